Context: an optimization exercise on an open-source flow, tuned for small area and a short achievable clock period. The choices shown serve that exercise and are no tape-out recipe. Function was checked by simulation only, so behaviour that the tests miss may differ from the original. The runs stand in the order in which they began. Some may have run side by side, so a run need not build on the results above it, and the first need not be the original design. Not every run is shown, and edits may drop behaviour that the tests do not exercise. The flow treats the clock pin as an ideal source, which a real chip does not have. Power is estimated from default activity; no workload was simulated.

### flow/run.sh
#!/bin/bash
# synth_recipe.tcl (not shown) runs the flow's synth.tcl, then flattens the netlist and writes it again
# the make line also repeats each setting of config.mk as NAME=value (left out here)
make -C /OpenROAD-flow-scripts/flow DESIGN_CONFIG=/design/flow/config.mk WORK_HOME=/design/flow/orfs CLKGATE_MAP_FILE= SYNTH_SCRIPT=/design/flow/synth_recipe.tcl finish
### flow/constraint.sdc
create_clock -name core_clock -period 10.0 [get_ports {clk}]
set_input_delay 2.0000 -clock core_clock [delete_from_list [all_inputs] [get_ports {clk}]]
set_output_delay 2.0000 -clock core_clock [all_outputs]
set_load 0.01 [all_outputs]
### flow/config.mk
export PLATFORM = sky130hd
export DESIGN_NAME = rvCore
export DESIGN_NICKNAME = rvCore
export VERILOG_FILES = /design/flow/design.v
export SDC_FILE = /design/flow/constraint.sdc
export NUM_CORES = 4
export LEC_CHECK = 0
export CAP_MARGIN = 20
export CORE_MARGIN = 2
export CORE_UTILIZATION = 30
export PLACE_DENSITY = 0.5
export SLEW_MARGIN = 20
### flow/design.v
`default_nettype none
package rvPkg;
    localparam logic [6:0] opLoad   = 7'd3;
    localparam logic [6:0] opStore  = 7'd35;
    localparam logic [6:0] opRType  = 7'd51;
    localparam logic [6:0] opBranch = 7'd99;
    localparam logic [6:0] opIType  = 7'd19;
    localparam logic [6:0] opJal    = 7'd111;
    localparam int resSrcW  = 2;
    localparam int immSrcW  = 2;
    localparam int aluOpW   = 2;
    localparam int aluCtrlW = 3;
    localparam logic [resSrcW-1:0] resAlu     = 2'b00;
    localparam logic [resSrcW-1:0] resMem     = 2'b01;
    localparam logic [resSrcW-1:0] resPcPlus4 = 2'b10;
    localparam logic [immSrcW-1:0] immI = 2'b00;
    localparam logic [immSrcW-1:0] immS = 2'b01;
    localparam logic [immSrcW-1:0] immB = 2'b10;
    localparam logic [immSrcW-1:0] immJ = 2'b11;
    localparam logic [aluOpW-1:0] aluOpAdd   = 2'b00;
    localparam logic [aluOpW-1:0] aluOpSub   = 2'b01;
    localparam logic [aluOpW-1:0] aluOpFunct = 2'b10;
    localparam logic [aluCtrlW-1:0] aluAdd = 3'b000;
    localparam logic [aluCtrlW-1:0] aluSub = 3'b001;
    localparam logic [aluCtrlW-1:0] aluAnd = 3'b010;
    localparam logic [aluCtrlW-1:0] aluOr  = 3'b011;
    localparam logic [aluCtrlW-1:0] aluSlt = 3'b101;
    typedef struct packed {
        logic [6:0] funct7;
        logic [4:0] rs2;
        logic [4:0] rs1;
        logic [2:0] funct3;
        logic [4:0] rd;
        logic [6:0] opcode;
    } rTypeT;
    typedef struct packed {
        logic [11:0] imm;
        logic [4:0]  rs1;
        logic [2:0]  funct3;
        logic [4:0]  rd;
        logic [6:0]  opcode;
    } iTypeT;
    typedef struct packed {
        logic [6:0] immHi;
        logic [4:0] rs2;
        logic [4:0] rs1;
        logic [2:0] funct3;
        logic [4:0] immLo;
        logic [6:0] opcode;
    } sTypeT;
    typedef struct packed {
        logic       imm12;
        logic [5:0] imm10To5;
        logic [4:0] rs2;
        logic [4:0] rs1;
        logic [2:0] funct3;
        logic [3:0] imm4To1;
        logic       imm11;
        logic [6:0] opcode;
    } bTypeT;
    typedef struct packed {
        logic       imm20;
        logic [9:0] imm10To1;
        logic       imm11;
        logic [7:0] imm19To12;
        logic [4:0] rd;
        logic [6:0] opcode;
    } jTypeT;
    typedef union packed {
        rTypeT r;
        iTypeT i;
        sTypeT s;
        bTypeT b;
        jTypeT j;
    } rvInstr;
endpackage
`default_nettype wire
`timescale 1ns/1ps
`default_nettype none
module mainDeco (
    input  wire logic [6:0]                  op,
    output logic                             branch,
    output logic                             jump,
    output logic [rvPkg::resSrcW-1:0]        resSrc,
    output logic                             memWrite,
    output logic                             aluSrc,
    output logic [rvPkg::immSrcW-1:0]        immSrc,
    output logic                             regWrite,
    output logic [rvPkg::aluOpW-1:0]         aluOp
);
    always_comb
    begin
        branch   = 1'b0;
        jump     = 1'b0;
        resSrc   = rvPkg::resAlu;
        memWrite = 1'b0;
        aluSrc   = 1'b0;
        immSrc   = rvPkg::immI;
        regWrite = 1'b0;
        aluOp    = rvPkg::aluOpAdd;
        case (op)
            rvPkg::opLoad:
            begin
                resSrc   = rvPkg::resMem;
                aluSrc   = 1'b1;
                immSrc   = rvPkg::immI;
                regWrite = 1'b1;
                aluOp    = rvPkg::aluOpAdd;
            end
            rvPkg::opStore:
            begin
                memWrite = 1'b1;
                aluSrc   = 1'b1;
                immSrc   = rvPkg::immS;
                aluOp    = rvPkg::aluOpAdd;
            end
            rvPkg::opRType:
            begin
                regWrite = 1'b1;
                aluOp    = rvPkg::aluOpFunct;
            end
            rvPkg::opBranch:
            begin
                branch = 1'b1;
                immSrc = rvPkg::immB;
                aluOp  = rvPkg::aluOpSub;
            end
            rvPkg::opIType:
            begin
                aluSrc   = 1'b1;
                immSrc   = rvPkg::immI;
                regWrite = 1'b1;
                aluOp    = rvPkg::aluOpFunct;
            end
            rvPkg::opJal:
            begin
                jump     = 1'b1;
                resSrc   = rvPkg::resPcPlus4;
                immSrc   = rvPkg::immJ;
                regWrite = 1'b1;
            end
            default:
            begin
                regWrite = 1'b0;
            end
        endcase
    end
endmodule
`default_nettype wire
`timescale 1ns/1ps
`default_nettype none
module aluDeco (
    input  wire logic [rvPkg::aluOpW-1:0]    aluOp,
    input  wire logic [2:0]                  funct3,
    input  wire logic                        funct7b5,
    input  wire logic                        opb5,
    output logic [rvPkg::aluCtrlW-1:0]       aluCtrl
);
    always_comb
    begin
        aluCtrl = rvPkg::aluAdd;
        case (aluOp)
            rvPkg::aluOpAdd:
            begin
                aluCtrl = rvPkg::aluAdd;
            end
            rvPkg::aluOpSub:
            begin
                aluCtrl = rvPkg::aluSub;
            end
            rvPkg::aluOpFunct:
            begin
                case (funct3)
                    3'b000:  aluCtrl = (opb5 && funct7b5) ? rvPkg::aluSub : rvPkg::aluAdd;
                    3'b010:  aluCtrl = rvPkg::aluSlt;
                    3'b110:  aluCtrl = rvPkg::aluOr;
                    3'b111:  aluCtrl = rvPkg::aluAnd;
                    default: aluCtrl = rvPkg::aluAdd;
                endcase
            end
            default:
            begin
                aluCtrl = rvPkg::aluAdd;
            end
        endcase
    end
endmodule
`default_nettype wire
`timescale 1ns/1ps
`default_nettype none
module immExtend (
    input  wire rvPkg::rvInstr                instr,
    input  wire logic [rvPkg::immSrcW-1:0]    immSrc,
    output logic [31:0]                       immExt
);
    always_comb
    begin
        case (immSrc)
            rvPkg::immI:
            begin
                immExt = {{20{instr.i.imm[11]}}, instr.i.imm};
            end
            rvPkg::immS:
            begin
                immExt = {{20{instr.s.immHi[6]}}, instr.s.immHi, instr.s.immLo};
            end
            rvPkg::immB:
            begin
                immExt = {{19{instr.b.imm12}}, instr.b.imm12, instr.b.imm11,
                          instr.b.imm10To5, instr.b.imm4To1, 1'b0};
            end
            default:
            begin
                immExt = {{11{instr.j.imm20}}, instr.j.imm20, instr.j.imm19To12,
                          instr.j.imm11, instr.j.imm10To1, 1'b0};
            end
        endcase
    end
endmodule
`default_nettype wire
`timescale 1ns/1ps
`default_nettype none
module regFile (
    input  wire logic          clk,
    input  wire logic          arstN,
    input  wire logic [4:0]    ra1,
    input  wire logic [4:0]    ra2,
    input  wire logic [4:0]    wa,
    input  wire logic          we,
    input  wire logic [31:0]   wd,
    output logic [31:0]        rd1,
    output logic [31:0]        rd2
);
    logic [31:0] regs [32];
    always_ff @(posedge clk or negedge arstN)
    begin
        if (!arstN)
        begin
            for (int k = 0; k < 32; k++)
            begin
                regs[k] <= '0;
            end
        end
        else if (we && (wa != 5'd0))
        begin
            regs[wa] <= wd;
        end
    end
    assign rd1 = (ra1 == 5'd0) ? 32'd0 : regs[ra1];
    assign rd2 = (ra2 == 5'd0) ? 32'd0 : regs[ra2];
endmodule
`default_nettype wire
`timescale 1ns/1ps
`default_nettype none
module alu (
    input  wire logic [31:0]                   a,
    input  wire logic [31:0]                   b,
    input  wire logic [rvPkg::aluCtrlW-1:0]    aluCtrl,
    output logic [31:0]                        result,
    output logic                               zero
);
    always_comb
    begin
        case (aluCtrl)
            rvPkg::aluAdd:
            begin
                result = a + b;
            end
            rvPkg::aluSub:
            begin
                result = a - b;
            end
            rvPkg::aluAnd:
            begin
                result = a & b;
            end
            rvPkg::aluOr:
            begin
                result = a | b;
            end
            rvPkg::aluSlt:
            begin
                result = ($signed(a) < $signed(b)) ? 32'd1 : 32'd0;
            end
            default:
            begin
                result = a + b;
            end
        endcase
    end
    assign zero = (result == 32'd0);
endmodule
`default_nettype wire
`timescale 1ns/1ps
`default_nettype none
module rvCore #(
    parameter logic [31:0] resetAddr = 32'h0000_0000
) (
    input  wire logic          clk,
    input  wire logic          arstN,
    output logic [31:0]        instrAddr,
    input  wire logic [31:0]   instr,
    output logic [31:0]        dataAddr,
    output logic [31:0]        writeData,
    output logic               memWrite,
    input  wire logic [31:0]   readData
);
    rvPkg::rvInstr instrView;
    logic [31:0] pc;
    logic [31:0] pcNext;
    logic [31:0] pcPlus4;
    logic [31:0] pcTarget;
    logic        pcSrc;
    logic                            branch;
    logic                            jump;
    logic [rvPkg::resSrcW-1:0]       resSrc;
    logic                            memWriteDec;
    logic                            aluSrc;
    logic [rvPkg::immSrcW-1:0]       immSrc;
    logic                            regWrite;
    logic [rvPkg::aluOpW-1:0]        aluOp;
    logic [rvPkg::aluCtrlW-1:0]      aluCtrl;
    logic [31:0] immExt;
    logic [31:0] rd1;
    logic [31:0] rd2;
    logic [31:0] srcB;
    logic [31:0] aluResult;
    logic        zero;
    logic [31:0] result;
    assign instrView = instr;
    mainDeco mainDecoder (
        .op       (instrView.r.opcode),
        .branch   (branch),
        .jump     (jump),
        .resSrc   (resSrc),
        .memWrite (memWriteDec),
        .aluSrc   (aluSrc),
        .immSrc   (immSrc),
        .regWrite (regWrite),
        .aluOp    (aluOp)
    );
    aluDeco aluDecoder (
        .aluOp    (aluOp),
        .funct3   (instrView.r.funct3),
        .funct7b5 (instrView.r.funct7[5]),
        .opb5     (instrView.r.opcode[5]),
        .aluCtrl  (aluCtrl)
    );
    assign pcPlus4  = pc + 32'd4;
    assign pcTarget = pc + immExt;
    assign pcSrc    = jump | (branch & zero);
    assign pcNext   = pcSrc ? pcTarget : pcPlus4;
    always_ff @(posedge clk or negedge arstN)
    begin
        if (!arstN)
        begin
            pc <= resetAddr;
        end
        else
        begin
            pc <= pcNext;
        end
    end
    assign instrAddr = pc;
    immExtend immExtender (
        .instr  (instrView),
        .immSrc (immSrc),
        .immExt (immExt)
    );
    regFile registers (
        .clk   (clk),
        .arstN (arstN),
        .ra1   (instrView.r.rs1),
        .ra2   (instrView.r.rs2),
        .wa    (instrView.r.rd),
        .we    (regWrite),
        .wd    (result),
        .rd1   (rd1),
        .rd2   (rd2)
    );
    assign srcB = aluSrc ? immExt : rd2;
    alu aluUnit (
        .a       (rd1),
        .b       (srcB),
        .aluCtrl (aluCtrl),
        .result  (aluResult),
        .zero    (zero)
    );
    always_comb
    begin
        case (resSrc)
            rvPkg::resMem:     result = readData;
            rvPkg::resPcPlus4: result = pcPlus4;
            default:           result = aluResult;
        endcase
    end
    assign dataAddr  = aluResult;
    assign writeData = rd2;
    assign memWrite  = memWriteDec & arstN;
endmodule
`default_nettype wire
==> results of run 1 <==
kinds of logic (layout without fill, tap and decap cells):
logic type,Yosys count,in the layout
AND/OR/NAND/NOR,1946,1946
AO/OA/AOI/OAI,2492,2492
buffers and inverters,692,1423
flip-flops,1024,1024
multiplexers,50,50
adder cells (fa/ha/maj),136,136
other,0,12
XOR/XNOR,64,64
path summary, 6_finish.rpt:
| kind | startpoint | endpoint | slack (ps) |
|---|---|---|---|
| min in group asynchronous | arstN | registers.regs[30][24] | 1110 |
| max in group asynchronous | arstN | registers.regs[15][0] | 5790 |
| max | instr[16] | dataAddr[31] | 150 |
| min | registers.regs[18][17] | registers.regs[18][17] | 510 |
| min reg2reg | registers.regs[18][17] | registers.regs[18][17] | 510 |
| max reg2reg | registers.regs[27][0] | pc[0] | 2880 |
power groups by stage:
| stage | sequential (mW) | clock (mW) | combinational [mW] |
|---|---|---|---|
| 5_1_grt | 4.41 | 4.63 | 1.81 |
| 3_5_place_dp | 4.48 | 0 | 1.66 |
| 2_1_floorplan | 4.43 | 0 | 0.755 |
| 3_3_place_gp | 4.47 | 0 | 1.65 |
| 4_1_cts | 4.40 | 4.46 | 1.66 |
| 6_report | 4.41 | 4.45 | 1.71 |
per-layer routing:
layer	GRT usage, %	up-vias	part of all wire, %
met3	9.650	1310	11
met5	0	-	0.0096
met4	22.36	6	7.8
li1	-	24820	-
met1	44.40	29050	38
met2	53.90	4383	43
flip-flops by register name, indices dropped and copies added, names as in the netlist:
name	count
registers.regs	992
pc	32
worst min-delay path, delay by kind of cell, from the launching register on:
family	cells	cell delay, ps
and+or+nand+nor	1	50
AOI/OAI and AO/OA	1	60
DFF	1	360
cells in the mapped netlist (all sizes together), types with 13 or more instances:
master / count
nor2: 264
clkbuf: 515
a21oi: 225
o211ai: 46
a222oi: 65
nand4: 115
a221oi: 198
buf: 56
xor2: 30
or3: 13
a21o: 33
inv: 120
o21bai: 15
xnor2: 34
nand3: 163
nand2b: 18
ha: 133
nand2: 1211
o21ai: 1092
nor2b: 17
mux2i: 44
a211oi: 17
a22oi: 467
a22o: 219
and3: 14
o31ai: 14
nor3: 62
dfrtp: 1024
per-stage QoR:
stage,cell area (um2),TNS [ps]
6_report,71960,0
5_1_grt,71930,-55.97
4_1_cts,71440,0
3_5_place_dp,67490,-9718
3_3_place_gp,67490,-9726
2_1_floorplan,55680,0
cell type report:
type                            count  area share, %
Sequential cell                  1024          35.61
Timing Repair Buffer             1094          14.26
Inverter                          121         0.6312
Clock buffer                      155          4.498
Tap cell                         2480          4.312
Multi-Input combinational cell   4688          39.78
Antenna cell                       12        0.04173
Clock inverter                     53         0.8659
repair_timing:
| item | in CTS | in global routing |
|---|---|---|
| pin swaps | 2 | 27 |
| gates resized for setup | 19 | 62 |
| endpoints found under the setup margin | 18 | 17 |
| hold endpoints to repair | 0 | 0 |
| setup buffers | 2 | 20 |
==> impl_metrics.json, run 1 <==
{
  "max_slew_margin_pct": 21.45,
  "hold_path_class": "reg -> reg",
  "io_pins": 163,
  "max_freq_mhz": 101.5,
  "gp_congestion": 1.022,
  "synth_edf_count": 0,
  "hold_buffers": 0,
  "utilization_pct": 38.93,
  "cts_buffer_depth": 3,
  "ys_warn_count": 7,
  "worst_pin_slew_ps": 1178,
  "synth_comb_area_leader": "compound AO/OA/AOI/OAI gates",
  "fin_nets": 7244,
  "cts.clk_slew.worst_paths_ps": 60,
  "rows": 158,
  "status": "timing/DRC/antenna clean",
  "grt_pass1_vias": 56640,
  "cts_tree": "built",
  "ant_nets": 0,
  "cp.arrival_ps": 7850,
  "grt-ovfl-total": 0,
  "final_cell_count_no_fill": 9627,
  "finalPower_mw": 10.57,
  "hpwlAfterDp_um": 242400,
  "required_ps": 8000,
  "power.internal_mw": 7.389,
  "wl_um": 345000,
  "clk_latency_ps": 820,
  "vias_per_cell": 6.187,
  "ir_worst_vdd_uv": 144.4,
  "die_area_mm2": 0.1891,
  "wl_per_cell_um": 35.84,
  "synth_nets": 6606,
  "avgSynthCellArea_um2": 8.695,
  "layout_common_cells": "nand2_1 (1,185), o21ai_0 (1,046), dfrtp_1 (1,024)",
  "fin_crit_sh_pct": 98.48,
  "period_needed_ps": 9848,
  "synth-compound-area-share_pct": 29.23,
  "yosys_register_bits": 1024,
  "grt_use_total_pct": 35.44,
  "numPortBuffers": 162,
  "numCtsBuffers": 113,
  "timing.final.ws_setup_ps": 152.2,
  "pwr-share-comb_pct": 16.2,
  "synthCells": 6404,
  "drc": 0,
  "synth-main-ff-cell": "dfrtp_1",
  "async_flop_share_pct": 100.0,
  "final_hold_viol_count": 0,
  "switching_share_pct": 30.10,
  "core_region_area_mm2": 0.1848,
  "rr_worst_depth": 27,
  "switchingPower_mw": 3.182,
  "worst_setup_path_start_kind": "input port",
  "max_stage_delay_ps": 530,
  "p_leak_nw": 31.17,
  "seq_power_share_pct": 41.7,
  "yosysSeqAreaShare_pct": 46.02,
  "cp_common_cell": "buf_4",
  "cp_top_family": "buffers and inverters",
  "dr.pass1.iters": 10,
  "cts.sinks": 1024,
  "hold_depth": 2,
  "post-place-ws_ps": -537.3,
  "synth.largest_area_cell": "dfrtp_1",
  "register_area_mm2": 0.02562,
  "mostFrequentLayoutCell": "nand2_1",
  "cts_max_level": 3,
  "multi_input_area_mm2": 0.02863,
  "cap_violations": 0,
  "fillers": 18600,
  "end_kind": "primary output",
  "die_h_um": 434.8,
  "grt_pass1_wl_um": 474100,
  "powerDensity_mw_per_mm2": 146.9,
  "holdWs_ps": 508.8,
  "crit_buf_inv": 11,
  "drive_above_1_share_pct": 19.07,
  "synth_simple_gate_area_share_pct": 14.91,
  "yosys.area.top_type_share_pct": 46.02,
  "slowest_stage": "clkdlybuf4s50_1",
  "synth_cell_types": 92,
  "drv_slew": 0,
  "num_vias": 59560,
  "crit_cells": 27,
  "synthAdderAreaFrac_pct": 3.096,
  "setup-violations-final": 0,
  "antenna_found_initial": 13,
  "netlist_area_mm2": 0.05568,
  "drt_iter0_markers": 9359,
  "synth_mux_area_share_pct": 0.9325,
  "dp_cells": 9385,
  "grt_start_max_net_pins": 153,
  "clockPowerShare_pct": 42.1,
  "yosys.area_share.xor_xnor_pct": 1.007,
  "cts_root_buf": "clkbuf_16",
  "crit_type": "in -> out",
  "cp_max_fo": 19,
  "yosys-top-cells-area": "dfrtp_1 (46%), o21ai_0 (9.7%), nand2_1 (8.2%), a22oi_1 (6.3%), clkbuf_1 (3.5%)",
  "die_x_um": 434.8,
  "start_util_pct": 30.13,
  "syn2layout_area_growth_pct": 29.23,
  "clock_skew_ps": 54.27
}
==> run 2, diff against run 1 <==
==> flow/design.v (replaced) <==
`default_nettype none
package rvPkg;
    localparam logic [6:0] opLoad   = 7'd3;
    localparam logic [6:0] opStore  = 7'd35;
    localparam logic [6:0] opRType  = 7'd51;
    localparam logic [6:0] opBranch = 7'd99;
    localparam logic [6:0] opIType  = 7'd19;
    localparam logic [6:0] opJal    = 7'd111;
    localparam int resSrcW  = 2;
    localparam int immSrcW  = 2;
    localparam int aluOpW   = 2;
    localparam int aluCtrlW = 3;
    localparam logic [resSrcW-1:0] resAlu     = 2'b00;
    localparam logic [resSrcW-1:0] resMem     = 2'b01;
    localparam logic [resSrcW-1:0] resPcPlus4 = 2'b10;
    localparam logic [immSrcW-1:0] immI = 2'b00;
    localparam logic [immSrcW-1:0] immS = 2'b01;
    localparam logic [immSrcW-1:0] immB = 2'b10;
    localparam logic [immSrcW-1:0] immJ = 2'b11;
    localparam logic [aluOpW-1:0] aluOpAdd   = 2'b00;
    localparam logic [aluOpW-1:0] aluOpSub   = 2'b01;
    localparam logic [aluOpW-1:0] aluOpFunct = 2'b10;
    localparam logic [aluCtrlW-1:0] aluAdd = 3'b000;
    localparam logic [aluCtrlW-1:0] aluSub = 3'b001;
    localparam logic [aluCtrlW-1:0] aluAnd = 3'b010;
    localparam logic [aluCtrlW-1:0] aluOr  = 3'b011;
    localparam logic [aluCtrlW-1:0] aluSlt = 3'b101;
    typedef struct packed {
        logic [6:0] funct7;
        logic [4:0] rs2;
        logic [4:0] rs1;
        logic [2:0] funct3;
        logic [4:0] rd;
        logic [6:0] opcode;
    } rTypeT;
    typedef struct packed {
        logic [11:0] imm;
        logic [4:0]  rs1;
        logic [2:0]  funct3;
        logic [4:0]  rd;
        logic [6:0]  opcode;
    } iTypeT;
    typedef struct packed {
        logic [6:0] immHi;
        logic [4:0] rs2;
        logic [4:0] rs1;
        logic [2:0] funct3;
        logic [4:0] immLo;
        logic [6:0] opcode;
    } sTypeT;
    typedef struct packed {
        logic       imm12;
        logic [5:0] imm10To5;
        logic [4:0] rs2;
        logic [4:0] rs1;
        logic [2:0] funct3;
        logic [3:0] imm4To1;
        logic       imm11;
        logic [6:0] opcode;
    } bTypeT;
    typedef struct packed {
        logic       imm20;
        logic [9:0] imm10To1;
        logic       imm11;
        logic [7:0] imm19To12;
        logic [4:0] rd;
        logic [6:0] opcode;
    } jTypeT;
    typedef union packed {
        rTypeT r;
        iTypeT i;
        sTypeT s;
        bTypeT b;
        jTypeT j;
    } rvInstr;
endpackage
`default_nettype wire
`timescale 1ns/1ps
`default_nettype none
module mainDeco (
    input  wire logic [6:0]    op,
    output logic               isLoad,
    output logic               isStore,
    output logic               isRType,
    output logic               isIType,
    output logic               isBranch,
    output logic               isJal,
    output logic               regWrite
);
    assign isLoad   = (op == rvPkg::opLoad);
    assign isStore  = (op == rvPkg::opStore);
    assign isRType  = (op == rvPkg::opRType);
    assign isIType  = (op == rvPkg::opIType);
    assign isBranch = (op == rvPkg::opBranch);
    assign isJal    = (op == rvPkg::opJal);
    assign regWrite = isLoad | isRType | isIType | isJal;
endmodule
`default_nettype wire
`timescale 1ns/1ps
`default_nettype none
module eqCmp (
    input  wire logic [31:0]    aN,
    input  wire logic [31:0]    bN,
    output logic                eq
);
    assign eq = (aN == bN);
endmodule
module pcInc (
    input  wire logic [31:0]    pc,
    output logic [31:0]         pcPlus4
);
    assign pcPlus4 = pc + 32'd4;
endmodule
module pcSelBit (
    input  wire logic    taken,
    input  wire logic    target,
    input  wire logic    pcPlus4,
    output logic         next
);
    assign next = taken ? target : pcPlus4;
endmodule
module pcNext (
    input  wire logic [31:0]    pc,
    input  wire logic [31:0]    immBj,
    input  wire logic [31:0]    aN,
    input  wire logic [31:0]    bN,
    input  wire logic           isBranch,
    input  wire logic           isJal,
    output logic [31:0]         pcPlus4,
    output logic [31:0]         next
);
    logic [31:0] target;
    logic        eq;
    logic        taken;
    pcInc inc (
        .pc      (pc),
        .pcPlus4 (pcPlus4)
    );
    addSmall targetAdder (
        .a   (pc),
        .b   (immBj),
        .sum (target)
    );
    eqCmp cmp (
        .aN (aN),
        .bN (bN),
        .eq (eq)
    );
    assign taken = isJal | (isBranch & eq);
    for (genvar i = 0; i < 32; i++)
    begin : gBit
        pcSelBit sel (
            .taken   (taken),
            .target  (target[i]),
            .pcPlus4 (pcPlus4[i]),
            .next    (next[i])
        );
    end
endmodule
`default_nettype wire
`timescale 1ns/1ps
`default_nettype none
module immExtend (
    input  wire logic [31:0]    instr,
    output logic [31:0]         immLs,
    output logic [31:0]         immBj
);
    assign immLs = {{21{instr[31]}}, instr[30:25],
                    instr[5] ? instr[11:7] : instr[24:20]};
    assign immBj = instr[3]
                 ? {{12{instr[31]}}, instr[19:12], instr[20], instr[30:21], 1'b0}
                 : {{20{instr[31]}}, instr[7], instr[30:25], instr[11:8], 1'b0};
endmodule
`default_nettype wire
`timescale 1ns/1ps
`default_nettype none
module holdBit (
    input  wire logic    wen,
    input  wire logic    hold,
    input  wire logic    wd,
    input  wire logic    q,
    output logic         d
);
    assign d = (wen & wd) | (hold & q);
endmodule
module regWrDec (
    input  wire logic          we,
    input  wire logic [4:0]    wa,
    output logic [31:1]        wen,
    output logic [31:1]        hold
);
    always_comb
    begin
        for (int k = 1; k < 32; k++)
        begin
            wen[k]  = we && (wa == 5'(k));
            hold[k] = !wen[k];
        end
    end
endmodule
module regSel (
    input  wire logic [31:1]   valid,
    input  wire logic [4:0]    ra,
    output logic [31:1]        sel
);
    always_comb
    begin
        for (int k = 1; k < 32; k++)
        begin
            sel[k] = valid[k] && (ra == 5'(k));
        end
    end
endmodule
module aoi222 (
    input  wire logic [2:0]    s,
    input  wire logic [2:0]    d,
    output logic               yN
);
    assign yN = ~|(s & d);
endmodule
module aoi2 (
    input  wire logic    s,
    input  wire logic    d,
    output logic         yN
);
    assign yN = ~(s & d);
endmodule
module regBit (
    input  wire logic [31:1]   sel,
    input  wire logic [31:1]   d,
    output logic               qN
);
    logic [10:0] tN;
    for (genvar g = 0; g < 10; g++)
    begin : gGroup
        aoi222 grp (
            .s  (sel[3*g+3 -: 3]),
            .d  (d[3*g+3 -: 3]),
            .yN (tN[g])
        );
    end
    aoi2 last (
        .s  (sel[31]),
        .d  (d[31]),
        .yN (tN[10])
    );
    assign qN = &tN;
endmodule
module regRead (
    input  wire logic [31*32-1:0]  regs,
    input  wire logic [31:1]       valid,
    input  wire logic [4:0]        ra,
    output logic [31:0]            rdN
);
    logic [31:1] sel;
    regSel decoder (
        .valid (valid),
        .ra    (ra),
        .sel   (sel)
    );
    for (genvar j = 0; j < 32; j++)
    begin : gBit
        logic [31:1] column;
        for (genvar k = 1; k < 32; k++)
        begin : gCol
            assign column[k] = regs[(k-1)*32 + j];
        end
        regBit bitMux (
            .sel (sel),
            .d   (column),
            .qN  (rdN[j])
        );
    end
endmodule
`default_nettype wire
`timescale 1ns/1ps
`default_nettype none
module cNand2 (input wire logic a, input wire logic b, output logic y);
    assign y = ~(a & b);
endmodule
module cNor2 (input wire logic a, input wire logic b, output logic y);
    assign y = ~(a | b);
endmodule
module cXor2 (input wire logic a, input wire logic b, output logic y);
    assign y = a ^ b;
endmodule
module cXnor2 (input wire logic a, input wire logic b, output logic y);
    assign y = ~(a ^ b);
endmodule
module cInv (input wire logic a, output logic y);
    assign y = ~a;
endmodule
module cAoi21 (input wire logic a1, input wire logic a2, input wire logic b1, output logic y);
    assign y = ~((a1 & a2) | b1);
endmodule
module cOai21 (input wire logic a1, input wire logic a2, input wire logic b1, output logic y);
    assign y = ~((a1 | a2) & b1);
endmodule
module addFast (
    input  wire logic [31:0]    aN,
    input  wire logic [31:0]    bN,
    output logic [31:0]         sum
);
    logic g0_0;
    logic p0_0;
    logic x0;
    logic g0_1;
    logic p0_1;
    logic x1;
    logic g0_2;
    logic p0_2;
    logic x2;
    logic g0_3;
    logic p0_3;
    logic x3;
    logic g0_4;
    logic p0_4;
    logic x4;
    logic g0_5;
    logic p0_5;
    logic x5;
    logic g0_6;
    logic p0_6;
    logic x6;
    logic g0_7;
    logic p0_7;
    logic x7;
    logic g0_8;
    logic p0_8;
    logic x8;
    logic g0_9;
    logic p0_9;
    logic x9;
    logic g0_10;
    logic p0_10;
    logic x10;
    logic g0_11;
    logic p0_11;
    logic x11;
    logic g0_12;
    logic p0_12;
    logic x12;
    logic g0_13;
    logic p0_13;
    logic x13;
    logic g0_14;
    logic p0_14;
    logic x14;
    logic g0_15;
    logic p0_15;
    logic x15;
    logic g0_16;
    logic p0_16;
    logic x16;
    logic g0_17;
    logic p0_17;
    logic x17;
    logic g0_18;
    logic p0_18;
    logic x18;
    logic g0_19;
    logic p0_19;
    logic x19;
    logic g0_20;
    logic p0_20;
    logic x20;
    logic g0_21;
    logic p0_21;
    logic x21;
    logic g0_22;
    logic p0_22;
    logic x22;
    logic g0_23;
    logic p0_23;
    logic x23;
    logic g0_24;
    logic p0_24;
    logic x24;
    logic g0_25;
    logic p0_25;
    logic x25;
    logic g0_26;
    logic p0_26;
    logic x26;
    logic g0_27;
    logic p0_27;
    logic x27;
    logic g0_28;
    logic p0_28;
    logic x28;
    logic g0_29;
    logic p0_29;
    logic x29;
    logic g0_30;
    logic p0_30;
    logic x30;
    logic g0_31;
    logic p0_31;
    logic x31;
    logic g30_97;
    logic p30_99;
    logic g29_101;
    logic p29_103;
    logic g28_105;
    logic p28_107;
    logic g27_109;
    logic p27_111;
    logic g26_113;
    logic p26_115;
    logic g25_117;
    logic p25_119;
    logic g24_121;
    logic p24_123;
    logic g23_125;
    logic p23_127;
    logic g22_129;
    logic p22_131;
    logic g21_133;
    logic p21_135;
    logic g20_137;
    logic p20_139;
    logic g19_141;
    logic p19_143;
    logic g18_145;
    logic p18_147;
    logic g17_149;
    logic p17_151;
    logic g16_153;
    logic p16_155;
    logic g15_157;
    logic p15_159;
    logic g14_161;
    logic p14_163;
    logic g13_165;
    logic p13_167;
    logic g12_169;
    logic p12_171;
    logic g11_173;
    logic p11_175;
    logic g10_177;
    logic p10_179;
    logic g9_181;
    logic p9_183;
    logic g8_185;
    logic p8_187;
    logic g7_189;
    logic p7_191;
    logic g6_193;
    logic p6_195;
    logic g5_197;
    logic p5_199;
    logic g4_201;
    logic p4_203;
    logic g3_205;
    logic p3_207;
    logic g2_209;
    logic p2_211;
    logic g1_213;
    logic g30_215;
    logic p30_217;
    logic g29_219;
    logic p29_221;
    logic g28_223;
    logic p28_225;
    logic g27_227;
    logic p27_229;
    logic g26_231;
    logic p26_233;
    logic g25_235;
    logic p25_237;
    logic g24_239;
    logic p24_241;
    logic g23_243;
    logic p23_245;
    logic g22_247;
    logic p22_249;
    logic g21_251;
    logic p21_253;
    logic g20_255;
    logic p20_257;
    logic g19_259;
    logic p19_261;
    logic g18_263;
    logic p18_265;
    logic g17_267;
    logic p17_269;
    logic g16_271;
    logic p16_273;
    logic g15_275;
    logic p15_277;
    logic g14_279;
    logic p14_281;
    logic g13_283;
    logic p13_285;
    logic g12_287;
    logic p12_289;
    logic g11_291;
    logic p11_293;
    logic g10_295;
    logic p10_297;
    logic g9_299;
    logic p9_301;
    logic g8_303;
    logic p8_305;
    logic g7_307;
    logic p7_309;
    logic g6_311;
    logic p6_313;
    logic g5_315;
    logic p5_317;
    logic g4_319;
    logic p4_321;
    logic g3_323;
    logic n_g0_0_325;
    logic g2_327;
    logic g30_329;
    logic p30_331;
    logic g29_333;
    logic p29_335;
    logic g28_337;
    logic p28_339;
    logic g27_341;
    logic p27_343;
    logic g26_345;
    logic p26_347;
    logic g25_349;
    logic p25_351;
    logic g24_353;
    logic p24_355;
    logic g23_357;
    logic p23_359;
    logic g22_361;
    logic p22_363;
    logic g21_365;
    logic p21_367;
    logic g20_369;
    logic p20_371;
    logic g19_373;
    logic p19_375;
    logic g18_377;
    logic p18_379;
    logic g17_381;
    logic p17_383;
    logic g16_385;
    logic p16_387;
    logic g15_389;
    logic p15_391;
    logic g14_393;
    logic p14_395;
    logic g13_397;
    logic p13_399;
    logic g12_401;
    logic p12_403;
    logic g11_405;
    logic p11_407;
    logic g10_409;
    logic p10_411;
    logic g9_413;
    logic p9_415;
    logic g8_417;
    logic p8_419;
    logic g7_421;
    logic g6_423;
    logic n_g1_213_425;
    logic g5_427;
    logic g4_429;
    logic g30_431;
    logic p30_433;
    logic g29_435;
    logic p29_437;
    logic g28_439;
    logic p28_441;
    logic g27_443;
    logic p27_445;
    logic g26_447;
    logic p26_449;
    logic g25_451;
    logic p25_453;
    logic g24_455;
    logic p24_457;
    logic g23_459;
    logic p23_461;
    logic g22_463;
    logic p22_465;
    logic g21_467;
    logic p21_469;
    logic g20_471;
    logic p20_473;
    logic g19_475;
    logic p19_477;
    logic g18_479;
    logic p18_481;
    logic g17_483;
    logic p17_485;
    logic g16_487;
    logic p16_489;
    logic g15_491;
    logic g14_493;
    logic g13_495;
    logic g12_497;
    logic n_g3_323_499;
    logic g11_501;
    logic n_g2_327_503;
    logic g10_505;
    logic g9_507;
    logic g8_509;
    logic g30_511;
    logic g29_513;
    logic g28_515;
    logic g27_517;
    logic g26_519;
    logic g25_521;
    logic g24_523;
    logic n_g7_421_525;
    logic g23_527;
    logic n_g6_423_529;
    logic g22_531;
    logic n_g5_427_533;
    logic g21_535;
    logic n_g4_429_537;
    logic g20_539;
    logic g19_541;
    logic g18_543;
    logic g17_545;
    logic g16_547;
    cNor2 u1 (.a(aN[0]), .b(bN[0]), .y(g0_0));
    cNand2 u2 (.a(aN[0]), .b(bN[0]), .y(p0_0));
    cXor2 u3 (.a(aN[0]), .b(bN[0]), .y(x0));
    cNor2 u4 (.a(aN[1]), .b(bN[1]), .y(g0_1));
    cNand2 u5 (.a(aN[1]), .b(bN[1]), .y(p0_1));
    cXor2 u6 (.a(aN[1]), .b(bN[1]), .y(x1));
    cNor2 u7 (.a(aN[2]), .b(bN[2]), .y(g0_2));
    cNand2 u8 (.a(aN[2]), .b(bN[2]), .y(p0_2));
    cXor2 u9 (.a(aN[2]), .b(bN[2]), .y(x2));
    cNor2 u10 (.a(aN[3]), .b(bN[3]), .y(g0_3));
    cNand2 u11 (.a(aN[3]), .b(bN[3]), .y(p0_3));
    cXor2 u12 (.a(aN[3]), .b(bN[3]), .y(x3));
    cNor2 u13 (.a(aN[4]), .b(bN[4]), .y(g0_4));
    cNand2 u14 (.a(aN[4]), .b(bN[4]), .y(p0_4));
    cXor2 u15 (.a(aN[4]), .b(bN[4]), .y(x4));
    cNor2 u16 (.a(aN[5]), .b(bN[5]), .y(g0_5));
    cNand2 u17 (.a(aN[5]), .b(bN[5]), .y(p0_5));
    cXor2 u18 (.a(aN[5]), .b(bN[5]), .y(x5));
    cNor2 u19 (.a(aN[6]), .b(bN[6]), .y(g0_6));
    cNand2 u20 (.a(aN[6]), .b(bN[6]), .y(p0_6));
    cXor2 u21 (.a(aN[6]), .b(bN[6]), .y(x6));
    cNor2 u22 (.a(aN[7]), .b(bN[7]), .y(g0_7));
    cNand2 u23 (.a(aN[7]), .b(bN[7]), .y(p0_7));
    cXor2 u24 (.a(aN[7]), .b(bN[7]), .y(x7));
    cNor2 u25 (.a(aN[8]), .b(bN[8]), .y(g0_8));
    cNand2 u26 (.a(aN[8]), .b(bN[8]), .y(p0_8));
    cXor2 u27 (.a(aN[8]), .b(bN[8]), .y(x8));
    cNor2 u28 (.a(aN[9]), .b(bN[9]), .y(g0_9));
    cNand2 u29 (.a(aN[9]), .b(bN[9]), .y(p0_9));
    cXor2 u30 (.a(aN[9]), .b(bN[9]), .y(x9));
    cNor2 u31 (.a(aN[10]), .b(bN[10]), .y(g0_10));
    cNand2 u32 (.a(aN[10]), .b(bN[10]), .y(p0_10));
    cXor2 u33 (.a(aN[10]), .b(bN[10]), .y(x10));
    cNor2 u34 (.a(aN[11]), .b(bN[11]), .y(g0_11));
    cNand2 u35 (.a(aN[11]), .b(bN[11]), .y(p0_11));
    cXor2 u36 (.a(aN[11]), .b(bN[11]), .y(x11));
    cNor2 u37 (.a(aN[12]), .b(bN[12]), .y(g0_12));
    cNand2 u38 (.a(aN[12]), .b(bN[12]), .y(p0_12));
    cXor2 u39 (.a(aN[12]), .b(bN[12]), .y(x12));
    cNor2 u40 (.a(aN[13]), .b(bN[13]), .y(g0_13));
    cNand2 u41 (.a(aN[13]), .b(bN[13]), .y(p0_13));
    cXor2 u42 (.a(aN[13]), .b(bN[13]), .y(x13));
    cNor2 u43 (.a(aN[14]), .b(bN[14]), .y(g0_14));
    cNand2 u44 (.a(aN[14]), .b(bN[14]), .y(p0_14));
    cXor2 u45 (.a(aN[14]), .b(bN[14]), .y(x14));
    cNor2 u46 (.a(aN[15]), .b(bN[15]), .y(g0_15));
    cNand2 u47 (.a(aN[15]), .b(bN[15]), .y(p0_15));
    cXor2 u48 (.a(aN[15]), .b(bN[15]), .y(x15));
    cNor2 u49 (.a(aN[16]), .b(bN[16]), .y(g0_16));
    cNand2 u50 (.a(aN[16]), .b(bN[16]), .y(p0_16));
    cXor2 u51 (.a(aN[16]), .b(bN[16]), .y(x16));
    cNor2 u52 (.a(aN[17]), .b(bN[17]), .y(g0_17));
    cNand2 u53 (.a(aN[17]), .b(bN[17]), .y(p0_17));
    cXor2 u54 (.a(aN[17]), .b(bN[17]), .y(x17));
    cNor2 u55 (.a(aN[18]), .b(bN[18]), .y(g0_18));
    cNand2 u56 (.a(aN[18]), .b(bN[18]), .y(p0_18));
    cXor2 u57 (.a(aN[18]), .b(bN[18]), .y(x18));
    cNor2 u58 (.a(aN[19]), .b(bN[19]), .y(g0_19));
    cNand2 u59 (.a(aN[19]), .b(bN[19]), .y(p0_19));
    cXor2 u60 (.a(aN[19]), .b(bN[19]), .y(x19));
    cNor2 u61 (.a(aN[20]), .b(bN[20]), .y(g0_20));
    cNand2 u62 (.a(aN[20]), .b(bN[20]), .y(p0_20));
    cXor2 u63 (.a(aN[20]), .b(bN[20]), .y(x20));
    cNor2 u64 (.a(aN[21]), .b(bN[21]), .y(g0_21));
    cNand2 u65 (.a(aN[21]), .b(bN[21]), .y(p0_21));
    cXor2 u66 (.a(aN[21]), .b(bN[21]), .y(x21));
    cNor2 u67 (.a(aN[22]), .b(bN[22]), .y(g0_22));
    cNand2 u68 (.a(aN[22]), .b(bN[22]), .y(p0_22));
    cXor2 u69 (.a(aN[22]), .b(bN[22]), .y(x22));
    cNor2 u70 (.a(aN[23]), .b(bN[23]), .y(g0_23));
    cNand2 u71 (.a(aN[23]), .b(bN[23]), .y(p0_23));
    cXor2 u72 (.a(aN[23]), .b(bN[23]), .y(x23));
    cNor2 u73 (.a(aN[24]), .b(bN[24]), .y(g0_24));
    cNand2 u74 (.a(aN[24]), .b(bN[24]), .y(p0_24));
    cXor2 u75 (.a(aN[24]), .b(bN[24]), .y(x24));
    cNor2 u76 (.a(aN[25]), .b(bN[25]), .y(g0_25));
    cNand2 u77 (.a(aN[25]), .b(bN[25]), .y(p0_25));
    cXor2 u78 (.a(aN[25]), .b(bN[25]), .y(x25));
    cNor2 u79 (.a(aN[26]), .b(bN[26]), .y(g0_26));
    cNand2 u80 (.a(aN[26]), .b(bN[26]), .y(p0_26));
    cXor2 u81 (.a(aN[26]), .b(bN[26]), .y(x26));
    cNor2 u82 (.a(aN[27]), .b(bN[27]), .y(g0_27));
    cNand2 u83 (.a(aN[27]), .b(bN[27]), .y(p0_27));
    cXor2 u84 (.a(aN[27]), .b(bN[27]), .y(x27));
    cNor2 u85 (.a(aN[28]), .b(bN[28]), .y(g0_28));
    cNand2 u86 (.a(aN[28]), .b(bN[28]), .y(p0_28));
    cXor2 u87 (.a(aN[28]), .b(bN[28]), .y(x28));
    cNor2 u88 (.a(aN[29]), .b(bN[29]), .y(g0_29));
    cNand2 u89 (.a(aN[29]), .b(bN[29]), .y(p0_29));
    cXor2 u90 (.a(aN[29]), .b(bN[29]), .y(x29));
    cNor2 u91 (.a(aN[30]), .b(bN[30]), .y(g0_30));
    cNand2 u92 (.a(aN[30]), .b(bN[30]), .y(p0_30));
    cXor2 u93 (.a(aN[30]), .b(bN[30]), .y(x30));
    cNor2 u94 (.a(aN[31]), .b(bN[31]), .y(g0_31));
    cNand2 u95 (.a(aN[31]), .b(bN[31]), .y(p0_31));
    cXor2 u96 (.a(aN[31]), .b(bN[31]), .y(x31));
    cAoi21 u98 (.a1(p0_30), .a2(g0_29), .b1(g0_30), .y(g30_97));
    cNand2 u100 (.a(p0_30), .b(p0_29), .y(p30_99));
    cAoi21 u102 (.a1(p0_29), .a2(g0_28), .b1(g0_29), .y(g29_101));
    cNand2 u104 (.a(p0_29), .b(p0_28), .y(p29_103));
    cAoi21 u106 (.a1(p0_28), .a2(g0_27), .b1(g0_28), .y(g28_105));
    cNand2 u108 (.a(p0_28), .b(p0_27), .y(p28_107));
    cAoi21 u110 (.a1(p0_27), .a2(g0_26), .b1(g0_27), .y(g27_109));
    cNand2 u112 (.a(p0_27), .b(p0_26), .y(p27_111));
    cAoi21 u114 (.a1(p0_26), .a2(g0_25), .b1(g0_26), .y(g26_113));
    cNand2 u116 (.a(p0_26), .b(p0_25), .y(p26_115));
    cAoi21 u118 (.a1(p0_25), .a2(g0_24), .b1(g0_25), .y(g25_117));
    cNand2 u120 (.a(p0_25), .b(p0_24), .y(p25_119));
    cAoi21 u122 (.a1(p0_24), .a2(g0_23), .b1(g0_24), .y(g24_121));
    cNand2 u124 (.a(p0_24), .b(p0_23), .y(p24_123));
    cAoi21 u126 (.a1(p0_23), .a2(g0_22), .b1(g0_23), .y(g23_125));
    cNand2 u128 (.a(p0_23), .b(p0_22), .y(p23_127));
    cAoi21 u130 (.a1(p0_22), .a2(g0_21), .b1(g0_22), .y(g22_129));
    cNand2 u132 (.a(p0_22), .b(p0_21), .y(p22_131));
    cAoi21 u134 (.a1(p0_21), .a2(g0_20), .b1(g0_21), .y(g21_133));
    cNand2 u136 (.a(p0_21), .b(p0_20), .y(p21_135));
    cAoi21 u138 (.a1(p0_20), .a2(g0_19), .b1(g0_20), .y(g20_137));
    cNand2 u140 (.a(p0_20), .b(p0_19), .y(p20_139));
    cAoi21 u142 (.a1(p0_19), .a2(g0_18), .b1(g0_19), .y(g19_141));
    cNand2 u144 (.a(p0_19), .b(p0_18), .y(p19_143));
    cAoi21 u146 (.a1(p0_18), .a2(g0_17), .b1(g0_18), .y(g18_145));
    cNand2 u148 (.a(p0_18), .b(p0_17), .y(p18_147));
    cAoi21 u150 (.a1(p0_17), .a2(g0_16), .b1(g0_17), .y(g17_149));
    cNand2 u152 (.a(p0_17), .b(p0_16), .y(p17_151));
    cAoi21 u154 (.a1(p0_16), .a2(g0_15), .b1(g0_16), .y(g16_153));
    cNand2 u156 (.a(p0_16), .b(p0_15), .y(p16_155));
    cAoi21 u158 (.a1(p0_15), .a2(g0_14), .b1(g0_15), .y(g15_157));
    cNand2 u160 (.a(p0_15), .b(p0_14), .y(p15_159));
    cAoi21 u162 (.a1(p0_14), .a2(g0_13), .b1(g0_14), .y(g14_161));
    cNand2 u164 (.a(p0_14), .b(p0_13), .y(p14_163));
    cAoi21 u166 (.a1(p0_13), .a2(g0_12), .b1(g0_13), .y(g13_165));
    cNand2 u168 (.a(p0_13), .b(p0_12), .y(p13_167));
    cAoi21 u170 (.a1(p0_12), .a2(g0_11), .b1(g0_12), .y(g12_169));
    cNand2 u172 (.a(p0_12), .b(p0_11), .y(p12_171));
    cAoi21 u174 (.a1(p0_11), .a2(g0_10), .b1(g0_11), .y(g11_173));
    cNand2 u176 (.a(p0_11), .b(p0_10), .y(p11_175));
    cAoi21 u178 (.a1(p0_10), .a2(g0_9), .b1(g0_10), .y(g10_177));
    cNand2 u180 (.a(p0_10), .b(p0_9), .y(p10_179));
    cAoi21 u182 (.a1(p0_9), .a2(g0_8), .b1(g0_9), .y(g9_181));
    cNand2 u184 (.a(p0_9), .b(p0_8), .y(p9_183));
    cAoi21 u186 (.a1(p0_8), .a2(g0_7), .b1(g0_8), .y(g8_185));
    cNand2 u188 (.a(p0_8), .b(p0_7), .y(p8_187));
    cAoi21 u190 (.a1(p0_7), .a2(g0_6), .b1(g0_7), .y(g7_189));
    cNand2 u192 (.a(p0_7), .b(p0_6), .y(p7_191));
    cAoi21 u194 (.a1(p0_6), .a2(g0_5), .b1(g0_6), .y(g6_193));
    cNand2 u196 (.a(p0_6), .b(p0_5), .y(p6_195));
    cAoi21 u198 (.a1(p0_5), .a2(g0_4), .b1(g0_5), .y(g5_197));
    cNand2 u200 (.a(p0_5), .b(p0_4), .y(p5_199));
    cAoi21 u202 (.a1(p0_4), .a2(g0_3), .b1(g0_4), .y(g4_201));
    cNand2 u204 (.a(p0_4), .b(p0_3), .y(p4_203));
    cAoi21 u206 (.a1(p0_3), .a2(g0_2), .b1(g0_3), .y(g3_205));
    cNand2 u208 (.a(p0_3), .b(p0_2), .y(p3_207));
    cAoi21 u210 (.a1(p0_2), .a2(g0_1), .b1(g0_2), .y(g2_209));
    cNand2 u212 (.a(p0_2), .b(p0_1), .y(p2_211));
    cAoi21 u214 (.a1(p0_1), .a2(g0_0), .b1(g0_1), .y(g1_213));
    cOai21 u216 (.a1(p30_99), .a2(g28_105), .b1(g30_97), .y(g30_215));
    cNor2 u218 (.a(p30_99), .b(p28_107), .y(p30_217));
    cOai21 u220 (.a1(p29_103), .a2(g27_109), .b1(g29_101), .y(g29_219));
    cNor2 u222 (.a(p29_103), .b(p27_111), .y(p29_221));
    cOai21 u224 (.a1(p28_107), .a2(g26_113), .b1(g28_105), .y(g28_223));
    cNor2 u226 (.a(p28_107), .b(p26_115), .y(p28_225));
    cOai21 u228 (.a1(p27_111), .a2(g25_117), .b1(g27_109), .y(g27_227));
    cNor2 u230 (.a(p27_111), .b(p25_119), .y(p27_229));
    cOai21 u232 (.a1(p26_115), .a2(g24_121), .b1(g26_113), .y(g26_231));
    cNor2 u234 (.a(p26_115), .b(p24_123), .y(p26_233));
    cOai21 u236 (.a1(p25_119), .a2(g23_125), .b1(g25_117), .y(g25_235));
    cNor2 u238 (.a(p25_119), .b(p23_127), .y(p25_237));
    cOai21 u240 (.a1(p24_123), .a2(g22_129), .b1(g24_121), .y(g24_239));
    cNor2 u242 (.a(p24_123), .b(p22_131), .y(p24_241));
    cOai21 u244 (.a1(p23_127), .a2(g21_133), .b1(g23_125), .y(g23_243));
    cNor2 u246 (.a(p23_127), .b(p21_135), .y(p23_245));
    cOai21 u248 (.a1(p22_131), .a2(g20_137), .b1(g22_129), .y(g22_247));
    cNor2 u250 (.a(p22_131), .b(p20_139), .y(p22_249));
    cOai21 u252 (.a1(p21_135), .a2(g19_141), .b1(g21_133), .y(g21_251));
    cNor2 u254 (.a(p21_135), .b(p19_143), .y(p21_253));
    cOai21 u256 (.a1(p20_139), .a2(g18_145), .b1(g20_137), .y(g20_255));
    cNor2 u258 (.a(p20_139), .b(p18_147), .y(p20_257));
    cOai21 u260 (.a1(p19_143), .a2(g17_149), .b1(g19_141), .y(g19_259));
    cNor2 u262 (.a(p19_143), .b(p17_151), .y(p19_261));
    cOai21 u264 (.a1(p18_147), .a2(g16_153), .b1(g18_145), .y(g18_263));
    cNor2 u266 (.a(p18_147), .b(p16_155), .y(p18_265));
    cOai21 u268 (.a1(p17_151), .a2(g15_157), .b1(g17_149), .y(g17_267));
    cNor2 u270 (.a(p17_151), .b(p15_159), .y(p17_269));
    cOai21 u272 (.a1(p16_155), .a2(g14_161), .b1(g16_153), .y(g16_271));
    cNor2 u274 (.a(p16_155), .b(p14_163), .y(p16_273));
    cOai21 u276 (.a1(p15_159), .a2(g13_165), .b1(g15_157), .y(g15_275));
    cNor2 u278 (.a(p15_159), .b(p13_167), .y(p15_277));
    cOai21 u280 (.a1(p14_163), .a2(g12_169), .b1(g14_161), .y(g14_279));
    cNor2 u282 (.a(p14_163), .b(p12_171), .y(p14_281));
    cOai21 u284 (.a1(p13_167), .a2(g11_173), .b1(g13_165), .y(g13_283));
    cNor2 u286 (.a(p13_167), .b(p11_175), .y(p13_285));
    cOai21 u288 (.a1(p12_171), .a2(g10_177), .b1(g12_169), .y(g12_287));
    cNor2 u290 (.a(p12_171), .b(p10_179), .y(p12_289));
    cOai21 u292 (.a1(p11_175), .a2(g9_181), .b1(g11_173), .y(g11_291));
    cNor2 u294 (.a(p11_175), .b(p9_183), .y(p11_293));
    cOai21 u296 (.a1(p10_179), .a2(g8_185), .b1(g10_177), .y(g10_295));
    cNor2 u298 (.a(p10_179), .b(p8_187), .y(p10_297));
    cOai21 u300 (.a1(p9_183), .a2(g7_189), .b1(g9_181), .y(g9_299));
    cNor2 u302 (.a(p9_183), .b(p7_191), .y(p9_301));
    cOai21 u304 (.a1(p8_187), .a2(g6_193), .b1(g8_185), .y(g8_303));
    cNor2 u306 (.a(p8_187), .b(p6_195), .y(p8_305));
    cOai21 u308 (.a1(p7_191), .a2(g5_197), .b1(g7_189), .y(g7_307));
    cNor2 u310 (.a(p7_191), .b(p5_199), .y(p7_309));
    cOai21 u312 (.a1(p6_195), .a2(g4_201), .b1(g6_193), .y(g6_311));
    cNor2 u314 (.a(p6_195), .b(p4_203), .y(p6_313));
    cOai21 u316 (.a1(p5_199), .a2(g3_205), .b1(g5_197), .y(g5_315));
    cNor2 u318 (.a(p5_199), .b(p3_207), .y(p5_317));
    cOai21 u320 (.a1(p4_203), .a2(g2_209), .b1(g4_201), .y(g4_319));
    cNor2 u322 (.a(p4_203), .b(p2_211), .y(p4_321));
    cOai21 u324 (.a1(p3_207), .a2(g1_213), .b1(g3_205), .y(g3_323));
    cInv u326 (.a(g0_0), .y(n_g0_0_325));
    cOai21 u328 (.a1(p2_211), .a2(n_g0_0_325), .b1(g2_209), .y(g2_327));
    cAoi21 u330 (.a1(p30_217), .a2(g26_231), .b1(g30_215), .y(g30_329));
    cNand2 u332 (.a(p30_217), .b(p26_233), .y(p30_331));
    cAoi21 u334 (.a1(p29_221), .a2(g25_235), .b1(g29_219), .y(g29_333));
    cNand2 u336 (.a(p29_221), .b(p25_237), .y(p29_335));
    cAoi21 u338 (.a1(p28_225), .a2(g24_239), .b1(g28_223), .y(g28_337));
    cNand2 u340 (.a(p28_225), .b(p24_241), .y(p28_339));
    cAoi21 u342 (.a1(p27_229), .a2(g23_243), .b1(g27_227), .y(g27_341));
    cNand2 u344 (.a(p27_229), .b(p23_245), .y(p27_343));
    cAoi21 u346 (.a1(p26_233), .a2(g22_247), .b1(g26_231), .y(g26_345));
    cNand2 u348 (.a(p26_233), .b(p22_249), .y(p26_347));
    cAoi21 u350 (.a1(p25_237), .a2(g21_251), .b1(g25_235), .y(g25_349));
    cNand2 u352 (.a(p25_237), .b(p21_253), .y(p25_351));
    cAoi21 u354 (.a1(p24_241), .a2(g20_255), .b1(g24_239), .y(g24_353));
    cNand2 u356 (.a(p24_241), .b(p20_257), .y(p24_355));
    cAoi21 u358 (.a1(p23_245), .a2(g19_259), .b1(g23_243), .y(g23_357));
    cNand2 u360 (.a(p23_245), .b(p19_261), .y(p23_359));
    cAoi21 u362 (.a1(p22_249), .a2(g18_263), .b1(g22_247), .y(g22_361));
    cNand2 u364 (.a(p22_249), .b(p18_265), .y(p22_363));
    cAoi21 u366 (.a1(p21_253), .a2(g17_267), .b1(g21_251), .y(g21_365));
    cNand2 u368 (.a(p21_253), .b(p17_269), .y(p21_367));
    cAoi21 u370 (.a1(p20_257), .a2(g16_271), .b1(g20_255), .y(g20_369));
    cNand2 u372 (.a(p20_257), .b(p16_273), .y(p20_371));
    cAoi21 u374 (.a1(p19_261), .a2(g15_275), .b1(g19_259), .y(g19_373));
    cNand2 u376 (.a(p19_261), .b(p15_277), .y(p19_375));
    cAoi21 u378 (.a1(p18_265), .a2(g14_279), .b1(g18_263), .y(g18_377));
    cNand2 u380 (.a(p18_265), .b(p14_281), .y(p18_379));
    cAoi21 u382 (.a1(p17_269), .a2(g13_283), .b1(g17_267), .y(g17_381));
    cNand2 u384 (.a(p17_269), .b(p13_285), .y(p17_383));
    cAoi21 u386 (.a1(p16_273), .a2(g12_287), .b1(g16_271), .y(g16_385));
    cNand2 u388 (.a(p16_273), .b(p12_289), .y(p16_387));
    cAoi21 u390 (.a1(p15_277), .a2(g11_291), .b1(g15_275), .y(g15_389));
    cNand2 u392 (.a(p15_277), .b(p11_293), .y(p15_391));
    cAoi21 u394 (.a1(p14_281), .a2(g10_295), .b1(g14_279), .y(g14_393));
    cNand2 u396 (.a(p14_281), .b(p10_297), .y(p14_395));
    cAoi21 u398 (.a1(p13_285), .a2(g9_299), .b1(g13_283), .y(g13_397));
    cNand2 u400 (.a(p13_285), .b(p9_301), .y(p13_399));
    cAoi21 u402 (.a1(p12_289), .a2(g8_303), .b1(g12_287), .y(g12_401));
    cNand2 u404 (.a(p12_289), .b(p8_305), .y(p12_403));
    cAoi21 u406 (.a1(p11_293), .a2(g7_307), .b1(g11_291), .y(g11_405));
    cNand2 u408 (.a(p11_293), .b(p7_309), .y(p11_407));
    cAoi21 u410 (.a1(p10_297), .a2(g6_311), .b1(g10_295), .y(g10_409));
    cNand2 u412 (.a(p10_297), .b(p6_313), .y(p10_411));
    cAoi21 u414 (.a1(p9_301), .a2(g5_315), .b1(g9_299), .y(g9_413));
    cNand2 u416 (.a(p9_301), .b(p5_317), .y(p9_415));
    cAoi21 u418 (.a1(p8_305), .a2(g4_319), .b1(g8_303), .y(g8_417));
    cNand2 u420 (.a(p8_305), .b(p4_321), .y(p8_419));
    cAoi21 u422 (.a1(p7_309), .a2(g3_323), .b1(g7_307), .y(g7_421));
    cAoi21 u424 (.a1(p6_313), .a2(g2_327), .b1(g6_311), .y(g6_423));
    cInv u426 (.a(g1_213), .y(n_g1_213_425));
    cAoi21 u428 (.a1(p5_317), .a2(n_g1_213_425), .b1(g5_315), .y(g5_427));
    cAoi21 u430 (.a1(p4_321), .a2(g0_0), .b1(g4_319), .y(g4_429));
    cOai21 u432 (.a1(p30_331), .a2(g22_361), .b1(g30_329), .y(g30_431));
    cNor2 u434 (.a(p30_331), .b(p22_363), .y(p30_433));
    cOai21 u436 (.a1(p29_335), .a2(g21_365), .b1(g29_333), .y(g29_435));
    cNor2 u438 (.a(p29_335), .b(p21_367), .y(p29_437));
    cOai21 u440 (.a1(p28_339), .a2(g20_369), .b1(g28_337), .y(g28_439));
    cNor2 u442 (.a(p28_339), .b(p20_371), .y(p28_441));
    cOai21 u444 (.a1(p27_343), .a2(g19_373), .b1(g27_341), .y(g27_443));
    cNor2 u446 (.a(p27_343), .b(p19_375), .y(p27_445));
    cOai21 u448 (.a1(p26_347), .a2(g18_377), .b1(g26_345), .y(g26_447));
    cNor2 u450 (.a(p26_347), .b(p18_379), .y(p26_449));
    cOai21 u452 (.a1(p25_351), .a2(g17_381), .b1(g25_349), .y(g25_451));
    cNor2 u454 (.a(p25_351), .b(p17_383), .y(p25_453));
    cOai21 u456 (.a1(p24_355), .a2(g16_385), .b1(g24_353), .y(g24_455));
    cNor2 u458 (.a(p24_355), .b(p16_387), .y(p24_457));
    cOai21 u460 (.a1(p23_359), .a2(g15_389), .b1(g23_357), .y(g23_459));
    cNor2 u462 (.a(p23_359), .b(p15_391), .y(p23_461));
    cOai21 u464 (.a1(p22_363), .a2(g14_393), .b1(g22_361), .y(g22_463));
    cNor2 u466 (.a(p22_363), .b(p14_395), .y(p22_465));
    cOai21 u468 (.a1(p21_367), .a2(g13_397), .b1(g21_365), .y(g21_467));
    cNor2 u470 (.a(p21_367), .b(p13_399), .y(p21_469));
    cOai21 u472 (.a1(p20_371), .a2(g12_401), .b1(g20_369), .y(g20_471));
    cNor2 u474 (.a(p20_371), .b(p12_403), .y(p20_473));
    cOai21 u476 (.a1(p19_375), .a2(g11_405), .b1(g19_373), .y(g19_475));
    cNor2 u478 (.a(p19_375), .b(p11_407), .y(p19_477));
    cOai21 u480 (.a1(p18_379), .a2(g10_409), .b1(g18_377), .y(g18_479));
    cNor2 u482 (.a(p18_379), .b(p10_411), .y(p18_481));
    cOai21 u484 (.a1(p17_383), .a2(g9_413), .b1(g17_381), .y(g17_483));
    cNor2 u486 (.a(p17_383), .b(p9_415), .y(p17_485));
    cOai21 u488 (.a1(p16_387), .a2(g8_417), .b1(g16_385), .y(g16_487));
    cNor2 u490 (.a(p16_387), .b(p8_419), .y(p16_489));
    cOai21 u492 (.a1(p15_391), .a2(g7_421), .b1(g15_389), .y(g15_491));
    cOai21 u494 (.a1(p14_395), .a2(g6_423), .b1(g14_393), .y(g14_493));
    cOai21 u496 (.a1(p13_399), .a2(g5_427), .b1(g13_397), .y(g13_495));
    cOai21 u498 (.a1(p12_403), .a2(g4_429), .b1(g12_401), .y(g12_497));
    cInv u500 (.a(g3_323), .y(n_g3_323_499));
    cOai21 u502 (.a1(p11_407), .a2(n_g3_323_499), .b1(g11_405), .y(g11_501));
    cInv u504 (.a(g2_327), .y(n_g2_327_503));
    cOai21 u506 (.a1(p10_411), .a2(n_g2_327_503), .b1(g10_409), .y(g10_505));
    cOai21 u508 (.a1(p9_415), .a2(g1_213), .b1(g9_413), .y(g9_507));
    cOai21 u510 (.a1(p8_419), .a2(n_g0_0_325), .b1(g8_417), .y(g8_509));
    cAoi21 u512 (.a1(p30_433), .a2(g14_493), .b1(g30_431), .y(g30_511));
    cAoi21 u514 (.a1(p29_437), .a2(g13_495), .b1(g29_435), .y(g29_513));
    cAoi21 u516 (.a1(p28_441), .a2(g12_497), .b1(g28_439), .y(g28_515));
    cAoi21 u518 (.a1(p27_445), .a2(g11_501), .b1(g27_443), .y(g27_517));
    cAoi21 u520 (.a1(p26_449), .a2(g10_505), .b1(g26_447), .y(g26_519));
    cAoi21 u522 (.a1(p25_453), .a2(g9_507), .b1(g25_451), .y(g25_521));
    cAoi21 u524 (.a1(p24_457), .a2(g8_509), .b1(g24_455), .y(g24_523));
    cInv u526 (.a(g7_421), .y(n_g7_421_525));
    cAoi21 u528 (.a1(p23_461), .a2(n_g7_421_525), .b1(g23_459), .y(g23_527));
    cInv u530 (.a(g6_423), .y(n_g6_423_529));
    cAoi21 u532 (.a1(p22_465), .a2(n_g6_423_529), .b1(g22_463), .y(g22_531));
    cInv u534 (.a(g5_427), .y(n_g5_427_533));
    cAoi21 u536 (.a1(p21_469), .a2(n_g5_427_533), .b1(g21_467), .y(g21_535));
    cInv u538 (.a(g4_429), .y(n_g4_429_537));
    cAoi21 u540 (.a1(p20_473), .a2(n_g4_429_537), .b1(g20_471), .y(g20_539));
    cAoi21 u542 (.a1(p19_477), .a2(g3_323), .b1(g19_475), .y(g19_541));
    cAoi21 u544 (.a1(p18_481), .a2(g2_327), .b1(g18_479), .y(g18_543));
    cAoi21 u546 (.a1(p17_485), .a2(n_g1_213_425), .b1(g17_483), .y(g17_545));
    cAoi21 u548 (.a1(p16_489), .a2(g0_0), .b1(g16_487), .y(g16_547));
    assign sum[0] = x0;
    cXor2 u549 (.a(x1), .b(g0_0), .y(sum[1]));
    cXnor2 u550 (.a(x2), .b(g1_213), .y(sum[2]));
    cXor2 u551 (.a(x3), .b(g2_327), .y(sum[3]));
    cXor2 u552 (.a(x4), .b(g3_323), .y(sum[4]));
    cXnor2 u553 (.a(x5), .b(g4_429), .y(sum[5]));
    cXnor2 u554 (.a(x6), .b(g5_427), .y(sum[6]));
    cXnor2 u555 (.a(x7), .b(g6_423), .y(sum[7]));
    cXnor2 u556 (.a(x8), .b(g7_421), .y(sum[8]));
    cXor2 u557 (.a(x9), .b(g8_509), .y(sum[9]));
    cXor2 u558 (.a(x10), .b(g9_507), .y(sum[10]));
    cXor2 u559 (.a(x11), .b(g10_505), .y(sum[11]));
    cXor2 u560 (.a(x12), .b(g11_501), .y(sum[12]));
    cXor2 u561 (.a(x13), .b(g12_497), .y(sum[13]));
    cXor2 u562 (.a(x14), .b(g13_495), .y(sum[14]));
    cXor2 u563 (.a(x15), .b(g14_493), .y(sum[15]));
    cXor2 u564 (.a(x16), .b(g15_491), .y(sum[16]));
    cXnor2 u565 (.a(x17), .b(g16_547), .y(sum[17]));
    cXnor2 u566 (.a(x18), .b(g17_545), .y(sum[18]));
    cXnor2 u567 (.a(x19), .b(g18_543), .y(sum[19]));
    cXnor2 u568 (.a(x20), .b(g19_541), .y(sum[20]));
    cXnor2 u569 (.a(x21), .b(g20_539), .y(sum[21]));
    cXnor2 u570 (.a(x22), .b(g21_535), .y(sum[22]));
    cXnor2 u571 (.a(x23), .b(g22_531), .y(sum[23]));
    cXnor2 u572 (.a(x24), .b(g23_527), .y(sum[24]));
    cXnor2 u573 (.a(x25), .b(g24_523), .y(sum[25]));
    cXnor2 u574 (.a(x26), .b(g25_521), .y(sum[26]));
    cXnor2 u575 (.a(x27), .b(g26_519), .y(sum[27]));
    cXnor2 u576 (.a(x28), .b(g27_517), .y(sum[28]));
    cXnor2 u577 (.a(x29), .b(g28_515), .y(sum[29]));
    cXnor2 u578 (.a(x30), .b(g29_513), .y(sum[30]));
    cXnor2 u579 (.a(x31), .b(g30_511), .y(sum[31]));
endmodule
module addAlu (
    input  wire logic [31:0]    aN,
    input  wire logic [31:0]    bN,
    input  wire logic           cin,
    output logic [31:0]         sum
);
    logic g0_0;
    logic p0_0;
    logic g0_1;
    logic p0_1;
    logic g0_2;
    logic p0_2;
    logic g0_3;
    logic p0_3;
    logic g0_4;
    logic p0_4;
    logic g0_5;
    logic p0_5;
    logic g0_6;
    logic p0_6;
    logic g0_7;
    logic p0_7;
    logic g0_8;
    logic p0_8;
    logic g0_9;
    logic p0_9;
    logic g0_10;
    logic p0_10;
    logic g0_11;
    logic p0_11;
    logic g0_12;
    logic p0_12;
    logic g0_13;
    logic p0_13;
    logic g0_14;
    logic p0_14;
    logic g0_15;
    logic p0_15;
    logic g0_16;
    logic p0_16;
    logic g0_17;
    logic p0_17;
    logic g0_18;
    logic p0_18;
    logic g0_19;
    logic p0_19;
    logic g0_20;
    logic p0_20;
    logic g0_21;
    logic p0_21;
    logic g0_22;
    logic p0_22;
    logic g0_23;
    logic p0_23;
    logic g0_24;
    logic p0_24;
    logic g0_25;
    logic p0_25;
    logic g0_26;
    logic p0_26;
    logic g0_27;
    logic p0_27;
    logic g0_28;
    logic p0_28;
    logic g0_29;
    logic p0_29;
    logic g0_30;
    logic p0_30;
    logic g0_31;
    logic p0_31;
    logic g1_65;
    logic g3_67;
    logic p3_69;
    logic g5_71;
    logic p5_73;
    logic g7_75;
    logic p7_77;
    logic g9_79;
    logic p9_81;
    logic g11_83;
    logic p11_85;
    logic g13_87;
    logic p13_89;
    logic g15_91;
    logic p15_93;
    logic g17_95;
    logic p17_97;
    logic g19_99;
    logic p19_101;
    logic g21_103;
    logic p21_105;
    logic g23_107;
    logic p23_109;
    logic g25_111;
    logic p25_113;
    logic g27_115;
    logic p27_117;
    logic g29_119;
    logic p29_121;
    logic g31_123;
    logic p31_125;
    logic g3_127;
    logic g7_129;
    logic p7_131;
    logic g11_133;
    logic p11_135;
    logic g15_137;
    logic p15_139;
    logic g19_141;
    logic p19_143;
    logic g23_145;
    logic p23_147;
    logic g27_149;
    logic p27_151;
    logic g31_153;
    logic p31_155;
    logic g7_157;
    logic g15_159;
    logic p15_161;
    logic g23_163;
    logic p23_165;
    logic g31_167;
    logic p31_169;
    logic g15_171;
    logic g31_173;
    logic p31_175;
    logic g31_177;
    logic n_g15_171_179;
    logic g23_181;
    logic n_g7_157_183;
    logic g11_185;
    logic g19_187;
    logic g27_189;
    logic n_g3_127_191;
    logic g5_193;
    logic g9_195;
    logic g13_197;
    logic g17_199;
    logic g21_201;
    logic n_g23_181_203;
    logic g25_205;
    logic g29_207;
    logic n_g1_65_209;
    logic g2_211;
    logic g4_213;
    logic g6_215;
    logic g8_217;
    logic g10_219;
    logic n_g11_185_221;
    logic g12_223;
    logic g14_225;
    logic g16_227;
    logic g18_229;
    logic n_g19_187_231;
    logic g20_233;
    logic g22_235;
    logic g24_237;
    logic g26_239;
    logic n_g27_189_241;
    logic g28_243;
    logic g30_245;
    cNor2 u1 (.a(aN[0]), .b(bN[0]), .y(g0_0));
    cXor2 u2 (.a(aN[0]), .b(bN[0]), .y(p0_0));
    cNor2 u3 (.a(aN[1]), .b(bN[1]), .y(g0_1));
    cXor2 u4 (.a(aN[1]), .b(bN[1]), .y(p0_1));
    cNor2 u5 (.a(aN[2]), .b(bN[2]), .y(g0_2));
    cXor2 u6 (.a(aN[2]), .b(bN[2]), .y(p0_2));
    cNor2 u7 (.a(aN[3]), .b(bN[3]), .y(g0_3));
    cXor2 u8 (.a(aN[3]), .b(bN[3]), .y(p0_3));
    cNor2 u9 (.a(aN[4]), .b(bN[4]), .y(g0_4));
    cXor2 u10 (.a(aN[4]), .b(bN[4]), .y(p0_4));
    cNor2 u11 (.a(aN[5]), .b(bN[5]), .y(g0_5));
    cXor2 u12 (.a(aN[5]), .b(bN[5]), .y(p0_5));
    cNor2 u13 (.a(aN[6]), .b(bN[6]), .y(g0_6));
    cXor2 u14 (.a(aN[6]), .b(bN[6]), .y(p0_6));
    cNor2 u15 (.a(aN[7]), .b(bN[7]), .y(g0_7));
    cXor2 u16 (.a(aN[7]), .b(bN[7]), .y(p0_7));
    cNor2 u17 (.a(aN[8]), .b(bN[8]), .y(g0_8));
    cXor2 u18 (.a(aN[8]), .b(bN[8]), .y(p0_8));
    cNor2 u19 (.a(aN[9]), .b(bN[9]), .y(g0_9));
    cXor2 u20 (.a(aN[9]), .b(bN[9]), .y(p0_9));
    cNor2 u21 (.a(aN[10]), .b(bN[10]), .y(g0_10));
    cXor2 u22 (.a(aN[10]), .b(bN[10]), .y(p0_10));
    cNor2 u23 (.a(aN[11]), .b(bN[11]), .y(g0_11));
    cXor2 u24 (.a(aN[11]), .b(bN[11]), .y(p0_11));
    cNor2 u25 (.a(aN[12]), .b(bN[12]), .y(g0_12));
    cXor2 u26 (.a(aN[12]), .b(bN[12]), .y(p0_12));
    cNor2 u27 (.a(aN[13]), .b(bN[13]), .y(g0_13));
    cXor2 u28 (.a(aN[13]), .b(bN[13]), .y(p0_13));
    cNor2 u29 (.a(aN[14]), .b(bN[14]), .y(g0_14));
    cXor2 u30 (.a(aN[14]), .b(bN[14]), .y(p0_14));
    cNor2 u31 (.a(aN[15]), .b(bN[15]), .y(g0_15));
    cXor2 u32 (.a(aN[15]), .b(bN[15]), .y(p0_15));
    cNor2 u33 (.a(aN[16]), .b(bN[16]), .y(g0_16));
    cXor2 u34 (.a(aN[16]), .b(bN[16]), .y(p0_16));
    cNor2 u35 (.a(aN[17]), .b(bN[17]), .y(g0_17));
    cXor2 u36 (.a(aN[17]), .b(bN[17]), .y(p0_17));
    cNor2 u37 (.a(aN[18]), .b(bN[18]), .y(g0_18));
    cXor2 u38 (.a(aN[18]), .b(bN[18]), .y(p0_18));
    cNor2 u39 (.a(aN[19]), .b(bN[19]), .y(g0_19));
    cXor2 u40 (.a(aN[19]), .b(bN[19]), .y(p0_19));
    cNor2 u41 (.a(aN[20]), .b(bN[20]), .y(g0_20));
    cXor2 u42 (.a(aN[20]), .b(bN[20]), .y(p0_20));
    cNor2 u43 (.a(aN[21]), .b(bN[21]), .y(g0_21));
    cXor2 u44 (.a(aN[21]), .b(bN[21]), .y(p0_21));
    cNor2 u45 (.a(aN[22]), .b(bN[22]), .y(g0_22));
    cXor2 u46 (.a(aN[22]), .b(bN[22]), .y(p0_22));
    cNor2 u47 (.a(aN[23]), .b(bN[23]), .y(g0_23));
    cXor2 u48 (.a(aN[23]), .b(bN[23]), .y(p0_23));
    cNor2 u49 (.a(aN[24]), .b(bN[24]), .y(g0_24));
    cXor2 u50 (.a(aN[24]), .b(bN[24]), .y(p0_24));
    cNor2 u51 (.a(aN[25]), .b(bN[25]), .y(g0_25));
    cXor2 u52 (.a(aN[25]), .b(bN[25]), .y(p0_25));
    cNor2 u53 (.a(aN[26]), .b(bN[26]), .y(g0_26));
    cXor2 u54 (.a(aN[26]), .b(bN[26]), .y(p0_26));
    cNor2 u55 (.a(aN[27]), .b(bN[27]), .y(g0_27));
    cXor2 u56 (.a(aN[27]), .b(bN[27]), .y(p0_27));
    cNor2 u57 (.a(aN[28]), .b(bN[28]), .y(g0_28));
    cXor2 u58 (.a(aN[28]), .b(bN[28]), .y(p0_28));
    cNor2 u59 (.a(aN[29]), .b(bN[29]), .y(g0_29));
    cXor2 u60 (.a(aN[29]), .b(bN[29]), .y(p0_29));
    cNor2 u61 (.a(aN[30]), .b(bN[30]), .y(g0_30));
    cXor2 u62 (.a(aN[30]), .b(bN[30]), .y(p0_30));
    cNor2 u63 (.a(aN[31]), .b(bN[31]), .y(g0_31));
    cXor2 u64 (.a(aN[31]), .b(bN[31]), .y(p0_31));
    cAoi21 u66 (.a1(p0_0), .a2(cin), .b1(g0_0), .y(g1_65));
    cAoi21 u68 (.a1(p0_2), .a2(g0_1), .b1(g0_2), .y(g3_67));
    cNand2 u70 (.a(p0_2), .b(p0_1), .y(p3_69));
    cAoi21 u72 (.a1(p0_4), .a2(g0_3), .b1(g0_4), .y(g5_71));
    cNand2 u74 (.a(p0_4), .b(p0_3), .y(p5_73));
    cAoi21 u76 (.a1(p0_6), .a2(g0_5), .b1(g0_6), .y(g7_75));
    cNand2 u78 (.a(p0_6), .b(p0_5), .y(p7_77));
    cAoi21 u80 (.a1(p0_8), .a2(g0_7), .b1(g0_8), .y(g9_79));
    cNand2 u82 (.a(p0_8), .b(p0_7), .y(p9_81));
    cAoi21 u84 (.a1(p0_10), .a2(g0_9), .b1(g0_10), .y(g11_83));
    cNand2 u86 (.a(p0_10), .b(p0_9), .y(p11_85));
    cAoi21 u88 (.a1(p0_12), .a2(g0_11), .b1(g0_12), .y(g13_87));
    cNand2 u90 (.a(p0_12), .b(p0_11), .y(p13_89));
    cAoi21 u92 (.a1(p0_14), .a2(g0_13), .b1(g0_14), .y(g15_91));
    cNand2 u94 (.a(p0_14), .b(p0_13), .y(p15_93));
    cAoi21 u96 (.a1(p0_16), .a2(g0_15), .b1(g0_16), .y(g17_95));
    cNand2 u98 (.a(p0_16), .b(p0_15), .y(p17_97));
    cAoi21 u100 (.a1(p0_18), .a2(g0_17), .b1(g0_18), .y(g19_99));
    cNand2 u102 (.a(p0_18), .b(p0_17), .y(p19_101));
    cAoi21 u104 (.a1(p0_20), .a2(g0_19), .b1(g0_20), .y(g21_103));
    cNand2 u106 (.a(p0_20), .b(p0_19), .y(p21_105));
    cAoi21 u108 (.a1(p0_22), .a2(g0_21), .b1(g0_22), .y(g23_107));
    cNand2 u110 (.a(p0_22), .b(p0_21), .y(p23_109));
    cAoi21 u112 (.a1(p0_24), .a2(g0_23), .b1(g0_24), .y(g25_111));
    cNand2 u114 (.a(p0_24), .b(p0_23), .y(p25_113));
    cAoi21 u116 (.a1(p0_26), .a2(g0_25), .b1(g0_26), .y(g27_115));
    cNand2 u118 (.a(p0_26), .b(p0_25), .y(p27_117));
    cAoi21 u120 (.a1(p0_28), .a2(g0_27), .b1(g0_28), .y(g29_119));
    cNand2 u122 (.a(p0_28), .b(p0_27), .y(p29_121));
    cAoi21 u124 (.a1(p0_30), .a2(g0_29), .b1(g0_30), .y(g31_123));
    cNand2 u126 (.a(p0_30), .b(p0_29), .y(p31_125));
    cOai21 u128 (.a1(p3_69), .a2(g1_65), .b1(g3_67), .y(g3_127));
    cOai21 u130 (.a1(p7_77), .a2(g5_71), .b1(g7_75), .y(g7_129));
    cNor2 u132 (.a(p7_77), .b(p5_73), .y(p7_131));
    cOai21 u134 (.a1(p11_85), .a2(g9_79), .b1(g11_83), .y(g11_133));
    cNor2 u136 (.a(p11_85), .b(p9_81), .y(p11_135));
    cOai21 u138 (.a1(p15_93), .a2(g13_87), .b1(g15_91), .y(g15_137));
    cNor2 u140 (.a(p15_93), .b(p13_89), .y(p15_139));
    cOai21 u142 (.a1(p19_101), .a2(g17_95), .b1(g19_99), .y(g19_141));
    cNor2 u144 (.a(p19_101), .b(p17_97), .y(p19_143));
    cOai21 u146 (.a1(p23_109), .a2(g21_103), .b1(g23_107), .y(g23_145));
    cNor2 u148 (.a(p23_109), .b(p21_105), .y(p23_147));
    cOai21 u150 (.a1(p27_117), .a2(g25_111), .b1(g27_115), .y(g27_149));
    cNor2 u152 (.a(p27_117), .b(p25_113), .y(p27_151));
    cOai21 u154 (.a1(p31_125), .a2(g29_119), .b1(g31_123), .y(g31_153));
    cNor2 u156 (.a(p31_125), .b(p29_121), .y(p31_155));
    cAoi21 u158 (.a1(p7_131), .a2(g3_127), .b1(g7_129), .y(g7_157));
    cAoi21 u160 (.a1(p15_139), .a2(g11_133), .b1(g15_137), .y(g15_159));
    cNand2 u162 (.a(p15_139), .b(p11_135), .y(p15_161));
    cAoi21 u164 (.a1(p23_147), .a2(g19_141), .b1(g23_145), .y(g23_163));
    cNand2 u166 (.a(p23_147), .b(p19_143), .y(p23_165));
    cAoi21 u168 (.a1(p31_155), .a2(g27_149), .b1(g31_153), .y(g31_167));
    cNand2 u170 (.a(p31_155), .b(p27_151), .y(p31_169));
    cOai21 u172 (.a1(p15_161), .a2(g7_157), .b1(g15_159), .y(g15_171));
    cOai21 u174 (.a1(p31_169), .a2(g23_163), .b1(g31_167), .y(g31_173));
    cNor2 u176 (.a(p31_169), .b(p23_165), .y(p31_175));
    cAoi21 u178 (.a1(p31_175), .a2(g15_171), .b1(g31_173), .y(g31_177));
    cInv u180 (.a(g15_171), .y(n_g15_171_179));
    cOai21 u182 (.a1(p23_165), .a2(n_g15_171_179), .b1(g23_163), .y(g23_181));
    cInv u184 (.a(g7_157), .y(n_g7_157_183));
    cAoi21 u186 (.a1(p11_135), .a2(n_g7_157_183), .b1(g11_133), .y(g11_185));
    cAoi21 u188 (.a1(p19_143), .a2(g15_171), .b1(g19_141), .y(g19_187));
    cAoi21 u190 (.a1(p27_151), .a2(g23_181), .b1(g27_149), .y(g27_189));
    cInv u192 (.a(g3_127), .y(n_g3_127_191));
    cOai21 u194 (.a1(p5_73), .a2(n_g3_127_191), .b1(g5_71), .y(g5_193));
    cOai21 u196 (.a1(p9_81), .a2(g7_157), .b1(g9_79), .y(g9_195));
    cOai21 u198 (.a1(p13_89), .a2(g11_185), .b1(g13_87), .y(g13_197));
    cOai21 u200 (.a1(p17_97), .a2(n_g15_171_179), .b1(g17_95), .y(g17_199));
    cOai21 u202 (.a1(p21_105), .a2(g19_187), .b1(g21_103), .y(g21_201));
    cInv u204 (.a(g23_181), .y(n_g23_181_203));
    cOai21 u206 (.a1(p25_113), .a2(n_g23_181_203), .b1(g25_111), .y(g25_205));
    cOai21 u208 (.a1(p29_121), .a2(g27_189), .b1(g29_119), .y(g29_207));
    cInv u210 (.a(g1_65), .y(n_g1_65_209));
    cAoi21 u212 (.a1(p0_1), .a2(n_g1_65_209), .b1(g0_1), .y(g2_211));
    cAoi21 u214 (.a1(p0_3), .a2(g3_127), .b1(g0_3), .y(g4_213));
    cAoi21 u216 (.a1(p0_5), .a2(g5_193), .b1(g0_5), .y(g6_215));
    cAoi21 u218 (.a1(p0_7), .a2(n_g7_157_183), .b1(g0_7), .y(g8_217));
    cAoi21 u220 (.a1(p0_9), .a2(g9_195), .b1(g0_9), .y(g10_219));
    cInv u222 (.a(g11_185), .y(n_g11_185_221));
    cAoi21 u224 (.a1(p0_11), .a2(n_g11_185_221), .b1(g0_11), .y(g12_223));
    cAoi21 u226 (.a1(p0_13), .a2(g13_197), .b1(g0_13), .y(g14_225));
    cAoi21 u228 (.a1(p0_15), .a2(g15_171), .b1(g0_15), .y(g16_227));
    cAoi21 u230 (.a1(p0_17), .a2(g17_199), .b1(g0_17), .y(g18_229));
    cInv u232 (.a(g19_187), .y(n_g19_187_231));
    cAoi21 u234 (.a1(p0_19), .a2(n_g19_187_231), .b1(g0_19), .y(g20_233));
    cAoi21 u236 (.a1(p0_21), .a2(g21_201), .b1(g0_21), .y(g22_235));
    cAoi21 u238 (.a1(p0_23), .a2(g23_181), .b1(g0_23), .y(g24_237));
    cAoi21 u240 (.a1(p0_25), .a2(g25_205), .b1(g0_25), .y(g26_239));
    cInv u242 (.a(g27_189), .y(n_g27_189_241));
    cAoi21 u244 (.a1(p0_27), .a2(n_g27_189_241), .b1(g0_27), .y(g28_243));
    cAoi21 u246 (.a1(p0_29), .a2(g29_207), .b1(g0_29), .y(g30_245));
    cXor2 u247 (.a(p0_0), .b(cin), .y(sum[0]));
    cXnor2 u248 (.a(p0_1), .b(g1_65), .y(sum[1]));
    cXnor2 u249 (.a(p0_2), .b(g2_211), .y(sum[2]));
    cXor2 u250 (.a(p0_3), .b(g3_127), .y(sum[3]));
    cXnor2 u251 (.a(p0_4), .b(g4_213), .y(sum[4]));
    cXor2 u252 (.a(p0_5), .b(g5_193), .y(sum[5]));
    cXnor2 u253 (.a(p0_6), .b(g6_215), .y(sum[6]));
    cXnor2 u254 (.a(p0_7), .b(g7_157), .y(sum[7]));
    cXnor2 u255 (.a(p0_8), .b(g8_217), .y(sum[8]));
    cXor2 u256 (.a(p0_9), .b(g9_195), .y(sum[9]));
    cXnor2 u257 (.a(p0_10), .b(g10_219), .y(sum[10]));
    cXnor2 u258 (.a(p0_11), .b(g11_185), .y(sum[11]));
    cXnor2 u259 (.a(p0_12), .b(g12_223), .y(sum[12]));
    cXor2 u260 (.a(p0_13), .b(g13_197), .y(sum[13]));
    cXnor2 u261 (.a(p0_14), .b(g14_225), .y(sum[14]));
    cXor2 u262 (.a(p0_15), .b(g15_171), .y(sum[15]));
    cXnor2 u263 (.a(p0_16), .b(g16_227), .y(sum[16]));
    cXor2 u264 (.a(p0_17), .b(g17_199), .y(sum[17]));
    cXnor2 u265 (.a(p0_18), .b(g18_229), .y(sum[18]));
    cXnor2 u266 (.a(p0_19), .b(g19_187), .y(sum[19]));
    cXnor2 u267 (.a(p0_20), .b(g20_233), .y(sum[20]));
    cXor2 u268 (.a(p0_21), .b(g21_201), .y(sum[21]));
    cXnor2 u269 (.a(p0_22), .b(g22_235), .y(sum[22]));
    cXor2 u270 (.a(p0_23), .b(g23_181), .y(sum[23]));
    cXnor2 u271 (.a(p0_24), .b(g24_237), .y(sum[24]));
    cXor2 u272 (.a(p0_25), .b(g25_205), .y(sum[25]));
    cXnor2 u273 (.a(p0_26), .b(g26_239), .y(sum[26]));
    cXnor2 u274 (.a(p0_27), .b(g27_189), .y(sum[27]));
    cXnor2 u275 (.a(p0_28), .b(g28_243), .y(sum[28]));
    cXor2 u276 (.a(p0_29), .b(g29_207), .y(sum[29]));
    cXnor2 u277 (.a(p0_30), .b(g30_245), .y(sum[30]));
    cXnor2 u278 (.a(p0_31), .b(g31_177), .y(sum[31]));
endmodule
module addSmall (
    input  wire logic [31:0]    a,
    input  wire logic [31:0]    b,
    output logic [31:0]         sum
);
    logic g0_0;
    logic p0_0;
    logic g0_1;
    logic p0_1;
    logic g0_2;
    logic p0_2;
    logic g0_3;
    logic p0_3;
    logic g0_4;
    logic p0_4;
    logic g0_5;
    logic p0_5;
    logic g0_6;
    logic p0_6;
    logic g0_7;
    logic p0_7;
    logic g0_8;
    logic p0_8;
    logic g0_9;
    logic p0_9;
    logic g0_10;
    logic p0_10;
    logic g0_11;
    logic p0_11;
    logic g0_12;
    logic p0_12;
    logic g0_13;
    logic p0_13;
    logic g0_14;
    logic p0_14;
    logic g0_15;
    logic p0_15;
    logic g0_16;
    logic p0_16;
    logic g0_17;
    logic p0_17;
    logic g0_18;
    logic p0_18;
    logic g0_19;
    logic p0_19;
    logic g0_20;
    logic p0_20;
    logic g0_21;
    logic p0_21;
    logic g0_22;
    logic p0_22;
    logic g0_23;
    logic p0_23;
    logic g0_24;
    logic p0_24;
    logic g0_25;
    logic p0_25;
    logic g0_26;
    logic p0_26;
    logic g0_27;
    logic p0_27;
    logic g0_28;
    logic p0_28;
    logic g0_29;
    logic p0_29;
    logic g0_30;
    logic p0_30;
    logic g0_31;
    logic p0_31;
    logic g1_65;
    logic g3_67;
    logic p3_69;
    logic g5_71;
    logic p5_73;
    logic g7_75;
    logic p7_77;
    logic g9_79;
    logic p9_81;
    logic g11_83;
    logic p11_85;
    logic g13_87;
    logic p13_89;
    logic g15_91;
    logic p15_93;
    logic g17_95;
    logic p17_97;
    logic g19_99;
    logic p19_101;
    logic g21_103;
    logic p21_105;
    logic g23_107;
    logic p23_109;
    logic g25_111;
    logic p25_113;
    logic g27_115;
    logic p27_117;
    logic g29_119;
    logic p29_121;
    logic g3_123;
    logic g7_125;
    logic p7_127;
    logic g11_129;
    logic p11_131;
    logic g15_133;
    logic p15_135;
    logic g19_137;
    logic p19_139;
    logic g23_141;
    logic p23_143;
    logic g27_145;
    logic p27_147;
    logic g7_149;
    logic g15_151;
    logic p15_153;
    logic g23_155;
    logic p23_157;
    logic g15_159;
    logic n_g15_159_161;
    logic g23_163;
    logic n_g7_149_165;
    logic g11_167;
    logic g19_169;
    logic g27_171;
    logic n_g3_123_173;
    logic g5_175;
    logic g9_177;
    logic g13_179;
    logic g17_181;
    logic g21_183;
    logic n_g23_163_185;
    logic g25_187;
    logic g29_189;
    logic n_g1_65_191;
    logic g2_193;
    logic g4_195;
    logic g6_197;
    logic g8_199;
    logic g10_201;
    logic n_g11_167_203;
    logic g12_205;
    logic g14_207;
    logic g16_209;
    logic g18_211;
    logic n_g19_169_213;
    logic g20_215;
    logic g22_217;
    logic g24_219;
    logic g26_221;
    logic n_g27_171_223;
    logic g28_225;
    logic g30_227;
    cNand2 u1 (.a(a[0]), .b(b[0]), .y(g0_0));
    cXnor2 u2 (.a(a[0]), .b(b[0]), .y(p0_0));
    cNand2 u3 (.a(a[1]), .b(b[1]), .y(g0_1));
    cXnor2 u4 (.a(a[1]), .b(b[1]), .y(p0_1));
    cNand2 u5 (.a(a[2]), .b(b[2]), .y(g0_2));
    cXnor2 u6 (.a(a[2]), .b(b[2]), .y(p0_2));
    cNand2 u7 (.a(a[3]), .b(b[3]), .y(g0_3));
    cXnor2 u8 (.a(a[3]), .b(b[3]), .y(p0_3));
    cNand2 u9 (.a(a[4]), .b(b[4]), .y(g0_4));
    cXnor2 u10 (.a(a[4]), .b(b[4]), .y(p0_4));
    cNand2 u11 (.a(a[5]), .b(b[5]), .y(g0_5));
    cXnor2 u12 (.a(a[5]), .b(b[5]), .y(p0_5));
    cNand2 u13 (.a(a[6]), .b(b[6]), .y(g0_6));
    cXnor2 u14 (.a(a[6]), .b(b[6]), .y(p0_6));
    cNand2 u15 (.a(a[7]), .b(b[7]), .y(g0_7));
    cXnor2 u16 (.a(a[7]), .b(b[7]), .y(p0_7));
    cNand2 u17 (.a(a[8]), .b(b[8]), .y(g0_8));
    cXnor2 u18 (.a(a[8]), .b(b[8]), .y(p0_8));
    cNand2 u19 (.a(a[9]), .b(b[9]), .y(g0_9));
    cXnor2 u20 (.a(a[9]), .b(b[9]), .y(p0_9));
    cNand2 u21 (.a(a[10]), .b(b[10]), .y(g0_10));
    cXnor2 u22 (.a(a[10]), .b(b[10]), .y(p0_10));
    cNand2 u23 (.a(a[11]), .b(b[11]), .y(g0_11));
    cXnor2 u24 (.a(a[11]), .b(b[11]), .y(p0_11));
    cNand2 u25 (.a(a[12]), .b(b[12]), .y(g0_12));
    cXnor2 u26 (.a(a[12]), .b(b[12]), .y(p0_12));
    cNand2 u27 (.a(a[13]), .b(b[13]), .y(g0_13));
    cXnor2 u28 (.a(a[13]), .b(b[13]), .y(p0_13));
    cNand2 u29 (.a(a[14]), .b(b[14]), .y(g0_14));
    cXnor2 u30 (.a(a[14]), .b(b[14]), .y(p0_14));
    cNand2 u31 (.a(a[15]), .b(b[15]), .y(g0_15));
    cXnor2 u32 (.a(a[15]), .b(b[15]), .y(p0_15));
    cNand2 u33 (.a(a[16]), .b(b[16]), .y(g0_16));
    cXnor2 u34 (.a(a[16]), .b(b[16]), .y(p0_16));
    cNand2 u35 (.a(a[17]), .b(b[17]), .y(g0_17));
    cXnor2 u36 (.a(a[17]), .b(b[17]), .y(p0_17));
    cNand2 u37 (.a(a[18]), .b(b[18]), .y(g0_18));
    cXnor2 u38 (.a(a[18]), .b(b[18]), .y(p0_18));
    cNand2 u39 (.a(a[19]), .b(b[19]), .y(g0_19));
    cXnor2 u40 (.a(a[19]), .b(b[19]), .y(p0_19));
    cNand2 u41 (.a(a[20]), .b(b[20]), .y(g0_20));
    cXnor2 u42 (.a(a[20]), .b(b[20]), .y(p0_20));
    cNand2 u43 (.a(a[21]), .b(b[21]), .y(g0_21));
    cXnor2 u44 (.a(a[21]), .b(b[21]), .y(p0_21));
    cNand2 u45 (.a(a[22]), .b(b[22]), .y(g0_22));
    cXnor2 u46 (.a(a[22]), .b(b[22]), .y(p0_22));
    cNand2 u47 (.a(a[23]), .b(b[23]), .y(g0_23));
    cXnor2 u48 (.a(a[23]), .b(b[23]), .y(p0_23));
    cNand2 u49 (.a(a[24]), .b(b[24]), .y(g0_24));
    cXnor2 u50 (.a(a[24]), .b(b[24]), .y(p0_24));
    cNand2 u51 (.a(a[25]), .b(b[25]), .y(g0_25));
    cXnor2 u52 (.a(a[25]), .b(b[25]), .y(p0_25));
    cNand2 u53 (.a(a[26]), .b(b[26]), .y(g0_26));
    cXnor2 u54 (.a(a[26]), .b(b[26]), .y(p0_26));
    cNand2 u55 (.a(a[27]), .b(b[27]), .y(g0_27));
    cXnor2 u56 (.a(a[27]), .b(b[27]), .y(p0_27));
    cNand2 u57 (.a(a[28]), .b(b[28]), .y(g0_28));
    cXnor2 u58 (.a(a[28]), .b(b[28]), .y(p0_28));
    cNand2 u59 (.a(a[29]), .b(b[29]), .y(g0_29));
    cXnor2 u60 (.a(a[29]), .b(b[29]), .y(p0_29));
    cNand2 u61 (.a(a[30]), .b(b[30]), .y(g0_30));
    cXnor2 u62 (.a(a[30]), .b(b[30]), .y(p0_30));
    cNand2 u63 (.a(a[31]), .b(b[31]), .y(g0_31));
    cXnor2 u64 (.a(a[31]), .b(b[31]), .y(p0_31));
    cOai21 u66 (.a1(p0_1), .a2(g0_0), .b1(g0_1), .y(g1_65));
    cOai21 u68 (.a1(p0_3), .a2(g0_2), .b1(g0_3), .y(g3_67));
    cNor2 u70 (.a(p0_3), .b(p0_2), .y(p3_69));
    cOai21 u72 (.a1(p0_5), .a2(g0_4), .b1(g0_5), .y(g5_71));
    cNor2 u74 (.a(p0_5), .b(p0_4), .y(p5_73));
    cOai21 u76 (.a1(p0_7), .a2(g0_6), .b1(g0_7), .y(g7_75));
    cNor2 u78 (.a(p0_7), .b(p0_6), .y(p7_77));
    cOai21 u80 (.a1(p0_9), .a2(g0_8), .b1(g0_9), .y(g9_79));
    cNor2 u82 (.a(p0_9), .b(p0_8), .y(p9_81));
    cOai21 u84 (.a1(p0_11), .a2(g0_10), .b1(g0_11), .y(g11_83));
    cNor2 u86 (.a(p0_11), .b(p0_10), .y(p11_85));
    cOai21 u88 (.a1(p0_13), .a2(g0_12), .b1(g0_13), .y(g13_87));
    cNor2 u90 (.a(p0_13), .b(p0_12), .y(p13_89));
    cOai21 u92 (.a1(p0_15), .a2(g0_14), .b1(g0_15), .y(g15_91));
    cNor2 u94 (.a(p0_15), .b(p0_14), .y(p15_93));
    cOai21 u96 (.a1(p0_17), .a2(g0_16), .b1(g0_17), .y(g17_95));
    cNor2 u98 (.a(p0_17), .b(p0_16), .y(p17_97));
    cOai21 u100 (.a1(p0_19), .a2(g0_18), .b1(g0_19), .y(g19_99));
    cNor2 u102 (.a(p0_19), .b(p0_18), .y(p19_101));
    cOai21 u104 (.a1(p0_21), .a2(g0_20), .b1(g0_21), .y(g21_103));
    cNor2 u106 (.a(p0_21), .b(p0_20), .y(p21_105));
    cOai21 u108 (.a1(p0_23), .a2(g0_22), .b1(g0_23), .y(g23_107));
    cNor2 u110 (.a(p0_23), .b(p0_22), .y(p23_109));
    cOai21 u112 (.a1(p0_25), .a2(g0_24), .b1(g0_25), .y(g25_111));
    cNor2 u114 (.a(p0_25), .b(p0_24), .y(p25_113));
    cOai21 u116 (.a1(p0_27), .a2(g0_26), .b1(g0_27), .y(g27_115));
    cNor2 u118 (.a(p0_27), .b(p0_26), .y(p27_117));
    cOai21 u120 (.a1(p0_29), .a2(g0_28), .b1(g0_29), .y(g29_119));
    cNor2 u122 (.a(p0_29), .b(p0_28), .y(p29_121));
    cAoi21 u124 (.a1(p3_69), .a2(g1_65), .b1(g3_67), .y(g3_123));
    cAoi21 u126 (.a1(p7_77), .a2(g5_71), .b1(g7_75), .y(g7_125));
    cNand2 u128 (.a(p7_77), .b(p5_73), .y(p7_127));
    cAoi21 u130 (.a1(p11_85), .a2(g9_79), .b1(g11_83), .y(g11_129));
    cNand2 u132 (.a(p11_85), .b(p9_81), .y(p11_131));
    cAoi21 u134 (.a1(p15_93), .a2(g13_87), .b1(g15_91), .y(g15_133));
    cNand2 u136 (.a(p15_93), .b(p13_89), .y(p15_135));
    cAoi21 u138 (.a1(p19_101), .a2(g17_95), .b1(g19_99), .y(g19_137));
    cNand2 u140 (.a(p19_101), .b(p17_97), .y(p19_139));
    cAoi21 u142 (.a1(p23_109), .a2(g21_103), .b1(g23_107), .y(g23_141));
    cNand2 u144 (.a(p23_109), .b(p21_105), .y(p23_143));
    cAoi21 u146 (.a1(p27_117), .a2(g25_111), .b1(g27_115), .y(g27_145));
    cNand2 u148 (.a(p27_117), .b(p25_113), .y(p27_147));
    cOai21 u150 (.a1(p7_127), .a2(g3_123), .b1(g7_125), .y(g7_149));
    cOai21 u152 (.a1(p15_135), .a2(g11_129), .b1(g15_133), .y(g15_151));
    cNor2 u154 (.a(p15_135), .b(p11_131), .y(p15_153));
    cOai21 u156 (.a1(p23_143), .a2(g19_137), .b1(g23_141), .y(g23_155));
    cNor2 u158 (.a(p23_143), .b(p19_139), .y(p23_157));
    cAoi21 u160 (.a1(p15_153), .a2(g7_149), .b1(g15_151), .y(g15_159));
    cInv u162 (.a(g15_159), .y(n_g15_159_161));
    cAoi21 u164 (.a1(p23_157), .a2(n_g15_159_161), .b1(g23_155), .y(g23_163));
    cInv u166 (.a(g7_149), .y(n_g7_149_165));
    cOai21 u168 (.a1(p11_131), .a2(n_g7_149_165), .b1(g11_129), .y(g11_167));
    cOai21 u170 (.a1(p19_139), .a2(g15_159), .b1(g19_137), .y(g19_169));
    cOai21 u172 (.a1(p27_147), .a2(g23_163), .b1(g27_145), .y(g27_171));
    cInv u174 (.a(g3_123), .y(n_g3_123_173));
    cAoi21 u176 (.a1(p5_73), .a2(n_g3_123_173), .b1(g5_71), .y(g5_175));
    cAoi21 u178 (.a1(p9_81), .a2(g7_149), .b1(g9_79), .y(g9_177));
    cAoi21 u180 (.a1(p13_89), .a2(g11_167), .b1(g13_87), .y(g13_179));
    cAoi21 u182 (.a1(p17_97), .a2(n_g15_159_161), .b1(g17_95), .y(g17_181));
    cAoi21 u184 (.a1(p21_105), .a2(g19_169), .b1(g21_103), .y(g21_183));
    cInv u186 (.a(g23_163), .y(n_g23_163_185));
    cAoi21 u188 (.a1(p25_113), .a2(n_g23_163_185), .b1(g25_111), .y(g25_187));
    cAoi21 u190 (.a1(p29_121), .a2(g27_171), .b1(g29_119), .y(g29_189));
    cInv u192 (.a(g1_65), .y(n_g1_65_191));
    cOai21 u194 (.a1(p0_2), .a2(n_g1_65_191), .b1(g0_2), .y(g2_193));
    cOai21 u196 (.a1(p0_4), .a2(g3_123), .b1(g0_4), .y(g4_195));
    cOai21 u198 (.a1(p0_6), .a2(g5_175), .b1(g0_6), .y(g6_197));
    cOai21 u200 (.a1(p0_8), .a2(n_g7_149_165), .b1(g0_8), .y(g8_199));
    cOai21 u202 (.a1(p0_10), .a2(g9_177), .b1(g0_10), .y(g10_201));
    cInv u204 (.a(g11_167), .y(n_g11_167_203));
    cOai21 u206 (.a1(p0_12), .a2(n_g11_167_203), .b1(g0_12), .y(g12_205));
    cOai21 u208 (.a1(p0_14), .a2(g13_179), .b1(g0_14), .y(g14_207));
    cOai21 u210 (.a1(p0_16), .a2(g15_159), .b1(g0_16), .y(g16_209));
    cOai21 u212 (.a1(p0_18), .a2(g17_181), .b1(g0_18), .y(g18_211));
    cInv u214 (.a(g19_169), .y(n_g19_169_213));
    cOai21 u216 (.a1(p0_20), .a2(n_g19_169_213), .b1(g0_20), .y(g20_215));
    cOai21 u218 (.a1(p0_22), .a2(g21_183), .b1(g0_22), .y(g22_217));
    cOai21 u220 (.a1(p0_24), .a2(g23_163), .b1(g0_24), .y(g24_219));
    cOai21 u222 (.a1(p0_26), .a2(g25_187), .b1(g0_26), .y(g26_221));
    cInv u224 (.a(g27_171), .y(n_g27_171_223));
    cOai21 u226 (.a1(p0_28), .a2(n_g27_171_223), .b1(g0_28), .y(g28_225));
    cOai21 u228 (.a1(p0_30), .a2(g29_189), .b1(g0_30), .y(g30_227));
    cInv u229 (.a(p0_0), .y(sum[0]));
    cXor2 u230 (.a(p0_1), .b(g0_0), .y(sum[1]));
    cXnor2 u231 (.a(p0_2), .b(g1_65), .y(sum[2]));
    cXnor2 u232 (.a(p0_3), .b(g2_193), .y(sum[3]));
    cXor2 u233 (.a(p0_4), .b(g3_123), .y(sum[4]));
    cXnor2 u234 (.a(p0_5), .b(g4_195), .y(sum[5]));
    cXor2 u235 (.a(p0_6), .b(g5_175), .y(sum[6]));
    cXnor2 u236 (.a(p0_7), .b(g6_197), .y(sum[7]));
    cXnor2 u237 (.a(p0_8), .b(g7_149), .y(sum[8]));
    cXnor2 u238 (.a(p0_9), .b(g8_199), .y(sum[9]));
    cXor2 u239 (.a(p0_10), .b(g9_177), .y(sum[10]));
    cXnor2 u240 (.a(p0_11), .b(g10_201), .y(sum[11]));
    cXnor2 u241 (.a(p0_12), .b(g11_167), .y(sum[12]));
    cXnor2 u242 (.a(p0_13), .b(g12_205), .y(sum[13]));
    cXor2 u243 (.a(p0_14), .b(g13_179), .y(sum[14]));
    cXnor2 u244 (.a(p0_15), .b(g14_207), .y(sum[15]));
    cXor2 u245 (.a(p0_16), .b(g15_159), .y(sum[16]));
    cXnor2 u246 (.a(p0_17), .b(g16_209), .y(sum[17]));
    cXor2 u247 (.a(p0_18), .b(g17_181), .y(sum[18]));
    cXnor2 u248 (.a(p0_19), .b(g18_211), .y(sum[19]));
    cXnor2 u249 (.a(p0_20), .b(g19_169), .y(sum[20]));
    cXnor2 u250 (.a(p0_21), .b(g20_215), .y(sum[21]));
    cXor2 u251 (.a(p0_22), .b(g21_183), .y(sum[22]));
    cXnor2 u252 (.a(p0_23), .b(g22_217), .y(sum[23]));
    cXor2 u253 (.a(p0_24), .b(g23_163), .y(sum[24]));
    cXnor2 u254 (.a(p0_25), .b(g24_219), .y(sum[25]));
    cXor2 u255 (.a(p0_26), .b(g25_187), .y(sum[26]));
    cXnor2 u256 (.a(p0_27), .b(g26_221), .y(sum[27]));
    cXnor2 u257 (.a(p0_28), .b(g27_171), .y(sum[28]));
    cXnor2 u258 (.a(p0_29), .b(g28_225), .y(sum[29]));
    cXor2 u259 (.a(p0_30), .b(g29_189), .y(sum[30]));
    cXnor2 u260 (.a(p0_31), .b(g30_227), .y(sum[31]));
endmodule
module aluOpnd (
    input  wire logic    rd2N,
    input  wire logic    immXN,
    input  wire logic    isRType,
    input  wire logic    doSub,
    output logic         bxN
);
    assign bxN = isRType ? (rd2N ^ doSub) : immXN;
endmodule
module resEarly (
    input  wire logic    aN,
    input  wire logic    bxN,
    input  wire logic    pcPlus4,
    input  wire logic    readData,
    input  wire logic    selAnd,
    input  wire logic    selOr,
    input  wire logic    selPc4,
    input  wire logic    selMem,
    output logic         yN
);
    assign yN = ~((selAnd & ~(aN | bxN)) | (selOr & ~(aN & bxN)) | (selPc4 & pcPlus4) | (selMem & readData));
endmodule
module resLate (
    input  wire logic    sum,
    input  wire logic    selSum,
    input  wire logic    yN,
    output logic         y
);
    assign y = (selSum & sum) | ~yN;
endmodule
module resLate0 (
    input  wire logic    sum,
    input  wire logic    selSum,
    input  wire logic    selSlt,
    input  wire logic    aN31,
    input  wire logic    x31,
    input  wire logic    sum31,
    input  wire logic    yN,
    output logic         y
);
    assign y = (selSum & sum) | (selSlt & (x31 ? sum31 : !aN31)) | ~yN;
endmodule
module alu (
    input  wire logic [31:0]    aN,
    input  wire logic [31:0]    rd2N,
    input  wire logic [31:0]    imm,
    input  wire logic [31:0]    pcPlus4,
    input  wire logic [31:0]    readData,
    input  wire logic [6:0]     op,
    input  wire logic [2:0]     funct3,
    input  wire logic           funct7b5,
    output logic [31:0]         result
);
    logic        isRType;
    logic        isSlt;
    logic        doSub;
    logic        selSum;
    logic        selAnd;
    logic        selOr;
    logic        selSlt;
    logic        selPc4;
    logic        selMem;
    logic [31:0] immXN;
    logic [31:0] bxN;
    logic [31:0] sum;
    logic [31:0] yN;
    assign isRType = op[5];
    assign isSlt   = (funct3 == 3'b010);
    assign doSub   = isSlt | (isRType & funct7b5 & (funct3 == 3'b000));
    assign selAnd  = op[4] & (funct3 == 3'b111);
    assign selOr   = op[4] & (funct3 == 3'b110);
    assign selSlt  = op[4] & isSlt;
    assign selSum  = op[4] & !(isSlt | (funct3 == 3'b110) | (funct3 == 3'b111));
    assign selPc4  = !op[4] & op[2];
    assign selMem  = !op[4] & !op[2];
    assign immXN   = ~(imm ^ {32{doSub}});
    for (genvar i = 0; i < 32; i++)
    begin : gBit
        aluOpnd opnd (
            .rd2N    (rd2N[i]),
            .immXN   (immXN[i]),
            .isRType (isRType),
            .doSub   (doSub),
            .bxN     (bxN[i])
        );
        resEarly early (
            .aN       (aN[i]),
            .bxN      (bxN[i]),
            .pcPlus4  (pcPlus4[i]),
            .readData (readData[i]),
            .selAnd   (selAnd),
            .selOr    (selOr),
            .selPc4   (selPc4),
            .selMem   (selMem),
            .yN       (yN[i])
        );
        if (i == 0)
        begin : gSlt
            resLate0 late (
                .sum    (sum[0]),
                .selSum (selSum),
                .selSlt (selSlt),
                .aN31   (aN[31]),
                .x31    (aN[31] ^ bxN[31]),
                .sum31  (sum[31]),
                .yN     (yN[0]),
                .y      (result[0])
            );
        end
        else
        begin : gRest
            resLate late (
                .sum    (sum[i]),
                .selSum (selSum),
                .yN     (yN[i]),
                .y      (result[i])
            );
        end
    end
    addAlu adder (
        .aN  (aN),
        .bN  (bxN),
        .cin (doSub),
        .sum (sum)
    );
endmodule
`default_nettype wire
`timescale 1ns/1ps
`default_nettype none
module rvCore #(
    parameter logic [31:0] resetAddr = 32'h0000_0000
) (
    input  wire logic          clk,
    input  wire logic          arstN,
    output logic [31:0]        instrAddr,
    input  wire logic [31:0]   instr,
    output logic [31:0]        dataAddr,
    output logic [31:0]        writeData,
    output logic               memWrite,
    input  wire logic [31:0]   readData
);
    logic        isLoad;
    logic        isStore;
    logic        isRType;
    logic        isIType;
    logic        isBranch;
    logic        isJal;
    logic        regWrite;
    logic [31:0] pc;
    logic [31:0] pcNextVal;
    logic [31:0] pcPlus4;
    logic [31:0] immLs;
    logic [31:0] immBj;
    logic [31:0] immLsN;
    logic [31:0] rd1N;
    logic [31:0] rd2N;
    logic [31:0] result;
    mainDeco mainDecoder (
        .op       (instr[6:0]),
        .isLoad   (isLoad),
        .isStore  (isStore),
        .isRType  (isRType),
        .isIType  (isIType),
        .isBranch (isBranch),
        .isJal    (isJal),
        .regWrite (regWrite)
    );
    immExtend immExtender (
        .instr (instr),
        .immLs (immLs),
        .immBj (immBj)
    );
    logic [31*32-1:0] regs;
    logic [31*32-1:0] regsNext;
    logic [31:1]      valid;
    logic [31:1]      wen;
    logic [31:1]      hold;
    regWrDec writeDecoder (
        .we   (regWrite),
        .wa   (instr[11:7]),
        .wen  (wen),
        .hold (hold)
    );
    for (genvar k = 1; k < 32; k++)
    begin : gReg
        for (genvar j = 0; j < 32; j++)
        begin : gBit
            holdBit store (
                .wen  (wen[k]),
                .hold (hold[k]),
                .wd   (result[j]),
                .q    (regs[(k-1)*32 + j]),
                .d    (regsNext[(k-1)*32 + j])
            );
        end
    end
    always_ff @(posedge clk or negedge arstN)
    begin
        if (!arstN)
        begin
            pc    <= resetAddr;
            valid <= '0;
        end
        else
        begin
            pc    <= pcNextVal;
            valid <= valid | wen;
        end
    end
    always_ff @(posedge clk)
    begin
        regs <= regsNext;
    end
    assign instrAddr = pc;
    regRead readPort1 (
        .regs  (regs),
        .valid (valid),
        .ra    (instr[19:15]),
        .rdN   (rd1N)
    );
    regRead readPort2 (
        .regs  (regs),
        .valid (valid),
        .ra    (instr[24:20]),
        .rdN   (rd2N)
    );
    pcNext pcUnit (
        .pc       (pc),
        .immBj    (immBj),
        .aN       (rd1N),
        .bN       (rd2N),
        .isBranch (isBranch),
        .isJal    (isJal),
        .pcPlus4  (pcPlus4),
        .next     (pcNextVal)
    );
    alu aluUnit (
        .aN       (rd1N),
        .rd2N     (rd2N),
        .imm      (immLs),
        .pcPlus4  (pcPlus4),
        .readData (readData),
        .op       (instr[6:0]),
        .funct3   (instr[14:12]),
        .funct7b5 (instr[30]),
        .result   (result)
    );
    assign immLsN = ~immLs;
    addFast addrAdder (
        .aN  (rd1N),
        .bN  (immLsN),
        .sum (dataAddr)
    );
    assign writeData = ~rd2N;
    assign memWrite  = isStore & arstN;
endmodule
`default_nettype wire
==> flow/flow/run.sh (new file) <==
#!/bin/bash
# Layout flow: the standard synthesis and layout (standard.sh), with
# three changes after synthesis:
#  - repair may resize a cell to any footprint (MATCH_CELL_FOOTPRINT=0),
#  - ports are buffered with buf_2 cells, which repair then sizes,
#  - clock tree synthesis inserts no dummy loads.
# Each step's full output goes to a log file in this folder; ORFS's own
# per-stage logs stay under orfs/logs/.
set -euo pipefail

bash standard.sh synth > synth.log 2>&1

bash standard.sh \
    MATCH_CELL_FOOTPRINT=0 \
    "BUFFER_PORTS_ARGS=-buffer_cell sky130_fd_sc_hd__buf_2" \
    "CTS_ARGS=-sink_clustering_enable -repair_clock_nets -dont_use_dummy_load" \
    finish > layout.log 2>&1
==> flow/standard.sh (new file) <==
#!/bin/bash
# synth_recipe.tcl (not shown) runs the flow's synth.tcl, then flattens the netlist and writes it again
# the make line also repeats each setting of config.mk as NAME=value (left out here)
make -C /OpenROAD-flow-scripts/flow DESIGN_CONFIG=/design/flow/config.mk WORK_HOME=/design/flow/orfs CLKGATE_MAP_FILE= SYNTH_SCRIPT=/design/flow/synth_recipe.tcl "${@:-finish}"
--- a/flow/config.mk
+++ b/flow/config.mk
@@ -7,6 +7,9 @@
 export LEC_CHECK = 0
 export CAP_MARGIN = 20
 export CORE_MARGIN = 2
-export CORE_UTILIZATION = 30
-export PLACE_DENSITY = 0.5
+export CORE_UTILIZATION = 35
+export PLACE_DENSITY = 0.55
+export SETUP_SLACK_MARGIN = 3
 export SLEW_MARGIN = 20
+export SYNTH_HIERARCHICAL = 1
+export SYNTH_MINIMUM_KEEP_SIZE = 0
removed: flow/run.sh
==> impl_metrics.json, run 2 <==
{
  "pwr-share-comb_pct": 17.4,
  "p_leak_nw": 22.65,
  "setup-tns-final_ps": 0,
  "cts.sinks": 1055,
  "clock_skew_ps": 101.6,
  "grt_pass1_wl_um": 350500,
  "io_pins": 163,
  "drive_above_1_share_pct": 21.63,
  "fin_crit_sh_pct": 77.44,
  "max_freq_mhz": 129.1,
  "syn2layout_area_growth_pct": 20.40,
  "reg_top3": "regs (992), pc (32), valid (31)",
  "hold_path_class": "reg -> reg",
  "grt_pass1_vias": 46870,
  "clk_latency_ps": 770,
  "rsz0062_at_grt": "yes",
  "final_cell_count_no_fill": 7083,
  "hpwlAfterDp_um": 156200,
  "cts_root_buf": "clkbuf_16",
  "die_x_um": 380.7,
  "utilization_pct": 42.34,
  "gp_congestion": 1.025,
  "cts_tree": "built",
  "die_h_um": 380.7,
  "end_kind": "primary output",
  "ir_worst_vdd_uv": 141.3,
  "cap_violations": 0,
  "layout_common_cells": "a22o_1 (992), dfxtp_1 (992), a222oi_1 (672)",
  "post-place-ws_ps": 1349,
  "seq_power_share_pct": 46.2,
  "worst-r2r-setup-slack_ps": 4190,
  "status": "timing/DRC/antenna clean",
  "cp.arrival_ps": 5740,
  "vias_per_cell": 7.165,
  "top_register": "regs",
  "hold_buffers": 0,
  "cts_buffer_depth": 3,
  "switching_share_pct": 30.31,
  "powerDensity_mw_per_mm2": 166.1,
  "worst_pin_slew_ps": 1233,
  "grt_use_total_pct": 32.85,
  "cts_max_level": 3,
  "synthCells": 4667,
  "worst_setup_path_start_kind": "input port",
  "finalPower_mw": 9.932,
  "crit_type": "in -> out",
  "fin_nets": 5252,
  "r2r_start": "valid[4]",
  "timing.final.ws_setup_ps": 2256,
  "clockPowerShare_pct": 36.5,
  "numPortBuffers": 162,
  "start_util_pct": 35.16,
  "antenna_found_initial": 3,
  "setup-violations-final": 0,
  "crit_start": "instr[16]",
  "dr.pass1.iters": 14,
  "ys_warn_count": 9,
  "drt_iter0_markers": 10090,
  "rows": 138,
  "core_region_area_mm2": 0.1412,
  "wl_um": 255600,
  "drv_slew": 0,
  "grt_start_max_net_pins": 71,
  "largest_reg_flops": 992,
  "ant_nets": 0,
  "max_slew_margin_pct": 17.58,
  "avgSynthCellArea_um2": 10.64,
  "num_vias": 50750,
  "cts.clk_slew.worst_paths_ps": 60,
  "drc": 0,
  "switchingPower_mw": 3.010,
  "grt-ovfl-total": 0,
  "period_needed_ps": 7744,
  "cp_max_fo": 6,
  "synth_nets": 4734,
  "power.internal_mw": 6.921,
  "netlist_area_mm2": 0.04966,
  "die_area_mm2": 0.1449,
  "numCtsBuffers": 112,
  "min_from": "valid[11]",
  "final_hold_viol_count": 0,
  "wl_per_cell_um": 36.08,
  "required_ps": 8000,
  "dp_cells": 6800
}
## run 2: cell types whose count changed in the layout (fill, tap and decap cells not counted), sizes merged, moves of 88 or more
cell           change
buf              -468
nand2            -963
a22o             +773
nand3             -88
ha               -132
clkdlybuf4s50    -154
dfxtp            +992
dfrtp            -961
a222oi           +607
o21ai            -986
xor2             +107
a22oi            -467
xnor2            +112
a221oi           -166
## run 2: through the flow
stage	instance area [um2]	hold WS, ps
floorplan	49690	437.1
global placement	53790	451.4
detailed placement	53960	455.7
CTS	58590	474.2
global route	59770	487.6
finish	59800	475.6
## run 2: power by group through the flow
stage                     Sequential (mW)  Combinational (mW)  Clock [mW]
final                                4.58                1.73        3.62
after global placement               4.66                1.59           0
after global routing                 4.60                1.80        3.79
after CTS                            4.57                1.65        3.64
after detailed placement             4.66                1.61           0
after floorplan                      4.63                1.01           0
## run 2: critical path: stages
cell and delay (ps):
buf_12 120, and3_4 200, and3_4 200, buf_12 160, a222oi_1 610, nand4_1 770
nor3_4 370, buf_6 200, nor2_4 60, a21oi_2 200, o21ai_2 100, a21oi_2 180
o21ai_2 80, a21oi_2 190, xnor2_2 140, buf_2 150
## run 2: cell type report
class                           count  area [um2]
Inverter                          124       465.4
Fill cell                       13580       81440
Tap cell                         1890        2365
Antenna cell                       10       25.02
Multi-Input combinational cell   3415       28810
Sequential cell                  1055       21440
Clock buffer                      112        2803
Timing Repair Buffer              477        3896
## run 2: timing repair
action,4_1_cts,5_1_grt
setup buffers,89,50
gates resized for setup,203,144
pin swaps,134,152
endpoints found under the setup margin,577,549
cloned,12,8
## run 2: metal layers
metal / track usage, % / share of wire, %
met5: 0.7275 / 0.057
met4: 23.34 / 8.5
met3: 10.84 / 14
met2: 46.53 / 40
met1: 41.66 / 37
## run 2: path summary, 6_finish.rpt
check                      depth (start not counted)            to
max                                               16  dataAddr[21]
min                                                1     valid[11]
max reg2reg                                       22     regs[250]
min reg2reg                                        1     valid[11]
max in group asynchronous                          2     valid[30]
min in group asynchronous                          1        pc[27]
==> run 3, diff against run 2 <==
==> flow/flow/run.sh (replaced) <==
#!/bin/bash
# Layout flow: the standard synthesis and layout (standard.sh), with
# these changes after synthesis:
#  - before global placement, combinational cells go back to their
#    smallest size (flow/downsize.tcl); repair sizes up what it needs,
#  - repair may resize a cell to any footprint (MATCH_CELL_FOOTPRINT=0),
#  - ports are buffered with buf_2 cells, which repair then sizes,
#  - clock tree synthesis inserts no dummy loads and clusters up to 20
#    flip-flops within 100 um per leaf buffer.
# Each step's full output goes to a log file in this folder; ORFS's own
# per-stage logs stay under orfs/logs/.
set -euo pipefail

bash standard.sh synth > synth.log 2>&1

bash standard.sh \
    MATCH_CELL_FOOTPRINT=0 \
    "PRE_GLOBAL_PLACE_TCL=$PWD/flow/downsize.tcl" \
    "BUFFER_PORTS_ARGS=-buffer_cell sky130_fd_sc_hd__buf_2" \
    "CTS_ARGS=-sink_clustering_enable -repair_clock_nets -dont_use_dummy_load -sink_clustering_size 20 -sink_clustering_max_diameter 100" \
    finish > layout.log 2>&1
==> flow/flow/downsize.tcl (new file) <==
# Before global placement: put every combinational cell that synthesis gave
# more than the smallest drive strength back to its _1 size (same function,
# same pins). Repair then sizes up only what timing, slew and load need.
# Flip-flops, buffers and tie cells keep their size.
set block [ord::get_db_block]
set db [ord::get_db]
set n 0
foreach inst [$block getInsts] {
  set m [[$inst getMaster] getName]
  if {![regexp {^sky130_fd_sc_hd__([a-z0-9]+)_([0-9]+)$} $m -> base size]} {
    continue
  }
  if {$size <= 1} {
    continue
  }
  if {[regexp {^(df|edf|sdf|dl|sdl|buf|clkbuf|clkdly|dlygate|conb|tap|fill|decap|inv|clkinv)} $base]} {
    continue
  }
  set target [$db findMaster sky130_fd_sc_hd__${base}_1]
  if {$target == "NULL"} {
    continue
  }
  $inst swapMaster $target
  incr n
}
puts "downsize.tcl: $n cells set to their _1 size"
==> impl_metrics.json, run 3 <==
{
  "status": "timing/DRC/antenna clean",
  "wl_per_cell_um": 36.28,
  "grt_pass1_wl_um": 356800,
  "ant_nets": 0,
  "worst-r2r-setup-slack_ps": 4230,
  "fin_crit_sh_pct": 75.33,
  "hpwlAfterDp_um": 155600,
  "netlist_area_mm2": 0.04966,
  "largest_reg_flops": 992,
  "cts_root_buf": "clkbuf_16",
  "start_util_pct": 35.16,
  "antenna_found_initial": 14,
  "end_kind": "primary output",
  "placed_area_mm2": 0.05302,
  "hold_path_class": "reg -> reg",
  "setup-tns-final_ps": 0,
  "register_area_mm2": 0.02144,
  "numPortBuffers": 162,
  "clock_skew_ps": 151.6,
  "core_region_area_mm2": 0.1412,
  "finalPower_mw": 8.764,
  "reg_top3": "regs (992), pc (32), valid (31)",
  "synth_nets": 4734,
  "num_vias": 50840,
  "worst_setup_path_start_kind": "input port",
  "ir_worst_vdd_uv": 152.5,
  "required_ps": 8000,
  "max_slew_margin_pct": 18.70,
  "cts.clk_slew.worst_paths_ps": 80,
  "layout_common_cells": "a22o_1 (992), dfxtp_1 (992), a222oi_1 (672)",
  "clk_latency_ps": 780,
  "powerDensity_mw_per_mm2": 149.7,
  "crit_type": "in -> out",
  "fin_area_mm2": 0.05853,
  "synthCells": 4667,
  "drt_iter0_markers": 10770,
  "p_leak_nw": 22.00,
  "cap_violations": 0,
  "multi_input_area_mm2": 0.02816,
  "die_h_um": 380.7,
  "vias_per_cell": 7.187,
  "period_needed_ps": 7533,
  "grt_pass1_vias": 46300,
  "worst_pin_slew_ps": 1217,
  "drive_above_1_share_pct": 18.70,
  "cp_max_fo": 19,
  "die_area_mm2": 0.1449,
  "cp.arrival_ps": 5530,
  "rows": 138,
  "io_pins": 163,
  "hold_buffers": 0,
  "cts.sinks": 1055,
  "grt_start_max_net_pins": 71,
  "cts_tree": "built",
  "dr.pass1.iters": 13,
  "ys_warn_count": 9,
  "rsz0062_at_grt": "yes",
  "grt_use_total_pct": 33.32,
  "wl_um": 256600,
  "die_x_um": 380.7,
  "syn2layout_area_growth_pct": 17.86,
  "fin_nets": 5250,
  "cts_buffer_depth": 3,
  "drv_slew": 0,
  "setup-violations-final": 0,
  "numCtsBuffers": 61,
  "drc": 0,
  "gp_congestion": 0.9755,
  "max_freq_mhz": 132.7,
  "avgSynthCellArea_um2": 10.64,
  "grt-ovfl-total": 0,
  "cts_max_level": 2,
  "final_hold_viol_count": 0,
  "fillers": 13640,
  "top_register": "regs"
}
run 3: per-layer routing:
layer,track usage (%),vias to the layer above,wire (um)
met5,0,-,71
met4,21.17,10,21040
met3,10.32,806,35800
met2,48.53,4193,105000
met1,42.58,24980,94680
li1,-,20850,-
run 3: power by group:
part           total [mW]  internal (mW)  switching (mW)
registers            4.59           4.35           0.234
logic                1.61          0.546            1.06
clock network        2.57           1.08            1.49
total                8.76           5.98            2.79
run 3: worst paths after layout:
check / startpoint / cells after the start / to
setup / recovery: instr[16] / 17 / dataAddr[17]
hold / removal: regs[345] / 1 / regs[345]
setup reg to reg: valid[20] / 21 / regs[90]
hold reg to reg: regs[345] / 1 / regs[345]
max in group asynchronous: arstN / 2 / valid[22]
min in group asynchronous: arstN / 1 / pc[30]
run 3: per-stage QoR:
step | hold slack (ps) | utilization, % | setup slack [ps] | std cells
after floorplan | 437.1 | - | 3014 | 4667
after global placement | 457.2 | 37.38 | 1229 | 6820
after detailed placement | 460.4 | 37.54 | 1211 | 6830
after CTS | 492.7 | 40.65 | 2726 | 7022
after global routing | 513.3 | 41.44 | 2465 | 7072
final | 500.9 | 41.44 | 2467 | 7073
run 3: worst max-delay path, stage by stage:
cell and delay, ps:
buf_12 120, buf_4 130, nor2b_4 50, and3_4 220, buf_6 210, a222oi_1 420
nand4_1 600, nor3_1 340, buf_4 260, nand2_4 90, a21oi_4 200, o21ai_2 120
a21oi_2 160, o21ai_1 90, a21oi_1 170, xnor2_1 150, buf_2 160
run 3: repair_timing:
item | in CTS | in global routing
gates resized for setup | 392 | 155
pin swaps | 233 | 108
gates cloned | 23 | 4
setup endpoints to repair | 624 | 649
setup buffers | 108 | 39
run 3: layout make-up:
| type | count | share of cell area (%) |
|---|---|---|
| clock buffer | 61 | 2.608 |
| timing repair buffer | 520 | 7.813 |
| multi-input combinational | 3421 | 48.11 |
| tap | 1890 | 4.040 |
| sequential | 1055 | 36.62 |
| antenna | 2 | 0.008550 |
| inverter | 124 | 0.8058 |
==> run 4: too many edits to list; what changed since run 3 <==
flow/design.v: 1916 -> 1933 lines; modules unchanged: 17
  eqCmp: edited, 7 -> 7 lines
  pcNext: edited, 38 -> 38 lines
  aoi22: new, 7 lines
  nand4c: new, 6 lines
  regBit: edited, 21 -> 32 lines
  regRead: edited, 26 -> 26 lines
  addFast: edited, 682 -> 682 lines, shown in part
  addAlu: edited, 349 -> 351 lines
  aluOpnd: edited, 9 -> 9 lines
  resEarly: edited, 13 -> 13 lines
  resLate0: edited, 12 -> 12 lines
  alu: edited, 84 -> 84 lines
  rvCore: edited, 127 -> 125 lines
  removed: aoi222
==> module eqCmp as of run 4 <==
module eqCmp (
    input  wire logic [31:0]    a,
    input  wire logic [31:0]    b,
    output logic                eq
);
    assign eq = (a == b);
endmodule
==> module pcNext, changes in run 4 <==
@@ -1,8 +1,8 @@
 module pcNext (
     input  wire logic [31:0]    pc,
     input  wire logic [31:0]    immBj,
-    input  wire logic [31:0]    aN,
-    input  wire logic [31:0]    bN,
+    input  wire logic [31:0]    a,
+    input  wire logic [31:0]    b,
     input  wire logic           isBranch,
     input  wire logic           isJal,
     output logic [31:0]         pcPlus4,
@@ -21,8 +21,8 @@
         .sum (target)
     );
     eqCmp cmp (
-        .aN (aN),
-        .bN (bN),
+        .a  (a),
+        .b  (b),
         .eq (eq)
     );
     assign taken = isJal | (isBranch & eq);
==> module aoi22 as of run 4 <==
module aoi22 (
    input  wire logic [1:0]    s,
    input  wire logic [1:0]    d,
    output logic               yN
);
    assign yN = ~|(s & d);
endmodule
==> module nand4c as of run 4 <==
module nand4c (
    input  wire logic [3:0]    aN,
    output logic               y
);
    assign y = ~&aN;
endmodule
==> module regBit as of run 4 <==
module regBit (
    input  wire logic [31:1]   sel,
    input  wire logic [31:1]   d,
    output logic               q
);
    logic [15:0] tN;
    logic [3:0]  u;
    logic [1:0]  vN;
    for (genvar g = 0; g < 15; g++)
    begin : gPair
        aoi22 pair (
            .s  (sel[2*g+2 -: 2]),
            .d  (d[2*g+2 -: 2]),
            .yN (tN[g])
        );
    end
    aoi2 last (
        .s  (sel[31]),
        .d  (d[31]),
        .yN (tN[15])
    );
    for (genvar g = 0; g < 4; g++)
    begin : gQuad
        nand4c quad (
            .aN (tN[4*g+3 -: 4]),
            .y  (u[g])
        );
    end
    cNor2 lo (.a(u[0]), .b(u[1]), .y(vN[0]));
    cNor2 hi (.a(u[2]), .b(u[3]), .y(vN[1]));
    cNand2 all (.a(vN[0]), .b(vN[1]), .y(q));
endmodule
==> module regRead as of run 4 <==
module regRead (
    input  wire logic [31*32-1:0]  regs,
    input  wire logic [31:1]       valid,
    input  wire logic [4:0]        ra,
    output logic [31:0]            rd
);
    logic [31:1] sel;
    regSel decoder (
        .valid (valid),
        .ra    (ra),
        .sel   (sel)
    );
    for (genvar j = 0; j < 32; j++)
    begin : gBit
        logic [31:1] column;
        for (genvar k = 1; k < 32; k++)
        begin : gCol
            assign column[k] = regs[(k-1)*32 + j];
        end
        regBit bitMux (
            .sel (sel),
            .d   (column),
            .q   (rd[j])
        );
    end
endmodule
==> module addFast as of run 4, first 108 of 682 lines <==
module addFast (
    input  wire logic [31:0]    a,
    input  wire logic [31:0]    b,
    output logic [31:0]         sum
);
    logic g0_0;
    logic p0_0;
    logic x0;
    logic g0_1;
    logic p0_1;
    logic x1;
    logic g0_2;
    logic p0_2;
    logic x2;
    logic g0_3;
    logic p0_3;
    logic x3;
    logic g0_4;
    logic p0_4;
    logic x4;
    logic g0_5;
    logic p0_5;
    logic x5;
    logic g0_6;
    logic p0_6;
    logic x6;
    logic g0_7;
    logic p0_7;
    logic x7;
    logic g0_8;
    logic p0_8;
    logic x8;
    logic g0_9;
    logic p0_9;
    logic x9;
    logic g0_10;
    logic p0_10;
    logic x10;
    logic g0_11;
    logic p0_11;
    logic x11;
    logic g0_12;
    logic p0_12;
    logic x12;
    logic g0_13;
    logic p0_13;
    logic x13;
    logic g0_14;
    logic p0_14;
    logic x14;
    logic g0_15;
    logic p0_15;
    logic x15;
    logic g0_16;
    logic p0_16;
    logic x16;
    logic g0_17;
    logic p0_17;
    logic x17;
    logic g0_18;
    logic p0_18;
    logic x18;
    logic g0_19;
    logic p0_19;
    logic x19;
    logic g0_20;
    logic p0_20;
    logic x20;
    logic g0_21;
    logic p0_21;
    logic x21;
    logic g0_22;
    logic p0_22;
    logic x22;
    logic g0_23;
    logic p0_23;
    logic x23;
    logic g0_24;
    logic p0_24;
    logic x24;
    logic g0_25;
    logic p0_25;
    logic x25;
    logic g0_26;
    logic p0_26;
    logic x26;
    logic g0_27;
    logic p0_27;
    logic x27;
    logic g0_28;
    logic p0_28;
    logic x28;
    logic g0_29;
    logic p0_29;
    logic x29;
    logic g0_30;
    logic p0_30;
    logic x30;
    logic g0_31;
    logic p0_31;
    logic x31;
    logic g30_97;
    logic p30_99;
    logic g29_101;
    logic p29_103;
    logic g28_105;
    logic p28_107;
    logic g27_109;
==> module addAlu as of run 4 <==
module addAlu (
    input  wire logic [31:0]    a,
    input  wire logic [31:0]    b,
    input  wire logic           cin,
    output logic [31:0]         sum
);
    logic g0_0;
    logic p0_0;
    logic g0_1;
    logic p0_1;
    logic g0_2;
    logic p0_2;
    logic g0_3;
    logic p0_3;
    logic g0_4;
    logic p0_4;
    logic g0_5;
    logic p0_5;
    logic g0_6;
    logic p0_6;
    logic g0_7;
    logic p0_7;
    logic g0_8;
    logic p0_8;
    logic g0_9;
    logic p0_9;
    logic g0_10;
    logic p0_10;
    logic g0_11;
    logic p0_11;
    logic g0_12;
    logic p0_12;
    logic g0_13;
    logic p0_13;
    logic g0_14;
    logic p0_14;
    logic g0_15;
    logic p0_15;
    logic g0_16;
    logic p0_16;
    logic g0_17;
    logic p0_17;
    logic g0_18;
    logic p0_18;
    logic g0_19;
    logic p0_19;
    logic g0_20;
    logic p0_20;
    logic g0_21;
    logic p0_21;
    logic g0_22;
    logic p0_22;
    logic g0_23;
    logic p0_23;
    logic g0_24;
    logic p0_24;
    logic g0_25;
    logic p0_25;
    logic g0_26;
    logic p0_26;
    logic g0_27;
    logic p0_27;
    logic g0_28;
    logic p0_28;
    logic g0_29;
    logic p0_29;
    logic g0_30;
    logic p0_30;
    logic g0_31;
    logic p0_31;
    logic n_cin_65;
    logic g1_67;
    logic g3_69;
    logic p3_71;
    logic g5_73;
    logic p5_75;
    logic g7_77;
    logic p7_79;
    logic g9_81;
    logic p9_83;
    logic g11_85;
    logic p11_87;
    logic g13_89;
    logic p13_91;
    logic g15_93;
    logic p15_95;
    logic g17_97;
    logic p17_99;
    logic g19_101;
    logic p19_103;
    logic g21_105;
    logic p21_107;
    logic g23_109;
    logic p23_111;
    logic g25_113;
    logic p25_115;
    logic g27_117;
    logic p27_119;
    logic g29_121;
    logic p29_123;
    logic g31_125;
    logic p31_127;
    logic g3_129;
    logic g7_131;
    logic p7_133;
    logic g11_135;
    logic p11_137;
    logic g15_139;
    logic p15_141;
    logic g19_143;
    logic p19_145;
    logic g23_147;
    logic p23_149;
    logic g27_151;
    logic p27_153;
    logic g31_155;
    logic p31_157;
    logic g7_159;
    logic g15_161;
    logic p15_163;
    logic g23_165;
    logic p23_167;
    logic g31_169;
    logic p31_171;
    logic g15_173;
    logic g31_175;
    logic p31_177;
    logic g31_179;
    logic n_g15_173_181;
    logic g23_183;
    logic n_g7_159_185;
    logic g11_187;
    logic g19_189;
    logic g27_191;
    logic n_g3_129_193;
    logic g5_195;
    logic g9_197;
    logic g13_199;
    logic g17_201;
    logic g21_203;
    logic n_g23_183_205;
    logic g25_207;
    logic g29_209;
    logic n_g1_67_211;
    logic g2_213;
    logic g4_215;
    logic g6_217;
    logic g8_219;
    logic g10_221;
    logic n_g11_187_223;
    logic g12_225;
    logic g14_227;
    logic g16_229;
    logic g18_231;
    logic n_g19_189_233;
    logic g20_235;
    logic g22_237;
    logic g24_239;
    logic g26_241;
    logic n_g27_191_243;
    logic g28_245;
    logic g30_247;
    cNand2 u1 (.a(a[0]), .b(b[0]), .y(g0_0));
    cXnor2 u2 (.a(a[0]), .b(b[0]), .y(p0_0));
    cNand2 u3 (.a(a[1]), .b(b[1]), .y(g0_1));
    cXnor2 u4 (.a(a[1]), .b(b[1]), .y(p0_1));
    cNand2 u5 (.a(a[2]), .b(b[2]), .y(g0_2));
    cXnor2 u6 (.a(a[2]), .b(b[2]), .y(p0_2));
    cNand2 u7 (.a(a[3]), .b(b[3]), .y(g0_3));
    cXnor2 u8 (.a(a[3]), .b(b[3]), .y(p0_3));
    cNand2 u9 (.a(a[4]), .b(b[4]), .y(g0_4));
    cXnor2 u10 (.a(a[4]), .b(b[4]), .y(p0_4));
    cNand2 u11 (.a(a[5]), .b(b[5]), .y(g0_5));
    cXnor2 u12 (.a(a[5]), .b(b[5]), .y(p0_5));
    cNand2 u13 (.a(a[6]), .b(b[6]), .y(g0_6));
    cXnor2 u14 (.a(a[6]), .b(b[6]), .y(p0_6));
    cNand2 u15 (.a(a[7]), .b(b[7]), .y(g0_7));
    cXnor2 u16 (.a(a[7]), .b(b[7]), .y(p0_7));
    cNand2 u17 (.a(a[8]), .b(b[8]), .y(g0_8));
    cXnor2 u18 (.a(a[8]), .b(b[8]), .y(p0_8));
    cNand2 u19 (.a(a[9]), .b(b[9]), .y(g0_9));
    cXnor2 u20 (.a(a[9]), .b(b[9]), .y(p0_9));
    cNand2 u21 (.a(a[10]), .b(b[10]), .y(g0_10));
    cXnor2 u22 (.a(a[10]), .b(b[10]), .y(p0_10));
    cNand2 u23 (.a(a[11]), .b(b[11]), .y(g0_11));
    cXnor2 u24 (.a(a[11]), .b(b[11]), .y(p0_11));
    cNand2 u25 (.a(a[12]), .b(b[12]), .y(g0_12));
    cXnor2 u26 (.a(a[12]), .b(b[12]), .y(p0_12));
    cNand2 u27 (.a(a[13]), .b(b[13]), .y(g0_13));
    cXnor2 u28 (.a(a[13]), .b(b[13]), .y(p0_13));
    cNand2 u29 (.a(a[14]), .b(b[14]), .y(g0_14));
    cXnor2 u30 (.a(a[14]), .b(b[14]), .y(p0_14));
    cNand2 u31 (.a(a[15]), .b(b[15]), .y(g0_15));
    cXnor2 u32 (.a(a[15]), .b(b[15]), .y(p0_15));
    cNand2 u33 (.a(a[16]), .b(b[16]), .y(g0_16));
    cXnor2 u34 (.a(a[16]), .b(b[16]), .y(p0_16));
    cNand2 u35 (.a(a[17]), .b(b[17]), .y(g0_17));
    cXnor2 u36 (.a(a[17]), .b(b[17]), .y(p0_17));
    cNand2 u37 (.a(a[18]), .b(b[18]), .y(g0_18));
    cXnor2 u38 (.a(a[18]), .b(b[18]), .y(p0_18));
    cNand2 u39 (.a(a[19]), .b(b[19]), .y(g0_19));
    cXnor2 u40 (.a(a[19]), .b(b[19]), .y(p0_19));
    cNand2 u41 (.a(a[20]), .b(b[20]), .y(g0_20));
    cXnor2 u42 (.a(a[20]), .b(b[20]), .y(p0_20));
    cNand2 u43 (.a(a[21]), .b(b[21]), .y(g0_21));
    cXnor2 u44 (.a(a[21]), .b(b[21]), .y(p0_21));
    cNand2 u45 (.a(a[22]), .b(b[22]), .y(g0_22));
    cXnor2 u46 (.a(a[22]), .b(b[22]), .y(p0_22));
    cNand2 u47 (.a(a[23]), .b(b[23]), .y(g0_23));
    cXnor2 u48 (.a(a[23]), .b(b[23]), .y(p0_23));
    cNand2 u49 (.a(a[24]), .b(b[24]), .y(g0_24));
    cXnor2 u50 (.a(a[24]), .b(b[24]), .y(p0_24));
    cNand2 u51 (.a(a[25]), .b(b[25]), .y(g0_25));
    cXnor2 u52 (.a(a[25]), .b(b[25]), .y(p0_25));
    cNand2 u53 (.a(a[26]), .b(b[26]), .y(g0_26));
    cXnor2 u54 (.a(a[26]), .b(b[26]), .y(p0_26));
    cNand2 u55 (.a(a[27]), .b(b[27]), .y(g0_27));
    cXnor2 u56 (.a(a[27]), .b(b[27]), .y(p0_27));
    cNand2 u57 (.a(a[28]), .b(b[28]), .y(g0_28));
    cXnor2 u58 (.a(a[28]), .b(b[28]), .y(p0_28));
    cNand2 u59 (.a(a[29]), .b(b[29]), .y(g0_29));
    cXnor2 u60 (.a(a[29]), .b(b[29]), .y(p0_29));
    cNand2 u61 (.a(a[30]), .b(b[30]), .y(g0_30));
    cXnor2 u62 (.a(a[30]), .b(b[30]), .y(p0_30));
    cNand2 u63 (.a(a[31]), .b(b[31]), .y(g0_31));
    cXnor2 u64 (.a(a[31]), .b(b[31]), .y(p0_31));
    cInv u66 (.a(cin), .y(n_cin_65));
    cOai21 u68 (.a1(p0_0), .a2(n_cin_65), .b1(g0_0), .y(g1_67));
    cOai21 u70 (.a1(p0_2), .a2(g0_1), .b1(g0_2), .y(g3_69));
    cNor2 u72 (.a(p0_2), .b(p0_1), .y(p3_71));
    cOai21 u74 (.a1(p0_4), .a2(g0_3), .b1(g0_4), .y(g5_73));
    cNor2 u76 (.a(p0_4), .b(p0_3), .y(p5_75));
    cOai21 u78 (.a1(p0_6), .a2(g0_5), .b1(g0_6), .y(g7_77));
    cNor2 u80 (.a(p0_6), .b(p0_5), .y(p7_79));
    cOai21 u82 (.a1(p0_8), .a2(g0_7), .b1(g0_8), .y(g9_81));
    cNor2 u84 (.a(p0_8), .b(p0_7), .y(p9_83));
    cOai21 u86 (.a1(p0_10), .a2(g0_9), .b1(g0_10), .y(g11_85));
    cNor2 u88 (.a(p0_10), .b(p0_9), .y(p11_87));
    cOai21 u90 (.a1(p0_12), .a2(g0_11), .b1(g0_12), .y(g13_89));
    cNor2 u92 (.a(p0_12), .b(p0_11), .y(p13_91));
    cOai21 u94 (.a1(p0_14), .a2(g0_13), .b1(g0_14), .y(g15_93));
    cNor2 u96 (.a(p0_14), .b(p0_13), .y(p15_95));
    cOai21 u98 (.a1(p0_16), .a2(g0_15), .b1(g0_16), .y(g17_97));
    cNor2 u100 (.a(p0_16), .b(p0_15), .y(p17_99));
    cOai21 u102 (.a1(p0_18), .a2(g0_17), .b1(g0_18), .y(g19_101));
    cNor2 u104 (.a(p0_18), .b(p0_17), .y(p19_103));
    cOai21 u106 (.a1(p0_20), .a2(g0_19), .b1(g0_20), .y(g21_105));
    cNor2 u108 (.a(p0_20), .b(p0_19), .y(p21_107));
    cOai21 u110 (.a1(p0_22), .a2(g0_21), .b1(g0_22), .y(g23_109));
    cNor2 u112 (.a(p0_22), .b(p0_21), .y(p23_111));
    cOai21 u114 (.a1(p0_24), .a2(g0_23), .b1(g0_24), .y(g25_113));
    cNor2 u116 (.a(p0_24), .b(p0_23), .y(p25_115));
    cOai21 u118 (.a1(p0_26), .a2(g0_25), .b1(g0_26), .y(g27_117));
    cNor2 u120 (.a(p0_26), .b(p0_25), .y(p27_119));
    cOai21 u122 (.a1(p0_28), .a2(g0_27), .b1(g0_28), .y(g29_121));
    cNor2 u124 (.a(p0_28), .b(p0_27), .y(p29_123));
    cOai21 u126 (.a1(p0_30), .a2(g0_29), .b1(g0_30), .y(g31_125));
    cNor2 u128 (.a(p0_30), .b(p0_29), .y(p31_127));
    cAoi21 u130 (.a1(p3_71), .a2(g1_67), .b1(g3_69), .y(g3_129));
    cAoi21 u132 (.a1(p7_79), .a2(g5_73), .b1(g7_77), .y(g7_131));
    cNand2 u134 (.a(p7_79), .b(p5_75), .y(p7_133));
    cAoi21 u136 (.a1(p11_87), .a2(g9_81), .b1(g11_85), .y(g11_135));
    cNand2 u138 (.a(p11_87), .b(p9_83), .y(p11_137));
    cAoi21 u140 (.a1(p15_95), .a2(g13_89), .b1(g15_93), .y(g15_139));
    cNand2 u142 (.a(p15_95), .b(p13_91), .y(p15_141));
    cAoi21 u144 (.a1(p19_103), .a2(g17_97), .b1(g19_101), .y(g19_143));
    cNand2 u146 (.a(p19_103), .b(p17_99), .y(p19_145));
    cAoi21 u148 (.a1(p23_111), .a2(g21_105), .b1(g23_109), .y(g23_147));
    cNand2 u150 (.a(p23_111), .b(p21_107), .y(p23_149));
    cAoi21 u152 (.a1(p27_119), .a2(g25_113), .b1(g27_117), .y(g27_151));
    cNand2 u154 (.a(p27_119), .b(p25_115), .y(p27_153));
    cAoi21 u156 (.a1(p31_127), .a2(g29_121), .b1(g31_125), .y(g31_155));
    cNand2 u158 (.a(p31_127), .b(p29_123), .y(p31_157));
    cOai21 u160 (.a1(p7_133), .a2(g3_129), .b1(g7_131), .y(g7_159));
    cOai21 u162 (.a1(p15_141), .a2(g11_135), .b1(g15_139), .y(g15_161));
    cNor2 u164 (.a(p15_141), .b(p11_137), .y(p15_163));
    cOai21 u166 (.a1(p23_149), .a2(g19_143), .b1(g23_147), .y(g23_165));
    cNor2 u168 (.a(p23_149), .b(p19_145), .y(p23_167));
    cOai21 u170 (.a1(p31_157), .a2(g27_151), .b1(g31_155), .y(g31_169));
    cNor2 u172 (.a(p31_157), .b(p27_153), .y(p31_171));
    cAoi21 u174 (.a1(p15_163), .a2(g7_159), .b1(g15_161), .y(g15_173));
    cAoi21 u176 (.a1(p31_171), .a2(g23_165), .b1(g31_169), .y(g31_175));
    cNand2 u178 (.a(p31_171), .b(p23_167), .y(p31_177));
    cOai21 u180 (.a1(p31_177), .a2(g15_173), .b1(g31_175), .y(g31_179));
    cInv u182 (.a(g15_173), .y(n_g15_173_181));
    cAoi21 u184 (.a1(p23_167), .a2(n_g15_173_181), .b1(g23_165), .y(g23_183));
    cInv u186 (.a(g7_159), .y(n_g7_159_185));
    cOai21 u188 (.a1(p11_137), .a2(n_g7_159_185), .b1(g11_135), .y(g11_187));
    cOai21 u190 (.a1(p19_145), .a2(g15_173), .b1(g19_143), .y(g19_189));
    cOai21 u192 (.a1(p27_153), .a2(g23_183), .b1(g27_151), .y(g27_191));
    cInv u194 (.a(g3_129), .y(n_g3_129_193));
    cAoi21 u196 (.a1(p5_75), .a2(n_g3_129_193), .b1(g5_73), .y(g5_195));
    cAoi21 u198 (.a1(p9_83), .a2(g7_159), .b1(g9_81), .y(g9_197));
    cAoi21 u200 (.a1(p13_91), .a2(g11_187), .b1(g13_89), .y(g13_199));
    cAoi21 u202 (.a1(p17_99), .a2(n_g15_173_181), .b1(g17_97), .y(g17_201));
    cAoi21 u204 (.a1(p21_107), .a2(g19_189), .b1(g21_105), .y(g21_203));
    cInv u206 (.a(g23_183), .y(n_g23_183_205));
    cAoi21 u208 (.a1(p25_115), .a2(n_g23_183_205), .b1(g25_113), .y(g25_207));
    cAoi21 u210 (.a1(p29_123), .a2(g27_191), .b1(g29_121), .y(g29_209));
    cInv u212 (.a(g1_67), .y(n_g1_67_211));
    cOai21 u214 (.a1(p0_1), .a2(n_g1_67_211), .b1(g0_1), .y(g2_213));
    cOai21 u216 (.a1(p0_3), .a2(g3_129), .b1(g0_3), .y(g4_215));
    cOai21 u218 (.a1(p0_5), .a2(g5_195), .b1(g0_5), .y(g6_217));
    cOai21 u220 (.a1(p0_7), .a2(n_g7_159_185), .b1(g0_7), .y(g8_219));
    cOai21 u222 (.a1(p0_9), .a2(g9_197), .b1(g0_9), .y(g10_221));
    cInv u224 (.a(g11_187), .y(n_g11_187_223));
    cOai21 u226 (.a1(p0_11), .a2(n_g11_187_223), .b1(g0_11), .y(g12_225));
    cOai21 u228 (.a1(p0_13), .a2(g13_199), .b1(g0_13), .y(g14_227));
    cOai21 u230 (.a1(p0_15), .a2(g15_173), .b1(g0_15), .y(g16_229));
    cOai21 u232 (.a1(p0_17), .a2(g17_201), .b1(g0_17), .y(g18_231));
    cInv u234 (.a(g19_189), .y(n_g19_189_233));
    cOai21 u236 (.a1(p0_19), .a2(n_g19_189_233), .b1(g0_19), .y(g20_235));
    cOai21 u238 (.a1(p0_21), .a2(g21_203), .b1(g0_21), .y(g22_237));
    cOai21 u240 (.a1(p0_23), .a2(g23_183), .b1(g0_23), .y(g24_239));
    cOai21 u242 (.a1(p0_25), .a2(g25_207), .b1(g0_25), .y(g26_241));
    cInv u244 (.a(g27_191), .y(n_g27_191_243));
    cOai21 u246 (.a1(p0_27), .a2(n_g27_191_243), .b1(g0_27), .y(g28_245));
    cOai21 u248 (.a1(p0_29), .a2(g29_209), .b1(g0_29), .y(g30_247));
    cXnor2 u249 (.a(p0_0), .b(cin), .y(sum[0]));
    cXnor2 u250 (.a(p0_1), .b(g1_67), .y(sum[1]));
    cXnor2 u251 (.a(p0_2), .b(g2_213), .y(sum[2]));
    cXor2 u252 (.a(p0_3), .b(g3_129), .y(sum[3]));
    cXnor2 u253 (.a(p0_4), .b(g4_215), .y(sum[4]));
    cXor2 u254 (.a(p0_5), .b(g5_195), .y(sum[5]));
    cXnor2 u255 (.a(p0_6), .b(g6_217), .y(sum[6]));
    cXnor2 u256 (.a(p0_7), .b(g7_159), .y(sum[7]));
    cXnor2 u257 (.a(p0_8), .b(g8_219), .y(sum[8]));
    cXor2 u258 (.a(p0_9), .b(g9_197), .y(sum[9]));
    cXnor2 u259 (.a(p0_10), .b(g10_221), .y(sum[10]));
    cXnor2 u260 (.a(p0_11), .b(g11_187), .y(sum[11]));
    cXnor2 u261 (.a(p0_12), .b(g12_225), .y(sum[12]));
    cXor2 u262 (.a(p0_13), .b(g13_199), .y(sum[13]));
    cXnor2 u263 (.a(p0_14), .b(g14_227), .y(sum[14]));
    cXor2 u264 (.a(p0_15), .b(g15_173), .y(sum[15]));
    cXnor2 u265 (.a(p0_16), .b(g16_229), .y(sum[16]));
    cXor2 u266 (.a(p0_17), .b(g17_201), .y(sum[17]));
    cXnor2 u267 (.a(p0_18), .b(g18_231), .y(sum[18]));
    cXnor2 u268 (.a(p0_19), .b(g19_189), .y(sum[19]));
    cXnor2 u269 (.a(p0_20), .b(g20_235), .y(sum[20]));
    cXor2 u270 (.a(p0_21), .b(g21_203), .y(sum[21]));
    cXnor2 u271 (.a(p0_22), .b(g22_237), .y(sum[22]));
    cXor2 u272 (.a(p0_23), .b(g23_183), .y(sum[23]));
    cXnor2 u273 (.a(p0_24), .b(g24_239), .y(sum[24]));
    cXor2 u274 (.a(p0_25), .b(g25_207), .y(sum[25]));
    cXnor2 u275 (.a(p0_26), .b(g26_241), .y(sum[26]));
    cXnor2 u276 (.a(p0_27), .b(g27_191), .y(sum[27]));
    cXnor2 u277 (.a(p0_28), .b(g28_245), .y(sum[28]));
    cXor2 u278 (.a(p0_29), .b(g29_209), .y(sum[29]));
    cXnor2 u279 (.a(p0_30), .b(g30_247), .y(sum[30]));
    cXnor2 u280 (.a(p0_31), .b(g31_179), .y(sum[31]));
endmodule
==> module aluOpnd as of run 4 <==
module aluOpnd (
    input  wire logic    rd2,
    input  wire logic    immX,
    input  wire logic    isRType,
    input  wire logic    doSub,
    output logic         bx
);
    assign bx = isRType ? (rd2 ^ doSub) : immX;
endmodule
==> module resEarly as of run 4 <==
module resEarly (
    input  wire logic    a,
    input  wire logic    bx,
    input  wire logic    pcPlus4,
    input  wire logic    readData,
    input  wire logic    selAnd,
    input  wire logic    selOr,
    input  wire logic    selPc4,
    input  wire logic    selMem,
    output logic         yN
);
    assign yN = ~((selAnd & a & bx) | (selOr & (a | bx)) | (selPc4 & pcPlus4) | (selMem & readData));
endmodule
==> module resLate0 as of run 4 <==
module resLate0 (
    input  wire logic    sum,
    input  wire logic    selSum,
    input  wire logic    selSlt,
    input  wire logic    a31,
    input  wire logic    x31,
    input  wire logic    sum31,
    input  wire logic    yN,
    output logic         y
);
    assign y = (selSum & sum) | (selSlt & (x31 ? sum31 : a31)) | ~yN;
endmodule
==> module alu as of run 4 <==
module alu (
    input  wire logic [31:0]    a,
    input  wire logic [31:0]    rd2,
    input  wire logic [31:0]    imm,
    input  wire logic [31:0]    pcPlus4,
    input  wire logic [31:0]    readData,
    input  wire logic [6:0]     op,
    input  wire logic [2:0]     funct3,
    input  wire logic           funct7b5,
    output logic [31:0]         result
);
    logic        isRType;
    logic        isSlt;
    logic        doSub;
    logic        selSum;
    logic        selAnd;
    logic        selOr;
    logic        selSlt;
    logic        selPc4;
    logic        selMem;
    logic [31:0] immX;
    logic [31:0] bx;
    logic [31:0] sum;
    logic [31:0] yN;
    assign isRType = op[5];
    assign isSlt   = (funct3 == 3'b010);
    assign doSub   = isSlt | (isRType & funct7b5 & (funct3 == 3'b000));
    assign selAnd  = op[4] & (funct3 == 3'b111);
    assign selOr   = op[4] & (funct3 == 3'b110);
    assign selSlt  = op[4] & isSlt;
    assign selSum  = op[4] & !(isSlt | (funct3 == 3'b110) | (funct3 == 3'b111));
    assign selPc4  = !op[4] & op[2];
    assign selMem  = !op[4] & !op[2];
    assign immX    = imm ^ {32{doSub}};
    for (genvar i = 0; i < 32; i++)
    begin : gBit
        aluOpnd opnd (
            .rd2     (rd2[i]),
            .immX    (immX[i]),
            .isRType (isRType),
            .doSub   (doSub),
            .bx      (bx[i])
        );
        resEarly early (
            .a        (a[i]),
            .bx       (bx[i]),
            .pcPlus4  (pcPlus4[i]),
            .readData (readData[i]),
            .selAnd   (selAnd),
            .selOr    (selOr),
            .selPc4   (selPc4),
            .selMem   (selMem),
            .yN       (yN[i])
        );
        if (i == 0)
        begin : gSlt
            resLate0 late (
                .sum    (sum[0]),
                .selSum (selSum),
                .selSlt (selSlt),
                .a31    (a[31]),
                .x31    (a[31] ^ bx[31]),
                .sum31  (sum[31]),
                .yN     (yN[0]),
                .y      (result[0])
            );
        end
        else
        begin : gRest
            resLate late (
                .sum    (sum[i]),
                .selSum (selSum),
                .yN     (yN[i]),
                .y      (result[i])
            );
        end
    end
    addAlu adder (
        .a   (a),
        .b   (bx),
        .cin (doSub),
        .sum (sum)
    );
endmodule
==> module rvCore, changes in run 4 <==
@@ -22,9 +22,8 @@
     logic [31:0] pcPlus4;
     logic [31:0] immLs;
     logic [31:0] immBj;
-    logic [31:0] immLsN;
-    logic [31:0] rd1N;
-    logic [31:0] rd2N;
+    logic [31:0] rd1;
+    logic [31:0] rd2;
     logic [31:0] result;
     mainDeco mainDecoder (
         .op       (instr[6:0]),
@@ -87,27 +86,27 @@
         .regs  (regs),
         .valid (valid),
         .ra    (instr[19:15]),
-        .rdN   (rd1N)
+        .rd    (rd1)
     );
     regRead readPort2 (
         .regs  (regs),
         .valid (valid),
         .ra    (instr[24:20]),
-        .rdN   (rd2N)
+        .rd    (rd2)
     );
     pcNext pcUnit (
         .pc       (pc),
         .immBj    (immBj),
-        .aN       (rd1N),
-        .bN       (rd2N),
+        .a        (rd1),
+        .b        (rd2),
         .isBranch (isBranch),
         .isJal    (isJal),
         .pcPlus4  (pcPlus4),
         .next     (pcNextVal)
     );
     alu aluUnit (
-        .aN       (rd1N),
-        .rd2N     (rd2N),
+        .a        (rd1),
+        .rd2      (rd2),
         .imm      (immLs),
         .pcPlus4  (pcPlus4),
         .readData (readData),
@@ -116,12 +115,11 @@
         .funct7b5 (instr[30]),
         .result   (result)
     );
-    assign immLsN = ~immLs;
     addFast addrAdder (
-        .aN  (rd1N),
-        .bN  (immLsN),
+        .a   (rd1),
+        .b   (immLs),
         .sum (dataAddr)
     );
-    assign writeData = ~rd2N;
+    assign writeData = rd2;
     assign memWrite  = isStore & arstN;
 endmodule
--- a/flow/config.mk
+++ b/flow/config.mk
@@ -7,9 +7,10 @@
 export LEC_CHECK = 0
 export CAP_MARGIN = 20
 export CORE_MARGIN = 2
-export CORE_UTILIZATION = 35
-export PLACE_DENSITY = 0.55
+export CORE_UTILIZATION = 40
+export PLACE_DENSITY = 0.65
 export SETUP_SLACK_MARGIN = 3
 export SLEW_MARGIN = 20
 export SYNTH_HIERARCHICAL = 1
 export SYNTH_MINIMUM_KEEP_SIZE = 0
+export TNS_END_PERCENT = 10
==> impl_metrics.json, run 4 <==
{
  "status": "timing/DRC/antenna clean",
  "worst_pin_slew_ps": 1167,
  "numCtsBuffers": 59,
  "grt_pass1_vias": 47080,
  "min_to": "valid[31]",
  "largest_reg_flops": 992,
  "cp.arrival_ps": 5300,
  "hold_path_class": "reg -> reg",
  "vias_per_cell": 7.060,
  "ant_nets": 0,
  "hpwlAfterDp_um": 151100,
  "clockPowerShare_pct": 28.7,
  "cts_max_level": 2,
  "synthCells": 5082,
  "ys_warn_count": 9,
  "setup-violations-final": 0,
  "rr_worst_depth": 19,
  "rows": 136,
  "grt-ovfl-total": 0,
  "r2r_start": "valid[12]",
  "antenna_found_initial": 9,
  "max_freq_mhz": 136.9,
  "numPortBuffers": 162,
  "placed_area_mm2": 0.05400,
  "switching_share_pct": 31.17,
  "drv_slew": 0,
  "ir_worst_vdd_uv": 153.5,
  "core_region_area_mm2": 0.1372,
  "num_vias": 51510,
  "fin_crit_sh_pct": 73.05,
  "reg_top3": "regs (992), pc (32), valid (31)",
  "fin_nets": 5566,
  "holdWs_ps": 488.2,
  "netlist_area_mm2": 0.05513,
  "syn2layout_area_growth_pct": 5.935,
  "drive_above_1_share_pct": 15.74,
  "utilization_pct": 42.58,
  "cts_buffer_depth": 3,
  "start_util_pct": 40.19,
  "required_ps": 8000,
  "worst_setup_path_start_kind": "input port",
  "rsz0062_at_grt": "yes",
  "grt_use_total_pct": 31.95,
  "clock_skew_ps": 64.37,
  "crit_type": "in -> out",
  "setup-tns-final_ps": 0,
  "worst-r2r-setup-slack_ps": 4200,
  "r2r-end": "regs[192]",
  "cts.clk_slew.worst_paths_ps": 90,
  "grt_pass1_wl_um": 337300,
  "clk_latency_ps": 710,
  "io_pins": 163,
  "fin_area_mm2": 0.05840,
  "p_leak_nw": 21.79,
  "cap_violations": 0,
  "cp_max_fo": 16,
  "powerDensity_mw_per_mm2": 147.9,
  "wl_per_cell_um": 32.72,
  "grt_start_max_net_pins": 86,
  "hold_depth": 1,
  "wl_um": 238700,
  "die_area_mm2": 0.1408,
  "cts_root_buf": "clkbuf_16",
  "pwr-share-comb_pct": 18.2,
  "period_needed_ps": 7305,
  "cts.sinks": 1055,
  "layout_common_cells": "a22o_1 (992), dfxtp_1 (992), a22oi_1 (942)",
  "min_from": "valid[31]",
  "hold_buffers": 0,
  "seq_power_share_pct": 53.0,
  "dr.pass1.iters": 12,
  "synth_nets": 5149,
  "final_hold_viol_count": 0,
  "gp_congestion": 1.036,
  "cts_tree": "built",
  "end_kind": "primary output",
  "switchingPower_mw": 2.693,
  "max_slew_margin_pct": 22.00,
  "drc": 0,
  "top_register": "regs",
  "power.internal_mw": 5.946,
  "die_h_um": 375.2,
  "avgSynthCellArea_um2": 10.85,
  "die_x_um": 375.2,
  "drt_iter0_markers": 8137
}
-- run 4: power by group through the flow --
stage	clock network (mW)	registers (mW)	logic [mW]
after CTS	2.47	4.57	1.52
after floorplan	0	4.67	1.01
final	2.48	4.58	1.57
after global placement	0	4.66	1.46
after global routing	2.62	4.60	1.65
after detailed placement	0	4.67	1.49
-- run 4: worst max-delay path by stage --
stage | from | to | slack (ps) | depth (start not counted)
2_1_floorplan | instr[19] | dataAddr[24] | 2820 | 13
3_3_place_gp | instr[17] | dataAddr[26] | 1330 | 16
3_5_place_dp | instr[17] | dataAddr[26] | 1310 | 16
4_1_cts | instr[17] | dataAddr[31] | 2930 | 16
5_1_grt | instr[17] | dataAddr[31] | 2780 | 17
6_report | instr[16] | dataAddr[29] | 2700 | 16
-- run 4: stage by stage --
stage          total power, mW  std cells  setup slack (ps)
5_1_grt                  8.869       7292              2785
3_3_place_gp             6.125       7130              1327
4_1_cts                  8.562       7273              2935
2_1_floorplan            5.682       5082              2818
6_report                 8.639       7295              2695
3_5_place_dp             6.155       7136              1306
-- run 4: layout make-up --
class | count | area [um2]
fill | 13290 | 78750
antenna | 4 | 10.01
tap | 1794 | 2245
multi-input combinational | 3914 | 29450
clock buffer | 59 | 1476
sequential | 1055 | 21440
inverter | 29 | 108.9
timing repair buffer | 440 | 3670
-- run 4: routing by layer --
metal	GRT usage (%)	part of all wire (%)
met1	41.09	38
met2	45.46	41
met5	0.9605	0.18
met3	10.25	13
met4	21.24	8.2
-- run 4: critical path, cell delays in order --
cell and delay, ps:
buf_12 110, and3b_2 280, and3_4 210, clkbuf_16 210
a22oi_1 250, nand4_1 510, nor2_4 460, nand2_4 130
nor2_2 170, nor2_1 100, a21oi_1 180, o21ai_1 90
a21oi_1 150, o21ai_2 100, xor2_1 160, buf_2 150
-- run 4: repair_timing --
action,CTS,global route
gates cloned,8,0
setup buffers,70,10
endpoints found under the setup margin,665,542
pin swaps,120,35
gates resized for setup,440,95
==> run 5, diff against run 4 <==
--- a/flow/design.v
+++ b/flow/design.v
@@ -269,11 +269,17 @@
     input  wire logic [4:0]        ra,
     output logic [31:0]            rd
 );
-    logic [31:1] sel;
-    regSel decoder (
+    logic [31:1] selLo;
+    logic [31:1] selHi;
+    regSel decoderLo (
         .valid (valid),
         .ra    (ra),
-        .sel   (sel)
+        .sel   (selLo)
+    );
+    regSel decoderHi (
+        .valid (valid),
+        .ra    (ra),
+        .sel   (selHi)
     );
     for (genvar j = 0; j < 32; j++)
     begin : gBit
@@ -283,7 +289,7 @@
             assign column[k] = regs[(k-1)*32 + j];
         end
         regBit bitMux (
-            .sel (sel),
+            .sel (j < 16 ? selLo : selHi),
             .d   (column),
             .q   (rd[j])
         );
--- a/flow/flow/run.sh
+++ b/flow/flow/run.sh
@@ -2,7 +2,9 @@
 # Layout flow: the standard synthesis and layout (standard.sh), with
 # these changes after synthesis:
 #  - before global placement, combinational cells go back to their
-#    smallest size (flow/downsize.tcl); repair sizes up what it needs,
+#    smallest size (flow/downsize.tcl),
+#  - before clock tree synthesis, gates on near-critical paths are sized
+#    to their placed load (flow/size.tcl); repair then does the rest,
 #  - repair may resize a cell to any footprint (MATCH_CELL_FOOTPRINT=0),
 #  - ports are buffered with buf_2 cells, which repair then sizes,
 #  - clock tree synthesis inserts no dummy loads and clusters up to 20
@@ -16,6 +18,7 @@
 bash standard.sh \
     MATCH_CELL_FOOTPRINT=0 \
     "PRE_GLOBAL_PLACE_TCL=$PWD/flow/downsize.tcl" \
+    "PRE_CTS_TCL=$PWD/flow/size.tcl" \
     "BUFFER_PORTS_ARGS=-buffer_cell sky130_fd_sc_hd__buf_2" \
     "CTS_ARGS=-sink_clustering_enable -repair_clock_nets -dont_use_dummy_load -sink_clustering_size 20 -sink_clustering_max_diameter 100" \
     finish > layout.log 2>&1
==> flow/flow/size.tcl (new file) <==
# Before clock tree synthesis, on the placed design: size the gates on
# near-critical paths (slack within 0.4 ns of the worst) to their load.
# A gate gets the next size up when its output slew is over 0.3 ns, and a
# size that keeps its output net (wire and pins, from the placement) under
# about 14 fF per unit of drive, where the library has one. Four passes,
# since a larger gate loads its drivers more and the worst path moves.
set per_unit 14e-15
set window 0.4
set max_slew 0.3
estimate_parasitics -placement
set scene [sta::cmd_scene]
proc has_cell {name} {
  return [expr {[llength [get_lib_cells -quiet $name]] > 0}]
}
for {set pass 0} {$pass < 4} {incr pass} {
  set worst [sta::time_sta_ui [sta::worst_slack_cmd max]]
  set limit [expr {$worst + $window}]
  set n 0
  foreach inst [get_cells *] {
    set ref [get_property $inst ref_name]
    if {![regexp {^sky130_fd_sc_hd__([a-z0-9]+)_([0-9]+)$} $ref -> base size]} {
      continue
    }
    if {[regexp {^(df|edf|sdf|dl|sdl|clkbuf|clkinv|clkdly|dlygate|conb|tap|fill|decap)} $base]} {
      continue
    }
    set outs [get_pins -of_objects $inst -filter "direction==output"]
    if {[llength $outs] != 1} {
      continue
    }
    set pin [lindex $outs 0]
    set slack [get_property $pin slack_max]
    if {$slack == "INF" || $slack > $limit} {
      continue
    }
    set net [get_nets -of_objects $pin]
    if {$net == ""} {
      continue
    }
    set cap [$net capacitance $scene max]
    set slew [get_property $pin slew_max]
    set want $size
    if {$slew > $max_slew} {
      foreach s {2 4 8} {
        if {$s > $size && [has_cell sky130_fd_sc_hd__${base}_$s]} {
          set want $s
          break
        }
      }
    }
    foreach s {2 4 8 12 16} {
      if {$s <= $want} {
        continue
      }
      if {$cap <= $per_unit * $want} {
        break
      }
      if {[has_cell sky130_fd_sc_hd__${base}_$s]} {
        set want $s
      }
    }
    if {$want != $size} {
      replace_cell $inst sky130_fd_sc_hd__${base}_$want
      incr n
    }
  }
  puts "size.tcl: pass $pass, worst slack [format %.3f $worst], $n gates sized up"
}
puts "size.tcl: worst slack now [format %.3f [sta::time_sta_ui [sta::worst_slack_cmd max]]]"
--- a/flow/config.mk
+++ b/flow/config.mk
@@ -7,8 +7,8 @@
 export LEC_CHECK = 0
 export CAP_MARGIN = 20
 export CORE_MARGIN = 2
-export CORE_UTILIZATION = 40
-export PLACE_DENSITY = 0.65
+export CORE_UTILIZATION = 50
+export PLACE_DENSITY = 0.75
 export SETUP_SLACK_MARGIN = 3
 export SLEW_MARGIN = 20
 export SYNTH_HIERARCHICAL = 1
==> impl_metrics.json, run 5 <==
{
  "max_slew_margin_pct": 17.15,
  "period_needed_ps": 7224,
  "cts.clk_slew.worst_paths_ps": 40,
  "timing.final.ws_setup_ps": 2776,
  "slowest_stage": "nor2_4",
  "grt_pass1_wl_um": 346800,
  "fin_nets": 5634,
  "switchingPower_mw": 2.759,
  "antenna_found_initial": 20,
  "syn2layout_area_growth_pct": 5.183,
  "ir_worst_vdd_uv": 140.4,
  "dr.pass1.iters": 12,
  "drv_slew": 0,
  "worst_setup_path_start_kind": "input port",
  "clockPowerShare_pct": 28.9,
  "powerDensity_mw_per_mm2": 149.1,
  "die_h_um": 338.0,
  "clk_latency_ps": 760,
  "vias_per_cell": 7.593,
  "fillers": 9982,
  "hpwlAfterDp_um": 160500,
  "wl_per_cell_um": 35.15,
  "end_kind": "primary output",
  "io_pins": 163,
  "fin_area_mm2": 0.05865,
  "finalPower_mw": 8.745,
  "grt_use_total_pct": 41.39,
  "power.internal_mw": 5.986,
  "num_vias": 53630,
  "ys_warn_count": 9,
  "status": "timing/DRC/antenna clean",
  "cp.arrival_ps": 5220,
  "top_register": "regs",
  "max_freq_mhz": 138.4,
  "gp_congestion": 1.064,
  "grt_pass1_vias": 48700,
  "worst_pin_slew_ps": 1240,
  "setup-tns-final_ps": 0,
  "crit_buf_inv": 4,
  "numCtsBuffers": 61,
  "crit_chain": "buf_12, and3b_2, and3_4, a22oi_1, nand4_1, nor2_4, nand2_1, buf_4, nor2_4, nor2_4, a21oi_2, buf_4, o21ai_2, a21oi_1, o21ai_2, xor2_1, buf_2",
  "rows": 122,
  "setup-violations-final": 0,
  "max_stage_delay_ps": 330,
  "wl_um": 248300,
  "seq_power_share_pct": 53.0,
  "cts.sinks": 1055,
  "drt_iter0_markers": 9643,
  "grt_start_max_net_pins": 71,
  "numPortBuffers": 162,
  "netlist_area_mm2": 0.05576,
  "die_x_um": 338.0,
  "die_area_mm2": 0.1142,
  "drc": 0,
  "grt-ovfl-total": 0,
  "avgSynthCellArea_um2": 10.77,
  "start_util_pct": 50.39,
  "cp_max_fo": 17,
  "final_hold_viol_count": 0,
  "pwr-share-comb_pct": 18.1,
  "cts_tree": "built",
  "p_leak_nw": 22.10,
  "switching_share_pct": 31.55,
  "crit_type": "in -> out",
  "placed_area_mm2": 0.05408,
  "largest_reg_flops": 992,
  "synthCells": 5176,
  "reg_top3": "regs (992), pc (32), valid (31)",
  "ant_nets": 0,
  "fin_crit_sh_pct": 72.24,
  "clock_skew_ps": 87.03,
  "core_region_area_mm2": 0.1107,
  "cap_violations": 0,
  "hold_path_class": "reg -> reg",
  "layout_common_cells": "a22o_1 (992), dfxtp_1 (992), a22oi_1 (938)",
  "post-place-ws_ps": 799.5,
  "rsz0062_at_grt": "yes",
  "synth_nets": 5243,
  "required_ps": 8000,
  "drive_above_1_share_pct": 16.26,
  "cp_top_family": "simple AND/OR/NAND/NOR gates",
  "cp_common_cell": "nor2_4"
}
run 5: cell types whose count changed in the layout (fill, tap and decap cells not counted), moves of 13 or more:
cell / previous run / this run
nor2_2: 65 / 47
nand2_2: 9 / 22
nor2_1: 163 / 184
and3_4: 28 / 49
and3_1: 25 / 60
buf_4: 217 / 204
run 5: path summary, 6_finish.rpt:
path	cells after the start	end	from	slack [ps]
min in group asynchronous	1	pc[24]	arstN	1170
max	17	dataAddr[27]	instr[17]	2780
min	1	regs[693]	regs[693]	500
max in group asynchronous	2	pc[6]	arstN	7750
max reg2reg	21	regs[830]	valid[8]	4270
min reg2reg	1	regs[693]	regs[693]	500
run 5: through the flow:
stage          cells  utilization [%]  hold WS (ps)
2_1_floorplan   5176                -         461.9
3_3_place_gp    6913            48.82         474.7
3_5_place_dp    6916            48.87         479.0
4_1_cts         7023            52.07         498.0
5_1_grt         7056            52.98         517.1
6_report        7063            53.00         499.0
run 5: what timing repair did:
item | in CTS | in global routing
endpoints found under the setup margin | 30 | 215
pin swaps | 71 | 71
cloned | 1 | 4
gates resized for setup | 192 | 175
setup buffers | 45 | 23
hold buffers | 0 | 0
run 5: layer usage:
metal,global-route usage (%),part of all wire (%),vias to the layer above
met4,22.08,7.0,20
met1,52.10,36,25820
li1,-,-,21780
met3,18.77,17,1152
met5,1.489,0.14,-
met2,58.65,40,4865
run 5: final cells by class:
type | instances | area (um2) | area share, %
antenna | 10 | 25.02 | 0.04267
clock buffer | 61 | 1526 | 2.603
inverter | 29 | 108.9 | 0.1856
multi-input combinational | 4011 | 30530 | 52.05
sequential | 1055 | 21440 | 36.55
tap | 1488 | 1862 | 3.174
timing repair buffer | 409 | 3168 | 5.401
run 5: power by group through the flow:
stage / Combinational, mW / Clock [mW] / Sequential (mW)
2_1_floorplan: 1.02 / 0 / 4.67
3_3_place_gp: 1.44 / 0 / 4.70
3_5_place_dp: 1.46 / 0 / 4.70
4_1_cts: 1.50 / 2.51 / 4.61
5_1_grt: 1.66 / 2.65 / 4.65
6_report: 1.58 / 2.53 / 4.63
==> run 6, diff against run 5 <==
--- a/flow/design.v
+++ b/flow/design.v
@@ -319,10 +319,11 @@
 module cOai21 (input wire logic a1, input wire logic a2, input wire logic b1, output logic y);
     assign y = ~((a1 | a2) & b1);
 endmodule
-module addFast (
-    input  wire logic [31:0]    a,
-    input  wire logic [31:0]    b,
-    output logic [31:0]         sum
+module addLow (
+    input  wire logic [10:0]    a,
+    input  wire logic [10:0]    b,
+    output logic [10:0]         sum,
+    output logic                coutN
 );
     logic g0_0;
     logic p0_0;
@@ -357,295 +358,57 @@
     logic g0_10;
     logic p0_10;
     logic x10;
-    logic g0_11;
-    logic p0_11;
-    logic x11;
-    logic g0_12;
-    logic p0_12;
-    logic x12;
-    logic g0_13;
-    logic p0_13;
-    logic x13;
-    logic g0_14;
-    logic p0_14;
-    logic x14;
-    logic g0_15;
-    logic p0_15;
-    logic x15;
-    logic g0_16;
-    logic p0_16;
-    logic x16;
-    logic g0_17;
-    logic p0_17;
-    logic x17;
-    logic g0_18;
-    logic p0_18;
-    logic x18;
-    logic g0_19;
-    logic p0_19;
-    logic x19;
-    logic g0_20;
-    logic p0_20;
-    logic x20;
-    logic g0_21;
-    logic p0_21;
-    logic x21;
-    logic g0_22;
-    logic p0_22;
-    logic x22;
-    logic g0_23;
-    logic p0_23;
-    logic x23;
-    logic g0_24;
-    logic p0_24;
-    logic x24;
-    logic g0_25;
-    logic p0_25;
-    logic x25;
-    logic g0_26;
-    logic p0_26;
-    logic x26;
-    logic g0_27;
-    logic p0_27;
-    logic x27;
-    logic g0_28;
-    logic p0_28;
-    logic x28;
-    logic g0_29;
-    logic p0_29;
-    logic x29;
-    logic g0_30;
-    logic p0_30;
-    logic x30;
-    logic g0_31;
-    logic p0_31;
-    logic x31;
-    logic g30_97;
-    logic p30_99;
-    logic g29_101;
-    logic p29_103;
-    logic g28_105;
-    logic p28_107;
-    logic g27_109;
-    logic p27_111;
-    logic g26_113;
-    logic p26_115;
-    logic g25_117;
-    logic p25_119;
-    logic g24_121;
-    logic p24_123;
-    logic g23_125;
-    logic p23_127;
-    logic g22_129;
-    logic p22_131;
-    logic g21_133;
-    logic p21_135;
-    logic g20_137;
-    logic p20_139;
-    logic g19_141;
-    logic p19_143;
-    logic g18_145;
-    logic p18_147;
-    logic g17_149;
-    logic p17_151;
-    logic g16_153;
-    logic p16_155;
-    logic g15_157;
-    logic p15_159;
-    logic g14_161;
-    logic p14_163;
-    logic g13_165;
-    logic p13_167;
-    logic g12_169;
-    logic p12_171;
-    logic g11_173;
-    logic p11_175;
-    logic g10_177;
-    logic p10_179;
-    logic g9_181;
-    logic p9_183;
-    logic g8_185;
-    logic p8_187;
-    logic g7_189;
-    logic p7_191;
-    logic g6_193;
-    logic p6_195;
-    logic g5_197;
-    logic p5_199;
-    logic g4_201;
-    logic p4_203;
-    logic g3_205;
-    logic p3_207;
-    logic g2_209;
-    logic p2_211;
-    logic g1_213;
-    logic g30_215;
-    logic p30_217;
-    logic g29_219;
-    logic p29_221;
-    logic g28_223;
-    logic p28_225;
-    logic g27_227;
-    logic p27_229;
-    logic g26_231;
-    logic p26_233;
-    logic g25_235;
-    logic p25_237;
-    logic g24_239;
-    logic p24_241;
-    logic g23_243;
-    logic p23_245;
-    logic g22_247;
-    logic p22_249;
-    logic g21_251;
-    logic p21_253;
-    logic g20_255;
-    logic p20_257;
-    logic g19_259;
-    logic p19_261;
-    logic g18_263;
-    logic p18_265;
-    logic g17_267;
-    logic p17_269;
-    logic g16_271;
-    logic p16_273;
-    logic g15_275;
-    logic p15_277;
-    logic g14_279;
-    logic p14_281;
-    logic g13_283;
-    logic p13_285;
-    logic g12_287;
-    logic p12_289;
-    logic g11_291;
-    logic p11_293;
-    logic g10_295;
-    logic p10_297;
-    logic g9_299;
-    logic p9_301;
-    logic g8_303;
-    logic p8_305;
-    logic g7_307;
-    logic p7_309;
-    logic g6_311;
-    logic p6_313;
-    logic g5_315;
-    logic p5_317;
-    logic g4_319;
-    logic p4_321;
-    logic g3_323;
-    logic n_g0_0_325;
-    logic g2_327;
-    logic g30_329;
-    logic p30_331;
-    logic g29_333;
-    logic p29_335;
-    logic g28_337;
-    logic p28_339;
-    logic g27_341;
-    logic p27_343;
-    logic g26_345;
-    logic p26_347;
-    logic g25_349;
-    logic p25_351;
-    logic g24_353;
-    logic p24_355;
-    logic g23_357;
-    logic p23_359;
-    logic g22_361;
-    logic p22_363;
-    logic g21_365;
-    logic p21_367;
-    logic g20_369;
-    logic p20_371;
-    logic g19_373;
-    logic p19_375;
-    logic g18_377;
-    logic p18_379;
-    logic g17_381;
-    logic p17_383;
-    logic g16_385;
-    logic p16_387;
-    logic g15_389;
-    logic p15_391;
-    logic g14_393;
-    logic p14_395;
-    logic g13_397;
-    logic p13_399;
-    logic g12_401;
-    logic p12_403;
-    logic g11_405;
-    logic p11_407;
-    logic g10_409;
-    logic p10_411;
-    logic g9_413;
-    logic p9_415;
-    logic g8_417;
-    logic p8_419;
-    logic g7_421;
-    logic g6_423;
-    logic n_g1_213_425;
-    logic g5_427;
-    logic g4_429;
-    logic g30_431;
-    logic p30_433;
-    logic g29_435;
-    logic p29_437;
-    logic g28_439;
-    logic p28_441;
-    logic g27_443;
-    logic p27_445;
-    logic g26_447;
-    logic p26_449;
-    logic g25_451;
-    logic p25_453;
-    logic g24_455;
-    logic p24_457;
-    logic g23_459;
-    logic p23_461;
-    logic g22_463;
-    logic p22_465;
-    logic g21_467;
-    logic p21_469;
-    logic g20_471;
-    logic p20_473;
-    logic g19_475;
-    logic p19_477;
-    logic g18_479;
-    logic p18_481;
-    logic g17_483;
-    logic p17_485;
-    logic g16_487;
-    logic p16_489;
-    logic g15_491;
-    logic g14_493;
-    logic g13_495;
-    logic g12_497;
-    logic n_g3_323_499;
-    logic g11_501;
-    logic n_g2_327_503;
-    logic g10_505;
-    logic g9_507;
-    logic g8_509;
-    logic g30_511;
-    logic g29_513;
-    logic g28_515;
-    logic g27_517;
-    logic g26_519;
-    logic g25_521;
-    logic g24_523;
-    logic n_g7_421_525;
-    logic g23_527;
-    logic n_g6_423_529;
-    logic g22_531;
-    logic n_g5_427_533;
-    logic g21_535;
-    logic n_g4_429_537;
-    logic g20_539;
-    logic g19_541;
-    logic g18_543;
-    logic g17_545;
-    logic g16_547;
+    logic g10_34;
+    logic p10_36;
+    logic g9_38;
+    logic p9_40;
+    logic g8_42;
+    logic p8_44;
+    logic g7_46;
+    logic p7_48;
+    logic g6_50;
+    logic p6_52;
+    logic g5_54;
+    logic p5_56;
+    logic g4_58;
+    logic p4_60;
+    logic g3_62;
+    logic p3_64;
+    logic g2_66;
+    logic p2_68;
+    logic g1_70;
+    logic g10_72;
+    logic p10_74;
+    logic g9_76;
+    logic p9_78;
+    logic g8_80;
+    logic p8_82;
+    logic g7_84;
+    logic p7_86;
+    logic g6_88;
+    logic p6_90;
+    logic g5_92;
+    logic p5_94;
+    logic g4_96;
+    logic p4_98;
+    logic g3_100;
+    logic n_g0_0_102;
+    logic g2_104;
+    logic g10_106;
+    logic p10_108;
+    logic g9_110;
+    logic p9_112;
+    logic g8_114;
+    logic p8_116;
+    logic g7_118;
+    logic g6_120;
+    logic n_g1_70_122;
+    logic g5_124;
+    logic g4_126;
+    logic n_g2_104_128;
+    logic g10_130;
+    logic g9_132;
+    logic g8_134;
     cNand2 u1 (.a(a[0]), .b(b[0]), .y(g0_0));
     cNor2 u2 (.a(a[0]), .b(b[0]), .y(p0_0));
     cXor2 u3 (.a(a[0]), .b(b[0]), .y(x0));
@@ -679,327 +442,69 @@
     cNand2 u31 (.a(a[10]), .b(b[10]), .y(g0_10));
     cNor2 u32 (.a(a[10]), .b(b[10]), .y(p0_10));
     cXor2 u33 (.a(a[10]), .b(b[10]), .y(x10));
-    cNand2 u34 (.a(a[11]), .b(b[11]), .y(g0_11));
-    cNor2 u35 (.a(a[11]), .b(b[11]), .y(p0_11));
-    cXor2 u36 (.a(a[11]), .b(b[11]), .y(x11));
-    cNand2 u37 (.a(a[12]), .b(b[12]), .y(g0_12));
-    cNor2 u38 (.a(a[12]), .b(b[12]), .y(p0_12));
-    cXor2 u39 (.a(a[12]), .b(b[12]), .y(x12));
-    cNand2 u40 (.a(a[13]), .b(b[13]), .y(g0_13));
-    cNor2 u41 (.a(a[13]), .b(b[13]), .y(p0_13));
-    cXor2 u42 (.a(a[13]), .b(b[13]), .y(x13));
-    cNand2 u43 (.a(a[14]), .b(b[14]), .y(g0_14));
-    cNor2 u44 (.a(a[14]), .b(b[14]), .y(p0_14));
-    cXor2 u45 (.a(a[14]), .b(b[14]), .y(x14));
-    cNand2 u46 (.a(a[15]), .b(b[15]), .y(g0_15));
-    cNor2 u47 (.a(a[15]), .b(b[15]), .y(p0_15));
-    cXor2 u48 (.a(a[15]), .b(b[15]), .y(x15));
-    cNand2 u49 (.a(a[16]), .b(b[16]), .y(g0_16));
-    cNor2 u50 (.a(a[16]), .b(b[16]), .y(p0_16));
-    cXor2 u51 (.a(a[16]), .b(b[16]), .y(x16));
-    cNand2 u52 (.a(a[17]), .b(b[17]), .y(g0_17));
-    cNor2 u53 (.a(a[17]), .b(b[17]), .y(p0_17));
-    cXor2 u54 (.a(a[17]), .b(b[17]), .y(x17));
-    cNand2 u55 (.a(a[18]), .b(b[18]), .y(g0_18));
-    cNor2 u56 (.a(a[18]), .b(b[18]), .y(p0_18));
-    cXor2 u57 (.a(a[18]), .b(b[18]), .y(x18));
-    cNand2 u58 (.a(a[19]), .b(b[19]), .y(g0_19));
-    cNor2 u59 (.a(a[19]), .b(b[19]), .y(p0_19));
-    cXor2 u60 (.a(a[19]), .b(b[19]), .y(x19));
-    cNand2 u61 (.a(a[20]), .b(b[20]), .y(g0_20));
-    cNor2 u62 (.a(a[20]), .b(b[20]), .y(p0_20));
-    cXor2 u63 (.a(a[20]), .b(b[20]), .y(x20));
-    cNand2 u64 (.a(a[21]), .b(b[21]), .y(g0_21));
-    cNor2 u65 (.a(a[21]), .b(b[21]), .y(p0_21));
-    cXor2 u66 (.a(a[21]), .b(b[21]), .y(x21));
-    cNand2 u67 (.a(a[22]), .b(b[22]), .y(g0_22));
-    cNor2 u68 (.a(a[22]), .b(b[22]), .y(p0_22));
-    cXor2 u69 (.a(a[22]), .b(b[22]), .y(x22));
-    cNand2 u70 (.a(a[23]), .b(b[23]), .y(g0_23));
-    cNor2 u71 (.a(a[23]), .b(b[23]), .y(p0_23));
-    cXor2 u72 (.a(a[23]), .b(b[23]), .y(x23));
-    cNand2 u73 (.a(a[24]), .b(b[24]), .y(g0_24));
-    cNor2 u74 (.a(a[24]), .b(b[24]), .y(p0_24));
-    cXor2 u75 (.a(a[24]), .b(b[24]), .y(x24));
-    cNand2 u76 (.a(a[25]), .b(b[25]), .y(g0_25));
-    cNor2 u77 (.a(a[25]), .b(b[25]), .y(p0_25));
-    cXor2 u78 (.a(a[25]), .b(b[25]), .y(x25));
-    cNand2 u79 (.a(a[26]), .b(b[26]), .y(g0_26));
-    cNor2 u80 (.a(a[26]), .b(b[26]), .y(p0_26));
-    cXor2 u81 (.a(a[26]), .b(b[26]), .y(x26));
-    cNand2 u82 (.a(a[27]), .b(b[27]), .y(g0_27));
-    cNor2 u83 (.a(a[27]), .b(b[27]), .y(p0_27));
-    cXor2 u84 (.a(a[27]), .b(b[27]), .y(x27));
-    cNand2 u85 (.a(a[28]), .b(b[28]), .y(g0_28));
-    cNor2 u86 (.a(a[28]), .b(b[28]), .y(p0_28));
-    cXor2 u87 (.a(a[28]), .b(b[28]), .y(x28));
-    cNand2 u88 (.a(a[29]), .b(b[29]), .y(g0_29));
-    cNor2 u89 (.a(a[29]), .b(b[29]), .y(p0_29));
-    cXor2 u90 (.a(a[29]), .b(b[29]), .y(x29));
-    cNand2 u91 (.a(a[30]), .b(b[30]), .y(g0_30));
-    cNor2 u92 (.a(a[30]), .b(b[30]), .y(p0_30));
-    cXor2 u93 (.a(a[30]), .b(b[30]), .y(x30));
-    cNand2 u94 (.a(a[31]), .b(b[31]), .y(g0_31));
-    cNor2 u95 (.a(a[31]), .b(b[31]), .y(p0_31));
-    cXor2 u96 (.a(a[31]), .b(b[31]), .y(x31));
-    cOai21 u98 (.a1(p0_30), .a2(g0_29), .b1(g0_30), .y(g30_97));
-    cNor2 u100 (.a(p0_30), .b(p0_29), .y(p30_99));
-    cOai21 u102 (.a1(p0_29), .a2(g0_28), .b1(g0_29), .y(g29_101));
-    cNor2 u104 (.a(p0_29), .b(p0_28), .y(p29_103));
-    cOai21 u106 (.a1(p0_28), .a2(g0_27), .b1(g0_28), .y(g28_105));
-    cNor2 u108 (.a(p0_28), .b(p0_27), .y(p28_107));
-    cOai21 u110 (.a1(p0_27), .a2(g0_26), .b1(g0_27), .y(g27_109));
-    cNor2 u112 (.a(p0_27), .b(p0_26), .y(p27_111));
-    cOai21 u114 (.a1(p0_26), .a2(g0_25), .b1(g0_26), .y(g26_113));
-    cNor2 u116 (.a(p0_26), .b(p0_25), .y(p26_115));
-    cOai21 u118 (.a1(p0_25), .a2(g0_24), .b1(g0_25), .y(g25_117));
-    cNor2 u120 (.a(p0_25), .b(p0_24), .y(p25_119));
-    cOai21 u122 (.a1(p0_24), .a2(g0_23), .b1(g0_24), .y(g24_121));
-    cNor2 u124 (.a(p0_24), .b(p0_23), .y(p24_123));
-    cOai21 u126 (.a1(p0_23), .a2(g0_22), .b1(g0_23), .y(g23_125));
-    cNor2 u128 (.a(p0_23), .b(p0_22), .y(p23_127));
-    cOai21 u130 (.a1(p0_22), .a2(g0_21), .b1(g0_22), .y(g22_129));
-    cNor2 u132 (.a(p0_22), .b(p0_21), .y(p22_131));
-    cOai21 u134 (.a1(p0_21), .a2(g0_20), .b1(g0_21), .y(g21_133));
-    cNor2 u136 (.a(p0_21), .b(p0_20), .y(p21_135));
-    cOai21 u138 (.a1(p0_20), .a2(g0_19), .b1(g0_20), .y(g20_137));
-    cNor2 u140 (.a(p0_20), .b(p0_19), .y(p20_139));
-    cOai21 u142 (.a1(p0_19), .a2(g0_18), .b1(g0_19), .y(g19_141));
-    cNor2 u144 (.a(p0_19), .b(p0_18), .y(p19_143));
-    cOai21 u146 (.a1(p0_18), .a2(g0_17), .b1(g0_18), .y(g18_145));
-    cNor2 u148 (.a(p0_18), .b(p0_17), .y(p18_147));
-    cOai21 u150 (.a1(p0_17), .a2(g0_16), .b1(g0_17), .y(g17_149));
-    cNor2 u152 (.a(p0_17), .b(p0_16), .y(p17_151));
-    cOai21 u154 (.a1(p0_16), .a2(g0_15), .b1(g0_16), .y(g16_153));
-    cNor2 u156 (.a(p0_16), .b(p0_15), .y(p16_155));
-    cOai21 u158 (.a1(p0_15), .a2(g0_14), .b1(g0_15), .y(g15_157));
-    cNor2 u160 (.a(p0_15), .b(p0_14), .y(p15_159));
-    cOai21 u162 (.a1(p0_14), .a2(g0_13), .b1(g0_14), .y(g14_161));
-    cNor2 u164 (.a(p0_14), .b(p0_13), .y(p14_163));
-    cOai21 u166 (.a1(p0_13), .a2(g0_12), .b1(g0_13), .y(g13_165));
-    cNor2 u168 (.a(p0_13), .b(p0_12), .y(p13_167));
-    cOai21 u170 (.a1(p0_12), .a2(g0_11), .b1(g0_12), .y(g12_169));
-    cNor2 u172 (.a(p0_12), .b(p0_11), .y(p12_171));
-    cOai21 u174 (.a1(p0_11), .a2(g0_10), .b1(g0_11), .y(g11_173));
-    cNor2 u176 (.a(p0_11), .b(p0_10), .y(p11_175));
-    cOai21 u178 (.a1(p0_10), .a2(g0_9), .b1(g0_10), .y(g10_177));
-    cNor2 u180 (.a(p0_10), .b(p0_9), .y(p10_179));
-    cOai21 u182 (.a1(p0_9), .a2(g0_8), .b1(g0_9), .y(g9_181));
-    cNor2 u184 (.a(p0_9), .b(p0_8), .y(p9_183));
-    cOai21 u186 (.a1(p0_8), .a2(g0_7), .b1(g0_8), .y(g8_185));
-    cNor2 u188 (.a(p0_8), .b(p0_7), .y(p8_187));
-    cOai21 u190 (.a1(p0_7), .a2(g0_6), .b1(g0_7), .y(g7_189));
-    cNor2 u192 (.a(p0_7), .b(p0_6), .y(p7_191));
-    cOai21 u194 (.a1(p0_6), .a2(g0_5), .b1(g0_6), .y(g6_193));
-    cNor2 u196 (.a(p0_6), .b(p0_5), .y(p6_195));
-    cOai21 u198 (.a1(p0_5), .a2(g0_4), .b1(g0_5), .y(g5_197));
-    cNor2 u200 (.a(p0_5), .b(p0_4), .y(p5_199));
-    cOai21 u202 (.a1(p0_4), .a2(g0_3), .b1(g0_4), .y(g4_201));
-    cNor2 u204 (.a(p0_4), .b(p0_3), .y(p4_203));
-    cOai21 u206 (.a1(p0_3), .a2(g0_2), .b1(g0_3), .y(g3_205));
-    cNor2 u208 (.a(p0_3), .b(p0_2), .y(p3_207));
-    cOai21 u210 (.a1(p0_2), .a2(g0_1), .b1(g0_2), .y(g2_209));
-    cNor2 u212 (.a(p0_2), .b(p0_1), .y(p2_211));
-    cOai21 u214 (.a1(p0_1), .a2(g0_0), .b1(g0_1), .y(g1_213));
-    cAoi21 u216 (.a1(p30_99), .a2(g28_105), .b1(g30_97), .y(g30_215));
-    cNand2 u218 (.a(p30_99), .b(p28_107), .y(p30_217));
-    cAoi21 u220 (.a1(p29_103), .a2(g27_109), .b1(g29_101), .y(g29_219));
-    cNand2 u222 (.a(p29_103), .b(p27_111), .y(p29_221));
-    cAoi21 u224 (.a1(p28_107), .a2(g26_113), .b1(g28_105), .y(g28_223));
-    cNand2 u226 (.a(p28_107), .b(p26_115), .y(p28_225));
-    cAoi21 u228 (.a1(p27_111), .a2(g25_117), .b1(g27_109), .y(g27_227));
-    cNand2 u230 (.a(p27_111), .b(p25_119), .y(p27_229));
-    cAoi21 u232 (.a1(p26_115), .a2(g24_121), .b1(g26_113), .y(g26_231));
-    cNand2 u234 (.a(p26_115), .b(p24_123), .y(p26_233));
-    cAoi21 u236 (.a1(p25_119), .a2(g23_125), .b1(g25_117), .y(g25_235));
-    cNand2 u238 (.a(p25_119), .b(p23_127), .y(p25_237));
-    cAoi21 u240 (.a1(p24_123), .a2(g22_129), .b1(g24_121), .y(g24_239));
-    cNand2 u242 (.a(p24_123), .b(p22_131), .y(p24_241));
-    cAoi21 u244 (.a1(p23_127), .a2(g21_133), .b1(g23_125), .y(g23_243));
-    cNand2 u246 (.a(p23_127), .b(p21_135), .y(p23_245));
-    cAoi21 u248 (.a1(p22_131), .a2(g20_137), .b1(g22_129), .y(g22_247));
-    cNand2 u250 (.a(p22_131), .b(p20_139), .y(p22_249));
-    cAoi21 u252 (.a1(p21_135), .a2(g19_141), .b1(g21_133), .y(g21_251));
-    cNand2 u254 (.a(p21_135), .b(p19_143), .y(p21_253));
-    cAoi21 u256 (.a1(p20_139), .a2(g18_145), .b1(g20_137), .y(g20_255));
-    cNand2 u258 (.a(p20_139), .b(p18_147), .y(p20_257));
-    cAoi21 u260 (.a1(p19_143), .a2(g17_149), .b1(g19_141), .y(g19_259));
-    cNand2 u262 (.a(p19_143), .b(p17_151), .y(p19_261));
-    cAoi21 u264 (.a1(p18_147), .a2(g16_153), .b1(g18_145), .y(g18_263));
-    cNand2 u266 (.a(p18_147), .b(p16_155), .y(p18_265));
-    cAoi21 u268 (.a1(p17_151), .a2(g15_157), .b1(g17_149), .y(g17_267));
-    cNand2 u270 (.a(p17_151), .b(p15_159), .y(p17_269));
-    cAoi21 u272 (.a1(p16_155), .a2(g14_161), .b1(g16_153), .y(g16_271));
-    cNand2 u274 (.a(p16_155), .b(p14_163), .y(p16_273));
-    cAoi21 u276 (.a1(p15_159), .a2(g13_165), .b1(g15_157), .y(g15_275));
-    cNand2 u278 (.a(p15_159), .b(p13_167), .y(p15_277));
-    cAoi21 u280 (.a1(p14_163), .a2(g12_169), .b1(g14_161), .y(g14_279));
-    cNand2 u282 (.a(p14_163), .b(p12_171), .y(p14_281));
-    cAoi21 u284 (.a1(p13_167), .a2(g11_173), .b1(g13_165), .y(g13_283));
-    cNand2 u286 (.a(p13_167), .b(p11_175), .y(p13_285));
-    cAoi21 u288 (.a1(p12_171), .a2(g10_177), .b1(g12_169), .y(g12_287));
-    cNand2 u290 (.a(p12_171), .b(p10_179), .y(p12_289));
-    cAoi21 u292 (.a1(p11_175), .a2(g9_181), .b1(g11_173), .y(g11_291));
-    cNand2 u294 (.a(p11_175), .b(p9_183), .y(p11_293));
-    cAoi21 u296 (.a1(p10_179), .a2(g8_185), .b1(g10_177), .y(g10_295));
-    cNand2 u298 (.a(p10_179), .b(p8_187), .y(p10_297));
-    cAoi21 u300 (.a1(p9_183), .a2(g7_189), .b1(g9_181), .y(g9_299));
-    cNand2 u302 (.a(p9_183), .b(p7_191), .y(p9_301));
-    cAoi21 u304 (.a1(p8_187), .a2(g6_193), .b1(g8_185), .y(g8_303));
-    cNand2 u306 (.a(p8_187), .b(p6_195), .y(p8_305));
-    cAoi21 u308 (.a1(p7_191), .a2(g5_197), .b1(g7_189), .y(g7_307));
-    cNand2 u310 (.a(p7_191), .b(p5_199), .y(p7_309));
-    cAoi21 u312 (.a1(p6_195), .a2(g4_201), .b1(g6_193), .y(g6_311));
-    cNand2 u314 (.a(p6_195), .b(p4_203), .y(p6_313));
-    cAoi21 u316 (.a1(p5_199), .a2(g3_205), .b1(g5_197), .y(g5_315));
-    cNand2 u318 (.a(p5_199), .b(p3_207), .y(p5_317));
-    cAoi21 u320 (.a1(p4_203), .a2(g2_209), .b1(g4_201), .y(g4_319));
-    cNand2 u322 (.a(p4_203), .b(p2_211), .y(p4_321));
-    cAoi21 u324 (.a1(p3_207), .a2(g1_213), .b1(g3_205), .y(g3_323));
-    cInv u326 (.a(g0_0), .y(n_g0_0_325));
-    cAoi21 u328 (.a1(p2_211), .a2(n_g0_0_325), .b1(g2_209), .y(g2_327));
-    cOai21 u330 (.a1(p30_217), .a2(g26_231), .b1(g30_215), .y(g30_329));
-    cNor2 u332 (.a(p30_217), .b(p26_233), .y(p30_331));
-    cOai21 u334 (.a1(p29_221), .a2(g25_235), .b1(g29_219), .y(g29_333));
-    cNor2 u336 (.a(p29_221), .b(p25_237), .y(p29_335));
-    cOai21 u338 (.a1(p28_225), .a2(g24_239), .b1(g28_223), .y(g28_337));
-    cNor2 u340 (.a(p28_225), .b(p24_241), .y(p28_339));
-    cOai21 u342 (.a1(p27_229), .a2(g23_243), .b1(g27_227), .y(g27_341));
-    cNor2 u344 (.a(p27_229), .b(p23_245), .y(p27_343));
-    cOai21 u346 (.a1(p26_233), .a2(g22_247), .b1(g26_231), .y(g26_345));
-    cNor2 u348 (.a(p26_233), .b(p22_249), .y(p26_347));
-    cOai21 u350 (.a1(p25_237), .a2(g21_251), .b1(g25_235), .y(g25_349));
-    cNor2 u352 (.a(p25_237), .b(p21_253), .y(p25_351));
-    cOai21 u354 (.a1(p24_241), .a2(g20_255), .b1(g24_239), .y(g24_353));
-    cNor2 u356 (.a(p24_241), .b(p20_257), .y(p24_355));
-    cOai21 u358 (.a1(p23_245), .a2(g19_259), .b1(g23_243), .y(g23_357));
-    cNor2 u360 (.a(p23_245), .b(p19_261), .y(p23_359));
-    cOai21 u362 (.a1(p22_249), .a2(g18_263), .b1(g22_247), .y(g22_361));
-    cNor2 u364 (.a(p22_249), .b(p18_265), .y(p22_363));
-    cOai21 u366 (.a1(p21_253), .a2(g17_267), .b1(g21_251), .y(g21_365));
-    cNor2 u368 (.a(p21_253), .b(p17_269), .y(p21_367));
-    cOai21 u370 (.a1(p20_257), .a2(g16_271), .b1(g20_255), .y(g20_369));
-    cNor2 u372 (.a(p20_257), .b(p16_273), .y(p20_371));
-    cOai21 u374 (.a1(p19_261), .a2(g15_275), .b1(g19_259), .y(g19_373));
-    cNor2 u376 (.a(p19_261), .b(p15_277), .y(p19_375));
-    cOai21 u378 (.a1(p18_265), .a2(g14_279), .b1(g18_263), .y(g18_377));
-    cNor2 u380 (.a(p18_265), .b(p14_281), .y(p18_379));
-    cOai21 u382 (.a1(p17_269), .a2(g13_283), .b1(g17_267), .y(g17_381));
-    cNor2 u384 (.a(p17_269), .b(p13_285), .y(p17_383));
-    cOai21 u386 (.a1(p16_273), .a2(g12_287), .b1(g16_271), .y(g16_385));
-    cNor2 u388 (.a(p16_273), .b(p12_289), .y(p16_387));
-    cOai21 u390 (.a1(p15_277), .a2(g11_291), .b1(g15_275), .y(g15_389));
-    cNor2 u392 (.a(p15_277), .b(p11_293), .y(p15_391));
-    cOai21 u394 (.a1(p14_281), .a2(g10_295), .b1(g14_279), .y(g14_393));
-    cNor2 u396 (.a(p14_281), .b(p10_297), .y(p14_395));
-    cOai21 u398 (.a1(p13_285), .a2(g9_299), .b1(g13_283), .y(g13_397));
-    cNor2 u400 (.a(p13_285), .b(p9_301), .y(p13_399));
-    cOai21 u402 (.a1(p12_289), .a2(g8_303), .b1(g12_287), .y(g12_401));
-    cNor2 u404 (.a(p12_289), .b(p8_305), .y(p12_403));
-    cOai21 u406 (.a1(p11_293), .a2(g7_307), .b1(g11_291), .y(g11_405));
-    cNor2 u408 (.a(p11_293), .b(p7_309), .y(p11_407));
-    cOai21 u410 (.a1(p10_297), .a2(g6_311), .b1(g10_295), .y(g10_409));
-    cNor2 u412 (.a(p10_297), .b(p6_313), .y(p10_411));
-    cOai21 u414 (.a1(p9_301), .a2(g5_315), .b1(g9_299), .y(g9_413));
-    cNor2 u416 (.a(p9_301), .b(p5_317), .y(p9_415));
-    cOai21 u418 (.a1(p8_305), .a2(g4_319), .b1(g8_303), .y(g8_417));
-    cNor2 u420 (.a(p8_305), .b(p4_321), .y(p8_419));
-    cOai21 u422 (.a1(p7_309), .a2(g3_323), .b1(g7_307), .y(g7_421));
-    cOai21 u424 (.a1(p6_313), .a2(g2_327), .b1(g6_311), .y(g6_423));
-    cInv u426 (.a(g1_213), .y(n_g1_213_425));
-    cOai21 u428 (.a1(p5_317), .a2(n_g1_213_425), .b1(g5_315), .y(g5_427));
-    cOai21 u430 (.a1(p4_321), .a2(g0_0), .b1(g4_319), .y(g4_429));
-    cAoi21 u432 (.a1(p30_331), .a2(g22_361), .b1(g30_329), .y(g30_431));
-    cNand2 u434 (.a(p30_331), .b(p22_363), .y(p30_433));
-    cAoi21 u436 (.a1(p29_335), .a2(g21_365), .b1(g29_333), .y(g29_435));
-    cNand2 u438 (.a(p29_335), .b(p21_367), .y(p29_437));
-    cAoi21 u440 (.a1(p28_339), .a2(g20_369), .b1(g28_337), .y(g28_439));
-    cNand2 u442 (.a(p28_339), .b(p20_371), .y(p28_441));
-    cAoi21 u444 (.a1(p27_343), .a2(g19_373), .b1(g27_341), .y(g27_443));
-    cNand2 u446 (.a(p27_343), .b(p19_375), .y(p27_445));
-    cAoi21 u448 (.a1(p26_347), .a2(g18_377), .b1(g26_345), .y(g26_447));
-    cNand2 u450 (.a(p26_347), .b(p18_379), .y(p26_449));
-    cAoi21 u452 (.a1(p25_351), .a2(g17_381), .b1(g25_349), .y(g25_451));
-    cNand2 u454 (.a(p25_351), .b(p17_383), .y(p25_453));
-    cAoi21 u456 (.a1(p24_355), .a2(g16_385), .b1(g24_353), .y(g24_455));
-    cNand2 u458 (.a(p24_355), .b(p16_387), .y(p24_457));
-    cAoi21 u460 (.a1(p23_359), .a2(g15_389), .b1(g23_357), .y(g23_459));
-    cNand2 u462 (.a(p23_359), .b(p15_391), .y(p23_461));
-    cAoi21 u464 (.a1(p22_363), .a2(g14_393), .b1(g22_361), .y(g22_463));
-    cNand2 u466 (.a(p22_363), .b(p14_395), .y(p22_465));
-    cAoi21 u468 (.a1(p21_367), .a2(g13_397), .b1(g21_365), .y(g21_467));
-    cNand2 u470 (.a(p21_367), .b(p13_399), .y(p21_469));
-    cAoi21 u472 (.a1(p20_371), .a2(g12_401), .b1(g20_369), .y(g20_471));
-    cNand2 u474 (.a(p20_371), .b(p12_403), .y(p20_473));
-    cAoi21 u476 (.a1(p19_375), .a2(g11_405), .b1(g19_373), .y(g19_475));
-    cNand2 u478 (.a(p19_375), .b(p11_407), .y(p19_477));
-    cAoi21 u480 (.a1(p18_379), .a2(g10_409), .b1(g18_377), .y(g18_479));
-    cNand2 u482 (.a(p18_379), .b(p10_411), .y(p18_481));
-    cAoi21 u484 (.a1(p17_383), .a2(g9_413), .b1(g17_381), .y(g17_483));
-    cNand2 u486 (.a(p17_383), .b(p9_415), .y(p17_485));
-    cAoi21 u488 (.a1(p16_387), .a2(g8_417), .b1(g16_385), .y(g16_487));
-    cNand2 u490 (.a(p16_387), .b(p8_419), .y(p16_489));
-    cAoi21 u492 (.a1(p15_391), .a2(g7_421), .b1(g15_389), .y(g15_491));
-    cAoi21 u494 (.a1(p14_395), .a2(g6_423), .b1(g14_393), .y(g14_493));
-    cAoi21 u496 (.a1(p13_399), .a2(g5_427), .b1(g13_397), .y(g13_495));
-    cAoi21 u498 (.a1(p12_403), .a2(g4_429), .b1(g12_401), .y(g12_497));
-    cInv u500 (.a(g3_323), .y(n_g3_323_499));
-    cAoi21 u502 (.a1(p11_407), .a2(n_g3_323_499), .b1(g11_405), .y(g11_501));
-    cInv u504 (.a(g2_327), .y(n_g2_327_503));
-    cAoi21 u506 (.a1(p10_411), .a2(n_g2_327_503), .b1(g10_409), .y(g10_505));
-    cAoi21 u508 (.a1(p9_415), .a2(g1_213), .b1(g9_413), .y(g9_507));
-    cAoi21 u510 (.a1(p8_419), .a2(n_g0_0_325), .b1(g8_417), .y(g8_509));
-    cOai21 u512 (.a1(p30_433), .a2(g14_493), .b1(g30_431), .y(g30_511));
-    cOai21 u514 (.a1(p29_437), .a2(g13_495), .b1(g29_435), .y(g29_513));
-    cOai21 u516 (.a1(p28_441), .a2(g12_497), .b1(g28_439), .y(g28_515));
-    cOai21 u518 (.a1(p27_445), .a2(g11_501), .b1(g27_443), .y(g27_517));
-    cOai21 u520 (.a1(p26_449), .a2(g10_505), .b1(g26_447), .y(g26_519));
-    cOai21 u522 (.a1(p25_453), .a2(g9_507), .b1(g25_451), .y(g25_521));
-    cOai21 u524 (.a1(p24_457), .a2(g8_509), .b1(g24_455), .y(g24_523));
-    cInv u526 (.a(g7_421), .y(n_g7_421_525));
-    cOai21 u528 (.a1(p23_461), .a2(n_g7_421_525), .b1(g23_459), .y(g23_527));
-    cInv u530 (.a(g6_423), .y(n_g6_423_529));
-    cOai21 u532 (.a1(p22_465), .a2(n_g6_423_529), .b1(g22_463), .y(g22_531));
-    cInv u534 (.a(g5_427), .y(n_g5_427_533));
-    cOai21 u536 (.a1(p21_469), .a2(n_g5_427_533), .b1(g21_467), .y(g21_535));
-    cInv u538 (.a(g4_429), .y(n_g4_429_537));
-    cOai21 u540 (.a1(p20_473), .a2(n_g4_429_537), .b1(g20_471), .y(g20_539));
-    cOai21 u542 (.a1(p19_477), .a2(g3_323), .b1(g19_475), .y(g19_541));
-    cOai21 u544 (.a1(p18_481), .a2(g2_327), .b1(g18_479), .y(g18_543));
-    cOai21 u546 (.a1(p17_485), .a2(n_g1_213_425), .b1(g17_483), .y(g17_545));
-    cOai21 u548 (.a1(p16_489), .a2(g0_0), .b1(g16_487), .y(g16_547));
+    cOai21 u35 (.a1(p0_10), .a2(g0_9), .b1(g0_10), .y(g10_34));
+    cNor2 u37 (.a(p0_10), .b(p0_9), .y(p10_36));
+    cOai21 u39 (.a1(p0_9), .a2(g0_8), .b1(g0_9), .y(g9_38));
+    cNor2 u41 (.a(p0_9), .b(p0_8), .y(p9_40));
+    cOai21 u43 (.a1(p0_8), .a2(g0_7), .b1(g0_8), .y(g8_42));
+    cNor2 u45 (.a(p0_8), .b(p0_7), .y(p8_44));
+    cOai21 u47 (.a1(p0_7), .a2(g0_6), .b1(g0_7), .y(g7_46));
+    cNor2 u49 (.a(p0_7), .b(p0_6), .y(p7_48));
+    cOai21 u51 (.a1(p0_6), .a2(g0_5), .b1(g0_6), .y(g6_50));
+    cNor2 u53 (.a(p0_6), .b(p0_5), .y(p6_52));
+    cOai21 u55 (.a1(p0_5), .a2(g0_4), .b1(g0_5), .y(g5_54));
+    cNor2 u57 (.a(p0_5), .b(p0_4), .y(p5_56));
+    cOai21 u59 (.a1(p0_4), .a2(g0_3), .b1(g0_4), .y(g4_58));
+    cNor2 u61 (.a(p0_4), .b(p0_3), .y(p4_60));
+    cOai21 u63 (.a1(p0_3), .a2(g0_2), .b1(g0_3), .y(g3_62));
+    cNor2 u65 (.a(p0_3), .b(p0_2), .y(p3_64));
+    cOai21 u67 (.a1(p0_2), .a2(g0_1), .b1(g0_2), .y(g2_66));
+    cNor2 u69 (.a(p0_2), .b(p0_1), .y(p2_68));
+    cOai21 u71 (.a1(p0_1), .a2(g0_0), .b1(g0_1), .y(g1_70));
+    cAoi21 u73 (.a1(p10_36), .a2(g8_42), .b1(g10_34), .y(g10_72));
+    cNand2 u75 (.a(p10_36), .b(p8_44), .y(p10_74));
+    cAoi21 u77 (.a1(p9_40), .a2(g7_46), .b1(g9_38), .y(g9_76));
+    cNand2 u79 (.a(p9_40), .b(p7_48), .y(p9_78));
+    cAoi21 u81 (.a1(p8_44), .a2(g6_50), .b1(g8_42), .y(g8_80));
+    cNand2 u83 (.a(p8_44), .b(p6_52), .y(p8_82));
+    cAoi21 u85 (.a1(p7_48), .a2(g5_54), .b1(g7_46), .y(g7_84));
+    cNand2 u87 (.a(p7_48), .b(p5_56), .y(p7_86));
+    cAoi21 u89 (.a1(p6_52), .a2(g4_58), .b1(g6_50), .y(g6_88));
+    cNand2 u91 (.a(p6_52), .b(p4_60), .y(p6_90));
+    cAoi21 u93 (.a1(p5_56), .a2(g3_62), .b1(g5_54), .y(g5_92));
+    cNand2 u95 (.a(p5_56), .b(p3_64), .y(p5_94));
+    cAoi21 u97 (.a1(p4_60), .a2(g2_66), .b1(g4_58), .y(g4_96));
+    cNand2 u99 (.a(p4_60), .b(p2_68), .y(p4_98));
+    cAoi21 u101 (.a1(p3_64), .a2(g1_70), .b1(g3_62), .y(g3_100));
+    cInv u103 (.a(g0_0), .y(n_g0_0_102));
+    cAoi21 u105 (.a1(p2_68), .a2(n_g0_0_102), .b1(g2_66), .y(g2_104));
+    cOai21 u107 (.a1(p10_74), .a2(g6_88), .b1(g10_72), .y(g10_106));
+    cNor2 u109 (.a(p10_74), .b(p6_90), .y(p10_108));
+    cOai21 u111 (.a1(p9_78), .a2(g5_92), .b1(g9_76), .y(g9_110));
+    cNor2 u113 (.a(p9_78), .b(p5_94), .y(p9_112));
+    cOai21 u115 (.a1(p8_82), .a2(g4_96), .b1(g8_80), .y(g8_114));
+    cNor2 u117 (.a(p8_82), .b(p4_98), .y(p8_116));
+    cOai21 u119 (.a1(p7_86), .a2(g3_100), .b1(g7_84), .y(g7_118));
+    cOai21 u121 (.a1(p6_90), .a2(g2_104), .b1(g6_88), .y(g6_120));
+    cInv u123 (.a(g1_70), .y(n_g1_70_122));
+    cOai21 u125 (.a1(p5_94), .a2(n_g1_70_122), .b1(g5_92), .y(g5_124));
+    cOai21 u127 (.a1(p4_98), .a2(g0_0), .b1(g4_96), .y(g4_126));
+    cInv u129 (.a(g2_104), .y(n_g2_104_128));
+    cAoi21 u131 (.a1(p10_108), .a2(n_g2_104_128), .b1(g10_106), .y(g10_130));
+    cAoi21 u133 (.a1(p9_112), .a2(g1_70), .b1(g9_110), .y(g9_132));
+    cAoi21 u135 (.a1(p8_116), .a2(n_g0_0_102), .b1(g8_114), .y(g8_134));
     assign sum[0] = x0;
-    cXnor2 u549 (.a(x1), .b(g0_0), .y(sum[1]));
-    cXor2 u550 (.a(x2), .b(g1_213), .y(sum[2]));
-    cXnor2 u551 (.a(x3), .b(g2_327), .y(sum[3]));
-    cXnor2 u552 (.a(x4), .b(g3_323), .y(sum[4]));
-    cXor2 u553 (.a(x5), .b(g4_429), .y(sum[5]));
-    cXor2 u554 (.a(x6), .b(g5_427), .y(sum[6]));
-    cXor2 u555 (.a(x7), .b(g6_423), .y(sum[7]));
-    cXor2 u556 (.a(x8), .b(g7_421), .y(sum[8]));
-    cXnor2 u557 (.a(x9), .b(g8_509), .y(sum[9]));
-    cXnor2 u558 (.a(x10), .b(g9_507), .y(sum[10]));
-    cXnor2 u559 (.a(x11), .b(g10_505), .y(sum[11]));
-    cXnor2 u560 (.a(x12), .b(g11_501), .y(sum[12]));
-    cXnor2 u561 (.a(x13), .b(g12_497), .y(sum[13]));
-    cXnor2 u562 (.a(x14), .b(g13_495), .y(sum[14]));
-    cXnor2 u563 (.a(x15), .b(g14_493), .y(sum[15]));
-    cXnor2 u564 (.a(x16), .b(g15_491), .y(sum[16]));
-    cXor2 u565 (.a(x17), .b(g16_547), .y(sum[17]));
-    cXor2 u566 (.a(x18), .b(g17_545), .y(sum[18]));
-    cXor2 u567 (.a(x19), .b(g18_543), .y(sum[19]));
-    cXor2 u568 (.a(x20), .b(g19_541), .y(sum[20]));
-    cXor2 u569 (.a(x21), .b(g20_539), .y(sum[21]));
-    cXor2 u570 (.a(x22), .b(g21_535), .y(sum[22]));
-    cXor2 u571 (.a(x23), .b(g22_531), .y(sum[23]));
-    cXor2 u572 (.a(x24), .b(g23_527), .y(sum[24]));
-    cXor2 u573 (.a(x25), .b(g24_523), .y(sum[25]));
-    cXor2 u574 (.a(x26), .b(g25_521), .y(sum[26]));
-    cXor2 u575 (.a(x27), .b(g26_519), .y(sum[27]));
-    cXor2 u576 (.a(x28), .b(g27_517), .y(sum[28]));
-    cXor2 u577 (.a(x29), .b(g28_515), .y(sum[29]));
-    cXor2 u578 (.a(x30), .b(g29_513), .y(sum[30]));
-    cXor2 u579 (.a(x31), .b(g30_511), .y(sum[31]));
+    cXnor2 u136 (.a(x1), .b(g0_0), .y(sum[1]));
+    cXor2 u137 (.a(x2), .b(g1_70), .y(sum[2]));
+    cXnor2 u138 (.a(x3), .b(g2_104), .y(sum[3]));
+    cXnor2 u139 (.a(x4), .b(g3_100), .y(sum[4]));
+    cXor2 u140 (.a(x5), .b(g4_126), .y(sum[5]));
+    cXor2 u141 (.a(x6), .b(g5_124), .y(sum[6]));
+    cXor2 u142 (.a(x7), .b(g6_120), .y(sum[7]));
+    cXor2 u143 (.a(x8), .b(g7_118), .y(sum[8]));
+    cXnor2 u144 (.a(x9), .b(g8_134), .y(sum[9]));
+    cXnor2 u145 (.a(x10), .b(g9_132), .y(sum[10]));
+    assign coutN = g10_130;
 endmodule
 module addAlu (
     input  wire logic [31:0]    a,
@@ -1682,6 +1187,526 @@
     cXor2 u259 (.a(p0_30), .b(g29_189), .y(sum[30]));
     cXnor2 u260 (.a(p0_31), .b(g30_227), .y(sum[31]));
 endmodule
+module addAddr (
+    input  wire logic [31:0]    a,
+    input  wire logic [10:0]    b,
+    input  wire logic           s,
+    output logic [31:0]         sum
+);
+    logic c11N;
+    logic sN;
+    logic xs11;
+    logic xs12;
+    logic xs13;
+    logic xs14;
+    logic xs15;
+    logic xs16;
+    logic xs17;
+    logic xs18;
+    logic xs19;
+    logic xs20;
+    logic xs21;
+    logic xs22;
+    logic xs23;
+    logic xs24;
+    logic xs25;
+    logic xs26;
+    logic xs27;
+    logic xs28;
+    logic xs29;
+    logic xs30;
+    logic xs31;
+    logic and1_19_23;
+    logic and1_18_25;
+    logic and1_17_27;
+    logic and1_16_29;
+    logic and1_15_31;
+    logic and1_14_33;
+    logic and1_13_35;
+    logic and1_12_37;
+    logic and1_11_39;
+    logic and1_10_41;
+    logic and1_9_43;
+    logic and1_8_45;
+    logic and1_7_47;
+    logic and1_6_49;
+    logic and1_5_51;
+    logic and1_4_53;
+    logic and1_3_55;
+    logic and1_2_57;
+    logic and1_1_59;
+    logic and2_19_61;
+    logic and2_18_63;
+    logic and2_17_65;
+    logic and2_16_67;
+    logic and2_15_69;
+    logic and2_14_71;
+    logic and2_13_73;
+    logic and2_12_75;
+    logic and2_11_77;
+    logic and2_10_79;
+    logic and2_9_81;
+    logic and2_8_83;
+    logic and2_7_85;
+    logic and2_6_87;
+    logic and2_5_89;
+    logic and2_4_91;
+    logic and2_3_93;
+    logic n_a11_95;
+    logic and2_2_97;
+    logic and4_19_99;
+    logic and4_18_101;
+    logic and4_17_103;
+    logic and4_16_105;
+    logic and4_15_107;
+    logic and4_14_109;
+    logic and4_13_111;
+    logic and4_12_113;
+    logic and4_11_115;
+    logic and4_10_117;
+    logic and4_9_119;
+    logic and4_8_121;
+    logic and4_7_123;
+    logic and4_6_125;
+    logic n_and1_1_59_127;
+    logic and4_5_129;
+    logic and4_4_131;
+    logic and8_19_133;
+    logic and8_18_135;
+    logic and8_17_137;
+    logic and8_16_139;
+    logic and8_15_141;
+    logic and8_14_143;
+    logic and8_13_145;
+    logic and8_12_147;
+    logic n_and2_3_93_149;
+    logic and8_11_151;
+    logic n_and2_2_97_153;
+    logic and8_10_155;
+    logic and8_9_157;
+    logic and8_8_159;
+    logic and16_19_161;
+    logic and16_18_163;
+    logic and16_17_165;
+    logic and16_16_167;
+    logic or1_19_169;
+    logic or1_18_171;
+    logic or1_17_173;
+    logic or1_16_175;
+    logic or1_15_177;
+    logic or1_14_179;
+    logic or1_13_181;
+    logic or1_12_183;
+    logic or1_11_185;
+    logic or1_10_187;
+    logic or1_9_189;
+    logic or1_8_191;
+    logic or1_7_193;
+    logic or1_6_195;
+    logic or1_5_197;
+    logic or1_4_199;
+    logic or1_3_201;
+    logic or1_2_203;
+    logic or1_1_205;
+    logic or2_19_207;
+    logic or2_18_209;
+    logic or2_17_211;
+    logic or2_16_213;
+    logic or2_15_215;
+    logic or2_14_217;
+    logic or2_13_219;
+    logic or2_12_221;
+    logic or2_11_223;
+    logic or2_10_225;
+    logic or2_9_227;
+    logic or2_8_229;
+    logic or2_7_231;
+    logic or2_6_233;
+    logic or2_5_235;
+    logic or2_4_237;
+    logic or2_3_239;
+    logic or2_2_241;
+    logic or4_19_243;
+    logic or4_18_245;
+    logic or4_17_247;
+    logic or4_16_249;
+    logic or4_15_251;
+    logic or4_14_253;
+    logic or4_13_255;
+    logic or4_12_257;
+    logic or4_11_259;
+    logic or4_10_261;
+    logic or4_9_263;
+    logic or4_8_265;
+    logic or4_7_267;
+    logic or4_6_269;
+    logic n_or1_1_205_271;
+    logic or4_5_273;
+    logic or4_4_275;
+    logic or8_19_277;
+    logic or8_18_279;
+    logic or8_17_281;
+    logic or8_16_283;
+    logic or8_15_285;
+    logic or8_14_287;
+    logic or8_13_289;
+    logic or8_12_291;
+    logic n_or2_3_239_293;
+    logic or8_11_295;
+    logic n_or2_2_241_297;
+    logic or8_10_299;
+    logic or8_9_301;
+    logic or8_8_303;
+    logic or16_19_305;
+    logic or16_18_307;
+    logic or16_17_309;
+    logic or16_16_311;
+    logic xN12_314;
+    logic yN12_316;
+    logic c12_318;
+    logic xN13_321;
+    logic xN13_321_t;
+    logic yN13_324;
+    logic yN13_324_t;
+    logic c13_327;
+    logic xN14_330;
+    logic yN14_332;
+    logic c14_334;
+    logic xN15_337;
+    logic yN15_339;
+    logic c15_341;
+    logic xN16_344;
+    logic xN16_344_t;
+    logic yN16_347;
+    logic yN16_347_t;
+    logic c16_350;
+    logic xN17_353;
+    logic xN17_353_t;
+    logic yN17_356;
+    logic yN17_356_t;
+    logic c17_359;
+    logic xN18_362;
+    logic xN18_362_t;
+    logic yN18_365;
+    logic yN18_365_t;
+    logic c18_368;
+    logic xN19_371;
+    logic xN19_371_t;
+    logic yN19_374;
+    logic yN19_374_t;
+    logic c19_377;
+    logic xN20_380;
+    logic yN20_382;
+    logic c20_384;
+    logic xN21_387;
+    logic yN21_389;
+    logic c21_391;
+    logic xN22_394;
+    logic yN22_396;
+    logic c22_398;
+    logic xN23_401;
+    logic yN23_403;
+    logic c23_405;
+    logic xN24_408;
+    logic yN24_410;
+    logic c24_412;
+    logic xN25_415;
+    logic yN25_417;
+    logic c25_419;
+    logic xN26_422;
+    logic yN26_424;
+    logic c26_426;
+    logic xN27_429;
+    logic yN27_431;
+    logic c27_433;
+    logic xN28_436;
+    logic xN28_436_t;
+    logic yN28_439;
+    logic yN28_439_t;
+    logic c28_442;
+    logic xN29_445;
+    logic xN29_445_t;
+    logic yN29_448;
+    logic yN29_448_t;
+    logic c29_451;
+    logic xN30_454;
+    logic xN30_454_t;
+    logic yN30_457;
+    logic yN30_457_t;
+    logic c30_460;
+    logic xN31_463;
+    logic xN31_463_t;
+    logic yN31_466;
+    logic yN31_466_t;
+    logic c31_469;
+    addLow low (.a(a[10:0]), .b(b), .sum(sum[10:0]), .coutN(c11N));
+    cInv u1 (.a(s), .y(sN));
+    cXor2 u2 (.a(a[11]), .b(s), .y(xs11));
+    cXor2 u3 (.a(a[12]), .b(s), .y(xs12));
+    cXor2 u4 (.a(a[13]), .b(s), .y(xs13));
+    cXor2 u5 (.a(a[14]), .b(s), .y(xs14));
+    cXor2 u6 (.a(a[15]), .b(s), .y(xs15));
+    cXor2 u7 (.a(a[16]), .b(s), .y(xs16));
+    cXor2 u8 (.a(a[17]), .b(s), .y(xs17));
+    cXor2 u9 (.a(a[18]), .b(s), .y(xs18));
+    cXor2 u10 (.a(a[19]), .b(s), .y(xs19));
+    cXor2 u11 (.a(a[20]), .b(s), .y(xs20));
+    cXor2 u12 (.a(a[21]), .b(s), .y(xs21));
+    cXor2 u13 (.a(a[22]), .b(s), .y(xs22));
+    cXor2 u14 (.a(a[23]), .b(s), .y(xs23));
+    cXor2 u15 (.a(a[24]), .b(s), .y(xs24));
+    cXor2 u16 (.a(a[25]), .b(s), .y(xs25));
+    cXor2 u17 (.a(a[26]), .b(s), .y(xs26));
+    cXor2 u18 (.a(a[27]), .b(s), .y(xs27));
+    cXor2 u19 (.a(a[28]), .b(s), .y(xs28));
+    cXor2 u20 (.a(a[29]), .b(s), .y(xs29));
+    cXor2 u21 (.a(a[30]), .b(s), .y(xs30));
+    cXor2 u22 (.a(a[31]), .b(s), .y(xs31));
+    cNand2 u24 (.a(a[30]), .b(a[29]), .y(and1_19_23));
+    cNand2 u26 (.a(a[29]), .b(a[28]), .y(and1_18_25));
+    cNand2 u28 (.a(a[28]), .b(a[27]), .y(and1_17_27));
+    cNand2 u30 (.a(a[27]), .b(a[26]), .y(and1_16_29));
+    cNand2 u32 (.a(a[26]), .b(a[25]), .y(and1_15_31));
+    cNand2 u34 (.a(a[25]), .b(a[24]), .y(and1_14_33));
+    cNand2 u36 (.a(a[24]), .b(a[23]), .y(and1_13_35));
+    cNand2 u38 (.a(a[23]), .b(a[22]), .y(and1_12_37));
+    cNand2 u40 (.a(a[22]), .b(a[21]), .y(and1_11_39));
+    cNand2 u42 (.a(a[21]), .b(a[20]), .y(and1_10_41));
+    cNand2 u44 (.a(a[20]), .b(a[19]), .y(and1_9_43));
+    cNand2 u46 (.a(a[19]), .b(a[18]), .y(and1_8_45));
+    cNand2 u48 (.a(a[18]), .b(a[17]), .y(and1_7_47));
+    cNand2 u50 (.a(a[17]), .b(a[16]), .y(and1_6_49));
+    cNand2 u52 (.a(a[16]), .b(a[15]), .y(and1_5_51));
+    cNand2 u54 (.a(a[15]), .b(a[14]), .y(and1_4_53));
+    cNand2 u56 (.a(a[14]), .b(a[13]), .y(and1_3_55));
+    cNand2 u58 (.a(a[13]), .b(a[12]), .y(and1_2_57));
+    cNand2 u60 (.a(a[12]), .b(a[11]), .y(and1_1_59));
+    cNor2 u62 (.a(and1_19_23), .b(and1_17_27), .y(and2_19_61));
+    cNor2 u64 (.a(and1_18_25), .b(and1_16_29), .y(and2_18_63));
+    cNor2 u66 (.a(and1_17_27), .b(and1_15_31), .y(and2_17_65));
+    cNor2 u68 (.a(and1_16_29), .b(and1_14_33), .y(and2_16_67));
+    cNor2 u70 (.a(and1_15_31), .b(and1_13_35), .y(and2_15_69));
+    cNor2 u72 (.a(and1_14_33), .b(and1_12_37), .y(and2_14_71));
+    cNor2 u74 (.a(and1_13_35), .b(and1_11_39), .y(and2_13_73));
+    cNor2 u76 (.a(and1_12_37), .b(and1_10_41), .y(and2_12_75));
+    cNor2 u78 (.a(and1_11_39), .b(and1_9_43), .y(and2_11_77));
+    cNor2 u80 (.a(and1_10_41), .b(and1_8_45), .y(and2_10_79));
+    cNor2 u82 (.a(and1_9_43), .b(and1_7_47), .y(and2_9_81));
+    cNor2 u84 (.a(and1_8_45), .b(and1_6_49), .y(and2_8_83));
+    cNor2 u86 (.a(and1_7_47), .b(and1_5_51), .y(and2_7_85));
+    cNor2 u88 (.a(and1_6_49), .b(and1_4_53), .y(and2_6_87));
+    cNor2 u90 (.a(and1_5_51), .b(and1_3_55), .y(and2_5_89));
+    cNor2 u92 (.a(and1_4_53), .b(and1_2_57), .y(and2_4_91));
+    cNor2 u94 (.a(and1_3_55), .b(and1_1_59), .y(and2_3_93));
+    cInv u96 (.a(a[11]), .y(n_a11_95));
+    cNor2 u98 (.a(and1_2_57), .b(n_a11_95), .y(and2_2_97));
+    cNand2 u100 (.a(and2_19_61), .b(and2_15_69), .y(and4_19_99));
+    cNand2 u102 (.a(and2_18_63), .b(and2_14_71), .y(and4_18_101));
+    cNand2 u104 (.a(and2_17_65), .b(and2_13_73), .y(and4_17_103));
+    cNand2 u106 (.a(and2_16_67), .b(and2_12_75), .y(and4_16_105));
+    cNand2 u108 (.a(and2_15_69), .b(and2_11_77), .y(and4_15_107));
+    cNand2 u110 (.a(and2_14_71), .b(and2_10_79), .y(and4_14_109));
+    cNand2 u112 (.a(and2_13_73), .b(and2_9_81), .y(and4_13_111));
+    cNand2 u114 (.a(and2_12_75), .b(and2_8_83), .y(and4_12_113));
+    cNand2 u116 (.a(and2_11_77), .b(and2_7_85), .y(and4_11_115));
+    cNand2 u118 (.a(and2_10_79), .b(and2_6_87), .y(and4_10_117));
+    cNand2 u120 (.a(and2_9_81), .b(and2_5_89), .y(and4_9_119));
+    cNand2 u122 (.a(and2_8_83), .b(and2_4_91), .y(and4_8_121));
+    cNand2 u124 (.a(and2_7_85), .b(and2_3_93), .y(and4_7_123));
+    cNand2 u126 (.a(and2_6_87), .b(and2_2_97), .y(and4_6_125));
+    cInv u128 (.a(and1_1_59), .y(n_and1_1_59_127));
+    cNand2 u130 (.a(and2_5_89), .b(n_and1_1_59_127), .y(and4_5_129));
+    cNand2 u132 (.a(and2_4_91), .b(a[11]), .y(and4_4_131));
+    cNor2 u134 (.a(and4_19_99), .b(and4_11_115), .y(and8_19_133));
+    cNor2 u136 (.a(and4_18_101), .b(and4_10_117), .y(and8_18_135));
+    cNor2 u138 (.a(and4_17_103), .b(and4_9_119), .y(and8_17_137));
+    cNor2 u140 (.a(and4_16_105), .b(and4_8_121), .y(and8_16_139));
+    cNor2 u142 (.a(and4_15_107), .b(and4_7_123), .y(and8_15_141));
+    cNor2 u144 (.a(and4_14_109), .b(and4_6_125), .y(and8_14_143));
+    cNor2 u146 (.a(and4_13_111), .b(and4_5_129), .y(and8_13_145));
+    cNor2 u148 (.a(and4_12_113), .b(and4_4_131), .y(and8_12_147));
+    cInv u150 (.a(and2_3_93), .y(n_and2_3_93_149));
+    cNor2 u152 (.a(and4_11_115), .b(n_and2_3_93_149), .y(and8_11_151));
+    cInv u154 (.a(and2_2_97), .y(n_and2_2_97_153));
+    cNor2 u156 (.a(and4_10_117), .b(n_and2_2_97_153), .y(and8_10_155));
+    cNor2 u158 (.a(and4_9_119), .b(and1_1_59), .y(and8_9_157));
+    cNor2 u160 (.a(and4_8_121), .b(n_a11_95), .y(and8_8_159));
+    cNand2 u162 (.a(and8_19_133), .b(and2_3_93), .y(and16_19_161));
+    cNand2 u164 (.a(and8_18_135), .b(and2_2_97), .y(and16_18_163));
+    cNand2 u166 (.a(and8_17_137), .b(n_and1_1_59_127), .y(and16_17_165));
+    cNand2 u168 (.a(and8_16_139), .b(a[11]), .y(and16_16_167));
+    cNor2 u170 (.a(a[30]), .b(a[29]), .y(or1_19_169));
+    cNor2 u172 (.a(a[29]), .b(a[28]), .y(or1_18_171));
+    cNor2 u174 (.a(a[28]), .b(a[27]), .y(or1_17_173));
+    cNor2 u176 (.a(a[27]), .b(a[26]), .y(or1_16_175));
+    cNor2 u178 (.a(a[26]), .b(a[25]), .y(or1_15_177));
+    cNor2 u180 (.a(a[25]), .b(a[24]), .y(or1_14_179));
+    cNor2 u182 (.a(a[24]), .b(a[23]), .y(or1_13_181));
+    cNor2 u184 (.a(a[23]), .b(a[22]), .y(or1_12_183));
+    cNor2 u186 (.a(a[22]), .b(a[21]), .y(or1_11_185));
+    cNor2 u188 (.a(a[21]), .b(a[20]), .y(or1_10_187));
+    cNor2 u190 (.a(a[20]), .b(a[19]), .y(or1_9_189));
+    cNor2 u192 (.a(a[19]), .b(a[18]), .y(or1_8_191));
+    cNor2 u194 (.a(a[18]), .b(a[17]), .y(or1_7_193));
+    cNor2 u196 (.a(a[17]), .b(a[16]), .y(or1_6_195));
+    cNor2 u198 (.a(a[16]), .b(a[15]), .y(or1_5_197));
+    cNor2 u200 (.a(a[15]), .b(a[14]), .y(or1_4_199));
+    cNor2 u202 (.a(a[14]), .b(a[13]), .y(or1_3_201));
+    cNor2 u204 (.a(a[13]), .b(a[12]), .y(or1_2_203));
+    cNor2 u206 (.a(a[12]), .b(a[11]), .y(or1_1_205));
+    cNand2 u208 (.a(or1_19_169), .b(or1_17_173), .y(or2_19_207));
+    cNand2 u210 (.a(or1_18_171), .b(or1_16_175), .y(or2_18_209));
+    cNand2 u212 (.a(or1_17_173), .b(or1_15_177), .y(or2_17_211));
+    cNand2 u214 (.a(or1_16_175), .b(or1_14_179), .y(or2_16_213));
+    cNand2 u216 (.a(or1_15_177), .b(or1_13_181), .y(or2_15_215));
+    cNand2 u218 (.a(or1_14_179), .b(or1_12_183), .y(or2_14_217));
+    cNand2 u220 (.a(or1_13_181), .b(or1_11_185), .y(or2_13_219));
+    cNand2 u222 (.a(or1_12_183), .b(or1_10_187), .y(or2_12_221));
+    cNand2 u224 (.a(or1_11_185), .b(or1_9_189), .y(or2_11_223));
+    cNand2 u226 (.a(or1_10_187), .b(or1_8_191), .y(or2_10_225));
+    cNand2 u228 (.a(or1_9_189), .b(or1_7_193), .y(or2_9_227));
+    cNand2 u230 (.a(or1_8_191), .b(or1_6_195), .y(or2_8_229));
+    cNand2 u232 (.a(or1_7_193), .b(or1_5_197), .y(or2_7_231));
+    cNand2 u234 (.a(or1_6_195), .b(or1_4_199), .y(or2_6_233));
+    cNand2 u236 (.a(or1_5_197), .b(or1_3_201), .y(or2_5_235));
+    cNand2 u238 (.a(or1_4_199), .b(or1_2_203), .y(or2_4_237));
+    cNand2 u240 (.a(or1_3_201), .b(or1_1_205), .y(or2_3_239));
+    cNand2 u242 (.a(or1_2_203), .b(n_a11_95), .y(or2_2_241));
+    cNor2 u244 (.a(or2_19_207), .b(or2_15_215), .y(or4_19_243));
+    cNor2 u246 (.a(or2_18_209), .b(or2_14_217), .y(or4_18_245));
+    cNor2 u248 (.a(or2_17_211), .b(or2_13_219), .y(or4_17_247));
+    cNor2 u250 (.a(or2_16_213), .b(or2_12_221), .y(or4_16_249));
+    cNor2 u252 (.a(or2_15_215), .b(or2_11_223), .y(or4_15_251));
+    cNor2 u254 (.a(or2_14_217), .b(or2_10_225), .y(or4_14_253));
+    cNor2 u256 (.a(or2_13_219), .b(or2_9_227), .y(or4_13_255));
+    cNor2 u258 (.a(or2_12_221), .b(or2_8_229), .y(or4_12_257));
+    cNor2 u260 (.a(or2_11_223), .b(or2_7_231), .y(or4_11_259));
+    cNor2 u262 (.a(or2_10_225), .b(or2_6_233), .y(or4_10_261));
+    cNor2 u264 (.a(or2_9_227), .b(or2_5_235), .y(or4_9_263));
+    cNor2 u266 (.a(or2_8_229), .b(or2_4_237), .y(or4_8_265));
+    cNor2 u268 (.a(or2_7_231), .b(or2_3_239), .y(or4_7_267));
+    cNor2 u270 (.a(or2_6_233), .b(or2_2_241), .y(or4_6_269));
+    cInv u272 (.a(or1_1_205), .y(n_or1_1_205_271));
+    cNor2 u274 (.a(or2_5_235), .b(n_or1_1_205_271), .y(or4_5_273));
+    cNor2 u276 (.a(or2_4_237), .b(a[11]), .y(or4_4_275));
+    cNand2 u278 (.a(or4_19_243), .b(or4_11_259), .y(or8_19_277));
+    cNand2 u280 (.a(or4_18_245), .b(or4_10_261), .y(or8_18_279));
+    cNand2 u282 (.a(or4_17_247), .b(or4_9_263), .y(or8_17_281));
+    cNand2 u284 (.a(or4_16_249), .b(or4_8_265), .y(or8_16_283));
+    cNand2 u286 (.a(or4_15_251), .b(or4_7_267), .y(or8_15_285));
+    cNand2 u288 (.a(or4_14_253), .b(or4_6_269), .y(or8_14_287));
+    cNand2 u290 (.a(or4_13_255), .b(or4_5_273), .y(or8_13_289));
+    cNand2 u292 (.a(or4_12_257), .b(or4_4_275), .y(or8_12_291));
+    cInv u294 (.a(or2_3_239), .y(n_or2_3_239_293));
+    cNand2 u296 (.a(or4_11_259), .b(n_or2_3_239_293), .y(or8_11_295));
+    cInv u298 (.a(or2_2_241), .y(n_or2_2_241_297));
+    cNand2 u300 (.a(or4_10_261), .b(n_or2_2_241_297), .y(or8_10_299));
+    cNand2 u302 (.a(or4_9_263), .b(or1_1_205), .y(or8_9_301));
+    cNand2 u304 (.a(or4_8_265), .b(n_a11_95), .y(or8_8_303));
+    cNor2 u306 (.a(or8_19_277), .b(or2_3_239), .y(or16_19_305));
+    cNor2 u308 (.a(or8_18_279), .b(or2_2_241), .y(or16_18_307));
+    cNor2 u310 (.a(or8_17_281), .b(n_or1_1_205_271), .y(or16_17_309));
+    cNor2 u312 (.a(or8_16_283), .b(a[11]), .y(or16_16_311));
+    cXnor2 u313 (.a(xs11), .b(c11N), .y(sum[11]));
+    cNand2 u315 (.a(s), .b(a[11]), .y(xN12_314));
+    cNor2 u317 (.a(s), .b(a[11]), .y(yN12_316));
+    cOai21 u319 (.a1(c11N), .a2(yN12_316), .b1(xN12_314), .y(c12_318));
+    cXor2 u320 (.a(xs12), .b(c12_318), .y(sum[12]));
+    cNor2 u322 (.a(sN), .b(or1_1_205), .y(xN13_321_t));
+    cInv u323 (.a(xN13_321_t), .y(xN13_321));
+    cNand2 u325 (.a(sN), .b(and1_1_59), .y(yN13_324_t));
+    cInv u326 (.a(yN13_324_t), .y(yN13_324));
+    cOai21 u328 (.a1(c11N), .a2(yN13_324), .b1(xN13_321), .y(c13_327));
+    cXor2 u329 (.a(xs13), .b(c13_327), .y(sum[13]));
+    cNand2 u331 (.a(s), .b(or2_2_241), .y(xN14_330));
+    cNor2 u333 (.a(s), .b(and2_2_97), .y(yN14_332));
+    cOai21 u335 (.a1(c11N), .a2(yN14_332), .b1(xN14_330), .y(c14_334));
+    cXor2 u336 (.a(xs14), .b(c14_334), .y(sum[14]));
+    cNand2 u338 (.a(s), .b(or2_3_239), .y(xN15_337));
+    cNor2 u340 (.a(s), .b(and2_3_93), .y(yN15_339));
+    cOai21 u342 (.a1(c11N), .a2(yN15_339), .b1(xN15_337), .y(c15_341));
+    cXor2 u343 (.a(xs15), .b(c15_341), .y(sum[15]));
+    cNor2 u345 (.a(sN), .b(or4_4_275), .y(xN16_344_t));
+    cInv u346 (.a(xN16_344_t), .y(xN16_344));
+    cNand2 u348 (.a(sN), .b(and4_4_131), .y(yN16_347_t));
+    cInv u349 (.a(yN16_347_t), .y(yN16_347));
+    cOai21 u351 (.a1(c11N), .a2(yN16_347), .b1(xN16_344), .y(c16_350));
+    cXor2 u352 (.a(xs16), .b(c16_350), .y(sum[16]));
+    cNor2 u354 (.a(sN), .b(or4_5_273), .y(xN17_353_t));
+    cInv u355 (.a(xN17_353_t), .y(xN17_353));
+    cNand2 u357 (.a(sN), .b(and4_5_129), .y(yN17_356_t));
+    cInv u358 (.a(yN17_356_t), .y(yN17_356));
+    cOai21 u360 (.a1(c11N), .a2(yN17_356), .b1(xN17_353), .y(c17_359));
+    cXor2 u361 (.a(xs17), .b(c17_359), .y(sum[17]));
+    cNor2 u363 (.a(sN), .b(or4_6_269), .y(xN18_362_t));
+    cInv u364 (.a(xN18_362_t), .y(xN18_362));
+    cNand2 u366 (.a(sN), .b(and4_6_125), .y(yN18_365_t));
+    cInv u367 (.a(yN18_365_t), .y(yN18_365));
+    cOai21 u369 (.a1(c11N), .a2(yN18_365), .b1(xN18_362), .y(c18_368));
+    cXor2 u370 (.a(xs18), .b(c18_368), .y(sum[18]));
+    cNor2 u372 (.a(sN), .b(or4_7_267), .y(xN19_371_t));
+    cInv u373 (.a(xN19_371_t), .y(xN19_371));
+    cNand2 u375 (.a(sN), .b(and4_7_123), .y(yN19_374_t));
+    cInv u376 (.a(yN19_374_t), .y(yN19_374));
+    cOai21 u378 (.a1(c11N), .a2(yN19_374), .b1(xN19_371), .y(c19_377));
+    cXor2 u379 (.a(xs19), .b(c19_377), .y(sum[19]));
+    cNand2 u381 (.a(s), .b(or8_8_303), .y(xN20_380));
+    cNor2 u383 (.a(s), .b(and8_8_159), .y(yN20_382));
+    cOai21 u385 (.a1(c11N), .a2(yN20_382), .b1(xN20_380), .y(c20_384));
+    cXor2 u386 (.a(xs20), .b(c20_384), .y(sum[20]));
+    cNand2 u388 (.a(s), .b(or8_9_301), .y(xN21_387));
+    cNor2 u390 (.a(s), .b(and8_9_157), .y(yN21_389));
+    cOai21 u392 (.a1(c11N), .a2(yN21_389), .b1(xN21_387), .y(c21_391));
+    cXor2 u393 (.a(xs21), .b(c21_391), .y(sum[21]));
+    cNand2 u395 (.a(s), .b(or8_10_299), .y(xN22_394));
+    cNor2 u397 (.a(s), .b(and8_10_155), .y(yN22_396));
+    cOai21 u399 (.a1(c11N), .a2(yN22_396), .b1(xN22_394), .y(c22_398));
+    cXor2 u400 (.a(xs22), .b(c22_398), .y(sum[22]));
+    cNand2 u402 (.a(s), .b(or8_11_295), .y(xN23_401));
+    cNor2 u404 (.a(s), .b(and8_11_151), .y(yN23_403));
+    cOai21 u406 (.a1(c11N), .a2(yN23_403), .b1(xN23_401), .y(c23_405));
+    cXor2 u407 (.a(xs23), .b(c23_405), .y(sum[23]));
+    cNand2 u409 (.a(s), .b(or8_12_291), .y(xN24_408));
+    cNor2 u411 (.a(s), .b(and8_12_147), .y(yN24_410));
+    cOai21 u413 (.a1(c11N), .a2(yN24_410), .b1(xN24_408), .y(c24_412));
+    cXor2 u414 (.a(xs24), .b(c24_412), .y(sum[24]));
+    cNand2 u416 (.a(s), .b(or8_13_289), .y(xN25_415));
+    cNor2 u418 (.a(s), .b(and8_13_145), .y(yN25_417));
+    cOai21 u420 (.a1(c11N), .a2(yN25_417), .b1(xN25_415), .y(c25_419));
+    cXor2 u421 (.a(xs25), .b(c25_419), .y(sum[25]));
+    cNand2 u423 (.a(s), .b(or8_14_287), .y(xN26_422));
+    cNor2 u425 (.a(s), .b(and8_14_143), .y(yN26_424));
+    cOai21 u427 (.a1(c11N), .a2(yN26_424), .b1(xN26_422), .y(c26_426));
+    cXor2 u428 (.a(xs26), .b(c26_426), .y(sum[26]));
+    cNand2 u430 (.a(s), .b(or8_15_285), .y(xN27_429));
+    cNor2 u432 (.a(s), .b(and8_15_141), .y(yN27_431));
+    cOai21 u434 (.a1(c11N), .a2(yN27_431), .b1(xN27_429), .y(c27_433));
+    cXor2 u435 (.a(xs27), .b(c27_433), .y(sum[27]));
+    cNor2 u437 (.a(sN), .b(or16_16_311), .y(xN28_436_t));
+    cInv u438 (.a(xN28_436_t), .y(xN28_436));
+    cNand2 u440 (.a(sN), .b(and16_16_167), .y(yN28_439_t));
+    cInv u441 (.a(yN28_439_t), .y(yN28_439));
+    cOai21 u443 (.a1(c11N), .a2(yN28_439), .b1(xN28_436), .y(c28_442));
+    cXor2 u444 (.a(xs28), .b(c28_442), .y(sum[28]));
+    cNor2 u446 (.a(sN), .b(or16_17_309), .y(xN29_445_t));
+    cInv u447 (.a(xN29_445_t), .y(xN29_445));
+    cNand2 u449 (.a(sN), .b(and16_17_165), .y(yN29_448_t));
+    cInv u450 (.a(yN29_448_t), .y(yN29_448));
+    cOai21 u452 (.a1(c11N), .a2(yN29_448), .b1(xN29_445), .y(c29_451));
+    cXor2 u453 (.a(xs29), .b(c29_451), .y(sum[29]));
+    cNor2 u455 (.a(sN), .b(or16_18_307), .y(xN30_454_t));
+    cInv u456 (.a(xN30_454_t), .y(xN30_454));
+    cNand2 u458 (.a(sN), .b(and16_18_163), .y(yN30_457_t));
+    cInv u459 (.a(yN30_457_t), .y(yN30_457));
+    cOai21 u461 (.a1(c11N), .a2(yN30_457), .b1(xN30_454), .y(c30_460));
+    cXor2 u462 (.a(xs30), .b(c30_460), .y(sum[30]));
+    cNor2 u464 (.a(sN), .b(or16_19_305), .y(xN31_463_t));
+    cInv u465 (.a(xN31_463_t), .y(xN31_463));
+    cNand2 u467 (.a(sN), .b(and16_19_161), .y(yN31_466_t));
+    cInv u468 (.a(yN31_466_t), .y(yN31_466));
+    cOai21 u470 (.a1(c11N), .a2(yN31_466), .b1(xN31_463), .y(c31_469));
+    cXor2 u471 (.a(xs31), .b(c31_469), .y(sum[31]));
+endmodule
 module aluOpnd (
     input  wire logic    rd2,
     input  wire logic    immX,
@@ -1928,9 +1953,10 @@
         .funct7b5 (instr[30]),
         .result   (result)
     );
-    addFast addrAdder (
+    addAddr addrAdder (
         .a   (rd1),
-        .b   (immLs),
+        .b   (immLs[10:0]),
+        .s   (instr[31]),
         .sum (dataAddr)
     );
     assign writeData = rd2;
==> impl_metrics.json, run 6 <==
{
  "status": "timing/DRC/antenna clean",
  "rsz0062_at_grt": "yes",
  "wl_um": 245900,
  "required_ps": 8000,
  "powerDensity_mw_per_mm2": 149.6,
  "ys_warn_count": 9,
  "drv_slew": 0,
  "final_hold_viol_count": 0,
  "die_x_um": 337.3,
  "grt_start_max_net_pins": 77,
  "vias_per_cell": 7.618,
  "max_freq_mhz": 141.3,
  "timing.final.ws_setup_ps": 2925,
  "rows": 122,
  "start_util_pct": 50.33,
  "dp_cells": 6881,
  "antenna_found_initial": 16,
  "cts_tree": "built",
  "synth_nets": 5252,
  "cts.sinks": 1055,
  "post-place-ws_ps": 1480,
  "max_slew_margin_pct": 11.77,
  "cap_violations": 0,
  "hpwlAfterDp_um": 149800,
  "grt_pass1_wl_um": 341200,
  "syn2layout_area_growth_pct": 4.870,
  "hold_path_class": "reg -> reg",
  "top_register": "regs",
  "avgSynthCellArea_um2": 10.71,
  "drive_above_1_share_pct": 15.18,
  "fin_crit_sh_pct": 70.75,
  "cts.clk_slew.worst_paths_ps": 50,
  "layout_common_cells": "a22o_1 (992), dfxtp_1 (992), a22oi_1 (932)",
  "fin_nets": 5590,
  "holdWs_ps": 502.8,
  "worst_pin_slew_ps": 1323,
  "grt_pass1_vias": 48300,
  "drc": 0,
  "end_kind": "primary output",
  "drt_iter0_markers": 10660,
  "core_region_area_mm2": 0.1104,
  "die_area_mm2": 0.1138,
  "die_h_um": 337.3,
  "clk_latency_ps": 750,
  "numCtsBuffers": 60,
  "setup-violations-final": 0,
  "largest_reg_flops": 992,
  "worst_setup_path_start_kind": "input port",
  "netlist_area_mm2": 0.05555,
  "ir_worst_vdd_uv": 144.7,
  "reg_top3": "regs (992), pc (32), valid (31)",
  "gp_congestion": 1.060,
  "dr.pass1.iters": 10,
  "period_needed_ps": 7075,
  "ant_nets": 0,
  "num_vias": 53440,
  "cp.arrival_ps": 5080,
  "numPortBuffers": 162,
  "wl_per_cell_um": 35.05,
  "p_leak_nw": 21.93,
  "final_cell_count_no_fill": 7015,
  "synthCells": 5185,
  "setup-tns-final_ps": 0,
  "clock_skew_ps": 85.08,
  "grt-ovfl-total": 0,
  "cp_max_fo": 17,
  "io_pins": 163,
  "grt_use_total_pct": 40.64,
  "crit_type": "in -> out"
}
[run 6: power breakdown]
part / total [mW] / switching, mW / internal, mW
clock: 2.49 / 1.43 / 1.06
combinational: 1.61 / 1.06 / 0.555
sequential: 4.61 / 0.249 / 4.36
[run 6: area by class of cell]
| cell class | count | area, um2 |
|---|---|---|
| timing repair buffer | 350 | 2679 |
| fill | 9922 | 52110 |
| antenna | 6 | 15.01 |
| multi-input combinational | 4006 | 30580 |
| sequential | 1055 | 21440 |
| tap | 1488 | 1862 |
| inverter | 50 | 187.7 |
| clock buffer | 60 | 1501 |
[run 6: final timing paths]
path | to | from | slack (ps) | depth (start not counted)
setup / recovery | dataAddr[28] | instr[19] | 2920 | 18
max in group asynchronous | valid[17] | arstN | 7710 | 2
setup reg to reg | regs[894] | valid[9] | 4270 | 21
hold / removal | regs[730] | regs[730] | 500 | 1
hold reg to reg | regs[730] | regs[730] | 500 | 1
min in group asynchronous | pc[29] | arstN | 1640 | 2
[run 6: metrics by stage]
stage	power (mW)	utilization [%]	instance area, um2
final	8.716	52.79	58260
after global routing	8.932	52.77	58240
after CTS	8.582	51.68	57040
after detailed placement	6.149	48.63	53670
after global placement	6.119	48.60	53630
after floorplan	5.683	-	55570
[run 6: worst max-delay path, stage by stage]
cell     delay (ps)
buf_8           150
and3b_2         300
and3_4          270
buf_12          150
a22oi_1         170
nand4_1         280
nor2_1          360
nand2_4         250
nor2_1          200
nand2_1          90
nor2_1          130
nand2_1          60
nor2_1          120
nor2_1           60
inv_1            60
o21ai_1          70
xor2_1          150
buf_2           170
[run 6: timing repair]
item,CTS,global route
cloned,4,12
setup endpoints to repair,27,54
setup buffers,8,43
hold buffers,0,0
pin swaps,26,81
resized for setup,67,138
[run 6: layer usage]
layer | track usage [%] | part of all wire, % | routed length (um)
met1 | 51.19 | 35 | 86690
met2 | 54.52 | 38 | 93920
met3 | 19.79 | 18 | 44420
met4 | 26.23 | 8.4 | 20620
met5 | 0.1702 | 0.081 | 199
==> run 7, diff against run 6 <==
--- a/flow/design.v
+++ b/flow/design.v
@@ -320,9 +320,9 @@
     assign y = ~((a1 | a2) & b1);
 endmodule
 module addLow (
-    input  wire logic [10:0]    a,
-    input  wire logic [10:0]    b,
-    output logic [10:0]         sum,
+    input  wire logic [15:0]    a,
+    input  wire logic [15:0]    b,
+    output logic [15:0]         sum,
     output logic                coutN
 );
     logic g0_0;
@@ -358,57 +358,108 @@
     logic g0_10;
     logic p0_10;
     logic x10;
-    logic g10_34;
-    logic p10_36;
-    logic g9_38;
-    logic p9_40;
-    logic g8_42;
-    logic p8_44;
-    logic g7_46;
-    logic p7_48;
-    logic g6_50;
-    logic p6_52;
-    logic g5_54;
-    logic p5_56;
-    logic g4_58;
-    logic p4_60;
-    logic g3_62;
-    logic p3_64;
-    logic g2_66;
-    logic p2_68;
-    logic g1_70;
-    logic g10_72;
-    logic p10_74;
-    logic g9_76;
-    logic p9_78;
-    logic g8_80;
-    logic p8_82;
-    logic g7_84;
-    logic p7_86;
-    logic g6_88;
-    logic p6_90;
-    logic g5_92;
-    logic p5_94;
-    logic g4_96;
-    logic p4_98;
-    logic g3_100;
-    logic n_g0_0_102;
-    logic g2_104;
-    logic g10_106;
-    logic p10_108;
-    logic g9_110;
-    logic p9_112;
-    logic g8_114;
-    logic p8_116;
-    logic g7_118;
-    logic g6_120;
-    logic n_g1_70_122;
-    logic g5_124;
-    logic g4_126;
-    logic n_g2_104_128;
-    logic g10_130;
-    logic g9_132;
-    logic g8_134;
+    logic g0_11;
+    logic p0_11;
+    logic x11;
+    logic g0_12;
+    logic p0_12;
+    logic x12;
+    logic g0_13;
+    logic p0_13;
+    logic x13;
+    logic g0_14;
+    logic p0_14;
+    logic x14;
+    logic g0_15;
+    logic p0_15;
+    logic x15;
+    logic g15_49;
+    logic p15_51;
+    logic g14_53;
+    logic p14_55;
+    logic g13_57;
+    logic p13_59;
+    logic g12_61;
+    logic p12_63;
+    logic g11_65;
+    logic p11_67;
+    logic g10_69;
+    logic p10_71;
+    logic g9_73;
+    logic p9_75;
+    logic g8_77;
+    logic p8_79;
+    logic g7_81;
+    logic p7_83;
+    logic g6_85;
+    logic p6_87;
+    logic g5_89;
+    logic p5_91;
+    logic g4_93;
+    logic p4_95;
+    logic g3_97;
+    logic p3_99;
+    logic g2_101;
+    logic p2_103;
+    logic g1_105;
+    logic g15_107;
+    logic p15_109;
+    logic g14_111;
+    logic p14_113;
+    logic g13_115;
+    logic p13_117;
+    logic g12_119;
+    logic p12_121;
+    logic g11_123;
+    logic p11_125;
+    logic g10_127;
+    logic p10_129;
+    logic g9_131;
+    logic p9_133;
+    logic g8_135;
+    logic p8_137;
+    logic g7_139;
+    logic p7_141;
+    logic g6_143;
+    logic p6_145;
+    logic g5_147;
+    logic p5_149;
+    logic g4_151;
+    logic p4_153;
+    logic g3_155;
+    logic n_g0_0_157;
+    logic g2_159;
+    logic g15_161;
+    logic p15_163;
+    logic g14_165;
+    logic p14_167;
+    logic g13_169;
+    logic p13_171;
+    logic g12_173;
+    logic p12_175;
+    logic g11_177;
+    logic p11_179;
+    logic g10_181;
+    logic p10_183;
+    logic g9_185;
+    logic p9_187;
+    logic g8_189;
+    logic p8_191;
+    logic g7_193;
+    logic g6_195;
+    logic n_g1_105_197;
+    logic g5_199;
+    logic g4_201;
+    logic g15_203;
+    logic g14_205;
+    logic g13_207;
+    logic g12_209;
+    logic n_g3_155_211;
+    logic g11_213;
+    logic n_g2_159_215;
+    logic g10_217;
+    logic g9_219;
+    logic g8_221;
     cNand2 u1 (.a(a[0]), .b(b[0]), .y(g0_0));
     cNor2 u2 (.a(a[0]), .b(b[0]), .y(p0_0));
     cXor2 u3 (.a(a[0]), .b(b[0]), .y(x0));
@@ -442,69 +493,125 @@
     cNand2 u31 (.a(a[10]), .b(b[10]), .y(g0_10));
     cNor2 u32 (.a(a[10]), .b(b[10]), .y(p0_10));
     cXor2 u33 (.a(a[10]), .b(b[10]), .y(x10));
-    cOai21 u35 (.a1(p0_10), .a2(g0_9), .b1(g0_10), .y(g10_34));
-    cNor2 u37 (.a(p0_10), .b(p0_9), .y(p10_36));
-    cOai21 u39 (.a1(p0_9), .a2(g0_8), .b1(g0_9), .y(g9_38));
-    cNor2 u41 (.a(p0_9), .b(p0_8), .y(p9_40));
-    cOai21 u43 (.a1(p0_8), .a2(g0_7), .b1(g0_8), .y(g8_42));
-    cNor2 u45 (.a(p0_8), .b(p0_7), .y(p8_44));
-    cOai21 u47 (.a1(p0_7), .a2(g0_6), .b1(g0_7), .y(g7_46));
-    cNor2 u49 (.a(p0_7), .b(p0_6), .y(p7_48));
-    cOai21 u51 (.a1(p0_6), .a2(g0_5), .b1(g0_6), .y(g6_50));
-    cNor2 u53 (.a(p0_6), .b(p0_5), .y(p6_52));
-    cOai21 u55 (.a1(p0_5), .a2(g0_4), .b1(g0_5), .y(g5_54));
-    cNor2 u57 (.a(p0_5), .b(p0_4), .y(p5_56));
-    cOai21 u59 (.a1(p0_4), .a2(g0_3), .b1(g0_4), .y(g4_58));
-    cNor2 u61 (.a(p0_4), .b(p0_3), .y(p4_60));
-    cOai21 u63 (.a1(p0_3), .a2(g0_2), .b1(g0_3), .y(g3_62));
-    cNor2 u65 (.a(p0_3), .b(p0_2), .y(p3_64));
-    cOai21 u67 (.a1(p0_2), .a2(g0_1), .b1(g0_2), .y(g2_66));
-    cNor2 u69 (.a(p0_2), .b(p0_1), .y(p2_68));
-    cOai21 u71 (.a1(p0_1), .a2(g0_0), .b1(g0_1), .y(g1_70));
-    cAoi21 u73 (.a1(p10_36), .a2(g8_42), .b1(g10_34), .y(g10_72));
-    cNand2 u75 (.a(p10_36), .b(p8_44), .y(p10_74));
-    cAoi21 u77 (.a1(p9_40), .a2(g7_46), .b1(g9_38), .y(g9_76));
-    cNand2 u79 (.a(p9_40), .b(p7_48), .y(p9_78));
-    cAoi21 u81 (.a1(p8_44), .a2(g6_50), .b1(g8_42), .y(g8_80));
-    cNand2 u83 (.a(p8_44), .b(p6_52), .y(p8_82));
-    cAoi21 u85 (.a1(p7_48), .a2(g5_54), .b1(g7_46), .y(g7_84));
-    cNand2 u87 (.a(p7_48), .b(p5_56), .y(p7_86));
-    cAoi21 u89 (.a1(p6_52), .a2(g4_58), .b1(g6_50), .y(g6_88));
-    cNand2 u91 (.a(p6_52), .b(p4_60), .y(p6_90));
-    cAoi21 u93 (.a1(p5_56), .a2(g3_62), .b1(g5_54), .y(g5_92));
-    cNand2 u95 (.a(p5_56), .b(p3_64), .y(p5_94));
-    cAoi21 u97 (.a1(p4_60), .a2(g2_66), .b1(g4_58), .y(g4_96));
-    cNand2 u99 (.a(p4_60), .b(p2_68), .y(p4_98));
-    cAoi21 u101 (.a1(p3_64), .a2(g1_70), .b1(g3_62), .y(g3_100));
-    cInv u103 (.a(g0_0), .y(n_g0_0_102));
-    cAoi21 u105 (.a1(p2_68), .a2(n_g0_0_102), .b1(g2_66), .y(g2_104));
-    cOai21 u107 (.a1(p10_74), .a2(g6_88), .b1(g10_72), .y(g10_106));
-    cNor2 u109 (.a(p10_74), .b(p6_90), .y(p10_108));
-    cOai21 u111 (.a1(p9_78), .a2(g5_92), .b1(g9_76), .y(g9_110));
-    cNor2 u113 (.a(p9_78), .b(p5_94), .y(p9_112));
-    cOai21 u115 (.a1(p8_82), .a2(g4_96), .b1(g8_80), .y(g8_114));
-    cNor2 u117 (.a(p8_82), .b(p4_98), .y(p8_116));
-    cOai21 u119 (.a1(p7_86), .a2(g3_100), .b1(g7_84), .y(g7_118));
-    cOai21 u121 (.a1(p6_90), .a2(g2_104), .b1(g6_88), .y(g6_120));
-    cInv u123 (.a(g1_70), .y(n_g1_70_122));
-    cOai21 u125 (.a1(p5_94), .a2(n_g1_70_122), .b1(g5_92), .y(g5_124));
-    cOai21 u127 (.a1(p4_98), .a2(g0_0), .b1(g4_96), .y(g4_126));
-    cInv u129 (.a(g2_104), .y(n_g2_104_128));
-    cAoi21 u131 (.a1(p10_108), .a2(n_g2_104_128), .b1(g10_106), .y(g10_130));
-    cAoi21 u133 (.a1(p9_112), .a2(g1_70), .b1(g9_110), .y(g9_132));
-    cAoi21 u135 (.a1(p8_116), .a2(n_g0_0_102), .b1(g8_114), .y(g8_134));
+    cNand2 u34 (.a(a[11]), .b(b[11]), .y(g0_11));
+    cNor2 u35 (.a(a[11]), .b(b[11]), .y(p0_11));
+    cXor2 u36 (.a(a[11]), .b(b[11]), .y(x11));
+    cNand2 u37 (.a(a[12]), .b(b[12]), .y(g0_12));
+    cNor2 u38 (.a(a[12]), .b(b[12]), .y(p0_12));
+    cXor2 u39 (.a(a[12]), .b(b[12]), .y(x12));
+    cNand2 u40 (.a(a[13]), .b(b[13]), .y(g0_13));
+    cNor2 u41 (.a(a[13]), .b(b[13]), .y(p0_13));
+    cXor2 u42 (.a(a[13]), .b(b[13]), .y(x13));
+    cNand2 u43 (.a(a[14]), .b(b[14]), .y(g0_14));
+    cNor2 u44 (.a(a[14]), .b(b[14]), .y(p0_14));
+    cXor2 u45 (.a(a[14]), .b(b[14]), .y(x14));
+    cNand2 u46 (.a(a[15]), .b(b[15]), .y(g0_15));
+    cNor2 u47 (.a(a[15]), .b(b[15]), .y(p0_15));
+    cXor2 u48 (.a(a[15]), .b(b[15]), .y(x15));
+    cOai21 u50 (.a1(p0_15), .a2(g0_14), .b1(g0_15), .y(g15_49));
+    cNor2 u52 (.a(p0_15), .b(p0_14), .y(p15_51));
+    cOai21 u54 (.a1(p0_14), .a2(g0_13), .b1(g0_14), .y(g14_53));
+    cNor2 u56 (.a(p0_14), .b(p0_13), .y(p14_55));
+    cOai21 u58 (.a1(p0_13), .a2(g0_12), .b1(g0_13), .y(g13_57));
+    cNor2 u60 (.a(p0_13), .b(p0_12), .y(p13_59));
+    cOai21 u62 (.a1(p0_12), .a2(g0_11), .b1(g0_12), .y(g12_61));
+    cNor2 u64 (.a(p0_12), .b(p0_11), .y(p12_63));
+    cOai21 u66 (.a1(p0_11), .a2(g0_10), .b1(g0_11), .y(g11_65));
+    cNor2 u68 (.a(p0_11), .b(p0_10), .y(p11_67));
+    cOai21 u70 (.a1(p0_10), .a2(g0_9), .b1(g0_10), .y(g10_69));
+    cNor2 u72 (.a(p0_10), .b(p0_9), .y(p10_71));
+    cOai21 u74 (.a1(p0_9), .a2(g0_8), .b1(g0_9), .y(g9_73));
+    cNor2 u76 (.a(p0_9), .b(p0_8), .y(p9_75));
+    cOai21 u78 (.a1(p0_8), .a2(g0_7), .b1(g0_8), .y(g8_77));
+    cNor2 u80 (.a(p0_8), .b(p0_7), .y(p8_79));
+    cOai21 u82 (.a1(p0_7), .a2(g0_6), .b1(g0_7), .y(g7_81));
+    cNor2 u84 (.a(p0_7), .b(p0_6), .y(p7_83));
+    cOai21 u86 (.a1(p0_6), .a2(g0_5), .b1(g0_6), .y(g6_85));
+    cNor2 u88 (.a(p0_6), .b(p0_5), .y(p6_87));
+    cOai21 u90 (.a1(p0_5), .a2(g0_4), .b1(g0_5), .y(g5_89));
+    cNor2 u92 (.a(p0_5), .b(p0_4), .y(p5_91));
+    cOai21 u94 (.a1(p0_4), .a2(g0_3), .b1(g0_4), .y(g4_93));
+    cNor2 u96 (.a(p0_4), .b(p0_3), .y(p4_95));
+    cOai21 u98 (.a1(p0_3), .a2(g0_2), .b1(g0_3), .y(g3_97));
+    cNor2 u100 (.a(p0_3), .b(p0_2), .y(p3_99));
+    cOai21 u102 (.a1(p0_2), .a2(g0_1), .b1(g0_2), .y(g2_101));
+    cNor2 u104 (.a(p0_2), .b(p0_1), .y(p2_103));
+    cOai21 u106 (.a1(p0_1), .a2(g0_0), .b1(g0_1), .y(g1_105));
+    cAoi21 u108 (.a1(p15_51), .a2(g13_57), .b1(g15_49), .y(g15_107));
+    cNand2 u110 (.a(p15_51), .b(p13_59), .y(p15_109));
+    cAoi21 u112 (.a1(p14_55), .a2(g12_61), .b1(g14_53), .y(g14_111));
+    cNand2 u114 (.a(p14_55), .b(p12_63), .y(p14_113));
+    cAoi21 u116 (.a1(p13_59), .a2(g11_65), .b1(g13_57), .y(g13_115));
+    cNand2 u118 (.a(p13_59), .b(p11_67), .y(p13_117));
+    cAoi21 u120 (.a1(p12_63), .a2(g10_69), .b1(g12_61), .y(g12_119));
+    cNand2 u122 (.a(p12_63), .b(p10_71), .y(p12_121));
+    cAoi21 u124 (.a1(p11_67), .a2(g9_73), .b1(g11_65), .y(g11_123));
+    cNand2 u126 (.a(p11_67), .b(p9_75), .y(p11_125));
+    cAoi21 u128 (.a1(p10_71), .a2(g8_77), .b1(g10_69), .y(g10_127));
+    cNand2 u130 (.a(p10_71), .b(p8_79), .y(p10_129));
+    cAoi21 u132 (.a1(p9_75), .a2(g7_81), .b1(g9_73), .y(g9_131));
+    cNand2 u134 (.a(p9_75), .b(p7_83), .y(p9_133));
+    cAoi21 u136 (.a1(p8_79), .a2(g6_85), .b1(g8_77), .y(g8_135));
+    cNand2 u138 (.a(p8_79), .b(p6_87), .y(p8_137));
+    cAoi21 u140 (.a1(p7_83), .a2(g5_89), .b1(g7_81), .y(g7_139));
+    cNand2 u142 (.a(p7_83), .b(p5_91), .y(p7_141));
+    cAoi21 u144 (.a1(p6_87), .a2(g4_93), .b1(g6_85), .y(g6_143));
+    cNand2 u146 (.a(p6_87), .b(p4_95), .y(p6_145));
+    cAoi21 u148 (.a1(p5_91), .a2(g3_97), .b1(g5_89), .y(g5_147));
+    cNand2 u150 (.a(p5_91), .b(p3_99), .y(p5_149));
+    cAoi21 u152 (.a1(p4_95), .a2(g2_101), .b1(g4_93), .y(g4_151));
+    cNand2 u154 (.a(p4_95), .b(p2_103), .y(p4_153));
+    cAoi21 u156 (.a1(p3_99), .a2(g1_105), .b1(g3_97), .y(g3_155));
+    cInv u158 (.a(g0_0), .y(n_g0_0_157));
+    cAoi21 u160 (.a1(p2_103), .a2(n_g0_0_157), .b1(g2_101), .y(g2_159));
+    cOai21 u162 (.a1(p15_109), .a2(g11_123), .b1(g15_107), .y(g15_161));
+    cNor2 u164 (.a(p15_109), .b(p11_125), .y(p15_163));
+    cOai21 u166 (.a1(p14_113), .a2(g10_127), .b1(g14_111), .y(g14_165));
+    cNor2 u168 (.a(p14_113), .b(p10_129), .y(p14_167));
+    cOai21 u170 (.a1(p13_117), .a2(g9_131), .b1(g13_115), .y(g13_169));
+    cNor2 u172 (.a(p13_117), .b(p9_133), .y(p13_171));
+    cOai21 u174 (.a1(p12_121), .a2(g8_135), .b1(g12_119), .y(g12_173));
+    cNor2 u176 (.a(p12_121), .b(p8_137), .y(p12_175));
+    cOai21 u178 (.a1(p11_125), .a2(g7_139), .b1(g11_123), .y(g11_177));
+    cNor2 u180 (.a(p11_125), .b(p7_141), .y(p11_179));
+    cOai21 u182 (.a1(p10_129), .a2(g6_143), .b1(g10_127), .y(g10_181));
+    cNor2 u184 (.a(p10_129), .b(p6_145), .y(p10_183));
+    cOai21 u186 (.a1(p9_133), .a2(g5_147), .b1(g9_131), .y(g9_185));
+    cNor2 u188 (.a(p9_133), .b(p5_149), .y(p9_187));
+    cOai21 u190 (.a1(p8_137), .a2(g4_151), .b1(g8_135), .y(g8_189));
+    cNor2 u192 (.a(p8_137), .b(p4_153), .y(p8_191));
+    cOai21 u194 (.a1(p7_141), .a2(g3_155), .b1(g7_139), .y(g7_193));
+    cOai21 u196 (.a1(p6_145), .a2(g2_159), .b1(g6_143), .y(g6_195));
+    cInv u198 (.a(g1_105), .y(n_g1_105_197));
+    cOai21 u200 (.a1(p5_149), .a2(n_g1_105_197), .b1(g5_147), .y(g5_199));
+    cOai21 u202 (.a1(p4_153), .a2(g0_0), .b1(g4_151), .y(g4_201));
+    cAoi21 u204 (.a1(p15_163), .a2(g7_193), .b1(g15_161), .y(g15_203));
+    cAoi21 u206 (.a1(p14_167), .a2(g6_195), .b1(g14_165), .y(g14_205));
+    cAoi21 u208 (.a1(p13_171), .a2(g5_199), .b1(g13_169), .y(g13_207));
+    cAoi21 u210 (.a1(p12_175), .a2(g4_201), .b1(g12_173), .y(g12_209));
+    cInv u212 (.a(g3_155), .y(n_g3_155_211));
+    cAoi21 u214 (.a1(p11_179), .a2(n_g3_155_211), .b1(g11_177), .y(g11_213));
+    cInv u216 (.a(g2_159), .y(n_g2_159_215));
+    cAoi21 u218 (.a1(p10_183), .a2(n_g2_159_215), .b1(g10_181), .y(g10_217));
+    cAoi21 u220 (.a1(p9_187), .a2(g1_105), .b1(g9_185), .y(g9_219));
+    cAoi21 u222 (.a1(p8_191), .a2(n_g0_0_157), .b1(g8_189), .y(g8_221));
     assign sum[0] = x0;
-    cXnor2 u136 (.a(x1), .b(g0_0), .y(sum[1]));
-    cXor2 u137 (.a(x2), .b(g1_70), .y(sum[2]));
-    cXnor2 u138 (.a(x3), .b(g2_104), .y(sum[3]));
-    cXnor2 u139 (.a(x4), .b(g3_100), .y(sum[4]));
-    cXor2 u140 (.a(x5), .b(g4_126), .y(sum[5]));
-    cXor2 u141 (.a(x6), .b(g5_124), .y(sum[6]));
-    cXor2 u142 (.a(x7), .b(g6_120), .y(sum[7]));
-    cXor2 u143 (.a(x8), .b(g7_118), .y(sum[8]));
-    cXnor2 u144 (.a(x9), .b(g8_134), .y(sum[9]));
-    cXnor2 u145 (.a(x10), .b(g9_132), .y(sum[10]));
-    assign coutN = g10_130;
+    cXnor2 u223 (.a(x1), .b(g0_0), .y(sum[1]));
+    cXor2 u224 (.a(x2), .b(g1_105), .y(sum[2]));
+    cXnor2 u225 (.a(x3), .b(g2_159), .y(sum[3]));
+    cXnor2 u226 (.a(x4), .b(g3_155), .y(sum[4]));
+    cXor2 u227 (.a(x5), .b(g4_201), .y(sum[5]));
+    cXor2 u228 (.a(x6), .b(g5_199), .y(sum[6]));
+    cXor2 u229 (.a(x7), .b(g6_195), .y(sum[7]));
+    cXor2 u230 (.a(x8), .b(g7_193), .y(sum[8]));
+    cXnor2 u231 (.a(x9), .b(g8_221), .y(sum[9]));
+    cXnor2 u232 (.a(x10), .b(g9_219), .y(sum[10]));
+    cXnor2 u233 (.a(x11), .b(g10_217), .y(sum[11]));
+    cXnor2 u234 (.a(x12), .b(g11_213), .y(sum[12]));
+    cXnor2 u235 (.a(x13), .b(g12_209), .y(sum[13]));
+    cXnor2 u236 (.a(x14), .b(g13_207), .y(sum[14]));
+    cXnor2 u237 (.a(x15), .b(g14_205), .y(sum[15]));
+    assign coutN = g15_203;
 endmodule
 module addAlu (
     input  wire logic [31:0]    a,
@@ -1189,17 +1296,12 @@
 endmodule
 module addAddr (
     input  wire logic [31:0]    a,
-    input  wire logic [10:0]    b,
+    input  wire logic [15:0]    b,
     input  wire logic           s,
     output logic [31:0]         sum
 );
-    logic c11N;
+    logic cLowN;
     logic sN;
-    logic xs11;
-    logic xs12;
-    logic xs13;
-    logic xs14;
-    logic xs15;
     logic xs16;
     logic xs17;
     logic xs18;
@@ -1216,496 +1318,344 @@
     logic xs29;
     logic xs30;
     logic xs31;
-    logic and1_19_23;
-    logic and1_18_25;
-    logic and1_17_27;
-    logic and1_16_29;
-    logic and1_15_31;
-    logic and1_14_33;
-    logic and1_13_35;
-    logic and1_12_37;
-    logic and1_11_39;
-    logic and1_10_41;
-    logic and1_9_43;
-    logic and1_8_45;
-    logic and1_7_47;
-    logic and1_6_49;
-    logic and1_5_51;
-    logic and1_4_53;
-    logic and1_3_55;
-    logic and1_2_57;
-    logic and1_1_59;
-    logic and2_19_61;
-    logic and2_18_63;
-    logic and2_17_65;
-    logic and2_16_67;
-    logic and2_15_69;
-    logic and2_14_71;
-    logic and2_13_73;
-    logic and2_12_75;
-    logic and2_11_77;
-    logic and2_10_79;
-    logic and2_9_81;
-    logic and2_8_83;
-    logic and2_7_85;
-    logic and2_6_87;
-    logic and2_5_89;
-    logic and2_4_91;
-    logic and2_3_93;
-    logic n_a11_95;
-    logic and2_2_97;
-    logic and4_19_99;
-    logic and4_18_101;
-    logic and4_17_103;
-    logic and4_16_105;
-    logic and4_15_107;
-    logic and4_14_109;
-    logic and4_13_111;
-    logic and4_12_113;
-    logic and4_11_115;
-    logic and4_10_117;
-    logic and4_9_119;
-    logic and4_8_121;
-    logic and4_7_123;
-    logic and4_6_125;
-    logic n_and1_1_59_127;
-    logic and4_5_129;
-    logic and4_4_131;
-    logic and8_19_133;
-    logic and8_18_135;
-    logic and8_17_137;
-    logic and8_16_139;
-    logic and8_15_141;
-    logic and8_14_143;
-    logic and8_13_145;
-    logic and8_12_147;
-    logic n_and2_3_93_149;
-    logic and8_11_151;
-    logic n_and2_2_97_153;
-    logic and8_10_155;
-    logic and8_9_157;
-    logic and8_8_159;
-    logic and16_19_161;
-    logic and16_18_163;
-    logic and16_17_165;
-    logic and16_16_167;
-    logic or1_19_169;
-    logic or1_18_171;
-    logic or1_17_173;
-    logic or1_16_175;
-    logic or1_15_177;
-    logic or1_14_179;
-    logic or1_13_181;
-    logic or1_12_183;
-    logic or1_11_185;
-    logic or1_10_187;
-    logic or1_9_189;
-    logic or1_8_191;
-    logic or1_7_193;
-    logic or1_6_195;
-    logic or1_5_197;
-    logic or1_4_199;
-    logic or1_3_201;
-    logic or1_2_203;
-    logic or1_1_205;
-    logic or2_19_207;
-    logic or2_18_209;
-    logic or2_17_211;
-    logic or2_16_213;
-    logic or2_15_215;
-    logic or2_14_217;
-    logic or2_13_219;
-    logic or2_12_221;
-    logic or2_11_223;
-    logic or2_10_225;
-    logic or2_9_227;
-    logic or2_8_229;
-    logic or2_7_231;
-    logic or2_6_233;
-    logic or2_5_235;
-    logic or2_4_237;
-    logic or2_3_239;
-    logic or2_2_241;
-    logic or4_19_243;
-    logic or4_18_245;
-    logic or4_17_247;
-    logic or4_16_249;
-    logic or4_15_251;
-    logic or4_14_253;
-    logic or4_13_255;
-    logic or4_12_257;
-    logic or4_11_259;
-    logic or4_10_261;
-    logic or4_9_263;
-    logic or4_8_265;
-    logic or4_7_267;
-    logic or4_6_269;
-    logic n_or1_1_205_271;
-    logic or4_5_273;
-    logic or4_4_275;
-    logic or8_19_277;
-    logic or8_18_279;
-    logic or8_17_281;
-    logic or8_16_283;
-    logic or8_15_285;
-    logic or8_14_287;
-    logic or8_13_289;
-    logic or8_12_291;
-    logic n_or2_3_239_293;
-    logic or8_11_295;
-    logic n_or2_2_241_297;
-    logic or8_10_299;
-    logic or8_9_301;
-    logic or8_8_303;
-    logic or16_19_305;
-    logic or16_18_307;
-    logic or16_17_309;
-    logic or16_16_311;
-    logic xN12_314;
-    logic yN12_316;
-    logic c12_318;
-    logic xN13_321;
-    logic xN13_321_t;
-    logic yN13_324;
-    logic yN13_324_t;
-    logic c13_327;
-    logic xN14_330;
-    logic yN14_332;
-    logic c14_334;
-    logic xN15_337;
-    logic yN15_339;
-    logic c15_341;
-    logic xN16_344;
-    logic xN16_344_t;
-    logic yN16_347;
-    logic yN16_347_t;
-    logic c16_350;
-    logic xN17_353;
-    logic xN17_353_t;
-    logic yN17_356;
-    logic yN17_356_t;
-    logic c17_359;
-    logic xN18_362;
-    logic xN18_362_t;
-    logic yN18_365;
-    logic yN18_365_t;
-    logic c18_368;
-    logic xN19_371;
-    logic xN19_371_t;
-    logic yN19_374;
-    logic yN19_374_t;
-    logic c19_377;
-    logic xN20_380;
-    logic yN20_382;
-    logic c20_384;
-    logic xN21_387;
-    logic yN21_389;
-    logic c21_391;
-    logic xN22_394;
-    logic yN22_396;
-    logic c22_398;
-    logic xN23_401;
-    logic yN23_403;
-    logic c23_405;
-    logic xN24_408;
-    logic yN24_410;
-    logic c24_412;
-    logic xN25_415;
-    logic yN25_417;
-    logic c25_419;
-    logic xN26_422;
-    logic yN26_424;
-    logic c26_426;
-    logic xN27_429;
-    logic yN27_431;
-    logic c27_433;
-    logic xN28_436;
-    logic xN28_436_t;
-    logic yN28_439;
-    logic yN28_439_t;
-    logic c28_442;
-    logic xN29_445;
-    logic xN29_445_t;
-    logic yN29_448;
-    logic yN29_448_t;
-    logic c29_451;
-    logic xN30_454;
-    logic xN30_454_t;
-    logic yN30_457;
-    logic yN30_457_t;
-    logic c30_460;
-    logic xN31_463;
-    logic xN31_463_t;
-    logic yN31_466;
-    logic yN31_466_t;
-    logic c31_469;
-    addLow low (.a(a[10:0]), .b(b), .sum(sum[10:0]), .coutN(c11N));
+    logic and1_14_18;
+    logic and1_13_20;
+    logic and1_12_22;
+    logic and1_11_24;
+    logic and1_10_26;
+    logic and1_9_28;
+    logic and1_8_30;
+    logic and1_7_32;
+    logic and1_6_34;
+    logic and1_5_36;
+    logic and1_4_38;
+    logic and1_3_40;
+    logic and1_2_42;
+    logic and1_1_44;
+    logic and2_14_46;
+    logic and2_13_48;
+    logic and2_12_50;
+    logic and2_11_52;
+    logic and2_10_54;
+    logic and2_9_56;
+    logic and2_8_58;
+    logic and2_7_60;
+    logic and2_6_62;
+    logic and2_5_64;
+    logic and2_4_66;
+    logic and2_3_68;
+    logic n_a16_70;
+    logic and2_2_72;
+    logic and4_14_74;
+    logic and4_13_76;
+    logic and4_12_78;
+    logic and4_11_80;
+    logic and4_10_82;
+    logic and4_9_84;
+    logic and4_8_86;
+    logic and4_7_88;
+    logic and4_6_90;
+    logic n_and1_1_44_92;
+    logic and4_5_94;
+    logic and4_4_96;
+    logic and8_14_98;
+    logic and8_13_100;
+    logic and8_12_102;
+    logic n_and2_3_68_104;
+    logic and8_11_106;
+    logic n_and2_2_72_108;
+    logic and8_10_110;
+    logic and8_9_112;
+    logic and8_8_114;
+    logic or1_14_116;
+    logic or1_13_118;
+    logic or1_12_120;
+    logic or1_11_122;
+    logic or1_10_124;
+    logic or1_9_126;
+    logic or1_8_128;
+    logic or1_7_130;
+    logic or1_6_132;
+    logic or1_5_134;
+    logic or1_4_136;
+    logic or1_3_138;
+    logic or1_2_140;
+    logic or1_1_142;
+    logic or2_14_144;
+    logic or2_13_146;
+    logic or2_12_148;
+    logic or2_11_150;
+    logic or2_10_152;
+    logic or2_9_154;
+    logic or2_8_156;
+    logic or2_7_158;
+    logic or2_6_160;
+    logic or2_5_162;
+    logic or2_4_164;
+    logic or2_3_166;
+    logic or2_2_168;
+    logic or4_14_170;
+    logic or4_13_172;
+    logic or4_12_174;
+    logic or4_11_176;
+    logic or4_10_178;
+    logic or4_9_180;
+    logic or4_8_182;
+    logic or4_7_184;
+    logic or4_6_186;
+    logic n_or1_1_142_188;
+    logic or4_5_190;
+    logic or4_4_192;
+    logic or8_14_194;
+    logic or8_13_196;
+    logic or8_12_198;
+    logic n_or2_3_166_200;
+    logic or8_11_202;
+    logic n_or2_2_168_204;
+    logic or8_10_206;
+    logic or8_9_208;
+    logic or8_8_210;
+    logic xN17_213;
+    logic yN17_215;
+    logic c17_217;
+    logic xN18_220;
+    logic xN18_220_t;
+    logic yN18_223;
+    logic yN18_223_t;
+    logic c18_226;
+    logic xN19_229;
+    logic yN19_231;
+    logic c19_233;
+    logic xN20_236;
+    logic yN20_238;
+    logic c20_240;
+    logic xN21_243;
+    logic xN21_243_t;
+    logic yN21_246;
+    logic yN21_246_t;
+    logic c21_249;
+    logic xN22_252;
+    logic xN22_252_t;
+    logic yN22_255;
+    logic yN22_255_t;
+    logic c22_258;
+    logic xN23_261;
+    logic xN23_261_t;
+    logic yN23_264;
+    logic yN23_264_t;
+    logic c23_267;
+    logic xN24_270;
+    logic xN24_270_t;
+    logic yN24_273;
+    logic yN24_273_t;
+    logic c24_276;
+    logic xN25_279;
+    logic yN25_281;
+    logic c25_283;
+    logic xN26_286;
+    logic yN26_288;
+    logic c26_290;
+    logic xN27_293;
+    logic yN27_295;
+    logic c27_297;
+    logic xN28_300;
+    logic yN28_302;
+    logic c28_304;
+    logic xN29_307;
+    logic yN29_309;
+    logic c29_311;
+    logic xN30_314;
+    logic yN30_316;
+    logic c30_318;
+    logic xN31_321;
+    logic yN31_323;
+    logic c31_325;
+    addLow low (.a(a[15:0]), .b(b), .sum(sum[15:0]), .coutN(cLowN));
     cInv u1 (.a(s), .y(sN));
-    cXor2 u2 (.a(a[11]), .b(s), .y(xs11));
-    cXor2 u3 (.a(a[12]), .b(s), .y(xs12));
-    cXor2 u4 (.a(a[13]), .b(s), .y(xs13));
-    cXor2 u5 (.a(a[14]), .b(s), .y(xs14));
-    cXor2 u6 (.a(a[15]), .b(s), .y(xs15));
-    cXor2 u7 (.a(a[16]), .b(s), .y(xs16));
-    cXor2 u8 (.a(a[17]), .b(s), .y(xs17));
-    cXor2 u9 (.a(a[18]), .b(s), .y(xs18));
-    cXor2 u10 (.a(a[19]), .b(s), .y(xs19));
-    cXor2 u11 (.a(a[20]), .b(s), .y(xs20));
-    cXor2 u12 (.a(a[21]), .b(s), .y(xs21));
-    cXor2 u13 (.a(a[22]), .b(s), .y(xs22));
-    cXor2 u14 (.a(a[23]), .b(s), .y(xs23));
-    cXor2 u15 (.a(a[24]), .b(s), .y(xs24));
-    cXor2 u16 (.a(a[25]), .b(s), .y(xs25));
-    cXor2 u17 (.a(a[26]), .b(s), .y(xs26));
-    cXor2 u18 (.a(a[27]), .b(s), .y(xs27));
-    cXor2 u19 (.a(a[28]), .b(s), .y(xs28));
-    cXor2 u20 (.a(a[29]), .b(s), .y(xs29));
-    cXor2 u21 (.a(a[30]), .b(s), .y(xs30));
-    cXor2 u22 (.a(a[31]), .b(s), .y(xs31));
-    cNand2 u24 (.a(a[30]), .b(a[29]), .y(and1_19_23));
-    cNand2 u26 (.a(a[29]), .b(a[28]), .y(and1_18_25));
-    cNand2 u28 (.a(a[28]), .b(a[27]), .y(and1_17_27));
-    cNand2 u30 (.a(a[27]), .b(a[26]), .y(and1_16_29));
-    cNand2 u32 (.a(a[26]), .b(a[25]), .y(and1_15_31));
-    cNand2 u34 (.a(a[25]), .b(a[24]), .y(and1_14_33));
-    cNand2 u36 (.a(a[24]), .b(a[23]), .y(and1_13_35));
-    cNand2 u38 (.a(a[23]), .b(a[22]), .y(and1_12_37));
-    cNand2 u40 (.a(a[22]), .b(a[21]), .y(and1_11_39));
-    cNand2 u42 (.a(a[21]), .b(a[20]), .y(and1_10_41));
-    cNand2 u44 (.a(a[20]), .b(a[19]), .y(and1_9_43));
-    cNand2 u46 (.a(a[19]), .b(a[18]), .y(and1_8_45));
-    cNand2 u48 (.a(a[18]), .b(a[17]), .y(and1_7_47));
-    cNand2 u50 (.a(a[17]), .b(a[16]), .y(and1_6_49));
-    cNand2 u52 (.a(a[16]), .b(a[15]), .y(and1_5_51));
-    cNand2 u54 (.a(a[15]), .b(a[14]), .y(and1_4_53));
-    cNand2 u56 (.a(a[14]), .b(a[13]), .y(and1_3_55));
-    cNand2 u58 (.a(a[13]), .b(a[12]), .y(and1_2_57));
-    cNand2 u60 (.a(a[12]), .b(a[11]), .y(and1_1_59));
-    cNor2 u62 (.a(and1_19_23), .b(and1_17_27), .y(and2_19_61));
-    cNor2 u64 (.a(and1_18_25), .b(and1_16_29), .y(and2_18_63));
-    cNor2 u66 (.a(and1_17_27), .b(and1_15_31), .y(and2_17_65));
-    cNor2 u68 (.a(and1_16_29), .b(and1_14_33), .y(and2_16_67));
-    cNor2 u70 (.a(and1_15_31), .b(and1_13_35), .y(and2_15_69));
-    cNor2 u72 (.a(and1_14_33), .b(and1_12_37), .y(and2_14_71));
-    cNor2 u74 (.a(and1_13_35), .b(and1_11_39), .y(and2_13_73));
-    cNor2 u76 (.a(and1_12_37), .b(and1_10_41), .y(and2_12_75));
-    cNor2 u78 (.a(and1_11_39), .b(and1_9_43), .y(and2_11_77));
-    cNor2 u80 (.a(and1_10_41), .b(and1_8_45), .y(and2_10_79));
-    cNor2 u82 (.a(and1_9_43), .b(and1_7_47), .y(and2_9_81));
-    cNor2 u84 (.a(and1_8_45), .b(and1_6_49), .y(and2_8_83));
-    cNor2 u86 (.a(and1_7_47), .b(and1_5_51), .y(and2_7_85));
-    cNor2 u88 (.a(and1_6_49), .b(and1_4_53), .y(and2_6_87));
-    cNor2 u90 (.a(and1_5_51), .b(and1_3_55), .y(and2_5_89));
-    cNor2 u92 (.a(and1_4_53), .b(and1_2_57), .y(and2_4_91));
-    cNor2 u94 (.a(and1_3_55), .b(and1_1_59), .y(and2_3_93));
-    cInv u96 (.a(a[11]), .y(n_a11_95));
-    cNor2 u98 (.a(and1_2_57), .b(n_a11_95), .y(and2_2_97));
-    cNand2 u100 (.a(and2_19_61), .b(and2_15_69), .y(and4_19_99));
-    cNand2 u102 (.a(and2_18_63), .b(and2_14_71), .y(and4_18_101));
-    cNand2 u104 (.a(and2_17_65), .b(and2_13_73), .y(and4_17_103));
-    cNand2 u106 (.a(and2_16_67), .b(and2_12_75), .y(and4_16_105));
-    cNand2 u108 (.a(and2_15_69), .b(and2_11_77), .y(and4_15_107));
-    cNand2 u110 (.a(and2_14_71), .b(and2_10_79), .y(and4_14_109));
-    cNand2 u112 (.a(and2_13_73), .b(and2_9_81), .y(and4_13_111));
-    cNand2 u114 (.a(and2_12_75), .b(and2_8_83), .y(and4_12_113));
-    cNand2 u116 (.a(and2_11_77), .b(and2_7_85), .y(and4_11_115));
-    cNand2 u118 (.a(and2_10_79), .b(and2_6_87), .y(and4_10_117));
-    cNand2 u120 (.a(and2_9_81), .b(and2_5_89), .y(and4_9_119));
-    cNand2 u122 (.a(and2_8_83), .b(and2_4_91), .y(and4_8_121));
-    cNand2 u124 (.a(and2_7_85), .b(and2_3_93), .y(and4_7_123));
-    cNand2 u126 (.a(and2_6_87), .b(and2_2_97), .y(and4_6_125));
-    cInv u128 (.a(and1_1_59), .y(n_and1_1_59_127));
-    cNand2 u130 (.a(and2_5_89), .b(n_and1_1_59_127), .y(and4_5_129));
-    cNand2 u132 (.a(and2_4_91), .b(a[11]), .y(and4_4_131));
-    cNor2 u134 (.a(and4_19_99), .b(and4_11_115), .y(and8_19_133));
-    cNor2 u136 (.a(and4_18_101), .b(and4_10_117), .y(and8_18_135));
-    cNor2 u138 (.a(and4_17_103), .b(and4_9_119), .y(and8_17_137));
-    cNor2 u140 (.a(and4_16_105), .b(and4_8_121), .y(and8_16_139));
-    cNor2 u142 (.a(and4_15_107), .b(and4_7_123), .y(and8_15_141));
-    cNor2 u144 (.a(and4_14_109), .b(and4_6_125), .y(and8_14_143));
-    cNor2 u146 (.a(and4_13_111), .b(and4_5_129), .y(and8_13_145));
-    cNor2 u148 (.a(and4_12_113), .b(and4_4_131), .y(and8_12_147));
-    cInv u150 (.a(and2_3_93), .y(n_and2_3_93_149));
-    cNor2 u152 (.a(and4_11_115), .b(n_and2_3_93_149), .y(and8_11_151));
-    cInv u154 (.a(and2_2_97), .y(n_and2_2_97_153));
-    cNor2 u156 (.a(and4_10_117), .b(n_and2_2_97_153), .y(and8_10_155));
-    cNor2 u158 (.a(and4_9_119), .b(and1_1_59), .y(and8_9_157));
-    cNor2 u160 (.a(and4_8_121), .b(n_a11_95), .y(and8_8_159));
-    cNand2 u162 (.a(and8_19_133), .b(and2_3_93), .y(and16_19_161));
-    cNand2 u164 (.a(and8_18_135), .b(and2_2_97), .y(and16_18_163));
-    cNand2 u166 (.a(and8_17_137), .b(n_and1_1_59_127), .y(and16_17_165));
-    cNand2 u168 (.a(and8_16_139), .b(a[11]), .y(and16_16_167));
-    cNor2 u170 (.a(a[30]), .b(a[29]), .y(or1_19_169));
-    cNor2 u172 (.a(a[29]), .b(a[28]), .y(or1_18_171));
-    cNor2 u174 (.a(a[28]), .b(a[27]), .y(or1_17_173));
-    cNor2 u176 (.a(a[27]), .b(a[26]), .y(or1_16_175));
-    cNor2 u178 (.a(a[26]), .b(a[25]), .y(or1_15_177));
-    cNor2 u180 (.a(a[25]), .b(a[24]), .y(or1_14_179));
-    cNor2 u182 (.a(a[24]), .b(a[23]), .y(or1_13_181));
-    cNor2 u184 (.a(a[23]), .b(a[22]), .y(or1_12_183));
-    cNor2 u186 (.a(a[22]), .b(a[21]), .y(or1_11_185));
-    cNor2 u188 (.a(a[21]), .b(a[20]), .y(or1_10_187));
-    cNor2 u190 (.a(a[20]), .b(a[19]), .y(or1_9_189));
-    cNor2 u192 (.a(a[19]), .b(a[18]), .y(or1_8_191));
-    cNor2 u194 (.a(a[18]), .b(a[17]), .y(or1_7_193));
-    cNor2 u196 (.a(a[17]), .b(a[16]), .y(or1_6_195));
-    cNor2 u198 (.a(a[16]), .b(a[15]), .y(or1_5_197));
-    cNor2 u200 (.a(a[15]), .b(a[14]), .y(or1_4_199));
-    cNor2 u202 (.a(a[14]), .b(a[13]), .y(or1_3_201));
-    cNor2 u204 (.a(a[13]), .b(a[12]), .y(or1_2_203));
-    cNor2 u206 (.a(a[12]), .b(a[11]), .y(or1_1_205));
-    cNand2 u208 (.a(or1_19_169), .b(or1_17_173), .y(or2_19_207));
-    cNand2 u210 (.a(or1_18_171), .b(or1_16_175), .y(or2_18_209));
-    cNand2 u212 (.a(or1_17_173), .b(or1_15_177), .y(or2_17_211));
-    cNand2 u214 (.a(or1_16_175), .b(or1_14_179), .y(or2_16_213));
-    cNand2 u216 (.a(or1_15_177), .b(or1_13_181), .y(or2_15_215));
-    cNand2 u218 (.a(or1_14_179), .b(or1_12_183), .y(or2_14_217));
-    cNand2 u220 (.a(or1_13_181), .b(or1_11_185), .y(or2_13_219));
-    cNand2 u222 (.a(or1_12_183), .b(or1_10_187), .y(or2_12_221));
-    cNand2 u224 (.a(or1_11_185), .b(or1_9_189), .y(or2_11_223));
-    cNand2 u226 (.a(or1_10_187), .b(or1_8_191), .y(or2_10_225));
-    cNand2 u228 (.a(or1_9_189), .b(or1_7_193), .y(or2_9_227));
-    cNand2 u230 (.a(or1_8_191), .b(or1_6_195), .y(or2_8_229));
-    cNand2 u232 (.a(or1_7_193), .b(or1_5_197), .y(or2_7_231));
-    cNand2 u234 (.a(or1_6_195), .b(or1_4_199), .y(or2_6_233));
-    cNand2 u236 (.a(or1_5_197), .b(or1_3_201), .y(or2_5_235));
-    cNand2 u238 (.a(or1_4_199), .b(or1_2_203), .y(or2_4_237));
-    cNand2 u240 (.a(or1_3_201), .b(or1_1_205), .y(or2_3_239));
-    cNand2 u242 (.a(or1_2_203), .b(n_a11_95), .y(or2_2_241));
-    cNor2 u244 (.a(or2_19_207), .b(or2_15_215), .y(or4_19_243));
-    cNor2 u246 (.a(or2_18_209), .b(or2_14_217), .y(or4_18_245));
-    cNor2 u248 (.a(or2_17_211), .b(or2_13_219), .y(or4_17_247));
-    cNor2 u250 (.a(or2_16_213), .b(or2_12_221), .y(or4_16_249));
-    cNor2 u252 (.a(or2_15_215), .b(or2_11_223), .y(or4_15_251));
-    cNor2 u254 (.a(or2_14_217), .b(or2_10_225), .y(or4_14_253));
-    cNor2 u256 (.a(or2_13_219), .b(or2_9_227), .y(or4_13_255));
-    cNor2 u258 (.a(or2_12_221), .b(or2_8_229), .y(or4_12_257));
-    cNor2 u260 (.a(or2_11_223), .b(or2_7_231), .y(or4_11_259));
-    cNor2 u262 (.a(or2_10_225), .b(or2_6_233), .y(or4_10_261));
-    cNor2 u264 (.a(or2_9_227), .b(or2_5_235), .y(or4_9_263));
-    cNor2 u266 (.a(or2_8_229), .b(or2_4_237), .y(or4_8_265));
-    cNor2 u268 (.a(or2_7_231), .b(or2_3_239), .y(or4_7_267));
-    cNor2 u270 (.a(or2_6_233), .b(or2_2_241), .y(or4_6_269));
-    cInv u272 (.a(or1_1_205), .y(n_or1_1_205_271));
-    cNor2 u274 (.a(or2_5_235), .b(n_or1_1_205_271), .y(or4_5_273));
-    cNor2 u276 (.a(or2_4_237), .b(a[11]), .y(or4_4_275));
-    cNand2 u278 (.a(or4_19_243), .b(or4_11_259), .y(or8_19_277));
-    cNand2 u280 (.a(or4_18_245), .b(or4_10_261), .y(or8_18_279));
-    cNand2 u282 (.a(or4_17_247), .b(or4_9_263), .y(or8_17_281));
-    cNand2 u284 (.a(or4_16_249), .b(or4_8_265), .y(or8_16_283));
-    cNand2 u286 (.a(or4_15_251), .b(or4_7_267), .y(or8_15_285));
-    cNand2 u288 (.a(or4_14_253), .b(or4_6_269), .y(or8_14_287));
-    cNand2 u290 (.a(or4_13_255), .b(or4_5_273), .y(or8_13_289));
-    cNand2 u292 (.a(or4_12_257), .b(or4_4_275), .y(or8_12_291));
-    cInv u294 (.a(or2_3_239), .y(n_or2_3_239_293));
-    cNand2 u296 (.a(or4_11_259), .b(n_or2_3_239_293), .y(or8_11_295));
-    cInv u298 (.a(or2_2_241), .y(n_or2_2_241_297));
-    cNand2 u300 (.a(or4_10_261), .b(n_or2_2_241_297), .y(or8_10_299));
-    cNand2 u302 (.a(or4_9_263), .b(or1_1_205), .y(or8_9_301));
-    cNand2 u304 (.a(or4_8_265), .b(n_a11_95), .y(or8_8_303));
-    cNor2 u306 (.a(or8_19_277), .b(or2_3_239), .y(or16_19_305));
-    cNor2 u308 (.a(or8_18_279), .b(or2_2_241), .y(or16_18_307));
-    cNor2 u310 (.a(or8_17_281), .b(n_or1_1_205_271), .y(or16_17_309));
-    cNor2 u312 (.a(or8_16_283), .b(a[11]), .y(or16_16_311));
-    cXnor2 u313 (.a(xs11), .b(c11N), .y(sum[11]));
-    cNand2 u315 (.a(s), .b(a[11]), .y(xN12_314));
-    cNor2 u317 (.a(s), .b(a[11]), .y(yN12_316));
-    cOai21 u319 (.a1(c11N), .a2(yN12_316), .b1(xN12_314), .y(c12_318));
-    cXor2 u320 (.a(xs12), .b(c12_318), .y(sum[12]));
-    cNor2 u322 (.a(sN), .b(or1_1_205), .y(xN13_321_t));
-    cInv u323 (.a(xN13_321_t), .y(xN13_321));
-    cNand2 u325 (.a(sN), .b(and1_1_59), .y(yN13_324_t));
-    cInv u326 (.a(yN13_324_t), .y(yN13_324));
-    cOai21 u328 (.a1(c11N), .a2(yN13_324), .b1(xN13_321), .y(c13_327));
-    cXor2 u329 (.a(xs13), .b(c13_327), .y(sum[13]));
-    cNand2 u331 (.a(s), .b(or2_2_241), .y(xN14_330));
-    cNor2 u333 (.a(s), .b(and2_2_97), .y(yN14_332));
-    cOai21 u335 (.a1(c11N), .a2(yN14_332), .b1(xN14_330), .y(c14_334));
-    cXor2 u336 (.a(xs14), .b(c14_334), .y(sum[14]));
-    cNand2 u338 (.a(s), .b(or2_3_239), .y(xN15_337));
-    cNor2 u340 (.a(s), .b(and2_3_93), .y(yN15_339));
-    cOai21 u342 (.a1(c11N), .a2(yN15_339), .b1(xN15_337), .y(c15_341));
-    cXor2 u343 (.a(xs15), .b(c15_341), .y(sum[15]));
-    cNor2 u345 (.a(sN), .b(or4_4_275), .y(xN16_344_t));
-    cInv u346 (.a(xN16_344_t), .y(xN16_344));
-    cNand2 u348 (.a(sN), .b(and4_4_131), .y(yN16_347_t));
-    cInv u349 (.a(yN16_347_t), .y(yN16_347));
-    cOai21 u351 (.a1(c11N), .a2(yN16_347), .b1(xN16_344), .y(c16_350));
-    cXor2 u352 (.a(xs16), .b(c16_350), .y(sum[16]));
-    cNor2 u354 (.a(sN), .b(or4_5_273), .y(xN17_353_t));
-    cInv u355 (.a(xN17_353_t), .y(xN17_353));
-    cNand2 u357 (.a(sN), .b(and4_5_129), .y(yN17_356_t));
-    cInv u358 (.a(yN17_356_t), .y(yN17_356));
-    cOai21 u360 (.a1(c11N), .a2(yN17_356), .b1(xN17_353), .y(c17_359));
-    cXor2 u361 (.a(xs17), .b(c17_359), .y(sum[17]));
-    cNor2 u363 (.a(sN), .b(or4_6_269), .y(xN18_362_t));
-    cInv u364 (.a(xN18_362_t), .y(xN18_362));
-    cNand2 u366 (.a(sN), .b(and4_6_125), .y(yN18_365_t));
-    cInv u367 (.a(yN18_365_t), .y(yN18_365));
-    cOai21 u369 (.a1(c11N), .a2(yN18_365), .b1(xN18_362), .y(c18_368));
-    cXor2 u370 (.a(xs18), .b(c18_368), .y(sum[18]));
-    cNor2 u372 (.a(sN), .b(or4_7_267), .y(xN19_371_t));
-    cInv u373 (.a(xN19_371_t), .y(xN19_371));
-    cNand2 u375 (.a(sN), .b(and4_7_123), .y(yN19_374_t));
-    cInv u376 (.a(yN19_374_t), .y(yN19_374));
-    cOai21 u378 (.a1(c11N), .a2(yN19_374), .b1(xN19_371), .y(c19_377));
-    cXor2 u379 (.a(xs19), .b(c19_377), .y(sum[19]));
-    cNand2 u381 (.a(s), .b(or8_8_303), .y(xN20_380));
-    cNor2 u383 (.a(s), .b(and8_8_159), .y(yN20_382));
-    cOai21 u385 (.a1(c11N), .a2(yN20_382), .b1(xN20_380), .y(c20_384));
-    cXor2 u386 (.a(xs20), .b(c20_384), .y(sum[20]));
-    cNand2 u388 (.a(s), .b(or8_9_301), .y(xN21_387));
-    cNor2 u390 (.a(s), .b(and8_9_157), .y(yN21_389));
-    cOai21 u392 (.a1(c11N), .a2(yN21_389), .b1(xN21_387), .y(c21_391));
-    cXor2 u393 (.a(xs21), .b(c21_391), .y(sum[21]));
-    cNand2 u395 (.a(s), .b(or8_10_299), .y(xN22_394));
-    cNor2 u397 (.a(s), .b(and8_10_155), .y(yN22_396));
-    cOai21 u399 (.a1(c11N), .a2(yN22_396), .b1(xN22_394), .y(c22_398));
-    cXor2 u400 (.a(xs22), .b(c22_398), .y(sum[22]));
-    cNand2 u402 (.a(s), .b(or8_11_295), .y(xN23_401));
-    cNor2 u404 (.a(s), .b(and8_11_151), .y(yN23_403));
-    cOai21 u406 (.a1(c11N), .a2(yN23_403), .b1(xN23_401), .y(c23_405));
-    cXor2 u407 (.a(xs23), .b(c23_405), .y(sum[23]));
-    cNand2 u409 (.a(s), .b(or8_12_291), .y(xN24_408));
-    cNor2 u411 (.a(s), .b(and8_12_147), .y(yN24_410));
-    cOai21 u413 (.a1(c11N), .a2(yN24_410), .b1(xN24_408), .y(c24_412));
-    cXor2 u414 (.a(xs24), .b(c24_412), .y(sum[24]));
-    cNand2 u416 (.a(s), .b(or8_13_289), .y(xN25_415));
-    cNor2 u418 (.a(s), .b(and8_13_145), .y(yN25_417));
-    cOai21 u420 (.a1(c11N), .a2(yN25_417), .b1(xN25_415), .y(c25_419));
-    cXor2 u421 (.a(xs25), .b(c25_419), .y(sum[25]));
-    cNand2 u423 (.a(s), .b(or8_14_287), .y(xN26_422));
-    cNor2 u425 (.a(s), .b(and8_14_143), .y(yN26_424));
-    cOai21 u427 (.a1(c11N), .a2(yN26_424), .b1(xN26_422), .y(c26_426));
-    cXor2 u428 (.a(xs26), .b(c26_426), .y(sum[26]));
-    cNand2 u430 (.a(s), .b(or8_15_285), .y(xN27_429));
-    cNor2 u432 (.a(s), .b(and8_15_141), .y(yN27_431));
-    cOai21 u434 (.a1(c11N), .a2(yN27_431), .b1(xN27_429), .y(c27_433));
-    cXor2 u435 (.a(xs27), .b(c27_433), .y(sum[27]));
-    cNor2 u437 (.a(sN), .b(or16_16_311), .y(xN28_436_t));
-    cInv u438 (.a(xN28_436_t), .y(xN28_436));
-    cNand2 u440 (.a(sN), .b(and16_16_167), .y(yN28_439_t));
-    cInv u441 (.a(yN28_439_t), .y(yN28_439));
-    cOai21 u443 (.a1(c11N), .a2(yN28_439), .b1(xN28_436), .y(c28_442));
-    cXor2 u444 (.a(xs28), .b(c28_442), .y(sum[28]));
-    cNor2 u446 (.a(sN), .b(or16_17_309), .y(xN29_445_t));
-    cInv u447 (.a(xN29_445_t), .y(xN29_445));
-    cNand2 u449 (.a(sN), .b(and16_17_165), .y(yN29_448_t));
-    cInv u450 (.a(yN29_448_t), .y(yN29_448));
-    cOai21 u452 (.a1(c11N), .a2(yN29_448), .b1(xN29_445), .y(c29_451));
-    cXor2 u453 (.a(xs29), .b(c29_451), .y(sum[29]));
-    cNor2 u455 (.a(sN), .b(or16_18_307), .y(xN30_454_t));
-    cInv u456 (.a(xN30_454_t), .y(xN30_454));
-    cNand2 u458 (.a(sN), .b(and16_18_163), .y(yN30_457_t));
-    cInv u459 (.a(yN30_457_t), .y(yN30_457));
-    cOai21 u461 (.a1(c11N), .a2(yN30_457), .b1(xN30_454), .y(c30_460));
-    cXor2 u462 (.a(xs30), .b(c30_460), .y(sum[30]));
-    cNor2 u464 (.a(sN), .b(or16_19_305), .y(xN31_463_t));
-    cInv u465 (.a(xN31_463_t), .y(xN31_463));
-    cNand2 u467 (.a(sN), .b(and16_19_161), .y(yN31_466_t));
-    cInv u468 (.a(yN31_466_t), .y(yN31_466));
-    cOai21 u470 (.a1(c11N), .a2(yN31_466), .b1(xN31_463), .y(c31_469));
-    cXor2 u471 (.a(xs31), .b(c31_469), .y(sum[31]));
+    cXor2 u2 (.a(a[16]), .b(s), .y(xs16));
+    cXor2 u3 (.a(a[17]), .b(s), .y(xs17));
+    cXor2 u4 (.a(a[18]), .b(s), .y(xs18));
+    cXor2 u5 (.a(a[19]), .b(s), .y(xs19));
+    cXor2 u6 (.a(a[20]), .b(s), .y(xs20));
+    cXor2 u7 (.a(a[21]), .b(s), .y(xs21));
+    cXor2 u8 (.a(a[22]), .b(s), .y(xs22));
+    cXor2 u9 (.a(a[23]), .b(s), .y(xs23));
+    cXor2 u10 (.a(a[24]), .b(s), .y(xs24));
+    cXor2 u11 (.a(a[25]), .b(s), .y(xs25));
+    cXor2 u12 (.a(a[26]), .b(s), .y(xs26));
+    cXor2 u13 (.a(a[27]), .b(s), .y(xs27));
+    cXor2 u14 (.a(a[28]), .b(s), .y(xs28));
+    cXor2 u15 (.a(a[29]), .b(s), .y(xs29));
+    cXor2 u16 (.a(a[30]), .b(s), .y(xs30));
+    cXor2 u17 (.a(a[31]), .b(s), .y(xs31));
+    cNand2 u19 (.a(a[30]), .b(a[29]), .y(and1_14_18));
+    cNand2 u21 (.a(a[29]), .b(a[28]), .y(and1_13_20));
+    cNand2 u23 (.a(a[28]), .b(a[27]), .y(and1_12_22));
+    cNand2 u25 (.a(a[27]), .b(a[26]), .y(and1_11_24));
+    cNand2 u27 (.a(a[26]), .b(a[25]), .y(and1_10_26));
+    cNand2 u29 (.a(a[25]), .b(a[24]), .y(and1_9_28));
+    cNand2 u31 (.a(a[24]), .b(a[23]), .y(and1_8_30));
+    cNand2 u33 (.a(a[23]), .b(a[22]), .y(and1_7_32));
+    cNand2 u35 (.a(a[22]), .b(a[21]), .y(and1_6_34));
+    cNand2 u37 (.a(a[21]), .b(a[20]), .y(and1_5_36));
+    cNand2 u39 (.a(a[20]), .b(a[19]), .y(and1_4_38));
+    cNand2 u41 (.a(a[19]), .b(a[18]), .y(and1_3_40));
+    cNand2 u43 (.a(a[18]), .b(a[17]), .y(and1_2_42));
+    cNand2 u45 (.a(a[17]), .b(a[16]), .y(and1_1_44));
+    cNor2 u47 (.a(and1_14_18), .b(and1_12_22), .y(and2_14_46));
+    cNor2 u49 (.a(and1_13_20), .b(and1_11_24), .y(and2_13_48));
+    cNor2 u51 (.a(and1_12_22), .b(and1_10_26), .y(and2_12_50));
+    cNor2 u53 (.a(and1_11_24), .b(and1_9_28), .y(and2_11_52));
+    cNor2 u55 (.a(and1_10_26), .b(and1_8_30), .y(and2_10_54));
+    cNor2 u57 (.a(and1_9_28), .b(and1_7_32), .y(and2_9_56));
+    cNor2 u59 (.a(and1_8_30), .b(and1_6_34), .y(and2_8_58));
+    cNor2 u61 (.a(and1_7_32), .b(and1_5_36), .y(and2_7_60));
+    cNor2 u63 (.a(and1_6_34), .b(and1_4_38), .y(and2_6_62));
+    cNor2 u65 (.a(and1_5_36), .b(and1_3_40), .y(and2_5_64));
+    cNor2 u67 (.a(and1_4_38), .b(and1_2_42), .y(and2_4_66));
+    cNor2 u69 (.a(and1_3_40), .b(and1_1_44), .y(and2_3_68));
+    cInv u71 (.a(a[16]), .y(n_a16_70));
+    cNor2 u73 (.a(and1_2_42), .b(n_a16_70), .y(and2_2_72));
+    cNand2 u75 (.a(and2_14_46), .b(and2_10_54), .y(and4_14_74));
+    cNand2 u77 (.a(and2_13_48), .b(and2_9_56), .y(and4_13_76));
+    cNand2 u79 (.a(and2_12_50), .b(and2_8_58), .y(and4_12_78));
+    cNand2 u81 (.a(and2_11_52), .b(and2_7_60), .y(and4_11_80));
+    cNand2 u83 (.a(and2_10_54), .b(and2_6_62), .y(and4_10_82));
+    cNand2 u85 (.a(and2_9_56), .b(and2_5_64), .y(and4_9_84));
+    cNand2 u87 (.a(and2_8_58), .b(and2_4_66), .y(and4_8_86));
+    cNand2 u89 (.a(and2_7_60), .b(and2_3_68), .y(and4_7_88));
+    cNand2 u91 (.a(and2_6_62), .b(and2_2_72), .y(and4_6_90));
+    cInv u93 (.a(and1_1_44), .y(n_and1_1_44_92));
+    cNand2 u95 (.a(and2_5_64), .b(n_and1_1_44_92), .y(and4_5_94));
+    cNand2 u97 (.a(and2_4_66), .b(a[16]), .y(and4_4_96));
+    cNor2 u99 (.a(and4_14_74), .b(and4_6_90), .y(and8_14_98));
+    cNor2 u101 (.a(and4_13_76), .b(and4_5_94), .y(and8_13_100));
+    cNor2 u103 (.a(and4_12_78), .b(and4_4_96), .y(and8_12_102));
+    cInv u105 (.a(and2_3_68), .y(n_and2_3_68_104));
+    cNor2 u107 (.a(and4_11_80), .b(n_and2_3_68_104), .y(and8_11_106));
+    cInv u109 (.a(and2_2_72), .y(n_and2_2_72_108));
+    cNor2 u111 (.a(and4_10_82), .b(n_and2_2_72_108), .y(and8_10_110));
+    cNor2 u113 (.a(and4_9_84), .b(and1_1_44), .y(and8_9_112));
+    cNor2 u115 (.a(and4_8_86), .b(n_a16_70), .y(and8_8_114));
+    cNor2 u117 (.a(a[30]), .b(a[29]), .y(or1_14_116));
+    cNor2 u119 (.a(a[29]), .b(a[28]), .y(or1_13_118));
+    cNor2 u121 (.a(a[28]), .b(a[27]), .y(or1_12_120));
+    cNor2 u123 (.a(a[27]), .b(a[26]), .y(or1_11_122));
+    cNor2 u125 (.a(a[26]), .b(a[25]), .y(or1_10_124));
+    cNor2 u127 (.a(a[25]), .b(a[24]), .y(or1_9_126));
+    cNor2 u129 (.a(a[24]), .b(a[23]), .y(or1_8_128));
+    cNor2 u131 (.a(a[23]), .b(a[22]), .y(or1_7_130));
+    cNor2 u133 (.a(a[22]), .b(a[21]), .y(or1_6_132));
+    cNor2 u135 (.a(a[21]), .b(a[20]), .y(or1_5_134));
+    cNor2 u137 (.a(a[20]), .b(a[19]), .y(or1_4_136));
+    cNor2 u139 (.a(a[19]), .b(a[18]), .y(or1_3_138));
+    cNor2 u141 (.a(a[18]), .b(a[17]), .y(or1_2_140));
+    cNor2 u143 (.a(a[17]), .b(a[16]), .y(or1_1_142));
+    cNand2 u145 (.a(or1_14_116), .b(or1_12_120), .y(or2_14_144));
+    cNand2 u147 (.a(or1_13_118), .b(or1_11_122), .y(or2_13_146));
+    cNand2 u149 (.a(or1_12_120), .b(or1_10_124), .y(or2_12_148));
+    cNand2 u151 (.a(or1_11_122), .b(or1_9_126), .y(or2_11_150));
+    cNand2 u153 (.a(or1_10_124), .b(or1_8_128), .y(or2_10_152));
+    cNand2 u155 (.a(or1_9_126), .b(or1_7_130), .y(or2_9_154));
+    cNand2 u157 (.a(or1_8_128), .b(or1_6_132), .y(or2_8_156));
+    cNand2 u159 (.a(or1_7_130), .b(or1_5_134), .y(or2_7_158));
+    cNand2 u161 (.a(or1_6_132), .b(or1_4_136), .y(or2_6_160));
+    cNand2 u163 (.a(or1_5_134), .b(or1_3_138), .y(or2_5_162));
+    cNand2 u165 (.a(or1_4_136), .b(or1_2_140), .y(or2_4_164));
+    cNand2 u167 (.a(or1_3_138), .b(or1_1_142), .y(or2_3_166));
+    cNand2 u169 (.a(or1_2_140), .b(n_a16_70), .y(or2_2_168));
+    cNor2 u171 (.a(or2_14_144), .b(or2_10_152), .y(or4_14_170));
+    cNor2 u173 (.a(or2_13_146), .b(or2_9_154), .y(or4_13_172));
+    cNor2 u175 (.a(or2_12_148), .b(or2_8_156), .y(or4_12_174));
+    cNor2 u177 (.a(or2_11_150), .b(or2_7_158), .y(or4_11_176));
+    cNor2 u179 (.a(or2_10_152), .b(or2_6_160), .y(or4_10_178));
+    cNor2 u181 (.a(or2_9_154), .b(or2_5_162), .y(or4_9_180));
+    cNor2 u183 (.a(or2_8_156), .b(or2_4_164), .y(or4_8_182));
+    cNor2 u185 (.a(or2_7_158), .b(or2_3_166), .y(or4_7_184));
+    cNor2 u187 (.a(or2_6_160), .b(or2_2_168), .y(or4_6_186));
+    cInv u189 (.a(or1_1_142), .y(n_or1_1_142_188));
+    cNor2 u191 (.a(or2_5_162), .b(n_or1_1_142_188), .y(or4_5_190));
+    cNor2 u193 (.a(or2_4_164), .b(a[16]), .y(or4_4_192));
+    cNand2 u195 (.a(or4_14_170), .b(or4_6_186), .y(or8_14_194));
+    cNand2 u197 (.a(or4_13_172), .b(or4_5_190), .y(or8_13_196));
+    cNand2 u199 (.a(or4_12_174), .b(or4_4_192), .y(or8_12_198));
+    cInv u201 (.a(or2_3_166), .y(n_or2_3_166_200));
+    cNand2 u203 (.a(or4_11_176), .b(n_or2_3_166_200), .y(or8_11_202));
+    cInv u205 (.a(or2_2_168), .y(n_or2_2_168_204));
+    cNand2 u207 (.a(or4_10_178), .b(n_or2_2_168_204), .y(or8_10_206));
+    cNand2 u209 (.a(or4_9_180), .b(or1_1_142), .y(or8_9_208));
+    cNand2 u211 (.a(or4_8_182), .b(n_a16_70), .y(or8_8_210));
+    cXnor2 u212 (.a(xs16), .b(cLowN), .y(sum[16]));
+    cNand2 u214 (.a(s), .b(a[16]), .y(xN17_213));
+    cNor2 u216 (.a(s), .b(a[16]), .y(yN17_215));
+    cOai21 u218 (.a1(cLowN), .a2(yN17_215), .b1(xN17_213), .y(c17_217));
+    cXor2 u219 (.a(xs17), .b(c17_217), .y(sum[17]));
+    cNor2 u221 (.a(sN), .b(or1_1_142), .y(xN18_220_t));
+    cInv u222 (.a(xN18_220_t), .y(xN18_220));
+    cNand2 u224 (.a(sN), .b(and1_1_44), .y(yN18_223_t));
+    cInv u225 (.a(yN18_223_t), .y(yN18_223));
+    cOai21 u227 (.a1(cLowN), .a2(yN18_223), .b1(xN18_220), .y(c18_226));
+    cXor2 u228 (.a(xs18), .b(c18_226), .y(sum[18]));
+    cNand2 u230 (.a(s), .b(or2_2_168), .y(xN19_229));
+    cNor2 u232 (.a(s), .b(and2_2_72), .y(yN19_231));
+    cOai21 u234 (.a1(cLowN), .a2(yN19_231), .b1(xN19_229), .y(c19_233));
+    cXor2 u235 (.a(xs19), .b(c19_233), .y(sum[19]));
+    cNand2 u237 (.a(s), .b(or2_3_166), .y(xN20_236));
+    cNor2 u239 (.a(s), .b(and2_3_68), .y(yN20_238));
+    cOai21 u241 (.a1(cLowN), .a2(yN20_238), .b1(xN20_236), .y(c20_240));
+    cXor2 u242 (.a(xs20), .b(c20_240), .y(sum[20]));
+    cNor2 u244 (.a(sN), .b(or4_4_192), .y(xN21_243_t));
+    cInv u245 (.a(xN21_243_t), .y(xN21_243));
+    cNand2 u247 (.a(sN), .b(and4_4_96), .y(yN21_246_t));
+    cInv u248 (.a(yN21_246_t), .y(yN21_246));
+    cOai21 u250 (.a1(cLowN), .a2(yN21_246), .b1(xN21_243), .y(c21_249));
+    cXor2 u251 (.a(xs21), .b(c21_249), .y(sum[21]));
+    cNor2 u253 (.a(sN), .b(or4_5_190), .y(xN22_252_t));
+    cInv u254 (.a(xN22_252_t), .y(xN22_252));
+    cNand2 u256 (.a(sN), .b(and4_5_94), .y(yN22_255_t));
+    cInv u257 (.a(yN22_255_t), .y(yN22_255));
+    cOai21 u259 (.a1(cLowN), .a2(yN22_255), .b1(xN22_252), .y(c22_258));
+    cXor2 u260 (.a(xs22), .b(c22_258), .y(sum[22]));
+    cNor2 u262 (.a(sN), .b(or4_6_186), .y(xN23_261_t));
+    cInv u263 (.a(xN23_261_t), .y(xN23_261));
+    cNand2 u265 (.a(sN), .b(and4_6_90), .y(yN23_264_t));
+    cInv u266 (.a(yN23_264_t), .y(yN23_264));
+    cOai21 u268 (.a1(cLowN), .a2(yN23_264), .b1(xN23_261), .y(c23_267));
+    cXor2 u269 (.a(xs23), .b(c23_267), .y(sum[23]));
+    cNor2 u271 (.a(sN), .b(or4_7_184), .y(xN24_270_t));
+    cInv u272 (.a(xN24_270_t), .y(xN24_270));
+    cNand2 u274 (.a(sN), .b(and4_7_88), .y(yN24_273_t));
+    cInv u275 (.a(yN24_273_t), .y(yN24_273));
+    cOai21 u277 (.a1(cLowN), .a2(yN24_273), .b1(xN24_270), .y(c24_276));
+    cXor2 u278 (.a(xs24), .b(c24_276), .y(sum[24]));
+    cNand2 u280 (.a(s), .b(or8_8_210), .y(xN25_279));
+    cNor2 u282 (.a(s), .b(and8_8_114), .y(yN25_281));
+    cOai21 u284 (.a1(cLowN), .a2(yN25_281), .b1(xN25_279), .y(c25_283));
+    cXor2 u285 (.a(xs25), .b(c25_283), .y(sum[25]));
+    cNand2 u287 (.a(s), .b(or8_9_208), .y(xN26_286));
+    cNor2 u289 (.a(s), .b(and8_9_112), .y(yN26_288));
+    cOai21 u291 (.a1(cLowN), .a2(yN26_288), .b1(xN26_286), .y(c26_290));
+    cXor2 u292 (.a(xs26), .b(c26_290), .y(sum[26]));
+    cNand2 u294 (.a(s), .b(or8_10_206), .y(xN27_293));
+    cNor2 u296 (.a(s), .b(and8_10_110), .y(yN27_295));
+    cOai21 u298 (.a1(cLowN), .a2(yN27_295), .b1(xN27_293), .y(c27_297));
+    cXor2 u299 (.a(xs27), .b(c27_297), .y(sum[27]));
+    cNand2 u301 (.a(s), .b(or8_11_202), .y(xN28_300));
+    cNor2 u303 (.a(s), .b(and8_11_106), .y(yN28_302));
+    cOai21 u305 (.a1(cLowN), .a2(yN28_302), .b1(xN28_300), .y(c28_304));
+    cXor2 u306 (.a(xs28), .b(c28_304), .y(sum[28]));
+    cNand2 u308 (.a(s), .b(or8_12_198), .y(xN29_307));
+    cNor2 u310 (.a(s), .b(and8_12_102), .y(yN29_309));
+    cOai21 u312 (.a1(cLowN), .a2(yN29_309), .b1(xN29_307), .y(c29_311));
+    cXor2 u313 (.a(xs29), .b(c29_311), .y(sum[29]));
+    cNand2 u315 (.a(s), .b(or8_13_196), .y(xN30_314));
+    cNor2 u317 (.a(s), .b(and8_13_100), .y(yN30_316));
+    cOai21 u319 (.a1(cLowN), .a2(yN30_316), .b1(xN30_314), .y(c30_318));
+    cXor2 u320 (.a(xs30), .b(c30_318), .y(sum[30]));
+    cNand2 u322 (.a(s), .b(or8_14_194), .y(xN31_321));
+    cNor2 u324 (.a(s), .b(and8_14_98), .y(yN31_323));
+    cOai21 u326 (.a1(cLowN), .a2(yN31_323), .b1(xN31_321), .y(c31_325));
+    cXor2 u327 (.a(xs31), .b(c31_325), .y(sum[31]));
 endmodule
 module aluOpnd (
     input  wire logic    rd2,
@@ -1955,7 +1905,7 @@
     );
     addAddr addrAdder (
         .a   (rd1),
-        .b   (immLs[10:0]),
+        .b   (immLs[15:0]),
         .s   (instr[31]),
         .sum (dataAddr)
     );
--- a/flow/flow/run.sh
+++ b/flow/flow/run.sh
@@ -7,8 +7,8 @@
 #    to their placed load (flow/size.tcl); repair then does the rest,
 #  - repair may resize a cell to any footprint (MATCH_CELL_FOOTPRINT=0),
 #  - ports are buffered with buf_2 cells, which repair then sizes,
-#  - clock tree synthesis inserts no dummy loads and clusters up to 20
-#    flip-flops within 100 um per leaf buffer.
+#  - clock tree synthesis inserts no dummy loads and clusters up to 24
+#    flip-flops within 120 um per leaf buffer.
 # Each step's full output goes to a log file in this folder; ORFS's own
 # per-stage logs stay under orfs/logs/.
 set -euo pipefail
@@ -20,5 +20,5 @@
     "PRE_GLOBAL_PLACE_TCL=$PWD/flow/downsize.tcl" \
     "PRE_CTS_TCL=$PWD/flow/size.tcl" \
     "BUFFER_PORTS_ARGS=-buffer_cell sky130_fd_sc_hd__buf_2" \
-    "CTS_ARGS=-sink_clustering_enable -repair_clock_nets -dont_use_dummy_load -sink_clustering_size 20 -sink_clustering_max_diameter 100" \
+    "CTS_ARGS=-sink_clustering_enable -repair_clock_nets -dont_use_dummy_load -sink_clustering_size 24 -sink_clustering_max_diameter 120" \
     finish > layout.log 2>&1
==> impl_metrics.json, run 7 <==
{
  "rsz0062_at_grt": "yes",
  "register_area_mm2": 0.02144,
  "cap_violations": 0,
  "holdWs_ps": 503.9,
  "final_hold_viol_count": 0,
  "status": "timing/DRC/antenna clean",
  "powerDensity_mw_per_mm2": 149.1,
  "rr_worst_depth": 18,
  "io_pins": 163,
  "clock_skew_ps": 51.40,
  "layout_common_cells": "a22o_1 (992), dfxtp_1 (992), a22oi_1 (951)",
  "ant_nets": 0,
  "netlist_area_mm2": 0.05551,
  "hold_depth": 1,
  "grt_use_total_pct": 40.38,
  "grt_pass1_wl_um": 341000,
  "drive_above_1_share_pct": 13.63,
  "wl_per_cell_um": 34.87,
  "die_h_um": 337.2,
  "grt_pass1_vias": 47680,
  "required_ps": 8000,
  "grt-ovfl-total": 0,
  "start_util_pct": 50.30,
  "ir_worst_vdd_uv": 132.7,
  "drv_slew": 0,
  "numCtsBuffers": 51,
  "syn2layout_area_growth_pct": 3.757,
  "top_register": "regs",
  "die_x_um": 337.2,
  "grt.met1_usage_pct": 52.98,
  "cts_tree": "built",
  "drt_iter0_markers": 10450,
  "hpwlAfterDp_um": 155800,
  "p_leak_nw": 21.82,
  "fin_nets": 5565,
  "drc": 0,
  "setup-tns-final_ps": 0,
  "fillers": 10010,
  "max_slew_margin_pct": 15.60,
  "use_met3_pct": 17.36,
  "core_region_area_mm2": 0.1104,
  "met2_usage_pct": 56.24,
  "die_area_mm2": 0.1137,
  "cp.arrival_ps": 5130,
  "rows": 122,
  "num_vias": 53420,
  "hold_path_class": "reg -> reg",
  "cp_max_fo": 17,
  "end_kind": "primary output",
  "crit_type": "in -> out",
  "reg_top3": "regs (992), pc (32), valid (31)",
  "grt_start_max_net_pins": 70,
  "fin_crit_sh_pct": 71.26,
  "synthCells": 5160,
  "largest_reg_flops": 992,
  "period_needed_ps": 7126,
  "worst_setup_path_start_kind": "input port",
  "gp_congestion": 1.056,
  "grt-busiest-layer": "met2",
  "numPortBuffers": 162,
  "cts.sinks": 1055,
  "ys_warn_count": 9,
  "wl_um": 243800,
  "avgSynthCellArea_um2": 10.76,
  "cts.clk_slew.worst_paths_ps": 90,
  "dr.pass1.iters": 12,
  "clk_latency_ps": 720,
  "setup-violations-final": 0,
  "synth_nets": 5227,
  "antenna_found_initial": 15,
  "worst_pin_slew_ps": 1263,
  "vias_per_cell": 7.640,
  "max_freq_mhz": 140.3,
  "multi_input_area_mm2": 0.03015
}
[run 7: routing by layer]
metal	share of wire, %	wire, um
met5	0.080	195
met1	36	88500
met2	39	95400
met4	6.8	16580
met3	18	43160
[run 7: power breakdown]
part | switching, mW | internal, mW | total (mW)
registers | 0.251 | 4.36 | 4.61
logic | 1.09 | 0.556 | 1.65
clock network | 1.41 | 0.911 | 2.33
[run 7: layout make-up]
class                      instances  area share (%)
multi-input combinational       3993           52.34
sequential                      1055           37.22
timing repair buffer             354           4.686
tap                             1488           3.232
clock buffer                      51           2.216
inverter                          43          0.2802
antenna                            8         0.03476
[run 7: path summary, 6_finish.rpt]
check	slack [ps]	startpoint	to
max	2870	instr[16]	dataAddr[27]
min	500	regs[249]	regs[249]
max reg2reg	4200	valid[5]	regs[288]
min reg2reg	500	regs[249]	regs[249]
max in group asynchronous	7740	arstN	pc[8]
min in group asynchronous	1220	arstN	valid[17]
[run 7: worst max-delay path, cell delays in order]
cell and delay (ps):
buf_8 170, and3b_4 320, and3_4 310, a22oi_1 270, nand4_1 210, nor2_1 390
nand2_4 180, nor2_4 150, o21ai_1 90, a21oi_1 170, o21ai_2 90, a21oi_4 140
buf_12 170, o21ai_1 90, xor2_1 160, buf_2 150
[run 7: metrics by stage]
step | setup slack [ps] | power [mW] | util [%] | instances | instance area [um2]
5_1_grt | 2927 | 8.798 | 52.18 | 6988 | 57590
3_5_place_dp | 1301 | 6.196 | 48.73 | 6865 | 53780
3_3_place_gp | 1357 | 6.168 | 48.58 | 6859 | 53610
4_1_cts | 2988 | 8.447 | 51.25 | 6930 | 56560
6_report | 2874 | 8.588 | 52.19 | 6992 | 57600
2_1_floorplan | 3262 | 5.684 | - | 5160 | 55530
[run 7: what timing repair did]
action / in CTS / in global routing
pin swaps: 11 / 54
hold buffers: 0 / 0
gates cloned: 3 / 12
setup buffers: 11 / 36
endpoints found under the setup margin: 28 / 90
resized for setup: 60 / 117
==> run 8, diff against run 7 <==
--- a/flow/flow/run.sh
+++ b/flow/flow/run.sh
@@ -7,8 +7,8 @@
 #    to their placed load (flow/size.tcl); repair then does the rest,
 #  - repair may resize a cell to any footprint (MATCH_CELL_FOOTPRINT=0),
 #  - ports are buffered with buf_2 cells, which repair then sizes,
-#  - clock tree synthesis inserts no dummy loads and clusters up to 24
-#    flip-flops within 120 um per leaf buffer.
+#  - clock tree synthesis inserts no dummy loads and clusters up to 20
+#    flip-flops within 100 um per leaf buffer.
 # Each step's full output goes to a log file in this folder; ORFS's own
 # per-stage logs stay under orfs/logs/.
 set -euo pipefail
@@ -20,5 +20,5 @@
     "PRE_GLOBAL_PLACE_TCL=$PWD/flow/downsize.tcl" \
     "PRE_CTS_TCL=$PWD/flow/size.tcl" \
     "BUFFER_PORTS_ARGS=-buffer_cell sky130_fd_sc_hd__buf_2" \
-    "CTS_ARGS=-sink_clustering_enable -repair_clock_nets -dont_use_dummy_load -sink_clustering_size 24 -sink_clustering_max_diameter 120" \
+    "CTS_ARGS=-sink_clustering_enable -repair_clock_nets -dont_use_dummy_load -sink_clustering_size 20 -sink_clustering_max_diameter 100" \
     finish > layout.log 2>&1
==> impl_metrics.json, run 8 <==
{
  "drc": 0,
  "start_util_pct": 50.30,
  "syn2layout_area_growth_pct": 3.863,
  "max_freq_mhz": 140.4,
  "reg_top3": "regs (992), pc (32), valid (31)",
  "cts_tree": "built",
  "drv_slew": 0,
  "die_x_um": 337.2,
  "required_ps": 8000,
  "max_slew_margin_pct": 17.27,
  "rows": 122,
  "final_hold_viol_count": 0,
  "rr_worst_depth": 18,
  "synth_nets": 5227,
  "grt_start_max_net_pins": 70,
  "layout_common_cells": "a22o_1 (992), dfxtp_1 (992), a22oi_1 (953)",
  "clock_skew_ps": 68.33,
  "fin_nets": 5562,
  "cts.sinks": 1055,
  "timing.final.ws_setup_ps": 2877,
  "num_vias": 53130,
  "grt_pass1_vias": 47910,
  "ant_nets": 0,
  "max_stage_delay_ps": 330,
  "hold_path_class": "reg -> reg",
  "ir_worst_vdd_uv": 144.8,
  "cp_max_fo": 17,
  "die_area_mm2": 0.1137,
  "numCtsBuffers": 60,
  "cp.arrival_ps": 5120,
  "cp_common_cell": "nor2_2",
  "top_register": "regs",
  "rsz0062_at_grt": "yes",
  "netlist_area_mm2": 0.05551,
  "placed_area_mm2": 0.05378,
  "end_kind": "primary output",
  "setup-tns-final_ps": 0,
  "grt_use_total_pct": 40.49,
  "wl_per_cell_um": 34.64,
  "hold_buffers": 0,
  "core_region_area_mm2": 0.1104,
  "fin_area_mm2": 0.05766,
  "hpwlAfterDp_um": 155800,
  "fillers": 9971,
  "gp_congestion": 1.056,
  "p_leak_nw": 21.87,
  "io_pins": 163,
  "hold_depth": 1,
  "die_h_um": 337.2,
  "crit_chain": "buf_8, and3b_4, and3_4, a22oi_1, nand4_1, nor2_2, nand2_2, nor2_2, o21ai_1, a21oi_1, o21ai_2, a21oi_2, xnor2_4, buf_2",
  "numPortBuffers": 162,
  "crit_type": "in -> out",
  "grt_pass1_wl_um": 341500,
  "drive_above_1_share_pct": 13.51,
  "post-place-ws_ps": 1301,
  "status": "timing/DRC/antenna clean",
  "drt_iter0_markers": 10100,
  "antenna_found_initial": 18,
  "avgSynthCellArea_um2": 10.76,
  "worst_pin_slew_ps": 1238,
  "cts.clk_slew.worst_paths_ps": 80,
  "grt-ovfl-total": 0,
  "fin_crit_sh_pct": 71.23,
  "setup-violations-final": 0,
  "period_needed_ps": 7123,
  "largest_reg_flops": 992,
  "clk_latency_ps": 750,
  "wl_um": 242100,
  "dr.pass1.iters": 13,
  "powerDensity_mw_per_mm2": 152.1,
  "cap_violations": 0,
  "synthCells": 5160,
  "vias_per_cell": 7.600,
  "slowest_stage": "and3b_4",
  "ys_warn_count": 9,
  "worst_setup_path_start_kind": "input port"
}
-- run 8: through the flow --
step | utilization (%) | power (mW) | cells | hold slack (ps)
floorplan | - | 5.684 | 5160 | 461.9
global placement | 48.58 | 6.168 | 6859 | 475.4
detailed placement | 48.73 | 6.196 | 6865 | 476.6
CTS | 51.49 | 8.643 | 6943 | 501.6
global route | 52.23 | 8.983 | 6986 | 510.4
finish | 52.24 | 8.771 | 6991 | 503.7
-- run 8: worst paths after layout --
check / from / slack, ps / to
max reg2reg: valid[2] / 4240 / regs[288]
max: instr[16] / 2880 / dataAddr[13]
min in group asynchronous: arstN / 1190 / valid[18]
min: regs[180] / 500 / regs[180]
max in group asynchronous: arstN / 7740 / pc[15]
min reg2reg: regs[180] / 500 / regs[180]
-- run 8: where the power goes --
part | switching [mW] | total (mW) | internal [mW]
Clock | 1.45 | 2.51 | 1.06
Sequential | 0.251 | 4.61 | 4.36
Combinational | 1.09 | 1.64 | 0.552
-- run 8: area by class of cell --
type / instances / area, um2 / share of cell area [%]
Tap cell: 1488 / 1862 / 3.229
Antenna cell: 10 / 25.02 / 0.04340
Multi-Input combinational cell: 3986 / 30050 / 52.11
Sequential cell: 1055 / 21440 / 37.18
Clock buffer: 60 / 1501 / 2.604
Inverter: 43 / 161.4 / 0.2799
Timing Repair Buffer: 349 / 2625 / 4.553
-- run 8: layer usage --
layer / vias to the layer above / GRT usage (%) / wire [um]
li1: 21540 / - / -
met2: 5033 / 56.40 / 95240
met5: - / 0 / 42
met3: 1049 / 16.62 / 42110
met4: 8 / 20.73 / 16720
met1: 25500 / 53.29 / 88030
-- run 8: worst max-delay path, delay by kind of cell --
| family | cells | cell delay [ps] |
|---|---|---|
| AOI/OAI and AO/OA | 5 | 990 |
| xor gates and xnor gates | 1 | 200 |
| and+or+nand+nor | 6 | 1550 |
| buffers and inverters | 2 | 350 |
-- run 8: timing repair --
item,in CTS,in global routing
gates resized for setup,63,101
setup buffers,15,26
pin swaps,11,43
setup endpoints to repair,28,89
gates cloned,3,5
endpoints found under the hold margin,0,0

## what the ideal ports hide
In the flow no input, the clock included, has a driving cell. The finished layouts below were timed again as built, in two steps.
Step 1 assumes that a clkbuf_16 drives the clock port and a buf_2 every other input.
Step 2 times the ports against the registers' clock, not the clock port: input delays grow and output delays shrink by t, the midpoint of the rising clock arrivals with the driver on.
a / b / c = ideal / step 1 / step 2; a / b = the first two.
run | t (ns) | setup slack, ns | latest minus earliest clock arrival (ns) | worst slew at a driven data input, ns
run 1 | 0.890 | 0.152 / 0.125 / 0.125 | 0.054 / 0.054 | 0.09
run 2 | 0.805 | 2.256 / 2.116 / 2.116 | 0.101 / 0.102 | 0.22
run 3 | 0.787 | 2.467 / 2.296 / 2.296 | 0.152 / 0.152 | 0.20
run 4 | 0.748 | 2.695 / 2.495 / 2.017 | 0.064 / 0.064 | 0.21
run 5 | 0.798 | 2.776 / 2.596 / 2.171 | 0.087 / 0.087 | 0.22
run 6 | 0.778 | 2.925 / 2.685 / 2.394 | 0.085 / 0.085 | 0.30
run 7 | 0.774 | 2.874 / 2.717 / 2.214 | 0.051 / 0.051 | 0.18
run 8 | 0.795 | 2.877 / 2.724 / 2.221 | 0.068 / 0.069 | 0.17
After both steps every run listed still meets setup and hold. The setup slack of run 4, which loses most, moves by -0.200 ns with the drivers and by -0.678 ns with both steps.
